This design comes from an exercise in tuning for small area and few clock cycles per item on the open sky130 flow, not from production work.
At most, simulation tests tie the RTL to the original design; equivalence was not proved.
Order is by start time. A run may have started before the one above it ended, and the first run may already hold edits.
Some runs may be left out. An edit can pass the tests and still lose a function that they never use.
The RTL of runs 5, 6, 9 to 11, 15, 18, 29, 30, 38 and 41 was laid out without a check of its function.

`flow/config.mk`:
```
export PLATFORM = sky130hd
export DESIGN_NAME = fp_mult_pipe
export DESIGN_NICKNAME = fp_mult_pipe
export VERILOG_FILES = /design/flow/design.v
export SDC_FILE = /design/flow/constraint.sdc
export NUM_CORES = 4
export LEC_CHECK = 0
export CAP_MARGIN = 20
export CORE_MARGIN = 2
export CORE_UTILIZATION = 40
export SLEW_MARGIN = 20
```
`flow/constraint.sdc`:
```
create_clock -name core_clock -period 7.0 [get_ports {clk}]
set_input_delay 1.4000 -clock core_clock [delete_from_list [all_inputs] [get_ports {clk}]]
set_output_delay 1.4000 -clock core_clock [all_outputs]
set_load 0.01 [all_outputs]
```
`flow/design.v`:
```
module fp_mult_pipe #(
  parameter int unsigned EXP_W = 8,
  parameter int unsigned MAN_W = 23,
  parameter int unsigned TAG_W = 4
) (
  input  logic                   clk,
  input  logic                   rstn,
  input  logic                   in_valid,
  output logic                   in_ready,
  input  logic [EXP_W+MAN_W:0]   a,
  input  logic [EXP_W+MAN_W:0]   b,
  input  logic [TAG_W-1:0]       in_tag,
  output logic                   out_valid,
  input  logic                   out_ready,
  output logic [EXP_W+MAN_W:0]   result,
  output logic [TAG_W-1:0]       out_tag,
  output logic [3:0]             flags
);
  localparam int unsigned W      = EXP_W + MAN_W + 1;
  localparam int unsigned SIG_W  = MAN_W + 1;
  localparam int unsigned PROD_W = 2 * SIG_W;
  localparam int unsigned XW     = EXP_W + 2;
  localparam logic [XW-1:0]    BIAS_X    = XW'(2**(EXP_W-1) - 1);
  localparam logic [XW-1:0]    EXP_MAX_X = XW'(2**EXP_W - 1);
  localparam logic [EXP_W-1:0] EXP_ONES  = '1;
  localparam logic [W-1:0]     QNAN      = {1'b0, EXP_ONES, 1'b1, (MAN_W-1)'(0)};
  logic w_adv;
  logic [1:0] w_mode_in;
  assign w_mode_in = 2'b00;
  assign w_adv    = ~(out_valid & ~out_ready);
  assign in_ready = w_adv;
  logic [EXP_W-1:0] w_ea, w_eb;
  logic [MAN_W-1:0] w_fa, w_fb;
  logic w_nan_a, w_nan_b, w_snan_a, w_snan_b, w_inf_a, w_inf_b, w_zero_a, w_zero_b;
  assign w_ea     = a[MAN_W +: EXP_W];
  assign w_eb     = b[MAN_W +: EXP_W];
  assign w_fa     = a[MAN_W-1:0];
  assign w_fb     = b[MAN_W-1:0];
  assign w_nan_a  = (&w_ea) & (|w_fa);
  assign w_nan_b  = (&w_eb) & (|w_fb);
  assign w_snan_a = w_nan_a & ~w_fa[MAN_W-1];
  assign w_snan_b = w_nan_b & ~w_fb[MAN_W-1];
  assign w_inf_a  = (&w_ea) & ~(|w_fa);
  assign w_inf_b  = (&w_eb) & ~(|w_fb);
  assign w_zero_a = ~(|w_ea);
  assign w_zero_b = ~(|w_eb);
  logic r_v1, r_sign1, r_nan1, r_snan1, r_ixz1, r_inf1, r_zero1;
  logic [SIG_W-1:0] r_ma1, r_mb1;
  logic [XW-1:0]    r_exp1;
  logic [TAG_W-1:0] r_tag1;
  logic [1:0]       r_mode1;
  always_ff @(posedge clk or negedge rstn) begin
    if (!rstn) begin
      r_v1 <= 1'b0; r_sign1 <= 1'b0; r_nan1 <= 1'b0; r_snan1 <= 1'b0;
      r_ixz1 <= 1'b0; r_inf1 <= 1'b0; r_zero1 <= 1'b0;
      r_ma1 <= '0; r_mb1 <= '0; r_exp1 <= '0; r_tag1 <= '0; r_mode1 <= 2'b00;
    end else if (w_adv) begin
      r_v1    <= in_valid;
      r_sign1 <= a[W-1] ^ b[W-1];
      r_nan1  <= w_nan_a | w_nan_b;
      r_snan1 <= w_snan_a | w_snan_b;
      r_ixz1  <= (w_inf_a & w_zero_b) | (w_zero_a & w_inf_b);
      r_inf1  <= w_inf_a | w_inf_b;
      r_zero1 <= w_zero_a | w_zero_b;
      r_ma1   <= {1'b1, w_fa};
      r_mb1   <= {1'b1, w_fb};
      r_exp1  <= XW'(w_ea) + XW'(w_eb) - BIAS_X;
      r_tag1  <= in_tag;
      r_mode1 <= w_mode_in;
    end
  end
  logic r_v2, r_sign2, r_nan2, r_snan2, r_ixz2, r_inf2, r_zero2;
  logic [PROD_W-1:0] r_prod2;
  logic [XW-1:0]     r_exp2;
  logic [TAG_W-1:0]  r_tag2;
  logic [1:0]        r_mode2;
  always_ff @(posedge clk or negedge rstn) begin
    if (!rstn) begin
      r_v2 <= 1'b0; r_sign2 <= 1'b0; r_nan2 <= 1'b0; r_snan2 <= 1'b0;
      r_ixz2 <= 1'b0; r_inf2 <= 1'b0; r_zero2 <= 1'b0;
      r_prod2 <= '0; r_exp2 <= '0; r_tag2 <= '0; r_mode2 <= 2'b00;
    end else if (w_adv) begin
      r_v2 <= r_v1; r_sign2 <= r_sign1; r_nan2 <= r_nan1; r_snan2 <= r_snan1;
      r_ixz2 <= r_ixz1; r_inf2 <= r_inf1; r_zero2 <= r_zero1;
      r_prod2 <= PROD_W'(r_ma1) * PROD_W'(r_mb1);
      r_exp2  <= r_exp1; r_tag2 <= r_tag1; r_mode2 <= r_mode1;
    end
  end
  logic w_hi;
  assign w_hi = r_prod2[PROD_W-1];
  logic r_v3, r_sign3, r_nan3, r_snan3, r_ixz3, r_inf3, r_zero3, r_g3, r_r3, r_s3;
  logic [SIG_W-1:0] r_mant3;
  logic [XW-1:0]    r_exp3;
  logic [TAG_W-1:0] r_tag3;
  logic [1:0]       r_mode3;
  always_ff @(posedge clk or negedge rstn) begin
    if (!rstn) begin
      r_v3 <= 1'b0; r_sign3 <= 1'b0; r_nan3 <= 1'b0; r_snan3 <= 1'b0;
      r_ixz3 <= 1'b0; r_inf3 <= 1'b0; r_zero3 <= 1'b0;
      r_g3 <= 1'b0; r_r3 <= 1'b0; r_s3 <= 1'b0;
      r_mant3 <= '0; r_exp3 <= '0; r_tag3 <= '0; r_mode3 <= 2'b00;
    end else if (w_adv) begin
      r_v3 <= r_v2; r_sign3 <= r_sign2; r_nan3 <= r_nan2; r_snan3 <= r_snan2;
      r_ixz3 <= r_ixz2; r_inf3 <= r_inf2; r_zero3 <= r_zero2;
      r_mant3 <= w_hi ? r_prod2[PROD_W-1 -: SIG_W] : r_prod2[PROD_W-2 -: SIG_W];
      r_g3    <= w_hi ? r_prod2[MAN_W]   : r_prod2[MAN_W-1];
      r_r3    <= w_hi ? r_prod2[MAN_W-1] : r_prod2[MAN_W-2];
      r_s3    <= w_hi ? (|r_prod2[MAN_W-2:0]) : (|r_prod2[MAN_W-3:0]);
      r_exp3  <= r_exp2 + XW'(w_hi);
      r_tag3  <= r_tag2; r_mode3 <= r_mode2;
    end
  end
  logic w_any, w_inc, w_carry, w_ovf, w_unf, w_sat;
  logic [SIG_W:0]   w_sum;
  logic [MAN_W-1:0] w_frac;
  logic [XW-1:0]    w_exp_r;
  logic [W-1:0]     w_res;
  logic [3:0]       w_flg;
  assign w_any = r_g3 | r_r3 | r_s3;
  always_comb begin
    w_inc = 1'b0;
    case (r_mode3)
      2'b00:   w_inc = r_g3 & (r_r3 | r_s3 | r_mant3[0]);
      2'b01:   w_inc = 1'b0;
      2'b10:   w_inc = w_any & ~r_sign3;
      default: w_inc = w_any & r_sign3;
    endcase
  end
  assign w_sum   = {1'b0, r_mant3} + (SIG_W+1)'(w_inc);
  assign w_carry = w_sum[SIG_W];
  assign w_frac  = w_carry ? w_sum[MAN_W:1] : w_sum[MAN_W-1:0];
  assign w_exp_r = r_exp3 + XW'(w_carry);
  assign w_ovf   = ~w_exp_r[XW-1] & (w_exp_r >= EXP_MAX_X);
  assign w_unf   = w_exp_r[XW-1] | (w_exp_r == '0);
  assign w_sat   = (r_mode3 == 2'b01) | ((r_mode3 == 2'b10) & r_sign3) |
                   ((r_mode3 == 2'b11) & ~r_sign3);
  always_comb begin
    w_res = {r_sign3, w_exp_r[EXP_W-1:0], w_frac};
    w_flg = {3'b000, w_any};
    if (r_nan3) begin
      w_res = QNAN;
      w_flg = {r_snan3, 3'b000};
    end else if (r_ixz3) begin
      w_res = QNAN;
      w_flg = 4'b1000;
    end else if (r_inf3) begin
      w_res = {r_sign3, EXP_ONES, MAN_W'(0)};
      w_flg = 4'b0000;
    end else if (r_zero3) begin
      w_res = {r_sign3, (W-1)'(0)};
      w_flg = 4'b0000;
    end else if (w_ovf) begin
      w_res = w_sat ? {r_sign3, EXP_ONES - EXP_W'(1), {MAN_W{1'b1}}}
                    : {r_sign3, EXP_ONES, MAN_W'(0)};
      w_flg = 4'b0101;
    end else if (w_unf) begin
      w_res = {r_sign3, (W-1)'(0)};
      w_flg = 4'b0011;
    end
  end
  logic             r_out_valid;
  logic [W-1:0]     r_result;
  logic [TAG_W-1:0] r_out_tag;
  logic [3:0]       r_flags;
  always_ff @(posedge clk or negedge rstn) begin
    if (!rstn) begin
      r_out_valid <= 1'b0; r_result <= '0; r_out_tag <= '0; r_flags <= 4'b0000;
    end else if (w_adv) begin
      r_out_valid <= r_v3;
      r_result    <= w_res;
      r_out_tag   <= r_tag3;
      r_flags     <= w_flg;
    end
  end
  assign out_valid = r_out_valid;
  assign result    = r_result;
  assign out_tag   = r_out_tag;
  assign flags     = r_flags;
endmodule
```
`flow/run.sh`:
```
#!/bin/bash
# synth_recipe.tcl (not shown) runs the flow's synth.tcl, then flattens the netlist and writes it again
# the make line also repeats each setting of config.mk as NAME=value (left out here)
make -C /OpenROAD-flow-scripts/flow DESIGN_CONFIG=/design/flow/config.mk WORK_HOME=/design/flow/orfs CLKGATE_MAP_FILE= SYNTH_SCRIPT=/design/flow/synth_recipe.tcl finish
```
==> impl_table.tex, run 1 <==
\begin{tabular}{lr}
\hline
Metric & Value \\
\hline
\multicolumn{2}{l}{\textbf{Global route}} \\
First-pass GRT wire length & around 120000 um \\
Total congestion overflow after global routing & 0 \\
Met3 layer usage reported by global route & under 10\% \\
Pin count of the biggest net entering global routing & 229 \\
GRT met1 Usage & between 20\% and 30\% \\
Via count of the first global-routing pass & roughly 23k \\
Met2 Usage GRT & around 34\% \\
Busiest layer in global routing & met2 \\
Initial antenna violation count & 1 \\
Global-route usage over all layers & between 20 and 25\% \\
\multicolumn{2}{l}{\textbf{STA}} \\
Pin slew with the least headroom to its limit & 1.14 ns \\
Count of final max-slew check failures & 0 \\
Final worst-path cycle share & 96.2\% \\
Number of endpoints with negative hold slack in the final report & 0 \\
Highest Clock Rate & between 0.1 and 0.15 GHz \\
Clock Skews & approximately 0.04 ns \\
Final setup violation count & 0 \\
Unrepaired setup endpoints after global routing & no \\
Sum Neg Setup Slack & 0 ns \\
Worst hold margin & approximately 0.46 ns \\
Relative slew slack & between 20\% and 30\% \\
Time the final worst path needs with I/O delays and setup & between 6 and 7 ns \\
\multicolumn{2}{l}{\textbf{Hold path}} \\
Path type of the worst min-delay path & flop to flop \\
\multicolumn{2}{l}{\textbf{Worst setup path}} \\
Required time at the endpoint of the critical path & 7.44 ns \\
Largest fanout on the critical path & 18 \\
Worst setup path category & flop to flop \\
Crit path capture type & flop \\
Signal arrival time at the worst endpoint & 7.18 ns \\
Kind of start point of the critical path & flop \\
\multicolumn{2}{l}{\textbf{Placement}} \\
HPWL after DPL & slightly below 60000 um \\
Port Buffers & approximately 110 \\
Gpl congestion & 0.876 \\
Placed Instances & between 4k and 5k \\
\multicolumn{2}{l}{\textbf{Clock network}} \\
Clock sink count & 226 \\
Inserted Clock Buffers & 29 \\
Htree depth & 1 \\
Clk slew on worst S/H paths & $\sim$0.060 ns \\
Clock tree buffer depth & 3 \\
Worst skew pair latency & about 0.60 ns \\
\# hold bufs at CTS & 0 \\
Clock tree from TritonCTS & built \\
Clk Tree Root Cell & clkbuf\_16 \\
\multicolumn{2}{l}{\textbf{Detailed routing}} \\
Routed wire per std cell & 16.8 um \\
Remaining design rule violation count & 0 \\
Detailed Route WL & about 73000 um \\
Starting DRC count in detailed routing & 1096 \\
Vias after detailed routing & between 20k and 25k \\
TritonRoute pass-1 iters & 5 \\
Post-route antenna net violation count & 0 \\
Post-DR vias/cell & around 5.0 \\
\multicolumn{2}{l}{\textbf{Floorplanning}} \\
Total core area & 71600 sq um \\
Initial core utilization & around two fifths \\
I/O pin cnt & approximately 110 \\
Die outline area & 74600 sq um \\
Die Span X & roughly 270 um \\
Placement Rows & 98 \\
Y dimension of the die & about 270 um \\
\multicolumn{2}{l}{\textbf{Synth}} \\
Top cell type's share of synthesized area & 33.4\% \\
Post-synth top area cell & fa\_1 \\
Main area contributors after synthesis & fa\_1 (33\%), dfrtp\_1 (20\%), nand2\_1 (9.0\%) \\
Number of library cell types mapped by synthesis & 64 \\
Sequential element share of the synthesized area & approximately a fifth \\
Mapped cell area & 29000 sq um \\
Proportion of register bits with asynchronous set or reset after synthesis & 100\% \\
Prevailing post-synth register cell & dfrtp\_1 \\
Number of enable-type register cells in the synthesized netlist & 0 \\
Synth warnings & 1 \\
\#FFs+latches synth & between 200 and 250 \\
Syn Area/Cell & 8.89 sq um \\
Syn Inst Count & 3262 \\
\multicolumn{2}{l}{\textbf{Finish}} \\
Net count reported at finish & about 4.1k \\
Most used cells in the layout excluding fill and tap cells & nand2\_1 (696), inv\_1 (563), fa\_1 (483), and2\_1 (305), dfrtp\_1 (199) \\
Count of inserted antenna diode cells & 0 \\
Layout Area Growth over Synthesis & 14.0\% \\
Share of cells above drive strength 1 & 7.34\% \\
Finished Layout Cells & roughly 4.4k \\
Commonest non-fill, non-tap cell in the layout & nand2\_1 \\
\multicolumn{2}{l}{\textbf{Status}} \\
Outcome & complete, no violations \\
\multicolumn{2}{l}{\textbf{Run}} \\
Number of violations of the max-capacitance limit & 0 \\
\hline
\end{tabular}
[critical path, stage by stage (launching register included)]
cell,delay (ns)
dfrtp_1,0.40
buf_12,0.16
and2_1,0.18
fa_1,0.50
fa_1,0.58
inv_1,0.07
fa_1,0.45
fa_1,0.56
inv_1,0.06
fa_1,0.52
fa_1,0.50
inv_1,0.05
fa_1,0.47
inv_1,0.04
ha_1,0.31
a21oi_1,0.17
o21ai_1,0.09
or3_1,0.38
o211ai_1,0.19
buf_4,0.16
o221a_2,0.22
o21ai_2,0.06
a2111oi_1,0.35
a211oi_1,0.09
[Yosys cell counts (all sizes together), types with 2 or more instances]
library cell  instances
o21a                 12
nand3b                2
o31ai                 3
o221ai                2
a21o                 21
o21bai                8
and2                305
dfrtp               226
and4                  5
nand2b                8
nor2                 93
nor2b                10
a31o                  2
o211ai                8
o21ai               103
nor4                 19
nand4                17
inv                 564
fa                  483
xor2                 31
buf                   8
a2111oi               3
a21oi                89
nand2               696
and3                 12
a211o                 4
a31oi                16
or3                   6
ha                  194
o22ai                 4
nand3                35
or4                   5
nor3                 12
a22o                 10
mux2i                29
clkbuf              153
a211oi                3
xnor2                46
[metrics by stage]
stage                     utilization (%)  area, sq um  setup WS, ns
after global routing                 46.1        33000       0.00178
after floorplan                         -        29000         0.403
after CTS                            45.9        32900       0.00274
final                                46.1        33000         0.263
after detailed placement             44.6        31900        0.0341
after global placement               44.6        31900        0.0766
[registers in the layout (all words and copies together) (netlist names), 4 cells and up]
register / cells
r_prod2: 48
r_result: 32
r_mant3: 24
r_mb1: 24
r_ma1: 23
r_exp1: 10
r_exp2: 10
r_exp3: 10
r_flags: 4
r_out_tag: 4
r_tag1: 4
r_tag2: 4
r_tag3: 4
[metal layers]
| metal | part of all wire [%] | vias up | wire length, um |
|---|---|---|---|
| met5 | 0 | - | 0 |
| met4 | 3.1 | 0 | 2290 |
| met3 | 4.4 | 105 | 3200 |
| met2 | 49 | 430 | 35500 |
| met1 | 44 | 10900 | 32100 |
| li1 | - | 10200 | - |
[path summary, 6_finish.rpt]
| kind | from | to | slack [ns] | depth (start not counted) |
|---|---|---|---|---|
| min | r_v3 | r_v3 | 0.46 | 2 |
| max in group asynchronous | rstn | r_mb1[14] | 4.53 | 2 |
| min reg2reg | r_v3 | r_v3 | 0.46 | 2 |
| max | r_ma1[17] | r_prod2[45] | 0.26 | 23 |
| min in group asynchronous | rstn | r_exp1[7] | 0.85 | 1 |
| max reg2reg | r_ma1[17] | r_prod2[45] | 0.26 | 23 |
[repair_timing]
item | CTS | global route
endpoints found under the hold margin | 0 | 0
endpoints found under the setup margin | 0 | 24
gates resized for setup | 0 | 45
setup buffers | 0 | 7
[cell type report]
class	count	area, sq um
fillers	7073	38600
multi-input cells	2311	20700
flip-flops and latches	226	5690
repair buffers	255	2400
inverters	564	2120
well taps	950	1190
clock buffers	36	812
clock inverters	15	158
[cell families (layout without fill, tap and decap cells)]
| group | Yosys count | count (layout) | synth area share [%] |
|---|---|---|---|
| AO/OA/AOI/OAI | 300 | 300 | 6.35 |
| flip-flops | 226 | 226 | 19.5 |
| XOR/XNOR | 77 | 77 | 2.33 |
| AND/OR/NAND/NOR | 1227 | 1227 | 19.6 |
| multiplexers | 30 | 30 | 1.04 |
| buffers and inverters | 725 | 870 | 9.41 |
| adder cells (fa/ha/maj) | 677 | 677 | 41.7 |
Testbench counts, summed over its fixed seeds: cycles 16,032, items 16,000.
Power of run 1 is not shown: default switching activity piles up to over one toggle a cycle in this logic, so the estimate is an artifact.
--- run 2: outline of the changes from run 1 ---
flow/design.v: 179 -> 1074 lines; modules unchanged: 0
  fp_mult_pipe: edited, 179 -> 1055 lines, shown in part
  fp_mult_fa: new, 10 lines, not shown
  fp_mult_ha: new, 9 lines
==> module fp_mult_pipe as of run 2, first 10 of 1055 lines <==
module fp_mult_pipe #(
  parameter int unsigned EXP_W = 8,
  parameter int unsigned MAN_W = 23,
  parameter int unsigned TAG_W = 4
) (
  input  logic                   clk,
  input  logic                   rstn,
  input  logic                   in_valid,
  output logic                   in_ready,
  input  logic [EXP_W+MAN_W:0]   a,
==> module fp_mult_ha as of run 2 <==
module fp_mult_ha (
  input  logic a,
  input  logic b,
  output logic s,
  output logic co
);
  assign s  = a ^ b;
  assign co = a & b;
endmodule
--- a/flow/config.mk
+++ b/flow/config.mk
@@ -5,7 +5,10 @@
 export SDC_FILE = /design/flow/constraint.sdc
 export NUM_CORES = 4
 export LEC_CHECK = 0
+export ABC_AREA = 1
 export CAP_MARGIN = 20
 export CORE_MARGIN = 2
 export CORE_UTILIZATION = 40
 export SLEW_MARGIN = 20
+export SYNTH_HIERARCHICAL = 1
+export SYNTH_MINIMUM_KEEP_SIZE = 0
==> run 2 against run 1 <==
Routed wire length is 15% lower. First-iteration DRC count grew 34%. Non-clock buffer count rose by 127. Critical path type is now input port to flop. Still clean. Largest cell class unchanged. Register-to-register slack better by 5.4 ns.
==> impl_table.tex, run 2 <==
\begin{tabular}{lr}
\hline
Metric & Value \\
\hline
\multicolumn{2}{l}{\textbf{Global route}} \\
Initial antenna violation count & 2 \\
Total congestion overflow after global routing & 0 \\
Global-route usage over all layers & 27.5\% \\
Pin count of the biggest net entering global routing & 47 \\
Via count of the first global-routing pass & 16.9k \\
First-pass GRT wire length & between 90000 and 100000 um \\
\multicolumn{2}{l}{\textbf{Detailed routing}} \\
Routed wire per std cell & 20.6 um \\
TritonRoute pass-1 iters & 5 \\
Post-DR vias/cell & 5.53 \\
Remaining design rule violation count & 0 \\
Detailed Route WL & 62400 um \\
Post-route antenna net violation count & 0 \\
Starting DRC count in detailed routing & between 1k and 1.5k \\
Vias after detailed routing & 16.8k \\
\multicolumn{2}{l}{\textbf{Worst setup path}} \\
Required time at the endpoint of the critical path & approximately 7.0 ns \\
Library cell contributing the largest single delay on the critical path & fa\_1 \\
Crit path capture type & flop \\
Critical Path Max Stage Delay & around 0.52 ns \\
Signal arrival time at the worst endpoint & roughly 6.9 ns \\
Family with the most delay on the worst path & adder cells \\
Most frequent CP cell & fa\_1 \\
Buf+Inv Stages, Crit Path & 4 \\
Worst setup path category & input port to flop \\
Largest fanout on the critical path & 8 \\
Critical-path cell list & clkdlybuf4s50\_1 > buf\_12 > inv\_1 > nand2\_1 > nand2\_2 > buf\_4 > o22ai\_1 > xor2\_1 > fa\_1 > fa\_1 > fa\_1 > fa\_1 > fa\_1 > ha\_1 > a21oi\_1 > o21ai\_1 > a21oi\_1 > o21bai\_1 > a21oi\_1 > o21bai\_1 > xor2\_1 \\
Kind of start point of the critical path & input port \\
\multicolumn{2}{l}{\textbf{Synth}} \\
Adder-cell share of the synthesized area & 36.9\% \\
Mapped cell area & roughly 18000 sq um \\
Top cell type's share of synthesized area & 30.2\% \\
Post-synth top area cell & fa\_1 \\
Syn Inst Count & roughly 2.2k \\
Proportion of register bits with asynchronous set or reset after synthesis & 2.22\% \\
Syn Area/Cell & between 8 and 9 sq um \\
Count leader, synth & nand2\_1 \\
Sequential element share of the synthesized area & $\sim$7.7\% \\
Prevailing post-synth register cell & edfxtp\_1 \\
Largest family of logic cells by synthesized area & adder cells \\
Synth warnings & 7 \\
Share of synthesized area spent on multiplexers & 0\% \\
Main area contributors after synthesis & fa\_1 (30\%), xor2\_1 (15\%), o22ai\_1 (9.4\%) \\
Number of enable-type register cells in the synthesized netlist & 44 \\
\#FFs+latches synth & 45 \\
Top cells by count, synth & nand2\_1 (327), xor2\_1 (302), fa\_1 (265) \\
Fraction of the mapped netlist area in compound gates & between 15 and 20\% \\
Post-synthesis share of cell area spent on xor and xnor gates & between 15 and 20\% \\
Fraction of the mapped netlist area in simple logic gates & between 10\% and 20\% \\
Number of library cell types mapped by synthesis & 47 \\
\multicolumn{2}{l}{\textbf{Clock network}} \\
Clk slew on worst S/H paths & roughly 0.060 ns \\
Clock sink count & 45 \\
\# hold bufs at CTS & 0 \\
Worst skew pair latency & 0.29 ns \\
Clk Tree Root Cell & clkbuf\_16 \\
Clock tree buffer depth & 2 \\
Inserted Clock Buffers & 5 \\
Clock tree from TritonCTS & built \\
Htree depth & 2 \\
\multicolumn{2}{l}{\textbf{STA}} \\
Final setup violation count & 0 \\
Pin slew with the least headroom to its limit & 0.703 ns \\
Time the final worst path needs with I/O delays and setup & between 6 and 7 ns \\
Final worst-path cycle share & between 90\% and 100\% \\
Worst hold margin & 0.859 ns \\
Count of final max-slew check failures & 0 \\
Number of endpoints with negative hold slack in the final report & 0 \\
Highest Clock Rate & approximately 0.15 GHz \\
Relative slew slack & a little over half \\
Clock Skews & just over 0.003 ns \\
\multicolumn{2}{l}{\textbf{Hold path}} \\
Path type of the worst min-delay path & flop to flop \\
\multicolumn{2}{l}{\textbf{Finish}} \\
Number of flip-flops in the largest register & 26 \\
Net count reported at finish & around 2.9k \\
Layout Area Growth over Synthesis & 23.7\% \\
Share of cells above drive strength 1 & $\sim$17\% \\
Register name with the most flops & r\_p \\
Top Registers & r\_p (26), r\_esum (9), r\_tag (4) \\
Most used cells in the layout excluding fill and tap cells & nand2\_1 (317), xor2\_1 (299), o22ai\_1 (260), buf\_4 (253), fa\_1 (252) \\
Commonest non-fill, non-tap cell in the layout & nand2\_1 \\
Count of inserted antenna diode cells & 0 \\
\multicolumn{2}{l}{\textbf{Placement}} \\
Port Buffers & roughly 110 \\
Gpl congestion & $\sim$0.99 \\
HPWL after DPL & about 52000 um \\
\multicolumn{2}{l}{\textbf{Floorplanning}} \\
Total core area & roughly 43000 sq um \\
Y dimension of the die & approximately 210 um \\
Initial core utilization & around 41\% \\
Die outline area & about 46000 sq um \\
I/O pin cnt & between 100 and 150 \\
Placement Rows & 76 \\
Die Span X & 214 um \\
\multicolumn{2}{l}{\textbf{Status}} \\
Outcome & complete, no violations \\
\multicolumn{2}{l}{\textbf{Run}} \\
Number of violations of the max-capacitance limit & 0 \\
\hline
\end{tabular}
## run 2: Yosys stat by module (local to each module, per instance)
module | cells inside | area [sq um]
fp_mult_fa | 1 | 20.0
fp_mult_ha | 1 | 12.5
fp_mult_pipe | 1883 | 11900
## run 2: final timing paths
kind                       startpoint       to  slack [ns]  depth (start not counted)
min in group asynchronous        rstn      r_v        1.25                          1
max                              b[3]  r_p[14]        0.17                         21
min reg2reg                       r_v      r_v        0.86                          3
max reg2reg                       r_v  r_p[12]        5.69                          2
max in group asynchronous        rstn      r_v        5.65                          1
min                               r_v      r_v        0.86                          3
## run 2: through the flow
stage / utilization, % / instances / setup WS [ns] / TNS (ns) / instance area (sq um)
after global placement: 48.6 / 3014 / -0.479 / -5.97 / 21000
after floorplan: - / 2190 / 0.405 / 0 / 17600
after CTS: 49.2 / 3024 / -0.00350 / -0.00350 / 21300
after detailed placement: 48.6 / 3014 / -0.547 / -6.98 / 21000
final: 50.2 / 3033 / 0.174 / 0 / 21700
after global routing: 50.2 / 3033 / -0.0456 / -0.0893 / 21700
## run 2: layout make-up
cell class	count	area [sq um]
fill	4195	21500
clock buffer	5	125
inverter	225	851
multi-input combinational	1788	15300
clock inverter	3	46.3
timing repair buffer	382	3360
sequential	45	1350
tap	585	732
## run 2: layer usage
layer | wire length, um | track usage [%]
met2 | 28700 | 44.9
met5 | 0 | 0
met4 | 2950 | 11.8
met1 | 26300 | 36.3
met3 | 4440 | 4.13
## run 2: worst reg2reg max path, stage by stage (launching register included)
cell     delay, ns
dfrtp_1       0.38
nand2_2       0.07
buf_4         0.46
## run 2: repair_timing
action                                  CTS  global route
endpoints found under the setup margin   37            58
setup buffers                             2            10
pin swaps                                 1            20
resized for setup                        10            95
## run 2: cells by family (layout without fill, tap and decap cells)
logic type      Yosys count  count (layout)
simple gates            634             634
compound gates          459             459
fa+ha+maj               360             360
buf+inv                 357             615
xor+xnor                323             323
flops                    45              45
other cells               1              12
Testbench counts for the RTL of run 2, summed over its fixed seeds: cycles 16,008, items 16,000.
Power of run 2 is left out for the same reason.
==> inputs of run 3 (changes only) <==
--- a/flow/config.mk
+++ b/flow/config.mk
@@ -8,7 +8,9 @@
 export ABC_AREA = 1
 export CAP_MARGIN = 20
 export CORE_MARGIN = 2
-export CORE_UTILIZATION = 40
+export CORE_UTILIZATION = 65
+export GPL_TIMING_DRIVEN = 0
+export PLACE_DENSITY = 0.75
 export SLEW_MARGIN = 20
 export SYNTH_HIERARCHICAL = 1
 export SYNTH_MINIMUM_KEEP_SIZE = 0
==> run 3 against run 2 <==
Now fails the layout checks on negative setup slack. Die area fell by 38%. Global-route usage rose by 18 points. Clock-buffer cell count did not move. First-iteration DRC count rose by 79%. Non-clock buffer count fell by 106. Critical path depth fell by 4. Sequential cell count did not move. Synthesized cell count did not move. Sequential share of layout area rose by 0.34 points. Utilization rose by 27 points. Via count rose by 8.1%. Maximum frequency fell by 2.8%. Critical endpoint is now r_p[24]. Highest routed layer unchanged.
==> impl_table.tex, run 3 <==
\begin{tabular}{lr}
\hline
Metric & Value \\
\hline
\multicolumn{2}{l}{\textbf{Finish}} \\
Count of inserted antenna diode cells & 0 \\
Share of cells above drive strength 1 & about 14\% \\
Commonest non-fill, non-tap cell in the layout & nand2\_1 \\
Top Registers & r\_p (26), r\_esum (9), r\_tag (4) \\
Most used cells in the layout excluding fill and tap cells & nand2\_1 (302), xor2\_1 (299), o22ai\_1 (245), fa\_1 (243), inv\_1 (195) \\
Layout Area Growth over Synthesis & 17.2\% \\
Net count reported at finish & around 2.8k \\
Number of flip-flops in the largest register & 26 \\
Register name with the most flops & r\_p \\
\multicolumn{2}{l}{\textbf{Clock network}} \\
Clock tree from TritonCTS & built \\
Clock sink count & 45 \\
Worst skew pair latency & 0.29 ns \\
\# hold bufs at CTS & 0 \\
Clk Tree Root Cell & clkbuf\_16 \\
Inserted Clock Buffers & 5 \\
Clk slew on worst S/H paths & 0.07 ns \\
Clock tree buffer depth & 2 \\
Htree depth & 2 \\
\multicolumn{2}{l}{\textbf{Synth}} \\
Top cell type's share of synthesized area & a little under a third \\
Prevailing post-synth register cell & edfxtp\_1 \\
Main area contributors after synthesis & fa\_1 (30\%), xor2\_1 (15\%), o22ai\_1 (9.4\%) \\
Count leader, synth & nand2\_1 \\
Mapped cell area & roughly 18000 sq um \\
\#FFs+latches synth & 45 \\
Number of enable-type register cells in the synthesized netlist & 44 \\
Post-synth top area cell & fa\_1 \\
Proportion of register bits with asynchronous set or reset after synthesis & between 2 and 2.5\% \\
Top cells by count, synth & nand2\_1 (327), xor2\_1 (302), fa\_1 (265) \\
Number of library cell types mapped by synthesis & 47 \\
Syn Area/Cell & between 8 and 9 sq um \\
Sequential element share of the synthesized area & between 7 and 8\% \\
Syn Inst Count & 2179 \\
Synth warnings & 7 \\
\multicolumn{2}{l}{\textbf{Worst setup path}} \\
Largest fanout on the critical path & 10 \\
Kind of start point of the critical path & input port \\
Worst r2r path cells & 2 \\
Timing startpoint of the critical path & a[4] \\
Crit path capture type & flop \\
Worst setup path category & input port to flop \\
Worst reg-to-reg setup slack & 5.77 ns \\
Reg-to-Reg End & r\_cls[2] \\
Signal arrival time at the worst endpoint & 7.13 ns \\
Required time at the endpoint of the critical path & $\sim$7.1 ns \\
Crit Reg-Reg Startpoint & r\_v \\
\multicolumn{2}{l}{\textbf{Placement}} \\
Gpl congestion & $\sim$1.1 \\
Port Buffers & 113 \\
HPWL after DPL & slightly above 50000 um \\
\multicolumn{2}{l}{\textbf{Hold path}} \\
Hold Path Stages & 2 \\
Hold Path Origin & r\_v \\
Capture endpoint of the worst hold path & r\_v \\
Path type of the worst min-delay path & flop to flop \\
\multicolumn{2}{l}{\textbf{Global route}} \\
Initial antenna violation count & 0 \\
Via count of the first global-routing pass & $\sim$18k \\
Met3 layer usage reported by global route & between 10\% and 20\% \\
Met2 Usage GRT & roughly 73\% \\
GRT met1 Usage & between 50\% and 60\% \\
Pin count of the biggest net entering global routing & 37 \\
Global-route usage over all layers & 45.7\% \\
Total congestion overflow after global routing & 0 \\
Busiest layer in global routing & met2 \\
First-pass GRT wire length & about 99000 um \\
\multicolumn{2}{l}{\textbf{Run}} \\
Number of violations of the max-capacitance limit & 0 \\
\multicolumn{2}{l}{\textbf{Detailed routing}} \\
Detailed Route WL & 66800 um \\
Vias after detailed routing & 18.1k \\
Routed wire per std cell & 24.9 um \\
Remaining design rule violation count & 0 \\
TritonRoute pass-1 iters & 6 \\
Post-route antenna net violation count & 0 \\
Starting DRC count in detailed routing & about 2.6k \\
Post-DR vias/cell & between 6 and 7 \\
\multicolumn{2}{l}{\textbf{STA}} \\
Highest Clock Rate & 0.142 GHz \\
Pin slew with the least headroom to its limit & roughly 0.88 ns \\
Time the final worst path needs with I/O delays and setup & roughly 7 ns \\
Worst hold margin & just over 0.7 ns \\
Relative slew slack & 41.1\% \\
PnR worst setup slack & -0.0198 ns \\
Final setup violation count & 1 \\
Number of endpoints with negative hold slack in the final report & 0 \\
Final worst-path cycle share & 100\% \\
Count of final max-slew check failures & 0 \\
Clock Skews & 0.00868 ns \\
\multicolumn{2}{l}{\textbf{Floorplanning}} \\
Y dimension of the die & approximately 170 um \\
Die outline area & 28400 sq um \\
I/O pin cnt & between 100 and 150 \\
Total core area & between 20000 and 30000 sq um \\
Initial core utilization & 65.8\% \\
Placement Rows & 60 \\
Die Span X & between 150 and 200 um \\
\multicolumn{2}{l}{\textbf{Status}} \\
Layout Check Fail Reasons & negative setup slack \\
Outcome & failed layout checks \\
\hline
\end{tabular}
run 3: changes by cell type in the layout (fill, tap and decap cells not counted), moves of 11 or more:
cell / delta
buf_1: +11
buf_12: -13
buf_4: -217
clkbuf_1: +23
clkbuf_2: +45
clkbuf_8: +13
clkdlybuf4s50_1: -15
dlymetal6s2s_1: +14
nand2_1: -15
nand2_2: +15
o22ai_1: -15
o22ai_2: +14
run 3: metrics by stage:
| step | setup WS (ns) | area, sq um | cells | utilization (%) | TNS (ns) |
|---|---|---|---|---|---|
| 6_report | -0.0198 | 20600 | 2683 | 77.1 | -0.0198 |
| 5_1_grt | -0.180 | 20600 | 2683 | 77.1 | -0.609 |
| 4_1_cts | 0.00177 | 20000 | 2668 | 74.8 | 0 |
| 3_5_place_dp | -1.60 | 19200 | 2645 | 71.9 | -37.20 |
| 3_3_place_gp | -1.56 | 19200 | 2644 | 71.8 | -33.41 |
| 2_1_floorplan | 0.405 | 17600 | 2190 | - | 0 |
run 3: modules after synthesis, one instance, submodules excluded:
module        cells inside  flops+latches
fp_mult_ha               1              0
fp_mult_pipe          1883             45
fp_mult_fa               1              0
run 3: critical path, cell delays in order:
cell and delay [ns]:
clkdlybuf4s50_1 0.58, inv_2 0.22, clkbuf_1 0.53, o22ai_1 0.23, xor2_1 0.26, fa_1 0.48
fa_1 0.42, fa_1 0.43, fa_1 0.59, ha_1 0.44, nand2_1 0.14, o21ai_0 0.47
a21oi_1 0.13, o21ai_0 0.23, a21oi_2 0.11, o21ai_1 0.19, xor2_1 0.25
run 3: timing repair:
| item | 4_1_cts | 5_1_grt |
|---|---|---|
| pin swaps | 15 | 31 |
| setup buffers | 15 | 15 |
| endpoints found under the setup margin | 59 | 56 |
| cloned | 0 | 0 |
| gates resized for setup | 183 | 227 |
run 3: final cells by class:
type,instances,area [sq um]
Tap cell,341,427
Clock buffer,5,125
Timing Repair Buffer,144,1440
Clock inverter,3,21.3
Fill cell,1967,6120
Buffer,132,903
Sequential cell,45,1350
Inverter,225,848
Multi-Input combinational cell,1788,15500
run 3: worst max-delay path by stage:
stage                 to  slack [ns]  depth (start not counted)
3_3_place_gp     r_p[23]       -1.56                         22
4_1_cts          r_p[15]       0.002                         22
5_1_grt        result[3]       -0.18                         34
6_report         r_p[24]       -0.02                         17
2_1_floorplan    r_p[24]        0.41                         21
3_5_place_dp     r_p[19]       -1.60                         21
run 3: cell families after synthesis:
kind of cell	synth area share (%)
adder cells (fa/ha/maj)	36.9
XOR/XNOR	16.1
other	0.0213
buffers and inverters	7.84
flip-flops	7.66
AO/OA/AOI/OAI	15.9
AND/OR/NAND/NOR	15.6
run 3: per-layer routing:
| metal | vias to the layer above | part of all wire [%] | routed length [um] |
|---|---|---|---|
| li1 | 7604 | - | - |
| met1 | 8473 | 34 | 22700 |
| met2 | 1619 | 44 | 29300 |
| met3 | 439 | 14 | 9600 |
| met4 | 0 | 7.8 | 5210 |
| met5 | - | 0 | 0 |
Power of run 3 is left out for the same reason.
==> inputs of run 4 (changes only) <==
--- a/flow/config.mk
+++ b/flow/config.mk
@@ -8,9 +8,8 @@
 export ABC_AREA = 1
 export CAP_MARGIN = 20
 export CORE_MARGIN = 2
-export CORE_UTILIZATION = 65
+export CORE_UTILIZATION = 40
 export GPL_TIMING_DRIVEN = 0
-export PLACE_DENSITY = 0.75
 export SLEW_MARGIN = 20
 export SYNTH_HIERARCHICAL = 1
 export SYNTH_MINIMUM_KEEP_SIZE = 0
==> run 4 against run 3 <==
The run now finishes clean. Clock skew down 0.0026 ns. Clock-buffer cell count unchanged. Synthesized cell count unchanged. Critical path depth up 4. Via count down 7.0%. Sequential share of layout area down 0.16 points. Largest cell class unchanged. Highest routed layer unchanged.
==> impl_table.tex, run 4 <==
\begin{tabular}{lr}
\hline
Metric & Value \\
\hline
\multicolumn{2}{l}{\textbf{Floorplanning}} \\
I/O pin cnt & $\sim$110 \\
Die outline area & roughly 46000 sq um \\
Y dimension of the die & 214 um \\
Placement Rows & between 70 and 80 \\
Initial core utilization & a little over 40\% \\
Die Span X & around 210 um \\
Total core area & approximately 43000 sq um \\
\multicolumn{2}{l}{\textbf{Clock network}} \\
Htree depth & 2 \\
Clock tree from TritonCTS & built \\
Worst skew pair latency & 0.29 ns \\
Clock tree buffer depth & 2 \\
\# hold bufs at CTS & 0 \\
Clk Tree Root Cell & clkbuf\_16 \\
Inserted Clock Buffers & 5 \\
Clock sink count & 45 \\
Clk slew on worst S/H paths & roughly 0.070 ns \\
\multicolumn{2}{l}{\textbf{Status}} \\
Outcome & complete, no violations \\
\multicolumn{2}{l}{\textbf{Detailed routing}} \\
Detailed Route WL & between 60000 and 70000 um \\
Routed wire per std cell & roughly 23 um \\
Remaining design rule violation count & 0 \\
Starting DRC count in detailed routing & around 1.7k \\
Post-DR vias/cell & 5.77 \\
TritonRoute pass-1 iters & 6 \\
Vias after detailed routing & 16.9k \\
Post-route antenna net violation count & 0 \\
\multicolumn{2}{l}{\textbf{Synth}} \\
Adder-cell share of the synthesized area & 36.9\% \\
Largest family of logic cells by synthesized area & adder cells \\
Number of library cell types mapped by synthesis & 47 \\
Fraction of the mapped netlist area in compound gates & $\sim$16\% \\
Main area contributors after synthesis & fa\_1 (30\%), xor2\_1 (15\%), o22ai\_1 (9.4\%) \\
Sequential element share of the synthesized area & between 7 and 8\% \\
Share of synthesized area spent on multiplexers & 0\% \\
Fraction of the mapped netlist area in simple logic gates & $\sim$16\% \\
Post-synthesis share of cell area spent on xor and xnor gates & 16.1\% \\
Syn Area/Cell & 8.07 sq um \\
Syn Inst Count & around 2.2k \\
Prevailing post-synth register cell & edfxtp\_1 \\
Count leader, synth & nand2\_1 \\
Synth warnings & 7 \\
Number of enable-type register cells in the synthesized netlist & 44 \\
Top cell type's share of synthesized area & a little under a third \\
Post-synth top area cell & fa\_1 \\
\#FFs+latches synth & 45 \\
Proportion of register bits with asynchronous set or reset after synthesis & between 2 and 2.5\% \\
Top cells by count, synth & nand2\_1 (327), xor2\_1 (302), fa\_1 (265) \\
Mapped cell area & between 15000 and 20000 sq um \\
\multicolumn{2}{l}{\textbf{STA}} \\
Relative slew slack & between 30\% and 40\% \\
Unrepaired setup endpoints after global routing & yes \\
Clock Skews & 0.00613 ns \\
Final setup violation count & 0 \\
Time the final worst path needs with I/O delays and setup & 6.87 ns \\
Count of final max-slew check failures & 0 \\
Number of endpoints with negative hold slack in the final report & 0 \\
Final worst-path cycle share & approximately 98\% \\
PnR worst setup slack & about 0.13 ns \\
Highest Clock Rate & approximately 0.15 GHz \\
Pin slew with the least headroom to its limit & 0.967 ns \\
\multicolumn{2}{l}{\textbf{Worst setup path}} \\
Kind of start point of the critical path & input port \\
Signal arrival time at the worst endpoint & roughly 7.0 ns \\
Worst setup path category & input port to flop \\
Largest fanout on the critical path & 10 \\
Most frequent CP cell & fa\_2 \\
Required time at the endpoint of the critical path & approximately 7 ns \\
Critical Path Max Stage Delay & 0.69 ns \\
Crit Reg-Reg Startpoint & r\_v \\
Critical-path cell list & clkdlybuf4s50\_1 > inv\_2 > clkbuf\_2 > o22ai\_1 > xor2\_1 > fa\_2 > fa\_2 > fa\_2 > fa\_1 > fa\_1 > ha\_4 > nand2\_1 > nor2\_2 > inv\_2 > nor2\_1 > inv\_1 > nor3\_2 > a21oi\_2 > buf\_4 > o21ai\_1 > xor2\_1 \\
Library cell contributing the largest single delay on the critical path & fa\_2 \\
Timing startpoint of the critical path & a[10] \\
Crit path capture type & flop \\
\multicolumn{2}{l}{\textbf{Finish}} \\
Number of flip-flops in the largest register & 26 \\
Most used cells in the layout excluding fill and tap cells & nand2\_1 (300), xor2\_1 (293), o22ai\_1 (244), fa\_1 (236), inv\_1 (193) \\
Count of inserted antenna diode cells & 0 \\
Multi-input gate area in the final layout & roughly 16000 sq um \\
Footprint of the flip-flops and latches & roughly 1300 sq um \\
Top Registers & r\_p (26), r\_esum (9), r\_tag (4) \\
Register name with the most flops & r\_p \\
Fillcell total & approximately 4.3k \\
Commonest non-fill, non-tap cell in the layout & nand2\_1 \\
Net count reported at finish & 2770 \\
Layout Area Growth over Synthesis & 20.2\% \\
Finished Cell Area & approximately 21000 sq um \\
Share of cells above drive strength 1 & $\sim$16\% \\
\multicolumn{2}{l}{\textbf{Placement}} \\
Gpl congestion & between 1 and 1.5 \\
Setup WS pre-CTS & -1.77 ns \\
Total placed instance area & 19500 sq um \\
HPWL after DPL & around 56000 um \\
Port Buffers & approximately 110 \\
\multicolumn{2}{l}{\textbf{Global route}} \\
Initial antenna violation count & 0 \\
Total congestion overflow after global routing & 0 \\
Global-route usage over all layers & 29.8\% \\
Via count of the first global-routing pass & between 15k and 20k \\
First-pass GRT wire length & 102000 um \\
Pin count of the biggest net entering global routing & 35 \\
\multicolumn{2}{l}{\textbf{Run}} \\
Number of violations of the max-capacitance limit & 0 \\
\multicolumn{2}{l}{\textbf{Hold path}} \\
Hold Path Origin & r\_v \\
Path type of the worst min-delay path & flop to flop \\
\hline
\end{tabular}
==> run 4: worst max-delay path: cells and delay by family <==
family                     cells  cell delay (ns)
AOI/OAI and AO/OA              3             0.40
xor gates and xnor gates       2             0.40
adders and majority gates      6             2.82
buffers and inverters          6             1.46
and+or+nand+nor                4             0.49
==> run 4: metrics by stage <==
step | util, % | std cells | TNS (ns) | hold slack (ns)
after global routing | 48.9 | 2924 | -0.0519 | 0.800
after floorplan | - | 2190 | 0 | 1.10
final | 48.9 | 2924 | 0 | 0.732
after global placement | 45.0 | 2888 | -37.73 | 1.55
after detailed placement | 45.1 | 2889 | -40.34 | 0.745
after CTS | 47.3 | 2914 | -0.00224 | 0.756
==> run 4: logic make-up after synthesis <==
kind of cell	count (synthesis)
DFF	45
xor gates and xnor gates	323
adders and majority gates	360
buffers and inverters	357
other	1
AOI/OAI and AO/OA	459
and+or+nand+nor	634
==> run 4: final cells by class <==
class                   count  area share [%]
multi-input cells        1788            74.3
repair buffers            142            6.88
flip-flops and latches     45            6.37
plain buffers             131            4.28
inverters                 225            4.01
well taps                 585            3.46
clock buffers               5           0.592
clock inverters             3           0.124
==> run 4: routing by layer <==
layer | vias up | global-route usage (%) | part of all wire, %
li1 | 7598 | - | -
met1 | 8315 | 39.1 | 41
met2 | 799 | 50.3 | 47
met3 | 160 | 3.66 | 8.0
met4 | 0 | 11.9 | 4.1
met5 | - | 0 | 0
==> run 4: path summary, 6_finish.rpt <==
path / endpoint / slack, ns / depth (start not counted)
min in group asynchronous: r_v / 1.24 / 1
setup reg to reg: r_cls[1] / 5.75 / 2
hold / removal: r_v / 0.73 / 2
max in group asynchronous: r_v / 5.67 / 1
setup / recovery: r_p[23] / 0.13 / 21
hold reg to reg: r_v / 0.73 / 2
==> run 4: modules after synthesis, one instance, submodules excluded <==
module	cells	times used
fp_mult_fa	1	263
fp_mult_ha	1	33
fp_mult_pipe	1883	1
==> run 4: what timing repair did <==
item                       CTS  global route
hold endpoints to repair     0             0
pin swaps                   32            38
setup endpoints to repair   59            56
setup buffers               18            10
resized for setup          235           222
Power of run 4 is left out for the same reason.
==> inputs of run 5 (changes only) <==
--- a/flow/design.v
+++ b/flow/design.v
@@ -982,8 +982,324 @@
   fp_mult_ha u_s47_641 (.a(1'b1), .b(c46_595), .s(s47_641), .co(c47_641));
   wire [47:0] px = {c46_640, c45_639, c44_638, c43_637, c42_636, c41_635, c40_634, c39_633, c38_632, c37_631, c36_630, c35_629, c34_628, c33_627, c32_626, c31_625, c30_624, c29_623, c28_622, c27_621, c26_620, c25_619, c24_618, c23_617, c22_616, c21_615, c20_614, c19_613, c18_612, c17_611, c16_610, c15_609, c14_608, c13_607, c12_606, c11_605, c10_604, c9_603, c8_602, c7_601, c6_600, c5_599, c4_598, c3_597, c2_596, s2_596, pp0_1_4, neg0_2};
   wire [47:0] py = {s47_641, s46_640, s45_639, s44_638, s43_637, s42_636, s41_635, s40_634, s39_633, s38_632, s37_631, s36_630, s35_629, s34_628, s33_627, s32_626, s31_625, s30_624, s29_623, s28_622, s27_621, s26_620, s25_619, s24_618, s23_617, s22_616, s21_615, s20_614, s19_613, s18_612, s17_611, s16_610, s15_609, s14_608, s13_607, s12_606, s11_605, s10_604, s9_603, s8_602, s7_601, s6_600, s5_599, s4_598, s3_597, pp1_0_32, 1'b0, pp0_0_3};
-  logic [47:0] prod;
-  assign prod = px + py;
+  wire g0_642 = neg0_2 & pp0_0_3;
+  wire p0_643 = neg0_2 ^ pp0_0_3;
+  wire g2_644 = s2_596 & pp1_0_32;
+  wire p2_645 = s2_596 ^ pp1_0_32;
+  wire g3_646 = c2_596 & s3_597;
+  wire p3_647 = c2_596 ^ s3_597;
+  wire g4_648 = c3_597 & s4_598;
+  wire p4_649 = c3_597 ^ s4_598;
+  wire g5_650 = c4_598 & s5_599;
+  wire p5_651 = c4_598 ^ s5_599;
+  wire g6_652 = c5_599 & s6_600;
+  wire p6_653 = c5_599 ^ s6_600;
+  wire g7_654 = c6_600 & s7_601;
+  wire p7_655 = c6_600 ^ s7_601;
+  wire g8_656 = c7_601 & s8_602;
+  wire p8_657 = c7_601 ^ s8_602;
+  wire g9_658 = c8_602 & s9_603;
+  wire p9_659 = c8_602 ^ s9_603;
+  wire g10_660 = c9_603 & s10_604;
+  wire p10_661 = c9_603 ^ s10_604;
+  wire g11_662 = c10_604 & s11_605;
+  wire p11_663 = c10_604 ^ s11_605;
+  wire g12_664 = c11_605 & s12_606;
+  wire p12_665 = c11_605 ^ s12_606;
+  wire g13_666 = c12_606 & s13_607;
+  wire p13_667 = c12_606 ^ s13_607;
+  wire g14_668 = c13_607 & s14_608;
+  wire p14_669 = c13_607 ^ s14_608;
+  wire g15_670 = c14_608 & s15_609;
+  wire p15_671 = c14_608 ^ s15_609;
+  wire g16_672 = c15_609 & s16_610;
+  wire p16_673 = c15_609 ^ s16_610;
+  wire g17_674 = c16_610 & s17_611;
+  wire p17_675 = c16_610 ^ s17_611;
+  wire g18_676 = c17_611 & s18_612;
+  wire p18_677 = c17_611 ^ s18_612;
+  wire g19_678 = c18_612 & s19_613;
+  wire p19_679 = c18_612 ^ s19_613;
+  wire g20_680 = c19_613 & s20_614;
+  wire p20_681 = c19_613 ^ s20_614;
+  wire g21_682 = c20_614 & s21_615;
+  wire p21_683 = c20_614 ^ s21_615;
+  wire g22_684 = c21_615 & s22_616;
+  wire p22_685 = c21_615 ^ s22_616;
+  wire g23_686 = c22_616 & s23_617;
+  wire p23_687 = c22_616 ^ s23_617;
+  wire g24_688 = c23_617 & s24_618;
+  wire p24_689 = c23_617 ^ s24_618;
+  wire g25_690 = c24_618 & s25_619;
+  wire p25_691 = c24_618 ^ s25_619;
+  wire g26_692 = c25_619 & s26_620;
+  wire p26_693 = c25_619 ^ s26_620;
+  wire g27_694 = c26_620 & s27_621;
+  wire p27_695 = c26_620 ^ s27_621;
+  wire g28_696 = c27_621 & s28_622;
+  wire p28_697 = c27_621 ^ s28_622;
+  wire g29_698 = c28_622 & s29_623;
+  wire p29_699 = c28_622 ^ s29_623;
+  wire g30_700 = c29_623 & s30_624;
+  wire p30_701 = c29_623 ^ s30_624;
+  wire g31_702 = c30_624 & s31_625;
+  wire p31_703 = c30_624 ^ s31_625;
+  wire g32_704 = c31_625 & s32_626;
+  wire p32_705 = c31_625 ^ s32_626;
+  wire g33_706 = c32_626 & s33_627;
+  wire p33_707 = c32_626 ^ s33_627;
+  wire g34_708 = c33_627 & s34_628;
+  wire p34_709 = c33_627 ^ s34_628;
+  wire g35_710 = c34_628 & s35_629;
+  wire p35_711 = c34_628 ^ s35_629;
+  wire g36_712 = c35_629 & s36_630;
+  wire p36_713 = c35_629 ^ s36_630;
+  wire g37_714 = c36_630 & s37_631;
+  wire p37_715 = c36_630 ^ s37_631;
+  wire g38_716 = c37_631 & s38_632;
+  wire p38_717 = c37_631 ^ s38_632;
+  wire g39_718 = c38_632 & s39_633;
+  wire p39_719 = c38_632 ^ s39_633;
+  wire g40_720 = c39_633 & s40_634;
+  wire p40_721 = c39_633 ^ s40_634;
+  wire g41_722 = c40_634 & s41_635;
+  wire p41_723 = c40_634 ^ s41_635;
+  wire g42_724 = c41_635 & s42_636;
+  wire p42_725 = c41_635 ^ s42_636;
+  wire g43_726 = c42_636 & s43_637;
+  wire p43_727 = c42_636 ^ s43_637;
+  wire g44_728 = c43_637 & s44_638;
+  wire p44_729 = c43_637 ^ s44_638;
+  wire g45_730 = c44_638 & s45_639;
+  wire p45_731 = c44_638 ^ s45_639;
+  wire g46_732 = c45_639 & s46_640;
+  wire p46_733 = c45_639 ^ s46_640;
+  wire g47_734 = c46_640 & s47_641;
+  wire p47_735 = c46_640 ^ s47_641;
+  wire G1_736 = 1'b0 | (pp0_1_4 & g0_642);
+  wire P1_737 = pp0_1_4 & p0_643;
+  wire G3_738 = g3_646 | (p3_647 & g2_644);
+  wire P3_739 = p3_647 & p2_645;
+  wire G5_740 = g5_650 | (p5_651 & g4_648);
+  wire P5_741 = p5_651 & p4_649;
+  wire G7_742 = g7_654 | (p7_655 & g6_652);
+  wire P7_743 = p7_655 & p6_653;
+  wire G9_744 = g9_658 | (p9_659 & g8_656);
+  wire P9_745 = p9_659 & p8_657;
+  wire G11_746 = g11_662 | (p11_663 & g10_660);
+  wire P11_747 = p11_663 & p10_661;
+  wire G13_748 = g13_666 | (p13_667 & g12_664);
+  wire P13_749 = p13_667 & p12_665;
+  wire G15_750 = g15_670 | (p15_671 & g14_668);
+  wire P15_751 = p15_671 & p14_669;
+  wire G17_752 = g17_674 | (p17_675 & g16_672);
+  wire P17_753 = p17_675 & p16_673;
+  wire G19_754 = g19_678 | (p19_679 & g18_676);
+  wire P19_755 = p19_679 & p18_677;
+  wire G21_756 = g21_682 | (p21_683 & g20_680);
+  wire P21_757 = p21_683 & p20_681;
+  wire G23_758 = g23_686 | (p23_687 & g22_684);
+  wire P23_759 = p23_687 & p22_685;
+  wire G25_760 = g25_690 | (p25_691 & g24_688);
+  wire P25_761 = p25_691 & p24_689;
+  wire G27_762 = g27_694 | (p27_695 & g26_692);
+  wire P27_763 = p27_695 & p26_693;
+  wire G29_764 = g29_698 | (p29_699 & g28_696);
+  wire P29_765 = p29_699 & p28_697;
+  wire G31_766 = g31_702 | (p31_703 & g30_700);
+  wire P31_767 = p31_703 & p30_701;
+  wire G33_768 = g33_706 | (p33_707 & g32_704);
+  wire P33_769 = p33_707 & p32_705;
+  wire G35_770 = g35_710 | (p35_711 & g34_708);
+  wire P35_771 = p35_711 & p34_709;
+  wire G37_772 = g37_714 | (p37_715 & g36_712);
+  wire P37_773 = p37_715 & p36_713;
+  wire G39_774 = g39_718 | (p39_719 & g38_716);
+  wire P39_775 = p39_719 & p38_717;
+  wire G41_776 = g41_722 | (p41_723 & g40_720);
+  wire P41_777 = p41_723 & p40_721;
+  wire G43_778 = g43_726 | (p43_727 & g42_724);
+  wire P43_779 = p43_727 & p42_725;
+  wire G45_780 = g45_730 | (p45_731 & g44_728);
+  wire P45_781 = p45_731 & p44_729;
+  wire G47_782 = g47_734 | (p47_735 & g46_732);
+  wire P47_783 = p47_735 & p46_733;
+  wire G3_784 = G3_738 | (P3_739 & G1_736);
+  wire P3_785 = P3_739 & P1_737;
+  wire G7_786 = G7_742 | (P7_743 & G5_740);
+  wire P7_787 = P7_743 & P5_741;
+  wire G11_788 = G11_746 | (P11_747 & G9_744);
+  wire P11_789 = P11_747 & P9_745;
+  wire G15_790 = G15_750 | (P15_751 & G13_748);
+  wire P15_791 = P15_751 & P13_749;
+  wire G19_792 = G19_754 | (P19_755 & G17_752);
+  wire P19_793 = P19_755 & P17_753;
+  wire G23_794 = G23_758 | (P23_759 & G21_756);
+  wire P23_795 = P23_759 & P21_757;
+  wire G27_796 = G27_762 | (P27_763 & G25_760);
+  wire P27_797 = P27_763 & P25_761;
+  wire G31_798 = G31_766 | (P31_767 & G29_764);
+  wire P31_799 = P31_767 & P29_765;
+  wire G35_800 = G35_770 | (P35_771 & G33_768);
+  wire P35_801 = P35_771 & P33_769;
+  wire G39_802 = G39_774 | (P39_775 & G37_772);
+  wire P39_803 = P39_775 & P37_773;
+  wire G43_804 = G43_778 | (P43_779 & G41_776);
+  wire P43_805 = P43_779 & P41_777;
+  wire G47_806 = G47_782 | (P47_783 & G45_780);
+  wire P47_807 = P47_783 & P45_781;
+  wire G7_808 = G7_786 | (P7_787 & G3_784);
+  wire P7_809 = P7_787 & P3_785;
+  wire G15_810 = G15_790 | (P15_791 & G11_788);
+  wire P15_811 = P15_791 & P11_789;
+  wire G23_812 = G23_794 | (P23_795 & G19_792);
+  wire P23_813 = P23_795 & P19_793;
+  wire G31_814 = G31_798 | (P31_799 & G27_796);
+  wire P31_815 = P31_799 & P27_797;
+  wire G39_816 = G39_802 | (P39_803 & G35_800);
+  wire P39_817 = P39_803 & P35_801;
+  wire G47_818 = G47_806 | (P47_807 & G43_804);
+  wire P47_819 = P47_807 & P43_805;
+  wire G15_820 = G15_810 | (P15_811 & G7_808);
+  wire P15_821 = P15_811 & P7_809;
+  wire G31_822 = G31_814 | (P31_815 & G23_812);
+  wire P31_823 = P31_815 & P23_813;
+  wire G47_824 = G47_818 | (P47_819 & G39_816);
+  wire P47_825 = P47_819 & P39_817;
+  wire G31_826 = G31_822 | (P31_823 & G15_820);
+  wire P31_827 = P31_823 & P15_821;
+  wire G47_828 = G47_824 | (P47_825 & G31_826);
+  wire P47_829 = P47_825 & P31_827;
+  wire G23_830 = G23_812 | (P23_813 & G15_820);
+  wire P23_831 = P23_813 & P15_821;
+  wire G39_832 = G39_816 | (P39_817 & G31_826);
+  wire P39_833 = P39_817 & P31_827;
+  wire G11_834 = G11_788 | (P11_789 & G7_808);
+  wire P11_835 = P11_789 & P7_809;
+  wire G19_836 = G19_792 | (P19_793 & G15_820);
+  wire P19_837 = P19_793 & P15_821;
+  wire G27_838 = G27_796 | (P27_797 & G23_830);
+  wire P27_839 = P27_797 & P23_831;
+  wire G35_840 = G35_800 | (P35_801 & G31_826);
+  wire P35_841 = P35_801 & P31_827;
+  wire G43_842 = G43_804 | (P43_805 & G39_832);
+  wire P43_843 = P43_805 & P39_833;
+  wire G5_844 = G5_740 | (P5_741 & G3_784);
+  wire P5_845 = P5_741 & P3_785;
+  wire G9_846 = G9_744 | (P9_745 & G7_808);
+  wire P9_847 = P9_745 & P7_809;
+  wire G13_848 = G13_748 | (P13_749 & G11_834);
+  wire P13_849 = P13_749 & P11_835;
+  wire G17_850 = G17_752 | (P17_753 & G15_820);
+  wire P17_851 = P17_753 & P15_821;
+  wire G21_852 = G21_756 | (P21_757 & G19_836);
+  wire P21_853 = P21_757 & P19_837;
+  wire G25_854 = G25_760 | (P25_761 & G23_830);
+  wire P25_855 = P25_761 & P23_831;
+  wire G29_856 = G29_764 | (P29_765 & G27_838);
+  wire P29_857 = P29_765 & P27_839;
+  wire G33_858 = G33_768 | (P33_769 & G31_826);
+  wire P33_859 = P33_769 & P31_827;
+  wire G37_860 = G37_772 | (P37_773 & G35_840);
+  wire P37_861 = P37_773 & P35_841;
+  wire G41_862 = G41_776 | (P41_777 & G39_832);
+  wire P41_863 = P41_777 & P39_833;
+  wire G45_864 = G45_780 | (P45_781 & G43_842);
+  wire P45_865 = P45_781 & P43_843;
+  wire G2_866 = g2_644 | (p2_645 & G1_736);
+  wire P2_867 = p2_645 & P1_737;
+  wire G4_868 = g4_648 | (p4_649 & G3_784);
+  wire P4_869 = p4_649 & P3_785;
+  wire G6_870 = g6_652 | (p6_653 & G5_844);
+  wire P6_871 = p6_653 & P5_845;
+  wire G8_872 = g8_656 | (p8_657 & G7_808);
+  wire P8_873 = p8_657 & P7_809;
+  wire G10_874 = g10_660 | (p10_661 & G9_846);
+  wire P10_875 = p10_661 & P9_847;
+  wire G12_876 = g12_664 | (p12_665 & G11_834);
+  wire P12_877 = p12_665 & P11_835;
+  wire G14_878 = g14_668 | (p14_669 & G13_848);
+  wire P14_879 = p14_669 & P13_849;
+  wire G16_880 = g16_672 | (p16_673 & G15_820);
+  wire P16_881 = p16_673 & P15_821;
+  wire G18_882 = g18_676 | (p18_677 & G17_850);
+  wire P18_883 = p18_677 & P17_851;
+  wire G20_884 = g20_680 | (p20_681 & G19_836);
+  wire P20_885 = p20_681 & P19_837;
+  wire G22_886 = g22_684 | (p22_685 & G21_852);
+  wire P22_887 = p22_685 & P21_853;
+  wire G24_888 = g24_688 | (p24_689 & G23_830);
+  wire P24_889 = p24_689 & P23_831;
+  wire G26_890 = g26_692 | (p26_693 & G25_854);
+  wire P26_891 = p26_693 & P25_855;
+  wire G28_892 = g28_696 | (p28_697 & G27_838);
+  wire P28_893 = p28_697 & P27_839;
+  wire G30_894 = g30_700 | (p30_701 & G29_856);
+  wire P30_895 = p30_701 & P29_857;
+  wire G32_896 = g32_704 | (p32_705 & G31_826);
+  wire P32_897 = p32_705 & P31_827;
+  wire G34_898 = g34_708 | (p34_709 & G33_858);
+  wire P34_899 = p34_709 & P33_859;
+  wire G36_900 = g36_712 | (p36_713 & G35_840);
+  wire P36_901 = p36_713 & P35_841;
+  wire G38_902 = g38_716 | (p38_717 & G37_860);
+  wire P38_903 = p38_717 & P37_861;
+  wire G40_904 = g40_720 | (p40_721 & G39_832);
+  wire P40_905 = p40_721 & P39_833;
+  wire G42_906 = g42_724 | (p42_725 & G41_862);
+  wire P42_907 = p42_725 & P41_863;
+  wire G44_908 = g44_728 | (p44_729 & G43_842);
+  wire P44_909 = p44_729 & P43_843;
+  wire G46_910 = g46_732 | (p46_733 & G45_864);
+  wire P46_911 = p46_733 & P45_865;
+  wire sum1_912 = pp0_1_4 ^ g0_642;
+  wire sum2_913 = p2_645 ^ G1_736;
+  wire sum3_914 = p3_647 ^ G2_866;
+  wire sum4_915 = p4_649 ^ G3_784;
+  wire sum5_916 = p5_651 ^ G4_868;
+  wire sum6_917 = p6_653 ^ G5_844;
+  wire sum7_918 = p7_655 ^ G6_870;
+  wire sum8_919 = p8_657 ^ G7_808;
+  wire sum9_920 = p9_659 ^ G8_872;
+  wire sum10_921 = p10_661 ^ G9_846;
+  wire sum11_922 = p11_663 ^ G10_874;
+  wire sum12_923 = p12_665 ^ G11_834;
+  wire sum13_924 = p13_667 ^ G12_876;
+  wire sum14_925 = p14_669 ^ G13_848;
+  wire sum15_926 = p15_671 ^ G14_878;
+  wire sum16_927 = p16_673 ^ G15_820;
+  wire sum17_928 = p17_675 ^ G16_880;
+  wire sum18_929 = p18_677 ^ G17_850;
+  wire sum19_930 = p19_679 ^ G18_882;
+  wire sum20_931 = p20_681 ^ G19_836;
+  wire sum21_932 = p21_683 ^ G20_884;
+  wire sum22_933 = p22_685 ^ G21_852;
+  wire sum23_934 = p23_687 ^ G22_886;
+  wire sum24_935 = p24_689 ^ G23_830;
+  wire sum25_936 = p25_691 ^ G24_888;
+  wire sum26_937 = p26_693 ^ G25_854;
+  wire sum27_938 = p27_695 ^ G26_890;
+  wire sum28_939 = p28_697 ^ G27_838;
+  wire sum29_940 = p29_699 ^ G28_892;
+  wire sum30_941 = p30_701 ^ G29_856;
+  wire sum31_942 = p31_703 ^ G30_894;
+  wire sum32_943 = p32_705 ^ G31_826;
+  wire sum33_944 = p33_707 ^ G32_896;
+  wire sum34_945 = p34_709 ^ G33_858;
+  wire sum35_946 = p35_711 ^ G34_898;
+  wire sum36_947 = p36_713 ^ G35_840;
+  wire sum37_948 = p37_715 ^ G36_900;
+  wire sum38_949 = p38_717 ^ G37_860;
+  wire sum39_950 = p39_719 ^ G38_902;
+  wire sum40_951 = p40_721 ^ G39_832;
+  wire sum41_952 = p41_723 ^ G40_904;
+  wire sum42_953 = p42_725 ^ G41_862;
+  wire sum43_954 = p43_727 ^ G42_906;
+  wire sum44_955 = p44_729 ^ G43_842;
+  wire sum45_956 = p45_731 ^ G44_908;
+  wire sum46_957 = p46_733 ^ G45_864;
+  wire sum47_958 = p47_735 ^ G46_910;
+  wire [47:0] prod = {sum47_958, sum46_957, sum45_956, sum44_955, sum43_954, sum42_953, sum41_952, sum40_951, sum39_950, sum38_949, sum37_948, sum36_947, sum35_946, sum34_945, sum33_944, sum32_943, sum31_942, sum30_941, sum29_940, sum28_939, sum27_938, sum26_937, sum25_936, sum24_935, sum23_934, sum22_933, sum21_932, sum20_931, sum19_930, sum18_929, sum17_928, sum16_927, sum15_926, sum14_925, sum13_924, sum12_923, sum11_922, sum10_921, sum9_920, sum8_919, sum7_918, sum6_917, sum5_916, sum4_915, sum3_914, sum2_913, sum1_912, p0_643};
   logic [2:0] cls;
   always_comb begin
     if (nan)       cls = {1'b1, snan_a | snan_b, 1'b1};
@@ -1011,23 +1327,35 @@
       r_tag  <= in_tag;
     end
   end
-  logic        hi, g, s, inc, carry, any;
-  logic [23:0] mant;
-  logic [24:0] sum;
+  logic        hi, g, s, any, inc, t1, carry;
+  logic [24:0] q;
+  logic [24:0] sq;      
+  logic [24:0] all1;    
   logic [22:0] frac;
+  logic [1:0]  k;       
   logic [9:0]  e;       
   logic        ovf, unf;
+  assign q     = r_p[25:1];
   assign hi    = r_p[25];
-  assign mant  = hi ? r_p[25:2] : r_p[24:1];
   assign g     = hi ? r_p[1] : r_p[0];
   assign s     = r_st | (hi & r_p[0]);
   assign any   = g | s;
-  assign inc   = g & (s | mant[0]);
-  assign sum   = {1'b0, mant} + 25'(inc);
-  assign carry = sum[24];
-  assign frac  = carry ? sum[23:1] : sum[22:0];
-  assign e     = {1'b0, r_esum} - 10'd127 + 10'(hi) + 10'(carry);
-  assign ovf   = ~e[9] & (e[8:0] >= 9'd255);
+  assign inc   = g & (s | (hi ? r_p[2] : r_p[1]));
+  assign t1    = inc & (hi | r_p[1]);
+  always_comb begin
+    all1[0] = 1'b1;
+    all1[1] = 1'b1;
+    for (int i = 2; i <= 24; i++) all1[i] = all1[i-1] & q[i-1];
+  end
+  assign sq[0] = q[0] ^ (inc & ~hi);
+  always_comb begin
+    for (int i = 1; i <= 24; i++) sq[i] = q[i] ^ (t1 & all1[i]);
+  end
+  assign carry = t1 & all1[24];
+  assign frac  = hi ? sq[23:1] : sq[22:0];
+  assign k     = {hi & carry, hi ^ carry};
+  assign e     = {1'b0, r_esum} + {8'b11100000, k + 2'd1};
+  assign ovf   = ~e[9] & (e[8] | (&e[7:0]));
   assign unf   = e[9] | (e == 10'd0);
   logic [31:0] res;
   logic [3:0]  flg;
==> flow/flow/run.sh (new file) <==
#!/bin/bash
# Standard ORFS layout, with plain buffers on the ports instead of the delay cell buffer_ports picks.
set -euo pipefail
bash standard.sh BUFFER_PORTS_ARGS="-buffer_cell sky130_fd_sc_hd__buf_2" finish > make.log 2>&1
==> flow/standard.sh (new file) <==
#!/bin/bash
# synth_recipe.tcl (not shown) runs the flow's synth.tcl, then flattens the netlist and writes it again
# the make line also repeats each setting of config.mk as NAME=value (left out here)
make -C /OpenROAD-flow-scripts/flow DESIGN_CONFIG=/design/flow/config.mk WORK_HOME=/design/flow/orfs CLKGATE_MAP_FILE= SYNTH_SCRIPT=/design/flow/synth_recipe.tcl "${@:-finish}"
removed: flow/run.sh
==> run 5 against run 4 <==
Sequential cell count did not move. Clock skew rose by 0.0038 ns. Synthesized area fell by 8.9%. Clock-buffer cell count unchanged.
==> impl_table.tex, run 5 <==
\begin{tabular}{lr}
\hline
Metric & Value \\
\hline
\multicolumn{2}{l}{\textbf{Placement}} \\
Placed Instances & about 2.4k \\
Gpl congestion & 1.02 \\
Port Buffers & between 100 and 150 \\
HPWL after DPL & between 40000 and 50000 um \\
\multicolumn{2}{l}{\textbf{Worst setup path}} \\
Reg-to-Reg End & r\_cls[2] \\
Kind of start point of the critical path & input port \\
Critical Path Max Stage Delay & between 0.6 and 0.7 ns \\
Largest fanout on the critical path & 10 \\
Worst reg-to-reg setup slack & approximately 5.6 ns \\
Buf+Inv Stages, Crit Path & 6 \\
Crit path capture type & flop \\
Signal arrival time at the worst endpoint & $\sim$7 ns \\
Worst r2r path cells & 2 \\
Crit Reg-Reg Startpoint & r\_v \\
Family with the most delay on the worst path & adder cells \\
Most frequent CP cell & fa\_2 \\
Library cell contributing the largest single delay on the critical path & fa\_2 \\
Worst setup path category & input port to flop \\
Required time at the endpoint of the critical path & 7.04 ns \\
\multicolumn{2}{l}{\textbf{Synth}} \\
\#FFs+latches synth & 45 \\
Top cell type's share of synthesized area & between 30 and 40\% \\
Syn Area/Cell & just under 9 sq um \\
Number of library cell types mapped by synthesis & 46 \\
Proportion of register bits with asynchronous set or reset after synthesis & 2.22\% \\
Number of enable-type register cells in the synthesized netlist & 44 \\
Prevailing post-synth register cell & edfxtp\_1 \\
Post-synth top area cell & fa\_1 \\
Sequential element share of the synthesized area & between 8 and 9\% \\
Mapped cell area & $\sim$16000 sq um \\
Syn Inst Count & between 1.5k and 2k \\
Synth warnings & 7 \\
Main area contributors after synthesis & fa\_1 (36\%), xor2\_1 (16\%), o22ai\_1 (10\%) \\
Top cells by count, synth & fa\_1 (288), xor2\_1 (288), o22ai\_1 (266) \\
\multicolumn{2}{l}{\textbf{Hold path}} \\
Path type of the worst min-delay path & input port to asynchronous set/reset pin \\
\multicolumn{2}{l}{\textbf{Detailed routing}} \\
Post-DR vias/cell & between 5 and 6 \\
Post-route antenna net violation count & 0 \\
Remaining design rule violation count & 0 \\
Starting DRC count in detailed routing & between 1k and 1.5k \\
Routed wire per std cell & between 20 and 25 um \\
TritonRoute pass-1 iters & 7 \\
Detailed Route WL & around 60000 um \\
Vias after detailed routing & 14.4k \\
\multicolumn{2}{l}{\textbf{STA}} \\
Worst hold margin & $\sim$0.86 ns \\
Relative slew slack & roughly two fifths \\
Time the final worst path needs with I/O delays and setup & approximately 6.9 ns \\
Clock Skews & 0.00991 ns \\
Number of endpoints with negative hold slack in the final report & 0 \\
Pin slew with the least headroom to its limit & slightly below 0.9 ns \\
Sum Neg Setup Slack & 0 ns \\
Final setup violation count & 0 \\
Final worst-path cycle share & a little over nine tenths \\
Count of final max-slew check failures & 0 \\
Highest Clock Rate & 0.145 GHz \\
Unrepaired setup endpoints after global routing & yes \\
\multicolumn{2}{l}{\textbf{Global route}} \\
Global-route usage over all layers & 28.7\% \\
First-pass GRT wire length & about 90000 um \\
Pin count of the biggest net entering global routing & 26 \\
Initial antenna violation count & 0 \\
Total congestion overflow after global routing & 0 \\
Via count of the first global-routing pass & about 15k \\
\multicolumn{2}{l}{\textbf{Floorplanning}} \\
Placement Rows & 73 \\
Total core area & 39600 sq um \\
Initial core utilization & 40.4\% \\
Die Span X & about 200 um \\
Die outline area & $\sim$42000 sq um \\
I/O pin cnt & about 110 \\
Y dimension of the die & 204 um \\
\multicolumn{2}{l}{\textbf{Clock network}} \\
Htree depth & 2 \\
Inserted Clock Buffers & 5 \\
\# hold bufs at CTS & 0 \\
Clock tree buffer depth & 2 \\
Worst skew pair latency & 0.30 ns \\
Clock tree from TritonCTS & built \\
Clock sink count & 45 \\
Clk slew on worst S/H paths & 0.07 ns \\
Clk Tree Root Cell & clkbuf\_16 \\
\multicolumn{2}{l}{\textbf{Finish}} \\
Most used cells in the layout excluding fill and tap cells & xor2\_1 (255), fa\_1 (240), nand2\_1 (210), o22ai\_1 (208), inv\_1 (130) \\
Net count reported at finish & approximately 2.4k \\
Finished Layout Cells & $\sim$2.5k \\
Layout Area Growth over Synthesis & 21.4\% \\
Top Registers & r\_p (26), r\_esum (9), r\_tag (4) \\
Number of flip-flops in the largest register & 26 \\
Commonest non-fill, non-tap cell in the layout & xor2\_1 \\
Share of cells above drive strength 1 & 26.9\% \\
Register name with the most flops & r\_p \\
\multicolumn{2}{l}{\textbf{Run}} \\
Number of violations of the max-capacitance limit & 0 \\
\multicolumn{2}{l}{\textbf{Status}} \\
Outcome & complete, no violations \\
\hline
\end{tabular}
==> run 5: how the worst max path moves through the flow <==
stage | slack (ns) | endpoint | start | cells past startpoint
finish | 0.11 | r_p[25] | b[13] | 28
global route | -0.07 | r_p[25] | b[7] | 31
CTS | 0.001 | r_p[16] | b[21] | 24
detailed placement | -1.27 | r_p[16] | b[21] | 24
global placement | -1.26 | r_p[16] | b[3] | 25
floorplan | 0.16 | r_p[25] | b[5] | 29
==> run 5: Yosys stat by module (local to each module, per instance) <==
module | flip-flops and latches | area [sq um]
fp_mult_pipe | 45 | 10300
fp_mult_fa | 0 | 20.0
fp_mult_ha | 0 | 12.5
==> run 5: cells by family (layout without fill, tap and decap cells) <==
logic type	count (synthesis)	after routing	share of synthesized area, %
compound gates	347	347	13.4
xor+xnor	296	296	16.2
fa+ha+maj	380	380	43.2
buf+inv	290	433	7.13
flops	45	45	8.40
other cells	1	13	0.0234
simple gates	434	434	11.7
==> run 5: worst register-to-register path: cells and delay by family, from the launching register on <==
| kind | cells | cell delay, ns |
|---|---|---|
| flops | 1 | 0.39 |
| buf+inv | 1 | 0.25 |
| simple gates | 1 | 0.47 |
==> run 5: area by class of cell <==
type / instances / area (sq um)
fillers: 3790 / 20200
clock inverters: 3 / 50.0
multi-input cells: 1469 / 14900
diodes: 1 / 2.50
inverters: 156 / 591
repair buffers: 139 / 801
flip-flops and latches: 45 / 1350
well taps: 525 / 657
clock buffers: 5 / 125
plain buffers: 130 / 962
==> run 5: what timing repair did <==
item,in CTS,in global routing
setup buffers,12,13
endpoints found under the setup margin,27,13
pin swaps,60,86
resized for setup,267,224
==> run 5: stage by stage <==
step | cell area [sq um] | setup WS (ns) | utilization [%]
after floorplan | 16100 | 0.159 | -
after global placement | 17300 | -1.26 | 43.6
after detailed placement | 17300 | -1.27 | 43.7
after CTS | 18400 | 0.00142 | 46.4
after global routing | 19400 | -0.0659 | 49.1
final | 19400 | 0.111 | 49.1
==> run 5: per-layer routing <==
layer / vias up / global-route usage, % / part of all wire (%)
met1: 7176 / 38.3 / 40
met5: - / 0 / 0
met3: 135 / 5.02 / 9.2
met4: 0 / 10.1 / 4.0
li1: 6298 / - / -
met2: 754 / 46.8 / 47
Power of run 5 is left out for the same reason.
## Run 6: large edit since run 5, in outline
flow/design.v: 1402 -> 1402 lines; modules unchanged: 2
  fp_mult_pipe: edited, 1383 -> 1383 lines, shown in part
==> module fp_mult_pipe, changes in run 6, first 3 of 643 lines <==
@@ -982,324 +982,324 @@
   fp_mult_ha u_s47_641 (.a(1'b1), .b(c46_595), .s(s47_641), .co(c47_641));
   wire [47:0] px = {c46_640, c45_639, c44_638, c43_637, c42_636, c41_635, c40_634, c39_633, c38_632, c37_631, c36_630, c35_629, c34_628, c33_627, c32_626, c31_625, c30_624, c29_623, c28_622, c27_621, c26_620, c25_619, c24_618, c23_617, c22_616, c21_615, c20_614, c19_613, c18_612, c17_611, c16_610, c15_609, c14_608, c13_607, c12_606, c11_605, c10_604, c9_603, c8_602, c7_601, c6_600, c5_599, c4_598, c3_597, c2_596, s2_596, pp0_1_4, neg0_2};
--- a/flow/config.mk
+++ b/flow/config.mk
@@ -10,6 +10,7 @@
 export CORE_MARGIN = 2
 export CORE_UTILIZATION = 40
 export GPL_TIMING_DRIVEN = 0
+export SETUP_SLACK_MARGIN = 0.05
 export SLEW_MARGIN = 20
 export SYNTH_HIERARCHICAL = 1
 export SYNTH_MINIMUM_KEEP_SIZE = 0
==> run 6 against run 5 <==
Critical endpoint unchanged. Clock-buffer cell count stayed put. Sequential share of layout area up 0.22 points. Still clean. Utilization fell by 0.28 points. Final cell count shrank 1.9%. Hold slack worse by 0.056 ns. First-iteration DRC count down 10%. Non-clock buffer count grew 38. Die area decreased by 2.3%. Critical path depth is the same. Synthesized cell count is 4.4% lower. Synthesized area decreased by 2.3%. Global-route usage is 0.44 points lower.
==> impl_table.tex, run 6 <==
\begin{tabular}{lr}
\hline
Metric & Value \\
\hline
\multicolumn{2}{l}{\textbf{Detailed routing}} \\
Vias after detailed routing & between 10k and 15k \\
Starting DRC count in detailed routing & around 1.3k \\
Post-route antenna net violation count & 0 \\
TritonRoute pass-1 iters & 6 \\
Post-DR vias/cell & just under 6 \\
Routed wire per std cell & 24.1 um \\
Detailed Route WL & around 59000 um \\
Remaining design rule violation count & 0 \\
\multicolumn{2}{l}{\textbf{Finish}} \\
Multi-input gate area in the final layout & $\sim$14000 sq um \\
Finished Cell Area & about 19000 sq um \\
Register name with the most flops & r\_p \\
Number of flip-flops in the largest register & 26 \\
Fillcell total & about 3.7k \\
Layout Area Growth over Synthesis & 20.4\% \\
Most used cells in the layout excluding fill and tap cells & xor2\_1 (274), fa\_1 (248), o22ai\_1 (246), buf\_2 (124), nand2\_1 (113) \\
Share of cells above drive strength 1 & 25.4\% \\
Net count reported at finish & 2360 \\
Commonest non-fill, non-tap cell in the layout & xor2\_1 \\
Footprint of the flip-flops and latches & between 1000 and 1500 sq um \\
Top Registers & r\_p (26), r\_esum (9), r\_tag (4) \\
\multicolumn{2}{l}{\textbf{Synth}} \\
Top cell type's share of synthesized area & about a third \\
Synth warnings & 7 \\
Mapped cell area & roughly 16000 sq um \\
Top cells by count, synth & xor2\_1 (284), o22ai\_1 (266), fa\_1 (265) \\
Fraction of the mapped netlist area in simple logic gates & a little under a tenth \\
Largest family of logic cells by synthesized area & adder cells \\
Adder-cell share of the synthesized area & a little over two fifths \\
Post-synthesis share of cell area spent on xor and xnor gates & between 10\% and 20\% \\
Post-synth top area cell & fa\_1 \\
Number of enable-type register cells in the synthesized netlist & 44 \\
Fraction of the mapped netlist area in compound gates & 14.9\% \\
Count leader, synth & xor2\_1 \\
Syn Area/Cell & 9.13 sq um \\
Prevailing post-synth register cell & edfxtp\_1 \\
Share of synthesized area spent on multiplexers & 0\% \\
Proportion of register bits with asynchronous set or reset after synthesis & under 10\% \\
Number of library cell types mapped by synthesis & 48 \\
Main area contributors after synthesis & fa\_1 (34\%), xor2\_1 (16\%), o22ai\_1 (11\%) \\
\#FFs+latches synth & 45 \\
Syn Inst Count & around 1.7k \\
Sequential element share of the synthesized area & around 8.6\% \\
\multicolumn{2}{l}{\textbf{Worst setup path}} \\
Required time at the endpoint of the critical path & approximately 7 ns \\
Signal arrival time at the worst endpoint & 6.86 ns \\
Worst setup path category & input port to flop \\
Largest fanout on the critical path & 10 \\
Kind of start point of the critical path & input port \\
Crit path capture type & flop \\
\multicolumn{2}{l}{\textbf{STA}} \\
Final worst-path cycle share & a little over nine tenths \\
Pin slew with the least headroom to its limit & between 0.9 and 1 ns \\
PnR worst setup slack & 0.187 ns \\
Number of endpoints with negative hold slack in the final report & 0 \\
Clock Skews & 0.00556 ns \\
Highest Clock Rate & roughly 0.15 GHz \\
Sum Neg Setup Slack & 0 ns \\
Count of final max-slew check failures & 0 \\
Final setup violation count & 0 \\
Time the final worst path needs with I/O delays and setup & 6.81 ns \\
Relative slew slack & 34.5\% \\
Worst hold margin & about 0.8 ns \\
\multicolumn{2}{l}{\textbf{Placement}} \\
Gpl congestion & approximately 1.0 \\
HPWL after DPL & between 40000 and 50000 um \\
Port Buffers & between 100 and 150 \\
Total placed instance area & roughly 17000 sq um \\
Setup WS pre-CTS & -1.69 ns \\
\multicolumn{2}{l}{\textbf{Floorplanning}} \\
I/O pin cnt & 114 \\
Total core area & between 30000 and 40000 sq um \\
Die outline area & 40700 sq um \\
Placement Rows & $\sim$70 \\
Y dimension of the die & 202 um \\
Die Span X & 202 um \\
Initial core utilization & 40.5\% \\
\multicolumn{2}{l}{\textbf{Clock network}} \\
Clk Tree Root Cell & clkbuf\_16 \\
Clock tree from TritonCTS & built \\
Worst skew pair latency & approximately 0.29 ns \\
Htree depth & 2 \\
Inserted Clock Buffers & 5 \\
Clock sink count & between 40 and 50 \\
Clock tree buffer depth & 2 \\
Clk slew on worst S/H paths & around 0.07 ns \\
\multicolumn{2}{l}{\textbf{Global route}} \\
Global-route usage over all layers & between 20\% and 30\% \\
Total congestion overflow after global routing & 0 \\
Pin count of the biggest net entering global routing & 29 \\
Via count of the first global-routing pass & 14.6k \\
First-pass GRT wire length & roughly 87000 um \\
Initial antenna violation count & 1 \\
\multicolumn{2}{l}{\textbf{Status}} \\
Outcome & complete, no violations \\
\multicolumn{2}{l}{\textbf{Hold path}} \\
Path type of the worst min-delay path & flop to flop \\
\multicolumn{2}{l}{\textbf{Run}} \\
Number of violations of the max-capacitance limit & 0 \\
\hline
\end{tabular}
[run 6: cell types whose count changed in the layout (fill, tap and decap cells not counted), moves of 26 or more]
cell / previous run / this run
nand2_1: 210 / 113
o22ai_1: 208 / 246
buf_4: 34 / 68
fa_2: 48 / 17
o22ai_2: 48 / 17
ha_1: 78 / 104
inv_1: 130 / 104
[run 6: cell type report]
class,count,area share (%)
multi-input combinational,1402,74.8
sequential,45,7.14
timing repair buffer,175,5.65
buffer,132,4.94
tap,518,3.44
inverter,145,3.05
clock buffer,5,0.664
clock inverter,3,0.265
antenna,1,0.0133
[run 6: logic make-up (layout without fill, tap and decap cells)]
group                    Yosys count  after routing
adder cells (fa/ha/maj)          382            382
AO/OA/AOI/OAI                    382            382
AND/OR/NAND/NOR                  322            322
XOR/XNOR                         304            304
buffers and inverters            278            460
flip-flops                        45             45
other                              1             13
[run 6: final timing paths]
path                        from      end  slack (ns)  depth (start not counted)
min reg2reg                  r_v      r_v        0.80                          2
min in group asynchronous   rstn      r_v        0.87                          1
min                          r_v      r_v        0.80                          2
max reg2reg                  r_v     r_st        5.69                          2
max in group asynchronous   rstn      r_v        6.04                          1
max                        b[19]  r_p[25]        0.19                         28
[run 6: metal layers]
layer	share of wire (%)	wire length, um	GRT usage, %
met3	9.5	5560	4.21
met4	5.0	2910	13.0
met2	45	26500	44.8
met1	40	23500	38.1
met5	0.019	11	0
[run 6: metrics by stage]
| step | util [%] | instances |
|---|---|---|
| 2_1_floorplan | - | 1725 |
| 3_3_place_gp | 43.8 | 2356 |
| 3_5_place_dp | 43.8 | 2357 |
| 4_1_cts | 45.9 | 2380 |
| 5_1_grt | 48.8 | 2425 |
| 6_report | 48.8 | 2426 |
[run 6: repair_timing]
| item | CTS | global route |
|---|---|---|
| pin swaps | 24 | 66 |
| hold buffers | 0 | 0 |
| setup buffers | 15 | 46 |
| endpoints found under the hold margin | 0 | 0 |
| endpoints found under the setup margin | 49 | 49 |
| resized for setup | 183 | 251 |
[run 6: Yosys stat by module (local to each module, per instance)]
module	area (sq um)	cells
fp_mult_ha	12.5	1
fp_mult_pipe	9390	1371
fp_mult_fa	20.0	1
[run 6: worst max-delay path, cell delays in order]
cell	delay, ns
buf_2	0.14
clkbuf_8	0.19
nor2_1	0.14
inv_2	0.08
nand2_1	0.11
nand2_2	0.10
buf_6	0.17
o22ai_1	0.17
xor2_1	0.33
fa_1	0.49
fa_1	0.40
fa_2	0.55
fa_1	0.43
fa_1	0.55
ha_4	0.22
a21oi_1	0.14
o21ai_1	0.11
a211oi_2	0.26
nand2_4	0.13
nand2_4	0.09
nand2_4	0.06
nand2_2	0.06
nand2_2	0.06
nand3_2	0.08
nand2_1	0.05
ha_2	0.18
nor2_2	0.08
xnor2_1	0.06
Power of run 6 is left out for the same reason.
==> inputs of run 7 (changes only) <==
--- a/flow/design.v
+++ b/flow/design.v
@@ -982,324 +982,7 @@
   fp_mult_ha u_s47_641 (.a(1'b1), .b(c46_595), .s(s47_641), .co(c47_641));
   wire [47:0] px = {c46_640, c45_639, c44_638, c43_637, c42_636, c41_635, c40_634, c39_633, c38_632, c37_631, c36_630, c35_629, c34_628, c33_627, c32_626, c31_625, c30_624, c29_623, c28_622, c27_621, c26_620, c25_619, c24_618, c23_617, c22_616, c21_615, c20_614, c19_613, c18_612, c17_611, c16_610, c15_609, c14_608, c13_607, c12_606, c11_605, c10_604, c9_603, c8_602, c7_601, c6_600, c5_599, c4_598, c3_597, c2_596, s2_596, pp0_1_4, neg0_2};
   wire [47:0] py = {s47_641, s46_640, s45_639, s44_638, s43_637, s42_636, s41_635, s40_634, s39_633, s38_632, s37_631, s36_630, s35_629, s34_628, s33_627, s32_626, s31_625, s30_624, s29_623, s28_622, s27_621, s26_620, s25_619, s24_618, s23_617, s22_616, s21_615, s20_614, s19_613, s18_612, s17_611, s16_610, s15_609, s14_608, s13_607, s12_606, s11_605, s10_604, s9_603, s8_602, s7_601, s6_600, s5_599, s4_598, s3_597, pp1_0_32, 1'b0, pp0_0_3};
-  wire s0_642, c0_642;
-  fp_mult_ha u_s0_642 (.a(neg0_2), .b(pp0_0_3), .s(s0_642), .co(c0_642));
-  wire s2_643, c2_643;
-  fp_mult_ha u_s2_643 (.a(s2_596), .b(pp1_0_32), .s(s2_643), .co(c2_643));
-  wire s3_644, c3_644;
-  fp_mult_ha u_s3_644 (.a(c2_596), .b(s3_597), .s(s3_644), .co(c3_644));
-  wire s4_645, c4_645;
-  fp_mult_ha u_s4_645 (.a(c3_597), .b(s4_598), .s(s4_645), .co(c4_645));
-  wire s5_646, c5_646;
-  fp_mult_ha u_s5_646 (.a(c4_598), .b(s5_599), .s(s5_646), .co(c5_646));
-  wire s6_647, c6_647;
-  fp_mult_ha u_s6_647 (.a(c5_599), .b(s6_600), .s(s6_647), .co(c6_647));
-  wire s7_648, c7_648;
-  fp_mult_ha u_s7_648 (.a(c6_600), .b(s7_601), .s(s7_648), .co(c7_648));
-  wire s8_649, c8_649;
-  fp_mult_ha u_s8_649 (.a(c7_601), .b(s8_602), .s(s8_649), .co(c8_649));
-  wire s9_650, c9_650;
-  fp_mult_ha u_s9_650 (.a(c8_602), .b(s9_603), .s(s9_650), .co(c9_650));
-  wire s10_651, c10_651;
-  fp_mult_ha u_s10_651 (.a(c9_603), .b(s10_604), .s(s10_651), .co(c10_651));
-  wire s11_652, c11_652;
-  fp_mult_ha u_s11_652 (.a(c10_604), .b(s11_605), .s(s11_652), .co(c11_652));
-  wire s12_653, c12_653;
-  fp_mult_ha u_s12_653 (.a(c11_605), .b(s12_606), .s(s12_653), .co(c12_653));
-  wire s13_654, c13_654;
-  fp_mult_ha u_s13_654 (.a(c12_606), .b(s13_607), .s(s13_654), .co(c13_654));
-  wire s14_655, c14_655;
-  fp_mult_ha u_s14_655 (.a(c13_607), .b(s14_608), .s(s14_655), .co(c14_655));
-  wire s15_656, c15_656;
-  fp_mult_ha u_s15_656 (.a(c14_608), .b(s15_609), .s(s15_656), .co(c15_656));
-  wire s16_657, c16_657;
-  fp_mult_ha u_s16_657 (.a(c15_609), .b(s16_610), .s(s16_657), .co(c16_657));
-  wire s17_658, c17_658;
-  fp_mult_ha u_s17_658 (.a(c16_610), .b(s17_611), .s(s17_658), .co(c17_658));
-  wire s18_659, c18_659;
-  fp_mult_ha u_s18_659 (.a(c17_611), .b(s18_612), .s(s18_659), .co(c18_659));
-  wire s19_660, c19_660;
-  fp_mult_ha u_s19_660 (.a(c18_612), .b(s19_613), .s(s19_660), .co(c19_660));
-  wire s20_661, c20_661;
-  fp_mult_ha u_s20_661 (.a(c19_613), .b(s20_614), .s(s20_661), .co(c20_661));
-  wire s21_662, c21_662;
-  fp_mult_ha u_s21_662 (.a(c20_614), .b(s21_615), .s(s21_662), .co(c21_662));
-  wire s22_663, c22_663;
-  fp_mult_ha u_s22_663 (.a(c21_615), .b(s22_616), .s(s22_663), .co(c22_663));
-  wire s23_664, c23_664;
-  fp_mult_ha u_s23_664 (.a(c22_616), .b(s23_617), .s(s23_664), .co(c23_664));
-  wire s24_665, c24_665;
-  fp_mult_ha u_s24_665 (.a(c23_617), .b(s24_618), .s(s24_665), .co(c24_665));
-  wire s25_666, c25_666;
-  fp_mult_ha u_s25_666 (.a(c24_618), .b(s25_619), .s(s25_666), .co(c25_666));
-  wire s26_667, c26_667;
-  fp_mult_ha u_s26_667 (.a(c25_619), .b(s26_620), .s(s26_667), .co(c26_667));
-  wire s27_668, c27_668;
-  fp_mult_ha u_s27_668 (.a(c26_620), .b(s27_621), .s(s27_668), .co(c27_668));
-  wire s28_669, c28_669;
-  fp_mult_ha u_s28_669 (.a(c27_621), .b(s28_622), .s(s28_669), .co(c28_669));
-  wire s29_670, c29_670;
-  fp_mult_ha u_s29_670 (.a(c28_622), .b(s29_623), .s(s29_670), .co(c29_670));
-  wire s30_671, c30_671;
-  fp_mult_ha u_s30_671 (.a(c29_623), .b(s30_624), .s(s30_671), .co(c30_671));
-  wire s31_672, c31_672;
-  fp_mult_ha u_s31_672 (.a(c30_624), .b(s31_625), .s(s31_672), .co(c31_672));
-  wire s32_673, c32_673;
-  fp_mult_ha u_s32_673 (.a(c31_625), .b(s32_626), .s(s32_673), .co(c32_673));
-  wire s33_674, c33_674;
-  fp_mult_ha u_s33_674 (.a(c32_626), .b(s33_627), .s(s33_674), .co(c33_674));
-  wire s34_675, c34_675;
-  fp_mult_ha u_s34_675 (.a(c33_627), .b(s34_628), .s(s34_675), .co(c34_675));
-  wire s35_676, c35_676;
-  fp_mult_ha u_s35_676 (.a(c34_628), .b(s35_629), .s(s35_676), .co(c35_676));
-  wire s36_677, c36_677;
-  fp_mult_ha u_s36_677 (.a(c35_629), .b(s36_630), .s(s36_677), .co(c36_677));
-  wire s37_678, c37_678;
-  fp_mult_ha u_s37_678 (.a(c36_630), .b(s37_631), .s(s37_678), .co(c37_678));
-  wire s38_679, c38_679;
-  fp_mult_ha u_s38_679 (.a(c37_631), .b(s38_632), .s(s38_679), .co(c38_679));
-  wire s39_680, c39_680;
-  fp_mult_ha u_s39_680 (.a(c38_632), .b(s39_633), .s(s39_680), .co(c39_680));
-  wire s40_681, c40_681;
-  fp_mult_ha u_s40_681 (.a(c39_633), .b(s40_634), .s(s40_681), .co(c40_681));
-  wire s41_682, c41_682;
-  fp_mult_ha u_s41_682 (.a(c40_634), .b(s41_635), .s(s41_682), .co(c41_682));
-  wire s42_683, c42_683;
-  fp_mult_ha u_s42_683 (.a(c41_635), .b(s42_636), .s(s42_683), .co(c42_683));
-  wire s43_684, c43_684;
-  fp_mult_ha u_s43_684 (.a(c42_636), .b(s43_637), .s(s43_684), .co(c43_684));
-  wire s44_685, c44_685;
-  fp_mult_ha u_s44_685 (.a(c43_637), .b(s44_638), .s(s44_685), .co(c44_685));
-  wire s45_686, c45_686;
-  fp_mult_ha u_s45_686 (.a(c44_638), .b(s45_639), .s(s45_686), .co(c45_686));
-  wire s46_687, c46_687;
-  fp_mult_ha u_s46_687 (.a(c45_639), .b(s46_640), .s(s46_687), .co(c46_687));
-  wire s47_688, c47_688;
-  fp_mult_ha u_s47_688 (.a(c46_640), .b(s47_641), .s(s47_688), .co(c47_688));
-  wire G1_689 = 1'b0 | (pp0_1_4 & c0_642);
-  wire P1_690 = pp0_1_4 & s0_642;
-  wire G3_691 = c3_644 | (s3_644 & c2_643);
-  wire P3_692 = s3_644 & s2_643;
-  wire G5_693 = c5_646 | (s5_646 & c4_645);
-  wire P5_694 = s5_646 & s4_645;
-  wire G7_695 = c7_648 | (s7_648 & c6_647);
-  wire P7_696 = s7_648 & s6_647;
-  wire G9_697 = c9_650 | (s9_650 & c8_649);
-  wire P9_698 = s9_650 & s8_649;
-  wire G11_699 = c11_652 | (s11_652 & c10_651);
-  wire P11_700 = s11_652 & s10_651;
-  wire G13_701 = c13_654 | (s13_654 & c12_653);
-  wire P13_702 = s13_654 & s12_653;
-  wire G15_703 = c15_656 | (s15_656 & c14_655);
-  wire P15_704 = s15_656 & s14_655;
-  wire G17_705 = c17_658 | (s17_658 & c16_657);
-  wire P17_706 = s17_658 & s16_657;
-  wire G19_707 = c19_660 | (s19_660 & c18_659);
-  wire P19_708 = s19_660 & s18_659;
-  wire G21_709 = c21_662 | (s21_662 & c20_661);
-  wire P21_710 = s21_662 & s20_661;
-  wire G23_711 = c23_664 | (s23_664 & c22_663);
-  wire P23_712 = s23_664 & s22_663;
-  wire G25_713 = c25_666 | (s25_666 & c24_665);
-  wire P25_714 = s25_666 & s24_665;
-  wire G27_715 = c27_668 | (s27_668 & c26_667);
-  wire P27_716 = s27_668 & s26_667;
-  wire G29_717 = c29_670 | (s29_670 & c28_669);
-  wire P29_718 = s29_670 & s28_669;
-  wire G31_719 = c31_672 | (s31_672 & c30_671);
-  wire P31_720 = s31_672 & s30_671;
-  wire G33_721 = c33_674 | (s33_674 & c32_673);
-  wire P33_722 = s33_674 & s32_673;
-  wire G35_723 = c35_676 | (s35_676 & c34_675);
-  wire P35_724 = s35_676 & s34_675;
-  wire G37_725 = c37_678 | (s37_678 & c36_677);
-  wire P37_726 = s37_678 & s36_677;
-  wire G39_727 = c39_680 | (s39_680 & c38_679);
-  wire P39_728 = s39_680 & s38_679;
-  wire G41_729 = c41_682 | (s41_682 & c40_681);
-  wire P41_730 = s41_682 & s40_681;
-  wire G43_731 = c43_684 | (s43_684 & c42_683);
-  wire P43_732 = s43_684 & s42_683;
-  wire G45_733 = c45_686 | (s45_686 & c44_685);
-  wire P45_734 = s45_686 & s44_685;
-  wire G47_735 = c47_688 | (s47_688 & c46_687);
-  wire P47_736 = s47_688 & s46_687;
-  wire G3_737 = G3_691 | (P3_692 & G1_689);
-  wire P3_738 = P3_692 & P1_690;
-  wire G7_739 = G7_695 | (P7_696 & G5_693);
-  wire P7_740 = P7_696 & P5_694;
-  wire G11_741 = G11_699 | (P11_700 & G9_697);
-  wire P11_742 = P11_700 & P9_698;
-  wire G15_743 = G15_703 | (P15_704 & G13_701);
-  wire P15_744 = P15_704 & P13_702;
-  wire G19_745 = G19_707 | (P19_708 & G17_705);
-  wire P19_746 = P19_708 & P17_706;
-  wire G23_747 = G23_711 | (P23_712 & G21_709);
-  wire P23_748 = P23_712 & P21_710;
-  wire G27_749 = G27_715 | (P27_716 & G25_713);
-  wire P27_750 = P27_716 & P25_714;
-  wire G31_751 = G31_719 | (P31_720 & G29_717);
-  wire P31_752 = P31_720 & P29_718;
-  wire G35_753 = G35_723 | (P35_724 & G33_721);
-  wire P35_754 = P35_724 & P33_722;
-  wire G39_755 = G39_727 | (P39_728 & G37_725);
-  wire P39_756 = P39_728 & P37_726;
-  wire G43_757 = G43_731 | (P43_732 & G41_729);
-  wire P43_758 = P43_732 & P41_730;
-  wire G47_759 = G47_735 | (P47_736 & G45_733);
-  wire P47_760 = P47_736 & P45_734;
-  wire G7_761 = G7_739 | (P7_740 & G3_737);
-  wire P7_762 = P7_740 & P3_738;
-  wire G15_763 = G15_743 | (P15_744 & G11_741);
-  wire P15_764 = P15_744 & P11_742;
-  wire G23_765 = G23_747 | (P23_748 & G19_745);
-  wire P23_766 = P23_748 & P19_746;
-  wire G31_767 = G31_751 | (P31_752 & G27_749);
-  wire P31_768 = P31_752 & P27_750;
-  wire G39_769 = G39_755 | (P39_756 & G35_753);
-  wire P39_770 = P39_756 & P35_754;
-  wire G47_771 = G47_759 | (P47_760 & G43_757);
-  wire P47_772 = P47_760 & P43_758;
-  wire G15_773 = G15_763 | (P15_764 & G7_761);
-  wire P15_774 = P15_764 & P7_762;
-  wire G31_775 = G31_767 | (P31_768 & G23_765);
-  wire P31_776 = P31_768 & P23_766;
-  wire G47_777 = G47_771 | (P47_772 & G39_769);
-  wire P47_778 = P47_772 & P39_770;
-  wire G31_779 = G31_775 | (P31_776 & G15_773);
-  wire P31_780 = P31_776 & P15_774;
-  wire G47_781 = G47_777 | (P47_778 & G31_779);
-  wire P47_782 = P47_778 & P31_780;
-  wire G23_783 = G23_765 | (P23_766 & G15_773);
-  wire P23_784 = P23_766 & P15_774;
-  wire G39_785 = G39_769 | (P39_770 & G31_779);
-  wire P39_786 = P39_770 & P31_780;
-  wire G11_787 = G11_741 | (P11_742 & G7_761);
-  wire P11_788 = P11_742 & P7_762;
-  wire G19_789 = G19_745 | (P19_746 & G15_773);
-  wire P19_790 = P19_746 & P15_774;
-  wire G27_791 = G27_749 | (P27_750 & G23_783);
-  wire P27_792 = P27_750 & P23_784;
-  wire G35_793 = G35_753 | (P35_754 & G31_779);
-  wire P35_794 = P35_754 & P31_780;
-  wire G43_795 = G43_757 | (P43_758 & G39_785);
-  wire P43_796 = P43_758 & P39_786;
-  wire G5_797 = G5_693 | (P5_694 & G3_737);
-  wire P5_798 = P5_694 & P3_738;
-  wire G9_799 = G9_697 | (P9_698 & G7_761);
-  wire P9_800 = P9_698 & P7_762;
-  wire G13_801 = G13_701 | (P13_702 & G11_787);
-  wire P13_802 = P13_702 & P11_788;
-  wire G17_803 = G17_705 | (P17_706 & G15_773);
-  wire P17_804 = P17_706 & P15_774;
-  wire G21_805 = G21_709 | (P21_710 & G19_789);
-  wire P21_806 = P21_710 & P19_790;
-  wire G25_807 = G25_713 | (P25_714 & G23_783);
-  wire P25_808 = P25_714 & P23_784;
-  wire G29_809 = G29_717 | (P29_718 & G27_791);
-  wire P29_810 = P29_718 & P27_792;
-  wire G33_811 = G33_721 | (P33_722 & G31_779);
-  wire P33_812 = P33_722 & P31_780;
-  wire G37_813 = G37_725 | (P37_726 & G35_793);
-  wire P37_814 = P37_726 & P35_794;
-  wire G41_815 = G41_729 | (P41_730 & G39_785);
-  wire P41_816 = P41_730 & P39_786;
-  wire G45_817 = G45_733 | (P45_734 & G43_795);
-  wire P45_818 = P45_734 & P43_796;
-  wire G2_819 = c2_643 | (s2_643 & G1_689);
-  wire P2_820 = s2_643 & P1_690;
-  wire G4_821 = c4_645 | (s4_645 & G3_737);
-  wire P4_822 = s4_645 & P3_738;
-  wire G6_823 = c6_647 | (s6_647 & G5_797);
-  wire P6_824 = s6_647 & P5_798;
-  wire G8_825 = c8_649 | (s8_649 & G7_761);
-  wire P8_826 = s8_649 & P7_762;
-  wire G10_827 = c10_651 | (s10_651 & G9_799);
-  wire P10_828 = s10_651 & P9_800;
-  wire G12_829 = c12_653 | (s12_653 & G11_787);
-  wire P12_830 = s12_653 & P11_788;
-  wire G14_831 = c14_655 | (s14_655 & G13_801);
-  wire P14_832 = s14_655 & P13_802;
-  wire G16_833 = c16_657 | (s16_657 & G15_773);
-  wire P16_834 = s16_657 & P15_774;
-  wire G18_835 = c18_659 | (s18_659 & G17_803);
-  wire P18_836 = s18_659 & P17_804;
-  wire G20_837 = c20_661 | (s20_661 & G19_789);
-  wire P20_838 = s20_661 & P19_790;
-  wire G22_839 = c22_663 | (s22_663 & G21_805);
-  wire P22_840 = s22_663 & P21_806;
-  wire G24_841 = c24_665 | (s24_665 & G23_783);
-  wire P24_842 = s24_665 & P23_784;
-  wire G26_843 = c26_667 | (s26_667 & G25_807);
-  wire P26_844 = s26_667 & P25_808;
-  wire G28_845 = c28_669 | (s28_669 & G27_791);
-  wire P28_846 = s28_669 & P27_792;
-  wire G30_847 = c30_671 | (s30_671 & G29_809);
-  wire P30_848 = s30_671 & P29_810;
-  wire G32_849 = c32_673 | (s32_673 & G31_779);
-  wire P32_850 = s32_673 & P31_780;
-  wire G34_851 = c34_675 | (s34_675 & G33_811);
-  wire P34_852 = s34_675 & P33_812;
-  wire G36_853 = c36_677 | (s36_677 & G35_793);
-  wire P36_854 = s36_677 & P35_794;
-  wire G38_855 = c38_679 | (s38_679 & G37_813);
-  wire P38_856 = s38_679 & P37_814;
-  wire G40_857 = c40_681 | (s40_681 & G39_785);
-  wire P40_858 = s40_681 & P39_786;
-  wire G42_859 = c42_683 | (s42_683 & G41_815);
-  wire P42_860 = s42_683 & P41_816;
-  wire G44_861 = c44_685 | (s44_685 & G43_795);
-  wire P44_862 = s44_685 & P43_796;
-  wire G46_863 = c46_687 | (s46_687 & G45_817);
-  wire P46_864 = s46_687 & P45_818;
-  wire sum1_865 = pp0_1_4 ^ c0_642;
-  wire sum2_866 = s2_643 ^ G1_689;
-  wire sum3_867 = s3_644 ^ G2_819;
-  wire sum4_868 = s4_645 ^ G3_737;
-  wire sum5_869 = s5_646 ^ G4_821;
-  wire sum6_870 = s6_647 ^ G5_797;
-  wire sum7_871 = s7_648 ^ G6_823;
-  wire sum8_872 = s8_649 ^ G7_761;
-  wire sum9_873 = s9_650 ^ G8_825;
-  wire sum10_874 = s10_651 ^ G9_799;
-  wire sum11_875 = s11_652 ^ G10_827;
-  wire sum12_876 = s12_653 ^ G11_787;
-  wire sum13_877 = s13_654 ^ G12_829;
-  wire sum14_878 = s14_655 ^ G13_801;
-  wire sum15_879 = s15_656 ^ G14_831;
-  wire sum16_880 = s16_657 ^ G15_773;
-  wire sum17_881 = s17_658 ^ G16_833;
-  wire sum18_882 = s18_659 ^ G17_803;
-  wire sum19_883 = s19_660 ^ G18_835;
-  wire sum20_884 = s20_661 ^ G19_789;
-  wire sum21_885 = s21_662 ^ G20_837;
-  wire sum22_886 = s22_663 ^ G21_805;
-  wire sum23_887 = s23_664 ^ G22_839;
-  wire sum24_888 = s24_665 ^ G23_783;
-  wire sum25_889 = s25_666 ^ G24_841;
-  wire sum26_890 = s26_667 ^ G25_807;
-  wire sum27_891 = s27_668 ^ G26_843;
-  wire sum28_892 = s28_669 ^ G27_791;
-  wire sum29_893 = s29_670 ^ G28_845;
-  wire sum30_894 = s30_671 ^ G29_809;
-  wire sum31_895 = s31_672 ^ G30_847;
-  wire sum32_896 = s32_673 ^ G31_779;
-  wire sum33_897 = s33_674 ^ G32_849;
-  wire sum34_898 = s34_675 ^ G33_811;
-  wire sum35_899 = s35_676 ^ G34_851;
-  wire sum36_900 = s36_677 ^ G35_793;
-  wire sum37_901 = s37_678 ^ G36_853;
-  wire sum38_902 = s38_679 ^ G37_813;
-  wire sum39_903 = s39_680 ^ G38_855;
-  wire sum40_904 = s40_681 ^ G39_785;
-  wire sum41_905 = s41_682 ^ G40_857;
-  wire sum42_906 = s42_683 ^ G41_815;
-  wire sum43_907 = s43_684 ^ G42_859;
-  wire sum44_908 = s44_685 ^ G43_795;
-  wire sum45_909 = s45_686 ^ G44_861;
-  wire sum46_910 = s46_687 ^ G45_817;
-  wire sum47_911 = s47_688 ^ G46_863;
-  wire [47:0] prod = {sum47_911, sum46_910, sum45_909, sum44_908, sum43_907, sum42_906, sum41_905, sum40_904, sum39_903, sum38_902, sum37_901, sum36_900, sum35_899, sum34_898, sum33_897, sum32_896, sum31_895, sum30_894, sum29_893, sum28_892, sum27_891, sum26_890, sum25_889, sum24_888, sum23_887, sum22_886, sum21_885, sum20_884, sum19_883, sum18_882, sum17_881, sum16_880, sum15_879, sum14_878, sum13_877, sum12_876, sum11_875, sum10_874, sum9_873, sum8_872, sum7_871, sum6_870, sum5_869, sum4_868, sum3_867, sum2_866, sum1_865, s0_642};
+  wire [47:0] prod = px + py;
   logic [2:0] cls;
   always_comb begin
     if (nan)       cls = {1'b1, snan_a | snan_b, 1'b1};
==> run 7 against run 6 <==
Utilization decreased by 3.1 points. Setup slack improved by 0.043 ns. Via count is 6.4% higher. Global-route usage decreased by 0.60 points. First-iteration DRC count is 20% higher. Final area decreased by 0.91%. Die area rose by 6.1%. Register-to-register slack better by 0.02 ns. Hold slack worse by 0.0085 ns. Sequential cell count unchanged. Critical endpoint is now r_p[20]. Largest cell class unchanged.
==> impl_table.tex, run 7 <==
\begin{tabular}{lr}
\hline
Metric & Value \\
\hline
\multicolumn{2}{l}{\textbf{Clock network}} \\
Clock tree buffer depth & 2 \\
Clock tree from TritonCTS & built \\
Clk Tree Root Cell & clkbuf\_16 \\
\# hold bufs at CTS & 0 \\
Clock sink count & 45 \\
Inserted Clock Buffers & 5 \\
Worst skew pair latency & around 0.29 ns \\
Clk slew on worst S/H paths & approximately 0.07 ns \\
Htree depth & 2 \\
\multicolumn{2}{l}{\textbf{Detailed routing}} \\
Starting DRC count in detailed routing & approximately 1.6k \\
TritonRoute pass-1 iters & 6 \\
Vias after detailed routing & approximately 15k \\
Routed wire per std cell & 23.2 um \\
Detailed Route WL & $\sim$60000 um \\
Remaining design rule violation count & 0 \\
Post-route antenna net violation count & 0 \\
Post-DR vias/cell & 5.85 \\
\multicolumn{2}{l}{\textbf{Worst setup path}} \\
Critical Path Max Stage Delay & around 0.59 ns \\
Library cell contributing the largest single delay on the critical path & fa\_1 \\
Critical-path cell list & buf\_4 > nor2\_1 > inv\_2 > nand2\_1 > nand2\_2 > buf\_4 > o22ai\_1 > xor2\_1 > fa\_1 > fa\_1 > fa\_2 > fa\_1 > fa\_1 > ha\_2 > nand2\_2 > nor2\_2 > inv\_1 > nor2\_1 > and3\_1 > a21oi\_2 > o21a\_1 > o21bai\_2 > a31oi\_1 > xnor2\_1 \\
Worst r2r path cells & 2 \\
Worst setup path category & input port to flop \\
Crit Reg-Reg Startpoint & r\_v \\
Kind of start point of the critical path & input port \\
Most frequent CP cell & fa\_1 \\
Reg-to-Reg End & r\_cls[2] \\
Signal arrival time at the worst endpoint & 6.80 ns \\
Largest fanout on the critical path & 11 \\
Worst reg-to-reg setup slack & roughly 5.7 ns \\
Required time at the endpoint of the critical path & 7.03 ns \\
Crit path capture type & flop \\
\multicolumn{2}{l}{\textbf{Hold path}} \\
Hold Path Stages & 2 \\
Capture endpoint of the worst hold path & r\_v \\
Path type of the worst min-delay path & flop to flop \\
Hold Path Origin & r\_v \\
\multicolumn{2}{l}{\textbf{STA}} \\
Relative slew slack & about 25\% \\
Unrepaired setup endpoints after global routing & yes \\
Pin slew with the least headroom to its limit & about 1.1 ns \\
Final worst-path cycle share & a little under 100\% \\
Time the final worst path needs with I/O delays and setup & between 6 and 7 ns \\
Clock Skews & between 0.005 and 0.006 ns \\
PnR worst setup slack & between 0.2 and 0.25 ns \\
Sum Neg Setup Slack & 0 ns \\
Final setup violation count & 0 \\
Highest Clock Rate & $\sim$0.15 GHz \\
Count of final max-slew check failures & 0 \\
Number of endpoints with negative hold slack in the final report & 0 \\
\multicolumn{2}{l}{\textbf{Synth}} \\
Number of enable-type register cells in the synthesized netlist & 44 \\
\#FFs+latches synth & 45 \\
Synth warnings & 7 \\
Syn Inst Count & about 2.0k \\
Prevailing post-synth register cell & edfxtp\_1 \\
Sequential element share of the synthesized area & 8.09\% \\
Number of library cell types mapped by synthesis & 53 \\
Post-synth top area cell & fa\_1 \\
Main area contributors after synthesis & fa\_1 (32\%), xor2\_1 (16\%), o22ai\_1 (9.9\%) \\
Top cell type's share of synthesized area & a little under a third \\
Mapped cell area & 16600 sq um \\
Top cells by count, synth & xor2\_1 (305), fa\_1 (265), o22ai\_1 (264) \\
Syn Area/Cell & approximately 8.5 sq um \\
Count leader, synth & xor2\_1 \\
Proportion of register bits with asynchronous set or reset after synthesis & approximately 2.2\% \\
\multicolumn{2}{l}{\textbf{Finish}} \\
Finished Cell Area & about 19000 sq um \\
Most used cells in the layout excluding fill and tap cells & xor2\_1 (305), o22ai\_1 (263), fa\_1 (254), nand2\_1 (193), inv\_1 (160) \\
Register name with the most flops & r\_p \\
Finished Layout Cells & around 2.6k \\
Commonest non-fill, non-tap cell in the layout & xor2\_1 \\
Top Registers & r\_p (26), r\_esum (9), r\_tag (4) \\
Number of flip-flops in the largest register & 26 \\
Fillcell total & around 4k \\
Share of cells above drive strength 1 & 16.4\% \\
Net count reported at finish & 2528 \\
Layout Area Growth over Synthesis & 12.3\% \\
\multicolumn{2}{l}{\textbf{Placement}} \\
Gpl congestion & between 1 and 1.5 \\
Port Buffers & $\sim$110 \\
Total placed instance area & around 18000 sq um \\
Setup WS pre-CTS & -1.41 ns \\
Placed Instances & approximately 2.6k \\
HPWL after DPL & a little over 50000 um \\
\multicolumn{2}{l}{\textbf{Global route}} \\
Via count of the first global-routing pass & 15.5k \\
Global-route usage over all layers & 27.6\% \\
Total congestion overflow after global routing & 0 \\
First-pass GRT wire length & $\sim$93000 um \\
Initial antenna violation count & 0 \\
Pin count of the biggest net entering global routing & 32 \\
\multicolumn{2}{l}{\textbf{Floorplanning}} \\
I/O pin cnt & approximately 110 \\
Total core area & around 40000 sq um \\
Die outline area & about 43000 sq um \\
Y dimension of the die & 208 um \\
Placement Rows & 74 \\
Initial core utilization & between 40\% and 50\% \\
Die Span X & between 200 and 250 um \\
\multicolumn{2}{l}{\textbf{Run}} \\
Number of violations of the max-capacitance limit & 0 \\
\multicolumn{2}{l}{\textbf{Status}} \\
Outcome & complete, no violations \\
\hline
\end{tabular}
-- run 7: cell types whose count changed after synthesis, sizes merged, moves of 4 or more --
cell   change
nand2     +72
inv       +46
a21oi     +40
nor2      +36
o21ai     +26
ha        -24
xor2      +21
nand3     +12
a31oi     +10
o21a       +9
xnor2      -5
buf        +4
nor4       -4
-- run 7: kinds of logic (layout without fill, tap and decap cells) --
logic type,count (synthesis),after routing,synth area share [%]
AOI/OAI and AO/OA,468,468,17.0
xor gates and xnor gates,320,320,16.9
adders and majority gates,358,358,38.9
buffers and inverters,326,456,7.45
DFF,45,45,8.09
other,1,13,0.0225
and+or+nand+nor,440,440,11.7
-- run 7: area by class of cell --
type / instances / area (sq um) / area share, %
Buffer: 132 / 722 / 3.86
Antenna cell: 1 / 2.50 / 0.0134
Tap cell: 532 / 666 / 3.56
Multi-Input combinational cell: 1598 / 14400 / 76.9
Clock inverter: 3 / 25.0 / 0.134
Inverter: 191 / 733 / 3.92
Timing Repair Buffer: 125 / 688 / 3.68
Sequential cell: 45 / 1350 / 7.21
Clock buffer: 5 / 125 / 0.670
-- run 7: per-stage QoR --
step                      hold WS (ns)  util [%]
after global placement            1.17      43.8
after floorplan                   1.10         -
after detailed placement         0.804      43.8
final                            0.796      45.6
after CTS                        0.823      44.6
after global routing             0.858      45.6
-- run 7: how the worst max path moves through the flow --
stage	from	end	slack [ns]	cells after the start
global placement	b[5]	r_p[20]	-1.41	23
global route	r_p[25]	result[9]	-0.07	39
detailed placement	b[3]	r_p[20]	-1.41	25
CTS	b[5]	r_p[20]	0.05	23
floorplan	b[3]	r_p[20]	0.26	24
finish	b[3]	r_p[20]	0.23	24
-- run 7: Yosys stat by module, one instance, submodules excluded --
module / cells / times used / flops+latches
fp_mult_ha: 1 / 33 / 0
fp_mult_fa: 1 / 263 / 0
fp_mult_pipe: 1662 / 1 / 45
-- run 7: layer usage --
| layer | GRT usage, % | up-vias | part of all wire, % |
|---|---|---|---|
| li1 | - | 6898 | - |
| met1 | 37.7 | 7528 | 42 |
| met2 | 44.4 | 842 | 45 |
| met3 | 5.06 | 126 | 9.7 |
| met4 | 8.80 | 0 | 3.3 |
| met5 | 0 | - | 0 |
-- run 7: repair_timing --
item / in CTS / in global routing
gates resized for setup: 87 / 171
endpoints found under the setup margin: 27 / 48
pin swaps: 0 / 21
cloned: 0 / 1
setup buffers: 0 / 10
-- run 7: critical path: cells and delay by family --
| kind | cells | cell delay, ns |
|---|---|---|
| compound gates | 5 | 0.76 |
| xor+xnor | 2 | 0.33 |
| fa+ha+maj | 6 | 2.80 |
| buf+inv | 4 | 0.60 |
| simple gates | 7 | 0.92 |
Testbench counts for the RTL of run 7, summed over its fixed seeds: cycles 16,008, items 16,000.
Power of run 7 is left out for the same reason.
==> inputs of run 8 (changes only) <==
--- a/flow/config.mk
+++ b/flow/config.mk
@@ -8,8 +8,10 @@
 export ABC_AREA = 1
 export CAP_MARGIN = 20
 export CORE_MARGIN = 2
-export CORE_UTILIZATION = 40
+export CORE_UTILIZATION = 70
+export CTS_BUF_LIST = sky130_fd_sc_hd__clkbuf_8
 export GPL_TIMING_DRIVEN = 0
+export PLACE_DENSITY = 0.8
 export SETUP_SLACK_MARGIN = 0.05
 export SLEW_MARGIN = 20
 export SYNTH_HIERARCHICAL = 1
==> run 8 against run 7 <==
The layout now fails its checks (max-capacitance violations, max-slew violations, negative setup slack). Setup slack worse by 1.0 ns. Global-route usage up 22 points. First-iteration DRC count up 93%. Hold slack better by 0.030 ns. Synthesized cell count unchanged. Clock-buffer cell count unchanged. Final area about the same. Register-to-register slack worse by 0.28 ns. Sequential cell count unchanged. Critical path type is now flop to output port. Critical endpoint is now result[8].
==> impl_table.tex, run 8 <==
\begin{tabular}{lr}
\hline
Metric & Value \\
\hline
\multicolumn{2}{l}{\textbf{Synth}} \\
Mapped cell area & around 17000 sq um \\
Largest family of logic cells by synthesized area & adder cells \\
Number of enable-type register cells in the synthesized netlist & 44 \\
Adder-cell share of the synthesized area & slightly below 40\% \\
Synth warnings & 7 \\
Prevailing post-synth register cell & edfxtp\_1 \\
Post-synth top area cell & fa\_1 \\
\#FFs+latches synth & between 40 and 50 \\
Top cell type's share of synthesized area & 31.9\% \\
Sequential element share of the synthesized area & $\sim$8\% \\
Main area contributors after synthesis & fa\_1 (32\%), xor2\_1 (16\%), o22ai\_1 (9.9\%) \\
Share of synthesized area spent on multiplexers & 0\% \\
Syn Area/Cell & around 8.5 sq um \\
Post-synthesis share of cell area spent on xor and xnor gates & 16.9\% \\
Fraction of the mapped netlist area in simple logic gates & 11.7\% \\
Number of library cell types mapped by synthesis & 53 \\
Count leader, synth & xor2\_1 \\
Top cells by count, synth & xor2\_1 (305), fa\_1 (265), o22ai\_1 (264) \\
Proportion of register bits with asynchronous set or reset after synthesis & approximately 2.2\% \\
Syn Inst Count & 1958 \\
Fraction of the mapped netlist area in compound gates & about 17\% \\
\multicolumn{2}{l}{\textbf{STA}} \\
Worst hold margin & slightly above 0.8 ns \\
Pin slew with the least headroom to its limit & around 1.9 ns \\
Clock Skews & approximately 0.011 ns \\
Final worst-path cycle share & 111\% \\
Final setup violation count & 35 \\
Highest Clock Rate & around 0.13 GHz \\
Count of final max-slew check failures & 3 \\
Number of endpoints with negative hold slack in the final report & 0 \\
PnR worst setup slack & -0.792 ns \\
Unrepaired setup endpoints after global routing & yes \\
Relative slew slack & -29.3\% \\
Time the final worst path needs with I/O delays and setup & 7.79 ns \\
\multicolumn{2}{l}{\textbf{Clock network}} \\
Clk slew on worst S/H paths & approximately 0.10 ns \\
Clock sink count & 45 \\
Worst skew pair latency & 0.33 ns \\
Clk Tree Root Cell & clkbuf\_8 \\
Clock tree buffer depth & 2 \\
Inserted Clock Buffers & 5 \\
Htree depth & 2 \\
\# hold bufs at CTS & 0 \\
Clock tree from TritonCTS & built \\
\multicolumn{2}{l}{\textbf{Status}} \\
Layout Check Fail Reasons & max-capacitance violations, max-slew violations, negative setup slack \\
Outcome & failed layout checks \\
\multicolumn{2}{l}{\textbf{Floorplanning}} \\
Y dimension of the die & 158 um \\
Total core area & 23400 sq um \\
Die outline area & 25000 sq um \\
Die Span X & $\sim$160 um \\
Initial core utilization & $\sim$70\% \\
Placement Rows & 56 \\
I/O pin cnt & approximately 110 \\
\multicolumn{2}{l}{\textbf{Global route}} \\
Pin count of the biggest net entering global routing & 30 \\
Total congestion overflow after global routing & 0 \\
First-pass GRT wire length & 92300 um \\
Global-route usage over all layers & 49.9\% \\
Via count of the first global-routing pass & about 17k \\
Initial antenna violation count & 7 \\
\multicolumn{2}{l}{\textbf{Worst setup path}} \\
Critical Path Max Stage Delay & around 0.46 ns \\
Buf+Inv Stages, Crit Path & 9 \\
Largest fanout on the critical path & 10 \\
Required time at the endpoint of the critical path & between 5 and 6 ns \\
Kind of start point of the critical path & flop \\
Timing startpoint of the critical path & r\_p[25] \\
Most frequent CP cell & nor2\_4 \\
Worst setup path category & flop to output port \\
Family with the most delay on the worst path & simple AND/OR/NAND/NOR gates \\
Signal arrival time at the worst endpoint & 6.39 ns \\
Crit Reg-Reg Startpoint & r\_v \\
Library cell contributing the largest single delay on the critical path & ha\_1 \\
Crit path capture type & output port \\
\multicolumn{2}{l}{\textbf{Placement}} \\
Gpl congestion & 1.09 \\
HPWL after DPL & between 40000 and 50000 um \\
Placed Instances & between 2k and 2.5k \\
Port Buffers & roughly 110 \\
\multicolumn{2}{l}{\textbf{Detailed routing}} \\
Detailed Route WL & 67900 um \\
Starting DRC count in detailed routing & 3003 \\
Vias after detailed routing & 17.6k \\
Post-DR vias/cell & $\sim$7.2 \\
Routed wire per std cell & 27.9 um \\
Post-route antenna net violation count & 0 \\
Remaining design rule violation count & 0 \\
TritonRoute pass-1 iters & 13 \\
\multicolumn{2}{l}{\textbf{Finish}} \\
Final Core Density & 79.8\% \\
Commonest non-fill, non-tap cell in the layout & xor2\_1 \\
Net count reported at finish & about 2.5k \\
Most used cells in the layout excluding fill and tap cells & xor2\_1 (301), o22ai\_1 (263), fa\_1 (254), nand2\_1 (199), inv\_1 (163) \\
Share of cells above drive strength 1 & between 10\% and 20\% \\
Number of flip-flops in the largest register & 26 \\
Finished Layout Cells & 2435 \\
Register name with the most flops & r\_p \\
Layout Area Growth over Synthesis & 12.2\% \\
Top Registers & r\_p (26), r\_esum (9), r\_tag (4) \\
\multicolumn{2}{l}{\textbf{Run}} \\
Number of violations of the max-capacitance limit & 1 \\
\multicolumn{2}{l}{\textbf{Hold path}} \\
Path type of the worst min-delay path & input port to asynchronous set/reset pin \\
\hline
\end{tabular}
run 8: kinds of logic after synthesis:
group,Yosys count
buffers and inverters,326
xor gates and xnor gates,320
other,1
DFF,45
and+or+nand+nor,440
AOI/OAI and AO/OA,468
adders and majority gates,358
run 8: Yosys stat by module (local to each module, per instance):
module,area (sq um),flops+latches,times used
fp_mult_fa,20.0,0,263
fp_mult_pipe,11000,45,1
fp_mult_ha,12.5,0,33
run 8: area by class of cell:
class	count	area (sq um)
flip-flops and latches	45	1350
diodes	6	15.0
inverters	191	729
clock inverters	3	42.5
multi-input cells	1598	14600
plain buffers	130	681
repair buffers	138	792
fillers	1509	4740
well taps	319	399
clock buffers	5	68.8
run 8: layer usage:
layer / GRT usage (%) / vias up / wire length (um)
li1: - / 6945 / -
met1: 57.6 / 8138 / 22200
met2: 76.9 / 1919 / 28500
met3: 21.7 / 618 / 11400
met4: 30.4 / 6 / 5770
met5: 1.24 / - / 69
run 8: stage by stage:
step / TNS [ns] / setup WS, ns / cell area, sq um
after floorplan: 0 / 0.258 / 16700
after global placement: -17.79 / -1.09 / 17600
after global routing: -49.43 / -1.59 / 18700
final: -19.21 / -0.792 / 18700
after CTS: 0 / 0.0369 / 17900
after detailed placement: -20.52 / -1.22 / 17700
run 8: what timing repair did:
item,4_1_cts,5_1_grt
setup buffers,1,22
setup endpoints to repair,53,57
resized for setup,70,196
pin swaps,3,40
cloned,0,1
run 8: final timing paths:
path                                   to  slack, ns  cells past startpoint
min in group core_clock               r_v       1.16                      2
worst min register to register        r_v       1.16                      2
max in group asynchronous             r_v       6.09                      1
worst min-delay path                  r_v       0.83                      1
worst max register to register   r_tag[2]       5.43                      2
worst max-delay path            result[8]      -0.79                     39
Power of run 8 is left out for the same reason.
==> inputs of run 9 (changes only) <==
--- a/flow/design.v
+++ b/flow/design.v
@@ -982,7 +982,309 @@
   fp_mult_ha u_s47_641 (.a(1'b1), .b(c46_595), .s(s47_641), .co(c47_641));
   wire [47:0] px = {c46_640, c45_639, c44_638, c43_637, c42_636, c41_635, c40_634, c39_633, c38_632, c37_631, c36_630, c35_629, c34_628, c33_627, c32_626, c31_625, c30_624, c29_623, c28_622, c27_621, c26_620, c25_619, c24_618, c23_617, c22_616, c21_615, c20_614, c19_613, c18_612, c17_611, c16_610, c15_609, c14_608, c13_607, c12_606, c11_605, c10_604, c9_603, c8_602, c7_601, c6_600, c5_599, c4_598, c3_597, c2_596, s2_596, pp0_1_4, neg0_2};
   wire [47:0] py = {s47_641, s46_640, s45_639, s44_638, s43_637, s42_636, s41_635, s40_634, s39_633, s38_632, s37_631, s36_630, s35_629, s34_628, s33_627, s32_626, s31_625, s30_624, s29_623, s28_622, s27_621, s26_620, s25_619, s24_618, s23_617, s22_616, s21_615, s20_614, s19_613, s18_612, s17_611, s16_610, s15_609, s14_608, s13_607, s12_606, s11_605, s10_604, s9_603, s8_602, s7_601, s6_600, s5_599, s4_598, s3_597, pp1_0_32, 1'b0, pp0_0_3};
-  wire [47:0] prod = px + py;
+  wire s0_642, c0_642;
+  fp_mult_ha u_s0_642 (.a(neg0_2), .b(pp0_0_3), .s(s0_642), .co(c0_642));
+  wire s2_643, c2_643;
+  fp_mult_ha u_s2_643 (.a(s2_596), .b(pp1_0_32), .s(s2_643), .co(c2_643));
+  wire s3_644, c3_644;
+  fp_mult_ha u_s3_644 (.a(c2_596), .b(s3_597), .s(s3_644), .co(c3_644));
+  wire s4_645, c4_645;
+  fp_mult_ha u_s4_645 (.a(c3_597), .b(s4_598), .s(s4_645), .co(c4_645));
+  wire s5_646, c5_646;
+  fp_mult_ha u_s5_646 (.a(c4_598), .b(s5_599), .s(s5_646), .co(c5_646));
+  wire s6_647, c6_647;
+  fp_mult_ha u_s6_647 (.a(c5_599), .b(s6_600), .s(s6_647), .co(c6_647));
+  wire s7_648, c7_648;
+  fp_mult_ha u_s7_648 (.a(c6_600), .b(s7_601), .s(s7_648), .co(c7_648));
+  wire s8_649, c8_649;
+  fp_mult_ha u_s8_649 (.a(c7_601), .b(s8_602), .s(s8_649), .co(c8_649));
+  wire s9_650, c9_650;
+  fp_mult_ha u_s9_650 (.a(c8_602), .b(s9_603), .s(s9_650), .co(c9_650));
+  wire s10_651, c10_651;
+  fp_mult_ha u_s10_651 (.a(c9_603), .b(s10_604), .s(s10_651), .co(c10_651));
+  wire s11_652, c11_652;
+  fp_mult_ha u_s11_652 (.a(c10_604), .b(s11_605), .s(s11_652), .co(c11_652));
+  wire s12_653, c12_653;
+  fp_mult_ha u_s12_653 (.a(c11_605), .b(s12_606), .s(s12_653), .co(c12_653));
+  wire s13_654, c13_654;
+  fp_mult_ha u_s13_654 (.a(c12_606), .b(s13_607), .s(s13_654), .co(c13_654));
+  wire s14_655, c14_655;
+  fp_mult_ha u_s14_655 (.a(c13_607), .b(s14_608), .s(s14_655), .co(c14_655));
+  wire s15_656, c15_656;
+  fp_mult_ha u_s15_656 (.a(c14_608), .b(s15_609), .s(s15_656), .co(c15_656));
+  wire s16_657, c16_657;
+  fp_mult_ha u_s16_657 (.a(c15_609), .b(s16_610), .s(s16_657), .co(c16_657));
+  wire s17_658, c17_658;
+  fp_mult_ha u_s17_658 (.a(c16_610), .b(s17_611), .s(s17_658), .co(c17_658));
+  wire s18_659, c18_659;
+  fp_mult_ha u_s18_659 (.a(c17_611), .b(s18_612), .s(s18_659), .co(c18_659));
+  wire s19_660, c19_660;
+  fp_mult_ha u_s19_660 (.a(c18_612), .b(s19_613), .s(s19_660), .co(c19_660));
+  wire s20_661, c20_661;
+  fp_mult_ha u_s20_661 (.a(c19_613), .b(s20_614), .s(s20_661), .co(c20_661));
+  wire s21_662, c21_662;
+  fp_mult_ha u_s21_662 (.a(c20_614), .b(s21_615), .s(s21_662), .co(c21_662));
+  wire G1_663 = 1'b0 | (pp0_1_4 & c0_642);
+  wire P1_664 = pp0_1_4 & s0_642;
+  wire G3_665 = c3_644 | (s3_644 & c2_643);
+  wire P3_666 = s3_644 & s2_643;
+  wire G5_667 = c5_646 | (s5_646 & c4_645);
+  wire P5_668 = s5_646 & s4_645;
+  wire G7_669 = c7_648 | (s7_648 & c6_647);
+  wire P7_670 = s7_648 & s6_647;
+  wire G9_671 = c9_650 | (s9_650 & c8_649);
+  wire P9_672 = s9_650 & s8_649;
+  wire G11_673 = c11_652 | (s11_652 & c10_651);
+  wire P11_674 = s11_652 & s10_651;
+  wire G13_675 = c13_654 | (s13_654 & c12_653);
+  wire P13_676 = s13_654 & s12_653;
+  wire G15_677 = c15_656 | (s15_656 & c14_655);
+  wire P15_678 = s15_656 & s14_655;
+  wire G17_679 = c17_658 | (s17_658 & c16_657);
+  wire P17_680 = s17_658 & s16_657;
+  wire G19_681 = c19_660 | (s19_660 & c18_659);
+  wire P19_682 = s19_660 & s18_659;
+  wire G21_683 = c21_662 | (s21_662 & c20_661);
+  wire P21_684 = s21_662 & s20_661;
+  wire G3_685 = G3_665 | (P3_666 & G1_663);
+  wire P3_686 = P3_666 & P1_664;
+  wire G7_687 = G7_669 | (P7_670 & G5_667);
+  wire P7_688 = P7_670 & P5_668;
+  wire G11_689 = G11_673 | (P11_674 & G9_671);
+  wire P11_690 = P11_674 & P9_672;
+  wire G15_691 = G15_677 | (P15_678 & G13_675);
+  wire P15_692 = P15_678 & P13_676;
+  wire G19_693 = G19_681 | (P19_682 & G17_679);
+  wire P19_694 = P19_682 & P17_680;
+  wire G7_695 = G7_687 | (P7_688 & G3_685);
+  wire P7_696 = P7_688 & P3_686;
+  wire G15_697 = G15_691 | (P15_692 & G11_689);
+  wire P15_698 = P15_692 & P11_690;
+  wire G15_699 = G15_697 | (P15_698 & G7_695);
+  wire P15_700 = P15_698 & P7_696;
+  wire G11_701 = G11_689 | (P11_690 & G7_695);
+  wire P11_702 = P11_690 & P7_696;
+  wire G19_703 = G19_693 | (P19_694 & G15_699);
+  wire P19_704 = P19_694 & P15_700;
+  wire G5_705 = G5_667 | (P5_668 & G3_685);
+  wire P5_706 = P5_668 & P3_686;
+  wire G9_707 = G9_671 | (P9_672 & G7_695);
+  wire P9_708 = P9_672 & P7_696;
+  wire G13_709 = G13_675 | (P13_676 & G11_701);
+  wire P13_710 = P13_676 & P11_702;
+  wire G17_711 = G17_679 | (P17_680 & G15_699);
+  wire P17_712 = P17_680 & P15_700;
+  wire G21_713 = G21_683 | (P21_684 & G19_703);
+  wire P21_714 = P21_684 & P19_704;
+  wire G2_715 = c2_643 | (s2_643 & G1_663);
+  wire P2_716 = s2_643 & P1_664;
+  wire G4_717 = c4_645 | (s4_645 & G3_685);
+  wire P4_718 = s4_645 & P3_686;
+  wire G6_719 = c6_647 | (s6_647 & G5_705);
+  wire P6_720 = s6_647 & P5_706;
+  wire G8_721 = c8_649 | (s8_649 & G7_695);
+  wire P8_722 = s8_649 & P7_696;
+  wire G10_723 = c10_651 | (s10_651 & G9_707);
+  wire P10_724 = s10_651 & P9_708;
+  wire G12_725 = c12_653 | (s12_653 & G11_701);
+  wire P12_726 = s12_653 & P11_702;
+  wire G14_727 = c14_655 | (s14_655 & G13_709);
+  wire P14_728 = s14_655 & P13_710;
+  wire G16_729 = c16_657 | (s16_657 & G15_699);
+  wire P16_730 = s16_657 & P15_700;
+  wire G18_731 = c18_659 | (s18_659 & G17_711);
+  wire P18_732 = s18_659 & P17_712;
+  wire G20_733 = c20_661 | (s20_661 & G19_703);
+  wire P20_734 = s20_661 & P19_704;
+  wire sum1_735 = pp0_1_4 ^ c0_642;
+  wire sum2_736 = s2_643 ^ G1_663;
+  wire sum3_737 = s3_644 ^ G2_715;
+  wire sum4_738 = s4_645 ^ G3_685;
+  wire sum5_739 = s5_646 ^ G4_717;
+  wire sum6_740 = s6_647 ^ G5_705;
+  wire sum7_741 = s7_648 ^ G6_719;
+  wire sum8_742 = s8_649 ^ G7_695;
+  wire sum9_743 = s9_650 ^ G8_721;
+  wire sum10_744 = s10_651 ^ G9_707;
+  wire sum11_745 = s11_652 ^ G10_723;
+  wire sum12_746 = s12_653 ^ G11_701;
+  wire sum13_747 = s13_654 ^ G12_725;
+  wire sum14_748 = s14_655 ^ G13_709;
+  wire sum15_749 = s15_656 ^ G14_727;
+  wire sum16_750 = s16_657 ^ G15_699;
+  wire sum17_751 = s17_658 ^ G16_729;
+  wire sum18_752 = s18_659 ^ G17_711;
+  wire sum19_753 = s19_660 ^ G18_731;
+  wire sum20_754 = s20_661 ^ G19_703;
+  wire sum21_755 = s21_662 ^ G20_733;
+  wire s22_756, c22_756;
+  fp_mult_ha u_s22_756 (.a(c21_615), .b(s22_616), .s(s22_756), .co(c22_756));
+  wire s23_757, c23_757;
+  fp_mult_ha u_s23_757 (.a(c22_616), .b(s23_617), .s(s23_757), .co(c23_757));
+  wire s24_758, c24_758;
+  fp_mult_ha u_s24_758 (.a(c23_617), .b(s24_618), .s(s24_758), .co(c24_758));
+  wire s25_759, c25_759;
+  fp_mult_ha u_s25_759 (.a(c24_618), .b(s25_619), .s(s25_759), .co(c25_759));
+  wire s26_760, c26_760;
+  fp_mult_ha u_s26_760 (.a(c25_619), .b(s26_620), .s(s26_760), .co(c26_760));
+  wire s27_761, c27_761;
+  fp_mult_ha u_s27_761 (.a(c26_620), .b(s27_621), .s(s27_761), .co(c27_761));
+  wire s28_762, c28_762;
+  fp_mult_ha u_s28_762 (.a(c27_621), .b(s28_622), .s(s28_762), .co(c28_762));
+  wire s29_763, c29_763;
+  fp_mult_ha u_s29_763 (.a(c28_622), .b(s29_623), .s(s29_763), .co(c29_763));
+  wire s30_764, c30_764;
+  fp_mult_ha u_s30_764 (.a(c29_623), .b(s30_624), .s(s30_764), .co(c30_764));
+  wire s31_765, c31_765;
+  fp_mult_ha u_s31_765 (.a(c30_624), .b(s31_625), .s(s31_765), .co(c31_765));
+  wire s32_766, c32_766;
+  fp_mult_ha u_s32_766 (.a(c31_625), .b(s32_626), .s(s32_766), .co(c32_766));
+  wire s33_767, c33_767;
+  fp_mult_ha u_s33_767 (.a(c32_626), .b(s33_627), .s(s33_767), .co(c33_767));
+  wire s34_768, c34_768;
+  fp_mult_ha u_s34_768 (.a(c33_627), .b(s34_628), .s(s34_768), .co(c34_768));
+  wire s35_769, c35_769;
+  fp_mult_ha u_s35_769 (.a(c34_628), .b(s35_629), .s(s35_769), .co(c35_769));
+  wire s36_770, c36_770;
+  fp_mult_ha u_s36_770 (.a(c35_629), .b(s36_630), .s(s36_770), .co(c36_770));
+  wire s37_771, c37_771;
+  fp_mult_ha u_s37_771 (.a(c36_630), .b(s37_631), .s(s37_771), .co(c37_771));
+  wire s38_772, c38_772;
+  fp_mult_ha u_s38_772 (.a(c37_631), .b(s38_632), .s(s38_772), .co(c38_772));
+  wire s39_773, c39_773;
+  fp_mult_ha u_s39_773 (.a(c38_632), .b(s39_633), .s(s39_773), .co(c39_773));
+  wire s40_774, c40_774;
+  fp_mult_ha u_s40_774 (.a(c39_633), .b(s40_634), .s(s40_774), .co(c40_774));
+  wire s41_775, c41_775;
+  fp_mult_ha u_s41_775 (.a(c40_634), .b(s41_635), .s(s41_775), .co(c41_775));
+  wire s42_776, c42_776;
+  fp_mult_ha u_s42_776 (.a(c41_635), .b(s42_636), .s(s42_776), .co(c42_776));
+  wire s43_777, c43_777;
+  fp_mult_ha u_s43_777 (.a(c42_636), .b(s43_637), .s(s43_777), .co(c43_777));
+  wire s44_778, c44_778;
+  fp_mult_ha u_s44_778 (.a(c43_637), .b(s44_638), .s(s44_778), .co(c44_778));
+  wire s45_779, c45_779;
+  fp_mult_ha u_s45_779 (.a(c44_638), .b(s45_639), .s(s45_779), .co(c45_779));
+  wire s46_780, c46_780;
+  fp_mult_ha u_s46_780 (.a(c45_639), .b(s46_640), .s(s46_780), .co(c46_780));
+  wire s47_781, c47_781;
+  fp_mult_ha u_s47_781 (.a(c46_640), .b(s47_641), .s(s47_781), .co(c47_781));
+  wire G23_782 = c23_757 | (s23_757 & c22_756);
+  wire P23_783 = s23_757 & s22_756;
+  wire G25_784 = c25_759 | (s25_759 & c24_758);
+  wire P25_785 = s25_759 & s24_758;
+  wire G27_786 = c27_761 | (s27_761 & c26_760);
+  wire P27_787 = s27_761 & s26_760;
+  wire G29_788 = c29_763 | (s29_763 & c28_762);
+  wire P29_789 = s29_763 & s28_762;
+  wire G31_790 = c31_765 | (s31_765 & c30_764);
+  wire P31_791 = s31_765 & s30_764;
+  wire G33_792 = c33_767 | (s33_767 & c32_766);
+  wire P33_793 = s33_767 & s32_766;
+  wire G35_794 = c35_769 | (s35_769 & c34_768);
+  wire P35_795 = s35_769 & s34_768;
+  wire G37_796 = c37_771 | (s37_771 & c36_770);
+  wire P37_797 = s37_771 & s36_770;
+  wire G39_798 = c39_773 | (s39_773 & c38_772);
+  wire P39_799 = s39_773 & s38_772;
+  wire G41_800 = c41_775 | (s41_775 & c40_774);
+  wire P41_801 = s41_775 & s40_774;
+  wire G43_802 = c43_777 | (s43_777 & c42_776);
+  wire P43_803 = s43_777 & s42_776;
+  wire G45_804 = c45_779 | (s45_779 & c44_778);
+  wire P45_805 = s45_779 & s44_778;
+  wire G47_806 = c47_781 | (s47_781 & c46_780);
+  wire P47_807 = s47_781 & s46_780;
+  wire G25_808 = G25_784 | (P25_785 & G23_782);
+  wire P25_809 = P25_785 & P23_783;
+  wire G29_810 = G29_788 | (P29_789 & G27_786);
+  wire P29_811 = P29_789 & P27_787;
+  wire G33_812 = G33_792 | (P33_793 & G31_790);
+  wire P33_813 = P33_793 & P31_791;
+  wire G37_814 = G37_796 | (P37_797 & G35_794);
+  wire P37_815 = P37_797 & P35_795;
+  wire G41_816 = G41_800 | (P41_801 & G39_798);
+  wire P41_817 = P41_801 & P39_799;
+  wire G45_818 = G45_804 | (P45_805 & G43_802);
+  wire P45_819 = P45_805 & P43_803;
+  wire G29_820 = G29_810 | (P29_811 & G25_808);
+  wire P29_821 = P29_811 & P25_809;
+  wire G37_822 = G37_814 | (P37_815 & G33_812);
+  wire P37_823 = P37_815 & P33_813;
+  wire G45_824 = G45_818 | (P45_819 & G41_816);
+  wire P45_825 = P45_819 & P41_817;
+  wire G37_826 = G37_822 | (P37_823 & G29_820);
+  wire P37_827 = P37_823 & P29_821;
+  wire G45_828 = G45_824 | (P45_825 & G37_826);
+  wire P45_829 = P45_825 & P37_827;
+  wire G33_830 = G33_812 | (P33_813 & G29_820);
+  wire P33_831 = P33_813 & P29_821;
+  wire G41_832 = G41_816 | (P41_817 & G37_826);
+  wire P41_833 = P41_817 & P37_827;
+  wire G27_834 = G27_786 | (P27_787 & G25_808);
+  wire P27_835 = P27_787 & P25_809;
+  wire G31_836 = G31_790 | (P31_791 & G29_820);
+  wire P31_837 = P31_791 & P29_821;
+  wire G35_838 = G35_794 | (P35_795 & G33_830);
+  wire P35_839 = P35_795 & P33_831;
+  wire G39_840 = G39_798 | (P39_799 & G37_826);
+  wire P39_841 = P39_799 & P37_827;
+  wire G43_842 = G43_802 | (P43_803 & G41_832);
+  wire P43_843 = P43_803 & P41_833;
+  wire G47_844 = G47_806 | (P47_807 & G45_828);
+  wire P47_845 = P47_807 & P45_829;
+  wire G24_846 = c24_758 | (s24_758 & G23_782);
+  wire P24_847 = s24_758 & P23_783;
+  wire G26_848 = c26_760 | (s26_760 & G25_808);
+  wire P26_849 = s26_760 & P25_809;
+  wire G28_850 = c28_762 | (s28_762 & G27_834);
+  wire P28_851 = s28_762 & P27_835;
+  wire G30_852 = c30_764 | (s30_764 & G29_820);
+  wire P30_853 = s30_764 & P29_821;
+  wire G32_854 = c32_766 | (s32_766 & G31_836);
+  wire P32_855 = s32_766 & P31_837;
+  wire G34_856 = c34_768 | (s34_768 & G33_830);
+  wire P34_857 = s34_768 & P33_831;
+  wire G36_858 = c36_770 | (s36_770 & G35_838);
+  wire P36_859 = s36_770 & P35_839;
+  wire G38_860 = c38_772 | (s38_772 & G37_826);
+  wire P38_861 = s38_772 & P37_827;
+  wire G40_862 = c40_774 | (s40_774 & G39_840);
+  wire P40_863 = s40_774 & P39_841;
+  wire G42_864 = c42_776 | (s42_776 & G41_832);
+  wire P42_865 = s42_776 & P41_833;
+  wire G44_866 = c44_778 | (s44_778 & G43_842);
+  wire P44_867 = s44_778 & P43_843;
+  wire G46_868 = c46_780 | (s46_780 & G45_828);
+  wire P46_869 = s46_780 & P45_829;
+  wire sum23_870 = s23_757 ^ c22_756;
+  wire sum24_871 = s24_758 ^ G23_782;
+  wire sum25_872 = s25_759 ^ G24_846;
+  wire sum26_873 = s26_760 ^ G25_808;
+  wire sum27_874 = s27_761 ^ G26_848;
+  wire sum28_875 = s28_762 ^ G27_834;
+  wire sum29_876 = s29_763 ^ G28_850;
+  wire sum30_877 = s30_764 ^ G29_820;
+  wire sum31_878 = s31_765 ^ G30_852;
+  wire sum32_879 = s32_766 ^ G31_836;
+  wire sum33_880 = s33_767 ^ G32_854;
+  wire sum34_881 = s34_768 ^ G33_830;
+  wire sum35_882 = s35_769 ^ G34_856;
+  wire sum36_883 = s36_770 ^ G35_838;
+  wire sum37_884 = s37_771 ^ G36_858;
+  wire sum38_885 = s38_772 ^ G37_826;
+  wire sum39_886 = s39_773 ^ G38_860;
+  wire sum40_887 = s40_774 ^ G39_840;
+  wire sum41_888 = s41_775 ^ G40_862;
+  wire sum42_889 = s42_776 ^ G41_832;
+  wire sum43_890 = s43_777 ^ G42_864;
+  wire sum44_891 = s44_778 ^ G43_842;
+  wire sum45_892 = s45_779 ^ G44_866;
+  wire sum46_893 = s46_780 ^ G45_828;
+  wire sum47_894 = s47_781 ^ G46_868;
+  wire [21:0] prod_lo = {sum21_755, sum20_754, sum19_753, sum18_752, sum17_751, sum16_750, sum15_749, sum14_748, sum13_747, sum12_746, sum11_745, sum10_744, sum9_743, sum8_742, sum7_741, sum6_740, sum5_739, sum4_738, sum3_737, sum2_736, sum1_735, s0_642};
+  wire [25:0] prod_hi = {sum47_894, sum46_893, sum45_892, sum44_891, sum43_890, sum42_889, sum41_888, sum40_887, sum39_886, sum38_885, sum37_884, sum36_883, sum35_882, sum34_881, sum33_880, sum32_879, sum31_878, sum30_877, sum29_876, sum28_875, sum27_874, sum26_873, sum25_872, sum24_871, sum23_870, s22_756};
+  wire prod_c = G21_713;
   logic [2:0] cls;
   always_comb begin
     if (nan)       cls = {1'b1, snan_a | snan_b, 1'b1};
@@ -991,7 +1293,7 @@
     else if (zero) cls = 3'b100;
     else           cls = 3'b000;
   end
-  logic        r_v, r_sign, r_st;
+  logic        r_v, r_sign, r_st, r_c;
   logic [2:0]  r_cls;
   logic [8:0]  r_esum;
   logic [25:0] r_p;
@@ -1005,38 +1307,48 @@
       r_sign <= a[31] ^ b[31];
       r_cls  <= cls;
       r_esum <= {1'b0, ea} + {1'b0, eb};
-      r_p    <= prod[47:22];
-      r_st   <= |prod[21:0];
+      r_p    <= prod_hi;
+      r_c    <= prod_c;
+      r_st   <= |prod_lo;
       r_tag  <= in_tag;
     end
   end
-  logic        hi, g, s, any, inc, t1, carry;
-  logic [24:0] q;
-  logic [24:0] sq;      
-  logic [24:0] all1;    
+  logic [25:0] u;
+  logic [25:0] pl;      
+  logic [2:0]  pb;      
+  logic        hi, g, s, any, inc;
+  logic [2:0]  v;       
+  logic [3:0]  t;       
+  logic [26:0] sq;      
+  logic [26:0] ph;      
   logic [22:0] frac;
   logic [1:0]  k;       
   logic [9:0]  e;       
   logic        ovf, unf;
-  assign q     = r_p[25:1];
-  assign hi    = r_p[25];
-  assign g     = hi ? r_p[1] : r_p[0];
-  assign s     = r_st | (hi & r_p[0]);
-  assign any   = g | s;
-  assign inc   = g & (s | (hi ? r_p[2] : r_p[1]));
-  assign t1    = inc & (hi | r_p[1]);
+  assign u = r_p;
   always_comb begin
-    all1[0] = 1'b1;
-    all1[1] = 1'b1;
-    for (int i = 2; i <= 24; i++) all1[i] = all1[i-1] & q[i-1];
+    pl[0] = 1'b1;
+    for (int i = 1; i <= 25; i++) pl[i] = pl[i-1] & u[i-1];
+    ph[3] = 1'b1;
+    for (int i = 4; i <= 26; i++) ph[i] = ph[i-1] & u[i-1];
   end
-  assign sq[0] = q[0] ^ (inc & ~hi);
+  assign pb[0] = u[0] ^ r_c;
+  assign pb[1] = u[1] ^ (r_c & u[0]);
+  assign pb[2] = u[2] ^ (r_c & u[0] & u[1]);
+  assign hi    = u[25] ^ (r_c & pl[25]);
+  assign g     = hi ? pb[1] : pb[0];
+  assign s     = r_st | (hi & pb[0]);
+  assign any   = g | s;
+  assign inc   = g & (s | (hi ? pb[2] : pb[1]));
+  assign v     = {inc & hi, inc & ~hi, r_c};
+  assign t     = {1'b0, u[2:0]} + {1'b0, v};
+  assign sq[2:0] = t[2:0];
   always_comb begin
-    for (int i = 1; i <= 24; i++) sq[i] = q[i] ^ (t1 & all1[i]);
+    for (int i = 3; i <= 25; i++) sq[i] = u[i] ^ (t[3] & ph[i]);
   end
-  assign carry = t1 & all1[24];
-  assign frac  = hi ? sq[23:1] : sq[22:0];
-  assign k     = {hi & carry, hi ^ carry};
+  assign sq[26] = t[3] & ph[26];
+  assign frac  = hi ? sq[24:2] : sq[23:1];
+  assign k     = {sq[26], sq[25]};
   assign e     = {1'b0, r_esum} + {8'b11100000, k + 2'd1};
   assign ovf   = ~e[9] & (e[8] | (&e[7:0]));
   assign unf   = e[9] | (e == 10'd0);
--- a/flow/config.mk
+++ b/flow/config.mk
@@ -8,10 +8,8 @@
 export ABC_AREA = 1
 export CAP_MARGIN = 20
 export CORE_MARGIN = 2
-export CORE_UTILIZATION = 70
-export CTS_BUF_LIST = sky130_fd_sc_hd__clkbuf_8
+export CORE_UTILIZATION = 40
 export GPL_TIMING_DRIVEN = 0
-export PLACE_DENSITY = 0.8
 export SETUP_SLACK_MARGIN = 0.05
 export SLEW_MARGIN = 20
 export SYNTH_HIERARCHICAL = 1
==> run 9 against run 8 <==
The run now finishes clean. Clock-buffer cell count did not move. Utilization decreased by 31 points. Die area rose by 65%. Clock skew decreased by 0.0083 ns. Final cell count up 0.57%. Largest cell class unchanged.
==> impl_table.tex, run 9 <==
\begin{tabular}{lr}
\hline
Metric & Value \\
\hline
\multicolumn{2}{l}{\textbf{Worst setup path}} \\
Signal arrival time at the worst endpoint & between 5 and 6 ns \\
Library cell contributing the largest single delay on the critical path & edfxtp\_1 \\
Worst reg-to-reg setup slack & 5.72 ns \\
Crit path capture type & output port \\
Kind of start point of the critical path & flop \\
Worst r2r path cells & 2 \\
Crit Reg-Reg Startpoint & r\_v \\
Reg-to-Reg End & r\_esum[8] \\
Required time at the endpoint of the critical path & around 5.6 ns \\
Largest fanout on the critical path & 5 \\
Critical Path Max Stage Delay & between 0.4 and 0.5 ns \\
Worst setup path category & flop to output port \\
\multicolumn{2}{l}{\textbf{Placement}} \\
Gpl congestion & about 1.0 \\
HPWL after DPL & 46400 um \\
Port Buffers & 113 \\
Total placed instance area & between 15000 and 20000 sq um \\
\multicolumn{2}{l}{\textbf{Detailed routing}} \\
Post-route antenna net violation count & 0 \\
Vias after detailed routing & 14.5k \\
Post-DR vias/cell & around 5.9 \\
Remaining design rule violation count & 0 \\
Detailed Route WL & between 50000 and 60000 um \\
Starting DRC count in detailed routing & 1679 \\
TritonRoute pass-1 iters & 5 \\
Routed wire per std cell & between 20 and 25 um \\
\multicolumn{2}{l}{\textbf{Finish}} \\
Most used cells in the layout excluding fill and tap cells & xor2\_1 (268), o22ai\_1 (243), fa\_1 (243), nand2\_1 (147), buf\_2 (115) \\
Register name with the most flops & r\_p \\
Share of cells above drive strength 1 & between 20\% and 30\% \\
Count of inserted antenna diode cells & 0 \\
Multi-input gate area in the final layout & 14300 sq um \\
Net count reported at finish & 2388 \\
Number of flip-flops in the largest register & 26 \\
Footprint of the flip-flops and latches & 1380 sq um \\
Finished Cell Area & around 19000 sq um \\
Layout Area Growth over Synthesis & 19.6\% \\
Commonest non-fill, non-tap cell in the layout & xor2\_1 \\
Fillcell total & 3663 \\
Top Registers & r\_p (26), r\_esum (9), r\_tag (4) \\
\multicolumn{2}{l}{\textbf{Clock network}} \\
Clk slew on worst S/H paths & 0.07 ns \\
Htree depth & 2 \\
Clock tree buffer depth & 2 \\
Clk Tree Root Cell & clkbuf\_16 \\
Worst skew pair latency & $\sim$0.29 ns \\
Clock tree from TritonCTS & built \\
\# hold bufs at CTS & 0 \\
Clock sink count & 46 \\
Inserted Clock Buffers & 5 \\
\multicolumn{2}{l}{\textbf{Synth}} \\
Number of enable-type register cells in the synthesized netlist & 45 \\
Mapped cell area & 15900 sq um \\
Top cells by count, synth & xor2\_1 (278), fa\_1 (266), o22ai\_1 (265) \\
Syn Area/Cell & about 9.1 sq um \\
Prevailing post-synth register cell & edfxtp\_1 \\
Synth warnings & 8 \\
Post-synth top area cell & fa\_1 \\
\#FFs+latches synth & between 40 and 50 \\
Count leader, synth & xor2\_1 \\
Proportion of register bits with asynchronous set or reset after synthesis & roughly 2.2\% \\
Number of library cell types mapped by synthesis & between 40 and 50 \\
Top cell type's share of synthesized area & 33.6\% \\
Syn Inst Count & 1748 \\
Sequential element share of the synthesized area & between 8 and 9\% \\
Main area contributors after synthesis & fa\_1 (34\%), xor2\_1 (15\%), o22ai\_1 (10\%) \\
\multicolumn{2}{l}{\textbf{Floorplanning}} \\
Placement Rows & 72 \\
Die Span X & just over 200 um \\
Total core area & just under 40000 sq um \\
Y dimension of the die & 203 um \\
Initial core utilization & a little over 40\% \\
Die outline area & 41300 sq um \\
I/O pin cnt & 114 \\
\multicolumn{2}{l}{\textbf{Hold path}} \\
Capture endpoint of the worst hold path & r\_v \\
Hold Path Stages & 2 \\
Path type of the worst min-delay path & flop to flop \\
Hold Path Origin & r\_v \\
\multicolumn{2}{l}{\textbf{STA}} \\
Relative slew slack & a little over a third \\
Time the final worst path needs with I/O delays and setup & 6.86 ns \\
Final setup violation count & 0 \\
Pin slew with the least headroom to its limit & between 0.9 and 1 ns \\
Clock Skews & approximately 0.0031 ns \\
Highest Clock Rate & approximately 0.15 GHz \\
Number of endpoints with negative hold slack in the final report & 0 \\
Count of final max-slew check failures & 0 \\
Final worst-path cycle share & 97.9\% \\
Unrepaired setup endpoints after global routing & yes \\
\multicolumn{2}{l}{\textbf{Global route}} \\
Initial antenna violation count & 0 \\
Global-route usage over all layers & 27.7\% \\
Total congestion overflow after global routing & 0 \\
First-pass GRT wire length & approximately 86000 um \\
Via count of the first global-routing pass & between 10k and 15k \\
Pin count of the biggest net entering global routing & 34 \\
\multicolumn{2}{l}{\textbf{Run}} \\
Number of violations of the max-capacitance limit & 0 \\
\multicolumn{2}{l}{\textbf{Status}} \\
Outcome & complete, no violations \\
\hline
\end{tabular}
-- run 9: cell types whose count changed after synthesis, moves of 12 or more --
cell | before | now
nand2_1 | 219 | 183
a21oi_1 | 88 | 44
buf_2 | 2 | 14
inv_1 | 168 | 115
nor2_1 | 111 | 78
ha_1 | 93 | 120
xor2_1 | 305 | 278
-- run 9: how the worst max path moves through the flow --
stage / from / endpoint / cells past startpoint / slack (ns)
global placement: b[1] / r_p[23] / 33 / -1.0
CTS: r_p[23] / result[19] / 39 / -0.11
floorplan: b[5] / r_p[23] / 30 / 0.19
detailed placement: b[1] / r_p[23] / 33 / -1.12
finish: r_p[2] / result[17] / 37 / 0.14
global route: r_p[16] / result[19] / 39 / -0.21
-- run 9: logic make-up (layout without fill, tap and decap cells) --
group	after synthesis	in the layout	share of synthesized area, %
compound gates	371	371	14.2
xor+xnor	302	302	16.7
fa+ha+maj	386	386	43.0
buf+inv	270	442	6.56
flops	46	46	8.68
other cells	1	12	0.0236
simple gates	372	372	10.8
-- run 9: layout make-up --
cell class / count / area share (%)
Buffer: 130 / 4.52
Multi-Input combinational cell: 1443 / 75.4
Clock inverter: 3 / 0.152
Timing Repair Buffer: 167 / 5.75
Tap cell: 518 / 3.42
Inverter: 137 / 2.81
Clock buffer: 5 / 0.660
Sequential cell: 46 / 7.26
-- run 9: through the flow --
stage | utilization [%] | setup WS [ns] | hold WS (ns) | instances | setup TNS (ns)
6_report | 48.7 | 0.145 | 0.754 | 2449 | 0
5_1_grt | 48.7 | -0.209 | 0.836 | 2449 | -3.49
4_1_cts | 46.2 | -0.109 | 0.772 | 2424 | -1.64
3_5_place_dp | 44.0 | -1.12 | 0.756 | 2391 | -22.46
3_3_place_gp | 44.0 | -0.995 | 1.18 | 2390 | -18.42
2_1_floorplan | - | 0.193 | 1.10 | 1759 | 0
-- run 9: routing by layer --
layer,GRT usage (%),share of wire [%],vias up
met2,45.2,45,899
met4,10.8,5.0,0
met1,36.6,39,7110
met5,0,0,-
met3,4.77,10,184
li1,-,-,6324
-- run 9: Yosys stat by module (local to each module, per instance) --
module | copies in the design | area [sq um] | cells
fp_mult_fa | 263 | 20.0 | 1
fp_mult_pipe | 1 | 9590 | 1405
fp_mult_ha | 80 | 12.5 | 1
-- run 9: critical path: cells and delay by family, from the launching register on --
| kind | cells | cell delay (ns) |
|---|---|---|
| AOI/OAI and AO/OA | 3 | 0.46 |
| xor gates and xnor gates | 1 | 0.22 |
| buffers and inverters | 7 | 0.65 |
| and+or+nand+nor | 23 | 2.60 |
| adders and majority gates | 3 | 0.78 |
| DFF | 1 | 0.43 |
-- run 9: what timing repair did --
action	CTS	global route
pin swaps	40	57
setup buffers	25	27
gates resized for setup	181	232
gates cloned	1	3
setup endpoints to repair	54	47
Power of run 9 is not shown: the default activity estimate is doubtful for this run.
--- run 10: outline of the changes from run 9 ---
flow/design.v: 1397 -> 1533 lines; modules unchanged: 2
  fp_mult_pipe: edited, 1378 -> 1514 lines, not shown
==> run 10 against run 9 <==
Via count decreased by 0.19%. Largest cell class unchanged. Maximum frequency up 0.48%. Critical path depth down 14. Clock skew rose by 0.0030 ns. Routed wire length grew 2.3%. Register-to-register slack got worse by 0.12 ns. Sequential cell count is 1 lower. Synthesized cell count increased by 1.5%. Critical endpoint is now r_p[25]. Final cell count about the same. Critical path type is now input port to flop. Final area about the same.
==> impl_table.tex, run 10 <==
\begin{tabular}{lr}
\hline
Metric & Value \\
\hline
\multicolumn{2}{l}{\textbf{Global route}} \\
Met3 layer usage reported by global route & 6.58\% \\
Initial antenna violation count & 0 \\
Busiest layer in global routing & met2 \\
Pin count of the biggest net entering global routing & 25 \\
Total congestion overflow after global routing & 0 \\
Met2 Usage GRT & 45.8\% \\
Global-route usage over all layers & around 28\% \\
First-pass GRT wire length & 88500 um \\
Via count of the first global-routing pass & approximately 15k \\
GRT met1 Usage & a little under two fifths \\
\multicolumn{2}{l}{\textbf{Synth}} \\
Syn Area/Cell & 8.94 sq um \\
Prevailing post-synth register cell & edfxtp\_1 \\
Sequential element share of the synthesized area & approximately 8.5\% \\
Mapped cell area & 15900 sq um \\
Number of enable-type register cells in the synthesized netlist & 44 \\
Proportion of register bits with asynchronous set or reset after synthesis & under 10\% \\
Count leader, synth & xor2\_1 \\
Top cells by count, synth & xor2\_1 (304), fa\_1 (265), o22ai\_1 (265) \\
Number of library cell types mapped by synthesis & 52 \\
Synth warnings & 7 \\
Syn Inst Count & about 1.8k \\
Post-synth top area cell & fa\_1 \\
Main area contributors after synthesis & fa\_1 (33\%), xor2\_1 (17\%), o22ai\_1 (10\%) \\
Top cell type's share of synthesized area & approximately 33\% \\
\#FFs+latches synth & 45 \\
\multicolumn{2}{l}{\textbf{Worst setup path}} \\
Buf+Inv Stages, Crit Path & 4 \\
Worst r2r path cells & 2 \\
Worst reg-to-reg setup slack & between 5 and 6 ns \\
Crit path capture type & flop \\
Reg-to-Reg End & r\_esum[5] \\
Crit Reg-Reg Startpoint & r\_v \\
Most frequent CP cell & fa\_1 \\
Critical Path Max Stage Delay & 0.58 ns \\
Library cell contributing the largest single delay on the critical path & buf\_1 \\
Signal arrival time at the worst endpoint & 6.87 ns \\
Largest fanout on the critical path & 10 \\
Kind of start point of the critical path & input port \\
Required time at the endpoint of the critical path & 7.05 ns \\
Family with the most delay on the worst path & adder cells \\
Worst setup path category & input port to flop \\
Critical-path cell list & buf\_2 > inv\_2 > buf\_1 > o22ai\_1 > xor2\_1 > fa\_1 > fa\_1 > fa\_1 > fa\_1 > fa\_1 > ha\_4 > nand2\_1 > inv\_1 > nand4\_1 > o211ai\_1 > nand2\_1 > nand3\_2 > nand3\_1 > nand2\_2 > nand3\_1 > nand2\_2 > a31oi\_1 > xnor2\_1 \\
\multicolumn{2}{l}{\textbf{Placement}} \\
HPWL after DPL & about 48000 um \\
Port Buffers & 113 \\
Placed Instances & roughly 2.4k \\
Gpl congestion & 1.01 \\
\multicolumn{2}{l}{\textbf{Detailed routing}} \\
Post-route antenna net violation count & 0 \\
Post-DR vias/cell & $\sim$5.9 \\
Starting DRC count in detailed routing & 1456 \\
Routed wire per std cell & about 24 um \\
TritonRoute pass-1 iters & 6 \\
Vias after detailed routing & $\sim$14k \\
Remaining design rule violation count & 0 \\
Detailed Route WL & between 50000 and 60000 um \\
\multicolumn{2}{l}{\textbf{STA}} \\
Pin slew with the least headroom to its limit & between 0.9 and 1 ns \\
Number of endpoints with negative hold slack in the final report & 0 \\
Final worst-path cycle share & between 90 and 100\% \\
Clock Skews & 0.00613 ns \\
Final setup violation count & 0 \\
Time the final worst path needs with I/O delays and setup & 6.82 ns \\
Highest Clock Rate & about 0.15 GHz \\
Relative slew slack & approximately 35\% \\
Count of final max-slew check failures & 0 \\
Unrepaired setup endpoints after global routing & yes \\
\multicolumn{2}{l}{\textbf{Clock network}} \\
Clk slew on worst S/H paths & 0.07 ns \\
Clk Tree Root Cell & clkbuf\_16 \\
Inserted Clock Buffers & 5 \\
Clock tree from TritonCTS & built \\
Htree depth & 2 \\
Clock sink count & 45 \\
Worst skew pair latency & approximately 0.30 ns \\
Clock tree buffer depth & 2 \\
\multicolumn{2}{l}{\textbf{Floorplanning}} \\
Die outline area & a little over 40000 sq um \\
Initial core utilization & between 40\% and 50\% \\
Placement Rows & 72 \\
Y dimension of the die & about 200 um \\
Total core area & 38900 sq um \\
I/O pin cnt & 114 \\
Die Span X & around 200 um \\
\multicolumn{2}{l}{\textbf{Finish}} \\
Register name with the most flops & r\_p \\
Share of cells above drive strength 1 & 24.8\% \\
Finished Layout Cells & 2448 \\
Count of inserted antenna diode cells & 0 \\
Net count reported at finish & approximately 2.4k \\
Top Registers & r\_p (26), r\_esum (9), r\_tag (4) \\
Number of flip-flops in the largest register & 26 \\
Commonest non-fill, non-tap cell in the layout & xor2\_1 \\
Layout Area Growth over Synthesis & 19.7\% \\
Most used cells in the layout excluding fill and tap cells & xor2\_1 (288), fa\_1 (238), o22ai\_1 (231), nand2\_1 (132), buf\_2 (116) \\
\multicolumn{2}{l}{\textbf{Hold path}} \\
Path type of the worst min-delay path & input port to asynchronous set/reset pin \\
\multicolumn{2}{l}{\textbf{Run}} \\
Number of violations of the max-capacitance limit & 0 \\
\multicolumn{2}{l}{\textbf{Status}} \\
Outcome & complete, no violations \\
\hline
\end{tabular}
==> run 10: layer usage <==
layer | share of wire [%] | up-vias
li1 | - | 6372
met1 | 41 | 7179
met2 | 45 | 785
met3 | 9.4 | 153
met4 | 4.5 | 0
met5 | 0 | -
==> run 10: worst max-delay path by stage <==
stage	from	endpoint	slack, ns	depth (start not counted)
after detailed placement	b[13]	r_p[24]	-1.44	29
after CTS	b[1]	r_p[24]	0.05	33
final	a[18]	r_p[25]	0.18	23
after floorplan	b[7]	r_p[24]	0.08	30
after global placement	b[13]	r_p[24]	-1.36	31
after global routing	b[5]	r_p[24]	-0.09	33
==> run 10: timing repair <==
action | CTS | global route
cloned | 0 | 1
endpoints found under the setup margin | 27 | 49
setup buffers | 13 | 16
pin swaps | 25 | 69
gates resized for setup | 192 | 277
hold buffers | 0 | 0
==> run 10: cell type report <==
class | instances | area, sq um
buffer | 131 | 958
clock buffer | 5 | 125
clock inverter | 3 | 28.8
fill | 3727 | 19900
inverter | 142 | 548
multi-input combinational | 1460 | 14500
sequential | 45 | 1350
tap | 518 | 648
timing repair buffer | 144 | 868
==> run 10: cells by family (layout without fill, tap and decap cells) <==
kind of cell               after synthesis  count (layout)  share of synthesized area (%)
buffers and inverters                  275             425                           6.56
AOI/OAI and AO/OA                      426             426                           16.1
DFF                                     45              45                           8.49
xor gates and xnor gates               320             320                           17.7
adders and majority gates              363             363                           41.2
and+or+nand+nor                        344             344                           9.95
other                                    1               7                         0.0237
==> run 10: worst register-to-register path, delay by kind of cell (launching register included) <==
family / cells / cell delay (ns)
AND/OR/NAND/NOR: 1 / 0.45
flip-flops: 1 / 0.39
buffers and inverters: 1 / 0.25
==> run 10: modules after synthesis (local to each module, per instance) <==
module	copies in the design	area, sq um
fp_mult_fa	263	20.0
fp_mult_pipe	1	9650
fp_mult_ha	75	12.5
==> run 10: stage by stage <==
step                      hold slack, ns  setup WS (ns)  utilization, %  cell area, sq um  setup TNS (ns)
after floorplan                     1.10         0.0755               -             15900               0
after global placement              1.17          -1.36            43.9             17100          -27.55
after detailed placement           0.906          -1.44            44.0             17100          -29.38
after CTS                          0.853         0.0524            46.1             17900               0
after global routing               0.856        -0.0941            48.8             19000          -0.132
final                              0.861          0.177            48.8             19000               0
Power of run 10 is left out: the tool's default activity adds up to more than one toggle a clock period on the data nets, which glitch-free logic cannot reach.
==> run 11: too many edits to list; what changed since run 10 <==
flow/design.v: 1533 -> 1080 lines; modules unchanged: 2
  fp_mult_pipe: edited, 1514 -> 1061 lines, shown in part
==> module fp_mult_pipe, changes in run 11, first 3 of 462 lines <==
@@ -977,460 +977,7 @@
   wire s47_641 = ~ma[22];
   wire [47:0] px = {c46_640, c45_639, c44_638, c43_637, c42_636, c41_635, c40_634, c39_633, c38_632, c37_631, c36_630, c35_629, c34_628, c33_627, c32_626, c31_625, c30_624, c29_623, c28_622, c27_621, c26_620, c25_619, c24_618, c23_617, c22_616, c21_615, c20_614, c19_613, c18_612, c17_611, c16_610, c15_609, c14_608, c13_607, c12_606, c11_605, c10_604, c9_603, c8_602, c7_601, c6_600, c5_599, c4_598, c3_597, c2_596, s2_596, pp0_1_4, neg0_2};
==> run 11 against run 10 <==
Still clean on timing, DRC and antenna. Synthesized cell count is 16% higher. Highest routed layer unchanged. Critical endpoint is now r_p[24]. Hold slack worse by 0.11 ns. Clock skew is 0.00095 ns lower. Non-clock buffer count is 24 lower. Clock-buffer cell count stayed put.
==> impl_table.tex, run 11 <==
\begin{tabular}{lr}
\hline
Metric & Value \\
\hline
\multicolumn{2}{l}{\textbf{Placement}} \\
HPWL after DPL & roughly 53000 um \\
Setup WS pre-CTS & -1.39 ns \\
Gpl congestion & around 1.1 \\
Port Buffers & around 110 \\
Placed Instances & about 2.7k \\
\multicolumn{2}{l}{\textbf{Worst setup path}} \\
Worst setup path category & input port to flop \\
Largest fanout on the critical path & 11 \\
Signal arrival time at the worst endpoint & roughly 6.9 ns \\
Kind of start point of the critical path & input port \\
Crit path capture type & flop \\
Required time at the endpoint of the critical path & around 7.1 ns \\
\multicolumn{2}{l}{\textbf{STA}} \\
Relative slew slack & between 30\% and 40\% \\
Unrepaired setup endpoints after global routing & yes \\
Pin slew with the least headroom to its limit & just under 1 ns \\
Count of final max-slew check failures & 0 \\
Clock Skews & approximately 0.0052 ns \\
Final worst-path cycle share & a little over nine tenths \\
Time the final worst path needs with I/O delays and setup & 6.84 ns \\
Number of endpoints with negative hold slack in the final report & 0 \\
PnR worst setup slack & 0.161 ns \\
Final setup violation count & 0 \\
Highest Clock Rate & roughly 0.15 GHz \\
\multicolumn{2}{l}{\textbf{Detailed routing}} \\
Post-route antenna net violation count & 0 \\
Post-DR vias/cell & about 5.9 \\
Remaining design rule violation count & 0 \\
Starting DRC count in detailed routing & 1949 \\
Detailed Route WL & roughly 65000 um \\
TritonRoute pass-1 iters & 5 \\
Routed wire per std cell & 23.8 um \\
Vias after detailed routing & 16.1k \\
\multicolumn{2}{l}{\textbf{Synth}} \\
Sequential element share of the synthesized area & approximately 7.9\% \\
Post-synth top area cell & fa\_1 \\
Count leader, synth & xor2\_1 \\
Top cell type's share of synthesized area & 31.2\% \\
Mapped cell area & 17000 sq um \\
\#FFs+latches synth & between 40 and 50 \\
Syn Area/Cell & 8.28 sq um \\
Main area contributors after synthesis & fa\_1 (31\%), xor2\_1 (16\%), o22ai\_1 (9.7\%) \\
Proportion of register bits with asynchronous set or reset after synthesis & 2.22\% \\
Syn Inst Count & between 2k and 2.5k \\
Top cells by count, synth & xor2\_1 (305), fa\_1 (265), o22ai\_1 (263) \\
Prevailing post-synth register cell & edfxtp\_1 \\
Synth warnings & 7 \\
Number of library cell types mapped by synthesis & 57 \\
Number of enable-type register cells in the synthesized netlist & 44 \\
\multicolumn{2}{l}{\textbf{Finish}} \\
Multi-input gate area in the final layout & approximately 15000 sq um \\
Register name with the most flops & r\_p \\
Share of cells above drive strength 1 & 16.0\% \\
Most used cells in the layout excluding fill and tap cells & xor2\_1 (303), o22ai\_1 (257), fa\_1 (252), nand2\_1 (225), inv\_1 (214) \\
Fillcell total & 4220 \\
Footprint of the flip-flops and latches & between 1000 and 1500 sq um \\
Final Core Density & roughly 45\% \\
Top Registers & r\_p (26), r\_esum (9), r\_tag (4) \\
Finished Layout Cells & around 2.7k \\
Net count reported at finish & about 2.6k \\
Commonest non-fill, non-tap cell in the layout & xor2\_1 \\
Layout Area Growth over Synthesis & 12.2\% \\
Number of flip-flops in the largest register & 26 \\
Count of inserted antenna diode cells & 0 \\
\multicolumn{2}{l}{\textbf{Floorplanning}} \\
Initial core utilization & approximately two fifths \\
Placement Rows & 75 \\
Y dimension of the die & about 210 um \\
Total core area & 41900 sq um \\
Die outline area & around 44000 sq um \\
Die Span X & around 210 um \\
I/O pin cnt & between 100 and 150 \\
\multicolumn{2}{l}{\textbf{Global route}} \\
Initial antenna violation count & 1 \\
Via count of the first global-routing pass & between 15k and 20k \\
Global-route usage over all layers & between 20 and 30\% \\
Pin count of the biggest net entering global routing & 34 \\
First-pass GRT wire length & slightly below 100000 um \\
Total congestion overflow after global routing & 0 \\
\multicolumn{2}{l}{\textbf{Status}} \\
Outcome & complete, no violations \\
\multicolumn{2}{l}{\textbf{Run}} \\
Number of violations of the max-capacitance limit & 0 \\
\multicolumn{2}{l}{\textbf{Clock network}} \\
Clock tree buffer depth & 2 \\
Clock sink count & 45 \\
Htree depth & 2 \\
Clk slew on worst S/H paths & 0.07 ns \\
Clk Tree Root Cell & clkbuf\_16 \\
\# hold bufs at CTS & 0 \\
Inserted Clock Buffers & 5 \\
Worst skew pair latency & 0.30 ns \\
Clock tree from TritonCTS & built \\
\multicolumn{2}{l}{\textbf{Hold path}} \\
Path type of the worst min-delay path & flop to flop \\
\hline
\end{tabular}
run 11: cell types whose count changed after synthesis, sizes merged, moves of 9 or more:
cell   previous run  this run
nor2             77       140
ha               98        88
inv             138       234
a21oi            79        99
nand2           175       247
a31oi             4        14
buf              40        49
run 11: area by class of cell:
class | count | area share (%)
repair buffers | 120 | 3.37
well taps | 539 | 3.54
plain buffers | 131 | 3.81
clock buffers | 5 | 0.656
flip-flops and latches | 45 | 7.06
clock inverters | 3 | 0.131
inverters | 236 | 4.68
multi-input cells | 1644 | 76.8
run 11: cells by family (layout without fill, tap and decap cells):
| group | after synthesis | count (layout) | share of synthesized area, % |
|---|---|---|---|
| and+or+nand+nor | 490 | 490 | 12.6 |
| AOI/OAI and AO/OA | 472 | 472 | 16.9 |
| buffers and inverters | 370 | 495 | 8.27 |
| adders and majority gates | 353 | 353 | 37.7 |
| xor gates and xnor gates | 322 | 322 | 16.6 |
| DFF | 45 | 45 | 7.92 |
| other | 1 | 7 | 0.0221 |
run 11: per-module statistics from Yosys (local to each module, per instance):
module,area [sq um],cells inside
fp_mult_pipe,11400,1762
fp_mult_ha,12.5,1
fp_mult_fa,20.0,1
run 11: metrics by stage:
| stage | instance area, sq um | hold WS, ns | TNS, ns |
|---|---|---|---|
| final | 19100 | 0.753 | 0 |
| after global routing | 19100 | 0.803 | -0.0867 |
| after CTS | 18700 | 0.772 | 0 |
| after detailed placement | 18300 | 0.759 | -24.47 |
| after global placement | 18300 | 1.18 | -23.70 |
| after floorplan | 17000 | 1.10 | 0 |
run 11: path summary, 6_finish.rpt:
kind	startpoint	to	slack (ns)	cells after the start
hold reg to reg	r_v	r_v	0.75	2
hold / removal	r_v	r_v	0.75	2
max in group asynchronous	rstn	r_v	6.05	1
min in group asynchronous	rstn	r_v	0.86	1
setup reg to reg	r_v	r_p[25]	5.73	2
setup / recovery	b[5]	r_p[24]	0.16	26
run 11: timing repair:
action / 4_1_cts / 5_1_grt
gates resized for setup: 109 / 152
setup buffers: 0 / 5
pin swaps: 1 / 12
setup endpoints to repair: 27 / 50
run 11: layer usage:
metal / part of all wire (%) / wire length [um] / global-route usage, %
met1: 41 / 26700 / 38.6
met2: 44 / 28600 / 46.6
met3: 10 / 6690 / 5.27
met4: 4.4 / 2860 / 11.8
met5: 0 / 0 / 0
run 11: worst max-delay path: stages:
cell	delay (ns)
buf_6	0.17
nor2_1	0.07
inv_1	0.09
nand2_1	0.17
buf_4	0.23
o22ai_1	0.17
xor2_1	0.31
fa_1	0.48
fa_1	0.53
fa_1	0.40
fa_1	0.46
fa_1	0.51
ha_2	0.31
a21oi_2	0.18
o21a_1	0.14
o21a_1	0.14
nand2_1	0.10
a21oi_4	0.17
inv_1	0.07
a21oi_2	0.18
inv_1	0.09
nand2_1	0.06
nand2_1	0.11
nand3_1	0.10
nand2_1	0.06
xor2_1	0.15
Power of run 11 is left out for the same reason.
==> inputs of run 12 (changes only) <==
==> flow/design.v: back to that of run 7 <==
==> flow/flow/run.sh (replaced) <==
#!/bin/bash
# Standard ORFS layout, with plain buffers on the ports instead of the delay cell buffer_ports picks.
set -euo pipefail
bash standard.sh BUFFER_PORTS_ARGS="-buffer_cell sky130_fd_sc_hd__buf_1" finish > make.log 2>&1
==> run 12 against run 11 <==
Critical path depth down 1. Clock-buffer cell count unchanged. Setup slack better by 0.028 ns. Still clean. Clock skew up 0.0023 ns. Sequential cell count unchanged. Hold slack better by 0.054 ns. First-iteration DRC count down 24%. Final area down 1.2%.
==> impl_table.tex, run 12 <==
\begin{tabular}{lr}
\hline
Metric & Value \\
\hline
\multicolumn{2}{l}{\textbf{Status}} \\
Outcome & complete, no violations \\
\multicolumn{2}{l}{\textbf{Floorplanning}} \\
Initial core utilization & between 40 and 50\% \\
Y dimension of the die & roughly 210 um \\
Die outline area & between 40000 and 50000 sq um \\
Total core area & between 40000 and 50000 sq um \\
Die Span X & 208 um \\
Placement Rows & 74 \\
I/O pin cnt & 114 \\
\multicolumn{2}{l}{\textbf{STA}} \\
Pin slew with the least headroom to its limit & about 1.2 ns \\
Relative slew slack & between 10\% and 20\% \\
Final worst-path cycle share & 97.3\% \\
Clock Skews & approximately 0.0074 ns \\
Count of final max-slew check failures & 0 \\
Number of endpoints with negative hold slack in the final report & 0 \\
Sum Neg Setup Slack & 0 ns \\
Highest Clock Rate & between 0.1 and 0.15 GHz \\
Final setup violation count & 0 \\
Time the final worst path needs with I/O delays and setup & 6.81 ns \\
PnR worst setup slack & approximately 0.19 ns \\
\multicolumn{2}{l}{\textbf{Global route}} \\
Total congestion overflow after global routing & 0 \\
Via count of the first global-routing pass & approximately 16k \\
Initial antenna violation count & 0 \\
First-pass GRT wire length & around 93000 um \\
Pin count of the biggest net entering global routing & 32 \\
Global-route usage over all layers & around 28\% \\
\multicolumn{2}{l}{\textbf{Finish}} \\
Number of flip-flops in the largest register & 26 \\
Count of inserted antenna diode cells & 0 \\
Multi-input gate area in the final layout & between 10000 and 15000 sq um \\
Top Registers & r\_p (26), r\_esum (9), r\_tag (4) \\
Footprint of the flip-flops and latches & around 1300 sq um \\
Net count reported at finish & $\sim$2.5k \\
Fillcell total & 4116 \\
Share of cells above drive strength 1 & roughly an eighth \\
Commonest non-fill, non-tap cell in the layout & xor2\_1 \\
Most used cells in the layout excluding fill and tap cells & xor2\_1 (303), o22ai\_1 (257), fa\_1 (251), nand2\_1 (194), inv\_1 (161) \\
Register name with the most flops & r\_p \\
Layout Area Growth over Synthesis & 13.3\% \\
\multicolumn{2}{l}{\textbf{Detailed routing}} \\
TritonRoute pass-1 iters & 6 \\
Post-DR vias/cell & around 5.9 \\
Remaining design rule violation count & 0 \\
Vias after detailed routing & around 16k \\
Post-route antenna net violation count & 0 \\
Routed wire per std cell & $\sim$23 um \\
Detailed Route WL & about 62000 um \\
Starting DRC count in detailed routing & 1482 \\
\multicolumn{2}{l}{\textbf{Worst setup path}} \\
Buf+Inv Stages, Crit Path & 5 \\
Critical Path Max Stage Delay & 0.52 ns \\
Number of cells on the critical path & 25 \\
Crit path capture type & flop \\
Crit Reg-Reg Startpoint & r\_v \\
Required time at the endpoint of the critical path & 7.04 ns \\
Worst reg-to-reg setup slack & around 5.7 ns \\
Worst r2r path cells & 2 \\
Most frequent CP cell & fa\_1 \\
Reg-to-Reg End & r\_cls[2] \\
Timing startpoint of the critical path & b[7] \\
Signal arrival time at the worst endpoint & about 7 ns \\
Family with the most delay on the worst path & adder cells \\
Worst setup path category & input port to flop \\
Endpoint of the worst setup timing path & r\_p[20] \\
Kind of start point of the critical path & input port \\
Library cell contributing the largest single delay on the critical path & fa\_1 \\
Largest fanout on the critical path & 10 \\
\multicolumn{2}{l}{\textbf{Clock network}} \\
\# hold bufs at CTS & 0 \\
Clock tree buffer depth & 2 \\
Worst skew pair latency & around 0.29 ns \\
Htree depth & 2 \\
Inserted Clock Buffers & 5 \\
Clock sink count & 45 \\
Clk Tree Root Cell & clkbuf\_16 \\
Clk slew on worst S/H paths & 0.07 ns \\
Clock tree from TritonCTS & built \\
\multicolumn{2}{l}{\textbf{Synth}} \\
Synth warnings & 7 \\
Post-synth top area cell & fa\_1 \\
Main area contributors after synthesis & fa\_1 (32\%), xor2\_1 (16\%), o22ai\_1 (9.9\%) \\
Proportion of register bits with asynchronous set or reset after synthesis & under 10\% \\
Number of enable-type register cells in the synthesized netlist & 44 \\
Top cells by count, synth & xor2\_1 (305), fa\_1 (265), o22ai\_1 (264) \\
\#FFs+latches synth & 45 \\
Number of library cell types mapped by synthesis & 53 \\
Mapped cell area & about 17000 sq um \\
Sequential element share of the synthesized area & between 8 and 9\% \\
Prevailing post-synth register cell & edfxtp\_1 \\
Top cell type's share of synthesized area & 31.9\% \\
Syn Area/Cell & 8.49 sq um \\
Count leader, synth & xor2\_1 \\
Syn Inst Count & 1958 \\
\multicolumn{2}{l}{\textbf{Hold path}} \\
Path type of the worst min-delay path & flop to flop \\
\multicolumn{2}{l}{\textbf{Placement}} \\
HPWL after DPL & a little over 50000 um \\
Gpl congestion & around 1.0 \\
Setup WS pre-CTS & -1.34 ns \\
Port Buffers & around 110 \\
\multicolumn{2}{l}{\textbf{Run}} \\
Number of violations of the max-capacitance limit & 0 \\
\hline
\end{tabular}
[run 12: per-module statistics from Yosys, one instance, submodules excluded]
module        area [sq um]  cells  times used  flip-flops and latches
fp_mult_fa            20.0      1         263                       0
fp_mult_ha            12.5      1          33                       0
fp_mult_pipe         11000   1662           1                      45
[run 12: repair_timing]
| item | in CTS | in global routing |
|---|---|---|
| setup endpoints to repair | 27 | 53 |
| setup buffers | 2 | 21 |
| pin swaps | 0 | 30 |
| endpoints found under the hold margin | 0 | 0 |
| resized for setup | 98 | 213 |
[run 12: final cells by class]
type                       instances  share of cell area, %
clock inverter                     3                  0.365
clock buffer                       5                  0.664
sequential                        45                   7.14
tap                              532                   3.53
inverter                         191                   3.87
timing repair buffer             137                   3.41
buffer                           135                   4.34
multi-input combinational       1598                   76.7
[run 12: per-layer routing]
layer	track usage (%)	part of all wire, %
met1	37.8	42
met2	44.7	45
met3	5.34	9.7
met4	9.51	4.0
met5	0	0
[run 12: worst min path at each step]
| stage | from | to | slack [ns] | depth (start not counted) |
|---|---|---|---|---|
| CTS | r_v | r_v | 0.83 | 2 |
| detailed placement | r_v | r_v | 0.81 | 2 |
| finish | r_v | r_v | 0.81 | 2 |
| floorplan | rstn | r_v | 1.10 | 0 |
| global placement | rstn | r_v | 1.16 | 1 |
| global route | rstn | r_v | 0.85 | 1 |
[run 12: cell families after synthesis]
| kind of cell | Yosys count | share of synthesized area, % |
|---|---|---|
| buffers and inverters | 326 | 7.45 |
| other | 1 | 0.0225 |
| DFF | 45 | 8.09 |
| xor gates and xnor gates | 320 | 16.9 |
| adders and majority gates | 358 | 38.9 |
| AOI/OAI and AO/OA | 468 | 17.0 |
| and+or+nand+nor | 440 | 11.7 |
[run 12: stage by stage]
stage / cells / util, % / cell area, sq um / hold slack (ns)
finish: 2646 / 46.0 / 18800 / 0.807
global route: 2646 / 46.0 / 18800 / 0.855
CTS: 2625 / 44.5 / 18200 / 0.830
detailed placement: 2615 / 43.5 / 17800 / 0.813
global placement: 2614 / 43.4 / 17800 / 1.16
floorplan: 1969 / - / 16700 / 1.10
[run 12: worst min-delay path, cell delays in order, from the launching register on]
cell and delay (ns):
dfrtp_1 0.36, nand2_2 0.27, nand2_1 0.15
Testbench counts for the RTL of run 12, summed over its fixed seeds: cycles 16,008, items 16,000.
Power of run 12 is left out for the same reason.
==> inputs of run 13 (changes only) <==
--- a/flow/design.v
+++ b/flow/design.v
@@ -490,8 +490,7 @@
   fp_mult_ha u_s32_395 (.a(pp5_22_170), .b(pp6_20_197), .s(s32_395), .co(c32_395));
   wire s33_396, c33_396;
   fp_mult_fa u_s33_396 (.a(nneg4_144), .b(ma[9]), .c(pp5_23_171), .s(s33_396), .co(c33_396));
-  wire s34_397, c34_397;
-  fp_mult_ha u_s34_397 (.a(1'b1), .b(ma[10]), .s(s34_397), .co(c34_397));
+  wire s34_397 = ~ma[10];
   wire s10_398, c10_398;
   fp_mult_ha u_s10_398 (.a(neg5_147), .b(pp0_10_13), .s(s10_398), .co(c10_398));
   wire s11_399, c11_399;
@@ -631,7 +630,7 @@
   wire s34_466, c34_466;
   fp_mult_fa u_s34_466 (.a(pp10_14_307), .b(pp11_12_333), .c(c33_396), .s(s34_466), .co(c34_466));
   wire s35_467, c35_467;
-  fp_mult_fa u_s35_467 (.a(nneg5_173), .b(ma[11]), .c(c34_397), .s(s35_467), .co(c35_467));
+  fp_mult_fa u_s35_467 (.a(nneg5_173), .b(ma[11]), .c(ma[10]), .s(s35_467), .co(c35_467));
   wire s35_468, c35_468;
   fp_mult_fa u_s35_468 (.a(pp6_23_200), .b(pp7_21_227), .c(pp8_19_254), .s(s35_468), .co(c35_468));
   wire s35_469, c35_469;
@@ -652,8 +651,7 @@
   fp_mult_ha u_s38_476 (.a(pp8_22_257), .b(pp9_20_284), .s(s38_476), .co(c38_476));
   wire s39_477, c39_477;
   fp_mult_fa u_s39_477 (.a(nneg7_231), .b(ma[15]), .c(pp8_23_258), .s(s39_477), .co(c39_477));
-  wire s40_478, c40_478;
-  fp_mult_ha u_s40_478 (.a(1'b1), .b(ma[16]), .s(s40_478), .co(c40_478));
+  wire s40_478 = ~ma[16];
   wire s6_479, c6_479;
   fp_mult_ha u_s6_479 (.a(neg3_89), .b(pp0_6_9), .s(s6_479), .co(c6_479));
   wire s7_480, c7_480;
@@ -791,7 +789,7 @@
   wire s40_546, c40_546;
   fp_mult_fa u_s40_546 (.a(pp10_20_313), .b(pp11_18_339), .c(c39_477), .s(s40_546), .co(c40_546));
   wire s41_547, c41_547;
-  fp_mult_fa u_s41_547 (.a(nneg8_260), .b(ma[17]), .c(c40_478), .s(s41_547), .co(c41_547));
+  fp_mult_fa u_s41_547 (.a(nneg8_260), .b(ma[17]), .c(ma[16]), .s(s41_547), .co(c41_547));
   wire s41_548, c41_548;
   fp_mult_fa u_s41_548 (.a(pp9_23_287), .b(pp10_21_314), .c(pp11_19_340), .s(s41_548), .co(c41_548));
   wire s42_549, c42_549;
@@ -800,8 +798,7 @@
   fp_mult_ha u_s42_550 (.a(pp10_22_315), .b(pp11_20_341), .s(s42_550), .co(c42_550));
   wire s43_551, c43_551;
   fp_mult_fa u_s43_551 (.a(nneg9_289), .b(ma[19]), .c(pp10_23_316), .s(s43_551), .co(c43_551));
-  wire s44_552, c44_552;
-  fp_mult_ha u_s44_552 (.a(1'b1), .b(ma[20]), .s(s44_552), .co(c44_552));
+  wire s44_552 = ~ma[20];
   wire s4_553, c4_553;
   fp_mult_ha u_s4_553 (.a(neg2_60), .b(pp0_4_7), .s(s4_553), .co(c4_553));
   wire s5_554, c5_554;
@@ -885,9 +882,8 @@
   wire s44_593, c44_593;
   fp_mult_fa u_s44_593 (.a(s44_552), .b(pp10_24_317), .c(pp11_22_343), .s(s44_593), .co(c44_593));
   wire s45_594, c45_594;
-  fp_mult_fa u_s45_594 (.a(nneg10_318), .b(ma[21]), .c(c44_552), .s(s45_594), .co(c45_594));
-  wire s46_595, c46_595;
-  fp_mult_ha u_s46_595 (.a(1'b1), .b(ma[22]), .s(s46_595), .co(c46_595));
+  fp_mult_fa u_s45_594 (.a(nneg10_318), .b(ma[21]), .c(ma[20]), .s(s45_594), .co(c45_594));
+  wire s46_595 = ~ma[22];
   wire s2_596, c2_596;
   fp_mult_ha u_s2_596 (.a(neg1_31), .b(pp0_2_5), .s(s2_596), .co(c2_596));
   wire s3_597, c3_597;
@@ -978,11 +974,139 @@
   fp_mult_fa u_s45_639 (.a(s45_594), .b(pp11_23_344), .c(c44_593), .s(s45_639), .co(c45_639));
   wire s46_640, c46_640;
   fp_mult_fa u_s46_640 (.a(s46_595), .b(c45_594), .c(pp11_24_345), .s(s46_640), .co(c46_640));
-  wire s47_641, c47_641;
-  fp_mult_ha u_s47_641 (.a(1'b1), .b(c46_595), .s(s47_641), .co(c47_641));
+  wire s47_641 = ~ma[22];
   wire [47:0] px = {c46_640, c45_639, c44_638, c43_637, c42_636, c41_635, c40_634, c39_633, c38_632, c37_631, c36_630, c35_629, c34_628, c33_627, c32_626, c31_625, c30_624, c29_623, c28_622, c27_621, c26_620, c25_619, c24_618, c23_617, c22_616, c21_615, c20_614, c19_613, c18_612, c17_611, c16_610, c15_609, c14_608, c13_607, c12_606, c11_605, c10_604, c9_603, c8_602, c7_601, c6_600, c5_599, c4_598, c3_597, c2_596, s2_596, pp0_1_4, neg0_2};
   wire [47:0] py = {s47_641, s46_640, s45_639, s44_638, s43_637, s42_636, s41_635, s40_634, s39_633, s38_632, s37_631, s36_630, s35_629, s34_628, s33_627, s32_626, s31_625, s30_624, s29_623, s28_622, s27_621, s26_620, s25_619, s24_618, s23_617, s22_616, s21_615, s20_614, s19_613, s18_612, s17_611, s16_610, s15_609, s14_608, s13_607, s12_606, s11_605, s10_604, s9_603, s8_602, s7_601, s6_600, s5_599, s4_598, s3_597, pp1_0_32, 1'b0, pp0_0_3};
-  wire [47:0] prod = px + py;
+  wire s0_642, c0_642;
+  fp_mult_ha u_s0_642 (.a(neg0_2), .b(pp0_0_3), .s(s0_642), .co(c0_642));
+  wire s2_643, c2_643;
+  fp_mult_ha u_s2_643 (.a(s2_596), .b(pp1_0_32), .s(s2_643), .co(c2_643));
+  wire s3_644, c3_644;
+  fp_mult_ha u_s3_644 (.a(c2_596), .b(s3_597), .s(s3_644), .co(c3_644));
+  wire s4_645, c4_645;
+  fp_mult_ha u_s4_645 (.a(c3_597), .b(s4_598), .s(s4_645), .co(c4_645));
+  wire s5_646, c5_646;
+  fp_mult_ha u_s5_646 (.a(c4_598), .b(s5_599), .s(s5_646), .co(c5_646));
+  wire s6_647, c6_647;
+  fp_mult_ha u_s6_647 (.a(c5_599), .b(s6_600), .s(s6_647), .co(c6_647));
+  wire s7_648, c7_648;
+  fp_mult_ha u_s7_648 (.a(c6_600), .b(s7_601), .s(s7_648), .co(c7_648));
+  wire s8_649, c8_649;
+  fp_mult_ha u_s8_649 (.a(c7_601), .b(s8_602), .s(s8_649), .co(c8_649));
+  wire s9_650, c9_650;
+  fp_mult_ha u_s9_650 (.a(c8_602), .b(s9_603), .s(s9_650), .co(c9_650));
+  wire s10_651, c10_651;
+  fp_mult_ha u_s10_651 (.a(c9_603), .b(s10_604), .s(s10_651), .co(c10_651));
+  wire s11_652, c11_652;
+  fp_mult_ha u_s11_652 (.a(c10_604), .b(s11_605), .s(s11_652), .co(c11_652));
+  wire s12_653, c12_653;
+  fp_mult_ha u_s12_653 (.a(c11_605), .b(s12_606), .s(s12_653), .co(c12_653));
+  wire s13_654, c13_654;
+  fp_mult_ha u_s13_654 (.a(c12_606), .b(s13_607), .s(s13_654), .co(c13_654));
+  wire s14_655, c14_655;
+  fp_mult_ha u_s14_655 (.a(c13_607), .b(s14_608), .s(s14_655), .co(c14_655));
+  wire s15_656, c15_656;
+  fp_mult_ha u_s15_656 (.a(c14_608), .b(s15_609), .s(s15_656), .co(c15_656));
+  wire s16_657, c16_657;
+  fp_mult_ha u_s16_657 (.a(c15_609), .b(s16_610), .s(s16_657), .co(c16_657));
+  wire s17_658, c17_658;
+  fp_mult_ha u_s17_658 (.a(c16_610), .b(s17_611), .s(s17_658), .co(c17_658));
+  wire s18_659, c18_659;
+  fp_mult_ha u_s18_659 (.a(c17_611), .b(s18_612), .s(s18_659), .co(c18_659));
+  wire s19_660, c19_660;
+  fp_mult_ha u_s19_660 (.a(c18_612), .b(s19_613), .s(s19_660), .co(c19_660));
+  wire s20_661, c20_661;
+  fp_mult_ha u_s20_661 (.a(c19_613), .b(s20_614), .s(s20_661), .co(c20_661));
+  wire s21_662, c21_662;
+  fp_mult_ha u_s21_662 (.a(c20_614), .b(s21_615), .s(s21_662), .co(c21_662));
+  wire t0_663 = c0_642 | s0_642;
+  wire t2_664 = c2_643 | s2_643;
+  wire t3_665 = c3_644 | s3_644;
+  wire t4_666 = c4_645 | s4_645;
+  wire t5_667 = c5_646 | s5_646;
+  wire t6_668 = c6_647 | s6_647;
+  wire t7_669 = c7_648 | s7_648;
+  wire t8_670 = c8_649 | s8_649;
+  wire t9_671 = c9_650 | s9_650;
+  wire t10_672 = c10_651 | s10_651;
+  wire t11_673 = c11_652 | s11_652;
+  wire t12_674 = c12_653 | s12_653;
+  wire t13_675 = c13_654 | s13_654;
+  wire t14_676 = c14_655 | s14_655;
+  wire t15_677 = c15_656 | s15_656;
+  wire t16_678 = c16_657 | s16_657;
+  wire t17_679 = c17_658 | s17_658;
+  wire t18_680 = c18_659 | s18_659;
+  wire t19_681 = c19_660 | s19_660;
+  wire t20_682 = c20_661 | s20_661;
+  wire t21_683 = c21_662 | s21_662;
+  wire z0_684 = ~s0_642;
+  wire z1_685 = ~(pp0_1_4 ^ t0_663);
+  wire z2_686 = ~(s2_643 ^ pp0_1_4);
+  wire z3_687 = ~(s3_644 ^ t2_664);
+  wire z4_688 = ~(s4_645 ^ t3_665);
+  wire z5_689 = ~(s5_646 ^ t4_666);
+  wire z6_690 = ~(s6_647 ^ t5_667);
+  wire z7_691 = ~(s7_648 ^ t6_668);
+  wire z8_692 = ~(s8_649 ^ t7_669);
+  wire z9_693 = ~(s9_650 ^ t8_670);
+  wire z10_694 = ~(s10_651 ^ t9_671);
+  wire z11_695 = ~(s11_652 ^ t10_672);
+  wire z12_696 = ~(s12_653 ^ t11_673);
+  wire z13_697 = ~(s13_654 ^ t12_674);
+  wire z14_698 = ~(s14_655 ^ t13_675);
+  wire z15_699 = ~(s15_656 ^ t14_676);
+  wire z16_700 = ~(s16_657 ^ t15_677);
+  wire z17_701 = ~(s17_658 ^ t16_678);
+  wire z18_702 = ~(s18_659 ^ t17_679);
+  wire z19_703 = ~(s19_660 ^ t18_680);
+  wire z20_704 = ~(s20_661 ^ t19_681);
+  wire z21_705 = ~(s21_662 ^ t20_682);
+  wire prod_zl = &{z0_684, z1_685, z2_686, z3_687, z4_688, z5_689, z6_690, z7_691, z8_692, z9_693, z10_694, z11_695, z12_696, z13_697, z14_698, z15_699, z16_700, z17_701, z18_702, z19_703, z20_704, z21_705};
+  wire G20_22_706 = c21_662 | (s21_662 & c20_661);
+  wire P20_22_707 = s21_662 & s20_661;
+  wire G17_19_708 = c18_659 | (s18_659 & c17_658);
+  wire P17_19_709 = s18_659 & s17_658;
+  wire G17_20_710 = c19_660 | (s19_660 & G17_19_708);
+  wire P17_20_711 = s19_660 & P17_19_709;
+  wire G17_22_712 = G20_22_706 | (P20_22_707 & G17_20_710);
+  wire P17_22_713 = P20_22_707 & P17_20_711;
+  wire G14_16_714 = c15_656 | (s15_656 & c14_655);
+  wire P14_16_715 = s15_656 & s14_655;
+  wire G14_17_716 = c16_657 | (s16_657 & G14_16_714);
+  wire P14_17_717 = s16_657 & P14_16_715;
+  wire G11_13_718 = c12_653 | (s12_653 & c11_652);
+  wire P11_13_719 = s12_653 & s11_652;
+  wire G11_14_720 = c13_654 | (s13_654 & G11_13_718);
+  wire P11_14_721 = s13_654 & P11_13_719;
+  wire G11_17_722 = G14_17_716 | (P14_17_717 & G11_14_720);
+  wire P11_17_723 = P14_17_717 & P11_14_721;
+  wire G11_22_724 = G17_22_712 | (P17_22_713 & G11_17_722);
+  wire P11_22_725 = P17_22_713 & P11_17_723;
+  wire G9_11_726 = c10_651 | (s10_651 & c9_650);
+  wire P9_11_727 = s10_651 & s9_650;
+  wire G6_8_728 = c7_648 | (s7_648 & c6_647);
+  wire P6_8_729 = s7_648 & s6_647;
+  wire G6_9_730 = c8_649 | (s8_649 & G6_8_728);
+  wire P6_9_731 = s8_649 & P6_8_729;
+  wire G6_11_732 = G9_11_726 | (P9_11_727 & G6_9_730);
+  wire P6_11_733 = P9_11_727 & P6_9_731;
+  wire G3_5_734 = c4_645 | (s4_645 & c3_644);
+  wire P3_5_735 = s4_645 & s3_644;
+  wire G3_6_736 = c5_646 | (s5_646 & G3_5_734);
+  wire P3_6_737 = s5_646 & P3_5_735;
+  wire G0_2_738 = 1'b0 | (pp0_1_4 & c0_642);
+  wire P0_2_739 = pp0_1_4 & s0_642;
+  wire G0_3_740 = c2_643 | (s2_643 & G0_2_738);
+  wire P0_3_741 = s2_643 & P0_2_739;
+  wire G0_6_742 = G3_6_736 | (P3_6_737 & G0_3_740);
+  wire P0_6_743 = P3_6_737 & P0_3_741;
+  wire G0_11_744 = G6_11_732 | (P6_11_733 & G0_6_742);
+  wire P0_11_745 = P6_11_733 & P0_6_743;
+  wire G0_22_746 = G11_22_724 | (P11_22_725 & G0_11_744);
+  wire P0_22_747 = P11_22_725 & P0_11_745;
+  wire prod_c = G0_22_746;
+  wire [25:0] prod_hi = {c46_640, c45_639, c44_638, c43_637, c42_636, c41_635, c40_634, c39_633, c38_632, c37_631, c36_630, c35_629, c34_628, c33_627, c32_626, c31_625, c30_624, c29_623, c28_622, c27_621, c26_620, c25_619, c24_618, c23_617, c22_616, c21_615} + {s47_641, s46_640, s45_639, s44_638, s43_637, s42_636, s41_635, s40_634, s39_633, s38_632, s37_631, s36_630, s35_629, s34_628, s33_627, s32_626, s31_625, s30_624, s29_623, s28_622, s27_621, s26_620, s25_619, s24_618, s23_617, s22_616};
   logic [2:0] cls;
   always_comb begin
     if (nan)       cls = {1'b1, snan_a | snan_b, 1'b1};
@@ -991,7 +1115,7 @@
     else if (zero) cls = 3'b100;
     else           cls = 3'b000;
   end
-  logic        r_v, r_sign, r_st;
+  logic        r_v, r_sign, r_st, r_c;
   logic [2:0]  r_cls;
   logic [8:0]  r_esum;
   logic [25:0] r_p;
@@ -1005,38 +1129,48 @@
       r_sign <= a[31] ^ b[31];
       r_cls  <= cls;
       r_esum <= {1'b0, ea} + {1'b0, eb};
-      r_p    <= prod[47:22];
-      r_st   <= |prod[21:0];
+      r_p    <= prod_hi;
+      r_c    <= prod_c;
+      r_st   <= ~prod_zl;
       r_tag  <= in_tag;
     end
   end
-  logic        hi, g, s, any, inc, t1, carry;
-  logic [24:0] q;
-  logic [24:0] sq;      
-  logic [24:0] all1;    
+  logic [25:0] u;
+  logic [25:0] pl;      
+  logic [2:0]  pb;      
+  logic        hi, g, s, any, inc;
+  logic [2:0]  v;       
+  logic [3:0]  t;       
+  logic [26:0] sq;      
+  logic [26:0] ph;      
   logic [22:0] frac;
   logic [1:0]  k;       
   logic [9:0]  e;       
   logic        ovf, unf;
-  assign q     = r_p[25:1];
-  assign hi    = r_p[25];
-  assign g     = hi ? r_p[1] : r_p[0];
-  assign s     = r_st | (hi & r_p[0]);
-  assign any   = g | s;
-  assign inc   = g & (s | (hi ? r_p[2] : r_p[1]));
-  assign t1    = inc & (hi | r_p[1]);
+  assign u = r_p;
   always_comb begin
-    all1[0] = 1'b1;
-    all1[1] = 1'b1;
-    for (int i = 2; i <= 24; i++) all1[i] = all1[i-1] & q[i-1];
+    pl[0] = 1'b1;
+    for (int i = 1; i <= 25; i++) pl[i] = pl[i-1] & u[i-1];
+    ph[3] = 1'b1;
+    for (int i = 4; i <= 26; i++) ph[i] = ph[i-1] & u[i-1];
   end
-  assign sq[0] = q[0] ^ (inc & ~hi);
+  assign pb[0] = u[0] ^ r_c;
+  assign pb[1] = u[1] ^ (r_c & u[0]);
+  assign pb[2] = u[2] ^ (r_c & u[0] & u[1]);
+  assign hi    = u[25] ^ (r_c & pl[25]);
+  assign g     = hi ? pb[1] : pb[0];
+  assign s     = r_st | (hi & pb[0]);
+  assign any   = g | s;
+  assign inc   = g & (s | (hi ? pb[2] : pb[1]));
+  assign v     = {inc & hi, inc & ~hi, r_c};
+  assign t     = {1'b0, u[2:0]} + {1'b0, v};
+  assign sq[2:0] = t[2:0];
   always_comb begin
-    for (int i = 1; i <= 24; i++) sq[i] = q[i] ^ (t1 & all1[i]);
+    for (int i = 3; i <= 25; i++) sq[i] = u[i] ^ (t[3] & ph[i]);
   end
-  assign carry = t1 & all1[24];
-  assign frac  = hi ? sq[23:1] : sq[22:0];
-  assign k     = {hi & carry, hi ^ carry};
+  assign sq[26] = t[3] & ph[26];
+  assign frac  = hi ? sq[24:2] : sq[23:1];
+  assign k     = {sq[26], sq[25]};
   assign e     = {1'b0, r_esum} + {8'b11100000, k + 2'd1};
   assign ovf   = ~e[9] & (e[8] | (&e[7:0]));
   assign unf   = e[9] | (e == 10'd0);
==> flow/flow/run.sh (replaced) <==
#!/bin/bash
# Standard ORFS layout, with plain buffers on the ports instead of the delay cell buffer_ports picks.
set -euo pipefail
bash standard.sh BUFFER_PORTS_ARGS="-buffer_cell sky130_fd_sc_hd__buf_2" finish > make.log 2>&1
==> run 13 against run 12 <==
Hold slack got worse by 0.093 ns. Still clean on timing, DRC and antenna. First-iteration DRC count up 0.81%. Final cell count is 4.0% lower. Final area down 2.5%. Routed wire length shrank 4.8%. Maximum frequency shrank 0.43%.
==> impl_table.tex, run 13 <==
\begin{tabular}{lr}
\hline
Metric & Value \\
\hline
\multicolumn{2}{l}{\textbf{Clock network}} \\
Clock tree from TritonCTS & built \\
Worst skew pair latency & a little under 0.3 ns \\
Clock sink count & 46 \\
\# hold bufs at CTS & 0 \\
Clock tree buffer depth & 2 \\
Clk slew on worst S/H paths & around 0.070 ns \\
Clk Tree Root Cell & clkbuf\_16 \\
Htree depth & 2 \\
Inserted Clock Buffers & 5 \\
\multicolumn{2}{l}{\textbf{Worst setup path}} \\
Library cell contributing the largest single delay on the critical path & clkbuf\_1 \\
Signal arrival time at the worst endpoint & 6.88 ns \\
Worst r2r path cells & 2 \\
Crit Reg-Reg Startpoint & r\_v \\
Buf+Inv Stages, Crit Path & 5 \\
Required time at the endpoint of the critical path & between 7 and 8 ns \\
Endpoint of the worst setup timing path & r\_p[14] \\
Family with the most delay on the worst path & adder cells \\
Reg-to-Reg End & r\_c \\
Largest fanout on the critical path & 10 \\
Most frequent CP cell & nand2\_1 \\
Number of cells on the critical path & 23 \\
Worst setup path category & input port to flop \\
Critical Path Max Stage Delay & around 0.62 ns \\
Kind of start point of the critical path & input port \\
Crit path capture type & flop \\
Worst reg-to-reg setup slack & around 5.8 ns \\
Critical-path cell list & buf\_2 > inv\_2 > clkbuf\_1 > o22ai\_1 > xor2\_1 > fa\_1 > fa\_1 > fa\_2 > fa\_1 > fa\_1 > ha\_4 > inv\_1 > fa\_2 > inv\_2 > a31oi\_2 > o21ai\_2 > nand3\_1 > nand2\_1 > nand2\_1 > nand2\_1 > nand2\_1 > nand2\_1 > xor2\_1 \\
Timing startpoint of the critical path & a[13] \\
\multicolumn{2}{l}{\textbf{Synth}} \\
Top cells by count, synth & xor2\_1 (289), fa\_1 (267), o22ai\_1 (267) \\
Mapped cell area & approximately 16000 sq um \\
Count leader, synth & xor2\_1 \\
Number of library cell types mapped by synthesis & between 50 and 60 \\
Main area contributors after synthesis & fa\_1 (33\%), xor2\_1 (16\%), o22ai\_1 (10\%) \\
\#FFs+latches synth & 46 \\
Proportion of register bits with asynchronous set or reset after synthesis & under 10\% \\
Number of enable-type register cells in the synthesized netlist & 45 \\
Synth warnings & 8 \\
Syn Area/Cell & around 8.7 sq um \\
Top cell type's share of synthesized area & approximately a third \\
Syn Inst Count & around 1.8k \\
Post-synth top area cell & fa\_1 \\
Prevailing post-synth register cell & edfxtp\_1 \\
Sequential element share of the synthesized area & 8.53\% \\
\multicolumn{2}{l}{\textbf{Finish}} \\
Most used cells in the layout excluding fill and tap cells & xor2\_1 (285), o22ai\_1 (264), fa\_1 (256), nand2\_1 (215), inv\_1 (135) \\
Fillcell total & 3914 \\
Share of cells above drive strength 1 & between 10\% and 20\% \\
Commonest non-fill, non-tap cell in the layout & xor2\_1 \\
Register name with the most flops & r\_p \\
Layout Area Growth over Synthesis & 13.9\% \\
Count of inserted antenna diode cells & 0 \\
Number of flip-flops in the largest register & 26 \\
Finished Cell Area & roughly 18000 sq um \\
Net count reported at finish & $\sim$2.4k \\
Top Registers & r\_p (26), r\_esum (9), r\_tag (4) \\
\multicolumn{2}{l}{\textbf{Detailed routing}} \\
Post-route antenna net violation count & 0 \\
Starting DRC count in detailed routing & between 1k and 1.5k \\
TritonRoute pass-1 iters & 7 \\
Routed wire per std cell & $\sim$23 um \\
Post-DR vias/cell & 5.86 \\
Detailed Route WL & 59100 um \\
Vias after detailed routing & $\sim$15k \\
Remaining design rule violation count & 0 \\
\multicolumn{2}{l}{\textbf{Global route}} \\
Initial antenna violation count & 0 \\
Total congestion overflow after global routing & 0 \\
First-pass GRT wire length & 88300 um \\
Global-route usage over all layers & roughly 28\% \\
Pin count of the biggest net entering global routing & 35 \\
Via count of the first global-routing pass & $\sim$15k \\
\multicolumn{2}{l}{\textbf{STA}} \\
Clock Skews & 0.00707 ns \\
Count of final max-slew check failures & 0 \\
Final setup violation count & 0 \\
Highest Clock Rate & 0.146 GHz \\
Unrepaired setup endpoints after global routing & yes \\
Relative slew slack & $\sim$40\% \\
Pin slew with the least headroom to its limit & $\sim$0.90 ns \\
Time the final worst path needs with I/O delays and setup & between 6 and 7 ns \\
Number of endpoints with negative hold slack in the final report & 0 \\
Final worst-path cycle share & a little under 100\% \\
\multicolumn{2}{l}{\textbf{Placement}} \\
Gpl congestion & $\sim$0.99 \\
Port Buffers & 113 \\
Total placed instance area & roughly 17000 sq um \\
HPWL after DPL & around 48000 um \\
\multicolumn{2}{l}{\textbf{Status}} \\
Outcome & complete, no violations \\
\multicolumn{2}{l}{\textbf{Floorplanning}} \\
Placement Rows & between 70 and 80 \\
Initial core utilization & 40.6\% \\
I/O pin cnt & between 100 and 150 \\
Total core area & about 40000 sq um \\
Die Span X & about 200 um \\
Die outline area & 41900 sq um \\
Y dimension of the die & between 200 and 250 um \\
\multicolumn{2}{l}{\textbf{Hold path}} \\
Hold Path Stages & 2 \\
Path type of the worst min-delay path & flop to flop \\
\multicolumn{2}{l}{\textbf{Run}} \\
Number of violations of the max-capacitance limit & 0 \\
\hline
\end{tabular}
-- run 13: cell types whose count changed after synthesis, moves of 10 or more --
cell      previous run  this run
nor2_1             111        97
o21ai_0             53        43
xor2_1             305       289
clkbuf_1            92        67
a21oi_1             88        59
inv_1              168       143
buf_2                2        14
-- run 13: logic make-up (layout without fill, tap and decap cells) --
family | count (synthesis) | after routing | synth area share, %
compound gates | 398 | 398 | 14.9
xor+xnor | 310 | 310 | 16.9
fa+ha+maj | 357 | 357 | 40.1
buf+inv | 296 | 455 | 7.18
flops | 46 | 46 | 8.53
other cells | 1 | 7 | 0.0232
simple gates | 441 | 441 | 12.4
-- run 13: layer usage --
layer | up-vias | part of all wire, % | track usage [%]
li1 | 6583 | - | -
met1 | 7239 | 40 | 37.6
met2 | 891 | 45 | 45.0
met3 | 177 | 9.8 | 4.93
met4 | 0 | 4.8 | 11.7
met5 | - | 0 | 0
-- run 13: final cells by class --
cell class	instances	area [sq um]	share of cell area (%)
tap	525	657	3.58
multi-input combinational	1513	14000	76.0
inverter	163	614	3.34
sequential	46	1380	7.49
buffer	131	703	3.83
clock buffer	5	125	0.681
timing repair buffer	153	907	4.94
clock inverter	3	23.8	0.129
-- run 13: worst min-delay path by stage --
| stage | endpoint | slack (ns) | startpoint |
|---|---|---|---|
| floorplan | r_v | 1.10 | rstn |
| global placement | r_v | 1.17 | rstn |
| global route | r_v | 0.77 | r_v |
| CTS | r_v | 0.73 | r_v |
| detailed placement | r_v | 0.72 | r_v |
| finish | r_v | 0.71 | r_v |
-- run 13: per-stage QoR --
stage | setup slack, ns | hold WS [ns] | util [%] | TNS, ns | std cells
global placement | -0.906 | 1.17 | 43.7 | -15.20 | 2493
detailed placement | -0.901 | 0.720 | 43.8 | -17.45 | 2494
finish | 0.159 | 0.715 | 46.2 | 0 | 2539
global route | -0.169 | 0.769 | 46.2 | -3.63 | 2539
CTS | 0.0332 | 0.732 | 45.2 | 0 | 2523
floorplan | 0.269 | 1.10 | - | 0 | 1855
-- run 13: what timing repair did --
action / 4_1_cts / 5_1_grt
resized for setup: 83 / 129
setup buffers: 22 / 16
gates cloned: 1 / 0
setup endpoints to repair: 54 / 49
pin swaps: 17 / 32
-- run 13: worst reg2reg max path: stages, from the launching register on --
cell	delay, ns
dfrtp_1	0.38
nand2_2	0.28
buf_12	0.25
-- run 13: Yosys stat by module, one instance, submodules excluded --
module	times used	cells	cell area, sq um	flip-flops and latches
fp_mult_fa	263	1	20.0	0
fp_mult_ha	49	1	12.5	0
fp_mult_pipe	1	1537	10300	46
Testbench counts for the RTL of run 13, summed over its fixed seeds: cycles 16,008, items 16,000.
Power of run 13 is left out for the same reason.
==> inputs of run 14 (changes only) <==
--- a/flow/config.mk
+++ b/flow/config.mk
@@ -9,6 +9,8 @@
 export CAP_MARGIN = 20
 export CORE_MARGIN = 2
 export CORE_UTILIZATION = 40
+export CTS_CLUSTER_DIAMETER = 500
+export CTS_CLUSTER_SIZE = 50
 export GPL_TIMING_DRIVEN = 0
 export SETUP_SLACK_MARGIN = 0.05
 export SLEW_MARGIN = 20
==> run 14 against run 13 <==
Maximum frequency is the same. Via count is the same. Global-route usage stayed put. Largest cell class unchanged. Die area unchanged. Non-clock buffer count unchanged. Sequential share of layout area unchanged. Final cell count unchanged.
==> impl_table.tex, run 14 <==
\begin{tabular}{lr}
\hline
Metric & Value \\
\hline
\multicolumn{2}{l}{\textbf{Status}} \\
Outcome & complete, no violations \\
\multicolumn{2}{l}{\textbf{Synth}} \\
Main area contributors after synthesis & fa\_1 (33\%), xor2\_1 (16\%), o22ai\_1 (10\%) \\
Count leader, synth & xor2\_1 \\
Syn Inst Count & 1849 \\
Synth warnings & 8 \\
Sequential element share of the synthesized area & 8.53\% \\
Post-synthesis share of cell area spent on xor and xnor gates & about 17\% \\
Proportion of register bits with asynchronous set or reset after synthesis & under 10\% \\
Prevailing post-synth register cell & edfxtp\_1 \\
Top cells by count, synth & xor2\_1 (289), fa\_1 (267), o22ai\_1 (267) \\
Mapped cell area & about 16000 sq um \\
\#FFs+latches synth & 46 \\
Largest family of logic cells by synthesized area & adder cells \\
Fraction of the mapped netlist area in simple logic gates & 12.4\% \\
Share of synthesized area spent on multiplexers & 0\% \\
Syn Area/Cell & 8.72 sq um \\
Post-synth top area cell & fa\_1 \\
Number of library cell types mapped by synthesis & 55 \\
Adder-cell share of the synthesized area & between 40\% and 50\% \\
Top cell type's share of synthesized area & 33.1\% \\
Number of enable-type register cells in the synthesized netlist & 45 \\
Fraction of the mapped netlist area in compound gates & 14.9\% \\
\multicolumn{2}{l}{\textbf{STA}} \\
Highest Clock Rate & 0.146 GHz \\
PnR worst setup slack & 0.159 ns \\
Worst hold margin & 0.715 ns \\
Clock Skews & between 0.007 and 0.008 ns \\
Relative slew slack & between 30\% and 40\% \\
Time the final worst path needs with I/O delays and setup & between 6 and 7 ns \\
Pin slew with the least headroom to its limit & 0.903 ns \\
Count of final max-slew check failures & 0 \\
Final worst-path cycle share & between 90 and 100\% \\
Number of endpoints with negative hold slack in the final report & 0 \\
Final setup violation count & 0 \\
Unrepaired setup endpoints after global routing & yes \\
\multicolumn{2}{l}{\textbf{Worst setup path}} \\
Critical-path cell list & buf\_2 > inv\_2 > clkbuf\_1 > o22ai\_1 > xor2\_1 > fa\_1 > fa\_1 > fa\_2 > fa\_1 > fa\_1 > ha\_4 > inv\_1 > fa\_2 > inv\_2 > a31oi\_2 > o21ai\_2 > nand3\_1 > nand2\_1 > nand2\_1 > nand2\_1 > nand2\_1 > nand2\_1 > xor2\_1 \\
Kind of start point of the critical path & input port \\
Most frequent CP cell & nand2\_1 \\
Crit path capture type & flop \\
Required time at the endpoint of the critical path & 7.04 ns \\
Worst setup path category & input port to flop \\
Critical Path Max Stage Delay & a little over 0.6 ns \\
Signal arrival time at the worst endpoint & just under 7 ns \\
Library cell contributing the largest single delay on the critical path & clkbuf\_1 \\
Largest fanout on the critical path & 10 \\
\multicolumn{2}{l}{\textbf{Detailed routing}} \\
Starting DRC count in detailed routing & around 1.5k \\
Routed wire per std cell & between 20 and 25 um \\
Detailed Route WL & 59100 um \\
Vias after detailed routing & between 10k and 15k \\
TritonRoute pass-1 iters & 7 \\
Remaining design rule violation count & 0 \\
Post-route antenna net violation count & 0 \\
Post-DR vias/cell & 5.86 \\
\multicolumn{2}{l}{\textbf{Finish}} \\
Count of inserted antenna diode cells & 0 \\
Most used cells in the layout excluding fill and tap cells & xor2\_1 (285), o22ai\_1 (264), fa\_1 (256), nand2\_1 (215), inv\_1 (135) \\
Net count reported at finish & around 2.4k \\
Final Core Density & 46.2\% \\
Layout Area Growth over Synthesis & 13.9\% \\
Commonest non-fill, non-tap cell in the layout & xor2\_1 \\
Register name with the most flops & r\_p \\
Share of cells above drive strength 1 & about 18\% \\
Top Registers & r\_p (26), r\_esum (9), r\_tag (4) \\
Finished Cell Area & $\sim$18000 sq um \\
Number of flip-flops in the largest register & 26 \\
\multicolumn{2}{l}{\textbf{Clock network}} \\
Clock tree buffer depth & 2 \\
Htree depth & 2 \\
\# hold bufs at CTS & 0 \\
Worst skew pair latency & $\sim$0.29 ns \\
Inserted Clock Buffers & 5 \\
Clock sink count & 46 \\
Clk Tree Root Cell & clkbuf\_16 \\
Clk slew on worst S/H paths & around 0.070 ns \\
Clock tree from TritonCTS & built \\
\multicolumn{2}{l}{\textbf{Placement}} \\
Port Buffers & approximately 110 \\
Gpl congestion & between 0.9 and 1 \\
Setup WS pre-CTS & -0.901 ns \\
HPWL after DPL & $\sim$48000 um \\
Total placed instance area & 17400 sq um \\
\multicolumn{2}{l}{\textbf{Global route}} \\
Via count of the first global-routing pass & 14.9k \\
Global-route usage over all layers & around 28\% \\
First-pass GRT wire length & slightly below 90000 um \\
Initial antenna violation count & 0 \\
Pin count of the biggest net entering global routing & 35 \\
Total congestion overflow after global routing & 0 \\
\multicolumn{2}{l}{\textbf{Floorplanning}} \\
Initial core utilization & about 40\% \\
Die outline area & between 40000 and 50000 sq um \\
Die Span X & approximately 200 um \\
Y dimension of the die & about 200 um \\
I/O pin cnt & approximately 110 \\
Placement Rows & 73 \\
Total core area & $\sim$40000 sq um \\
\multicolumn{2}{l}{\textbf{Hold path}} \\
Path type of the worst min-delay path & flop to flop \\
\multicolumn{2}{l}{\textbf{Run}} \\
Number of violations of the max-capacitance limit & 0 \\
\hline
\end{tabular}
run 14: cell counts after synthesis:
Identical to the previous run, type by type.
run 14: modules after synthesis (local to each module, per instance):
module,cell area [sq um],cells inside,flip-flops and latches
fp_mult_fa,20.0,1,0
fp_mult_ha,12.5,1,0
fp_mult_pipe,10300,1537,46
run 14: logic make-up after synthesis:
kind of cell | Yosys count
adder cells (fa/ha/maj) | 357
flip-flops | 46
AND/OR/NAND/NOR | 441
XOR/XNOR | 310
buffers and inverters | 296
other | 1
AO/OA/AOI/OAI | 398
run 14: repair_timing:
| item | 4_1_cts | 5_1_grt |
|---|---|---|
| endpoints found under the setup margin | 54 | 49 |
| cloned | 1 | 0 |
| setup buffers | 22 | 16 |
| gates resized for setup | 83 | 129 |
| pin swaps | 17 | 32 |
run 14: per-layer routing:
layer / up-vias / GRT usage (%) / share of wire [%]
li1: 6583 / - / -
met1: 7239 / 37.6 / 40
met2: 891 / 45.0 / 45
met3: 177 / 4.93 / 9.8
met4: 0 / 11.7 / 4.8
met5: - / 0 / 0
run 14: path summary, 6_finish.rpt:
path | start | to | slack, ns | depth (start not counted)
max | a[13] | r_p[14] | 0.16 | 23
min | r_v | r_v | 0.71 | 2
max reg2reg | r_v | r_c | 5.76 | 2
min reg2reg | r_v | r_v | 0.71 | 2
max in group asynchronous | rstn | r_v | 6.05 | 1
min in group asynchronous | rstn | r_v | 0.86 | 1
run 14: final cells by class:
type	count	area [sq um]
tap	525	657
buffer	131	703
clock buffer	5	125
sequential	46	1380
inverter	163	614
clock inverter	3	23.8
timing repair buffer	153	907
multi-input combinational	1513	14000
fill	3914	21400
run 14: stage by stage:
stage	setup TNS, ns	std cells
4_1_cts	0	2523
3_5_place_dp	-17.45	2494
6_report	0	2539
2_1_floorplan	0	1855
5_1_grt	-3.63	2539
3_3_place_gp	-15.20	2493
run 14: critical path, delay by kind of cell:
kind	cells	cell delay (ns)
xor+xnor	2	0.34
compound gates	3	0.56
simple gates	6	0.53
buf+inv	5	1.07
fa+ha+maj	7	3.01
Power of run 14 is left out for the same reason.
==> inputs of run 15 (changes only) <==
--- a/flow/design.v
+++ b/flow/design.v
@@ -1106,7 +1106,172 @@
   wire G0_22_746 = G11_22_724 | (P11_22_725 & G0_11_744);
   wire P0_22_747 = P11_22_725 & P0_11_745;
   wire prod_c = G0_22_746;
-  wire [25:0] prod_hi = {c46_640, c45_639, c44_638, c43_637, c42_636, c41_635, c40_634, c39_633, c38_632, c37_631, c36_630, c35_629, c34_628, c33_627, c32_626, c31_625, c30_624, c29_623, c28_622, c27_621, c26_620, c25_619, c24_618, c23_617, c22_616, c21_615} + {s47_641, s46_640, s45_639, s44_638, s43_637, s42_636, s41_635, s40_634, s39_633, s38_632, s37_631, s36_630, s35_629, s34_628, s33_627, s32_626, s31_625, s30_624, s29_623, s28_622, s27_621, s26_620, s25_619, s24_618, s23_617, s22_616};
+  wire s22_748, c22_748;
+  fp_mult_ha u_s22_748 (.a(c21_615), .b(s22_616), .s(s22_748), .co(c22_748));
+  wire s23_749, c23_749;
+  fp_mult_ha u_s23_749 (.a(c22_616), .b(s23_617), .s(s23_749), .co(c23_749));
+  wire s24_750, c24_750;
+  fp_mult_ha u_s24_750 (.a(c23_617), .b(s24_618), .s(s24_750), .co(c24_750));
+  wire s25_751, c25_751;
+  fp_mult_ha u_s25_751 (.a(c24_618), .b(s25_619), .s(s25_751), .co(c25_751));
+  wire s26_752, c26_752;
+  fp_mult_ha u_s26_752 (.a(c25_619), .b(s26_620), .s(s26_752), .co(c26_752));
+  wire s27_753, c27_753;
+  fp_mult_ha u_s27_753 (.a(c26_620), .b(s27_621), .s(s27_753), .co(c27_753));
+  wire s28_754, c28_754;
+  fp_mult_ha u_s28_754 (.a(c27_621), .b(s28_622), .s(s28_754), .co(c28_754));
+  wire s29_755, c29_755;
+  fp_mult_ha u_s29_755 (.a(c28_622), .b(s29_623), .s(s29_755), .co(c29_755));
+  wire s30_756, c30_756;
+  fp_mult_ha u_s30_756 (.a(c29_623), .b(s30_624), .s(s30_756), .co(c30_756));
+  wire s31_757, c31_757;
+  fp_mult_ha u_s31_757 (.a(c30_624), .b(s31_625), .s(s31_757), .co(c31_757));
+  wire s32_758, c32_758;
+  fp_mult_ha u_s32_758 (.a(c31_625), .b(s32_626), .s(s32_758), .co(c32_758));
+  wire s33_759, c33_759;
+  fp_mult_ha u_s33_759 (.a(c32_626), .b(s33_627), .s(s33_759), .co(c33_759));
+  wire s34_760, c34_760;
+  fp_mult_ha u_s34_760 (.a(c33_627), .b(s34_628), .s(s34_760), .co(c34_760));
+  wire s35_761, c35_761;
+  fp_mult_ha u_s35_761 (.a(c34_628), .b(s35_629), .s(s35_761), .co(c35_761));
+  wire s36_762, c36_762;
+  fp_mult_ha u_s36_762 (.a(c35_629), .b(s36_630), .s(s36_762), .co(c36_762));
+  wire s37_763, c37_763;
+  fp_mult_ha u_s37_763 (.a(c36_630), .b(s37_631), .s(s37_763), .co(c37_763));
+  wire s38_764, c38_764;
+  fp_mult_ha u_s38_764 (.a(c37_631), .b(s38_632), .s(s38_764), .co(c38_764));
+  wire s39_765, c39_765;
+  fp_mult_ha u_s39_765 (.a(c38_632), .b(s39_633), .s(s39_765), .co(c39_765));
+  wire s40_766, c40_766;
+  fp_mult_ha u_s40_766 (.a(c39_633), .b(s40_634), .s(s40_766), .co(c40_766));
+  wire s41_767, c41_767;
+  fp_mult_ha u_s41_767 (.a(c40_634), .b(s41_635), .s(s41_767), .co(c41_767));
+  wire s42_768, c42_768;
+  fp_mult_ha u_s42_768 (.a(c41_635), .b(s42_636), .s(s42_768), .co(c42_768));
+  wire s43_769, c43_769;
+  fp_mult_ha u_s43_769 (.a(c42_636), .b(s43_637), .s(s43_769), .co(c43_769));
+  wire s44_770, c44_770;
+  fp_mult_ha u_s44_770 (.a(c43_637), .b(s44_638), .s(s44_770), .co(c44_770));
+  wire s45_771, c45_771;
+  fp_mult_ha u_s45_771 (.a(c44_638), .b(s45_639), .s(s45_771), .co(c45_771));
+  wire s46_772, c46_772;
+  fp_mult_ha u_s46_772 (.a(c45_639), .b(s46_640), .s(s46_772), .co(c46_772));
+  wire s47_773, c47_773;
+  fp_mult_ha u_s47_773 (.a(c46_640), .b(s47_641), .s(s47_773), .co(c47_773));
+  wire G23_774 = c23_749 | (s23_749 & c22_748);
+  wire P23_775 = s23_749 & s22_748;
+  wire G25_776 = c25_751 | (s25_751 & c24_750);
+  wire P25_777 = s25_751 & s24_750;
+  wire G27_778 = c27_753 | (s27_753 & c26_752);
+  wire P27_779 = s27_753 & s26_752;
+  wire G29_780 = c29_755 | (s29_755 & c28_754);
+  wire P29_781 = s29_755 & s28_754;
+  wire G31_782 = c31_757 | (s31_757 & c30_756);
+  wire P31_783 = s31_757 & s30_756;
+  wire G33_784 = c33_759 | (s33_759 & c32_758);
+  wire P33_785 = s33_759 & s32_758;
+  wire G35_786 = c35_761 | (s35_761 & c34_760);
+  wire P35_787 = s35_761 & s34_760;
+  wire G37_788 = c37_763 | (s37_763 & c36_762);
+  wire P37_789 = s37_763 & s36_762;
+  wire G39_790 = c39_765 | (s39_765 & c38_764);
+  wire P39_791 = s39_765 & s38_764;
+  wire G41_792 = c41_767 | (s41_767 & c40_766);
+  wire P41_793 = s41_767 & s40_766;
+  wire G43_794 = c43_769 | (s43_769 & c42_768);
+  wire P43_795 = s43_769 & s42_768;
+  wire G45_796 = c45_771 | (s45_771 & c44_770);
+  wire P45_797 = s45_771 & s44_770;
+  wire G47_798 = c47_773 | (s47_773 & c46_772);
+  wire P47_799 = s47_773 & s46_772;
+  wire G25_800 = G25_776 | (P25_777 & G23_774);
+  wire P25_801 = P25_777 & P23_775;
+  wire G29_802 = G29_780 | (P29_781 & G27_778);
+  wire P29_803 = P29_781 & P27_779;
+  wire G33_804 = G33_784 | (P33_785 & G31_782);
+  wire P33_805 = P33_785 & P31_783;
+  wire G37_806 = G37_788 | (P37_789 & G35_786);
+  wire P37_807 = P37_789 & P35_787;
+  wire G41_808 = G41_792 | (P41_793 & G39_790);
+  wire P41_809 = P41_793 & P39_791;
+  wire G45_810 = G45_796 | (P45_797 & G43_794);
+  wire P45_811 = P45_797 & P43_795;
+  wire G29_812 = G29_802 | (P29_803 & G25_800);
+  wire P29_813 = P29_803 & P25_801;
+  wire G37_814 = G37_806 | (P37_807 & G33_804);
+  wire P37_815 = P37_807 & P33_805;
+  wire G45_816 = G45_810 | (P45_811 & G41_808);
+  wire P45_817 = P45_811 & P41_809;
+  wire G37_818 = G37_814 | (P37_815 & G29_812);
+  wire P37_819 = P37_815 & P29_813;
+  wire G45_820 = G45_816 | (P45_817 & G37_818);
+  wire P45_821 = P45_817 & P37_819;
+  wire G33_822 = G33_804 | (P33_805 & G29_812);
+  wire P33_823 = P33_805 & P29_813;
+  wire G41_824 = G41_808 | (P41_809 & G37_818);
+  wire P41_825 = P41_809 & P37_819;
+  wire G27_826 = G27_778 | (P27_779 & G25_800);
+  wire P27_827 = P27_779 & P25_801;
+  wire G31_828 = G31_782 | (P31_783 & G29_812);
+  wire P31_829 = P31_783 & P29_813;
+  wire G35_830 = G35_786 | (P35_787 & G33_822);
+  wire P35_831 = P35_787 & P33_823;
+  wire G39_832 = G39_790 | (P39_791 & G37_818);
+  wire P39_833 = P39_791 & P37_819;
+  wire G43_834 = G43_794 | (P43_795 & G41_824);
+  wire P43_835 = P43_795 & P41_825;
+  wire G47_836 = G47_798 | (P47_799 & G45_820);
+  wire P47_837 = P47_799 & P45_821;
+  wire G24_838 = c24_750 | (s24_750 & G23_774);
+  wire P24_839 = s24_750 & P23_775;
+  wire G26_840 = c26_752 | (s26_752 & G25_800);
+  wire P26_841 = s26_752 & P25_801;
+  wire G28_842 = c28_754 | (s28_754 & G27_826);
+  wire P28_843 = s28_754 & P27_827;
+  wire G30_844 = c30_756 | (s30_756 & G29_812);
+  wire P30_845 = s30_756 & P29_813;
+  wire G32_846 = c32_758 | (s32_758 & G31_828);
+  wire P32_847 = s32_758 & P31_829;
+  wire G34_848 = c34_760 | (s34_760 & G33_822);
+  wire P34_849 = s34_760 & P33_823;
+  wire G36_850 = c36_762 | (s36_762 & G35_830);
+  wire P36_851 = s36_762 & P35_831;
+  wire G38_852 = c38_764 | (s38_764 & G37_818);
+  wire P38_853 = s38_764 & P37_819;
+  wire G40_854 = c40_766 | (s40_766 & G39_832);
+  wire P40_855 = s40_766 & P39_833;
+  wire G42_856 = c42_768 | (s42_768 & G41_824);
+  wire P42_857 = s42_768 & P41_825;
+  wire G44_858 = c44_770 | (s44_770 & G43_834);
+  wire P44_859 = s44_770 & P43_835;
+  wire G46_860 = c46_772 | (s46_772 & G45_820);
+  wire P46_861 = s46_772 & P45_821;
+  wire sum23_862 = s23_749 ^ c22_748;
+  wire sum24_863 = s24_750 ^ G23_774;
+  wire sum25_864 = s25_751 ^ G24_838;
+  wire sum26_865 = s26_752 ^ G25_800;
+  wire sum27_866 = s27_753 ^ G26_840;
+  wire sum28_867 = s28_754 ^ G27_826;
+  wire sum29_868 = s29_755 ^ G28_842;
+  wire sum30_869 = s30_756 ^ G29_812;
+  wire sum31_870 = s31_757 ^ G30_844;
+  wire sum32_871 = s32_758 ^ G31_828;
+  wire sum33_872 = s33_759 ^ G32_846;
+  wire sum34_873 = s34_760 ^ G33_822;
+  wire sum35_874 = s35_761 ^ G34_848;
+  wire sum36_875 = s36_762 ^ G35_830;
+  wire sum37_876 = s37_763 ^ G36_850;
+  wire sum38_877 = s38_764 ^ G37_818;
+  wire sum39_878 = s39_765 ^ G38_852;
+  wire sum40_879 = s40_766 ^ G39_832;
+  wire sum41_880 = s41_767 ^ G40_854;
+  wire sum42_881 = s42_768 ^ G41_824;
+  wire sum43_882 = s43_769 ^ G42_856;
+  wire sum44_883 = s44_770 ^ G43_834;
+  wire sum45_884 = s45_771 ^ G44_858;
+  wire sum46_885 = s46_772 ^ G45_820;
+  wire sum47_886 = s47_773 ^ G46_860;
+  wire [25:0] prod_hi = {sum47_886, sum46_885, sum45_884, sum44_883, sum43_882, sum42_881, sum41_880, sum40_879, sum39_878, sum38_877, sum37_876, sum36_875, sum35_874, sum34_873, sum33_872, sum32_871, sum31_870, sum30_869, sum29_868, sum28_867, sum27_866, sum26_865, sum25_864, sum24_863, sum23_862, s22_748};
   logic [2:0] cls;
   always_comb begin
     if (nan)       cls = {1'b1, snan_a | snan_b, 1'b1};
--- a/flow/config.mk
+++ b/flow/config.mk
@@ -9,8 +9,6 @@
 export CAP_MARGIN = 20
 export CORE_MARGIN = 2
 export CORE_UTILIZATION = 40
-export CTS_CLUSTER_DIAMETER = 500
-export CTS_CLUSTER_SIZE = 50
 export GPL_TIMING_DRIVEN = 0
 export SETUP_SLACK_MARGIN = 0.05
 export SLEW_MARGIN = 20
==> run 15 against run 14 <==
Still clean on timing, DRC and antenna. First-iteration DRC count decreased by 1.1%. Maximum frequency fell by 0.31%. Routed wire length decreased by 1.0%. Critical path type unchanged. Critical endpoint is now r_p[23]. Largest cell class unchanged. Highest routed layer is now met5.
==> impl_table.tex, run 15 <==
\begin{tabular}{lr}
\hline
Metric & Value \\
\hline
\multicolumn{2}{l}{\textbf{Worst setup path}} \\
Worst reg-to-reg setup slack & between 5 and 6 ns \\
Largest fanout on the critical path & 10 \\
Crit path capture type & flop \\
Required time at the endpoint of the critical path & approximately 7 ns \\
Kind of start point of the critical path & input port \\
Signal arrival time at the worst endpoint & 6.91 ns \\
Worst setup path category & input port to flop \\
\multicolumn{2}{l}{\textbf{STA}} \\
Pin slew with the least headroom to its limit & approximately 0.92 ns \\
Unrepaired setup endpoints after global routing & yes \\
Number of endpoints with negative hold slack in the final report & 0 \\
Clock Skews & 0.00844 ns \\
Count of final max-slew check failures & 0 \\
Relative slew slack & slightly below 40\% \\
Final setup violation count & 0 \\
Highest Clock Rate & approximately 0.15 GHz \\
Time the final worst path needs with I/O delays and setup & about 7 ns \\
Final worst-path cycle share & a little over nine tenths \\
\multicolumn{2}{l}{\textbf{Finish}} \\
Commonest non-fill, non-tap cell in the layout & xor2\_1 \\
Final Core Density & 49.0\% \\
Layout Area Growth over Synthesis & 20.5\% \\
Top Registers & r\_p (26), r\_esum (9), r\_tag (4) \\
Fillcell total & about 3.8k \\
Most used cells in the layout excluding fill and tap cells & xor2\_1 (263), fa\_1 (250), o22ai\_1 (246), nand2\_1 (135), buf\_2 (125) \\
Finished Cell Area & 19000 sq um \\
Register name with the most flops & r\_p \\
Net count reported at finish & roughly 2.4k \\
Share of cells above drive strength 1 & between 20\% and 30\% \\
Number of flip-flops in the largest register & 26 \\
\multicolumn{2}{l}{\textbf{Synth}} \\
Syn Area/Cell & between 8 and 9 sq um \\
Count leader, synth & xor2\_1 \\
\#FFs+latches synth & 46 \\
Number of library cell types mapped by synthesis & 54 \\
Proportion of register bits with asynchronous set or reset after synthesis & under 10\% \\
Number of enable-type register cells in the synthesized netlist & between 40 and 50 \\
Main area contributors after synthesis & fa\_1 (34\%), xor2\_1 (16\%), o22ai\_1 (10\%) \\
Prevailing post-synth register cell & edfxtp\_1 \\
Largest family of logic cells by synthesized area & adder cells \\
Post-synthesis share of cell area spent on xor and xnor gates & between 10\% and 20\% \\
Synth warnings & 8 \\
Fraction of the mapped netlist area in simple logic gates & approximately 11\% \\
Top cell type's share of synthesized area & approximately 34\% \\
Mapped cell area & $\sim$16000 sq um \\
Share of synthesized area spent on multiplexers & 0\% \\
Sequential element share of the synthesized area & under 10\% \\
Adder-cell share of the synthesized area & about 42\% \\
Post-synth top area cell & fa\_1 \\
Syn Inst Count & between 1.5k and 2k \\
Top cells by count, synth & xor2\_1 (279), fa\_1 (266), o22ai\_1 (263) \\
Fraction of the mapped netlist area in compound gates & between 10\% and 20\% \\
\multicolumn{2}{l}{\textbf{Floorplanning}} \\
Die outline area & 41000 sq um \\
Die Span X & approximately 200 um \\
Initial core utilization & approximately two fifths \\
Y dimension of the die & around 200 um \\
Placement Rows & 72 \\
I/O pin cnt & $\sim$110 \\
Total core area & approximately 39000 sq um \\
\multicolumn{2}{l}{\textbf{Run}} \\
Number of violations of the max-capacitance limit & 0 \\
\multicolumn{2}{l}{\textbf{Hold path}} \\
Path type of the worst min-delay path & input port to asynchronous set/reset pin \\
\multicolumn{2}{l}{\textbf{Global route}} \\
Initial antenna violation count & 0 \\
Via count of the first global-routing pass & roughly 14k \\
Global-route usage over all layers & $\sim$28\% \\
First-pass GRT wire length & 85800 um \\
Total congestion overflow after global routing & 0 \\
Pin count of the biggest net entering global routing & 27 \\
\multicolumn{2}{l}{\textbf{Clock network}} \\
Worst skew pair latency & approximately 0.30 ns \\
Inserted Clock Buffers & 5 \\
Clock sink count & 46 \\
Clock tree buffer depth & 2 \\
Clock tree from TritonCTS & built \\
Clk slew on worst S/H paths & roughly 0.070 ns \\
\# hold bufs at CTS & 0 \\
Htree depth & 2 \\
Clk Tree Root Cell & clkbuf\_16 \\
\multicolumn{2}{l}{\textbf{Detailed routing}} \\
Vias after detailed routing & $\sim$14k \\
Remaining design rule violation count & 0 \\
Post-DR vias/cell & about 5.8 \\
Detailed Route WL & slightly below 60000 um \\
Starting DRC count in detailed routing & around 1.5k \\
TritonRoute pass-1 iters & 6 \\
Routed wire per std cell & about 24 um \\
Post-route antenna net violation count & 0 \\
\multicolumn{2}{l}{\textbf{Placement}} \\
Total placed instance area & around 17000 sq um \\
HPWL after DPL & approximately 47000 um \\
Gpl congestion & 1.01 \\
Port Buffers & 113 \\
\multicolumn{2}{l}{\textbf{Status}} \\
Outcome & complete, no violations \\
\hline
\end{tabular}
-- run 15: cell types whose count changed after synthesis, moves of 6 or more --
cell	delta
nor3_1	-10
nand2_1	-48
inv_1	-19
xor2_1	-10
nor2_1	+10
ha_1	+14
clkbuf_1	+6
a21oi_1	-21
o21ai_0	-8
-- run 15: what timing repair did --
action / in CTS / in global routing
resized for setup: 145 / 260
endpoints found under the setup margin: 54 / 47
gates cloned: 1 / 1
pin swaps: 20 / 58
setup buffers: 12 / 65
-- run 15: cells by family (layout without fill, tap and decap cells) --
kind of cell | count (synthesis) | in the layout
compound gates | 368 | 368
xor+xnor | 300 | 300
fa+ha+maj | 370 | 370
buf+inv | 278 | 477
flops | 46 | 46
other cells | 1 | 8
simple gates | 390 | 390
-- run 15: through the flow --
stage | worst slack (ns) | cells | hold slack [ns] | TNS [ns]
floorplan | 0.274 | 1759 | 1.10 | 0
global placement | -1.15 | 2390 | 1.18 | -16.46
detailed placement | -1.17 | 2391 | 0.941 | -18.56
CTS | 0.0133 | 2412 | 0.855 | 0
global route | -0.0630 | 2476 | 0.854 | -0.135
finish | 0.138 | 2477 | 0.859 | 0
-- run 15: modules after synthesis, one instance, submodules excluded --
module        area [sq um]  cells inside
fp_mult_pipe          9540          1415
fp_mult_fa            20.0             1
fp_mult_ha            12.5             1
-- run 15: path summary, 6_finish.rpt --
check,end,depth (start not counted),startpoint
min reg2reg,r_v,2,r_v
max in group asynchronous,r_v,1,rstn
min in group core_clock,r_v,2,r_v
max,r_p[23],26,a[7]
max reg2reg,r_c,2,r_v
min,r_v,1,rstn
-- run 15: layout make-up --
class                           instances  area (sq um)  share of cell area, %
Multi-Input combinational cell       1435         14000                   74.0
Sequential cell                        46          1380                   7.25
Timing Repair Buffer                  193          1230                   6.47
Buffer                                131           971                   5.12
Tap cell                              518           648                   3.42
Inverter                              145           563                   2.97
Clock buffer                            5           125                  0.659
Clock inverter                          3          26.3                  0.138
Antenna cell                            1          2.50                 0.0132
-- run 15: routing by layer --
layer | share of wire, % | GRT usage, % | up-vias
met5 | 0.092 | 0.952 | -
met4 | 3.8 | 9.23 | 2
met3 | 8.7 | 4.24 | 123
met2 | 46 | 44.9 | 786
met1 | 41 | 38.2 | 7106
li1 | - | - | 6343
-- run 15: worst max-delay path: stages --
cell	delay, ns
buf_2	0.15
inv_2	0.15
clkbuf_1	0.55
o22ai_1	0.20
xor2_1	0.19
fa_2	0.59
fa_1	0.44
fa_1	0.42
fa_2	0.60
fa_1	0.42
ha_1	0.31
nand2_1	0.07
o21ai_2	0.15
nand3_1	0.11
nand2_2	0.09
nand3_2	0.07
nand2_2	0.09
nand3_2	0.09
nand2_4	0.10
nand3_2	0.08
o21ai_2	0.16
nand3_1	0.09
nand2_1	0.07
ha_2	0.15
nor2_1	0.05
xnor2_1	0.11
Power of run 15 is not shown: the default activity estimate is doubtful for this run.
==> inputs of run 16 (changes only) <==
==> flow/design.v: back to that of run 13 <==
==> flow/flow/run.sh (replaced) <==
#!/bin/bash
# Standard ORFS layout, with plain buffers on the ports instead of the delay cell buffer_ports picks.
set -euo pipefail
bash standard.sh BUFFER_PORTS_ARGS="-buffer_cell sky130_fd_sc_hd__buf_2" REMOVE_ABC_BUFFERS=1 finish > make.log 2>&1
==> run 16 against run 15 <==
Synthesized area is 2.5% higher. Setup slack better by 0.087 ns. Global-route usage decreased by 2.0 points. Critical path depth down 1. Register-to-register slack improved by 0.15 ns. Sequential share of layout area grew 0.32 points. Largest cell class unchanged.
==> impl_table.tex, run 16 <==
\begin{tabular}{lr}
\hline
Metric & Value \\
\hline
\multicolumn{2}{l}{\textbf{Worst setup path}} \\
Library cell contributing the largest single delay on the critical path & fa\_1 \\
Worst reg-to-reg setup slack & 5.73 ns \\
Largest fanout on the critical path & 29 \\
Signal arrival time at the worst endpoint & approximately 7 ns \\
Crit Reg-Reg Startpoint & r\_v \\
Worst r2r path cells & 2 \\
Reg-to-Reg End & r\_p[19] \\
Buf+Inv Stages, Crit Path & 4 \\
Most frequent CP cell & fa\_1 \\
Crit path capture type & flop \\
Required time at the endpoint of the critical path & 7.13 ns \\
Critical Path Max Stage Delay & 0.50 ns \\
Family with the most delay on the worst path & adder cells \\
Worst setup path category & input port to flop \\
Kind of start point of the critical path & input port \\
\multicolumn{2}{l}{\textbf{Floorplanning}} \\
I/O pin cnt & around 110 \\
Initial core utilization & approximately two fifths \\
Y dimension of the die & 205 um \\
Die outline area & around 42000 sq um \\
Placement Rows & 73 \\
Die Span X & between 200 and 250 um \\
Total core area & around 40000 sq um \\
\multicolumn{2}{l}{\textbf{Finish}} \\
Most used cells in the layout excluding fill and tap cells & xor2\_1 (286), o22ai\_1 (265), fa\_1 (265), nand2\_1 (187), inv\_1 (129) \\
Commonest non-fill, non-tap cell in the layout & xor2\_1 \\
Net count reported at finish & 2323 \\
Share of cells above drive strength 1 & between 15 and 20\% \\
Number of flip-flops in the largest register & 26 \\
Final Core Density & roughly 46\% \\
Fillcell total & around 3.8k \\
Top Registers & r\_p (26), r\_esum (9), r\_tag (4) \\
Count of inserted antenna diode cells & 0 \\
Layout Area Growth over Synthesis & 12.7\% \\
Register name with the most flops & r\_p \\
\multicolumn{2}{l}{\textbf{Placement}} \\
Gpl congestion & about 0.90 \\
HPWL after DPL & 36300 um \\
Port Buffers & about 110 \\
Setup WS pre-CTS & -1.69 ns \\
\multicolumn{2}{l}{\textbf{Synth}} \\
Top cells by count, synth & xor2\_1 (289), fa\_1 (267), o22ai\_1 (267) \\
Count leader, synth & xor2\_1 \\
Post-synth top area cell & fa\_1 \\
Mapped cell area & between 15000 and 20000 sq um \\
Syn Area/Cell & about 8.7 sq um \\
Number of library cell types mapped by synthesis & 55 \\
Sequential element share of the synthesized area & $\sim$8.5\% \\
Top cell type's share of synthesized area & about a third \\
Number of enable-type register cells in the synthesized netlist & between 40 and 50 \\
\#FFs+latches synth & 46 \\
Main area contributors after synthesis & fa\_1 (33\%), xor2\_1 (16\%), o22ai\_1 (10\%) \\
Synth warnings & 8 \\
Syn Inst Count & 1849 \\
Prevailing post-synth register cell & edfxtp\_1 \\
Proportion of register bits with asynchronous set or reset after synthesis & under 10\% \\
\multicolumn{2}{l}{\textbf{Detailed routing}} \\
Detailed Route WL & 56000 um \\
Starting DRC count in detailed routing & 1623 \\
Remaining design rule violation count & 0 \\
Vias after detailed routing & about 15k \\
Routed wire per std cell & between 20 and 25 um \\
Post-DR vias/cell & about 6.0 \\
TritonRoute pass-1 iters & 6 \\
Post-route antenna net violation count & 0 \\
\multicolumn{2}{l}{\textbf{Global route}} \\
Pin count of the biggest net entering global routing & 35 \\
Global-route usage over all layers & approximately a quarter \\
Via count of the first global-routing pass & approximately 15k \\
First-pass GRT wire length & 83300 um \\
Initial antenna violation count & 1 \\
Total congestion overflow after global routing & 0 \\
\multicolumn{2}{l}{\textbf{Clock network}} \\
Clock tree buffer depth & 2 \\
Clock tree from TritonCTS & built \\
\# hold bufs at CTS & 0 \\
Worst skew pair latency & 0.30 ns \\
Htree depth & 2 \\
Inserted Clock Buffers & 5 \\
Clk slew on worst S/H paths & roughly 0.070 ns \\
Clock sink count & between 40 and 50 \\
Clk Tree Root Cell & clkbuf\_16 \\
\multicolumn{2}{l}{\textbf{Status}} \\
Outcome & complete, no violations \\
\multicolumn{2}{l}{\textbf{STA}} \\
Final worst-path cycle share & between 90\% and 100\% \\
Count of final max-slew check failures & 0 \\
PnR worst setup slack & approximately 0.23 ns \\
Clock Skews & just over 0.005 ns \\
Number of endpoints with negative hold slack in the final report & 0 \\
Highest Clock Rate & 0.148 GHz \\
Pin slew with the least headroom to its limit & 1.05 ns \\
Relative slew slack & a little under a third \\
Final setup violation count & 0 \\
Unrepaired setup endpoints after global routing & yes \\
Time the final worst path needs with I/O delays and setup & between 6 and 7 ns \\
\multicolumn{2}{l}{\textbf{Hold path}} \\
Capture endpoint of the worst hold path & r\_v \\
Hold Path Origin & r\_v \\
Path type of the worst min-delay path & flop to flop \\
Hold Path Stages & 2 \\
\multicolumn{2}{l}{\textbf{Run}} \\
Number of violations of the max-capacitance limit & 0 \\
\hline
\end{tabular}
-- run 16: cell types whose count changed in the layout (fill, tap and decap cells not counted), sizes merged, moves of 9 or more --
| cell | delta |
|---|---|
| clkbuf | -67 |
| nor3 | +9 |
| buf | -107 |
| nand2 | +53 |
| inv | +10 |
| xor2 | +11 |
| ha | -14 |
| clkinvlp | +11 |
| nor2 | -9 |
| a21oi | +21 |
-- run 16: timing repair --
item,CTS,global route
resized for setup,102,76
cloned,6,9
pin swaps,17,21
setup buffers,20,14
setup endpoints to repair,61,45
-- run 16: Yosys stat by module (local to each module, per instance) --
| module | flops+latches | cells |
|---|---|---|
| fp_mult_pipe | 46 | 1537 |
| fp_mult_fa | 0 | 1 |
| fp_mult_ha | 0 | 1 |
-- run 16: layer usage --
| layer | track usage, % | share of wire [%] | routed length (um) |
|---|---|---|---|
| met2 | 41.7 | 45 | 25500 |
| met1 | 33.9 | 40 | 22600 |
| met4 | 7.89 | 2.8 | 1560 |
| met3 | 6.49 | 11 | 6430 |
| met5 | 0 | 0 | 0 |
-- run 16: logic make-up (layout without fill, tap and decap cells) --
group                      Yosys count  after routing  share of synthesized area, %
buffers and inverters              296            327                          7.18
adders and majority gates          357            357                          40.1
DFF                                 46             46                          8.53
and+or+nand+nor                    441            450                          12.4
other                                1              7                        0.0232
AOI/OAI and AO/OA                  398            398                          14.9
xor gates and xnor gates           310            310                          16.9
-- run 16: through the flow --
| step | area (sq um) | std cells | setup TNS (ns) | hold WS [ns] |
|---|---|---|---|---|
| after floorplan | 15600 | 1722 | 0 | 1.10 |
| after global placement | 16800 | 2360 | -34.16 | 1.18 |
| after detailed placement | 16900 | 2363 | -37.27 | 0.778 |
| after CTS | 17700 | 2397 | 0 | 0.792 |
| after global routing | 18200 | 2420 | -0.366 | 0.818 |
| final | 18200 | 2420 | 0 | 0.770 |
-- run 16: worst register-to-register path, cell delays in order, from the launching register on --
cell,delay [ns]
dfrtp_1,0.39
nand2_2,0.30
buf_12,0.26
-- run 16: final cells by class --
| type | instances | area (sq um) | share of cell area, % |
|---|---|---|---|
| multi-input cells | 1522 | 14300 | 78.4 |
| flip-flops and latches | 46 | 1380 | 7.57 |
| repair buffers | 150 | 1050 | 5.76 |
| well taps | 525 | 657 | 3.61 |
| inverters | 163 | 652 | 3.59 |
| clock buffers | 5 | 125 | 0.688 |
| repair inverters | 6 | 35.0 | 0.193 |
| clock inverters | 3 | 25.0 | 0.138 |
-- run 16: how the worst max path moves through the flow --
| stage | startpoint | end | slack [ns] | cells past startpoint |
|---|---|---|---|---|
| final | b[3] | r_p[14] | 0.23 | 25 |
| after global routing | r_p[9] | result[28] | -0.06 | 34 |
| after CTS | a[21] | r_p[14] | 0.04 | 22 |
| after detailed placement | b[3] | r_p[14] | -1.69 | 25 |
| after global placement | b[5] | r_p[14] | -1.63 | 24 |
| after floorplan | b[0] | r_p[14] | 0.47 | 22 |
Testbench counts for the RTL of run 16, summed over its fixed seeds: cycles 16,008, items 16,000.
Power of run 16 is not shown: default switching activity piles up to over one toggle a cycle in this logic, so the estimate is an artifact.
==> inputs of run 17 (changes only) <==
==> flow/flow/run.sh (replaced) <==
#!/bin/bash
# Standard ORFS layout, with plain buffers on the ports instead of the delay cell buffer_ports picks.
set -euo pipefail
bash standard.sh BUFFER_PORTS_ARGS="-buffer_cell sky130_fd_sc_hd__buf_2" finish > make.log 2>&1
--- a/flow/config.mk
+++ b/flow/config.mk
@@ -6,11 +6,11 @@
 export NUM_CORES = 4
 export LEC_CHECK = 0
 export ABC_AREA = 1
-export CAP_MARGIN = 20
+export CAP_MARGIN = 5
 export CORE_MARGIN = 2
 export CORE_UTILIZATION = 40
 export GPL_TIMING_DRIVEN = 0
 export SETUP_SLACK_MARGIN = 0.05
-export SLEW_MARGIN = 20
+export SLEW_MARGIN = 5
 export SYNTH_HIERARCHICAL = 1
 export SYNTH_MINIMUM_KEEP_SIZE = 0
==> run 17 against run 16 <==
Still clean on timing, DRC and antenna. Global-route usage rose by 2.2 points. Synthesized cell count is the same. Clock skew rose by 0.0020 ns. Sequential share of layout area shrank 0.11 points. Register-to-register slack improved by 0.09 ns. Routed wire length rose by 6.2%. Setup slack worse by 0.099 ns. First-iteration DRC count down 3.9%. Via count up 2.0%. Final area grew 1.5%. Utilization grew 0.69 points. Hold slack lost 0.13 ns. Critical path type is now flop to output port. Largest cell class unchanged.
==> impl_table.tex, run 17 <==
\begin{tabular}{lr}
\hline
Metric & Value \\
\hline
\multicolumn{2}{l}{\textbf{Detailed routing}} \\
Detailed Route WL & between 50000 and 60000 um \\
Post-route antenna net violation count & 0 \\
TritonRoute pass-1 iters & 6 \\
Vias after detailed routing & $\sim$15k \\
Starting DRC count in detailed routing & 1560 \\
Remaining design rule violation count & 0 \\
Post-DR vias/cell & around 6 \\
Routed wire per std cell & around 23 um \\
\multicolumn{2}{l}{\textbf{STA}} \\
Final setup violation count & 0 \\
Number of endpoints with negative hold slack in the final report & 0 \\
Count of final max-slew check failures & 0 \\
Time the final worst path needs with I/O delays and setup & a little under 7 ns \\
Clock Skews & a little over 0.007 ns \\
Final worst-path cycle share & between 90\% and 100\% \\
Highest Clock Rate & between 0.1 and 0.15 GHz \\
Pin slew with the least headroom to its limit & between 1 and 1.5 ns \\
Relative slew slack & between 15 and 20\% \\
Unrepaired setup endpoints after global routing & yes \\
\multicolumn{2}{l}{\textbf{Finish}} \\
Share of cells above drive strength 1 & a little under a fifth \\
Top Registers & r\_p (26), r\_esum (9), r\_tag (4) \\
Register name with the most flops & r\_p \\
Finished Layout Cells & 2537 \\
Net count reported at finish & roughly 2.4k \\
Most used cells in the layout excluding fill and tap cells & xor2\_1 (284), o22ai\_1 (263), fa\_1 (259), nand2\_1 (212), inv\_1 (133) \\
Fillcell total & about 3.9k \\
Commonest non-fill, non-tap cell in the layout & xor2\_1 \\
Count of inserted antenna diode cells & 0 \\
Number of flip-flops in the largest register & 26 \\
Layout Area Growth over Synthesis & 14.4\% \\
\multicolumn{2}{l}{\textbf{Synth}} \\
Top cell type's share of synthesized area & about a third \\
Synth warnings & 8 \\
Number of enable-type register cells in the synthesized netlist & between 40 and 50 \\
Proportion of register bits with asynchronous set or reset after synthesis & under 10\% \\
Sequential element share of the synthesized area & roughly 8.5\% \\
Count leader, synth & xor2\_1 \\
Top cells by count, synth & xor2\_1 (289), fa\_1 (267), o22ai\_1 (267) \\
Mapped cell area & about 16000 sq um \\
Prevailing post-synth register cell & edfxtp\_1 \\
Main area contributors after synthesis & fa\_1 (33\%), xor2\_1 (16\%), o22ai\_1 (10\%) \\
\#FFs+latches synth & 46 \\
Syn Area/Cell & roughly 8.7 sq um \\
Syn Inst Count & $\sim$1.8k \\
Post-synth top area cell & fa\_1 \\
Number of library cell types mapped by synthesis & between 50 and 60 \\
\multicolumn{2}{l}{\textbf{Hold path}} \\
Hold Path Stages & 2 \\
Hold Path Origin & r\_v \\
Capture endpoint of the worst hold path & r\_v \\
Path type of the worst min-delay path & flop to flop \\
\multicolumn{2}{l}{\textbf{Clock network}} \\
Clk Tree Root Cell & clkbuf\_16 \\
Clock tree buffer depth & 2 \\
Clk slew on worst S/H paths & 0.06 ns \\
Htree depth & 2 \\
Inserted Clock Buffers & 5 \\
Clock sink count & 46 \\
Worst skew pair latency & between 0.2 and 0.3 ns \\
Clock tree from TritonCTS & built \\
\multicolumn{2}{l}{\textbf{Global route}} \\
GRT met1 Usage & between 30\% and 40\% \\
First-pass GRT wire length & slightly below 90000 um \\
Total congestion overflow after global routing & 0 \\
Initial antenna violation count & 0 \\
Pin count of the biggest net entering global routing & 40 \\
Met2 Usage GRT & 45.5\% \\
Busiest layer in global routing & met2 \\
Global-route usage over all layers & approximately 28\% \\
Via count of the first global-routing pass & roughly 15k \\
Met3 layer usage reported by global route & under 10\% \\
\multicolumn{2}{l}{\textbf{Worst setup path}} \\
Library cell contributing the largest single delay on the critical path & edfxtp\_1 \\
Largest fanout on the critical path & 5 \\
Timing startpoint of the critical path & r\_p[7] \\
Reg-to-Reg End & r\_c \\
Worst r2r path cells & 2 \\
Critical Path Max Stage Delay & approximately 0.45 ns \\
Worst setup path category & flop to output port \\
Kind of start point of the critical path & flop \\
Most frequent CP cell & nand3\_2 \\
Crit Reg-Reg Startpoint & r\_v \\
Worst reg-to-reg setup slack & just under 6 ns \\
Signal arrival time at the worst endpoint & roughly 5.5 ns \\
Crit path capture type & output port \\
Required time at the endpoint of the critical path & 5.60 ns \\
\multicolumn{2}{l}{\textbf{Floorplanning}} \\
Total core area & about 40000 sq um \\
I/O pin cnt & between 100 and 150 \\
Y dimension of the die & about 200 um \\
Die Span X & 205 um \\
Initial core utilization & between 40 and 50\% \\
Placement Rows & 73 \\
Die outline area & between 40000 and 50000 sq um \\
\multicolumn{2}{l}{\textbf{Placement}} \\
Placed Instances & 2494 \\
Gpl congestion & a little under 1 \\
HPWL after DPL & $\sim$48000 um \\
Port Buffers & around 110 \\
\multicolumn{2}{l}{\textbf{Status}} \\
Outcome & complete, no violations \\
\multicolumn{2}{l}{\textbf{Run}} \\
Number of violations of the max-capacitance limit & 0 \\
\hline
\end{tabular}
-- run 17: Yosys stat by module (local to each module, per instance) --
module        copies in the design  flip-flops and latches  cells inside
fp_mult_ha                      49                       0             1
fp_mult_pipe                     1                      46          1537
fp_mult_fa                     263                       0             1
-- run 17: how the worst max path moves through the flow --
stage / end / cells past startpoint
finish: result[7] / 35
global route: result[11] / 35
CTS: result[4] / 33
detailed placement: r_p[14] / 25
global placement: r_p[13] / 22
floorplan: r_p[14] / 24
-- run 17: stage by stage --
| stage | setup slack [ns] | TNS, ns | cell area (sq um) | util (%) | hold WS, ns |
|---|---|---|---|---|---|
| finish | 0.127 | 0 | 18500 | 46.4 | 0.643 |
| floorplan | 0.269 | 0 | 16200 | - | 1.10 |
| detailed placement | -0.945 | -17.96 | 17400 | 43.8 | 0.634 |
| global placement | -0.906 | -15.20 | 17400 | 43.7 | 1.17 |
| global route | -0.195 | -3.99 | 18500 | 46.4 | 0.683 |
| CTS | 0.0168 | 0 | 18000 | 45.2 | 0.651 |
-- run 17: layer usage --
metal	wire, um	part of all wire (%)
met1	23500	40
met2	27400	46
met3	5960	10
met4	2570	4.3
met5	0	0
-- run 17: logic make-up after synthesis --
family | synth area share (%)
AOI/OAI and AO/OA | 14.9
xor gates and xnor gates | 16.9
adders and majority gates | 40.1
buffers and inverters | 7.18
DFF | 8.53
other | 0.0232
and+or+nand+nor | 12.4
-- run 17: cell type report --
class	instances	area (sq um)	area share (%)
Buffer	131	704	3.82
Tap cell	525	657	3.56
Clock inverter	3	23.8	0.129
Clock buffer	5	125	0.678
Multi-Input combinational cell	1513	14000	75.9
Inverter	163	614	3.33
Sequential cell	46	1380	7.46
Timing Repair Buffer	151	938	5.09
-- run 17: timing repair --
item                                    CTS  global route
endpoints found under the setup margin   54            47
hold buffers                              0             0
gates cloned                              1             1
endpoints found under the hold margin     0             0
resized for setup                        86           141
pin swaps                                17            35
setup buffers                            23            12
-- run 17: worst max-delay path, delay by kind of cell (launching register included) --
family | cells | cell delay (ns)
adders and majority gates | 3 | 0.92
buffers and inverters | 7 | 0.82
and+or+nand+nor | 21 | 2.53
xor gates and xnor gates | 2 | 0.37
AOI/OAI and AO/OA | 2 | 0.09
DFF | 1 | 0.45
Power of run 17 is left out for the same reason.
==> inputs of run 18 (changes only) <==
==> flow/design.v: back to that of run 15 <==
==> flow/flow/run.sh (replaced) <==
#!/bin/bash
# Standard ORFS layout, with plain buffers on the ports instead of the delay cell buffer_ports
# picks, and with the synthesis buffers removed at floorplan so repair_design rebuffers.
set -euo pipefail
bash standard.sh BUFFER_PORTS_ARGS="-buffer_cell sky130_fd_sc_hd__buf_2" REMOVE_ABC_BUFFERS=1  finish > make.log 2>&1
--- a/flow/config.mk
+++ b/flow/config.mk
@@ -6,11 +6,11 @@
 export NUM_CORES = 4
 export LEC_CHECK = 0
 export ABC_AREA = 1
-export CAP_MARGIN = 5
+export CAP_MARGIN = 20
 export CORE_MARGIN = 2
 export CORE_UTILIZATION = 40
 export GPL_TIMING_DRIVEN = 0
-export SETUP_SLACK_MARGIN = 0.05
-export SLEW_MARGIN = 5
+export SETUP_SLACK_MARGIN = 0.02
+export SLEW_MARGIN = 20
 export SYNTH_HIERARCHICAL = 1
 export SYNTH_MINIMUM_KEEP_SIZE = 0
==> run 18 against run 17 <==
Via count down 3.1%. Non-clock buffer count fell by 87. Largest cell class unchanged. Final cell count shrank 6.5%. Sequential cell count is the same. Still clean. Maximum frequency up 1.2%. Global-route usage decreased by 2.3 points. Routed wire length fell by 3.3%.
==> impl_table.tex, run 18 <==
\begin{tabular}{lr}
\hline
Metric & Value \\
\hline
\multicolumn{2}{l}{\textbf{Worst setup path}} \\
Timing startpoint of the critical path & a[15] \\
Crit path capture type & flop \\
Crit Reg-Reg Startpoint & r\_v \\
Largest fanout on the critical path & 12 \\
Worst r2r path cells & 2 \\
Kind of start point of the critical path & input port \\
Reg-to-Reg End & r\_p[24] \\
Worst setup path category & input port to flop \\
Worst reg-to-reg setup slack & 5.73 ns \\
Required time at the endpoint of the critical path & 6.97 ns \\
Signal arrival time at the worst endpoint & between 6 and 7 ns \\
\multicolumn{2}{l}{\textbf{Floorplanning}} \\
Placement Rows & 72 \\
Total core area & 38700 sq um \\
Die Span X & about 200 um \\
Die outline area & $\sim$41000 sq um \\
Initial core utilization & $\sim$41\% \\
I/O pin cnt & 114 \\
Y dimension of the die & approximately 200 um \\
\multicolumn{2}{l}{\textbf{STA}} \\
Unrepaired setup endpoints after global routing & yes \\
Count of final max-slew check failures & 0 \\
Relative slew slack & a little over a quarter \\
Sum Neg Setup Slack & 0 ns \\
Clock Skews & 0.00713 ns \\
Worst hold margin & 0.758 ns \\
Number of endpoints with negative hold slack in the final report & 0 \\
Time the final worst path needs with I/O delays and setup & between 6 and 7 ns \\
Final setup violation count & 0 \\
Pin slew with the least headroom to its limit & $\sim$1.1 ns \\
Final worst-path cycle share & between 90\% and 100\% \\
Highest Clock Rate & 0.147 GHz \\
\multicolumn{2}{l}{\textbf{Synth}} \\
Syn Inst Count & 1753 \\
Prevailing post-synth register cell & edfxtp\_1 \\
Sequential element share of the synthesized area & a little under 9\% \\
Count leader, synth & xor2\_1 \\
Syn Area/Cell & around 9 sq um \\
Main area contributors after synthesis & fa\_1 (34\%), xor2\_1 (16\%), o22ai\_1 (10\%) \\
Number of library cell types mapped by synthesis & 54 \\
\#FFs+latches synth & 46 \\
Top cell type's share of synthesized area & 33.8\% \\
Top cells by count, synth & xor2\_1 (279), fa\_1 (266), o22ai\_1 (263) \\
Proportion of register bits with asynchronous set or reset after synthesis & under 10\% \\
Mapped cell area & roughly 16000 sq um \\
Synth warnings & 8 \\
Number of enable-type register cells in the synthesized netlist & 45 \\
Post-synth top area cell & fa\_1 \\
\multicolumn{2}{l}{\textbf{Detailed routing}} \\
TritonRoute pass-1 iters & 7 \\
Detailed Route WL & roughly 58000 um \\
Post-DR vias/cell & approximately 6.1 \\
Vias after detailed routing & approximately 14k \\
Post-route antenna net violation count & 0 \\
Routed wire per std cell & 24.3 um \\
Starting DRC count in detailed routing & between 1.5k and 2k \\
Remaining design rule violation count & 0 \\
\multicolumn{2}{l}{\textbf{Placement}} \\
Gpl congestion & 0.880 \\
Port Buffers & $\sim$110 \\
HPWL after DPL & roughly 35000 um \\
Placed Instances & approximately 2.3k \\
\multicolumn{2}{l}{\textbf{Clock network}} \\
\# hold bufs at CTS & 0 \\
Clock sink count & 46 \\
Inserted Clock Buffers & 5 \\
Clock tree from TritonCTS & built \\
Worst skew pair latency & 0.29 ns \\
Clk slew on worst S/H paths & approximately 0.070 ns \\
Clock tree buffer depth & 2 \\
Htree depth & 2 \\
Clk Tree Root Cell & clkbuf\_16 \\
\multicolumn{2}{l}{\textbf{Global route}} \\
Initial antenna violation count & 0 \\
Pin count of the biggest net entering global routing & 35 \\
First-pass GRT wire length & slightly above 80000 um \\
Via count of the first global-routing pass & between 10k and 15k \\
Total congestion overflow after global routing & 0 \\
Global-route usage over all layers & approximately a quarter \\
\multicolumn{2}{l}{\textbf{Finish}} \\
Finished Layout Cells & around 2.4k \\
Share of cells above drive strength 1 & 21.4\% \\
Fillcell total & 3589 \\
Layout Area Growth over Synthesis & 19.3\% \\
Number of flip-flops in the largest register & 26 \\
Footprint of the flip-flops and latches & around 1400 sq um \\
Commonest non-fill, non-tap cell in the layout & xor2\_1 \\
Most used cells in the layout excluding fill and tap cells & xor2\_1 (274), fa\_1 (261), o22ai\_1 (251), nand2\_1 (123) \\
Multi-input gate area in the final layout & between 10000 and 15000 sq um \\
Final Core Density & 48.5\% \\
Count of inserted antenna diode cells & 0 \\
Top Registers & r\_p (26), r\_esum (9), r\_tag (4) \\
Register name with the most flops & r\_p \\
Net count reported at finish & between 2k and 2.5k \\
\multicolumn{2}{l}{\textbf{Hold path}} \\
Path type of the worst min-delay path & flop to flop \\
Hold Path Stages & 2 \\
Hold Path Origin & r\_v \\
Capture endpoint of the worst hold path & r\_v \\
\multicolumn{2}{l}{\textbf{Status}} \\
Outcome & complete, no violations \\
\multicolumn{2}{l}{\textbf{Run}} \\
Number of violations of the max-capacitance limit & 0 \\
\hline
\end{tabular}
[run 18: cell count changes after synthesis, sizes merged, moves of 4 or more]
cell	delta
a21o	-4
a21oi	-21
buf	-6
clkbuf	+6
ha	+14
inv	-17
nand2	-46
nand3	-4
nor2	+9
nor3	-9
o21ai	-6
o22ai	-4
xor2	-11
[run 18: critical path, stage by stage]
cell and delay (ns):
buf_2 0.19, clkinvlp_2 0.62, o22ai_1 0.36, xor2_1 0.20, ha_1 0.26, fa_1 0.48
fa_1 0.39, fa_1 0.51, fa_1 0.44, ha_1 0.34, inv_1 0.06, o21ai_0 0.41
o2111ai_1 0.30, nor4_1 0.48, nand4_1 0.29
[run 18: final cells by class]
type / count / share of cell area, %
flip-flops and latches: 46 / 7.33
repair buffers: 195 / 8.98
multi-input cells: 1448 / 75.8
clock inverters: 3 / 0.153
inverters: 145 / 3.34
well taps: 518 / 3.45
clock buffers: 5 / 0.666
repair inverters: 11 / 0.307
[run 18: per-stage QoR]
step / setup WS (ns) / area (sq um)
2_1_floorplan: 0.371 / 15200
3_3_place_gp: -1.68 / 16500
3_5_place_dp: -1.83 / 16500
4_1_cts: 0.00581 / 17600
5_1_grt: -0.0953 / 18800
6_report: 0.207 / 18800
[run 18: metal layers]
layer / part of all wire, % / wire length (um) / vias to the layer above / global-route usage [%]
met2: 45 / 25600 / 1058 / 40.6
met1: 39 / 22400 / 6904 / 34.6
met4: 4.1 / 2370 / 0 / 8.63
met5: 0 / 0 / - / 0
met3: 12 / 7060 / 215 / 6.35
li1: - / - / 6190 / -
[run 18: per-module statistics from Yosys, one instance, submodules excluded]
module        times used  flip-flops and latches  cell area (sq um)  cells inside
fp_mult_pipe           1                      46               9540          1415
fp_mult_fa           263                       0               20.0             1
fp_mult_ha            75                       0               12.5             1
[run 18: how the worst max path moves through the flow]
stage	to	slack, ns	cells past startpoint
after CTS	r_p[23]	0.006	28
after floorplan	r_p[23]	0.37	26
final	r_st	0.21	15
after global routing	r_p[23]	-0.1	29
after detailed placement	r_p[23]	-1.83	28
after global placement	r_p[23]	-1.68	28
[run 18: cells by family (layout without fill, tap and decap cells)]
kind of cell    after synthesis  count (layout)  share of synthesized area (%)
fa+ha+maj                   370             370                           42.1
xor+xnor                    300             300                           16.7
simple gates                390             403                           11.3
compound gates              368             368                           14.3
other cells                   1               7                         0.0238
flops                        46              46                           8.74
buf+inv                     278             359                           6.81
[run 18: repair_timing]
action | CTS | global route
resized for setup | 140 | 119
pin swaps | 10 | 46
setup buffers | 22 | 48
gates cloned | 14 | 19
endpoints found under the setup margin | 59 | 47
Power of run 18 is not shown: the default activity estimate is doubtful for this run.
==> inputs of run 19 (changes only) <==
==> flow/design.v: back to that of run 13 <==
==> run 19 against run 18 <==
Non-clock buffer count shrank 47. Register-to-register slack is essentially flat. Synthesized cell count grew 5.5%. Final cell count grew 1.9%. Hold slack gained 0.0067 ns. Highest routed layer unchanged. Setup slack gained 0.019 ns.
==> impl_table.tex, run 19 <==
\begin{tabular}{lr}
\hline
Metric & Value \\
\hline
\multicolumn{2}{l}{\textbf{Placement}} \\
Gpl congestion & about 0.90 \\
HPWL after DPL & approximately 36000 um \\
Port Buffers & between 100 and 150 \\
\multicolumn{2}{l}{\textbf{Detailed routing}} \\
Remaining design rule violation count & 0 \\
Detailed Route WL & 55800 um \\
TritonRoute pass-1 iters & 7 \\
Starting DRC count in detailed routing & roughly 1.4k \\
Vias after detailed routing & $\sim$15k \\
Post-route antenna net violation count & 0 \\
Post-DR vias/cell & about 6 \\
Routed wire per std cell & approximately 23 um \\
\multicolumn{2}{l}{\textbf{Worst setup path}} \\
Endpoint of the worst setup timing path & r\_p[14] \\
Required time at the endpoint of the critical path & a little over 7 ns \\
Kind of start point of the critical path & input port \\
Family with the most delay on the worst path & adder cells \\
Crit path capture type & flop \\
Worst reg-to-reg setup slack & $\sim$5.7 ns \\
Critical Path Max Stage Delay & 0.53 ns \\
Worst r2r path cells & 2 \\
Largest fanout on the critical path & 29 \\
Buf+Inv Stages, Crit Path & 2 \\
Worst setup path category & input port to flop \\
Crit Reg-Reg Startpoint & r\_v \\
Signal arrival time at the worst endpoint & 6.81 ns \\
Number of cells on the critical path & 23 \\
Most frequent CP cell & nand2\_1 \\
Critical-path cell list & clkbuf\_8 > nor2\_1 > inv\_1 > nand2\_1 > nand2\_8 > o22ai\_1 > xor2\_1 > fa\_1 > fa\_1 > fa\_1 > fa\_1 > fa\_1 > ha\_1 > a21o\_1 > a31oi\_1 > o21ai\_2 > nand3\_1 > nand2\_1 > nand2\_1 > nand2\_1 > nand2\_1 > nand2\_1 > xor2\_2 \\
Library cell contributing the largest single delay on the critical path & fa\_1 \\
Timing startpoint of the critical path & b[17] \\
Reg-to-Reg End & r\_p[19] \\
\multicolumn{2}{l}{\textbf{Clock network}} \\
Worst skew pair latency & 0.30 ns \\
Htree depth & 2 \\
Clock tree from TritonCTS & built \\
Clk slew on worst S/H paths & around 0.07 ns \\
Clk Tree Root Cell & clkbuf\_16 \\
\# hold bufs at CTS & 0 \\
Clock sink count & 46 \\
Clock tree buffer depth & 2 \\
Inserted Clock Buffers & 5 \\
\multicolumn{2}{l}{\textbf{STA}} \\
Final worst-path cycle share & between 90\% and 100\% \\
Clock Skews & between 0.004 and 0.005 ns \\
Time the final worst path needs with I/O delays and setup & between 6 and 7 ns \\
Highest Clock Rate & $\sim$0.15 GHz \\
Relative slew slack & 30.4\% \\
Number of endpoints with negative hold slack in the final report & 0 \\
Pin slew with the least headroom to its limit & roughly 1.0 ns \\
Final setup violation count & 0 \\
Count of final max-slew check failures & 0 \\
Worst hold margin & 0.765 ns \\
Unrepaired setup endpoints after global routing & yes \\
\multicolumn{2}{l}{\textbf{Finish}} \\
Share of cells above drive strength 1 & 15.9\% \\
Number of flip-flops in the largest register & 26 \\
Net count reported at finish & around 2.3k \\
Layout Area Growth over Synthesis & 12.5\% \\
Top Registers & r\_p (26), r\_esum (9), r\_tag (4) \\
Commonest non-fill, non-tap cell in the layout & xor2\_1 \\
Count of inserted antenna diode cells & 0 \\
Most used cells in the layout excluding fill and tap cells & xor2\_1 (286), o22ai\_1 (266), fa\_1 (265), nand2\_1 (189), inv\_1 (128) \\
Register name with the most flops & r\_p \\
\multicolumn{2}{l}{\textbf{Run}} \\
Number of violations of the max-capacitance limit & 0 \\
\multicolumn{2}{l}{\textbf{Floorplanning}} \\
Die outline area & 41900 sq um \\
Placement Rows & 73 \\
Y dimension of the die & between 200 and 250 um \\
Initial core utilization & about two fifths \\
Die Span X & slightly above 200 um \\
Total core area & about 40000 sq um \\
I/O pin cnt & about 110 \\
\multicolumn{2}{l}{\textbf{Synth}} \\
Post-synth top area cell & fa\_1 \\
Number of enable-type register cells in the synthesized netlist & 45 \\
Syn Inst Count & approximately 1.8k \\
Top cells by count, synth & xor2\_1 (289), fa\_1 (267), o22ai\_1 (267) \\
Main area contributors after synthesis & fa\_1 (33\%), xor2\_1 (16\%), o22ai\_1 (10\%) \\
Mapped cell area & about 16000 sq um \\
\#FFs+latches synth & 46 \\
Sequential element share of the synthesized area & 8.53\% \\
Syn Area/Cell & between 8 and 9 sq um \\
Synth warnings & 8 \\
Proportion of register bits with asynchronous set or reset after synthesis & under 10\% \\
Count leader, synth & xor2\_1 \\
Number of library cell types mapped by synthesis & 55 \\
Top cell type's share of synthesized area & approximately 33\% \\
Prevailing post-synth register cell & edfxtp\_1 \\
\multicolumn{2}{l}{\textbf{Global route}} \\
Pin count of the biggest net entering global routing & 35 \\
Global-route usage over all layers & between 20\% and 30\% \\
First-pass GRT wire length & 82900 um \\
Via count of the first global-routing pass & $\sim$15k \\
Total congestion overflow after global routing & 0 \\
Initial antenna violation count & 1 \\
\multicolumn{2}{l}{\textbf{Status}} \\
Outcome & complete, no violations \\
\multicolumn{2}{l}{\textbf{Hold path}} \\
Path type of the worst min-delay path & flop to flop \\
\hline
\end{tabular}
[run 19: cell count changes after synthesis, sizes merged, moves of 6 or more]
cell    change
inv        +17
ha         -14
o21ai       +6
buf         +6
nor2        -9
nor3        +9
clkbuf      -6
a21oi      +21
xor2       +11
nand2      +46
[run 19: metal layers]
layer,track usage [%],share of wire [%],up-vias
met5,0,0,-
met4,7.40,2.5,0
met3,6.33,11,100
met2,41.7,46,854
met1,33.7,41,7200
li1,-,-,6365
[run 19: cell type report]
cell class | instances | area, sq um
clock inverter | 3 | 25.0
inverter | 163 | 652
multi-input combinational | 1521 | 14300
tap | 525 | 657
clock buffer | 5 | 125
sequential | 46 | 1380
timing repair inverter | 6 | 35.0
fill | 3830 | 21600
timing repair buffer | 148 | 1020
[run 19: worst reg2reg max path, cell delays in order, from the launching register on]
cell	delay, ns
dfrtp_1	0.39
nand2_2	0.30
buf_12	0.26
[run 19: cells by family after synthesis]
group / synth area share (%)
and+or+nand+nor: 12.4
AOI/OAI and AO/OA: 14.9
adders and majority gates: 40.1
xor gates and xnor gates: 16.9
buffers and inverters: 7.18
DFF: 8.53
other: 0.0232
[run 19: repair_timing]
action / 4_1_cts / 5_1_grt
endpoints found under the setup margin: 61 / 46
pin swaps: 16 / 24
setup buffers: 19 / 14
gates resized for setup: 97 / 79
cloned: 5 / 9
[run 19: how the worst min path moves through the flow]
| stage | startpoint | endpoint | slack [ns] | cells after the start |
|---|---|---|---|---|
| floorplan | rstn | r_v | 1.10 | 0 |
| global placement | rstn | r_v | 1.18 | 1 |
| detailed placement | r_v | r_v | 0.78 | 2 |
| CTS | r_v | r_v | 0.79 | 2 |
| global route | r_v | r_v | 0.82 | 2 |
| finish | r_v | r_v | 0.76 | 2 |
[run 19: modules after synthesis (local to each module, per instance)]
module        copies in the design  cells
fp_mult_pipe                     1   1537
fp_mult_fa                     263      1
fp_mult_ha                      49      1
[run 19: through the flow]
| stage | area (sq um) | utilization (%) | setup TNS, ns | cells | worst slack [ns] |
|---|---|---|---|---|---|
| 6_report | 18100 | 45.7 | 0 | 2417 | 0.227 |
| 2_1_floorplan | 15600 | - | 0 | 1722 | 0.469 |
| 5_1_grt | 18100 | 45.7 | -1.92 | 2417 | -0.114 |
| 3_5_place_dp | 16900 | 42.5 | -37.27 | 2363 | -1.69 |
| 3_3_place_gp | 16800 | 42.4 | -34.16 | 2360 | -1.63 |
| 4_1_cts | 17600 | 44.4 | 0 | 2395 | 0.0212 |
Testbench counts for the RTL of run 19, summed over its fixed seeds: cycles 16,008, items 16,000.
Power of run 19 is not shown: default switching activity piles up to over one toggle a cycle in this logic, so the estimate is an artifact.
--- run 20: outline of the changes from run 19 ---
flow/design.v: 1219 -> 1215 lines; modules unchanged: 2
  fp_mult_pipe: edited, 1200 -> 1196 lines, shown in part
==> module fp_mult_pipe as of run 20, first 15 of 1196 lines <==
module fp_mult_pipe #(
  parameter int unsigned EXP_W = 8,
  parameter int unsigned MAN_W = 23,
  parameter int unsigned TAG_W = 4
) (
  input  logic                   clk,
  input  logic                   rstn,
  input  logic                   in_valid,
  output logic                   in_ready,
  input  logic [EXP_W+MAN_W:0]   a,
  input  logic [EXP_W+MAN_W:0]   b,
  input  logic [TAG_W-1:0]       in_tag,
  output logic                   out_valid,
  input  logic                   out_ready,
  output logic [EXP_W+MAN_W:0]   result,
==> flow/flow/run.sh (replaced) <==
#!/bin/bash
# Standard ORFS layout, with plain buffers on the ports instead of the delay cell buffer_ports
# picks, and with the synthesis buffers removed at floorplan so repair_design rebuffers.
set -euo pipefail
bash standard.sh BUFFER_PORTS_ARGS="-buffer_cell sky130_fd_sc_hd__buf_2" REMOVE_ABC_BUFFERS=1 RECOVER_POWER=100 finish > make.log 2>&1
==> run 20 against run 19 <==
The layout now fails its checks (max-capacitance violations, max-slew violations). Register-to-register slack worse by 1.3 ns. Sequential share of layout area is 0.14 points higher. Setup slack worse by 0.037 ns. Hold slack better by 0.11 ns. First-iteration DRC count is 3.9% higher. Sequential cell count stayed put. Routed wire length is 2.5% lower. Synthesized area is 1.1% lower. Clock skew is 0.0013 ns lower. Largest cell class unchanged. Highest routed layer unchanged.
==> impl_table.tex, run 20 <==
\begin{tabular}{lr}
\hline
Metric & Value \\
\hline
\multicolumn{2}{l}{\textbf{STA}} \\
Count of final max-slew check failures & 34 \\
Worst hold margin & roughly 0.87 ns \\
Time the final worst path needs with I/O delays and setup & between 6 and 7 ns \\
Pin slew with the least headroom to its limit & around 1.7 ns \\
Clock Skews & approximately 0.0032 ns \\
Final setup violation count & 0 \\
Number of endpoints with negative hold slack in the final report & 0 \\
Final worst-path cycle share & just under 100\% \\
Highest Clock Rate & $\sim$0.15 GHz \\
Relative slew slack & -14.6\% \\
\multicolumn{2}{l}{\textbf{Worst setup path}} \\
Critical-path cell list & buf\_12 > or2\_4 > nand2\_2 > nand2\_8 > o22ai\_1 > xor2\_1 > fa\_1 > fa\_1 > fa\_1 > fa\_1 > fa\_1 > ha\_1 > inv\_1 > fa\_1 > inv\_1 > nand3\_1 > nand2\_1 > a21boi\_1 > o21bai\_1 > a21oi\_2 > o21ai\_2 > nand2\_1 > nand3\_1 > nand2\_1 \\
Required time at the endpoint of the critical path & between 7 and 8 ns \\
Signal arrival time at the worst endpoint & 6.85 ns \\
Critical Path Max Stage Delay & $\sim$0.52 ns \\
Worst reg-to-reg setup slack & about 4.5 ns \\
Crit path capture type & flop \\
Buf+Inv Stages, Crit Path & 3 \\
Crit Reg-Reg Startpoint & r\_v \\
Library cell contributing the largest single delay on the critical path & fa\_1 \\
Kind of start point of the critical path & input port \\
Worst r2r path cells & 2 \\
Family with the most delay on the worst path & adder cells \\
Largest fanout on the critical path & 32 \\
Most frequent CP cell & fa\_1 \\
Worst setup path category & input port to flop \\
Reg-to-Reg End & r\_esum[8] \\
\multicolumn{2}{l}{\textbf{Floorplanning}} \\
Initial core utilization & about two fifths \\
Y dimension of the die & just over 200 um \\
Die outline area & about 41000 sq um \\
I/O pin cnt & approximately 110 \\
Placement Rows & 73 \\
Total core area & a little under 40000 sq um \\
Die Span X & between 200 and 250 um \\
\multicolumn{2}{l}{\textbf{Finish}} \\
Share of cells above drive strength 1 & between 10 and 15\% \\
Layout Area Growth over Synthesis & 11.7\% \\
Net count reported at finish & about 2.3k \\
Commonest non-fill, non-tap cell in the layout & xor2\_1 \\
Number of flip-flops in the largest register & 26 \\
Final Core Density & 45.0\% \\
Most used cells in the layout excluding fill and tap cells & xor2\_1 (286), fa\_1 (265), o22ai\_1 (259), nand2\_1 (189), inv\_1 (109) \\
Finished Cell Area & 17800 sq um \\
Register name with the most flops & r\_p \\
Top Registers & r\_p (26), r\_esum (9), r\_tag (4) \\
\multicolumn{2}{l}{\textbf{Synth}} \\
Synth warnings & 8 \\
Syn Inst Count & 1829 \\
Number of library cell types mapped by synthesis & approximately 50 \\
Syn Area/Cell & roughly 8.7 sq um \\
Post-synth top area cell & fa\_1 \\
Proportion of register bits with asynchronous set or reset after synthesis & under 10\% \\
Number of enable-type register cells in the synthesized netlist & 45 \\
Mapped cell area & around 16000 sq um \\
Main area contributors after synthesis & fa\_1 (33\%), xor2\_1 (16\%), o22ai\_1 (10\%) \\
Count leader, synth & xor2\_1 \\
Prevailing post-synth register cell & edfxtp\_1 \\
Sequential element share of the synthesized area & 8.63\% \\
Top cells by count, synth & xor2\_1 (289), fa\_1 (266), o22ai\_1 (266) \\
Top cell type's share of synthesized area & approximately a third \\
\#FFs+latches synth & 46 \\
\multicolumn{2}{l}{\textbf{Detailed routing}} \\
Routed wire per std cell & between 20 and 25 um \\
Remaining design rule violation count & 0 \\
Starting DRC count in detailed routing & 1489 \\
Post-route antenna net violation count & 0 \\
Detailed Route WL & between 50000 and 60000 um \\
Vias after detailed routing & 14.4k \\
TritonRoute pass-1 iters & 6 \\
Post-DR vias/cell & around 6 \\
\multicolumn{2}{l}{\textbf{Clock network}} \\
\# hold bufs at CTS & 0 \\
Worst skew pair latency & $\sim$0.29 ns \\
Clock tree buffer depth & 2 \\
Inserted Clock Buffers & 5 \\
Htree depth & 2 \\
Clock tree from TritonCTS & built \\
Clock sink count & 46 \\
Clk Tree Root Cell & clkbuf\_16 \\
Clk slew on worst S/H paths & 0.06 ns \\
\multicolumn{2}{l}{\textbf{Global route}} \\
Initial antenna violation count & 1 \\
Global-route usage over all layers & around 26\% \\
Pin count of the biggest net entering global routing & 34 \\
Via count of the first global-routing pass & 14.6k \\
First-pass GRT wire length & between 80000 and 90000 um \\
Total congestion overflow after global routing & 0 \\
\multicolumn{2}{l}{\textbf{Status}} \\
Layout Check Fail Reasons & max-capacitance violations, max-slew violations \\
Outcome & failed layout checks \\
\multicolumn{2}{l}{\textbf{Placement}} \\
Total placed instance area & around 17000 sq um \\
Port Buffers & between 100 and 150 \\
Gpl congestion & 0.927 \\
HPWL after DPL & $\sim$36000 um \\
\multicolumn{2}{l}{\textbf{Hold path}} \\
Path type of the worst min-delay path & input port to asynchronous set/reset pin \\
\multicolumn{2}{l}{\textbf{Run}} \\
Number of violations of the max-capacitance limit & 1 \\
\hline
\end{tabular}
run 20: cell types whose count changed after synthesis, sizes merged, moves of 4 or more:
cell,change
buf,-26
nor3,-8
inv,-26
nor2,-12
nand2,+5
or2,+6
nand3,+5
a21oi,+5
clkbuf,+26
nand3b,+4
o21ai,+4
xnor2,-5
run 20: through the flow:
stage	setup TNS (ns)	instances	setup slack, ns
6_report	0	2382	0.189
4_1_cts	0	2356	0.0212
5_1_grt	-0.955	2381	-0.0806
3_3_place_gp	-35.48	2339	-1.39
3_5_place_dp	-36.57	2342	-1.45
2_1_floorplan	0	1701	0.351
run 20: area by class of cell:
class / count / area, sq um
Multi-Input combinational cell: 1520 / 14100
Tap cell: 525 / 657
Timing Repair Buffer: 140 / 915
Clock buffer: 6 / 129
Antenna cell: 1 / 2.50
Clock inverter: 2 / 37.5
Timing Repair inverter: 5 / 30.0
Sequential cell: 46 / 1380
Fill cell: 3867 / 21700
Inverter: 137 / 557
run 20: metal layers:
layer / wire length (um) / up-vias / GRT usage (%)
met3: 5770 / 137 / 6.47
met1: 22700 / 7066 / 34.5
met4: 1630 / 0 / 8.24
met5: 0 / - / 0
met2: 24300 / 899 / 40.8
li1: - / 6285 / -
run 20: cell families after synthesis:
family	count (synthesis)	synth area share [%]
XOR/XNOR	304	16.7
buffers and inverters	270	6.59
adder cells (fa/ha/maj)	356	40.4
other	1	0.0235
flip-flops	46	8.63
AND/OR/NAND/NOR	441	12.1
AO/OA/AOI/OAI	411	15.5
run 20: Yosys stat by module, one instance, submodules excluded:
module        area, sq um  cells inside  flip-flops and latches
fp_mult_pipe        10100          1518                      46
fp_mult_fa           20.0             1                       0
fp_mult_ha           12.5             1                       0
run 20: what timing repair did:
| action | in CTS | in global routing |
|---|---|---|
| gates cloned | 1 | 6 |
| hold endpoints to repair | 0 | 0 |
| setup endpoints to repair | 60 | 48 |
| pin swaps | 4 | 26 |
| setup buffers | 5 | 19 |
| gates resized for setup | 80 | 102 |
run 20: worst max-delay path by stage:
stage	start	end	slack, ns	depth (start not counted)
2_1_floorplan	b[1]	r_p[14]	0.35	23
3_3_place_gp	b[11]	r_p[16]	-1.39	24
3_5_place_dp	b[11]	r_p[16]	-1.45	24
4_1_cts	b[17]	r_p[16]	0.02	23
5_1_grt	r_p[11]	result[5]	-0.08	32
6_report	b[1]	r_p[16]	0.19	24
Testbench counts for the RTL of run 20, summed over its fixed seeds: cycles 16,008, items 16,000.
Power of run 20 is left out for the same reason.
==> inputs of run 21 (changes only) <==
==> flow/flow/run.sh (replaced) <==
#!/bin/bash
# Standard ORFS layout, with plain buffers on the ports instead of the delay cell buffer_ports
# picks, and with the synthesis buffers removed at floorplan so repair_design rebuffers.
set -euo pipefail
bash standard.sh BUFFER_PORTS_ARGS="-buffer_cell sky130_fd_sc_hd__buf_2" REMOVE_ABC_BUFFERS=1  finish > make.log 2>&1
--- a/flow/config.mk
+++ b/flow/config.mk
@@ -9,6 +9,7 @@
 export CAP_MARGIN = 20
 export CORE_MARGIN = 2
 export CORE_UTILIZATION = 40
+export CTS_BUF_LIST = sky130_fd_sc_hd__clkbuf_8
 export GPL_TIMING_DRIVEN = 0
 export SETUP_SLACK_MARGIN = 0.02
 export SLEW_MARGIN = 20
==> run 21 against run 20 <==
Now clean on timing, DRC and antenna. Non-clock buffer count up 2. Synthesized cell count unchanged. Routed wire length up 0.51%. Setup slack better by 0.024 ns. Clock-buffer cell count down 1. Maximum frequency up 0.35%. Critical path depth unchanged. Critical endpoint unchanged. Final area about the same. Hold slack worse by 0.10 ns. Sequential share of layout area about the same. Clock skew up 0.0061 ns.
==> impl_table.tex, run 21 <==
\begin{tabular}{lr}
\hline
Metric & Value \\
\hline
\multicolumn{2}{l}{\textbf{Clock network}} \\
Worst skew pair latency & approximately 0.31 ns \\
Clk slew on worst S/H paths & 0.09 ns \\
Clk Tree Root Cell & clkbuf\_8 \\
Htree depth & 2 \\
Inserted Clock Buffers & 5 \\
Clock tree from TritonCTS & built \\
Clock tree buffer depth & 2 \\
Clock sink count & 46 \\
\multicolumn{2}{l}{\textbf{Placement}} \\
Placed Instances & between 2k and 2.5k \\
Gpl congestion & between 0.9 and 1 \\
Port Buffers & between 100 and 150 \\
HPWL after DPL & between 30000 and 40000 um \\
\multicolumn{2}{l}{\textbf{Status}} \\
Outcome & complete, no violations \\
\multicolumn{2}{l}{\textbf{Finish}} \\
Net count reported at finish & 2285 \\
Register name with the most flops & r\_p \\
Finished Layout Cells & $\sim$2.4k \\
Top Registers & r\_p (26), r\_esum (9), r\_tag (4) \\
Number of flip-flops in the largest register & 26 \\
Commonest non-fill, non-tap cell in the layout & xor2\_1 \\
Share of cells above drive strength 1 & about 15\% \\
Most used cells in the layout excluding fill and tap cells & xor2\_1 (286), fa\_1 (265), o22ai\_1 (259), nand2\_1 (188), inv\_1 (112) \\
Fillcell total & between 3k and 4k \\
Layout Area Growth over Synthesis & 11.7\% \\
\multicolumn{2}{l}{\textbf{STA}} \\
Time the final worst path needs with I/O delays and setup & 6.79 ns \\
Final worst-path cycle share & 97.0\% \\
Highest Clock Rate & roughly 0.15 GHz \\
Relative slew slack & between 20\% and 30\% \\
Pin slew with the least headroom to its limit & approximately 1.1 ns \\
Count of final max-slew check failures & 0 \\
Final setup violation count & 0 \\
Number of endpoints with negative hold slack in the final report & 0 \\
Clock Skews & just over 0.009 ns \\
Unrepaired setup endpoints after global routing & yes \\
\multicolumn{2}{l}{\textbf{Synth}} \\
Syn Area/Cell & a little under 9 sq um \\
Syn Inst Count & around 1.8k \\
Mapped cell area & roughly 16000 sq um \\
Synth warnings & 8 \\
Number of enable-type register cells in the synthesized netlist & 45 \\
Count leader, synth & xor2\_1 \\
Main area contributors after synthesis & fa\_1 (33\%), xor2\_1 (16\%), o22ai\_1 (10\%) \\
Sequential element share of the synthesized area & 8.63\% \\
\#FFs+latches synth & 46 \\
Prevailing post-synth register cell & edfxtp\_1 \\
Top cell type's share of synthesized area & around a third \\
Proportion of register bits with asynchronous set or reset after synthesis & under 10\% \\
Post-synth top area cell & fa\_1 \\
Number of library cell types mapped by synthesis & just under 50 \\
Top cells by count, synth & xor2\_1 (289), fa\_1 (266), o22ai\_1 (266) \\
\multicolumn{2}{l}{\textbf{Detailed routing}} \\
Routed wire per std cell & 22.9 um \\
Met3 wirelength from detailed routing & between 5000 and 6000 um \\
Detailed Route WL & roughly 55000 um \\
Topmost layer with routed signal wires & met4 \\
Met2 routed WL & around 25000 um \\
Post-route met1 wirelength & about 23000 um \\
TritonRoute pass-1 iters & 5 \\
Post-DR vias/cell & just over 6 \\
Starting DRC count in detailed routing & $\sim$1.5k \\
Post-route antenna net violation count & 0 \\
Vias after detailed routing & roughly 14k \\
Remaining design rule violation count & 0 \\
\multicolumn{2}{l}{\textbf{Floorplanning}} \\
Placement Rows & 73 \\
Die outline area & between 40000 and 50000 sq um \\
Die Span X & 204 um \\
Initial core utilization & between 40\% and 50\% \\
I/O pin cnt & about 110 \\
Total core area & $\sim$40000 sq um \\
Y dimension of the die & approximately 200 um \\
\multicolumn{2}{l}{\textbf{Worst setup path}} \\
Largest fanout on the critical path & 29 \\
Reg-to-Reg End & r\_cls[1] \\
Worst setup path category & input port to flop \\
Crit path capture type & flop \\
Required time at the endpoint of the critical path & between 7 and 8 ns \\
Crit Reg-Reg Startpoint & r\_v \\
Worst r2r path cells & 2 \\
Signal arrival time at the worst endpoint & $\sim$7 ns \\
Worst reg-to-reg setup slack & about 5.7 ns \\
Kind of start point of the critical path & input port \\
\multicolumn{2}{l}{\textbf{Hold path}} \\
Hold Path Origin & r\_v \\
Capture endpoint of the worst hold path & r\_v \\
Path type of the worst min-delay path & flop to flop \\
Hold Path Stages & 2 \\
\multicolumn{2}{l}{\textbf{Global route}} \\
Total congestion overflow after global routing & 0 \\
First-pass GRT wire length & between 80000 and 90000 um \\
Pin count of the biggest net entering global routing & 34 \\
Initial antenna violation count & 0 \\
Via count of the first global-routing pass & around 15k \\
Global-route usage over all layers & between 20\% and 30\% \\
\multicolumn{2}{l}{\textbf{Run}} \\
Number of violations of the max-capacitance limit & 0 \\
\hline
\end{tabular}
-- run 21: changes by cell type in the layout (fill, tap and decap cells not counted), sizes merged --
cell / previous run / this run
clkinvlp: 8 / 6
buf: 127 / 142
clkbuf: 19 / 5
inv: 132 / 134
nand2: 237 / 238
-- run 21: through the flow --
| stage | hold WS [ns] | cell area (sq um) | setup TNS (ns) | util [%] | setup WS, ns |
|---|---|---|---|---|---|
| finish | 0.766 | 17800 | 0 | 45.0 | 0.213 |
| global placement | 1.17 | 16700 | -35.48 | 42.1 | -1.39 |
| detailed placement | 0.766 | 16700 | -36.57 | 42.3 | -1.45 |
| global route | 0.824 | 17800 | -2.99 | 45.0 | -0.178 |
| CTS | 0.788 | 17200 | 0 | 43.4 | 0.0193 |
| floorplan | 1.10 | 15400 | 0 | - | 0.351 |
-- run 21: worst max-delay path by stage --
stage / from / cells after the start / to / slack [ns]
6_report: b[3] / 24 / r_p[16] / 0.21
3_3_place_gp: b[11] / 24 / r_p[16] / -1.39
2_1_floorplan: b[1] / 23 / r_p[14] / 0.35
5_1_grt: r_p[11] / 36 / result[20] / -0.18
3_5_place_dp: b[11] / 24 / r_p[16] / -1.45
4_1_cts: b[9] / 24 / r_p[16] / 0.02
-- run 21: final cells by class --
type                       count  area, sq um  area share, %
antenna                        1         2.50         0.0141
sequential                    46         1380           7.73
timing repair buffer         142          957           5.37
inverter                     137          551           3.09
multi-input combinational   1521        14100           79.3
clock inverter                 3         41.3          0.232
clock buffer                   5         68.8          0.386
timing repair inverter         4         25.0          0.141
tap                          525          657           3.69
-- run 21: kinds of logic (layout without fill, tap and decap cells) --
kind of cell               after synthesis  count (layout)  synth area share [%]
DFF                                     46              46                  8.63
xor gates and xnor gates               304             304                  16.7
AOI/OAI and AO/OA                      411             411                  15.5
buffers and inverters                  270             291                  6.59
adders and majority gates              356             356                  40.4
and+or+nand+nor                        441             444                  12.1
other                                    1               7                0.0235
-- run 21: critical path, cell delays in order --
cell and delay (ns):
buf_12 0.17, or2_4 0.34, nand2_2 0.14, nand2_8 0.17, o22ai_2 0.15, xor2_1 0.21, fa_1 0.47, fa_1 0.50
fa_1 0.43, fa_1 0.47, fa_1 0.50, ha_1 0.20, inv_1 0.07, fa_1 0.40, inv_1 0.11, nand3_1 0.08
nand2_1 0.11, a21boi_1 0.10, o21bai_1 0.24, a21oi_2 0.11, o21ai_2 0.21, nand2_1 0.10, nand3_1 0.07, nand2_1 0.08
-- run 21: repair_timing --
action | 4_1_cts | 5_1_grt
hold buffers | 0 | 0
resized for setup | 73 | 106
gates cloned | 1 | 6
pin swaps | 4 | 21
endpoints found under the setup margin | 60 | 47
setup buffers | 5 | 21
-- run 21: modules after synthesis (local to each module, per instance) --
module | times used | flops+latches | cells inside | cell area, sq um
fp_mult_fa | 262 | 0 | 1 | 20.0
fp_mult_ha | 49 | 0 | 1 | 12.5
fp_mult_pipe | 1 | 46 | 1518 | 10100
-- run 21: routing by layer --
layer  up-vias  GRT usage, %
li1       6289             -
met1      7086          34.5
met2       892          41.0
met3       140          6.38
met4         0          8.16
met5         -             0
Power of run 21 is left out for the same reason.
==> inputs of run 22 (changes only) <==
--- a/flow/config.mk
+++ b/flow/config.mk
@@ -9,7 +9,6 @@
 export CAP_MARGIN = 20
 export CORE_MARGIN = 2
 export CORE_UTILIZATION = 40
-export CTS_BUF_LIST = sky130_fd_sc_hd__clkbuf_8
 export GPL_TIMING_DRIVEN = 0
 export SETUP_SLACK_MARGIN = 0.02
 export SLEW_MARGIN = 20
==> run 22 against run 21 <==
Still clean. Register-to-register slack improved by 0.02 ns. Global-route usage barely moved. Synthesized cell count did not move. Maximum frequency fell by 0.37%. Clock-buffer cell count rose by 1. First-iteration DRC count rose by 2.6%. Sequential share of layout area barely moved. Clock skew fell by 0.0059 ns. Non-clock buffer count fell by 2. Die area did not move. Critical path depth did not move. Sequential cell count did not move. Critical endpoint unchanged.
==> impl_table.tex, run 22 <==
\begin{tabular}{lr}
\hline
Metric & Value \\
\hline
\multicolumn{2}{l}{\textbf{Global route}} \\
Via count of the first global-routing pass & about 15k \\
Global-route usage over all layers & roughly a quarter \\
Total congestion overflow after global routing & 0 \\
First-pass GRT wire length & $\sim$83000 um \\
Pin count of the biggest net entering global routing & 34 \\
Initial antenna violation count & 1 \\
\multicolumn{2}{l}{\textbf{Detailed routing}} \\
Detailed Route WL & 54400 um \\
Post-route antenna net violation count & 0 \\
Post-DR vias/cell & $\sim$6 \\
Routed wire per std cell & roughly 23 um \\
Starting DRC count in detailed routing & about 1.6k \\
Vias after detailed routing & $\sim$14k \\
TritonRoute pass-1 iters & 6 \\
Remaining design rule violation count & 0 \\
\multicolumn{2}{l}{\textbf{Finish}} \\
Number of flip-flops in the largest register & 26 \\
Share of cells above drive strength 1 & around 15\% \\
Net count reported at finish & between 2k and 2.5k \\
Layout Area Growth over Synthesis & 11.9\% \\
Register name with the most flops & r\_p \\
Top Registers & r\_p (26), r\_esum (9), r\_tag (4) \\
Commonest non-fill, non-tap cell in the layout & xor2\_1 \\
Most used cells in the layout excluding fill and tap cells & xor2\_1 (286), fa\_1 (265), o22ai\_1 (259), nand2\_1 (188), inv\_1 (109) \\
Fillcell total & 3865 \\
\multicolumn{2}{l}{\textbf{Clock network}} \\
Clk Tree Root Cell & clkbuf\_16 \\
Clock tree buffer depth & 2 \\
Worst skew pair latency & 0.29 ns \\
Clock tree from TritonCTS & built \\
Htree depth & 2 \\
Inserted Clock Buffers & 5 \\
Clock sink count & between 40 and 50 \\
Clk slew on worst S/H paths & $\sim$0.06 ns \\
\multicolumn{2}{l}{\textbf{Worst setup path}} \\
Required time at the endpoint of the critical path & 7.04 ns \\
Worst setup path category & input port to flop \\
Kind of start point of the critical path & input port \\
Crit path capture type & flop \\
Largest fanout on the critical path & 32 \\
Worst reg-to-reg setup slack & approximately 5.7 ns \\
Signal arrival time at the worst endpoint & 6.85 ns \\
\multicolumn{2}{l}{\textbf{Placement}} \\
Setup WS pre-CTS & -1.45 ns \\
Gpl congestion & just over 0.9 \\
HPWL after DPL & 36300 um \\
Port Buffers & 113 \\
\multicolumn{2}{l}{\textbf{STA}} \\
Highest Clock Rate & $\sim$0.15 GHz \\
Clock Skews & 0.00335 ns \\
Relative slew slack & 23.8\% \\
Number of endpoints with negative hold slack in the final report & 0 \\
PnR worst setup slack & $\sim$0.19 ns \\
Count of final max-slew check failures & 0 \\
Pin slew with the least headroom to its limit & approximately 1.1 ns \\
Final worst-path cycle share & between 90 and 100\% \\
Final setup violation count & 0 \\
Time the final worst path needs with I/O delays and setup & 6.81 ns \\
Worst hold margin & between 0.7 and 0.8 ns \\
\multicolumn{2}{l}{\textbf{Status}} \\
Outcome & complete, no violations \\
\multicolumn{2}{l}{\textbf{Synth}} \\
\#FFs+latches synth & 46 \\
Syn Inst Count & around 1.8k \\
Synth warnings & 8 \\
Main area contributors after synthesis & fa\_1 (33\%), xor2\_1 (16\%), o22ai\_1 (10\%) \\
Top cells by count, synth & xor2\_1 (289), fa\_1 (266), o22ai\_1 (266) \\
Prevailing post-synth register cell & edfxtp\_1 \\
Syn Area/Cell & slightly below 9 sq um \\
Top cell type's share of synthesized area & approximately 33\% \\
Count leader, synth & xor2\_1 \\
Number of enable-type register cells in the synthesized netlist & 45 \\
Sequential element share of the synthesized area & 8.63\% \\
Mapped cell area & roughly 16000 sq um \\
Proportion of register bits with asynchronous set or reset after synthesis & under 10\% \\
Post-synth top area cell & fa\_1 \\
Number of library cell types mapped by synthesis & 49 \\
\multicolumn{2}{l}{\textbf{Floorplanning}} \\
Die outline area & slightly above 40000 sq um \\
Initial core utilization & between 40\% and 50\% \\
Total core area & 39500 sq um \\
Placement Rows & 73 \\
I/O pin cnt & 114 \\
Die Span X & $\sim$200 um \\
Y dimension of the die & 204 um \\
\multicolumn{2}{l}{\textbf{Run}} \\
Number of violations of the max-capacitance limit & 0 \\
\multicolumn{2}{l}{\textbf{Hold path}} \\
Path type of the worst min-delay path & flop to flop \\
\hline
\end{tabular}
run 22: changes by cell type in the layout (fill, tap and decap cells not counted), sizes merged:
cell      previous run  this run
clkbuf               5         7
inv                134       132
clkinvlp             6         8
nand2              238       237
buf                142       139
run 22: cell families after synthesis:
family / share of synthesized area (%)
buffers and inverters: 6.59
adders and majority gates: 40.4
xor gates and xnor gates: 16.7
and+or+nand+nor: 12.1
DFF: 8.63
other: 0.0235
AOI/OAI and AO/OA: 15.5
run 22: per-stage QoR:
stage	std cells	setup TNS, ns	utilization (%)	area (sq um)
finish	2382	0	45.1	17800
global route	2381	-0.955	45.1	17800
CTS	2356	0	43.6	17200
detailed placement	2342	-36.57	42.3	16700
global placement	2339	-35.48	42.1	16700
floorplan	1701	0	-	15400
run 22: final timing paths:
check | startpoint | endpoint | depth (start not counted)
worst max-delay path | b[1] | r_p[16] | 24
worst min-delay path | r_v | r_v | 2
worst max register to register | r_v | r_esum[8] | 2
worst min register to register | r_v | r_v | 2
max in group asynchronous | rstn | r_v | 1
min in group asynchronous | rstn | r_v | 1
run 22: Yosys stat by module, one instance, submodules excluded:
module	cell area, sq um	times used	flops+latches
fp_mult_fa	20.0	262	0
fp_mult_ha	12.5	49	0
fp_mult_pipe	10100	1	46
run 22: critical path, stage by stage:
cell and delay (ns):
buf_12 0.16, or2_4 0.33, nand2_2 0.13, nand2_8 0.16, o22ai_1 0.18, xor2_1 0.23
fa_1 0.49, fa_1 0.46, fa_1 0.45, fa_1 0.41, fa_1 0.52, ha_1 0.20
inv_1 0.07, fa_1 0.40, inv_1 0.11, nand3_1 0.07, nand2_1 0.11, a21boi_1 0.10
o21bai_1 0.24, a21oi_2 0.11, o21ai_2 0.19, nand2_1 0.10, nand3_1 0.08, nand2_1 0.09
run 22: final cells by class:
class	instances	area, sq um	area share [%]
Timing Repair Buffer	140	945	5.29
Clock buffer	6	129	0.722
Sequential cell	46	1380	7.71
Antenna cell	1	2.50	0.0140
Clock inverter	2	37.5	0.210
Timing Repair inverter	5	30.0	0.168
Multi-Input combinational cell	1520	14100	79.1
Tap cell	525	657	3.68
Inverter	137	557	3.12
run 22: timing repair:
action                                  CTS  global route
pin swaps                                 4            26
hold buffers                              0             0
resized for setup                        80           102
endpoints found under the setup margin   60            48
cloned                                    1             6
setup buffers                             5            19
run 22: per-layer routing:
layer / share of wire, % / global-route usage (%)
met1: 42 / 34.5
met2: 45 / 40.8
met5: 0 / 0
met3: 10 / 6.47
met4: 3.1 / 8.24
Power of run 22 is left out for the same reason.
==> inputs of run 23 (changes only) <==
--- a/flow/config.mk
+++ b/flow/config.mk
@@ -9,7 +9,9 @@
 export CAP_MARGIN = 20
 export CORE_MARGIN = 2
 export CORE_UTILIZATION = 40
+export CTS_BUF_LIST = sky130_fd_sc_hd__clkbuf_8
 export GPL_TIMING_DRIVEN = 0
+export PLACE_DENSITY = 0.7
 export SETUP_SLACK_MARGIN = 0.02
 export SLEW_MARGIN = 20
 export SYNTH_HIERARCHICAL = 1
==> run 23 against run 22 <==
Still clean on timing, DRC and antenna. Final area fell by 2.1%. Synthesized cell count did not move. Sequential share of layout area rose by 0.16 points. Highest routed layer unchanged. Hold slack improved by 0.029 ns.
==> impl_table.tex, run 23 <==
\begin{tabular}{lr}
\hline
Metric & Value \\
\hline
\multicolumn{2}{l}{\textbf{Floorplanning}} \\
Total core area & roughly 40000 sq um \\
Placement Rows & between 70 and 80 \\
I/O pin cnt & roughly 110 \\
Die Span X & 204 um \\
Die outline area & slightly above 40000 sq um \\
Initial core utilization & about 40\% \\
Y dimension of the die & between 200 and 250 um \\
\multicolumn{2}{l}{\textbf{Synth}} \\
Count leader, synth & xor2\_1 \\
Top cell type's share of synthesized area & between 30\% and 40\% \\
Syn Inst Count & $\sim$1.8k \\
Prevailing post-synth register cell & edfxtp\_1 \\
Number of enable-type register cells in the synthesized netlist & 45 \\
Sequential element share of the synthesized area & roughly 8.6\% \\
Mapped cell area & approximately 16000 sq um \\
Synth warnings & 8 \\
Proportion of register bits with asynchronous set or reset after synthesis & between 2 and 2.5\% \\
\#FFs+latches synth & 46 \\
Top cells by count, synth & xor2\_1 (289), fa\_1 (266), o22ai\_1 (266) \\
Main area contributors after synthesis & fa\_1 (33\%), xor2\_1 (16\%), o22ai\_1 (10\%) \\
Post-synth top area cell & fa\_1 \\
Syn Area/Cell & a little under 9 sq um \\
Number of library cell types mapped by synthesis & between 40 and 50 \\
\multicolumn{2}{l}{\textbf{STA}} \\
Final worst-path cycle share & slightly below 100\% \\
Worst hold margin & just under 0.8 ns \\
Pin slew with the least headroom to its limit & around 1.1 ns \\
Highest Clock Rate & between 0.1 and 0.15 GHz \\
Relative slew slack & a little under a quarter \\
Final setup violation count & 0 \\
Unrepaired setup endpoints after global routing & yes \\
Count of final max-slew check failures & 0 \\
Number of endpoints with negative hold slack in the final report & 0 \\
Clock Skews & between 0.003 and 0.004 ns \\
Time the final worst path needs with I/O delays and setup & 6.77 ns \\
\multicolumn{2}{l}{\textbf{Global route}} \\
Pin count of the biggest net entering global routing & 34 \\
Global-route usage over all layers & between 20\% and 30\% \\
First-pass GRT wire length & $\sim$80000 um \\
Via count of the first global-routing pass & 14.9k \\
Initial antenna violation count & 0 \\
Total congestion overflow after global routing & 0 \\
\multicolumn{2}{l}{\textbf{Finish}} \\
Most used cells in the layout excluding fill and tap cells & xor2\_1 (287), o22ai\_1 (265), fa\_1 (265), nand2\_1 (199), inv\_1 (111) \\
Final Core Density & between 40 and 50\% \\
Number of flip-flops in the largest register & 26 \\
Fillcell total & 3782 \\
Count of inserted antenna diode cells & 0 \\
Top Registers & r\_p (26), r\_esum (9), r\_tag (4) \\
Finished Layout Cells & 2372 \\
Register name with the most flops & r\_p \\
Net count reported at finish & 2274 \\
Layout Area Growth over Synthesis & 9.59\% \\
Share of cells above drive strength 1 & roughly an eighth \\
Commonest non-fill, non-tap cell in the layout & xor2\_1 \\
\multicolumn{2}{l}{\textbf{Hold path}} \\
Hold Path Origin & r\_v \\
Path type of the worst min-delay path & flop to flop \\
\multicolumn{2}{l}{\textbf{Placement}} \\
Port Buffers & 113 \\
Gpl congestion & 0.935 \\
Placed Instances & approximately 2.3k \\
HPWL after DPL & approximately 35000 um \\
\multicolumn{2}{l}{\textbf{Detailed routing}} \\
Detailed Route WL & approximately 53000 um \\
Routed wire per std cell & roughly 22 um \\
Post-route antenna net violation count & 0 \\
Vias after detailed routing & around 15k \\
Post-DR vias/cell & just over 6 \\
TritonRoute pass-1 iters & 6 \\
Starting DRC count in detailed routing & 1950 \\
Remaining design rule violation count & 0 \\
\multicolumn{2}{l}{\textbf{Worst setup path}} \\
Timing startpoint of the critical path & b[19] \\
Kind of start point of the critical path & input port \\
Largest fanout on the critical path & 29 \\
Signal arrival time at the worst endpoint & a little under 7 ns \\
Worst setup path category & input port to flop \\
Crit path capture type & flop \\
Crit Reg-Reg Startpoint & r\_v \\
Required time at the endpoint of the critical path & 7.07 ns \\
\multicolumn{2}{l}{\textbf{Clock network}} \\
Clk slew on worst S/H paths & approximately 0.09 ns \\
Worst skew pair latency & 0.31 ns \\
Inserted Clock Buffers & 5 \\
Htree depth & 2 \\
Clock sink count & 46 \\
Clock tree buffer depth & 2 \\
Clk Tree Root Cell & clkbuf\_8 \\
\# hold bufs at CTS & 0 \\
Clock tree from TritonCTS & built \\
\multicolumn{2}{l}{\textbf{Status}} \\
Outcome & complete, no violations \\
\multicolumn{2}{l}{\textbf{Run}} \\
Number of violations of the max-capacitance limit & 0 \\
\hline
\end{tabular}
## run 23: cell counts after synthesis
Identical to the previous run, type by type.
## run 23: metal layers
metal  global-route usage [%]  wire, um  up-vias
met5                    0.238         0        -
met4                     9.78      2250        0
met3                     6.23      6680      226
met2                     39.0     23700     1153
met1                     32.3     20500     7045
li1                         -         -     6261
## run 23: cell families after synthesis
group / share of synthesized area [%]
AOI/OAI and AO/OA: 15.5
xor gates and xnor gates: 16.7
adders and majority gates: 40.4
buffers and inverters: 6.59
DFF: 8.63
other: 0.0235
and+or+nand+nor: 12.1
## run 23: path summary, 6_finish.rpt
path | to | depth (start not counted) | slack (ns)
min reg2reg | r_v | 2 | 0.78
max | r_p[16] | 21 | 0.23
max reg2reg | r_c | 2 | 5.70
min | r_v | 2 | 0.78
min in group asynchronous | r_v | 1 | 0.84
max in group asynchronous | r_v | 1 | 6.07
## run 23: layout make-up
class,instances,area [sq um],share of cell area (%)
Sequential cell,46,1380,7.87
Timing Repair inverter,4,25.0,0.143
Timing Repair Buffer,132,837,4.79
Clock buffer,5,68.8,0.394
Inverter,137,557,3.19
Clock inverter,3,28.8,0.165
Tap cell,525,657,3.76
Multi-Input combinational cell,1520,13900,79.7
## run 23: per-module statistics from Yosys, one instance, submodules excluded
module        cells  cell area [sq um]  copies in the design
fp_mult_fa        1               20.0                   262
fp_mult_pipe   1518              10100                     1
fp_mult_ha        1               12.5                    49
## run 23: worst max-delay path, stage by stage
cell,delay (ns)
buf_6,0.20
or2_2,0.45
nand2_1,0.23
nand2_8,0.20
o22ai_1,0.20
xor2_1,0.20
fa_1,0.47
fa_1,0.47
fa_1,0.40
fa_1,0.53
fa_1,0.41
ha_1,0.36
a21oi_1,0.19
nand2_1,0.10
a21boi_1,0.23
o21bai_1,0.13
a21oi_1,0.25
o21ai_2,0.11
nand2_1,0.10
a21o_1,0.11
nand2_1,0.06
## run 23: timing repair
action                                 in CTS  in global routing
endpoints found under the hold margin       0                  0
setup endpoints to repair                  58                 48
resized for setup                          67                 75
gates cloned                                1                  5
pin swaps                                   4                 17
setup buffers                               3                 15
## run 23: per-stage QoR
step	setup TNS (ns)	setup slack, ns	instance area (sq um)
4_1_cts	0	0.0240	17000
3_5_place_dp	-33.67	-1.29	16700
5_1_grt	-0.796	-0.101	17500
3_3_place_gp	-30.06	-1.27	16700
2_1_floorplan	0	0.351	15400
6_report	0	0.235	17500
Power of run 23 is left out for the same reason.
==> run 24: too many edits to list; what changed since run 23 <==
flow/design.v: 1215 -> 1205 lines; modules unchanged: 2
  fp_mult_pipe: edited, 1196 -> 1186 lines, shown in part
==> module fp_mult_pipe as of run 24, first 16 of 1186 lines <==
module fp_mult_pipe #(
  parameter int unsigned EXP_W = 8,
  parameter int unsigned MAN_W = 23,
  parameter int unsigned TAG_W = 4
) (
  input  logic                   clk,
  input  logic                   rstn,
  input  logic                   in_valid,
  output logic                   in_ready,
  input  logic [EXP_W+MAN_W:0]   a,
  input  logic [EXP_W+MAN_W:0]   b,
  input  logic [TAG_W-1:0]       in_tag,
  output logic                   out_valid,
  input  logic                   out_ready,
  output logic [EXP_W+MAN_W:0]   result,
  output logic [TAG_W-1:0]       out_tag,
--- a/flow/config.mk
+++ b/flow/config.mk
@@ -11,7 +11,6 @@
 export CORE_UTILIZATION = 40
 export CTS_BUF_LIST = sky130_fd_sc_hd__clkbuf_8
 export GPL_TIMING_DRIVEN = 0
-export PLACE_DENSITY = 0.7
 export SETUP_SLACK_MARGIN = 0.02
 export SLEW_MARGIN = 20
 export SYNTH_HIERARCHICAL = 1
==> run 24 against run 23 <==
Final cell count increased by 2.4%. Critical path type unchanged. Final area down 0.77%. Setup slack got worse by 0.030 ns. Register-to-register slack better by 0.03 ns. Largest cell class unchanged. Still clean. Critical path depth grew 2. Highest routed layer unchanged.
==> impl_table.tex, run 24 <==
\begin{tabular}{lr}
\hline
Metric & Value \\
\hline
\multicolumn{2}{l}{\textbf{Detailed routing}} \\
Post-DR vias/cell & $\sim$6 \\
Routed wire per std cell & roughly 22 um \\
Detailed Route WL & between 50000 and 60000 um \\
TritonRoute pass-1 iters & 6 \\
Starting DRC count in detailed routing & 1400 \\
Vias after detailed routing & approximately 15k \\
Post-route antenna net violation count & 0 \\
Remaining design rule violation count & 0 \\
\multicolumn{2}{l}{\textbf{Placement}} \\
Gpl congestion & just over 0.9 \\
HPWL after DPL & between 30000 and 40000 um \\
Setup WS pre-CTS & -1.30 ns \\
Port Buffers & 113 \\
\multicolumn{2}{l}{\textbf{Worst setup path}} \\
Crit Reg-Reg Startpoint & r\_v \\
Critical Path Max Stage Delay & approximately 0.58 ns \\
Most frequent CP cell & fa\_1 \\
Crit path capture type & flop \\
Library cell contributing the largest single delay on the critical path & fa\_1 \\
Worst setup path category & input port to flop \\
Critical-path cell list & buf\_6 > or2\_2 > nand2\_4 > o22ai\_1 > xor2\_1 > fa\_1 > fa\_1 > fa\_1 > fa\_1 > fa\_1 > ha\_1 > inv\_1 > fa\_1 > inv\_1 > nand2\_1 > o21ai\_2 > nand3\_1 > nand3\_1 > nand2\_1 > nand2\_1 > nand2\_1 > nand2\_1 > xor2\_1 \\
Largest fanout on the critical path & 28 \\
Required time at the endpoint of the critical path & between 7 and 8 ns \\
Kind of start point of the critical path & input port \\
Timing startpoint of the critical path & b[5] \\
Family with the most delay on the worst path & adder cells \\
Signal arrival time at the worst endpoint & roughly 7 ns \\
Buf+Inv Stages, Crit Path & 3 \\
\multicolumn{2}{l}{\textbf{Synth}} \\
Post-synth top area cell & fa\_1 \\
Count leader, synth & xor2\_1 \\
Main area contributors after synthesis & fa\_1 (33\%), xor2\_1 (15\%), o22ai\_1 (10\%) \\
Syn Area/Cell & between 8 and 9 sq um \\
Sequential element share of the synthesized area & about 8.6\% \\
Syn Inst Count & 1901 \\
Number of library cell types mapped by synthesis & 46 \\
Mapped cell area & between 15000 and 20000 sq um \\
\#FFs+latches synth & 46 \\
Top cell type's share of synthesized area & between 30\% and 40\% \\
Synth warnings & 8 \\
Proportion of register bits with asynchronous set or reset after synthesis & $\sim$2.2\% \\
Number of enable-type register cells in the synthesized netlist & 45 \\
Top cells by count, synth & xor2\_1 (280), nand2\_1 (277), o22ai\_1 (267) \\
Prevailing post-synth register cell & edfxtp\_1 \\
\multicolumn{2}{l}{\textbf{STA}} \\
Final worst-path cycle share & between 90\% and 100\% \\
Time the final worst path needs with I/O delays and setup & just under 7 ns \\
Final setup violation count & 0 \\
Clock Skews & $\sim$0.01 ns \\
Highest Clock Rate & 0.147 GHz \\
Worst hold margin & $\sim$0.76 ns \\
Pin slew with the least headroom to its limit & $\sim$1.2 ns \\
PnR worst setup slack & about 0.20 ns \\
Count of final max-slew check failures & 0 \\
Relative slew slack & around 23\% \\
Number of endpoints with negative hold slack in the final report & 0 \\
\multicolumn{2}{l}{\textbf{Clock network}} \\
Clk slew on worst S/H paths & 0.09 ns \\
Clock tree buffer depth & 2 \\
Inserted Clock Buffers & 5 \\
Clock tree from TritonCTS & built \\
Htree depth & 2 \\
\# hold bufs at CTS & 0 \\
Clk Tree Root Cell & clkbuf\_8 \\
Worst skew pair latency & about 0.31 ns \\
Clock sink count & 46 \\
\multicolumn{2}{l}{\textbf{Finish}} \\
Layout Area Growth over Synthesis & 7.79\% \\
Top Registers & r\_p (26), r\_esum (9), r\_tag (4) \\
Commonest non-fill, non-tap cell in the layout & xor2\_1 \\
Net count reported at finish & between 2k and 2.5k \\
Fillcell total & roughly 4.0k \\
Share of cells above drive strength 1 & 11.4\% \\
Most used cells in the layout excluding fill and tap cells & xor2\_1 (280), o22ai\_1 (267), fa\_1 (265), nand2\_1 (248), inv\_1 (140) \\
Register name with the most flops & r\_p \\
Number of flip-flops in the largest register & 26 \\
\multicolumn{2}{l}{\textbf{Global route}} \\
Global-route usage over all layers & between 20\% and 30\% \\
Total congestion overflow after global routing & 0 \\
Busiest layer in global routing & met2 \\
Met3 layer usage reported by global route & 5.23\% \\
Via count of the first global-routing pass & 14.9k \\
Pin count of the biggest net entering global routing & 34 \\
Met2 Usage GRT & roughly two fifths \\
First-pass GRT wire length & roughly 83000 um \\
GRT met1 Usage & between 30\% and 40\% \\
Initial antenna violation count & 1 \\
\multicolumn{2}{l}{\textbf{Hold path}} \\
Hold Path Origin & r\_v \\
Path type of the worst min-delay path & flop to flop \\
\multicolumn{2}{l}{\textbf{Floorplanning}} \\
Initial core utilization & roughly two fifths \\
I/O pin cnt & around 110 \\
Die Span X & around 200 um \\
Die outline area & between 40000 and 50000 sq um \\
Total core area & 39700 sq um \\
Placement Rows & between 70 and 80 \\
Y dimension of the die & between 200 and 250 um \\
\multicolumn{2}{l}{\textbf{Status}} \\
Outcome & complete, no violations \\
\multicolumn{2}{l}{\textbf{Run}} \\
Number of violations of the max-capacitance limit & 0 \\
\hline
\end{tabular}
-- run 24: cell families (layout without fill, tap and decap cells) --
group                    Yosys count  count (layout)  share of synthesized area, %
XOR/XNOR                         293             293                          15.9
AO/OA/AOI/OAI                    402             402                          15.0
flip-flops                        46              46                          8.55
adder cells (fa/ha/maj)          346             346                          39.3
buffers and inverters            301             295                          7.40
other                              1               7                        0.0233
AND/OR/NAND/NOR                  512             514                          13.8
-- run 24: final cells by class --
| class | count | area [sq um] | area share [%] |
|---|---|---|---|
| Tap cell | 525 | 657 | 3.79 |
| Clock buffer | 5 | 68.8 | 0.397 |
| Clock inverter | 3 | 43.8 | 0.253 |
| Sequential cell | 46 | 1380 | 7.94 |
| Multi-Input combinational cell | 1561 | 13800 | 79.8 |
| Antenna cell | 1 | 2.50 | 0.0144 |
| Inverter | 166 | 647 | 3.73 |
| Timing Repair Buffer | 121 | 714 | 4.12 |
-- run 24: stage by stage --
step                      setup TNS [ns]  cell area [sq um]  cells  util, %
final                                  0              17300   2428     43.6
after global routing            -0.00749              17300   2427     43.6
after CTS                              0              17100   2419     43.0
after detailed placement          -29.16              16800   2410     42.3
after global placement            -23.07              16800   2409     42.2
after floorplan                        0              15500   1771        -
-- run 24: per-layer routing --
layer / up-vias / share of wire [%]
met5: - / 0
met4: 0 / 2.6
met3: 127 / 10
met2: 802 / 47
met1: 7233 / 41
li1: 6409 / -
-- run 24: repair_timing --
action                     CTS  global route
setup endpoints to repair   59            50
setup buffers                1             5
resized for setup           60            42
gates cloned                 0             2
pin swaps                    1             5
-- run 24: final timing paths --
kind	to	slack (ns)	cells past startpoint
min	r_v	0.76	2
min reg2reg	r_v	0.76	2
min in group asynchronous	r_v	0.84	1
max	r_p[18]	0.20	23
max reg2reg	r_p[3]	5.73	2
max in group asynchronous	r_v	6.08	1
-- run 24: worst min-delay path: stages (launching register included) --
cell and delay (ns):
dfrtp_1 0.36, nand2_2 0.24, nand2_1 0.13
-- run 24: Yosys stat by module (local to each module, per instance) --
module        times used  area (sq um)  flops+latches
fp_mult_fa           262          20.0              0
fp_mult_ha            39          12.5              0
fp_mult_pipe           1         10400             46
Testbench counts for the RTL of run 24, summed over its fixed seeds: cycles 16,008, items 16,000.
Power of run 24 is left out for the same reason.
==> inputs of run 25 (changes only) <==
--- a/flow/config.mk
+++ b/flow/config.mk
@@ -11,6 +11,7 @@
 export CORE_UTILIZATION = 40
 export CTS_BUF_LIST = sky130_fd_sc_hd__clkbuf_8
 export GPL_TIMING_DRIVEN = 0
+export PLACE_DENSITY = 0.7
 export SETUP_SLACK_MARGIN = 0.02
 export SLEW_MARGIN = 20
 export SYNTH_HIERARCHICAL = 1
==> run 25 against run 24 <==
Global-route usage shrank 0.89 points. Synthesized cell count is the same. First-iteration DRC count grew 24%. Routed wire length shrank 1.7%. Clock-buffer cell count is the same.
==> impl_table.tex, run 25 <==
\begin{tabular}{lr}
\hline
Metric & Value \\
\hline
\multicolumn{2}{l}{\textbf{Synth}} \\
Main area contributors after synthesis & fa\_1 (33\%), xor2\_1 (15\%), o22ai\_1 (10\%) \\
Syn Area/Cell & 8.46 sq um \\
Number of enable-type register cells in the synthesized netlist & 45 \\
Mapped cell area & $\sim$16000 sq um \\
Top cells by count, synth & xor2\_1 (280), nand2\_1 (277), o22ai\_1 (267) \\
Prevailing post-synth register cell & edfxtp\_1 \\
Count leader, synth & xor2\_1 \\
Post-synth top area cell & fa\_1 \\
Number of library cell types mapped by synthesis & 46 \\
Syn Inst Count & between 1.5k and 2k \\
Synth warnings & 8 \\
Proportion of register bits with asynchronous set or reset after synthesis & 2.17\% \\
\#FFs+latches synth & 46 \\
Sequential element share of the synthesized area & around 8.6\% \\
Top cell type's share of synthesized area & 33.1\% \\
\multicolumn{2}{l}{\textbf{Clock network}} \\
Clock tree from TritonCTS & built \\
Htree depth & 2 \\
Clk slew on worst S/H paths & $\sim$0.10 ns \\
Clock sink count & between 40 and 50 \\
Clock tree buffer depth & 2 \\
Inserted Clock Buffers & 5 \\
Worst skew pair latency & roughly 0.32 ns \\
Clk Tree Root Cell & clkbuf\_8 \\
\# hold bufs at CTS & 0 \\
\multicolumn{2}{l}{\textbf{Worst setup path}} \\
Crit path capture type & flop \\
Signal arrival time at the worst endpoint & 6.80 ns \\
Worst r2r path cells & 2 \\
Library cell contributing the largest single delay on the critical path & fa\_1 \\
Family with the most delay on the worst path & adder cells \\
Timing startpoint of the critical path & b[17] \\
Reg-to-Reg End & r\_p[2] \\
Critical-path cell list & buf\_4 > inv\_1 > nand2\_1 > nand2\_4 > o22ai\_1 > xor2\_1 > fa\_1 > fa\_1 > fa\_1 > fa\_1 > fa\_1 > ha\_1 > nand2\_1 > o21ai\_1 > a21oi\_1 > o21bai\_1 > nand4\_1 > nand3\_1 > nand2\_1 \\
Most frequent CP cell & fa\_1 \\
Buf+Inv Stages, Crit Path & 2 \\
Worst setup path category & input port to flop \\
Number of cells on the critical path & 19 \\
Endpoint of the worst setup timing path & r\_p[25] \\
Crit Reg-Reg Startpoint & r\_v \\
Kind of start point of the critical path & input port \\
Worst reg-to-reg setup slack & between 5 and 6 ns \\
Largest fanout on the critical path & 28 \\
Required time at the endpoint of the critical path & just over 7 ns \\
Critical Path Max Stage Delay & 0.55 ns \\
\multicolumn{2}{l}{\textbf{Finish}} \\
Finished Layout Cells & around 2.4k \\
Layout Area Growth over Synthesis & 8.20\% \\
Footprint of the flip-flops and latches & between 1000 and 1500 sq um \\
Number of flip-flops in the largest register & 26 \\
Register name with the most flops & r\_p \\
Multi-input gate area in the final layout & $\sim$14000 sq um \\
Fillcell total & about 3.9k \\
Final Core Density & 43.8\% \\
Count of inserted antenna diode cells & 0 \\
Commonest non-fill, non-tap cell in the layout & xor2\_1 \\
Top Registers & r\_p (26), r\_esum (9), r\_tag (4) \\
Most used cells in the layout excluding fill and tap cells & xor2\_1 (279), o22ai\_1 (266), fa\_1 (265), nand2\_1 (247), inv\_1 (139) \\
Net count reported at finish & approximately 2.3k \\
Share of cells above drive strength 1 & a little under an eighth \\
\multicolumn{2}{l}{\textbf{Floorplanning}} \\
Y dimension of the die & 205 um \\
Die Span X & about 200 um \\
Initial core utilization & between 40\% and 50\% \\
Total core area & 39700 sq um \\
Placement Rows & 73 \\
I/O pin cnt & between 100 and 150 \\
Die outline area & roughly 42000 sq um \\
\multicolumn{2}{l}{\textbf{STA}} \\
Highest Clock Rate & approximately 0.15 GHz \\
Final worst-path cycle share & between 90 and 100\% \\
Number of endpoints with negative hold slack in the final report & 0 \\
Count of final max-slew check failures & 0 \\
Worst hold margin & approximately 0.83 ns \\
Clock Skews & roughly 0.0093 ns \\
Relative slew slack & between 30 and 40\% \\
Final setup violation count & 0 \\
PnR worst setup slack & about 0.27 ns \\
Pin slew with the least headroom to its limit & about 0.94 ns \\
Time the final worst path needs with I/O delays and setup & slightly below 7 ns \\
\multicolumn{2}{l}{\textbf{Run}} \\
Number of violations of the max-capacitance limit & 0 \\
\multicolumn{2}{l}{\textbf{Detailed routing}} \\
Detailed Route WL & around 53000 um \\
Post-DR vias/cell & between 6 and 7 \\
Starting DRC count in detailed routing & approximately 1.7k \\
TritonRoute pass-1 iters & 7 \\
Routed wire per std cell & $\sim$22 um \\
Post-route antenna net violation count & 0 \\
Vias after detailed routing & roughly 15k \\
Remaining design rule violation count & 0 \\
\multicolumn{2}{l}{\textbf{Placement}} \\
Setup WS pre-CTS & -1.28 ns \\
HPWL after DPL & about 36000 um \\
Port Buffers & approximately 110 \\
Gpl congestion & a little over 0.9 \\
Placed Instances & between 2k and 2.5k \\
\multicolumn{2}{l}{\textbf{Global route}} \\
First-pass GRT wire length & between 80000 and 90000 um \\
Global-route usage over all layers & around a quarter \\
Pin count of the biggest net entering global routing & 34 \\
Initial antenna violation count & 0 \\
Via count of the first global-routing pass & around 15k \\
Total congestion overflow after global routing & 0 \\
\multicolumn{2}{l}{\textbf{Hold path}} \\
Path type of the worst min-delay path & input port to asynchronous set/reset pin \\
\multicolumn{2}{l}{\textbf{Status}} \\
Outcome & complete, no violations \\
\hline
\end{tabular}
-- run 25: cell types whose count changed in the layout (fill, tap and decap cells not counted), sizes merged --
cell / change
buf: +2
bufinv: -1
clkinv: -3
clkinvlp: +6
diode: -1
inv: +1
-- run 25: final cells by class --
| class | instances | area share, % |
|---|---|---|
| multi-input cells | 1561 | 79.7 |
| flip-flops and latches | 46 | 7.91 |
| repair buffers | 123 | 4.26 |
| inverters | 166 | 3.77 |
| well taps | 525 | 3.77 |
| clock buffers | 5 | 0.395 |
| clock inverters | 3 | 0.151 |
| repair inverters | 3 | 0.0862 |
-- run 25: per-layer routing --
layer  share of wire [%]  wire length, um  GRT usage, %
met4                 3.5             1830          9.32
met2                  46            24300          39.1
met5                   0                0             0
met3                  12             6080          6.12
met1                  39            20700          31.9
-- run 25: timing repair --
item | in CTS | in global routing
gates resized for setup | 62 | 53
pin swaps | 0 | 3
endpoints found under the setup margin | 57 | 46
endpoints found under the hold margin | 0 | 0
setup buffers | 0 | 9
cloned | 0 | 5
-- run 25: cell families after synthesis --
family	Yosys count	synth area share [%]
XOR/XNOR	293	15.9
flip-flops	46	8.55
AND/OR/NAND/NOR	512	13.8
AO/OA/AOI/OAI	402	15.0
other	1	0.0233
buffers and inverters	301	7.40
adder cells (fa/ha/maj)	346	39.3
-- run 25: stage by stage --
stage	setup TNS (ns)	area, sq um
after detailed placement	-22.54	16800
after global placement	-20.95	16800
after floorplan	0	15500
after global routing	-1.97	17400
after CTS	0	17100
final	0	17400
-- run 25: Yosys stat by module, one instance, submodules excluded --
module	area (sq um)	flip-flops and latches
fp_mult_ha	12.5	0
fp_mult_fa	20.0	0
fp_mult_pipe	10400	46
-- run 25: how the worst min path moves through the flow --
stage	startpoint	endpoint	slack [ns]	cells past startpoint
after global placement	rstn	r_v	1.17	1
after floorplan	rstn	r_v	1.10	0
final	rstn	r_v	0.83	1
after CTS	rstn	r_v	0.83	1
after global routing	rstn	r_v	0.82	1
after detailed placement	r_v	r_tag[0]	1.02	1
Power of run 25 is left out for the same reason.
==> inputs of run 26 (changes only) <==
--- a/flow/config.mk
+++ b/flow/config.mk
@@ -11,7 +11,7 @@
 export CORE_UTILIZATION = 40
 export CTS_BUF_LIST = sky130_fd_sc_hd__clkbuf_8
 export GPL_TIMING_DRIVEN = 0
-export PLACE_DENSITY = 0.7
+export PLACE_DENSITY = 0.8
 export SETUP_SLACK_MARGIN = 0.02
 export SLEW_MARGIN = 20
 export SYNTH_HIERARCHICAL = 1
==> run 26 against run 25 <==
Clock-buffer cell count did not move. Setup slack got worse by 0.019 ns. Synthesized cell count did not move. Register-to-register slack improved by 0.04 ns. Final cell count did not move. Critical path depth fell by 1. Non-clock buffer count rose by 3. Hold slack got worse by 0.0028 ns.
==> impl_table.tex, run 26 <==
\begin{tabular}{lr}
\hline
Metric & Value \\
\hline
\multicolumn{2}{l}{\textbf{Status}} \\
Outcome & complete, no violations \\
\multicolumn{2}{l}{\textbf{Detailed routing}} \\
Post-DR vias/cell & 6.31 \\
Starting DRC count in detailed routing & roughly 2.1k \\
Routed wire per std cell & about 22 um \\
Post-route met1 wirelength & just under 20000 um \\
Vias after detailed routing & 15.3k \\
Remaining design rule violation count & 0 \\
Met3 wirelength from detailed routing & between 7000 and 8000 um \\
Post-route antenna net violation count & 0 \\
Detailed Route WL & between 50000 and 60000 um \\
TritonRoute pass-1 iters & 12 \\
Met2 routed WL & between 20000 and 25000 um \\
Topmost layer with routed signal wires & met4 \\
\multicolumn{2}{l}{\textbf{Placement}} \\
HPWL after DPL & between 30000 and 40000 um \\
Gpl congestion & 0.939 \\
Total placed instance area & 16800 sq um \\
Port Buffers & about 110 \\
\multicolumn{2}{l}{\textbf{Global route}} \\
Initial antenna violation count & 0 \\
First-pass GRT wire length & approximately 80000 um \\
Via count of the first global-routing pass & between 15k and 20k \\
Pin count of the biggest net entering global routing & 34 \\
Total congestion overflow after global routing & 0 \\
Global-route usage over all layers & 24.1\% \\
\multicolumn{2}{l}{\textbf{STA}} \\
Final worst-path cycle share & between 90\% and 100\% \\
Count of final max-slew check failures & 0 \\
Final setup violation count & 0 \\
Relative slew slack & 27.4\% \\
Highest Clock Rate & between 0.1 and 0.15 GHz \\
Time the final worst path needs with I/O delays and setup & approximately 6.7 ns \\
Number of endpoints with negative hold slack in the final report & 0 \\
Pin slew with the least headroom to its limit & about 1.1 ns \\
Clock Skews & 0.0107 ns \\
\multicolumn{2}{l}{\textbf{Finish}} \\
Fillcell total & between 3k and 4k \\
Multi-input gate area in the final layout & 13900 sq um \\
Share of cells above drive strength 1 & roughly an eighth \\
Footprint of the flip-flops and latches & $\sim$1400 sq um \\
Finished Cell Area & 17400 sq um \\
Count of inserted antenna diode cells & 0 \\
Commonest non-fill, non-tap cell in the layout & xor2\_1 \\
Net count reported at finish & between 2k and 2.5k \\
Most used cells in the layout excluding fill and tap cells & xor2\_1 (279), o22ai\_1 (266), fa\_1 (265), nand2\_1 (247), inv\_1 (139) \\
Layout Area Growth over Synthesis & 8.08\% \\
Number of flip-flops in the largest register & 26 \\
Register name with the most flops & r\_p \\
Top Registers & r\_p (26), r\_esum (9), r\_tag (4) \\
Final Core Density & 43.8\% \\
\multicolumn{2}{l}{\textbf{Hold path}} \\
Path type of the worst min-delay path & input port to asynchronous set/reset pin \\
\multicolumn{2}{l}{\textbf{Clock network}} \\
\# hold bufs at CTS & 0 \\
Worst skew pair latency & about 0.32 ns \\
Clock tree from TritonCTS & built \\
Clock tree buffer depth & 2 \\
Clock sink count & between 40 and 50 \\
Htree depth & 2 \\
Clk Tree Root Cell & clkbuf\_8 \\
Clk slew on worst S/H paths & around 0.1 ns \\
Inserted Clock Buffers & 5 \\
\multicolumn{2}{l}{\textbf{Worst setup path}} \\
Worst setup path category & input port to flop \\
Crit path capture type & flop \\
Kind of start point of the critical path & input port \\
Largest fanout on the critical path & 28 \\
Signal arrival time at the worst endpoint & slightly below 7 ns \\
Required time at the endpoint of the critical path & a little over 7 ns \\
\multicolumn{2}{l}{\textbf{Synth}} \\
\#FFs+latches synth & 46 \\
Top cells by count, synth & xor2\_1 (280), nand2\_1 (277), o22ai\_1 (267) \\
Top cell type's share of synthesized area & about a third \\
Prevailing post-synth register cell & edfxtp\_1 \\
Number of enable-type register cells in the synthesized netlist & 45 \\
Mapped cell area & between 15000 and 20000 sq um \\
Count leader, synth & xor2\_1 \\
Syn Inst Count & $\sim$1.9k \\
Sequential element share of the synthesized area & 8.55\% \\
Synth warnings & 8 \\
Main area contributors after synthesis & fa\_1 (33\%), xor2\_1 (15\%), o22ai\_1 (10\%) \\
Syn Area/Cell & 8.46 sq um \\
Number of library cell types mapped by synthesis & 46 \\
Proportion of register bits with asynchronous set or reset after synthesis & 2.17\% \\
Post-synth top area cell & fa\_1 \\
\multicolumn{2}{l}{\textbf{Floorplanning}} \\
Y dimension of the die & between 200 and 250 um \\
Die Span X & 205 um \\
Initial core utilization & 40.5\% \\
Placement Rows & 73 \\
Die outline area & approximately 42000 sq um \\
Total core area & about 40000 sq um \\
I/O pin cnt & approximately 110 \\
\multicolumn{2}{l}{\textbf{Run}} \\
Number of violations of the max-capacitance limit & 0 \\
\hline
\end{tabular}
[run 26: cell count changes in the layout (fill, tap and decap cells not counted), sizes merged]
cell / change
buf: +3
clkinvlp: -3
[run 26: critical path, stage by stage]
cell	delay (ns)
buf_6	0.20
or2_2	0.40
nand2_1	0.14
nand2_4	0.23
o22ai_1	0.22
xor2_1	0.26
fa_1	0.50
fa_1	0.42
fa_1	0.48
fa_1	0.53
fa_1	0.42
ha_1	0.36
a21oi_1	0.15
o21ai_1	0.15
a21boi_0	0.42
o21bai_1	0.16
a21oi_1	0.22
xnor2_1	0.10
[run 26: area by class of cell]
class                      instances  area share (%)
tap                              525            3.78
inverter                         166            3.77
clock inverter                     3           0.151
multi-input combinational       1561            79.7
clock buffer                       5           0.396
sequential                        46            7.91
timing repair buffer             126            4.32
[run 26: cell families (layout without fill, tap and decap cells)]
kind of cell | count (synthesis) | in the layout | share of synthesized area, %
flip-flops | 46 | 46 | 8.55
adder cells (fa/ha/maj) | 346 | 346 | 39.3
other | 1 | 6 | 0.0233
AND/OR/NAND/NOR | 512 | 514 | 13.8
XOR/XNOR | 293 | 293 | 15.9
AO/OA/AOI/OAI | 402 | 402 | 15.0
buffers and inverters | 301 | 300 | 7.40
[run 26: through the flow]
stage	hold slack, ns	setup TNS [ns]	setup slack (ns)	std cells
after floorplan	1.10	0	0.476	1771
after global placement	1.17	-19.95	-1.19	2409
after global routing	0.821	-0.0582	-0.0203	2432
after detailed placement	0.817	-23.21	-1.28	2410
final	0.830	0	0.252	2432
after CTS	0.824	0	0.0437	2418
[run 26: repair_timing]
item                       in CTS  in global routing
pin swaps                       0                  3
gates cloned                    0                  2
setup endpoints to repair      57                 51
resized for setup              51                 60
setup buffers                   0                 12
[run 26: path summary, 6_finish.rpt]
check	startpoint	to	slack, ns	cells past startpoint
max in group asynchronous	rstn	r_v	6.09	1
min in group core_clock	r_v	r_v	0.84	2
worst min register to register	r_v	r_v	0.84	2
worst min-delay path	rstn	r_v	0.83	1
worst max-delay path	b[15]	r_p[17]	0.25	18
worst max register to register	r_v	r_p[16]	5.65	2
[run 26: per-module statistics from Yosys (local to each module, per instance)]
module	flops+latches	copies in the design	cells inside
fp_mult_ha	0	39	1
fp_mult_pipe	46	1	1600
fp_mult_fa	0	262	1
[run 26: per-layer routing]
layer | global-route usage (%) | up-vias
met5 | 0 | -
li1 | - | 6421
met4 | 10.9 | 0
met2 | 38.6 | 1340
met3 | 6.92 | 277
met1 | 30.1 | 7301
Power of run 26 is left out for the same reason.
==> inputs of run 27 (changes only) <==
--- a/flow/config.mk
+++ b/flow/config.mk
@@ -11,8 +11,7 @@
 export CORE_UTILIZATION = 40
 export CTS_BUF_LIST = sky130_fd_sc_hd__clkbuf_8
 export GPL_TIMING_DRIVEN = 0
-export PLACE_DENSITY = 0.8
-export SETUP_SLACK_MARGIN = 0.02
+export SETUP_SLACK_MARGIN = -0.03
 export SLEW_MARGIN = 20
 export SYNTH_HIERARCHICAL = 1
 export SYNTH_MINIMUM_KEEP_SIZE = 0
==> run 27 against run 26 <==
Synthesized area unchanged. Non-clock buffer count is 5 lower. Highest routed layer unchanged. Hold slack worse by 0.071 ns.
==> impl_table.tex, run 27 <==
\begin{tabular}{lr}
\hline
Metric & Value \\
\hline
\multicolumn{2}{l}{\textbf{STA}} \\
Time the final worst path needs with I/O delays and setup & 6.81 ns \\
Worst hold margin & around 0.76 ns \\
Count of final max-slew check failures & 0 \\
Clock Skews & $\sim$0.0099 ns \\
Highest Clock Rate & around 0.15 GHz \\
Pin slew with the least headroom to its limit & between 1 and 1.5 ns \\
Number of endpoints with negative hold slack in the final report & 0 \\
Final setup violation count & 0 \\
Relative slew slack & approximately 23\% \\
Final worst-path cycle share & between 90\% and 100\% \\
\multicolumn{2}{l}{\textbf{Hold path}} \\
Capture endpoint of the worst hold path & r\_v \\
Path type of the worst min-delay path & flop to flop \\
Hold Path Stages & 2 \\
Hold Path Origin & r\_v \\
\multicolumn{2}{l}{\textbf{Detailed routing}} \\
Post-DR vias/cell & 5.98 \\
Detailed Route WL & 54000 um \\
TritonRoute pass-1 iters & 5 \\
Vias after detailed routing & roughly 15k \\
Routed wire per std cell & around 22 um \\
Remaining design rule violation count & 0 \\
Starting DRC count in detailed routing & 1433 \\
Post-route antenna net violation count & 0 \\
\multicolumn{2}{l}{\textbf{Worst setup path}} \\
Crit path capture type & flop \\
Worst setup path category & input port to flop \\
Critical Path Max Stage Delay & between 0.5 and 0.6 ns \\
Worst r2r path cells & 2 \\
Reg-to-Reg End & r\_p[3] \\
Largest fanout on the critical path & 28 \\
Crit Reg-Reg Startpoint & r\_v \\
Library cell contributing the largest single delay on the critical path & fa\_1 \\
Critical-path cell list & buf\_6 > or2\_2 > nand2\_1 > nand2\_8 > o22ai\_1 > xor2\_1 > fa\_1 > fa\_1 > fa\_1 > fa\_1 > fa\_1 > ha\_1 > inv\_1 > fa\_1 > inv\_1 > nand2\_1 > o21ai\_2 > nand3\_1 > nand3\_1 > nand2\_1 > nand2\_1 > nand2\_1 > nand2\_1 > xor2\_1 \\
Worst reg-to-reg setup slack & $\sim$5.7 ns \\
Required time at the endpoint of the critical path & approximately 7.2 ns \\
Kind of start point of the critical path & input port \\
Signal arrival time at the worst endpoint & between 6 and 7 ns \\
\multicolumn{2}{l}{\textbf{Clock network}} \\
Clock sink count & between 40 and 50 \\
Clk Tree Root Cell & clkbuf\_8 \\
Clock tree from TritonCTS & built \\
Worst skew pair latency & $\sim$0.31 ns \\
Clk slew on worst S/H paths & about 0.09 ns \\
Clock tree buffer depth & 2 \\
Htree depth & 2 \\
Inserted Clock Buffers & 5 \\
\# hold bufs at CTS & 0 \\
\multicolumn{2}{l}{\textbf{Finish}} \\
Net count reported at finish & between 2k and 2.5k \\
Count of inserted antenna diode cells & 0 \\
Top Registers & r\_p (26), r\_esum (9), r\_tag (4) \\
Register name with the most flops & r\_p \\
Share of cells above drive strength 1 & 11.3\% \\
Commonest non-fill, non-tap cell in the layout & xor2\_1 \\
Final Core Density & 43.6\% \\
Layout Area Growth over Synthesis & 7.55\% \\
Fillcell total & around 4.0k \\
Number of flip-flops in the largest register & 26 \\
Most used cells in the layout excluding fill and tap cells & xor2\_1 (280), o22ai\_1 (267), fa\_1 (265), nand2\_1 (251), inv\_1 (140) \\
\multicolumn{2}{l}{\textbf{Synth}} \\
Proportion of register bits with asynchronous set or reset after synthesis & between 2 and 2.5\% \\
\#FFs+latches synth & 46 \\
Number of enable-type register cells in the synthesized netlist & 45 \\
Mapped cell area & 16100 sq um \\
Main area contributors after synthesis & fa\_1 (33\%), xor2\_1 (15\%), o22ai\_1 (10\%) \\
Syn Inst Count & 1901 \\
Sequential element share of the synthesized area & $\sim$8.6\% \\
Synth warnings & 8 \\
Post-synth top area cell & fa\_1 \\
Prevailing post-synth register cell & edfxtp\_1 \\
Number of library cell types mapped by synthesis & 46 \\
Syn Area/Cell & roughly 8.5 sq um \\
Top cell type's share of synthesized area & around 33\% \\
Top cells by count, synth & xor2\_1 (280), nand2\_1 (277), o22ai\_1 (267) \\
Count leader, synth & xor2\_1 \\
\multicolumn{2}{l}{\textbf{Floorplanning}} \\
Y dimension of the die & 205 um \\
Placement Rows & 73 \\
Initial core utilization & around two fifths \\
I/O pin cnt & approximately 110 \\
Die outline area & 41800 sq um \\
Die Span X & 205 um \\
Total core area & roughly 40000 sq um \\
\multicolumn{2}{l}{\textbf{Global route}} \\
Total congestion overflow after global routing & 0 \\
First-pass GRT wire length & slightly above 80000 um \\
Pin count of the biggest net entering global routing & 34 \\
Initial antenna violation count & 1 \\
Global-route usage over all layers & 25.3\% \\
Via count of the first global-routing pass & 14.9k \\
\multicolumn{2}{l}{\textbf{Status}} \\
Outcome & complete, no violations \\
\multicolumn{2}{l}{\textbf{Placement}} \\
Gpl congestion & 0.912 \\
HPWL after DPL & 36900 um \\
Port Buffers & around 110 \\
\multicolumn{2}{l}{\textbf{Run}} \\
Number of violations of the max-capacitance limit & 0 \\
\hline
\end{tabular}
run 27: cell count changes in the layout (fill, tap and decap cells not counted), sizes merged:
cell	delta
buf	-5
clkinv	+2
bufinv	+1
clkinvlp	-3
run 27: layer usage:
metal | global-route usage [%] | wire [um]
met5 | 0 | 0
met4 | 8.49 | 1390
met2 | 41.3 | 25100
met3 | 5.52 | 5510
met1 | 33.2 | 22000
run 27: kinds of logic (layout without fill, tap and decap cells):
logic type                 Yosys count  in the layout  share of synthesized area [%]
and+or+nand+nor                    512            514                           13.8
AOI/OAI and AO/OA                  402            402                           15.0
adders and majority gates          346            346                           39.3
other                                1              6                         0.0233
buffers and inverters              301            295                           7.40
DFF                                 46             46                           8.55
xor gates and xnor gates           293            293                           15.9
run 27: final cells by class:
cell class,instances,area [sq um],area share (%)
clock buffer,5,68.8,0.398
multi-input combinational,1561,13800,79.8
inverter,166,646,3.73
timing repair buffer,121,707,4.09
tap,525,657,3.80
sequential,46,1380,7.95
clock inverter,3,43.8,0.253
run 27: worst max path at each step:
stage                     from  slack, ns       to  cells past startpoint
after floorplan           b[1]       0.48  r_p[18]                     23
after global placement    b[5]      -1.24  r_p[18]                     24
after detailed placement  b[5]      -1.30  r_p[17]                     18
after CTS                 b[7]      -0.04  r_p[18]                     24
after global routing      b[7]      -0.06  r_p[18]                     24
final                     b[3]       0.19  r_p[18]                     24
run 27: timing repair:
| item | in CTS | in global routing |
|---|---|---|
| pin swaps | 1 | 3 |
| endpoints found under the setup margin | 59 | 51 |
| cloned | 0 | 2 |
| resized for setup | 52 | 40 |
| setup buffers | 1 | 5 |
run 27: worst max-delay path, delay by kind of cell:
kind | cells | cell delay, ns
compound gates | 2 | 0.38
buf+inv | 3 | 0.37
fa+ha+maj | 7 | 2.92
simple gates | 10 | 1.46
xor+xnor | 2 | 0.40
run 27: metrics by stage:
step	setup slack [ns]	instance area [sq um]	TNS [ns]	instances
6_report	0.189	17300	0	2427
5_1_grt	-0.0565	17300	-0.163	2427
4_1_cts	-0.0420	17100	-0.131	2419
3_5_place_dp	-1.30	16800	-29.16	2410
3_3_place_gp	-1.24	16800	-23.07	2409
2_1_floorplan	0.476	15500	0	1771
run 27: modules after synthesis (local to each module, per instance):
module / cells / area [sq um]
fp_mult_pipe: 1600 / 10400
fp_mult_fa: 1 / 20.0
fp_mult_ha: 1 / 12.5
Power of run 27 is left out for the same reason.
==> inputs of run 28 (changes only) <==
==> flow/flow/run.sh (replaced) <==
#!/bin/bash
# Standard ORFS layout, with plain buffers on the ports instead of the delay cell buffer_ports
# picks, and with the synthesis buffers removed at floorplan so repair_design rebuffers.
set -euo pipefail
bash standard.sh BUFFER_PORTS_ARGS="-buffer_cell sky130_fd_sc_hd__buf_1" REMOVE_ABC_BUFFERS=1  finish > make.log 2>&1
--- a/flow/config.mk
+++ b/flow/config.mk
@@ -11,7 +11,7 @@
 export CORE_UTILIZATION = 40
 export CTS_BUF_LIST = sky130_fd_sc_hd__clkbuf_8
 export GPL_TIMING_DRIVEN = 0
-export SETUP_SLACK_MARGIN = -0.03
+export SETUP_SLACK_MARGIN = 0.02
 export SLEW_MARGIN = 20
 export SYNTH_HIERARCHICAL = 1
 export SYNTH_MINIMUM_KEEP_SIZE = 0
==> run 28 against run 27 <==
Clock-buffer cell count unchanged. Die area unchanged. Utilization increased by 0.48 points. Hold slack improved by 0.0079 ns. Final area increased by 1.1%. Sequential share of layout area decreased by 0.086 points. Register-to-register slack about the same.
==> impl_table.tex, run 28 <==
\begin{tabular}{lr}
\hline
Metric & Value \\
\hline
\multicolumn{2}{l}{\textbf{Finish}} \\
Most used cells in the layout excluding fill and tap cells & xor2\_1 (280), fa\_1 (265), o22ai\_1 (262), nand2\_1 (246), inv\_1 (141) \\
Count of inserted antenna diode cells & 0 \\
Number of flip-flops in the largest register & 26 \\
Top Registers & r\_p (26), r\_esum (9), r\_tag (4) \\
Footprint of the flip-flops and latches & 1380 sq um \\
Fillcell total & roughly 4k \\
Layout Area Growth over Synthesis & 8.73\% \\
Net count reported at finish & $\sim$2.3k \\
Register name with the most flops & r\_p \\
Final Core Density & between 40\% and 50\% \\
Commonest non-fill, non-tap cell in the layout & xor2\_1 \\
Multi-input gate area in the final layout & around 14000 sq um \\
Share of cells above drive strength 1 & a little over 7\% \\
\multicolumn{2}{l}{\textbf{Worst setup path}} \\
Worst setup path category & input port to flop \\
Required time at the endpoint of the critical path & approximately 7 ns \\
Crit path capture type & flop \\
Largest fanout on the critical path & 23 \\
Kind of start point of the critical path & input port \\
Signal arrival time at the worst endpoint & just under 7 ns \\
\multicolumn{2}{l}{\textbf{Synth}} \\
Number of library cell types mapped by synthesis & 46 \\
Prevailing post-synth register cell & edfxtp\_1 \\
Top cell type's share of synthesized area & 33.1\% \\
\#FFs+latches synth & 46 \\
Post-synth top area cell & fa\_1 \\
Sequential element share of the synthesized area & 8.55\% \\
Mapped cell area & 16100 sq um \\
Main area contributors after synthesis & fa\_1 (33\%), xor2\_1 (15\%), o22ai\_1 (10\%) \\
Top cells by count, synth & xor2\_1 (280), nand2\_1 (277), o22ai\_1 (267) \\
Syn Area/Cell & roughly 8.5 sq um \\
Syn Inst Count & roughly 1.9k \\
Synth warnings & 8 \\
Number of enable-type register cells in the synthesized netlist & 45 \\
Count leader, synth & xor2\_1 \\
Proportion of register bits with asynchronous set or reset after synthesis & 2.17\% \\
\multicolumn{2}{l}{\textbf{Clock network}} \\
Inserted Clock Buffers & 5 \\
Htree depth & 2 \\
Worst skew pair latency & between 0.3 and 0.4 ns \\
Clock tree buffer depth & 2 \\
Clock sink count & 46 \\
Clk Tree Root Cell & clkbuf\_8 \\
Clock tree from TritonCTS & built \\
Clk slew on worst S/H paths & about 0.090 ns \\
\multicolumn{2}{l}{\textbf{Hold path}} \\
Path type of the worst min-delay path & flop to flop \\
\multicolumn{2}{l}{\textbf{Detailed routing}} \\
Routed wire per std cell & $\sim$22 um \\
Detailed Route WL & around 54000 um \\
Remaining design rule violation count & 0 \\
TritonRoute pass-1 iters & 6 \\
Post-DR vias/cell & 5.98 \\
Vias after detailed routing & around 15k \\
Post-route antenna net violation count & 0 \\
Starting DRC count in detailed routing & around 1.4k \\
\multicolumn{2}{l}{\textbf{Floorplanning}} \\
Y dimension of the die & between 200 and 250 um \\
Die Span X & approximately 200 um \\
Placement Rows & 73 \\
Initial core utilization & between 40\% and 50\% \\
Die outline area & 41800 sq um \\
Total core area & 39700 sq um \\
I/O pin cnt & roughly 110 \\
\multicolumn{2}{l}{\textbf{STA}} \\
Pin slew with the least headroom to its limit & around 0.95 ns \\
Clock Skews & slightly below 0.005 ns \\
Final setup violation count & 0 \\
Count of final max-slew check failures & 0 \\
Final worst-path cycle share & between 90\% and 100\% \\
Relative slew slack & between 30\% and 40\% \\
Highest Clock Rate & 0.147 GHz \\
Number of endpoints with negative hold slack in the final report & 0 \\
Unrepaired setup endpoints after global routing & yes \\
Time the final worst path needs with I/O delays and setup & 6.80 ns \\
\multicolumn{2}{l}{\textbf{Global route}} \\
Global-route usage over all layers & about a quarter \\
Via count of the first global-routing pass & 15.0k \\
First-pass GRT wire length & approximately 83000 um \\
Total congestion overflow after global routing & 0 \\
Pin count of the biggest net entering global routing & 34 \\
Initial antenna violation count & 1 \\
\multicolumn{2}{l}{\textbf{Status}} \\
Outcome & complete, no violations \\
\multicolumn{2}{l}{\textbf{Run}} \\
Number of violations of the max-capacitance limit & 0 \\
\multicolumn{2}{l}{\textbf{Placement}} \\
HPWL after DPL & 38100 um \\
Gpl congestion & 0.932 \\
Port Buffers & 113 \\
\hline
\end{tabular}
-- run 28: cell counts after synthesis --
No cell type changed its count.
-- run 28: worst max-delay path: stages --
cell and delay, ns:
clkbuf_4 0.22, buf_12 0.21, or2_2 0.36, nand2_2 0.14
nand2_8 0.18, o21ai_0 0.25, xor2_1 0.22, fa_1 0.47
fa_1 0.47, fa_1 0.42, fa_1 0.53, fa_1 0.48
ha_1 0.40, a21oi_2 0.21, a21boi_0 0.26, nand2_1 0.10
o21bai_1 0.19, a21oi_1 0.21, xnor2_1 0.10
-- run 28: cell type report --
cell class	count	share of cell area (%)
Tap cell	525	3.76
Multi-Input combinational cell	1560	79.3
Inverter	166	3.72
Timing Repair inverter	1	0.0286
Clock inverter	3	0.122
Timing Repair Buffer	136	4.86
Sequential cell	46	7.87
Clock buffer	5	0.393
-- run 28: cell families after synthesis --
group	synth area share (%)
AND/OR/NAND/NOR	13.8
adder cells (fa/ha/maj)	39.3
flip-flops	8.55
other	0.0233
XOR/XNOR	15.9
buffers and inverters	7.40
AO/OA/AOI/OAI	15.0
-- run 28: per-module statistics from Yosys (local to each module, per instance) --
module,cells,flip-flops and latches,area [sq um]
fp_mult_pipe,1600,46,10400
fp_mult_fa,1,0,20.0
fp_mult_ha,1,0,12.5
-- run 28: timing repair --
item	in CTS	in global routing
setup buffers	1	6
pin swaps	1	10
hold buffers	0	0
endpoints found under the setup margin	55	53
endpoints found under the hold margin	0	0
resized for setup	35	61
cloned	0	2
-- run 28: worst paths after layout --
kind | from | endpoint | slack, ns | cells past startpoint
worst max-delay path | b[9] | r_p[17] | 0.20 | 19
worst max register to register | r_v | r_esum[8] | 5.72 | 2
worst min-delay path | r_v | r_v | 0.77 | 2
worst min register to register | r_v | r_v | 0.77 | 2
min in group asynchronous | rstn | r_v | 0.83 | 1
max in group asynchronous | rstn | r_v | 6.07 | 1
-- run 28: stage by stage --
stage / hold WS, ns / instances / setup WS (ns) / cell area [sq um] / setup TNS (ns)
CTS: 0.791 / 2432 / 0.0241 / 17200 / 0
detailed placement: 0.769 / 2423 / -1.02 / 17000 / -21.22
finish: 0.767 / 2442 / 0.204 / 17500 / 0
floorplan: 1.10 / 1771 / 0.476 / 15500 / 0
global route: 0.820 / 2442 / -0.0131 / 17500 / -0.0334
global placement: 1.16 / 2409 / -2.37 / 16600 / -54.29
-- run 28: routing by layer --
metal | global-route usage [%] | wire length [um] | vias up | part of all wire [%]
met3 | 4.49 | 5410 | 159 | 10
li1 | - | - | 6441 | -
met2 | 41.4 | 24900 | 850 | 46
met5 | 0 | 14 | - | 0.026
met1 | 33.8 | 21900 | 7160 | 41
met4 | 9.45 | 1550 | 2 | 2.9
Power of run 28 is left out for the same reason.
==> inputs of run 29 (changes only) <==
--- a/flow/design.v
+++ b/flow/design.v
@@ -1092,7 +1092,170 @@
   wire G0_22_743 = G11_22_722 | (P11_22_723 & G0_11_741);
   wire P0_22_744 = P11_22_723 & P0_11_742;
   wire prod_c = G0_22_743;
-  wire [25:0] prod_hi = {c46_639, c45_638, c44_637, c43_636, c42_635, c41_634, c40_633, c39_632, c38_631, c37_630, c36_629, c35_628, c34_627, c33_626, c32_625, c31_624, c30_623, c29_622, c28_621, c27_620, c26_619, c25_618, c24_617, c23_616, c22_615, c21_614} + {1'b0, s46_639, s45_638, s44_637, s43_636, s42_635, s41_634, s40_633, s39_632, s38_631, s37_630, s36_629, s35_628, s34_627, s33_626, s32_625, s31_624, s30_623, s29_622, s28_621, s27_620, s26_619, s25_618, s24_617, s23_616, s22_615};
+  wire s22_745, c22_745;
+  fp_mult_ha u_s22_745 (.a(c21_614), .b(s22_615), .s(s22_745), .co(c22_745));
+  wire s23_746, c23_746;
+  fp_mult_ha u_s23_746 (.a(c22_615), .b(s23_616), .s(s23_746), .co(c23_746));
+  wire s24_747, c24_747;
+  fp_mult_ha u_s24_747 (.a(c23_616), .b(s24_617), .s(s24_747), .co(c24_747));
+  wire s25_748, c25_748;
+  fp_mult_ha u_s25_748 (.a(c24_617), .b(s25_618), .s(s25_748), .co(c25_748));
+  wire s26_749, c26_749;
+  fp_mult_ha u_s26_749 (.a(c25_618), .b(s26_619), .s(s26_749), .co(c26_749));
+  wire s27_750, c27_750;
+  fp_mult_ha u_s27_750 (.a(c26_619), .b(s27_620), .s(s27_750), .co(c27_750));
+  wire s28_751, c28_751;
+  fp_mult_ha u_s28_751 (.a(c27_620), .b(s28_621), .s(s28_751), .co(c28_751));
+  wire s29_752, c29_752;
+  fp_mult_ha u_s29_752 (.a(c28_621), .b(s29_622), .s(s29_752), .co(c29_752));
+  wire s30_753, c30_753;
+  fp_mult_ha u_s30_753 (.a(c29_622), .b(s30_623), .s(s30_753), .co(c30_753));
+  wire s31_754, c31_754;
+  fp_mult_ha u_s31_754 (.a(c30_623), .b(s31_624), .s(s31_754), .co(c31_754));
+  wire s32_755, c32_755;
+  fp_mult_ha u_s32_755 (.a(c31_624), .b(s32_625), .s(s32_755), .co(c32_755));
+  wire s33_756, c33_756;
+  fp_mult_ha u_s33_756 (.a(c32_625), .b(s33_626), .s(s33_756), .co(c33_756));
+  wire s34_757, c34_757;
+  fp_mult_ha u_s34_757 (.a(c33_626), .b(s34_627), .s(s34_757), .co(c34_757));
+  wire s35_758, c35_758;
+  fp_mult_ha u_s35_758 (.a(c34_627), .b(s35_628), .s(s35_758), .co(c35_758));
+  wire s36_759, c36_759;
+  fp_mult_ha u_s36_759 (.a(c35_628), .b(s36_629), .s(s36_759), .co(c36_759));
+  wire s37_760, c37_760;
+  fp_mult_ha u_s37_760 (.a(c36_629), .b(s37_630), .s(s37_760), .co(c37_760));
+  wire s38_761, c38_761;
+  fp_mult_ha u_s38_761 (.a(c37_630), .b(s38_631), .s(s38_761), .co(c38_761));
+  wire s39_762, c39_762;
+  fp_mult_ha u_s39_762 (.a(c38_631), .b(s39_632), .s(s39_762), .co(c39_762));
+  wire s40_763, c40_763;
+  fp_mult_ha u_s40_763 (.a(c39_632), .b(s40_633), .s(s40_763), .co(c40_763));
+  wire s41_764, c41_764;
+  fp_mult_ha u_s41_764 (.a(c40_633), .b(s41_634), .s(s41_764), .co(c41_764));
+  wire s42_765, c42_765;
+  fp_mult_ha u_s42_765 (.a(c41_634), .b(s42_635), .s(s42_765), .co(c42_765));
+  wire s43_766, c43_766;
+  fp_mult_ha u_s43_766 (.a(c42_635), .b(s43_636), .s(s43_766), .co(c43_766));
+  wire s44_767, c44_767;
+  fp_mult_ha u_s44_767 (.a(c43_636), .b(s44_637), .s(s44_767), .co(c44_767));
+  wire s45_768, c45_768;
+  fp_mult_ha u_s45_768 (.a(c44_637), .b(s45_638), .s(s45_768), .co(c45_768));
+  wire s46_769, c46_769;
+  fp_mult_ha u_s46_769 (.a(c45_638), .b(s46_639), .s(s46_769), .co(c46_769));
+  wire G23_770 = c23_746 | (s23_746 & c22_745);
+  wire P23_771 = s23_746 & s22_745;
+  wire G25_772 = c25_748 | (s25_748 & c24_747);
+  wire P25_773 = s25_748 & s24_747;
+  wire G27_774 = c27_750 | (s27_750 & c26_749);
+  wire P27_775 = s27_750 & s26_749;
+  wire G29_776 = c29_752 | (s29_752 & c28_751);
+  wire P29_777 = s29_752 & s28_751;
+  wire G31_778 = c31_754 | (s31_754 & c30_753);
+  wire P31_779 = s31_754 & s30_753;
+  wire G33_780 = c33_756 | (s33_756 & c32_755);
+  wire P33_781 = s33_756 & s32_755;
+  wire G35_782 = c35_758 | (s35_758 & c34_757);
+  wire P35_783 = s35_758 & s34_757;
+  wire G37_784 = c37_760 | (s37_760 & c36_759);
+  wire P37_785 = s37_760 & s36_759;
+  wire G39_786 = c39_762 | (s39_762 & c38_761);
+  wire P39_787 = s39_762 & s38_761;
+  wire G41_788 = c41_764 | (s41_764 & c40_763);
+  wire P41_789 = s41_764 & s40_763;
+  wire G43_790 = c43_766 | (s43_766 & c42_765);
+  wire P43_791 = s43_766 & s42_765;
+  wire G45_792 = c45_768 | (s45_768 & c44_767);
+  wire P45_793 = s45_768 & s44_767;
+  wire G47_794 = 1'b0 | (c46_639 & c46_769);
+  wire P47_795 = c46_639 & s46_769;
+  wire G25_796 = G25_772 | (P25_773 & G23_770);
+  wire P25_797 = P25_773 & P23_771;
+  wire G29_798 = G29_776 | (P29_777 & G27_774);
+  wire P29_799 = P29_777 & P27_775;
+  wire G33_800 = G33_780 | (P33_781 & G31_778);
+  wire P33_801 = P33_781 & P31_779;
+  wire G37_802 = G37_784 | (P37_785 & G35_782);
+  wire P37_803 = P37_785 & P35_783;
+  wire G41_804 = G41_788 | (P41_789 & G39_786);
+  wire P41_805 = P41_789 & P39_787;
+  wire G45_806 = G45_792 | (P45_793 & G43_790);
+  wire P45_807 = P45_793 & P43_791;
+  wire G29_808 = G29_798 | (P29_799 & G25_796);
+  wire P29_809 = P29_799 & P25_797;
+  wire G37_810 = G37_802 | (P37_803 & G33_800);
+  wire P37_811 = P37_803 & P33_801;
+  wire G45_812 = G45_806 | (P45_807 & G41_804);
+  wire P45_813 = P45_807 & P41_805;
+  wire G37_814 = G37_810 | (P37_811 & G29_808);
+  wire P37_815 = P37_811 & P29_809;
+  wire G45_816 = G45_812 | (P45_813 & G37_814);
+  wire P45_817 = P45_813 & P37_815;
+  wire G33_818 = G33_800 | (P33_801 & G29_808);
+  wire P33_819 = P33_801 & P29_809;
+  wire G41_820 = G41_804 | (P41_805 & G37_814);
+  wire P41_821 = P41_805 & P37_815;
+  wire G27_822 = G27_774 | (P27_775 & G25_796);
+  wire P27_823 = P27_775 & P25_797;
+  wire G31_824 = G31_778 | (P31_779 & G29_808);
+  wire P31_825 = P31_779 & P29_809;
+  wire G35_826 = G35_782 | (P35_783 & G33_818);
+  wire P35_827 = P35_783 & P33_819;
+  wire G39_828 = G39_786 | (P39_787 & G37_814);
+  wire P39_829 = P39_787 & P37_815;
+  wire G43_830 = G43_790 | (P43_791 & G41_820);
+  wire P43_831 = P43_791 & P41_821;
+  wire G47_832 = G47_794 | (P47_795 & G45_816);
+  wire P47_833 = P47_795 & P45_817;
+  wire G24_834 = c24_747 | (s24_747 & G23_770);
+  wire P24_835 = s24_747 & P23_771;
+  wire G26_836 = c26_749 | (s26_749 & G25_796);
+  wire P26_837 = s26_749 & P25_797;
+  wire G28_838 = c28_751 | (s28_751 & G27_822);
+  wire P28_839 = s28_751 & P27_823;
+  wire G30_840 = c30_753 | (s30_753 & G29_808);
+  wire P30_841 = s30_753 & P29_809;
+  wire G32_842 = c32_755 | (s32_755 & G31_824);
+  wire P32_843 = s32_755 & P31_825;
+  wire G34_844 = c34_757 | (s34_757 & G33_818);
+  wire P34_845 = s34_757 & P33_819;
+  wire G36_846 = c36_759 | (s36_759 & G35_826);
+  wire P36_847 = s36_759 & P35_827;
+  wire G38_848 = c38_761 | (s38_761 & G37_814);
+  wire P38_849 = s38_761 & P37_815;
+  wire G40_850 = c40_763 | (s40_763 & G39_828);
+  wire P40_851 = s40_763 & P39_829;
+  wire G42_852 = c42_765 | (s42_765 & G41_820);
+  wire P42_853 = s42_765 & P41_821;
+  wire G44_854 = c44_767 | (s44_767 & G43_830);
+  wire P44_855 = s44_767 & P43_831;
+  wire G46_856 = c46_769 | (s46_769 & G45_816);
+  wire P46_857 = s46_769 & P45_817;
+  wire sum23_858 = s23_746 ^ c22_745;
+  wire sum24_859 = s24_747 ^ G23_770;
+  wire sum25_860 = s25_748 ^ G24_834;
+  wire sum26_861 = s26_749 ^ G25_796;
+  wire sum27_862 = s27_750 ^ G26_836;
+  wire sum28_863 = s28_751 ^ G27_822;
+  wire sum29_864 = s29_752 ^ G28_838;
+  wire sum30_865 = s30_753 ^ G29_808;
+  wire sum31_866 = s31_754 ^ G30_840;
+  wire sum32_867 = s32_755 ^ G31_824;
+  wire sum33_868 = s33_756 ^ G32_842;
+  wire sum34_869 = s34_757 ^ G33_818;
+  wire sum35_870 = s35_758 ^ G34_844;
+  wire sum36_871 = s36_759 ^ G35_826;
+  wire sum37_872 = s37_760 ^ G36_846;
+  wire sum38_873 = s38_761 ^ G37_814;
+  wire sum39_874 = s39_762 ^ G38_848;
+  wire sum40_875 = s40_763 ^ G39_828;
+  wire sum41_876 = s41_764 ^ G40_850;
+  wire sum42_877 = s42_765 ^ G41_820;
+  wire sum43_878 = s43_766 ^ G42_852;
+  wire sum44_879 = s44_767 ^ G43_830;
+  wire sum45_880 = s45_768 ^ G44_854;
+  wire sum46_881 = s46_769 ^ G45_816;
+  wire sum47_882 = c46_639 ^ G46_856;
+  wire [25:0] prod_hi = {sum47_882, sum46_881, sum45_880, sum44_879, sum43_878, sum42_877, sum41_876, sum40_875, sum39_874, sum38_873, sum37_872, sum36_871, sum35_870, sum34_869, sum33_868, sum32_867, sum31_866, sum30_865, sum29_864, sum28_863, sum27_862, sum26_861, sum25_860, sum24_859, sum23_858, s22_745};
   logic [2:0] cls;
   always_comb begin
     if (nan)       cls = {1'b1, snan_a | snan_b, 1'b1};
==> flow/flow/run.sh (replaced) <==
#!/bin/bash
# Standard ORFS layout, with plain buffers on the ports instead of the delay cell buffer_ports
# picks, and with the synthesis buffers removed at floorplan so repair_design rebuffers.
set -euo pipefail
bash standard.sh BUFFER_PORTS_ARGS="-buffer_cell sky130_fd_sc_hd__buf_2" REMOVE_ABC_BUFFERS=1  finish > make.log 2>&1
==> run 29 against run 28 <==
Non-clock buffer count grew 28. Critical path depth grew 9. Register-to-register slack is essentially flat. Synthesized cell count shrank 10%. Maximum frequency is essentially flat. Utilization grew 3.5 points. Via count shrank 2.7%. Largest cell class unchanged. Highest routed layer is now met4.
==> impl_table.tex, run 29 <==
\begin{tabular}{lr}
\hline
Metric & Value \\
\hline
\multicolumn{2}{l}{\textbf{Status}} \\
Outcome & complete, no violations \\
\multicolumn{2}{l}{\textbf{Clock network}} \\
Worst skew pair latency & 0.31 ns \\
Clock sink count & 46 \\
Clk slew on worst S/H paths & approximately 0.090 ns \\
Inserted Clock Buffers & 5 \\
Clock tree from TritonCTS & built \\
Clk Tree Root Cell & clkbuf\_8 \\
Clock tree buffer depth & 2 \\
Htree depth & 2 \\
\multicolumn{2}{l}{\textbf{Detailed routing}} \\
Post-DR vias/cell & slightly above 6 \\
TritonRoute pass-1 iters & 7 \\
Vias after detailed routing & roughly 14k \\
Detailed Route WL & roughly 56000 um \\
Starting DRC count in detailed routing & around 1.7k \\
Routed wire per std cell & between 20 and 25 um \\
Post-route antenna net violation count & 0 \\
Remaining design rule violation count & 0 \\
\multicolumn{2}{l}{\textbf{Worst setup path}} \\
Largest fanout on the critical path & 28 \\
Crit path capture type & flop \\
Library cell contributing the largest single delay on the critical path & fa\_1 \\
Required time at the endpoint of the critical path & just over 7 ns \\
Number of cells on the critical path & 28 \\
Signal arrival time at the worst endpoint & approximately 6.9 ns \\
Worst r2r path cells & 2 \\
Critical Path Max Stage Delay & 0.53 ns \\
Family with the most delay on the worst path & adder cells \\
Kind of start point of the critical path & input port \\
Worst setup path category & input port to flop \\
Buf+Inv Stages, Crit Path & 1 \\
\multicolumn{2}{l}{\textbf{STA}} \\
Time the final worst path needs with I/O delays and setup & about 6.8 ns \\
Final worst-path cycle share & between 90\% and 100\% \\
Clock Skews & roughly 0.0036 ns \\
Final setup violation count & 0 \\
Unrepaired setup endpoints after global routing & yes \\
Relative slew slack & 32.3\% \\
Number of endpoints with negative hold slack in the final report & 0 \\
Pin slew with the least headroom to its limit & about 1.0 ns \\
Highest Clock Rate & around 0.15 GHz \\
Sum Neg Setup Slack & 0 ns \\
Count of final max-slew check failures & 0 \\
Worst hold margin & around 0.76 ns \\
\multicolumn{2}{l}{\textbf{Synth}} \\
Number of library cell types mapped by synthesis & 52 \\
Main area contributors after synthesis & fa\_1 (34\%), xor2\_1 (15\%), o22ai\_1 (11\%) \\
Number of enable-type register cells in the synthesized netlist & 45 \\
\#FFs+latches synth & 46 \\
Top cells by count, synth & xor2\_1 (268), o22ai\_1 (266), fa\_1 (265) \\
Mapped cell area & 15500 sq um \\
Count leader, synth & xor2\_1 \\
Syn Inst Count & 1711 \\
Top cell type's share of synthesized area & about a third \\
Proportion of register bits with asynchronous set or reset after synthesis & 2.17\% \\
Synth warnings & 8 \\
Syn Area/Cell & 9.03 sq um \\
Post-synth top area cell & fa\_1 \\
Sequential element share of the synthesized area & 8.91\% \\
Prevailing post-synth register cell & edfxtp\_1 \\
\multicolumn{2}{l}{\textbf{Finish}} \\
Register name with the most flops & r\_p \\
Most used cells in the layout excluding fill and tap cells & xor2\_1 (262), fa\_1 (260), o22ai\_1 (240), nand2\_1 (118), buf\_2 (102) \\
Finished Cell Area & 18000 sq um \\
Net count reported at finish & about 2.2k \\
Fillcell total & roughly 3.6k \\
Top Registers & r\_p (26), r\_esum (9), r\_tag (4) \\
Layout Area Growth over Synthesis & 16.4\% \\
Number of flip-flops in the largest register & 26 \\
Share of cells above drive strength 1 & between 20\% and 30\% \\
Commonest non-fill, non-tap cell in the layout & xor2\_1 \\
Count of inserted antenna diode cells & 0 \\
\multicolumn{2}{l}{\textbf{Floorplanning}} \\
Placement Rows & 71 \\
Total core area & around 38000 sq um \\
Die outline area & 40200 sq um \\
I/O pin cnt & 114 \\
Y dimension of the die & 201 um \\
Initial core utilization & 40.8\% \\
Die Span X & approximately 200 um \\
\multicolumn{2}{l}{\textbf{Placement}} \\
HPWL after DPL & 34300 um \\
Port Buffers & between 100 and 150 \\
Gpl congestion & 0.867 \\
Total placed instance area & 16200 sq um \\
\multicolumn{2}{l}{\textbf{Global route}} \\
Global-route usage over all layers & around 26\% \\
Via count of the first global-routing pass & approximately 14k \\
Pin count of the biggest net entering global routing & 34 \\
First-pass GRT wire length & roughly 82000 um \\
Total congestion overflow after global routing & 0 \\
Initial antenna violation count & 0 \\
\multicolumn{2}{l}{\textbf{Run}} \\
Number of violations of the max-capacitance limit & 0 \\
\multicolumn{2}{l}{\textbf{Hold path}} \\
Path type of the worst min-delay path & flop to flop \\
Hold Path Stages & 2 \\
\hline
\end{tabular}
-- run 29: cell types whose count changed after synthesis, moves of 14 or more --
cell	previous run	this run
o21ai_0	59	45
buf_2	32	12
nand2_1	277	174
clkbuf_1	88	112
a21oi_1	51	37
inv_1	146	101
nor3_1	23	8
-- run 29: stage by stage --
step / std cells / setup slack, ns / util (%)
finish: 2281 / 0.203 / 47.5
global route: 2281 / -0.0730 / 47.5
CTS: 2238 / 0.0373 / 45.0
detailed placement: 2209 / -1.85 / 42.8
global placement: 2207 / -1.72 / 42.7
floorplan: 1583 / 0.264 / -
-- run 29: layout make-up --
class	count	area [sq um]	area share (%)
Clock buffer	5	68.8	0.382
Multi-Input combinational cell	1424	14100	78.6
Tap cell	511	639	3.55
Sequential cell	46	1380	7.65
Timing Repair Buffer	164	1230	6.86
Inverter	126	504	2.80
Clock inverter	3	21.3	0.118
Timing Repair inverter	2	10.0	0.0556
-- run 29: routing by layer --
| layer | track usage, % | wire [um] | vias up |
|---|---|---|---|
| met5 | 0 | 0 | - |
| met4 | 9.79 | 2160 | 0 |
| met3 | 4.79 | 6240 | 195 |
| met2 | 41.3 | 24900 | 1013 |
| met1 | 34.9 | 22200 | 7016 |
| li1 | - | - | 5994 |
-- run 29: worst reg2reg max path, delay by kind of cell, from the launching register on --
kind,cells,cell delay [ns]
buffers and inverters,1,0.26
flip-flops,1,0.39
AND/OR/NAND/NOR,1,0.31
-- run 29: cells by family (layout without fill, tap and decap cells) --
kind of cell | count (synthesis) | in the layout | synth area share, %
and+or+nand+nor | 372 | 385 | 10.7
adders and majority gates | 358 | 358 | 41.9
xor gates and xnor gates | 289 | 289 | 16.4
AOI/OAI and AO/OA | 386 | 386 | 15.5
buffers and inverters | 259 | 300 | 6.54
other | 1 | 6 | 0.0243
DFF | 46 | 46 | 8.91
-- run 29: what timing repair did --
item,in CTS,in global routing
hold buffers,0,0
gates cloned,5,12
resized for setup,135,111
setup endpoints to repair,60,45
pin swaps,11,57
setup buffers,16,31
-- run 29: final timing paths --
check | to | slack, ns | startpoint
setup / recovery | r_p[23] | 0.20 | b[17]
hold / removal | r_v | 0.76 | r_v
setup reg to reg | r_c | 5.72 | r_v
hold reg to reg | r_v | 0.76 | r_v
max in group asynchronous | r_v | 6.07 | rstn
min in group asynchronous | r_v | 0.85 | rstn
-- run 29: modules after synthesis, one instance, submodules excluded --
module | cells | cell area (sq um) | times used | flops+latches
fp_mult_fa | 1 | 20.0 | 262 | 0
fp_mult_pipe | 1385 | 9410 | 1 | 46
fp_mult_ha | 1 | 12.5 | 64 | 0
Power of run 29 is not shown: the default activity estimate is doubtful for this run.
==> inputs of run 30 (changes only) <==
--- a/flow/design.v
+++ b/flow/design.v
@@ -1168,94 +1168,120 @@
   wire P45_793 = s45_768 & s44_767;
   wire G47_794 = 1'b0 | (c46_639 & c46_769);
   wire P47_795 = c46_639 & s46_769;
-  wire G25_796 = G25_772 | (P25_773 & G23_770);
-  wire P25_797 = P25_773 & P23_771;
-  wire G29_798 = G29_776 | (P29_777 & G27_774);
-  wire P29_799 = P29_777 & P27_775;
-  wire G33_800 = G33_780 | (P33_781 & G31_778);
-  wire P33_801 = P33_781 & P31_779;
-  wire G37_802 = G37_784 | (P37_785 & G35_782);
-  wire P37_803 = P37_785 & P35_783;
-  wire G41_804 = G41_788 | (P41_789 & G39_786);
-  wire P41_805 = P41_789 & P39_787;
-  wire G45_806 = G45_792 | (P45_793 & G43_790);
-  wire P45_807 = P45_793 & P43_791;
-  wire G29_808 = G29_798 | (P29_799 & G25_796);
-  wire P29_809 = P29_799 & P25_797;
-  wire G37_810 = G37_802 | (P37_803 & G33_800);
-  wire P37_811 = P37_803 & P33_801;
-  wire G45_812 = G45_806 | (P45_807 & G41_804);
-  wire P45_813 = P45_807 & P41_805;
-  wire G37_814 = G37_810 | (P37_811 & G29_808);
-  wire P37_815 = P37_811 & P29_809;
-  wire G45_816 = G45_812 | (P45_813 & G37_814);
-  wire P45_817 = P45_813 & P37_815;
-  wire G33_818 = G33_800 | (P33_801 & G29_808);
-  wire P33_819 = P33_801 & P29_809;
-  wire G41_820 = G41_804 | (P41_805 & G37_814);
-  wire P41_821 = P41_805 & P37_815;
-  wire G27_822 = G27_774 | (P27_775 & G25_796);
-  wire P27_823 = P27_775 & P25_797;
-  wire G31_824 = G31_778 | (P31_779 & G29_808);
-  wire P31_825 = P31_779 & P29_809;
-  wire G35_826 = G35_782 | (P35_783 & G33_818);
-  wire P35_827 = P35_783 & P33_819;
-  wire G39_828 = G39_786 | (P39_787 & G37_814);
-  wire P39_829 = P39_787 & P37_815;
-  wire G43_830 = G43_790 | (P43_791 & G41_820);
-  wire P43_831 = P43_791 & P41_821;
-  wire G47_832 = G47_794 | (P47_795 & G45_816);
-  wire P47_833 = P47_795 & P45_817;
-  wire G24_834 = c24_747 | (s24_747 & G23_770);
-  wire P24_835 = s24_747 & P23_771;
-  wire G26_836 = c26_749 | (s26_749 & G25_796);
-  wire P26_837 = s26_749 & P25_797;
-  wire G28_838 = c28_751 | (s28_751 & G27_822);
-  wire P28_839 = s28_751 & P27_823;
-  wire G30_840 = c30_753 | (s30_753 & G29_808);
-  wire P30_841 = s30_753 & P29_809;
-  wire G32_842 = c32_755 | (s32_755 & G31_824);
-  wire P32_843 = s32_755 & P31_825;
-  wire G34_844 = c34_757 | (s34_757 & G33_818);
-  wire P34_845 = s34_757 & P33_819;
-  wire G36_846 = c36_759 | (s36_759 & G35_826);
-  wire P36_847 = s36_759 & P35_827;
-  wire G38_848 = c38_761 | (s38_761 & G37_814);
-  wire P38_849 = s38_761 & P37_815;
-  wire G40_850 = c40_763 | (s40_763 & G39_828);
-  wire P40_851 = s40_763 & P39_829;
-  wire G42_852 = c42_765 | (s42_765 & G41_820);
-  wire P42_853 = s42_765 & P41_821;
-  wire G44_854 = c44_767 | (s44_767 & G43_830);
-  wire P44_855 = s44_767 & P43_831;
-  wire G46_856 = c46_769 | (s46_769 & G45_816);
-  wire P46_857 = s46_769 & P45_817;
-  wire sum23_858 = s23_746 ^ c22_745;
-  wire sum24_859 = s24_747 ^ G23_770;
-  wire sum25_860 = s25_748 ^ G24_834;
-  wire sum26_861 = s26_749 ^ G25_796;
-  wire sum27_862 = s27_750 ^ G26_836;
-  wire sum28_863 = s28_751 ^ G27_822;
-  wire sum29_864 = s29_752 ^ G28_838;
-  wire sum30_865 = s30_753 ^ G29_808;
-  wire sum31_866 = s31_754 ^ G30_840;
-  wire sum32_867 = s32_755 ^ G31_824;
-  wire sum33_868 = s33_756 ^ G32_842;
-  wire sum34_869 = s34_757 ^ G33_818;
-  wire sum35_870 = s35_758 ^ G34_844;
-  wire sum36_871 = s36_759 ^ G35_826;
-  wire sum37_872 = s37_760 ^ G36_846;
-  wire sum38_873 = s38_761 ^ G37_814;
-  wire sum39_874 = s39_762 ^ G38_848;
-  wire sum40_875 = s40_763 ^ G39_828;
-  wire sum41_876 = s41_764 ^ G40_850;
-  wire sum42_877 = s42_765 ^ G41_820;
-  wire sum43_878 = s43_766 ^ G42_852;
-  wire sum44_879 = s44_767 ^ G43_830;
-  wire sum45_880 = s45_768 ^ G44_854;
-  wire sum46_881 = s46_769 ^ G45_816;
-  wire sum47_882 = c46_639 ^ G46_856;
-  wire [25:0] prod_hi = {sum47_882, sum46_881, sum45_880, sum44_879, sum43_878, sum42_877, sum41_876, sum40_875, sum39_874, sum38_873, sum37_872, sum36_871, sum35_870, sum34_869, sum33_868, sum32_867, sum31_866, sum30_865, sum29_864, sum28_863, sum27_862, sum26_861, sum25_860, sum24_859, sum23_858, s22_745};
+  wire G24_796 = c24_747 | (s24_747 & G23_770);
+  wire P24_797 = s24_747 & P23_771;
+  wire G25_798 = G25_772 | (P25_773 & G23_770);
+  wire P25_799 = P25_773 & P23_771;
+  wire G28_800 = c28_751 | (s28_751 & G27_774);
+  wire P28_801 = s28_751 & P27_775;
+  wire G29_802 = G29_776 | (P29_777 & G27_774);
+  wire P29_803 = P29_777 & P27_775;
+  wire G32_804 = c32_755 | (s32_755 & G31_778);
+  wire P32_805 = s32_755 & P31_779;
+  wire G33_806 = G33_780 | (P33_781 & G31_778);
+  wire P33_807 = P33_781 & P31_779;
+  wire G36_808 = c36_759 | (s36_759 & G35_782);
+  wire P36_809 = s36_759 & P35_783;
+  wire G37_810 = G37_784 | (P37_785 & G35_782);
+  wire P37_811 = P37_785 & P35_783;
+  wire G40_812 = c40_763 | (s40_763 & G39_786);
+  wire P40_813 = s40_763 & P39_787;
+  wire G41_814 = G41_788 | (P41_789 & G39_786);
+  wire P41_815 = P41_789 & P39_787;
+  wire G44_816 = c44_767 | (s44_767 & G43_790);
+  wire P44_817 = s44_767 & P43_791;
+  wire G45_818 = G45_792 | (P45_793 & G43_790);
+  wire P45_819 = P45_793 & P43_791;
+  wire G26_820 = c26_749 | (s26_749 & G25_798);
+  wire P26_821 = s26_749 & P25_799;
+  wire G27_822 = G27_774 | (P27_775 & G25_798);
+  wire P27_823 = P27_775 & P25_799;
+  wire G28_824 = G28_800 | (P28_801 & G25_798);
+  wire P28_825 = P28_801 & P25_799;
+  wire G29_826 = G29_802 | (P29_803 & G25_798);
+  wire P29_827 = P29_803 & P25_799;
+  wire G34_828 = c34_757 | (s34_757 & G33_806);
+  wire P34_829 = s34_757 & P33_807;
+  wire G35_830 = G35_782 | (P35_783 & G33_806);
+  wire P35_831 = P35_783 & P33_807;
+  wire G36_832 = G36_808 | (P36_809 & G33_806);
+  wire P36_833 = P36_809 & P33_807;
+  wire G37_834 = G37_810 | (P37_811 & G33_806);
+  wire P37_835 = P37_811 & P33_807;
+  wire G42_836 = c42_765 | (s42_765 & G41_814);
+  wire P42_837 = s42_765 & P41_815;
+  wire G43_838 = G43_790 | (P43_791 & G41_814);
+  wire P43_839 = P43_791 & P41_815;
+  wire G44_840 = G44_816 | (P44_817 & G41_814);
+  wire P44_841 = P44_817 & P41_815;
+  wire G45_842 = G45_818 | (P45_819 & G41_814);
+  wire P45_843 = P45_819 & P41_815;
+  wire G30_844 = c30_753 | (s30_753 & G29_826);
+  wire P30_845 = s30_753 & P29_827;
+  wire G31_846 = G31_778 | (P31_779 & G29_826);
+  wire P31_847 = P31_779 & P29_827;
+  wire G32_848 = G32_804 | (P32_805 & G29_826);
+  wire P32_849 = P32_805 & P29_827;
+  wire G33_850 = G33_806 | (P33_807 & G29_826);
+  wire P33_851 = P33_807 & P29_827;
+  wire G34_852 = G34_828 | (P34_829 & G29_826);
+  wire P34_853 = P34_829 & P29_827;
+  wire G35_854 = G35_830 | (P35_831 & G29_826);
+  wire P35_855 = P35_831 & P29_827;
+  wire G36_856 = G36_832 | (P36_833 & G29_826);
+  wire P36_857 = P36_833 & P29_827;
+  wire G37_858 = G37_834 | (P37_835 & G29_826);
+  wire P37_859 = P37_835 & P29_827;
+  wire G46_860 = c46_769 | (s46_769 & G45_842);
+  wire P46_861 = s46_769 & P45_843;
+  wire G47_862 = G47_794 | (P47_795 & G45_842);
+  wire P47_863 = P47_795 & P45_843;
+  wire G38_864 = c38_761 | (s38_761 & G37_858);
+  wire P38_865 = s38_761 & P37_859;
+  wire G39_866 = G39_786 | (P39_787 & G37_858);
+  wire P39_867 = P39_787 & P37_859;
+  wire G40_868 = G40_812 | (P40_813 & G37_858);
+  wire P40_869 = P40_813 & P37_859;
+  wire G41_870 = G41_814 | (P41_815 & G37_858);
+  wire P41_871 = P41_815 & P37_859;
+  wire G42_872 = G42_836 | (P42_837 & G37_858);
+  wire P42_873 = P42_837 & P37_859;
+  wire G43_874 = G43_838 | (P43_839 & G37_858);
+  wire P43_875 = P43_839 & P37_859;
+  wire G44_876 = G44_840 | (P44_841 & G37_858);
+  wire P44_877 = P44_841 & P37_859;
+  wire G45_878 = G45_842 | (P45_843 & G37_858);
+  wire P45_879 = P45_843 & P37_859;
+  wire G46_880 = G46_860 | (P46_861 & G37_858);
+  wire P46_881 = P46_861 & P37_859;
+  wire G47_882 = G47_862 | (P47_863 & G37_858);
+  wire P47_883 = P47_863 & P37_859;
+  wire sum23_884 = s23_746 ^ c22_745;
+  wire sum24_885 = s24_747 ^ G23_770;
+  wire sum25_886 = s25_748 ^ G24_796;
+  wire sum26_887 = s26_749 ^ G25_798;
+  wire sum27_888 = s27_750 ^ G26_820;
+  wire sum28_889 = s28_751 ^ G27_822;
+  wire sum29_890 = s29_752 ^ G28_824;
+  wire sum30_891 = s30_753 ^ G29_826;
+  wire sum31_892 = s31_754 ^ G30_844;
+  wire sum32_893 = s32_755 ^ G31_846;
+  wire sum33_894 = s33_756 ^ G32_848;
+  wire sum34_895 = s34_757 ^ G33_850;
+  wire sum35_896 = s35_758 ^ G34_852;
+  wire sum36_897 = s36_759 ^ G35_854;
+  wire sum37_898 = s37_760 ^ G36_856;
+  wire sum38_899 = s38_761 ^ G37_858;
+  wire sum39_900 = s39_762 ^ G38_864;
+  wire sum40_901 = s40_763 ^ G39_866;
+  wire sum41_902 = s41_764 ^ G40_868;
+  wire sum42_903 = s42_765 ^ G41_870;
+  wire sum43_904 = s43_766 ^ G42_872;
+  wire sum44_905 = s44_767 ^ G43_874;
+  wire sum45_906 = s45_768 ^ G44_876;
+  wire sum46_907 = s46_769 ^ G45_878;
+  wire sum47_908 = c46_639 ^ G46_880;
+  wire [25:0] prod_hi = {sum47_908, sum46_907, sum45_906, sum44_905, sum43_904, sum42_903, sum41_902, sum40_901, sum39_900, sum38_899, sum37_898, sum36_897, sum35_896, sum34_895, sum33_894, sum32_893, sum31_892, sum30_891, sum29_890, sum28_889, sum27_888, sum26_887, sum25_886, sum24_885, sum23_884, s22_745};
   logic [2:0] cls;
   always_comb begin
     if (nan)       cls = {1'b1, snan_a | snan_b, 1'b1};
==> run 30 against run 29 <==
Still clean on timing, DRC and antenna. Utilization rose by 0.058 points. Final cell count rose by 4.1%. Global-route usage is 0.32 points lower. Critical path depth grew 6. Synthesized cell count grew 3.8%. Sequential share of layout area fell by 0.15 points. Die area increased by 0.98%. Via count rose by 2.0%. Critical path type is now flop to output port.
==> impl_table.tex, run 30 <==
\begin{tabular}{lr}
\hline
Metric & Value \\
\hline
\multicolumn{2}{l}{\textbf{Finish}} \\
Commonest non-fill, non-tap cell in the layout & xor2\_1 \\
Layout Area Growth over Synthesis & 17.6\% \\
Footprint of the flip-flops and latches & between 1000 and 1500 sq um \\
Fillcell total & 3627 \\
Finished Cell Area & $\sim$18000 sq um \\
Register name with the most flops & r\_p \\
Finished Layout Cells & approximately 2.4k \\
Multi-input gate area in the final layout & 14200 sq um \\
Number of flip-flops in the largest register & 26 \\
Top Registers & r\_p (26), r\_esum (9), r\_tag (4) \\
Most used cells in the layout excluding fill and tap cells & xor2\_1 (270), fa\_1 (261), o22ai\_1 (245), nand2\_1 (155), inv\_1 (121) \\
Count of inserted antenna diode cells & 0 \\
Share of cells above drive strength 1 & around a fifth \\
Net count reported at finish & roughly 2.3k \\
\multicolumn{2}{l}{\textbf{Floorplanning}} \\
Die outline area & roughly 41000 sq um \\
Die Span X & 202 um \\
Total core area & between 30000 and 40000 sq um \\
Y dimension of the die & 202 um \\
Initial core utilization & about two fifths \\
I/O pin cnt & approximately 110 \\
Placement Rows & a little over 70 \\
\multicolumn{2}{l}{\textbf{Placement}} \\
Placed Instances & 2282 \\
HPWL after DPL & about 34000 um \\
Gpl congestion & 0.881 \\
Port Buffers & 113 \\
Total placed instance area & $\sim$16000 sq um \\
Setup WS pre-CTS & -1.52 ns \\
\multicolumn{2}{l}{\textbf{Detailed routing}} \\
Routed wire per std cell & between 20 and 25 um \\
Detailed Route WL & about 56000 um \\
Remaining design rule violation count & 0 \\
Post-DR vias/cell & 6.11 \\
Post-route antenna net violation count & 0 \\
Starting DRC count in detailed routing & 1897 \\
Vias after detailed routing & between 10k and 15k \\
TritonRoute pass-1 iters & 8 \\
\multicolumn{2}{l}{\textbf{STA}} \\
Pin slew with the least headroom to its limit & around 1.1 ns \\
Count of final max-slew check failures & 0 \\
Relative slew slack & around 29\% \\
Number of endpoints with negative hold slack in the final report & 0 \\
Clock Skews & 0.00952 ns \\
Time the final worst path needs with I/O delays and setup & around 6.8 ns \\
Worst hold margin & about 0.76 ns \\
Highest Clock Rate & about 0.15 GHz \\
PnR worst setup slack & $\sim$0.24 ns \\
Final worst-path cycle share & a little over nine tenths \\
Final setup violation count & 0 \\
\multicolumn{2}{l}{\textbf{Global route}} \\
Pin count of the biggest net entering global routing & 36 \\
Initial antenna violation count & 0 \\
Global-route usage over all layers & 25.5\% \\
Via count of the first global-routing pass & 14.6k \\
Total congestion overflow after global routing & 0 \\
First-pass GRT wire length & a little over 80000 um \\
\multicolumn{2}{l}{\textbf{Clock network}} \\
Clk Tree Root Cell & clkbuf\_8 \\
Clock tree buffer depth & 2 \\
Worst skew pair latency & 0.31 ns \\
Inserted Clock Buffers & 5 \\
Clock tree from TritonCTS & built \\
Clk slew on worst S/H paths & $\sim$0.090 ns \\
Clock sink count & between 40 and 50 \\
Htree depth & 2 \\
\multicolumn{2}{l}{\textbf{Synth}} \\
Number of library cell types mapped by synthesis & 50 \\
Top cells by count, synth & xor2\_1 (274), fa\_1 (265), o22ai\_1 (265) \\
Sequential element share of the synthesized area & 8.82\% \\
Proportion of register bits with asynchronous set or reset after synthesis & 2.17\% \\
Main area contributors after synthesis & fa\_1 (34\%), xor2\_1 (15\%), o22ai\_1 (11\%) \\
Synth warnings & 8 \\
Number of enable-type register cells in the synthesized netlist & between 40 and 50 \\
Syn Inst Count & approximately 1.8k \\
Prevailing post-synth register cell & edfxtp\_1 \\
Count leader, synth & xor2\_1 \\
\#FFs+latches synth & 46 \\
Top cell type's share of synthesized area & 34.0\% \\
Mapped cell area & between 15000 and 20000 sq um \\
Post-synth top area cell & fa\_1 \\
Syn Area/Cell & 8.79 sq um \\
\multicolumn{2}{l}{\textbf{Worst setup path}} \\
Crit path capture type & output port \\
Timing startpoint of the critical path & r\_p[9] \\
Critical Path Max Stage Delay & between 0.3 and 0.4 ns \\
Kind of start point of the critical path & flop \\
Signal arrival time at the worst endpoint & between 5 and 6 ns \\
Crit Reg-Reg Startpoint & r\_v \\
Required time at the endpoint of the critical path & 5.60 ns \\
Worst setup path category & flop to output port \\
Largest fanout on the critical path & 9 \\
Library cell contributing the largest single delay on the critical path & edfxtp\_1 \\
\multicolumn{2}{l}{\textbf{Run}} \\
Number of violations of the max-capacitance limit & 0 \\
\multicolumn{2}{l}{\textbf{Hold path}} \\
Path type of the worst min-delay path & flop to flop \\
Hold Path Origin & r\_v \\
\multicolumn{2}{l}{\textbf{Status}} \\
Outcome & complete, no violations \\
\hline
\end{tabular}
==> run 30: cell count changes in the layout (fill, tap and decap cells not counted), sizes merged, moves of 4 or more <==
cell / previous run / this run
clkinvlp: 7 / 18
ha: 93 / 85
buf: 162 / 176
xor2: 269 / 275
xnor2: 20 / 15
inv: 120 / 140
nand2: 189 / 225
o21ai: 49 / 45
nor3: 10 / 22
a21oi: 37 / 50
==> run 30: cell type report <==
cell class                      count  area share [%]
Multi-Input combinational cell   1465            77.3
Inverter                          149            3.42
Sequential cell                    46            7.50
Timing Repair Buffer              178            7.29
Clock inverter                      3           0.239
Timing Repair inverter             10           0.314
Tap cell                          518            3.53
Clock buffer                        5           0.375
==> run 30: Yosys stat by module, one instance, submodules excluded <==
module        copies in the design  cell area, sq um  cells  flip-flops and latches
fp_mult_fa                     262              20.0      1                       0
fp_mult_ha                      64              12.5      1                       0
fp_mult_pipe                     1              9560   1450                      46
==> run 30: per-layer routing <==
metal | share of wire, % | wire [um] | global-route usage [%] | vias up
met3 | 11 | 6180 | 4.62 | 230
met1 | 40 | 22400 | 34.4 | 7079
met5 | 0 | 0 | 0 | -
li1 | - | - | - | 6198
met2 | 44 | 24800 | 40.8 | 992
met4 | 5.4 | 3040 | 10.1 | 0
==> run 30: cell families (layout without fill, tap and decap cells) <==
kind of cell               after synthesis  in the layout  synth area share, %
buffers and inverters                  282            345                 6.89
xor gates and xnor gates               290            290                 16.3
DFF                                     46             46                 8.82
AOI/OAI and AO/OA                      388            388                 15.1
adders and majority gates              350            350                 40.8
and+or+nand+nor                        419            431                 12.0
other                                    1              6               0.0240
==> run 30: worst paths after layout <==
path / slack [ns] / end / depth (start not counted)
max in group asynchronous: 6.08 / r_v / 1
worst max register to register: 5.74 / r_cls[1] / 2
worst min register to register: 0.76 / r_v / 2
worst max-delay path: 0.24 / result[12] / 34
worst min-delay path: 0.76 / r_v / 2
min in group asynchronous: 0.84 / r_v / 1
==> run 30: repair_timing <==
action                     CTS  global route
cloned                       2            21
setup endpoints to repair   59            51
resized for setup           99           164
setup buffers               12            48
hold buffers                 0             0
pin swaps                    7            45
==> run 30: per-stage QoR <==
stage	utilization, %	setup TNS [ns]
after detailed placement	42.6	-41.97
after CTS	44.1	0
final	47.6	0
after floorplan	-	0
after global routing	47.6	-1.31
after global placement	42.3	-38.29
==> run 30: worst max-delay path, delay by kind of cell, from the launching register on <==
family          cells  cell delay (ns)
compound gates      2             0.27
xor+xnor            2             0.33
simple gates       21             2.48
flops               1             0.39
buf+inv             6             0.65
fa+ha+maj           3             0.91
Power of run 30 is not shown: default switching activity piles up to over one toggle a cycle in this logic, so the estimate is an artifact.
--- run 31: outline of the changes from run 30 ---
flow/design.v: 1394 -> 1171 lines; modules unchanged: 2
  fp_mult_pipe: edited, 1375 -> 1152 lines, shown in part
==> module fp_mult_pipe, changes in run 31, first 3 of 420 lines <==
@@ -964,324 +964,101 @@
   fp_mult_ha u_s46_639 (.a(c45_595), .b(pp11_24_356), .s(s46_639), .co(c46_639));
   wire [47:0] px = {c46_639, c45_638, c44_637, c43_636, c42_635, c41_634, c40_633, c39_632, c38_631, c37_630, c36_629, c35_628, c34_627, c33_626, c32_625, c31_624, c30_623, c29_622, c28_621, c27_620, c26_619, c25_618, c24_617, c23_616, c22_615, c21_614, c20_613, c19_612, c18_611, c17_610, c16_609, c15_608, c14_607, c13_606, c12_605, c11_604, c10_603, c9_602, c8_601, c7_600, c6_599, c5_598, c4_597, c3_596, s3_596, pp0_2_6, pp0_0n_4, pp0_0x_3};
==> run 31 against run 30 <==
Sequential share of layout area is 0.51 points higher. Via count shrank 2.8%. Highest routed layer unchanged. Largest cell class unchanged. Synthesized area is 0.23% higher. Clock-buffer cell count grew 1. First-iteration DRC count down 19%. Register-to-register slack is essentially flat. Still clean. Global-route usage decreased by 0.30 points.
==> impl_table.tex, run 31 <==
\begin{tabular}{lr}
\hline
Metric & Value \\
\hline
\multicolumn{2}{l}{\textbf{Worst setup path}} \\
Worst setup path category & input port to flop \\
Critical Path Max Stage Delay & 0.52 ns \\
Worst reg-to-reg setup slack & between 5 and 6 ns \\
Most frequent CP cell & fa\_1 \\
Buf+Inv Stages, Crit Path & 4 \\
Family with the most delay on the worst path & adder cells \\
Required time at the endpoint of the critical path & between 7 and 8 ns \\
Library cell contributing the largest single delay on the critical path & fa\_1 \\
Signal arrival time at the worst endpoint & between 6 and 7 ns \\
Largest fanout on the critical path & 28 \\
Crit path capture type & flop \\
Kind of start point of the critical path & input port \\
Critical-path cell list & buf\_8 > clkinvlp\_4 > nand2\_1 > nand2\_4 > o22ai\_1 > xor2\_1 > fa\_1 > fa\_1 > fa\_1 > fa\_1 > fa\_1 > ha\_1 > inv\_1 > fa\_1 > o21ai\_2 > a21oi\_2 > o21ai\_2 > a21oi\_1 > o21ai\_1 > nand2\_1 > inv\_1 > nor2\_1 \\
\multicolumn{2}{l}{\textbf{Clock network}} \\
Htree depth & 2 \\
Clock tree from TritonCTS & built \\
\# hold bufs at CTS & 0 \\
Inserted Clock Buffers & 5 \\
Worst skew pair latency & $\sim$0.31 ns \\
Clock sink count & 46 \\
Clk slew on worst S/H paths & around 0.090 ns \\
Clk Tree Root Cell & clkbuf\_8 \\
Clock tree buffer depth & 2 \\
\multicolumn{2}{l}{\textbf{Detailed routing}} \\
Post-route antenna net violation count & 0 \\
Detailed Route WL & approximately 52000 um \\
Remaining design rule violation count & 0 \\
Starting DRC count in detailed routing & 1546 \\
Routed wire per std cell & 22.2 um \\
Post-DR vias/cell & a little under 6 \\
TritonRoute pass-1 iters & 6 \\
Vias after detailed routing & 14.1k \\
\multicolumn{2}{l}{\textbf{Synth}} \\
\#FFs+latches synth & 46 \\
Sequential element share of the synthesized area & 8.80\% \\
Number of enable-type register cells in the synthesized netlist & 45 \\
Post-synth top area cell & fa\_1 \\
Top cells by count, synth & nand2\_1 (275), xor2\_1 (273), fa\_1 (266) \\
Top cell type's share of synthesized area & about a third \\
Syn Area/Cell & 8.55 sq um \\
Main area contributors after synthesis & fa\_1 (34\%), xor2\_1 (15\%), o22ai\_1 (11\%) \\
Syn Inst Count & roughly 1.8k \\
Prevailing post-synth register cell & edfxtp\_1 \\
Synth warnings & 8 \\
Proportion of register bits with asynchronous set or reset after synthesis & between 2 and 2.5\% \\
Number of library cell types mapped by synthesis & 52 \\
Count leader, synth & nand2\_1 \\
Mapped cell area & around 16000 sq um \\
\multicolumn{2}{l}{\textbf{Finish}} \\
Layout Area Growth over Synthesis & 9.81\% \\
Number of flip-flops in the largest register & 26 \\
Footprint of the flip-flops and latches & 1380 sq um \\
Share of cells above drive strength 1 & around 14\% \\
Fillcell total & between 3k and 4k \\
Net count reported at finish & 2241 \\
Top Registers & r\_p (26), r\_esum (9), r\_tag (4) \\
Register name with the most flops & r\_p \\
Multi-input gate area in the final layout & about 14000 sq um \\
Commonest non-fill, non-tap cell in the layout & xor2\_1 \\
Most used cells in the layout excluding fill and tap cells & xor2\_1 (273), fa\_1 (265), o22ai\_1 (263), nand2\_1 (247), inv\_1 (115) \\
\multicolumn{2}{l}{\textbf{Floorplanning}} \\
Total core area & slightly below 40000 sq um \\
Y dimension of the die & around 200 um \\
Die outline area & roughly 41000 sq um \\
Initial core utilization & roughly 40\% \\
Placement Rows & between 70 and 80 \\
I/O pin cnt & $\sim$110 \\
Die Span X & 202 um \\
\multicolumn{2}{l}{\textbf{Status}} \\
Outcome & complete, no violations \\
\multicolumn{2}{l}{\textbf{Hold path}} \\
Path type of the worst min-delay path & flop to flop \\
\multicolumn{2}{l}{\textbf{Global route}} \\
Via count of the first global-routing pass & about 14k \\
Total congestion overflow after global routing & 0 \\
Global-route usage over all layers & roughly a quarter \\
Initial antenna violation count & 1 \\
Pin count of the biggest net entering global routing & 34 \\
First-pass GRT wire length & between 80000 and 90000 um \\
\multicolumn{2}{l}{\textbf{STA}} \\
Time the final worst path needs with I/O delays and setup & 6.81 ns \\
Highest Clock Rate & 0.147 GHz \\
Clock Skews & approximately 0.012 ns \\
Final setup violation count & 0 \\
Count of final max-slew check failures & 0 \\
Sum Neg Setup Slack & 0 ns \\
Relative slew slack & between 20\% and 30\% \\
Number of endpoints with negative hold slack in the final report & 0 \\
Final worst-path cycle share & 97.3\% \\
Pin slew with the least headroom to its limit & roughly 1.1 ns \\
\multicolumn{2}{l}{\textbf{Placement}} \\
HPWL after DPL & between 30000 and 40000 um \\
Port Buffers & $\sim$110 \\
Gpl congestion & between 0.8 and 0.9 \\
\multicolumn{2}{l}{\textbf{Run}} \\
Number of violations of the max-capacitance limit & 0 \\
\hline
\end{tabular}
[run 31: changes by cell type after synthesis, moves of 5 or more]
cell | previous run | this run
ha_1 | 85 | 59
nor2_2 | 0 | 11
inv_2 | 14 | 7
buf_2 | 3 | 17
a21o_1 | 0 | 6
nand2_1 | 209 | 275
buf_1 | 12 | 26
clkinv_1 | 1 | 9
inv_1 | 133 | 120
a211oi_1 | 9 | 4
nor3_1 | 15 | 9
clkbuf_1 | 117 | 87
o21ai_0 | 45 | 64
nor3_2 | 7 | 2
[run 31: worst reg2reg max path: stages (launching register included)]
cell	delay, ns
dfrtp_1	0.39
nand2_2	0.30
buf_12	0.26
[run 31: final timing paths]
path / startpoint / endpoint / depth (start not counted)
worst max-delay path: b[3] / r_p[12] / 22
worst min-delay path: r_v / r_v / 2
worst max register to register: r_v / r_p[7] / 2
worst min register to register: r_v / r_v / 2
max in group asynchronous: rstn / r_v / 1
min in group asynchronous: rstn / r_v / 1
[run 31: cell type report]
class	instances	share of cell area, %
Timing Repair Buffer	132	4.87
Multi-Input combinational cell	1521	79.4
Clock inverter	2	0.197
Timing Repair inverter	2	0.0583
Clock buffer	6	0.481
Sequential cell	46	8.01
Inverter	136	3.21
Tap cell	518	3.77
Antenna cell	1	0.0146
[run 31: kinds of logic after synthesis]
group	after synthesis	share of synthesized area, %
other	1	0.0240
AO/OA/AOI/OAI	410	15.7
AND/OR/NAND/NOR	491	13.9
XOR/XNOR	287	16.1
buffers and inverters	269	6.71
flip-flops	46	8.80
adder cells (fa/ha/maj)	325	38.8
[run 31: repair_timing]
| item | CTS | global route |
|---|---|---|
| setup buffers | 1 | 15 |
| pin swaps | 3 | 18 |
| endpoints found under the setup margin | 56 | 50 |
| gates cloned | 1 | 3 |
| resized for setup | 73 | 54 |
[run 31: through the flow]
stage	area [sq um]	worst slack (ns)	hold WS [ns]	cells	utilization, %
final	17200	0.189	0.753	2364	44.5
after global routing	17200	-0.0239	0.828	2364	44.5
after CTS	16800	0.0215	0.771	2344	43.4
after detailed placement	16400	-1.42	0.754	2334	42.4
after global placement	16300	-1.39	1.18	2332	42.3
after floorplan	15100	0.243	1.10	1701	-
[run 31: modules after synthesis (local to each module, per instance)]
module | flip-flops and latches | times used | cells
fp_mult_pipe | 46 | 1 | 1549
fp_mult_fa | 0 | 262 | 1
fp_mult_ha | 0 | 18 | 1
[run 31: per-layer routing]
| layer | vias up | routed length, um | track usage, % |
|---|---|---|---|
| li1 | 6210 | - | - |
| met1 | 6894 | 21600 | 33.1 |
| met2 | 840 | 24400 | 41.9 |
| met3 | 142 | 4860 | 4.80 |
| met4 | 0 | 1610 | 8.32 |
| met5 | - | 0 | 0 |
Testbench counts for the RTL of run 31, summed over its fixed seeds: cycles 16,008, items 16,000.
Power of run 31 is left out for the same reason.
==> inputs of run 32 (changes only) <==
--- a/flow/config.mk
+++ b/flow/config.mk
@@ -8,7 +8,7 @@
 export ABC_AREA = 1
 export CAP_MARGIN = 20
 export CORE_MARGIN = 2
-export CORE_UTILIZATION = 40
+export CORE_UTILIZATION = 50
 export CTS_BUF_LIST = sky130_fd_sc_hd__clkbuf_8
 export GPL_TIMING_DRIVEN = 0
 export SETUP_SLACK_MARGIN = 0.02
==> run 32 against run 31 <==
Hold slack improved by 0.0043 ns. Critical endpoint is now r_p[23]. First-iteration DRC count fell by 18%. Setup slack got worse by 0.036 ns. Clock-buffer cell count fell by 1. Final area fell by 0.39%. Via count fell by 0.70%. Die area fell by 20%. Clock skew fell by 0.0076 ns. Sequential share of layout area barely moved. Non-clock buffer count rose by 1.
==> impl_table.tex, run 32 <==
\begin{tabular}{lr}
\hline
Metric & Value \\
\hline
\multicolumn{2}{l}{\textbf{Status}} \\
Outcome & complete, no violations \\
\multicolumn{2}{l}{\textbf{Synth}} \\
Top cells by count, synth & nand2\_1 (275), xor2\_1 (273), fa\_1 (266) \\
Top cell type's share of synthesized area & between 30\% and 40\% \\
Main area contributors after synthesis & fa\_1 (34\%), xor2\_1 (15\%), o22ai\_1 (11\%) \\
Syn Inst Count & between 1.5k and 2k \\
Number of enable-type register cells in the synthesized netlist & 45 \\
Synth warnings & 8 \\
Count leader, synth & nand2\_1 \\
Number of library cell types mapped by synthesis & 52 \\
Syn Area/Cell & roughly 8.6 sq um \\
Sequential element share of the synthesized area & a little under 9\% \\
\#FFs+latches synth & 46 \\
Mapped cell area & about 16000 sq um \\
Proportion of register bits with asynchronous set or reset after synthesis & roughly 2.2\% \\
Prevailing post-synth register cell & edfxtp\_1 \\
Post-synth top area cell & fa\_1 \\
\multicolumn{2}{l}{\textbf{Clock network}} \\
Clk slew on worst S/H paths & 0.08 ns \\
\# hold bufs at CTS & 0 \\
Clk Tree Root Cell & clkbuf\_8 \\
Htree depth & 2 \\
Clock tree from TritonCTS & built \\
Inserted Clock Buffers & 5 \\
Clock tree buffer depth & 2 \\
Clock sink count & 46 \\
Worst skew pair latency & $\sim$0.3 ns \\
\multicolumn{2}{l}{\textbf{Placement}} \\
HPWL after DPL & 35000 um \\
Gpl congestion & roughly 0.9 \\
Port Buffers & between 100 and 150 \\
\multicolumn{2}{l}{\textbf{STA}} \\
Highest Clock Rate & 0.146 GHz \\
Count of final max-slew check failures & 0 \\
Pin slew with the least headroom to its limit & $\sim$1.2 ns \\
Clock Skews & just over 0.004 ns \\
Relative slew slack & a little under a quarter \\
Final setup violation count & 0 \\
Number of endpoints with negative hold slack in the final report & 0 \\
Time the final worst path needs with I/O delays and setup & between 6 and 7 ns \\
Worst hold margin & around 0.76 ns \\
Sum Neg Setup Slack & 0 ns \\
Final worst-path cycle share & 97.8\% \\
\multicolumn{2}{l}{\textbf{Global route}} \\
Total congestion overflow after global routing & 0 \\
Via count of the first global-routing pass & between 10k and 15k \\
Initial antenna violation count & 0 \\
Global-route usage over all layers & between 30 and 40\% \\
Pin count of the biggest net entering global routing & 34 \\
First-pass GRT wire length & 78600 um \\
\multicolumn{2}{l}{\textbf{Finish}} \\
Top Registers & r\_p (26), r\_esum (9), r\_tag (4) \\
Commonest non-fill, non-tap cell in the layout & xor2\_1 \\
Number of flip-flops in the largest register & 26 \\
Count of inserted antenna diode cells & 0 \\
Net count reported at finish & 2243 \\
Share of cells above drive strength 1 & 14.3\% \\
Layout Area Growth over Synthesis & 9.39\% \\
Most used cells in the layout excluding fill and tap cells & xor2\_1 (272), fa\_1 (265), o22ai\_1 (262), nand2\_1 (243), inv\_1 (115) \\
Register name with the most flops & r\_p \\
\multicolumn{2}{l}{\textbf{Detailed routing}} \\
Detailed Route WL & 51000 um \\
Routed wire per std cell & roughly 23 um \\
Starting DRC count in detailed routing & about 1.3k \\
Post-DR vias/cell & just over 6 \\
TritonRoute pass-1 iters & 7 \\
Vias after detailed routing & 14.0k \\
Post-route antenna net violation count & 0 \\
Remaining design rule violation count & 0 \\
\multicolumn{2}{l}{\textbf{Floorplanning}} \\
Y dimension of the die & 181 um \\
Die outline area & about 33000 sq um \\
Die Span X & about 180 um \\
I/O pin cnt & 114 \\
Initial core utilization & $\sim$51\% \\
Placement Rows & 64 \\
Total core area & slightly above 30000 sq um \\
\multicolumn{2}{l}{\textbf{Worst setup path}} \\
Worst r2r path cells & 2 \\
Crit path capture type & flop \\
Kind of start point of the critical path & input port \\
Worst setup path category & input port to flop \\
Worst reg-to-reg setup slack & 5.74 ns \\
Required time at the endpoint of the critical path & approximately 7 ns \\
Largest fanout on the critical path & 30 \\
Signal arrival time at the worst endpoint & 6.90 ns \\
\multicolumn{2}{l}{\textbf{Run}} \\
Number of violations of the max-capacitance limit & 0 \\
\multicolumn{2}{l}{\textbf{Hold path}} \\
Hold Path Stages & 2 \\
Path type of the worst min-delay path & flop to flop \\
\hline
\end{tabular}
## run 32: cell families after synthesis
| logic type | synth area share, % |
|---|---|
| flip-flops | 8.80 |
| adder cells (fa/ha/maj) | 38.8 |
| other | 0.0240 |
| XOR/XNOR | 16.1 |
| AO/OA/AOI/OAI | 15.7 |
| buffers and inverters | 6.71 |
| AND/OR/NAND/NOR | 13.9 |
## run 32: path summary, 6_finish.rpt
| check | from | endpoint |
|---|---|---|
| max | b[11] | r_p[23] |
| min | r_v | r_v |
| max reg2reg | r_v | r_p[24] |
| min reg2reg | r_v | r_v |
| max in group asynchronous | rstn | r_v |
| min in group asynchronous | rstn | r_v |
## run 32: per-stage QoR
stage / worst slack, ns / util (%) / area (sq um) / instances
3_5_place_dp: -1.47 / 52.9 / 16200 / 2212
4_1_cts: 0.0230 / 54.2 / 16600 / 2221
3_3_place_gp: -1.34 / 52.8 / 16200 / 2210
2_1_floorplan: 0.243 / - / 15100 / 1701
6_report: 0.153 / 55.8 / 17100 / 2243
5_1_grt: -0.0333 / 55.8 / 17100 / 2243
## run 32: what timing repair did
item                                    4_1_cts  5_1_grt
resized for setup                            71       67
cloned                                        0        5
setup buffers                                 1       16
pin swaps                                     1       20
endpoints found under the setup margin       58       48
## run 32: area by class of cell
| cell class | instances | area (sq um) |
|---|---|---|
| fill | 2892 | 13600 |
| timing repair inverter | 2 | 10.0 |
| clock buffer | 5 | 68.8 |
| timing repair buffer | 133 | 863 |
| multi-input combinational | 1522 | 13700 |
| clock inverter | 3 | 68.8 |
| inverter | 136 | 543 |
| sequential | 46 | 1380 |
| tap | 396 | 495 |
## run 32: worst max-delay path, stage by stage
cell and delay, ns:
buf_6 0.21, or2_2 0.39, nand2_1 0.19, nand2_8 0.19, o22ai_1 0.21, xor2_1 0.27, fa_1 0.49, fa_1 0.44
fa_1 0.48, fa_1 0.41, fa_1 0.56, ha_1 0.40, a21oi_1 0.20, o21ai_0 0.15, a21oi_1 0.20, o21ai_2 0.11
a21oi_2 0.21, nor2_1 0.09, nand2_1 0.08, nand2_1 0.05, nand2_1 0.05, nand2_1 0.06
## run 32: per-module statistics from Yosys, one instance, submodules excluded
| module | area [sq um] | cells inside |
|---|---|---|
| fp_mult_pipe | 10200 | 1549 |
| fp_mult_fa | 20.0 | 1 |
| fp_mult_ha | 12.5 | 1 |
## run 32: layer usage
| layer | vias to the layer above | wire, um | GRT usage [%] |
|---|---|---|---|
| met4 | 0 | 1660 | 12.1 |
| li1 | 6221 | - | - |
| met5 | - | 0 | 0 |
| met2 | 783 | 23800 | 50.1 |
| met3 | 132 | 4870 | 5.00 |
| met1 | 6852 | 20700 | 40.6 |
Power of run 32 is left out for the same reason.
==> inputs of run 33 (changes only) <==
--- a/flow/config.mk
+++ b/flow/config.mk
@@ -8,8 +8,9 @@
 export ABC_AREA = 1
 export CAP_MARGIN = 20
 export CORE_MARGIN = 2
-export CORE_UTILIZATION = 50
+export CORE_UTILIZATION = 40
 export CTS_BUF_LIST = sky130_fd_sc_hd__clkbuf_8
+export GPL_ROUTABILITY_DRIVEN = 0
 export GPL_TIMING_DRIVEN = 0
 export SETUP_SLACK_MARGIN = 0.02
 export SLEW_MARGIN = 20
==> run 33 against run 32 <==
Still clean on timing, DRC and antenna. Sequential share of layout area barely moved. Synthesized area did not move. Maximum frequency rose by 1.2%. Die area rose by 24%. Synthesized cell count did not move. Critical path type unchanged.
==> impl_table.tex, run 33 <==
\begin{tabular}{lr}
\hline
Metric & Value \\
\hline
\multicolumn{2}{l}{\textbf{Status}} \\
Outcome & complete, no violations \\
\multicolumn{2}{l}{\textbf{Floorplanning}} \\
Die Span X & slightly above 200 um \\
Placement Rows & between 70 and 80 \\
Initial core utilization & around 40\% \\
Y dimension of the die & between 200 and 250 um \\
I/O pin cnt & approximately 110 \\
Die outline area & a little over 40000 sq um \\
Total core area & 38600 sq um \\
\multicolumn{2}{l}{\textbf{STA}} \\
Pin slew with the least headroom to its limit & between 1 and 1.5 ns \\
Highest Clock Rate & between 0.1 and 0.15 GHz \\
Unrepaired setup endpoints after global routing & no \\
Number of endpoints with negative hold slack in the final report & 0 \\
Relative slew slack & between 20\% and 30\% \\
Worst hold margin & between 0.7 and 0.8 ns \\
Clock Skews & 0.00613 ns \\
Count of final max-slew check failures & 0 \\
Final setup violation count & 0 \\
Time the final worst path needs with I/O delays and setup & approximately 6.8 ns \\
Sum Neg Setup Slack & 0 ns \\
Final worst-path cycle share & a little over nine tenths \\
\multicolumn{2}{l}{\textbf{Worst setup path}} \\
Worst reg-to-reg setup slack & between 5 and 6 ns \\
Signal arrival time at the worst endpoint & 6.83 ns \\
Crit Reg-Reg Startpoint & r\_v \\
Required time at the endpoint of the critical path & just over 7 ns \\
Worst setup path category & input port to flop \\
Crit path capture type & flop \\
Reg-to-Reg End & r\_p[8] \\
Largest fanout on the critical path & 28 \\
Worst r2r path cells & 2 \\
Kind of start point of the critical path & input port \\
\multicolumn{2}{l}{\textbf{Synth}} \\
Main area contributors after synthesis & fa\_1 (34\%), xor2\_1 (15\%), o22ai\_1 (11\%) \\
Post-synth top area cell & fa\_1 \\
Synth warnings & 8 \\
Top cells by count, synth & nand2\_1 (275), xor2\_1 (273), fa\_1 (266) \\
Prevailing post-synth register cell & edfxtp\_1 \\
Post-synthesis share of cell area spent on xor and xnor gates & around 16\% \\
Proportion of register bits with asynchronous set or reset after synthesis & 2.17\% \\
Adder-cell share of the synthesized area & 38.8\% \\
Syn Area/Cell & $\sim$8.6 sq um \\
Fraction of the mapped netlist area in simple logic gates & approximately 14\% \\
Largest family of logic cells by synthesized area & adder cells \\
Share of synthesized area spent on multiplexers & 0\% \\
Mapped cell area & between 15000 and 20000 sq um \\
Count leader, synth & nand2\_1 \\
Fraction of the mapped netlist area in compound gates & around 16\% \\
Number of enable-type register cells in the synthesized netlist & 45 \\
Top cell type's share of synthesized area & between 30\% and 40\% \\
Syn Inst Count & between 1.5k and 2k \\
Sequential element share of the synthesized area & $\sim$8.8\% \\
\#FFs+latches synth & 46 \\
Number of library cell types mapped by synthesis & between 50 and 60 \\
\multicolumn{2}{l}{\textbf{Detailed routing}} \\
Detailed Route WL & roughly 53000 um \\
Routed wire per std cell & 22.2 um \\
Post-route met1 wirelength & about 21000 um \\
Post-DR vias/cell & 5.99 \\
Remaining design rule violation count & 0 \\
Post-route antenna net violation count & 0 \\
TritonRoute pass-1 iters & 5 \\
Met2 routed WL & around 24000 um \\
Topmost layer with routed signal wires & met4 \\
Starting DRC count in detailed routing & 1480 \\
Vias after detailed routing & $\sim$14k \\
Met3 wirelength from detailed routing & 4870 um \\
\multicolumn{2}{l}{\textbf{Placement}} \\
Placed Instances & $\sim$2.3k \\
Port Buffers & 113 \\
HPWL after DPL & roughly 36000 um \\
\multicolumn{2}{l}{\textbf{Hold path}} \\
Hold Path Stages & 2 \\
Path type of the worst min-delay path & flop to flop \\
Capture endpoint of the worst hold path & r\_v \\
Hold Path Origin & r\_v \\
\multicolumn{2}{l}{\textbf{Run}} \\
Number of violations of the max-capacitance limit & 0 \\
\multicolumn{2}{l}{\textbf{Clock network}} \\
Clk slew on worst S/H paths & 0.08 ns \\
\# hold bufs at CTS & 0 \\
Clk Tree Root Cell & clkbuf\_8 \\
Clock tree from TritonCTS & built \\
Inserted Clock Buffers & 5 \\
Htree depth & 2 \\
Worst skew pair latency & 0.31 ns \\
Clock tree buffer depth & 2 \\
Clock sink count & 46 \\
\multicolumn{2}{l}{\textbf{Finish}} \\
Final Core Density & between 40\% and 50\% \\
Net count reported at finish & about 2.2k \\
Most used cells in the layout excluding fill and tap cells & xor2\_1 (272), fa\_1 (265), o22ai\_1 (263), nand2\_1 (243), inv\_1 (113) \\
Fillcell total & between 3k and 4k \\
Number of flip-flops in the largest register & 26 \\
Commonest non-fill, non-tap cell in the layout & xor2\_1 \\
Share of cells above drive strength 1 & 14.0\% \\
Top Registers & r\_p (26), r\_esum (9), r\_tag (4) \\
Finished Layout Cells & $\sim$2.4k \\
Layout Area Growth over Synthesis & 9.92\% \\
Register name with the most flops & r\_p \\
\multicolumn{2}{l}{\textbf{Global route}} \\
Via count of the first global-routing pass & roughly 15k \\
Global-route usage over all layers & roughly a quarter \\
Total congestion overflow after global routing & 0 \\
Initial antenna violation count & 1 \\
First-pass GRT wire length & $\sim$82000 um \\
Pin count of the biggest net entering global routing & 34 \\
\hline
\end{tabular}
## run 33: cell counts after synthesis
No cell type changed its count.
## run 33: worst max-delay path by stage
stage               startpoint      end  cells after the start
detailed placement        b[3]  r_p[12]                     22
finish                    b[3]  r_p[12]                     23
floorplan                 b[0]  r_p[12]                     20
CTS                       b[1]  r_p[12]                     22
global placement          b[3]  r_p[12]                     22
global route              a[5]  r_p[23]                     20
## run 33: metrics by stage
step | setup slack [ns] | instance area, sq um
3_3_place_gp | -1.38 | 16300
3_5_place_dp | -1.52 | 16400
4_1_cts | 0.0182 | 16800
2_1_floorplan | 0.243 | 15100
6_report | 0.237 | 17200
5_1_grt | 0.0299 | 17200
## run 33: logic make-up (layout without fill, tap and decap cells)
group,after synthesis,count (layout)
and+or+nand+nor,491,493
buffers and inverters,269,275
DFF,46,46
xor gates and xnor gates,287,287
adders and majority gates,325,325
other,1,8
AOI/OAI and AO/OA,410,410
## run 33: area by class of cell
| type | instances | area, sq um | area share [%] |
|---|---|---|---|
| repair buffers | 130 | 816 | 4.74 |
| diodes | 2 | 5.00 | 0.0291 |
| well taps | 518 | 648 | 3.77 |
| flip-flops and latches | 46 | 1380 | 8.00 |
| clock buffers | 5 | 68.8 | 0.400 |
| inverters | 136 | 553 | 3.22 |
| clock inverters | 3 | 41.3 | 0.240 |
| multi-input cells | 1521 | 13700 | 79.6 |
| repair inverters | 1 | 5.00 | 0.0291 |
## run 33: Yosys stat by module (local to each module, per instance)
module        flip-flops and latches  area [sq um]
fp_mult_pipe                      46         10200
fp_mult_fa                         0          20.0
fp_mult_ha                         0          12.5
## run 33: timing repair
item	in CTS	in global routing
resized for setup	70	72
setup endpoints to repair	57	49
pin swaps	1	17
setup buffers	3	12
cloned	0	3
## run 33: critical path: stages
cell        delay (ns)
buf_8             0.26
clkinvlp_4        0.24
nand2_1           0.16
nand2_1           0.16
nand2_8           0.22
o22ai_1           0.12
xor2_1            0.22
fa_1              0.48
fa_1              0.49
fa_1              0.46
fa_1              0.47
fa_1              0.49
ha_1              0.16
inv_1             0.05
fa_1              0.41
o21ai_2           0.21
a21oi_2           0.12
o21ai_2           0.22
a21oi_1           0.14
o21ai_1           0.17
nand2_1           0.07
inv_1             0.05
nor2_1            0.03
## run 33: routing by layer
metal / global-route usage [%] / vias up
met5: 0 / -
met4: 11.0 / 0
met3: 5.16 / 178
met2: 41.1 / 777
met1: 33.3 / 6974
li1: - / 6211
Power of run 33 is left out for the same reason.
==> inputs of run 34 (changes only) <==
==> flow/flow/run.sh (replaced) <==
#!/bin/bash
# Standard ORFS layout, with plain buffers on the ports instead of the delay cell buffer_ports
# picks, and with the synthesis buffers removed at floorplan so repair_design rebuffers.
set -euo pipefail
bash standard.sh BUFFER_PORTS_ARGS="-buffer_cell sky130_fd_sc_hd__buf_2" REMOVE_ABC_BUFFERS=1 CTS_ARGS="-sink_clustering_enable -repair_clock_nets -buf_list sky130_fd_sc_hd__clkbuf_8 -dont_use_dummy_load" finish > make.log 2>&1
--- a/flow/config.mk
+++ b/flow/config.mk
@@ -10,7 +10,6 @@
 export CORE_MARGIN = 2
 export CORE_UTILIZATION = 40
 export CTS_BUF_LIST = sky130_fd_sc_hd__clkbuf_8
-export GPL_ROUTABILITY_DRIVEN = 0
 export GPL_TIMING_DRIVEN = 0
 export SETUP_SLACK_MARGIN = 0.02
 export SLEW_MARGIN = 20
==> run 34 against run 33 <==
Clock-buffer cell count unchanged. Setup slack got worse by 0.024 ns. Non-clock buffer count increased by 2. Die area unchanged. Critical endpoint unchanged. First-iteration DRC count increased by 11%. Clock skew increased by 0.0096 ns. Final area decreased by 0.31%.
==> impl_table.tex, run 34 <==
\begin{tabular}{lr}
\hline
Metric & Value \\
\hline
\multicolumn{2}{l}{\textbf{Detailed routing}} \\
Post-DR vias/cell & just under 6 \\
Starting DRC count in detailed routing & between 1.5k and 2k \\
Routed wire per std cell & 22.2 um \\
TritonRoute pass-1 iters & 5 \\
Remaining design rule violation count & 0 \\
Vias after detailed routing & about 14k \\
Post-route antenna net violation count & 0 \\
Detailed Route WL & approximately 52000 um \\
\multicolumn{2}{l}{\textbf{Finish}} \\
Top Registers & r\_p (26), r\_esum (9), r\_tag (4) \\
Number of flip-flops in the largest register & 26 \\
Commonest non-fill, non-tap cell in the layout & xor2\_1 \\
Finished Cell Area & around 17000 sq um \\
Net count reported at finish & about 2.2k \\
Most used cells in the layout excluding fill and tap cells & xor2\_1 (273), fa\_1 (265), o22ai\_1 (263), nand2\_1 (245), inv\_1 (114) \\
Register name with the most flops & r\_p \\
Fillcell total & about 3.7k \\
Share of cells above drive strength 1 & 13.8\% \\
Layout Area Growth over Synthesis & 9.58\% \\
\multicolumn{2}{l}{\textbf{Hold path}} \\
Capture endpoint of the worst hold path & r\_v \\
Hold Path Stages & 2 \\
Path type of the worst min-delay path & flop to flop \\
Hold Path Origin & r\_v \\
\multicolumn{2}{l}{\textbf{Placement}} \\
Total placed instance area & about 16000 sq um \\
HPWL after DPL & around 36000 um \\
Port Buffers & roughly 110 \\
Gpl congestion & a little under 0.9 \\
\multicolumn{2}{l}{\textbf{Floorplanning}} \\
Die outline area & 40700 sq um \\
Total core area & 38600 sq um \\
I/O pin cnt & around 110 \\
Placement Rows & 72 \\
Initial core utilization & 40.5\% \\
Die Span X & 202 um \\
Y dimension of the die & between 200 and 250 um \\
\multicolumn{2}{l}{\textbf{Synth}} \\
Proportion of register bits with asynchronous set or reset after synthesis & 2.17\% \\
Count leader, synth & nand2\_1 \\
\#FFs+latches synth & 46 \\
Number of library cell types mapped by synthesis & between 50 and 60 \\
Mapped cell area & 15600 sq um \\
Main area contributors after synthesis & fa\_1 (34\%), xor2\_1 (15\%), o22ai\_1 (11\%) \\
Syn Area/Cell & roughly 8.6 sq um \\
Prevailing post-synth register cell & edfxtp\_1 \\
Top cells by count, synth & nand2\_1 (275), xor2\_1 (273), fa\_1 (266) \\
Syn Inst Count & approximately 1.8k \\
Number of enable-type register cells in the synthesized netlist & 45 \\
Sequential element share of the synthesized area & under 10\% \\
Post-synth top area cell & fa\_1 \\
Top cell type's share of synthesized area & between 30\% and 40\% \\
Synth warnings & 8 \\
\multicolumn{2}{l}{\textbf{Worst setup path}} \\
Largest fanout on the critical path & 28 \\
Crit Reg-Reg Startpoint & r\_v \\
Critical-path cell list & buf\_8 > inv\_1 > nand2\_1 > nand2\_1 > nand2\_8 > o22ai\_1 > xor2\_1 > fa\_1 > fa\_1 > fa\_1 > fa\_1 > fa\_1 > ha\_1 > inv\_1 > fa\_1 > o21ai\_2 > a21oi\_2 > o21ai\_2 > a21oi\_1 > o21ai\_1 > nand2\_1 > inv\_1 > nor2\_1 \\
Worst r2r path cells & 2 \\
Crit path capture type & flop \\
Worst reg-to-reg setup slack & $\sim$5.7 ns \\
Signal arrival time at the worst endpoint & 6.84 ns \\
Reg-to-Reg End & r\_p[7] \\
Critical Path Max Stage Delay & 0.57 ns \\
Most frequent CP cell & fa\_1 \\
Timing startpoint of the critical path & b[5] \\
Required time at the endpoint of the critical path & 7.05 ns \\
Kind of start point of the critical path & input port \\
Library cell contributing the largest single delay on the critical path & fa\_1 \\
Worst setup path category & input port to flop \\
\multicolumn{2}{l}{\textbf{Clock network}} \\
Clock tree buffer depth & 2 \\
Inserted Clock Buffers & 5 \\
Htree depth & 2 \\
Clk slew on worst S/H paths & 0.08 ns \\
Clock sink count & 46 \\
Clk Tree Root Cell & clkbuf\_8 \\
Clock tree from TritonCTS & built \\
\# hold bufs at CTS & 0 \\
Worst skew pair latency & $\sim$0.31 ns \\
\multicolumn{2}{l}{\textbf{Status}} \\
Outcome & complete, no violations \\
\multicolumn{2}{l}{\textbf{STA}} \\
Sum Neg Setup Slack & 0 ns \\
Pin slew with the least headroom to its limit & 1.12 ns \\
Final setup violation count & 0 \\
Clock Skews & 0.0157 ns \\
Highest Clock Rate & between 0.1 and 0.15 GHz \\
Relative slew slack & 25.5\% \\
Number of endpoints with negative hold slack in the final report & 0 \\
Count of final max-slew check failures & 0 \\
Final worst-path cycle share & 97.0\% \\
Time the final worst path needs with I/O delays and setup & 6.79 ns \\
\multicolumn{2}{l}{\textbf{Global route}} \\
First-pass GRT wire length & $\sim$81000 um \\
Pin count of the biggest net entering global routing & 34 \\
Global-route usage over all layers & about 25\% \\
Total congestion overflow after global routing & 0 \\
Via count of the first global-routing pass & between 10k and 15k \\
Initial antenna violation count & 1 \\
\multicolumn{2}{l}{\textbf{Run}} \\
Number of violations of the max-capacitance limit & 0 \\
\hline
\end{tabular}
## run 34: metrics by stage
step	hold slack (ns)	std cells	setup WS, ns	utilization (%)
after global routing	0.828	2361	-0.0288	44.4
after CTS	0.771	2341	0.0152	43.3
final	0.746	2361	0.212	44.4
after global placement	1.18	2332	-1.39	42.3
after floorplan	1.10	1701	0.243	-
after detailed placement	0.754	2334	-1.42	42.4
## run 34: how the worst max path moves through the flow
stage / end / slack (ns) / depth (start not counted)
floorplan: r_p[12] / 0.24 / 20
global placement: r_p[23] / -1.39 / 21
detailed placement: r_p[23] / -1.42 / 22
CTS: r_p[23] / 0.02 / 20
global route: result[19] / -0.03 / 31
finish: r_p[12] / 0.21 / 23
## run 34: logic make-up (layout without fill, tap and decap cells)
kind of cell / after synthesis / in the layout / synth area share, %
buf+inv: 269 / 275 / 6.71
xor+xnor: 287 / 287 / 16.1
compound gates: 410 / 410 / 15.7
fa+ha+maj: 325 / 325 / 38.8
other cells: 1 / 7 / 0.0240
flops: 46 / 46 / 8.80
simple gates: 491 / 493 / 13.9
## run 34: critical path, delay by kind of cell
kind | cells | cell delay [ns]
AOI/OAI and AO/OA | 6 | 0.97
and+or+nand+nor | 5 | 0.67
adders and majority gates | 7 | 3.03
xor gates and xnor gates | 1 | 0.19
buffers and inverters | 4 | 0.54
## run 34: what timing repair did
item                                   4_1_cts  5_1_grt
setup buffers                                1       15
endpoints found under the hold margin        0        0
setup endpoints to repair                   56       50
gates resized for setup                     76       55
pin swaps                                    3       18
cloned                                       1        3
## run 34: layout make-up
cell class	instances	area [sq um]	area share, %
Multi-Input combinational cell	1521	13700	79.6
Sequential cell	46	1380	8.03
Timing Repair Buffer	132	837	4.88
Tap cell	518	648	3.78
Inverter	136	549	3.20
Clock buffer	5	68.8	0.401
Timing Repair inverter	2	10.0	0.0584
Antenna cell	1	2.50	0.0146
## run 34: modules after synthesis (local to each module, per instance)
module        cells  area (sq um)
fp_mult_ha        1          12.5
fp_mult_pipe   1549         10200
fp_mult_fa        1          20.0
## run 34: layer usage
metal	vias to the layer above	share of wire, %	GRT usage [%]
met5	-	0	0
met4	0	3.0	8.35
met3	137	9.8	4.80
met2	840	46	42.0
met1	6800	41	33.1
li1	6204	-	-
Power of run 34 is left out for the same reason.
==> inputs of run 35 (changes only) <==
==> flow/flow/run.sh (replaced) <==
#!/bin/bash
# Standard ORFS layout, with plain buffers on the ports instead of the delay cell buffer_ports
# picks, and with the synthesis buffers removed at floorplan so repair_design rebuffers.
set -euo pipefail
bash standard.sh BUFFER_PORTS_ARGS="-buffer_cell sky130_fd_sc_hd__buf_2" REMOVE_ABC_BUFFERS=1 CTS_ARGS="-sink_clustering_enable -repair_clock_nets -buf_list sky130_fd_sc_hd__clkbuf_8 -dont_use_dummy_load -sink_clustering_size 50 -sink_clustering_max_diameter 400" finish > make.log 2>&1
==> run 35 against run 34 <==
Clock skew is the same. Maximum frequency is the same. Hold slack did not move. Clock-buffer cell count unchanged. Sequential share of layout area is the same. Sequential cell count did not move. Synthesized cell count stayed put. Final cell count unchanged. First-iteration DRC count did not move.
==> impl_table.tex, run 35 <==
\begin{tabular}{lr}
\hline
Metric & Value \\
\hline
\multicolumn{2}{l}{\textbf{Floorplanning}} \\
Placement Rows & 72 \\
Die outline area & just over 40000 sq um \\
Y dimension of the die & between 200 and 250 um \\
I/O pin cnt & between 100 and 150 \\
Die Span X & between 200 and 250 um \\
Initial core utilization & 40.5\% \\
Total core area & 38600 sq um \\
\multicolumn{2}{l}{\textbf{Detailed routing}} \\
Routed wire per std cell & between 20 and 25 um \\
Vias after detailed routing & between 10k and 15k \\
TritonRoute pass-1 iters & 5 \\
Remaining design rule violation count & 0 \\
Starting DRC count in detailed routing & between 1.5k and 2k \\
Post-route antenna net violation count & 0 \\
Detailed Route WL & around 52000 um \\
Post-DR vias/cell & 5.92 \\
\multicolumn{2}{l}{\textbf{STA}} \\
Count of final max-slew check failures & 0 \\
Sum Neg Setup Slack & 0 ns \\
Time the final worst path needs with I/O delays and setup & a little under 7 ns \\
Number of endpoints with negative hold slack in the final report & 0 \\
Highest Clock Rate & about 0.15 GHz \\
Pin slew with the least headroom to its limit & $\sim$1.1 ns \\
Final worst-path cycle share & 97.0\% \\
Clock Skews & 0.0157 ns \\
PnR worst setup slack & between 0.2 and 0.25 ns \\
Final setup violation count & 0 \\
Relative slew slack & 25.5\% \\
\multicolumn{2}{l}{\textbf{Worst setup path}} \\
Crit path capture type & flop \\
Worst setup path category & input port to flop \\
Kind of start point of the critical path & input port \\
Library cell contributing the largest single delay on the critical path & fa\_1 \\
Critical Path Max Stage Delay & between 0.5 and 0.6 ns \\
Signal arrival time at the worst endpoint & 6.84 ns \\
Largest fanout on the critical path & 28 \\
Buf+Inv Stages, Crit Path & 4 \\
Most frequent CP cell & fa\_1 \\
Family with the most delay on the worst path & adder cells \\
Critical-path cell list & buf\_8 > inv\_1 > nand2\_1 > nand2\_1 > nand2\_8 > o22ai\_1 > xor2\_1 > fa\_1 > fa\_1 > fa\_1 > fa\_1 > fa\_1 > ha\_1 > inv\_1 > fa\_1 > o21ai\_2 > a21oi\_2 > o21ai\_2 > a21oi\_1 > o21ai\_1 > nand2\_1 > inv\_1 > nor2\_1 \\
Required time at the endpoint of the critical path & 7.05 ns \\
\multicolumn{2}{l}{\textbf{Synth}} \\
Syn Inst Count & $\sim$1.8k \\
Top cells by count, synth & nand2\_1 (275), xor2\_1 (273), fa\_1 (266) \\
Proportion of register bits with asynchronous set or reset after synthesis & approximately 2.2\% \\
Syn Area/Cell & between 8 and 9 sq um \\
Mapped cell area & roughly 16000 sq um \\
Sequential element share of the synthesized area & 8.80\% \\
Synth warnings & 8 \\
Top cell type's share of synthesized area & about 34\% \\
Number of library cell types mapped by synthesis & 52 \\
\#FFs+latches synth & 46 \\
Prevailing post-synth register cell & edfxtp\_1 \\
Number of enable-type register cells in the synthesized netlist & 45 \\
Post-synth top area cell & fa\_1 \\
Count leader, synth & nand2\_1 \\
Main area contributors after synthesis & fa\_1 (34\%), xor2\_1 (15\%), o22ai\_1 (11\%) \\
\multicolumn{2}{l}{\textbf{Hold path}} \\
Path type of the worst min-delay path & flop to flop \\
\multicolumn{2}{l}{\textbf{Finish}} \\
Finished Cell Area & about 17000 sq um \\
Commonest non-fill, non-tap cell in the layout & xor2\_1 \\
Final Core Density & 44.4\% \\
Layout Area Growth over Synthesis & 9.58\% \\
Net count reported at finish & between 2k and 2.5k \\
Number of flip-flops in the largest register & 26 \\
Share of cells above drive strength 1 & 13.8\% \\
Most used cells in the layout excluding fill and tap cells & xor2\_1 (273), fa\_1 (265), o22ai\_1 (263), nand2\_1 (245), inv\_1 (114) \\
Top Registers & r\_p (26), r\_esum (9), r\_tag (4) \\
Register name with the most flops & r\_p \\
Fillcell total & between 3k and 4k \\
\multicolumn{2}{l}{\textbf{Placement}} \\
Total placed instance area & between 15000 and 20000 sq um \\
Gpl congestion & between 0.8 and 0.9 \\
HPWL after DPL & 36000 um \\
Setup WS pre-CTS & -1.42 ns \\
Port Buffers & 113 \\
\multicolumn{2}{l}{\textbf{Clock network}} \\
Htree depth & 2 \\
Worst skew pair latency & roughly 0.31 ns \\
Clk slew on worst S/H paths & around 0.08 ns \\
Clock sink count & 46 \\
Clock tree from TritonCTS & built \\
\# hold bufs at CTS & 0 \\
Clock tree buffer depth & 2 \\
Inserted Clock Buffers & 5 \\
Clk Tree Root Cell & clkbuf\_8 \\
\multicolumn{2}{l}{\textbf{Global route}} \\
Initial antenna violation count & 1 \\
Pin count of the biggest net entering global routing & 34 \\
Global-route usage over all layers & between 20\% and 30\% \\
Via count of the first global-routing pass & 14.5k \\
First-pass GRT wire length & 81300 um \\
Total congestion overflow after global routing & 0 \\
\multicolumn{2}{l}{\textbf{Run}} \\
Number of violations of the max-capacitance limit & 0 \\
\multicolumn{2}{l}{\textbf{Status}} \\
Outcome & complete, no violations \\
\hline
\end{tabular}
==> run 35: per-stage QoR <==
| step | hold WS, ns | cells |
|---|---|---|
| 6_report | 0.746 | 2361 |
| 5_1_grt | 0.828 | 2361 |
| 4_1_cts | 0.771 | 2341 |
| 3_5_place_dp | 0.754 | 2334 |
| 3_3_place_gp | 1.18 | 2332 |
| 2_1_floorplan | 1.10 | 1701 |
==> run 35: modules after synthesis, one instance, submodules excluded <==
module / cells inside / flip-flops and latches / cell area, sq um / times used
fp_mult_pipe: 1549 / 46 / 10200 / 1
fp_mult_ha: 1 / 0 / 12.5 / 18
fp_mult_fa: 1 / 0 / 20.0 / 262
==> run 35: path summary, 6_finish.rpt <==
kind	depth (start not counted)	endpoint	slack, ns	startpoint
setup / recovery	23	r_p[12]	0.21	b[5]
hold / removal	2	r_v	0.75	r_v
setup reg to reg	2	r_p[7]	5.72	r_v
hold reg to reg	2	r_v	0.75	r_v
max in group asynchronous	1	r_v	6.07	rstn
min in group asynchronous	1	r_v	0.85	rstn
==> run 35: cell type report <==
cell class	instances	area, sq um	area share, %
inverter	136	549	3.20
multi-input combinational	1521	13700	79.6
antenna	1	2.50	0.0146
tap	518	648	3.78
timing repair buffer	132	837	4.88
sequential	46	1380	8.03
clock buffer	5	68.8	0.401
timing repair inverter	2	10.0	0.0584
==> run 35: cell families after synthesis <==
group / synth area share (%)
other: 0.0240
AND/OR/NAND/NOR: 13.9
flip-flops: 8.80
XOR/XNOR: 16.1
buffers and inverters: 6.71
adder cells (fa/ha/maj): 38.8
AO/OA/AOI/OAI: 15.7
==> run 35: routing by layer <==
metal  part of all wire [%]  GRT usage, %  wire, um
met5                      0             0         0
met4                    3.0          8.35      1570
met3                    9.8          4.80      5130
met2                     46          42.0     24300
met1                     41          33.1     21400
==> run 35: what timing repair did <==
action,4_1_cts,5_1_grt
gates resized for setup,76,55
setup buffers,1,15
endpoints found under the setup margin,56,50
pin swaps,3,18
cloned,1,3
==> run 35: tightest hold or removal path, cell delays in order (launching register included) <==
cell	delay, ns
dfrtp_1	0.36
nand2_2	0.23
nand2_1	0.12
Power of run 35 is left out for the same reason.
==> inputs of run 36 (changes only) <==
==> flow/flow/run.sh (replaced) <==
#!/bin/bash
# Standard ORFS layout, with plain buffers on the ports instead of the delay cell buffer_ports
# picks, and with the synthesis buffers removed at floorplan so repair_design rebuffers.
set -euo pipefail
bash standard.sh REMOVE_ABC_BUFFERS=1 CTS_ARGS="-sink_clustering_enable -repair_clock_nets -buf_list sky130_fd_sc_hd__clkbuf_8 -dont_use_dummy_load" DONT_BUFFER_PORTS=1 PRE_GLOBAL_PLACE_TCL=$PWD/flow/ports.tcl finish > make.log 2>&1
==> flow/flow/ports.tcl (new file) <==
# Buffer every port, as the standard flow does: inputs with buf_2, outputs with buf_1
# (the outputs drive only the fixed output load).
buffer_ports -inputs -buffer_cell sky130_fd_sc_hd__buf_2
buffer_ports -outputs -buffer_cell sky130_fd_sc_hd__buf_1
==> run 36 against run 35 <==
Synthesized cell count unchanged. Via count increased by 0.93%. Hold slack improved by 0.012 ns. Die area unchanged. Utilization increased by 0.30 points. Critical path depth decreased by 1. Global-route usage decreased by 0.099 points. Synthesized area unchanged. Critical endpoint is now r_p[23]. Clock-buffer cell count unchanged. Setup slack improved by 0.0038 ns.
==> impl_table.tex, run 36 <==
\begin{tabular}{lr}
\hline
Metric & Value \\
\hline
\multicolumn{2}{l}{\textbf{Synth}} \\
Number of library cell types mapped by synthesis & 52 \\
Fraction of the mapped netlist area in compound gates & $\sim$16\% \\
Sequential element share of the synthesized area & 8.80\% \\
Synth warnings & 8 \\
Top cell type's share of synthesized area & about a third \\
Adder-cell share of the synthesized area & between 30 and 40\% \\
Syn Inst Count & approximately 1.8k \\
Largest family of logic cells by synthesized area & adder cells \\
Fraction of the mapped netlist area in simple logic gates & between 10\% and 20\% \\
Mapped cell area & between 15000 and 20000 sq um \\
Prevailing post-synth register cell & edfxtp\_1 \\
Post-synth top area cell & fa\_1 \\
Syn Area/Cell & approximately 8.6 sq um \\
Proportion of register bits with asynchronous set or reset after synthesis & about 2.2\% \\
Main area contributors after synthesis & fa\_1 (34\%), xor2\_1 (15\%), o22ai\_1 (11\%) \\
Count leader, synth & nand2\_1 \\
Number of enable-type register cells in the synthesized netlist & 45 \\
Post-synthesis share of cell area spent on xor and xnor gates & 16.1\% \\
\#FFs+latches synth & 46 \\
Top cells by count, synth & nand2\_1 (275), xor2\_1 (273), fa\_1 (266) \\
Share of synthesized area spent on multiplexers & 0\% \\
\multicolumn{2}{l}{\textbf{Clock network}} \\
Clk slew on worst S/H paths & roughly 0.080 ns \\
Worst skew pair latency & 0.30 ns \\
Clock sink count & 46 \\
Htree depth & 2 \\
Clock tree buffer depth & 2 \\
Clock tree from TritonCTS & built \\
Inserted Clock Buffers & 5 \\
Clk Tree Root Cell & clkbuf\_8 \\
\multicolumn{2}{l}{\textbf{Floorplanning}} \\
Die Span X & $\sim$200 um \\
Die outline area & around 40000 sq um \\
I/O pin cnt & $\sim$110 \\
Total core area & approximately 39000 sq um \\
Initial core utilization & 40.5\% \\
Y dimension of the die & 202 um \\
Placement Rows & 72 \\
\multicolumn{2}{l}{\textbf{Finish}} \\
Number of flip-flops in the largest register & 26 \\
Net count reported at finish & around 2.2k \\
Share of cells above drive strength 1 & between 10\% and 20\% \\
Footprint of the flip-flops and latches & 1380 sq um \\
Most used cells in the layout excluding fill and tap cells & xor2\_1 (272), fa\_1 (265), o22ai\_1 (261), nand2\_1 (236), inv\_1 (111) \\
Final Core Density & between 40\% and 50\% \\
Layout Area Growth over Synthesis & 10.3\% \\
Fillcell total & about 3.8k \\
Count of inserted antenna diode cells & 0 \\
Register name with the most flops & r\_p \\
Commonest non-fill, non-tap cell in the layout & xor2\_1 \\
Top Registers & r\_p (26), r\_esum (9), r\_tag (4) \\
Multi-input gate area in the final layout & between 10000 and 15000 sq um \\
\multicolumn{2}{l}{\textbf{Global route}} \\
Initial antenna violation count & 0 \\
Global-route usage over all layers & approximately a quarter \\
First-pass GRT wire length & $\sim$81000 um \\
Total congestion overflow after global routing & 0 \\
Via count of the first global-routing pass & about 14k \\
Pin count of the biggest net entering global routing & 34 \\
\multicolumn{2}{l}{\textbf{Worst setup path}} \\
Crit path capture type & flop \\
Largest fanout on the critical path & 30 \\
Worst r2r path cells & 2 \\
Signal arrival time at the worst endpoint & just under 7 ns \\
Worst reg-to-reg setup slack & 5.70 ns \\
Reg-to-Reg End & r\_esum[5] \\
Kind of start point of the critical path & input port \\
Worst setup path category & input port to flop \\
Crit Reg-Reg Startpoint & r\_v \\
Required time at the endpoint of the critical path & approximately 7.1 ns \\
\multicolumn{2}{l}{\textbf{STA}} \\
Clock Skews & about 0.016 ns \\
Time the final worst path needs with I/O delays and setup & $\sim$6.8 ns \\
Final setup violation count & 0 \\
Count of final max-slew check failures & 0 \\
Final worst-path cycle share & a little over nine tenths \\
Highest Clock Rate & roughly 0.15 GHz \\
PnR worst setup slack & 0.216 ns \\
Relative slew slack & about a quarter \\
Number of endpoints with negative hold slack in the final report & 0 \\
Pin slew with the least headroom to its limit & 1.15 ns \\
\multicolumn{2}{l}{\textbf{Placement}} \\
Port Buffers & between 100 and 150 \\
HPWL after DPL & around 36000 um \\
Gpl congestion & between 0.8 and 0.9 \\
Setup WS pre-CTS & -1.41 ns \\
\multicolumn{2}{l}{\textbf{Detailed routing}} \\
Post-DR vias/cell & 5.98 \\
Detailed Route WL & approximately 53000 um \\
Routed wire per std cell & roughly 22 um \\
Post-route antenna net violation count & 0 \\
Remaining design rule violation count & 0 \\
Vias after detailed routing & roughly 14k \\
Starting DRC count in detailed routing & 1449 \\
TritonRoute pass-1 iters & 6 \\
\multicolumn{2}{l}{\textbf{Hold path}} \\
Capture endpoint of the worst hold path & r\_v \\
Path type of the worst min-delay path & flop to flop \\
Hold Path Origin & r\_v \\
Hold Path Stages & 2 \\
\multicolumn{2}{l}{\textbf{Run}} \\
Number of violations of the max-capacitance limit & 0 \\
\multicolumn{2}{l}{\textbf{Status}} \\
Outcome & complete, no violations \\
\hline
\end{tabular}
[run 36: cell counts after synthesis]
No cell type changed its count.
[run 36: final cells by class]
cell class                 count  area share, %
clock buffer                   5          0.399
inverter                     136           3.25
timing repair inverter         3         0.0870
tap                          518           3.76
multi-input combinational   1522           79.9
timing repair buffer         130           4.66
sequential                    46           7.97
[run 36: worst max path at each step]
| stage | from | end | slack [ns] |
|---|---|---|---|
| floorplan | b[0] | r_p[12] | 0.24 |
| global placement | b[7] | r_p[23] | -1.38 |
| detailed placement | b[7] | r_p[23] | -1.41 |
| CTS | b[17] | r_p[23] | 0.007 |
| global route | r_p[19] | result[30] | -0.08 |
| finish | b[11] | r_p[23] | 0.22 |
[run 36: repair_timing]
item                                    in CTS  in global routing
endpoints found under the setup margin      56                 51
hold endpoints to repair                     0                  0
setup buffers                                1                 14
gates cloned                                 0                  6
hold buffers                                 0                  0
pin swaps                                    1                 16
resized for setup                           72                101
[run 36: metal layers]
layer  wire length (um)  GRT usage, %  part of all wire, %  vias up
met3               5230          5.55                   10      126
met4               1430          7.54                  2.7        0
met1              21300          33.1                   41     6932
met5                  0             0                    0        -
li1                   -             -                    -     6215
met2              24600          41.6                   47      838
[run 36: modules after synthesis, one instance, submodules excluded]
module | cell area, sq um | cells | flip-flops and latches | times used
fp_mult_pipe | 10200 | 1549 | 46 | 1
fp_mult_fa | 20.0 | 1 | 0 | 262
fp_mult_ha | 12.5 | 1 | 0 | 18
[run 36: critical path: stages]
cell and delay (ns):
clkbuf_8 0.24, or2_2 0.41, nand2_2 0.14, nand2_8 0.17
o22ai_1 0.19, xor2_1 0.22, fa_1 0.46, fa_1 0.48
fa_1 0.41, fa_1 0.46, fa_1 0.60, ha_2 0.35
a21oi_1 0.20, o21ai_0 0.16, a21oi_1 0.19, o21ai_2 0.12
a21oi_1 0.22, nor2_1 0.11, nand2_1 0.09, nand2_1 0.05
nand2_1 0.06, nand2_1 0.06
[run 36: cell families after synthesis]
group                      Yosys count
AOI/OAI and AO/OA                  410
buffers and inverters              269
and+or+nand+nor                    491
DFF                                 46
other                                1
xor gates and xnor gates           287
adders and majority gates          325
[run 36: stage by stage]
stage	cells	area, sq um	setup TNS [ns]	hold slack [ns]
detailed placement	2333	16300	-24.01	0.779
floorplan	1701	15100	0	1.10
global placement	2332	16300	-22.38	1.18
finish	2360	17300	0	0.759
global route	2360	17300	-0.744	0.824
CTS	2339	16600	0	0.786
Power of run 36 is left out for the same reason.
==> inputs of run 37 (changes only) <==
==> flow/flow/run.sh (replaced) <==
#!/bin/bash
# Standard ORFS layout (standard.sh) with three changes:
# - plain buf_2 buffers on the ports instead of the delay cell buffer_ports picks by itself;
# - the synthesis buffers are removed at floorplan, so repair_design rebuffers from scratch;
# - CTS with clkbuf_8 and without dummy loads.
# Each ORFS step writes its full log under orfs/logs/; make's own output goes to make.log.
set -euo pipefail
bash standard.sh BUFFER_PORTS_ARGS="-buffer_cell sky130_fd_sc_hd__buf_2" REMOVE_ABC_BUFFERS=1 \
  CTS_ARGS="-sink_clustering_enable -repair_clock_nets -buf_list sky130_fd_sc_hd__clkbuf_8 -dont_use_dummy_load" \
  finish > make.log 2>&1
removed: flow/flow/ports.tcl
==> run 37 against run 36 <==
Still clean. Clock-buffer cell count stayed put. Sequential cell count stayed put. Setup slack worse by 0.0038 ns. Final area is 0.67% lower. Global-route usage is 0.099 points higher. Via count is 0.92% lower. Sequential share of layout area is 0.054 points higher. Critical path depth is 1 higher. Final cell count hardly changed. Maximum frequency hardly changed.
==> impl_table.tex, run 37 <==
\begin{tabular}{lr}
\hline
Metric & Value \\
\hline
\multicolumn{2}{l}{\textbf{Status}} \\
Outcome & complete, no violations \\
\multicolumn{2}{l}{\textbf{Clock network}} \\
Clk slew on worst S/H paths & around 0.080 ns \\
Clock tree buffer depth & 2 \\
Worst skew pair latency & roughly 0.31 ns \\
Inserted Clock Buffers & 5 \\
Clock tree from TritonCTS & built \\
Htree depth & 2 \\
Clk Tree Root Cell & clkbuf\_8 \\
Clock sink count & 46 \\
\multicolumn{2}{l}{\textbf{Worst setup path}} \\
Library cell contributing the largest single delay on the critical path & fa\_1 \\
Family with the most delay on the worst path & adder cells \\
Largest fanout on the critical path & 28 \\
Critical-path cell list & buf\_8 > inv\_1 > nand2\_1 > nand2\_1 > nand2\_8 > o22ai\_1 > xor2\_1 > fa\_1 > fa\_1 > fa\_1 > fa\_1 > fa\_1 > ha\_1 > inv\_1 > fa\_1 > o21ai\_2 > a21oi\_2 > o21ai\_2 > a21oi\_1 > o21ai\_1 > nand2\_1 > inv\_1 > nor2\_1 \\
Kind of start point of the critical path & input port \\
Most frequent CP cell & fa\_1 \\
Worst setup path category & input port to flop \\
Critical Path Max Stage Delay & about 0.57 ns \\
Worst reg-to-reg setup slack & $\sim$5.7 ns \\
Signal arrival time at the worst endpoint & between 6 and 7 ns \\
Required time at the endpoint of the critical path & a little over 7 ns \\
Buf+Inv Stages, Crit Path & 4 \\
Crit path capture type & flop \\
\multicolumn{2}{l}{\textbf{STA}} \\
PnR worst setup slack & 0.212 ns \\
Worst hold margin & approximately 0.75 ns \\
Final setup violation count & 0 \\
Time the final worst path needs with I/O delays and setup & between 6 and 7 ns \\
Highest Clock Rate & $\sim$0.15 GHz \\
Final worst-path cycle share & just under 100\% \\
Relative slew slack & roughly a quarter \\
Pin slew with the least headroom to its limit & about 1.1 ns \\
Number of endpoints with negative hold slack in the final report & 0 \\
Clock Skews & 0.0157 ns \\
Count of final max-slew check failures & 0 \\
\multicolumn{2}{l}{\textbf{Floorplanning}} \\
Placement Rows & 72 \\
Die outline area & 40700 sq um \\
Y dimension of the die & roughly 200 um \\
Die Span X & 202 um \\
I/O pin cnt & around 110 \\
Total core area & a little under 40000 sq um \\
Initial core utilization & between 40 and 50\% \\
\multicolumn{2}{l}{\textbf{Finish}} \\
Final Core Density & 44.4\% \\
Register name with the most flops & r\_p \\
Share of cells above drive strength 1 & between 10\% and 20\% \\
Net count reported at finish & 2241 \\
Finished Cell Area & roughly 17000 sq um \\
Number of flip-flops in the largest register & 26 \\
Commonest non-fill, non-tap cell in the layout & xor2\_1 \\
Layout Area Growth over Synthesis & 9.58\% \\
Top Registers & r\_p (26), r\_esum (9), r\_tag (4) \\
Most used cells in the layout excluding fill and tap cells & xor2\_1 (273), fa\_1 (265), o22ai\_1 (263), nand2\_1 (245), inv\_1 (114) \\
\multicolumn{2}{l}{\textbf{Synth}} \\
Top cells by count, synth & nand2\_1 (275), xor2\_1 (273), fa\_1 (266) \\
Top cell type's share of synthesized area & between 30 and 40\% \\
Count leader, synth & nand2\_1 \\
\#FFs+latches synth & 46 \\
Prevailing post-synth register cell & edfxtp\_1 \\
Number of enable-type register cells in the synthesized netlist & 45 \\
Post-synth top area cell & fa\_1 \\
Proportion of register bits with asynchronous set or reset after synthesis & 2.17\% \\
Synth warnings & 8 \\
Number of library cell types mapped by synthesis & 52 \\
Sequential element share of the synthesized area & 8.80\% \\
Syn Area/Cell & between 8 and 9 sq um \\
Main area contributors after synthesis & fa\_1 (34\%), xor2\_1 (15\%), o22ai\_1 (11\%) \\
Syn Inst Count & 1829 \\
Mapped cell area & between 15000 and 20000 sq um \\
\multicolumn{2}{l}{\textbf{Placement}} \\
Total placed instance area & $\sim$16000 sq um \\
Setup WS pre-CTS & -1.42 ns \\
Gpl congestion & 0.885 \\
Port Buffers & roughly 110 \\
HPWL after DPL & approximately 36000 um \\
\multicolumn{2}{l}{\textbf{Detailed routing}} \\
Routed wire per std cell & approximately 22 um \\
Starting DRC count in detailed routing & around 1.7k \\
Post-DR vias/cell & a little under 6 \\
TritonRoute pass-1 iters & 5 \\
Detailed Route WL & around 52000 um \\
Vias after detailed routing & roughly 14k \\
Post-route antenna net violation count & 0 \\
Remaining design rule violation count & 0 \\
\multicolumn{2}{l}{\textbf{Global route}} \\
Pin count of the biggest net entering global routing & 34 \\
Total congestion overflow after global routing & 0 \\
First-pass GRT wire length & between 80000 and 90000 um \\
Via count of the first global-routing pass & between 10k and 15k \\
Initial antenna violation count & 1 \\
Global-route usage over all layers & between 20\% and 30\% \\
\multicolumn{2}{l}{\textbf{Run}} \\
Number of violations of the max-capacitance limit & 0 \\
\multicolumn{2}{l}{\textbf{Hold path}} \\
Path type of the worst min-delay path & flop to flop \\
\hline
\end{tabular}
-- run 37: cell types whose count changed in the layout (fill, tap and decap cells not counted), moves of 7 or more --
cell / change
buf_1: -36
buf_2: +42
nand2_1: +9
nand2_2: -9
nand2_8: -7
-- run 37: stage by stage --
stage	cells	TNS (ns)
after detailed placement	2334	-23.85
after global routing	2361	-0.0770
final	2361	0
after CTS	2341	0
after floorplan	1701	0
after global placement	2332	-22.43
-- run 37: worst paths after layout --
| kind | to | cells after the start | from |
|---|---|---|---|
| setup / recovery | r_p[12] | 23 | b[5] |
| hold / removal | r_v | 2 | r_v |
| setup reg to reg | r_p[7] | 2 | r_v |
| hold reg to reg | r_v | 2 | r_v |
| max in group asynchronous | r_v | 1 | rstn |
| min in group asynchronous | r_v | 1 | rstn |
-- run 37: per-module statistics from Yosys, one instance, submodules excluded --
| module | copies in the design | cells inside | area [sq um] | flops+latches |
|---|---|---|---|---|
| fp_mult_pipe | 1 | 1549 | 10200 | 46 |
| fp_mult_ha | 18 | 1 | 12.5 | 0 |
| fp_mult_fa | 262 | 1 | 20.0 | 0 |
-- run 37: layout make-up --
cell class | instances | area, sq um
multi-input combinational | 1521 | 13700
fill | 3719 | 21500
inverter | 136 | 549
antenna | 1 | 2.50
clock buffer | 5 | 68.8
sequential | 46 | 1380
timing repair inverter | 2 | 10.0
tap | 518 | 648
timing repair buffer | 132 | 837
-- run 37: worst reg2reg max path, delay by kind of cell, from the launching register on --
family / cells / cell delay [ns]
DFF: 1 / 0.39
and+or+nand+nor: 1 / 0.29
buffers and inverters: 1 / 0.26
-- run 37: logic make-up after synthesis --
group | count (synthesis) | synth area share, %
flops | 46 | 8.80
simple gates | 491 | 13.9
other cells | 1 | 0.0240
fa+ha+maj | 325 | 38.8
buf+inv | 269 | 6.71
compound gates | 410 | 15.7
xor+xnor | 287 | 16.1
-- run 37: per-layer routing --
layer	routed length, um	GRT usage [%]	vias to the layer above
li1	-	-	6204
met4	1570	8.35	0
met2	24300	42.0	840
met5	0	0	-
met1	21400	33.1	6800
met3	5130	4.80	137
-- run 37: what timing repair did --
item	CTS	global route
pin swaps	3	18
setup endpoints to repair	56	50
hold buffers	0	0
gates cloned	1	3
setup buffers	1	15
gates resized for setup	76	55
Power of run 37 is left out for the same reason.
==> inputs of run 38 (changes only) <==
--- a/flow/design.v
+++ b/flow/design.v
@@ -23,16 +23,17 @@
   logic [22:0] fa, fb;
   logic nan_a, nan_b, snan_a, snan_b, inf_a, inf_b, zero_a, zero_b;
   logic nan, ixz, inf, zero;
+  logic fa_nz, fb_nz;   
   assign ea = a[30:23];
   assign eb = b[30:23];
   assign fa = a[22:0];
   assign fb = b[22:0];
-  assign nan_a  = (&ea) & (|fa);
-  assign nan_b  = (&eb) & (|fb);
+  assign nan_a  = (&ea) & fa_nz;
+  assign nan_b  = (&eb) & fb_nz;
   assign snan_a = nan_a & ~fa[22];
   assign snan_b = nan_b & ~fb[22];
-  assign inf_a  = (&ea) & ~(|fa);
-  assign inf_b  = (&eb) & ~(|fb);
+  assign inf_a  = (&ea) & ~fa_nz;
+  assign inf_b  = (&eb) & ~fb_nz;
   assign zero_a = ~(|ea);
   assign zero_b = ~(|eb);
   assign nan    = nan_a | nan_b;
@@ -1059,6 +1060,8 @@
   wire P0_22_722 = P11_22_701 & P0_11_720;
   wire prod_c = G0_22_721;
   wire [25:0] prod_hi = {c46_639, c45_638, c44_637, c43_636, c42_635, c41_634, c40_633, c39_632, c38_631, c37_630, c36_629, c35_628, c34_627, c33_626, c32_625, c31_624, c30_623, c29_622, c28_621, c27_620, c26_619, c25_618, c24_617, c23_616, c22_615, c21_614} + {1'b0, s46_639, s45_638, s44_637, s43_636, s42_635, s41_634, s40_633, s39_632, s38_631, s37_630, s36_629, s35_628, s34_627, s33_626, s32_625, s31_624, s30_623, s29_622, s28_621, s27_620, s26_619, s25_618, s24_617, s23_616, s22_615};
+  assign fa_nz = ~(tza[22] & ~ma[22]);
+  assign fb_nz = ~(tzb[22] & ~mb[22]);
   logic [2:0] cls;
   always_comb begin
     if (nan)       cls = {1'b1, snan_a | snan_b, 1'b1};
==> run 38 against run 37 <==
Still clean. Die area down 0.45%. Sequential share of layout area down 0.30 points. Sequential cell count unchanged. Maximum frequency down 1.7%. Final cell count up 0.59%. Hold slack worse by 0.0034 ns. Final area up 3.9%. Clock skew down 0.0036 ns. Non-clock buffer count up 43. Largest cell class unchanged.
==> impl_table.tex, run 38 <==
\begin{tabular}{lr}
\hline
Metric & Value \\
\hline
\multicolumn{2}{l}{\textbf{Worst setup path}} \\
Crit path capture type & output port \\
Worst r2r path cells & 2 \\
Required time at the endpoint of the critical path & 5.60 ns \\
Critical Path Max Stage Delay & $\sim$0.40 ns \\
Worst setup path category & flop to output port \\
Signal arrival time at the worst endpoint & 5.51 ns \\
Worst reg-to-reg setup slack & 5.74 ns \\
Reg-to-Reg End & r\_c \\
Kind of start point of the critical path & flop \\
Most frequent CP cell & nand2\_2 \\
Library cell contributing the largest single delay on the critical path & edfxtp\_1 \\
Largest fanout on the critical path & 7 \\
Crit Reg-Reg Startpoint & r\_v \\
\multicolumn{2}{l}{\textbf{Global route}} \\
Via count of the first global-routing pass & 14.6k \\
Global-route usage over all layers & 26.0\% \\
Pin count of the biggest net entering global routing & 36 \\
First-pass GRT wire length & just over 80000 um \\
Initial antenna violation count & 3 \\
Total congestion overflow after global routing & 0 \\
\multicolumn{2}{l}{\textbf{Clock network}} \\
Clock sink count & between 40 and 50 \\
Inserted Clock Buffers & 5 \\
Clk slew on worst S/H paths & around 0.080 ns \\
Clk Tree Root Cell & clkbuf\_8 \\
Clock tree buffer depth & 2 \\
Worst skew pair latency & 0.29 ns \\
Htree depth & 2 \\
\# hold bufs at CTS & 0 \\
Clock tree from TritonCTS & built \\
\multicolumn{2}{l}{\textbf{Synth}} \\
Syn Area/Cell & around 8.7 sq um \\
Prevailing post-synth register cell & edfxtp\_1 \\
\#FFs+latches synth & 46 \\
Number of enable-type register cells in the synthesized netlist & 45 \\
Main area contributors after synthesis & fa\_1 (34\%), xor2\_1 (16\%), o22ai\_1 (11\%) \\
Post-synth top area cell & fa\_1 \\
Mapped cell area & 15600 sq um \\
Number of library cell types mapped by synthesis & 54 \\
Proportion of register bits with asynchronous set or reset after synthesis & 2.17\% \\
Top cells by count, synth & xor2\_1 (279), fa\_1 (266), o22ai\_1 (264) \\
Sequential element share of the synthesized area & between 8 and 9\% \\
Syn Inst Count & around 1.8k \\
Synth warnings & 8 \\
Top cell type's share of synthesized area & between 30 and 40\% \\
Count leader, synth & xor2\_1 \\
\multicolumn{2}{l}{\textbf{Detailed routing}} \\
Post-DR vias/cell & slightly above 6 \\
Post-route antenna net violation count & 0 \\
Detailed Route WL & 55200 um \\
TritonRoute pass-1 iters & 7 \\
Vias after detailed routing & around 14k \\
Routed wire per std cell & about 23 um \\
Starting DRC count in detailed routing & about 1.4k \\
Remaining design rule violation count & 0 \\
\multicolumn{2}{l}{\textbf{Finish}} \\
Share of cells above drive strength 1 & 18.7\% \\
Layout Area Growth over Synthesis & 14.4\% \\
Finished Layout Cells & 2375 \\
Commonest non-fill, non-tap cell in the layout & xor2\_1 \\
Register name with the most flops & r\_p \\
Number of flip-flops in the largest register & 26 \\
Most used cells in the layout excluding fill and tap cells & xor2\_1 (277), o22ai\_1 (264), fa\_1 (263), nand2\_1 (183), buf\_2 (103) \\
Top Registers & r\_p (26), r\_esum (9), r\_tag (4) \\
Net count reported at finish & 2253 \\
Final Core Density & between 40\% and 50\% \\
\multicolumn{2}{l}{\textbf{Placement}} \\
Gpl congestion & 0.910 \\
HPWL after DPL & $\sim$37000 um \\
Port Buffers & 113 \\
Placed Instances & approximately 2.3k \\
\multicolumn{2}{l}{\textbf{STA}} \\
Unrepaired setup endpoints after global routing & yes \\
Clock Skews & 0.0122 ns \\
Final worst-path cycle share & a little over nine tenths \\
Highest Clock Rate & 0.145 GHz \\
Final setup violation count & 0 \\
Pin slew with the least headroom to its limit & around 1.1 ns \\
Number of endpoints with negative hold slack in the final report & 0 \\
Time the final worst path needs with I/O delays and setup & 6.91 ns \\
Relative slew slack & between 20\% and 30\% \\
Count of final max-slew check failures & 0 \\
\multicolumn{2}{l}{\textbf{Hold path}} \\
Capture endpoint of the worst hold path & r\_v \\
Hold Path Stages & 2 \\
Path type of the worst min-delay path & flop to flop \\
Hold Path Origin & r\_v \\
\multicolumn{2}{l}{\textbf{Floorplanning}} \\
Initial core utilization & 40.4\% \\
Placement Rows & just over 70 \\
Total core area & 38600 sq um \\
Y dimension of the die & 201 um \\
Die outline area & around 41000 sq um \\
Die Span X & 201 um \\
I/O pin cnt & $\sim$110 \\
\multicolumn{2}{l}{\textbf{Status}} \\
Outcome & complete, no violations \\
\multicolumn{2}{l}{\textbf{Run}} \\
Number of violations of the max-capacitance limit & 0 \\
\hline
\end{tabular}
run 38: cell types whose count changed after synthesis, sizes merged, moves of 4 or more:
cell    delta
nand2     -50
a21oi     +11
o21ai     +11
xor2       +6
clkinv     -5
or2        -5
a21o       -4
clkbuf     +4
run 38: Yosys stat by module, one instance, submodules excluded:
module,cells inside,flops+latches
fp_mult_pipe,1508,46
fp_mult_fa,1,0
fp_mult_ha,1,0
run 38: final cells by class:
class | instances | area (sq um)
inverters | 130 | 563
repair buffers | 175 | 1340
repair inverters | 10 | 56.3
fillers | 3785 | 20700
clock buffers | 5 | 68.8
multi-input cells | 1488 | 13800
flip-flops and latches | 46 | 1380
diodes | 3 | 7.51
well taps | 518 | 648
run 38: logic make-up (layout without fill, tap and decap cells):
logic type	count (synthesis)	in the layout	share of synthesized area [%]
AND/OR/NAND/NOR	430	434	12.5
AO/OA/AOI/OAI	428	429	16.5
adder cells (fa/ha/maj)	325	325	38.9
XOR/XNOR	294	294	16.5
buffers and inverters	264	320	6.68
flip-flops	46	46	8.84
other	1	9	0.0241
run 38: how the worst max path moves through the flow:
stage | from | endpoint | slack, ns | cells after the start
2_1_floorplan | b[9] | r_p[16] | 0.16 | 22
3_3_place_gp | b[9] | r_p[16] | -2.25 | 23
3_5_place_dp | b[5] | r_p[16] | -1.59 | 25
4_1_cts | r_p[8] | result[14] | 0.03 | 37
5_1_grt | r_p[21] | result[19] | -0.29 | 36
6_report | r_p[8] | result[11] | 0.09 | 36
run 38: routing by layer:
layer / GRT usage (%) / part of all wire, % / vias up
met4: 11.0 / 5.2 / 2
met2: 42.8 / 46 / 903
met1: 33.7 / 38 / 7033
met3: 4.70 / 10 / 183
li1: - / - / 6213
met5: 0 / 0.033 / -
run 38: through the flow:
step	setup WS [ns]	setup TNS [ns]	cell area (sq um)	hold slack (ns)
after global routing	-0.287	-4.51	17800	0.813
after CTS	0.0320	0	17100	0.763
final	0.0920	0	17800	0.743
after global placement	-2.25	-58.90	16300	1.18
after floorplan	0.160	0	15000	1.10
after detailed placement	-1.59	-46.08	16500	0.744
run 38: critical path, delay by kind of cell (launching register included):
kind / cells / cell delay, ns
AO/OA/AOI/OAI: 3 / 0.29
XOR/XNOR: 1 / 0.21
adder cells (fa/ha/maj): 3 / 0.94
buffers and inverters: 5 / 0.50
flip-flops: 1 / 0.40
AND/OR/NAND/NOR: 24 / 2.86
run 38: what timing repair did:
action,CTS,global route
hold endpoints to repair,0,0
setup endpoints to repair,60,45
setup buffers,18,36
gates cloned,6,10
pin swaps,13,31
resized for setup,86,87
Power of run 38 is left out for the same reason.
==> inputs of run 39 (changes only) <==
--- a/flow/design.v
+++ b/flow/design.v
@@ -23,17 +23,16 @@
   logic [22:0] fa, fb;
   logic nan_a, nan_b, snan_a, snan_b, inf_a, inf_b, zero_a, zero_b;
   logic nan, ixz, inf, zero;
-  logic fa_nz, fb_nz;   
   assign ea = a[30:23];
   assign eb = b[30:23];
   assign fa = a[22:0];
   assign fb = b[22:0];
-  assign nan_a  = (&ea) & fa_nz;
-  assign nan_b  = (&eb) & fb_nz;
+  assign nan_a  = (&ea) & (|fa);
+  assign nan_b  = (&eb) & (|fb);
   assign snan_a = nan_a & ~fa[22];
   assign snan_b = nan_b & ~fb[22];
-  assign inf_a  = (&ea) & ~fa_nz;
-  assign inf_b  = (&eb) & ~fb_nz;
+  assign inf_a  = (&ea) & ~(|fa);
+  assign inf_b  = (&eb) & ~(|fb);
   assign zero_a = ~(|ea);
   assign zero_b = ~(|eb);
   assign nan    = nan_a | nan_b;
@@ -1060,8 +1059,6 @@
   wire P0_22_722 = P11_22_701 & P0_11_720;
   wire prod_c = G0_22_721;
   wire [25:0] prod_hi = {c46_639, c45_638, c44_637, c43_636, c42_635, c41_634, c40_633, c39_632, c38_631, c37_630, c36_629, c35_628, c34_627, c33_626, c32_625, c31_624, c30_623, c29_622, c28_621, c27_620, c26_619, c25_618, c24_617, c23_616, c22_615, c21_614} + {1'b0, s46_639, s45_638, s44_637, s43_636, s42_635, s41_634, s40_633, s39_632, s38_631, s37_630, s36_629, s35_628, s34_627, s33_626, s32_625, s31_624, s30_623, s29_622, s28_621, s27_620, s26_619, s25_618, s24_617, s23_616, s22_615};
-  assign fa_nz = ~(tza[22] & ~ma[22]);
-  assign fb_nz = ~(tzb[22] & ~mb[22]);
   logic [2:0] cls;
   always_comb begin
     if (nan)       cls = {1'b1, snan_a | snan_b, 1'b1};
--- a/flow/config.mk
+++ b/flow/config.mk
@@ -11,7 +11,7 @@
 export CORE_UTILIZATION = 40
 export CTS_BUF_LIST = sky130_fd_sc_hd__clkbuf_8
 export GPL_TIMING_DRIVEN = 0
-export SETUP_SLACK_MARGIN = 0.02
+export SETUP_SLACK_MARGIN = -0.1
 export SLEW_MARGIN = 20
 export SYNTH_HIERARCHICAL = 1
 export SYNTH_MINIMUM_KEEP_SIZE = 0
==> run 39 against run 38 <==
Clock skew increased by 0.0050 ns. Die area is 0.45% higher. Sequential cell count is the same. Final cell count is 0.97% lower. Sequential share of layout area is 0.38 points higher. Setup slack improved by 0.028 ns. Non-clock buffer count fell by 49. Critical endpoint is now r_p[12].
==> impl_table.tex, run 39 <==
\begin{tabular}{lr}
\hline
Metric & Value \\
\hline
\multicolumn{2}{l}{\textbf{Detailed routing}} \\
Vias after detailed routing & 14.1k \\
Post-route antenna net violation count & 0 \\
TritonRoute pass-1 iters & 7 \\
Remaining design rule violation count & 0 \\
Detailed Route WL & a little over 50000 um \\
Starting DRC count in detailed routing & about 1.5k \\
Post-DR vias/cell & between 5 and 6 \\
Routed wire per std cell & around 22 um \\
\multicolumn{2}{l}{\textbf{Finish}} \\
Register name with the most flops & r\_p \\
Commonest non-fill, non-tap cell in the layout & xor2\_1 \\
Top Registers & r\_p (26), r\_esum (9), r\_tag (4) \\
Net count reported at finish & approximately 2.2k \\
Most used cells in the layout excluding fill and tap cells & xor2\_1 (273), fa\_1 (265), o22ai\_1 (263), nand2\_1 (249), inv\_1 (118) \\
Final Core Density & between 40 and 50\% \\
Finished Layout Cells & between 2k and 2.5k \\
Share of cells above drive strength 1 & 12.9\% \\
Number of flip-flops in the largest register & 26 \\
Finished Cell Area & $\sim$17000 sq um \\
Layout Area Growth over Synthesis & 8.57\% \\
\multicolumn{2}{l}{\textbf{Global route}} \\
GRT met1 Usage & approximately a third \\
Via count of the first global-routing pass & around 14k \\
Initial antenna violation count & 1 \\
Total congestion overflow after global routing & 0 \\
Met2 Usage GRT & 41.7\% \\
First-pass GRT wire length & between 80000 and 90000 um \\
Global-route usage over all layers & 25.1\% \\
Met3 layer usage reported by global route & roughly 4.8\% \\
Busiest layer in global routing & met2 \\
Pin count of the biggest net entering global routing & 34 \\
\multicolumn{2}{l}{\textbf{Synth}} \\
Syn Inst Count & 1829 \\
Post-synth top area cell & fa\_1 \\
Number of library cell types mapped by synthesis & 52 \\
Number of enable-type register cells in the synthesized netlist & 45 \\
Syn Area/Cell & between 8 and 9 sq um \\
Mapped cell area & about 16000 sq um \\
Proportion of register bits with asynchronous set or reset after synthesis & roughly 2.2\% \\
Main area contributors after synthesis & fa\_1 (34\%), xor2\_1 (15\%), o22ai\_1 (11\%) \\
Synth warnings & 8 \\
Sequential element share of the synthesized area & under 10\% \\
Prevailing post-synth register cell & edfxtp\_1 \\
Top cells by count, synth & nand2\_1 (275), xor2\_1 (273), fa\_1 (266) \\
Count leader, synth & nand2\_1 \\
\#FFs+latches synth & 46 \\
Top cell type's share of synthesized area & 34.0\% \\
\multicolumn{2}{l}{\textbf{Worst setup path}} \\
Signal arrival time at the worst endpoint & 6.94 ns \\
Largest fanout on the critical path & 28 \\
Crit path capture type & flop \\
Kind of start point of the critical path & input port \\
Required time at the endpoint of the critical path & just over 7 ns \\
Worst setup path category & input port to flop \\
\multicolumn{2}{l}{\textbf{Run}} \\
Number of violations of the max-capacitance limit & 0 \\
\multicolumn{2}{l}{\textbf{Placement}} \\
Gpl congestion & 0.885 \\
Port Buffers & 113 \\
Total placed instance area & around 16000 sq um \\
Setup WS pre-CTS & -1.42 ns \\
Placed Instances & $\sim$2.3k \\
HPWL after DPL & $\sim$36000 um \\
\multicolumn{2}{l}{\textbf{STA}} \\
Count of final max-slew check failures & 0 \\
Clock Skews & 0.0172 ns \\
Relative slew slack & $\sim$22\% \\
Number of endpoints with negative hold slack in the final report & 0 \\
Time the final worst path needs with I/O delays and setup & just under 7 ns \\
Unrepaired setup endpoints after global routing & yes \\
Pin slew with the least headroom to its limit & roughly 1.2 ns \\
Final worst-path cycle share & a little over nine tenths \\
PnR worst setup slack & about 0.12 ns \\
Final setup violation count & 0 \\
Highest Clock Rate & $\sim$0.15 GHz \\
\multicolumn{2}{l}{\textbf{Status}} \\
Outcome & complete, no violations \\
\multicolumn{2}{l}{\textbf{Clock network}} \\
Clock sink count & between 40 and 50 \\
Clock tree from TritonCTS & built \\
Clk Tree Root Cell & clkbuf\_8 \\
Inserted Clock Buffers & 5 \\
Htree depth & 2 \\
Clk slew on worst S/H paths & $\sim$0.090 ns \\
Clock tree buffer depth & 2 \\
Worst skew pair latency & 0.31 ns \\
\multicolumn{2}{l}{\textbf{Floorplanning}} \\
I/O pin cnt & between 100 and 150 \\
Y dimension of the die & between 200 and 250 um \\
Placement Rows & 72 \\
Die outline area & roughly 41000 sq um \\
Die Span X & 202 um \\
Initial core utilization & about two fifths \\
Total core area & just under 40000 sq um \\
\multicolumn{2}{l}{\textbf{Hold path}} \\
Path type of the worst min-delay path & flop to flop \\
\hline
\end{tabular}
-- run 39: cell count changes after synthesis, moves of 6 or more --
cell	previous run	this run
xor2_1	279	273
o21ai_1	16	3
nand2_2	13	6
a21oi_1	57	51
nand2_1	219	275
-- run 39: worst paths after layout --
kind / startpoint / to / slack (ns) / depth (start not counted)
worst max-delay path: b[3] / r_p[12] / 0.12 / 23
worst min-delay path: r_v / r_v / 0.75 / 2
worst max register to register: r_v / r_p[7] / 5.72 / 2
worst min register to register: r_v / r_v / 0.75 / 2
max in group asynchronous: rstn / r_v / 6.08 / 1
min in group asynchronous: rstn / r_v / 0.84 / 1
-- run 39: repair_timing --
item,4_1_cts,5_1_grt
pin swaps,0,17
setup endpoints to repair,53,45
setup buffers,0,10
cloned,0,1
resized for setup,63,48
hold buffers,0,0
-- run 39: cell families (layout without fill, tap and decap cells) --
group	Yosys count	count (layout)	share of synthesized area (%)
AND/OR/NAND/NOR	491	492	13.9
AO/OA/AOI/OAI	410	410	15.7
adder cells (fa/ha/maj)	325	325	38.8
XOR/XNOR	287	287	16.1
buffers and inverters	269	267	6.71
flip-flops	46	46	8.80
other	1	7	0.0240
-- run 39: per-layer routing --
metal  share of wire, %  routed length (um)
met1                 41               21100
met3                9.5                4920
met2                 47               24200
met5                  0                   0
met4                3.2                1640
-- run 39: worst max-delay path, cell delays in order --
cell and delay [ns]:
buf_6 0.29, inv_1 0.26, nand2_1 0.19, nand2_1 0.17, nand2_8 0.24, o22ai_1 0.13, xor2_1 0.23, fa_1 0.47
fa_1 0.50, fa_1 0.40, fa_1 0.49, fa_1 0.54, ha_1 0.16, inv_1 0.06, fa_1 0.42, o21ai_2 0.21
a21oi_2 0.12, o21ai_2 0.16, a21oi_1 0.10, o21ai_0 0.22, nand2_1 0.07, inv_1 0.05, nor2_1 0.03
-- run 39: layout make-up --
cell class	instances	area [sq um]
fill	3744	21700
multi-input combinational	1520	13600
sequential	46	1380
timing repair buffer	126	779
tap	518	648
inverter	136	537
clock buffer	5	68.8
antenna	1	2.50
-- run 39: through the flow --
stage                     setup TNS (ns)  hold slack (ns)
after floorplan                        0             1.10
after global placement            -22.43             1.18
final                                  0            0.753
after detailed placement          -23.85            0.754
after global routing               -3.66            0.828
after CTS                         -0.188            0.771
-- run 39: per-module statistics from Yosys, one instance, submodules excluded --
module,flip-flops and latches,times used
fp_mult_fa,0,262
fp_mult_pipe,46,1
fp_mult_ha,0,18
Testbench counts for the RTL of run 39, summed over its fixed seeds: cycles 16,008, items 16,000.
Power of run 39 is left out for the same reason.
==> inputs of run 40 (changes only) <==
--- a/flow/config.mk
+++ b/flow/config.mk
@@ -11,7 +11,7 @@
 export CORE_UTILIZATION = 40
 export CTS_BUF_LIST = sky130_fd_sc_hd__clkbuf_8
 export GPL_TIMING_DRIVEN = 0
-export SETUP_SLACK_MARGIN = -0.1
+export SETUP_SLACK_MARGIN = -0.05
 export SLEW_MARGIN = 20
 export SYNTH_HIERARCHICAL = 1
 export SYNTH_MINIMUM_KEEP_SIZE = 0
==> run 40 against run 39 <==
Sequential cell count unchanged. First-iteration DRC count decreased by 2.9%. Die area unchanged. Still clean. Final cell count rose by 0.30%. Setup slack improved by 0.062 ns. Highest routed layer unchanged.
==> impl_table.tex, run 40 <==
\begin{tabular}{lr}
\hline
Metric & Value \\
\hline
\multicolumn{2}{l}{\textbf{Hold path}} \\
Path type of the worst min-delay path & flop to flop \\
Capture endpoint of the worst hold path & r\_v \\
Hold Path Origin & r\_v \\
Hold Path Stages & 2 \\
\multicolumn{2}{l}{\textbf{Detailed routing}} \\
Starting DRC count in detailed routing & approximately 1.5k \\
Post-DR vias/cell & 5.94 \\
Detailed Route WL & between 50000 and 60000 um \\
Routed wire per std cell & 22.0 um \\
Remaining design rule violation count & 0 \\
Post-route antenna net violation count & 0 \\
TritonRoute pass-1 iters & 5 \\
Vias after detailed routing & 14.0k \\
\multicolumn{2}{l}{\textbf{STA}} \\
Count of final max-slew check failures & 0 \\
Number of endpoints with negative hold slack in the final report & 0 \\
Final worst-path cycle share & about 97\% \\
Pin slew with the least headroom to its limit & between 1 and 1.5 ns \\
PnR worst setup slack & $\sim$0.18 ns \\
Final setup violation count & 0 \\
Clock Skews & roughly 0.016 ns \\
Relative slew slack & approximately 22\% \\
Time the final worst path needs with I/O delays and setup & 6.82 ns \\
Highest Clock Rate & about 0.15 GHz \\
\multicolumn{2}{l}{\textbf{Global route}} \\
First-pass GRT wire length & between 80000 and 90000 um \\
Initial antenna violation count & 1 \\
Pin count of the biggest net entering global routing & 34 \\
Total congestion overflow after global routing & 0 \\
Via count of the first global-routing pass & around 14k \\
Global-route usage over all layers & around a quarter \\
\multicolumn{2}{l}{\textbf{Worst setup path}} \\
Worst r2r path cells & 2 \\
Family with the most delay on the worst path & adder cells \\
Crit path capture type & flop \\
Critical-path cell list & buf\_6 > inv\_2 > nand2\_1 > nand2\_1 > nand2\_4 > o22ai\_1 > xor2\_1 > fa\_1 > fa\_1 > fa\_1 > fa\_1 > fa\_1 > ha\_1 > inv\_1 > fa\_1 > o21ai\_2 > a21oi\_2 > o21ai\_2 > a21oi\_1 > o21ai\_0 > nand2\_1 > inv\_1 > nor2\_1 \\
Crit Reg-Reg Startpoint & r\_v \\
Buf+Inv Stages, Crit Path & 4 \\
Kind of start point of the critical path & input port \\
Signal arrival time at the worst endpoint & between 6 and 7 ns \\
Required time at the endpoint of the critical path & just over 7 ns \\
Reg-to-Reg End & r\_p[7] \\
Most frequent CP cell & fa\_1 \\
Library cell contributing the largest single delay on the critical path & fa\_1 \\
Largest fanout on the critical path & 30 \\
Worst reg-to-reg setup slack & roughly 5.7 ns \\
Critical Path Max Stage Delay & $\sim$0.52 ns \\
Worst setup path category & input port to flop \\
\multicolumn{2}{l}{\textbf{Floorplanning}} \\
I/O pin cnt & between 100 and 150 \\
Initial core utilization & approximately two fifths \\
Y dimension of the die & 202 um \\
Die Span X & roughly 200 um \\
Die outline area & between 40000 and 50000 sq um \\
Total core area & a little under 40000 sq um \\
Placement Rows & 72 \\
\multicolumn{2}{l}{\textbf{Synth}} \\
Mapped cell area & 15600 sq um \\
Top cells by count, synth & nand2\_1 (275), xor2\_1 (273), fa\_1 (266) \\
Main area contributors after synthesis & fa\_1 (34\%), xor2\_1 (15\%), o22ai\_1 (11\%) \\
Count leader, synth & nand2\_1 \\
Syn Inst Count & roughly 1.8k \\
\#FFs+latches synth & between 40 and 50 \\
Number of enable-type register cells in the synthesized netlist & 45 \\
Proportion of register bits with asynchronous set or reset after synthesis & roughly 2.2\% \\
Synth warnings & 8 \\
Number of library cell types mapped by synthesis & 52 \\
Prevailing post-synth register cell & edfxtp\_1 \\
Top cell type's share of synthesized area & between 30\% and 40\% \\
Sequential element share of the synthesized area & just under 9\% \\
Post-synth top area cell & fa\_1 \\
Syn Area/Cell & between 8 and 9 sq um \\
\multicolumn{2}{l}{\textbf{Placement}} \\
Port Buffers & $\sim$110 \\
Placed Instances & between 2k and 2.5k \\
Gpl congestion & 0.885 \\
HPWL after DPL & approximately 36000 um \\
Setup WS pre-CTS & -1.42 ns \\
\multicolumn{2}{l}{\textbf{Clock network}} \\
Clk slew on worst S/H paths & 0.08 ns \\
Clock tree from TritonCTS & built \\
Inserted Clock Buffers & 5 \\
\# hold bufs at CTS & 0 \\
Htree depth & 2 \\
Clock sink count & 46 \\
Worst skew pair latency & 0.31 ns \\
Clk Tree Root Cell & clkbuf\_8 \\
Clock tree buffer depth & 2 \\
\multicolumn{2}{l}{\textbf{Finish}} \\
Most used cells in the layout excluding fill and tap cells & xor2\_1 (273), fa\_1 (265), o22ai\_1 (263), nand2\_1 (248), inv\_1 (117) \\
Finished Layout Cells & between 2k and 2.5k \\
Share of cells above drive strength 1 & a little over an eighth \\
Layout Area Growth over Synthesis & 9.05\% \\
Register name with the most flops & r\_p \\
Commonest non-fill, non-tap cell in the layout & xor2\_1 \\
Net count reported at finish & $\sim$2.2k \\
Number of flip-flops in the largest register & 26 \\
Top Registers & r\_p (26), r\_esum (9), r\_tag (4) \\
Fillcell total & between 3k and 4k \\
\multicolumn{2}{l}{\textbf{Run}} \\
Number of violations of the max-capacitance limit & 0 \\
\multicolumn{2}{l}{\textbf{Status}} \\
Outcome & complete, no violations \\
\hline
\end{tabular}
-- run 40: cell counts after synthesis --
No cell type changed its count.
-- run 40: what timing repair did --
item,4_1_cts,5_1_grt
cloned,0,1
gates resized for setup,63,54
setup endpoints to repair,55,48
setup buffers,0,17
pin swaps,0,17
-- run 40: how the worst max path moves through the flow --
stage | cells past startpoint | slack (ns) | from | endpoint
global route | 33 | -0.12 | r_p[15] | result[19]
detailed placement | 22 | -1.42 | b[3] | r_p[23]
global placement | 21 | -1.39 | b[7] | r_p[23]
floorplan | 20 | 0.24 | b[0] | r_p[12]
finish | 23 | 0.18 | b[1] | r_p[12]
CTS | 21 | -0.05 | b[9] | r_p[23]
-- run 40: cell families (layout without fill, tap and decap cells) --
group,count (synthesis),after routing,synth area share [%]
compound gates,410,410,15.7
buf+inv,269,274,6.71
flops,46,46,8.80
simple gates,491,492,13.9
fa+ha+maj,325,325,38.8
xor+xnor,287,287,16.1
other cells,1,7,0.0240
-- run 40: routing by layer --
metal	vias to the layer above	GRT usage [%]	share of wire [%]	wire length (um)
li1	6197	-	-	-
met4	0	8.22	3.2	1660
met1	6903	33.1	41	21300
met2	768	41.7	47	24200
met3	140	4.84	9.3	4840
met5	-	0	0	0
-- run 40: per-module statistics from Yosys (local to each module, per instance) --
module,cells inside,flops+latches,area (sq um),times used
fp_mult_ha,1,0,12.5,18
fp_mult_pipe,1549,46,10200,1
fp_mult_fa,1,0,20.0,262
-- run 40: cell type report --
type                    count  area, sq um  area share (%)
diodes                      1         2.50          0.0147
clock buffers               5         68.8           0.403
inverters                 136          541            3.17
multi-input cells        1520        13600            79.6
flip-flops and latches     46         1380            8.07
well taps                 518          648            3.80
repair buffers            133          836            4.90
-- run 40: per-stage QoR --
step	setup TNS [ns]	hold WS, ns	util [%]	area, sq um
after global placement	-22.43	1.18	42.3	16300
after detailed placement	-23.85	0.754	42.4	16400
after floorplan	0	1.10	-	15100
final	0	0.750	44.1	17100
after CTS	-0.188	0.771	43.0	16600
after global routing	-1.02	0.828	44.1	17100
-- run 40: worst min-delay path, stage by stage (launching register included) --
cell and delay, ns:
dfrtp_1 0.36, nand2_2 0.23, nand2_1 0.12
Power of run 40 is left out for the same reason.
==> inputs of run 41 (changes only) <==
--- a/flow/design.v
+++ b/flow/design.v
@@ -23,16 +23,17 @@
   logic [22:0] fa, fb;
   logic nan_a, nan_b, snan_a, snan_b, inf_a, inf_b, zero_a, zero_b;
   logic nan, ixz, inf, zero;
+  logic fa_nz, fb_nz;   
   assign ea = a[30:23];
   assign eb = b[30:23];
   assign fa = a[22:0];
   assign fb = b[22:0];
-  assign nan_a  = (&ea) & (|fa);
-  assign nan_b  = (&eb) & (|fb);
+  assign nan_a  = (&ea) & fa_nz;
+  assign nan_b  = (&eb) & fb_nz;
   assign snan_a = nan_a & ~fa[22];
   assign snan_b = nan_b & ~fb[22];
-  assign inf_a  = (&ea) & ~(|fa);
-  assign inf_b  = (&eb) & ~(|fb);
+  assign inf_a  = (&ea) & ~fa_nz;
+  assign inf_b  = (&eb) & ~fb_nz;
   assign zero_a = ~(|ea);
   assign zero_b = ~(|eb);
   assign nan    = nan_a | nan_b;
@@ -1059,6 +1060,8 @@
   wire P0_22_722 = P11_22_701 & P0_11_720;
   wire prod_c = G0_22_721;
   wire [25:0] prod_hi = {c46_639, c45_638, c44_637, c43_636, c42_635, c41_634, c40_633, c39_632, c38_631, c37_630, c36_629, c35_628, c34_627, c33_626, c32_625, c31_624, c30_623, c29_622, c28_621, c27_620, c26_619, c25_618, c24_617, c23_616, c22_615, c21_614} + {1'b0, s46_639, s45_638, s44_637, s43_636, s42_635, s41_634, s40_633, s39_632, s38_631, s37_630, s36_629, s35_628, s34_627, s33_626, s32_625, s31_624, s30_623, s29_622, s28_621, s27_620, s26_619, s25_618, s24_617, s23_616, s22_615};
+  assign fa_nz = ~(tza[22] & ~ma[22]);
+  assign fb_nz = ~(tzb[22] & ~mb[22]);
   logic [2:0] cls;
   always_comb begin
     if (nan)       cls = {1'b1, snan_a | snan_b, 1'b1};
--- a/flow/config.mk
+++ b/flow/config.mk
@@ -11,7 +11,7 @@
 export CORE_UTILIZATION = 40
 export CTS_BUF_LIST = sky130_fd_sc_hd__clkbuf_8
 export GPL_TIMING_DRIVEN = 0
-export SETUP_SLACK_MARGIN = -0.05
+export SETUP_SLACK_MARGIN = -0.1
 export SLEW_MARGIN = 20
 export SYNTH_HIERARCHICAL = 1
 export SYNTH_MINIMUM_KEEP_SIZE = 0
==> run 41 against run 40 <==
Register-to-register slack gained 0.02 ns. Sequential cell count is the same. Highest routed layer is now met5. Critical endpoint is now result[21]. Clock skew shrank 0.0029 ns. Final area grew 3.3%. Maximum frequency shrank 3.3%. Critical path depth grew 13. Clock-buffer cell count is the same. Die area shrank 0.45%. The layout now fails its checks (negative setup slack).
==> impl_table.tex, run 41 <==
\begin{tabular}{lr}
\hline
Metric & Value \\
\hline
\multicolumn{2}{l}{\textbf{Synth}} \\
Post-synth top area cell & fa\_1 \\
Top cell type's share of synthesized area & 34.2\% \\
Sequential element share of the synthesized area & between 8 and 9\% \\
Mapped cell area & 15600 sq um \\
Synth warnings & 8 \\
Count leader, synth & xor2\_1 \\
Number of enable-type register cells in the synthesized netlist & 45 \\
Prevailing post-synth register cell & edfxtp\_1 \\
Top cells by count, synth & xor2\_1 (279), fa\_1 (266), o22ai\_1 (264) \\
Syn Inst Count & 1788 \\
Number of library cell types mapped by synthesis & 54 \\
\#FFs+latches synth & 46 \\
Syn Area/Cell & slightly below 9 sq um \\
Main area contributors after synthesis & fa\_1 (34\%), xor2\_1 (16\%), o22ai\_1 (11\%) \\
Proportion of register bits with asynchronous set or reset after synthesis & under 10\% \\
\multicolumn{2}{l}{\textbf{Finish}} \\
Number of flip-flops in the largest register & 26 \\
Top Registers & r\_p (26), r\_esum (9), r\_tag (4) \\
Net count reported at finish & approximately 2.2k \\
Share of cells above drive strength 1 & between 10\% and 20\% \\
Layout Area Growth over Synthesis & 13.2\% \\
Finished Cell Area & 17600 sq um \\
Register name with the most flops & r\_p \\
Most used cells in the layout excluding fill and tap cells & xor2\_1 (277), o22ai\_1 (264), fa\_1 (263), nand2\_1 (184), inv\_1 (105) \\
Commonest non-fill, non-tap cell in the layout & xor2\_1 \\
\multicolumn{2}{l}{\textbf{STA}} \\
Count of final max-slew check failures & 0 \\
Unrepaired setup endpoints after global routing & yes \\
Final worst-path cycle share & 101\% \\
Worst hold margin & 0.744 ns \\
Number of endpoints with negative hold slack in the final report & 0 \\
Clock Skews & roughly 0.013 ns \\
PnR worst setup slack & -0.0524 ns \\
Final setup violation count & 9 \\
Relative slew slack & between 20\% and 30\% \\
Highest Clock Rate & between 0.1 and 0.15 GHz \\
Time the final worst path needs with I/O delays and setup & between 7 and 8 ns \\
Pin slew with the least headroom to its limit & about 1.1 ns \\
\multicolumn{2}{l}{\textbf{Worst setup path}} \\
Worst setup path category & flop to output port \\
Family with the most delay on the worst path & simple AND/OR/NAND/NOR gates \\
Library cell contributing the largest single delay on the critical path & edfxtp\_1 \\
Kind of start point of the critical path & flop \\
Most frequent CP cell & nor2\_4 \\
Critical Path Max Stage Delay & just under 0.4 ns \\
Required time at the endpoint of the critical path & 5.60 ns \\
Signal arrival time at the worst endpoint & roughly 5.7 ns \\
Buf+Inv Stages, Crit Path & 5 \\
Crit path capture type & output port \\
Largest fanout on the critical path & 7 \\
\multicolumn{2}{l}{\textbf{Detailed routing}} \\
TritonRoute pass-1 iters & 7 \\
Vias after detailed routing & 14.3k \\
Post-route met1 wirelength & approximately 21000 um \\
Met2 routed WL & 25500 um \\
Starting DRC count in detailed routing & 1380 \\
Post-route antenna net violation count & 0 \\
Met3 wirelength from detailed routing & between 5000 and 6000 um \\
Topmost layer with routed signal wires & met5 \\
Routed wire per std cell & approximately 23 um \\
Detailed Route WL & $\sim$55000 um \\
Post-DR vias/cell & approximately 6 \\
Remaining design rule violation count & 0 \\
\multicolumn{2}{l}{\textbf{Global route}} \\
Global-route usage over all layers & roughly a quarter \\
Pin count of the biggest net entering global routing & 36 \\
First-pass GRT wire length & 81600 um \\
Total congestion overflow after global routing & 0 \\
Initial antenna violation count & 3 \\
Via count of the first global-routing pass & between 10k and 15k \\
\multicolumn{2}{l}{\textbf{Hold path}} \\
Path type of the worst min-delay path & flop to flop \\
\multicolumn{2}{l}{\textbf{Clock network}} \\
Inserted Clock Buffers & 5 \\
Clk slew on worst S/H paths & 0.08 ns \\
Clock tree from TritonCTS & built \\
\# hold bufs at CTS & 0 \\
Clk Tree Root Cell & clkbuf\_8 \\
Clock sink count & 46 \\
Clock tree buffer depth & 2 \\
Htree depth & 2 \\
Worst skew pair latency & 0.29 ns \\
\multicolumn{2}{l}{\textbf{Placement}} \\
Port Buffers & between 100 and 150 \\
Total placed instance area & about 16000 sq um \\
Gpl congestion & roughly 0.91 \\
HPWL after DPL & between 30000 and 40000 um \\
\multicolumn{2}{l}{\textbf{Floorplanning}} \\
Total core area & around 39000 sq um \\
I/O pin cnt & approximately 110 \\
Die Span X & 201 um \\
Die outline area & 40500 sq um \\
Placement Rows & 72 \\
Initial core utilization & around two fifths \\
Y dimension of the die & a little over 200 um \\
\multicolumn{2}{l}{\textbf{Status}} \\
Layout Check Fail Reasons & negative setup slack \\
Outcome & failed layout checks \\
\multicolumn{2}{l}{\textbf{Run}} \\
Number of violations of the max-capacitance limit & 0 \\
\hline
\end{tabular}
-- run 41: cell types whose count changed after synthesis, moves of 5 or more --
| cell | delta |
|---|---|
| nand2_1 | -56 |
| o21ai_1 | +13 |
| nand2_2 | +7 |
| a21oi_1 | +6 |
| xor2_1 | +6 |
| a21oi_2 | +5 |
| clkinv_1 | -5 |
| nor2_2 | -5 |
| nor4_1 | -5 |
| or2_2 | -5 |
-- run 41: worst reg2reg max path, cell delays in order, from the launching register on --
cell and delay, ns:
dfrtp_1 0.40, nand2_2 0.27, buf_12 0.26
-- run 41: Yosys stat by module, one instance, submodules excluded --
| module | times used | cell area [sq um] |
|---|---|---|
| fp_mult_fa | 262 | 20.0 |
| fp_mult_pipe | 1 | 10100 |
| fp_mult_ha | 18 | 12.5 |
-- run 41: kinds of logic after synthesis --
family                   synth area share (%)
AND/OR/NAND/NOR                          12.5
AO/OA/AOI/OAI                            16.5
adder cells (fa/ha/maj)                  38.9
XOR/XNOR                                 16.5
buffers and inverters                    6.68
flip-flops                               8.84
other                                  0.0241
-- run 41: path summary, 6_finish.rpt --
check | cells past startpoint | endpoint | slack [ns] | startpoint
worst max-delay path | 36 | result[21] | -0.05 | r_p[22]
worst min-delay path | 2 | r_v | 0.74 | r_v
worst max register to register | 2 | r_c | 5.74 | r_v
worst min register to register | 2 | r_v | 0.74 | r_v
max in group asynchronous | 1 | r_v | 6.06 | rstn
min in group asynchronous | 1 | r_v | 0.86 | rstn
-- run 41: routing by layer --
metal | track usage, % | up-vias
met4 | 10.5 | 2
met1 | 33.0 | 7013
met2 | 42.1 | 930
li1 | - | 6186
met5 | 0 | -
met3 | 5.25 | 176
-- run 41: metrics by stage --
stage	setup WS, ns	setup TNS [ns]	cells	util, %
floorplan	0.160	0	1659	-
global placement	-2.25	-58.90	2290	42.2
detailed placement	-1.59	-46.08	2297	42.7
CTS	-0.107	-0.958	2313	43.8
global route	-0.373	-7.57	2361	45.7
finish	-0.0524	-0.220	2365	45.7
-- run 41: timing repair --
item                                    CTS  global route
endpoints found under the setup margin   60            43
setup buffers                             9            38
gates resized for setup                  68            76
pin swaps                                 7            36
cloned                                    2             9
-- run 41: area by class of cell --
type / count / area (sq um)
antenna: 4 / 10.0
fill: 3807 / 20900
multi-input combinational: 1488 / 13700
sequential: 46 / 1380
timing repair buffer: 169 / 1260
clock buffer: 5 / 68.8
tap: 518 / 648
timing repair inverter: 5 / 28.8
inverter: 130 / 543
Power of run 41 is left out for the same reason.

## separate check: timing with driven ports
No port has a modelled driver above. Below, the same layouts with a new extraction and two added sets of constraints. Step 1 (the two cells are an assumption about what drives the block):
set clk [get_ports {clk}]
set_driving_cell -lib_cell sky130_fd_sc_hd__clkbuf_16 $clk
set_driving_cell -lib_cell sky130_fd_sc_hd__buf_2 [delete_from_list [all_inputs] $clk]
Step 2 moves the port delays by t, midway between the first and last clock arrival at a register: inputs arrive t later, outputs are due t later. That takes back most of the time a late clock gives input paths. Slacks: ideal / step 1 / step 2; pairs: ideal / step 1.
run | t, ns | slack for setup (ns) | worst setup path at the end
run 1 | 0.642 | 0.263 / 0.263 / 0.263 | register to register
run 2 | 0.324 | 0.174 / 0.185 / -0.139 | input to register
run 3 | 0.329 | -0.020 / -0.009 / -0.338 | input to register
run 4 | 0.324 | 0.128 / 0.141 / -0.182 | input to register
run 5 | 0.330 | 0.111 / 0.117 / -0.213 | input to register
run 6 | 0.327 | 0.187 / 0.204 / -0.123 | input to register
run 7 | 0.318 | 0.230 / 0.198 / -0.120 | input to register
run 8 | 0.361 | -0.792 / -0.831 / -0.470 | register to output
run 9 | 0.330 | 0.145 / 0.107 / -0.113 | input to register
run 10 | 0.333 | 0.177 / 0.194 / -0.139 | input to register
run 11 | 0.326 | 0.161 / 0.159 / -0.167 | input to register
run 12 | 0.319 | 0.189 / 0.179 / -0.140 | input to register
run 13 | 0.326 | 0.159 / 0.125 / -0.161 | input to register
run 14 | 0.326 | 0.159 / 0.125 / -0.161 | input to register
run 15 | 0.336 | 0.138 / 0.155 / -0.180 | input to register
run 16 | 0.336 | 0.226 / 0.195 / -0.141 | input to register
run 17 | 0.324 | 0.127 / 0.094 / -0.184 | input to register
run 18 | 0.321 | 0.207 / 0.112 / -0.209 | input to register
run 19 | 0.337 | 0.227 / 0.189 / -0.113 | input to register
run 20 | 0.332 | 0.189 / 0.181 / -0.151 | input to register
run 21 | 0.344 | 0.213 / 0.199 / -0.145 | input to register
run 22 | 0.332 | 0.187 / 0.179 / -0.153 | input to register
run 23 | 0.345 | 0.235 / 0.224 / -0.121 | input to register
run 24 | 0.348 | 0.204 / 0.207 / -0.141 | input to register
run 25 | 0.347 | 0.271 / 0.264 / -0.083 | input to register
run 26 | 0.346 | 0.252 / 0.247 / -0.099 | input to register
run 27 | 0.348 | 0.189 / 0.188 / -0.159 | input to register
run 28 | 0.346 | 0.204 / 0.222 / -0.123 | input to register
run 29 | 0.339 | 0.203 / 0.143 / -0.196 | input to register
run 30 | 0.339 | 0.245 / 0.201 / -0.138 | input to register
run 31 | 0.339 | 0.189 / 0.140 / -0.199 | input to register
run 32 | 0.334 | 0.153 / 0.161 / -0.172 | input to register
run 33 | 0.339 | 0.237 / 0.204 / -0.135 | input to register
run 34 | 0.333 | 0.212 / 0.175 / -0.158 | input to register
run 35 | 0.333 | 0.212 / 0.175 / -0.158 | input to register
run 36 | 0.330 | 0.216 / 0.215 / -0.115 | input to register
run 37 | 0.333 | 0.212 / 0.175 / -0.158 | input to register
run 38 | 0.322 | 0.092 / 0.057 / -0.162 | input to register
run 39 | 0.336 | 0.120 / 0.090 / -0.246 | input to register
run 40 | 0.336 | 0.181 / 0.156 / -0.180 | input to register
run 41 | 0.323 | -0.052 / -0.088 / -0.296 | input to register
For run 18, which loses most, drivers alone change the setup slack by -0.095 ns; drivers and shift together by -0.416 ns.
